Source: an optimization exercise on an open RTL-to-GDS flow (aim: small area, a short achievable clock period and few clock cycles per item). Production flows keep margins and buffers that such runs may drop. Where RTL was checked, it was by simulation tests only, not by an equivalence proof against the original. Order is by start time. A run may have started before the one above it ended, and the first run may already hold edits. The series may have gaps, and a smaller design here may also do less where the tests do not look. Function not checked in runs 4 to 9, 14, 15, 29 and 30: the RTL went through the layout flow alone. No activity file was given, so power comes from the tool's default toggle rates.

==> run.sh <==
#!/bin/bash
# synth_recipe.tcl (not shown) runs the flow's synth.tcl, then flattens the netlist and writes it again
# the make line also repeats each setting of config.mk as NAME=value (left out here)
make -C /OpenROAD-flow-scripts/flow DESIGN_CONFIG=/design/flow/config.mk WORK_HOME=/design/flow/orfs CLKGATE_MAP_FILE= SYNTH_SCRIPT=/design/flow/synth_recipe.tcl finish
==> design.v <==
`timescale 1ns / 1ps
package sfomd_pkg;
  localparam int unsigned FRAME_KEPT = 7;
  localparam logic [7:0]  END_BYTE   = 8'h80;
  localparam logic [6:0]  SUM_MASK   = 7'h7f;
  localparam logic [7:0]  SPEED_OFFS = 8'd255;
  localparam logic [7:0]  DIV_CONST  = 8'd255;
  localparam logic [15:0] DUTY_MAX   = 16'hffff;
  localparam logic [1:0]  CFG_PWM_PERIOD    = 2'd0;
  localparam logic [1:0]  CFG_ROTATION_GAIN = 2'd1;
  localparam logic [1:0]  CFG_BRAKE_BELOW   = 2'd2;
  localparam logic [15:0] PWM_PERIOD_RST    = 16'd1473;
  localparam logic [2:0]  ROTATION_GAIN_RST = 3'd1;
  localparam logic [7:0]  BRAKE_BELOW_RST   = 8'd50;
  localparam logic [1:0]  LAST_WHEEL = 2'd3;
  typedef struct packed {
    logic [7:0] rx_byte;
  } in_word_t;
  typedef struct packed {
    logic [1:0]  motor_index;
    logic        forward_pin;
    logic        reverse_pin;
    logic [15:0] duty;
    logic        status_led;
    logic        last;
  } out_word_t;
  typedef enum logic [2:0] {
    ST_IDLE,
    ST_CHECK,
    ST_MIX,
    ST_MUL,
    ST_WAIT,
    ST_EMIT
  } sfomd_state_t;
  typedef enum logic [1:0] {
    DU_IDLE,
    DU_DIV,
    DU_DONE
  } du_state_t;
endpackage
`timescale 1ns / 1ps
module sfomd_duty
(
  input  logic        clk,
  input  logic        rst_n,
  input  logic        start,
  input  logic [15:0] period,
  input  logic [12:0] mag,
  output logic        done,
  output logic [15:0] duty
);
  sfomd_pkg::du_state_t   state_r, state_nxt;
  logic [28:0] rem_r, rem_nxt;
  logic [20:0] quo_r, quo_nxt;
  logic [20:0] fold;
  logic        rem_small;
  assign fold      = rem_r[28:8];
  assign rem_small = (fold == '0);
  always_comb begin
    state_nxt = state_r;
    case (state_r)
      sfomd_pkg::DU_IDLE: if (start) state_nxt = sfomd_pkg::DU_DIV;
      sfomd_pkg::DU_DIV:  if (rem_small) state_nxt = sfomd_pkg::DU_DONE;
      sfomd_pkg::DU_DONE: state_nxt = sfomd_pkg::DU_IDLE;
      default: state_nxt = sfomd_pkg::DU_IDLE;
    endcase
  end
  always_comb begin
    rem_nxt = rem_r;
    quo_nxt = quo_r;
    case (state_r)
      sfomd_pkg::DU_IDLE: begin
        rem_nxt = {13'd0, period} * {16'd0, mag};
        quo_nxt = '0;
      end
      sfomd_pkg::DU_DIV: begin
        if (rem_small) begin
          if (rem_r[7:0] == sfomd_pkg::DIV_CONST) quo_nxt = quo_r + 21'd1;
        end else begin
          quo_nxt = quo_r + fold;
          rem_nxt = {21'd0, rem_r[7:0]} + {8'd0, fold};
        end
      end
      default: ;
    endcase
  end
  always_ff @(posedge clk) begin
    if (!rst_n) begin
      state_r <= sfomd_pkg::DU_IDLE;
    end else begin
      state_r <= state_nxt;
    end
  end
  always_ff @(posedge clk) begin
    rem_r <= rem_nxt;
    quo_r <= quo_nxt;
  end
  assign done = (state_r == sfomd_pkg::DU_DONE);
  assign duty = (quo_r[20:16] != '0) ? sfomd_pkg::DUTY_MAX : quo_r[15:0];
endmodule
`timescale 1ns / 1ps
module serial_frame_to_omni_motor_drive
#(
  parameter int unsigned WRAP_SLOTS = 33
) (
  input  logic                   clk,
  input  logic                   rst_n,
  input  logic                   in_valid,
  output logic                   in_ready,
  input  logic [7:0]             in_data,
  output logic                   out_valid,
  input  logic                   out_ready,
  output logic [1:0]             out_motor_index,
  output logic                   out_forward_pin,
  output logic                   out_reverse_pin,
  output logic [15:0]            out_duty,
  output logic                   out_status_led,
  output logic                   out_last,
  input  logic                   cfg_we,
  input  logic [1:0]             cfg_index,
  input  logic [15:0]            cfg_data
);
  logic [15:0] period_r;
  logic [2:0]  gain_r;
  logic [7:0]  brake_r;
  logic [7:0]  frame_r [sfomd_pkg::FRAME_KEPT];
  logic [5:0]  pos_r;
  logic [6:0]  pos_inc;
  logic        led_r;
  sfomd_pkg::sfomd_state_t state_r, state_nxt;
  logic [1:0]   wheel_r;
  logic signed [13:0] turn_r;
  logic [12:0]  mag_r;
  logic         neg_r;
  logic         brake_flag_r;
  logic [15:0]  duty_r;
  logic         out_valid_r;
  sfomd_pkg::out_word_t    out_word_r;
  logic accept, check_ok, do_mix, du_start, du_done, emit, out_free;
  logic [15:0] du_duty;
  logic [9:0]  sum6;
  logic signed [10:0] vx, vy, rot, base;
  logic signed [14:0] turn_prod;
  logic signed [13:0] vel;
  logic [13:0] vel_abs;
  assign sum6 = 10'(frame_r[0]) + 10'(frame_r[1]) + 10'(frame_r[2])
              + 10'(frame_r[3]) + 10'(frame_r[4]) + 10'(frame_r[5]);
  assign check_ok = (frame_r[6] == {1'b0, sum6[6:0] & sfomd_pkg::SUM_MASK});
  assign vx  = $signed({1'b0, frame_r[2], 2'b00}) - $signed({3'b000, sfomd_pkg::SPEED_OFFS});
  assign vy  = $signed({1'b0, frame_r[3], 2'b00}) - $signed({3'b000, sfomd_pkg::SPEED_OFFS});
  assign rot = $signed({1'b0, frame_r[4], 2'b00}) - $signed({3'b000, sfomd_pkg::SPEED_OFFS});
  assign turn_prod = $signed({1'b0, gain_r}) * rot;
  always_comb begin
    case (wheel_r)
      2'd0:    base = vx;
      2'd1:    base = vy;
      2'd2:    base = -vx;
      default: base = -vy;
    endcase
  end
  assign vel     = {{3{base[10]}}, base} + turn_r;
  assign vel_abs = vel[13] ? 14'(-vel) : 14'(vel);
  assign pos_inc  = {1'b0, pos_r} + 7'd1;
  assign out_free = !out_valid_r || out_ready;
  always_comb begin
    state_nxt = state_r;
    case (state_r)
      sfomd_pkg::ST_IDLE:  if (accept && in_data == sfomd_pkg::END_BYTE) state_nxt = sfomd_pkg::ST_CHECK;
      sfomd_pkg::ST_CHECK: state_nxt = check_ok ? sfomd_pkg::ST_MIX : sfomd_pkg::ST_IDLE;
      sfomd_pkg::ST_MIX:   state_nxt = sfomd_pkg::ST_MUL;
      sfomd_pkg::ST_MUL:   state_nxt = sfomd_pkg::ST_WAIT;
      sfomd_pkg::ST_WAIT:  if (du_done) state_nxt = sfomd_pkg::ST_EMIT;
      sfomd_pkg::ST_EMIT: begin
        if (out_free) state_nxt = (wheel_r == sfomd_pkg::LAST_WHEEL) ? sfomd_pkg::ST_IDLE : sfomd_pkg::ST_MIX;
      end
      default:  state_nxt = sfomd_pkg::ST_IDLE;
    endcase
  end
  always_comb begin
    in_ready = 1'b0;
    do_mix      = 1'b0;
    du_start    = 1'b0;
    emit        = 1'b0;
    case (state_r)
      sfomd_pkg::ST_IDLE: in_ready = 1'b1;
      sfomd_pkg::ST_MIX:  do_mix      = 1'b1;
      sfomd_pkg::ST_MUL:  du_start    = 1'b1;
      sfomd_pkg::ST_EMIT: emit        = out_free;
      default: ;
    endcase
  end
  assign accept = in_valid && in_ready;
  always_ff @(posedge clk) begin
    if (!rst_n) begin
      state_r     <= sfomd_pkg::ST_IDLE;
      out_valid_r <= 1'b0;
      period_r    <= sfomd_pkg::PWM_PERIOD_RST;
      gain_r      <= sfomd_pkg::ROTATION_GAIN_RST;
      brake_r     <= sfomd_pkg::BRAKE_BELOW_RST;
      pos_r       <= '0;
      led_r       <= 1'b0;
      wheel_r     <= '0;
      for (int i = 0; i < sfomd_pkg::FRAME_KEPT; i++) frame_r[i] <= '0;
    end else begin
      state_r <= state_nxt;
      if (cfg_we) begin
        case (cfg_index)
          sfomd_pkg::CFG_PWM_PERIOD:    period_r <= cfg_data;
          sfomd_pkg::CFG_ROTATION_GAIN: gain_r   <= cfg_data[2:0];
          sfomd_pkg::CFG_BRAKE_BELOW:   brake_r  <= cfg_data[7:0];
          default: ;
        endcase
      end
      if (accept) begin
        if (pos_r < 6'(sfomd_pkg::FRAME_KEPT)) frame_r[pos_r[2:0]] <= in_data;
        if (in_data == sfomd_pkg::END_BYTE || pos_inc >= 7'(WRAP_SLOTS)) begin
          pos_r <= '0;
        end else begin
          pos_r <= pos_inc[5:0];
        end
      end
      if (state_r == sfomd_pkg::ST_CHECK && check_ok) begin
        led_r   <= !led_r;
        wheel_r <= '0;
      end else if (emit) begin
        wheel_r <= wheel_r + 2'd1;
      end
      if (emit) begin
        out_valid_r <= 1'b1;
      end else if (out_ready) begin
        out_valid_r <= 1'b0;
      end
    end
  end
  always_ff @(posedge clk) begin
    if (state_r == sfomd_pkg::ST_CHECK) turn_r <= turn_prod[13:0];
    if (do_mix) begin
      mag_r        <= vel_abs[12:0];
      neg_r        <= vel[13];
      brake_flag_r <= (vel_abs < {6'd0, brake_r});
    end
    if (du_done) duty_r <= du_duty;
    if (emit) begin
      out_word_r.motor_index <= wheel_r;
      out_word_r.forward_pin <= brake_flag_r || !neg_r;
      out_word_r.reverse_pin <= brake_flag_r || neg_r;
      out_word_r.duty        <= duty_r;
      out_word_r.status_led  <= led_r;
      out_word_r.last        <= (wheel_r == sfomd_pkg::LAST_WHEEL);
    end
  end
  sfomd_duty u_duty (
    .clk    (clk),
    .rst_n  (rst_n),
    .start  (du_start),
    .period (period_r),
    .mag    (mag_r),
    .done   (du_done),
    .duty   (du_duty)
  );
  assign out_valid       = out_valid_r;
  assign out_motor_index = out_word_r.motor_index;
  assign out_forward_pin = out_word_r.forward_pin;
  assign out_reverse_pin = out_word_r.reverse_pin;
  assign out_duty        = out_word_r.duty;
  assign out_status_led  = out_word_r.status_led;
  assign out_last        = out_word_r.last;
endmodule
==> config.mk <==
export PLATFORM = sky130hd
export DESIGN_NAME = serial_frame_to_omni_motor_drive
export DESIGN_NICKNAME = serial_frame_to_omni_motor_drive
export VERILOG_FILES = /design/flow/design.v
export SDC_FILE = /design/flow/constraint.sdc
export NUM_CORES = 4
export LEC_CHECK = 0
export CAP_MARGIN = 20
export CORE_MARGIN = 2
export CORE_UTILIZATION = 40
export SLEW_MARGIN = 20
==> constraint.sdc <==
create_clock -name core_clock -period 7.0 [get_ports {clk}]
set_input_delay 1.4000 -clock core_clock [delete_from_list [all_inputs] [get_ports {clk}]]
set_output_delay 1.4000 -clock core_clock [all_outputs]
set_load 0.01 [all_outputs]
==> flow_metrics.env, run 1 <==
export IMPL_final_layout_size_suffix_gt1_share_pct=4.17
export IMPL_cts_num_sinks=212
export IMPL_grt_pass1_wl_um=70700
export IMPL_first_pass_iters=5
export IMPL_num_fill_cells=4458
export IMPL_synthMuxAreaShare_pct=1.67
export IMPL_maxSlewViolCount=0
export IMPL_top_level_ports=55
export IMPL_mostFrequentLayoutCells="inv_1, nand2_1, fa_1, edfxtp_1, ha_1"
export IMPL_async_reset_ff_share_pct=0
export IMPL_routedWlPerCell_um=15.9
export IMPL_p_leak_nw=9.68
export IMPL_rsz0062_at_grt="false"
export IMPL_cp_data_required_time_ps=7280
export IMPL_drc=0
export IMPL_numCtsBuffers=24
export IMPL_synth_xor_area_share_pct=4.96
export IMPL_ir_drop_v=0.000172
export IMPL_diodes=0
export IMPL_wl_um=42200
export IMPL_die_height_um=224
export IMPL_worst_slew_pin_slew_ps=1080
export IMPL_cts_root_buf="clkbuf_16"
export IMPL_seqCellArea_mm2=0.00587
export IMPL_status="no timing/DRC/antenna violations"
export IMPL_synthCells=2015
export IMPL_htreeDepth=1
export IMPL_dieArea_mm2=0.0502
export IMPL_place_inst=2611
export IMPL_setup_viol=0
export IMPL_yosysWarnings=2
export IMPL_slew_headroom_pct=27.9
export IMPL_postCtsHoldBufs=0
export IMPL_cts_resized=0
export IMPL_skew_ps=11.9
export IMPL_final_common_cell="inv_1"
export IMPL_start_util_pct=40.6
export IMPL_ant_nets=0
export IMPL_hpwl_um=33800
export IMPL_clkTransAtPathRegs_ps=60
export IMPL_finalHoldViolations=0
export IMPL_synth_edf_count=162
export IMPL_insertion_delay_ps=530
export IMPL_place_port_buffers=54
export IMPL_track_usage_pct=17.4
export IMPL_min_period_ps=6340
export IMPL_place_congestion=0.852
export IMPL_yosysUniqueCellTypes=69
export IMPL_synth_compound_area_share_pct=8.36
export IMPL_max_freq_ghz=0.158
export IMPL_worst_setup_path_type="flip-flop to flip-flop"
export IMPL_critPathLaunchType="flip-flop"
export IMPL_ys_ff_latch=212
export IMPL_synthSimpleGateAreaFrac_pct=17.0
export IMPL_synthAdderAreaFrac_pct=29.7
export IMPL_syn_avg_cell_area_um2=9.62
export IMPL_syn_to_final_growth_pct=9.59
export IMPL_cts_buffer_depth=3
export IMPL_hp_class="flip-flop to flip-flop"
export IMPL_yosys_most_used_dff="edfxtp_1"
export IMPL_num_vias=13400
export IMPL_synthesis_nets=2393
export IMPL_num_rows=80
export IMPL_yosysSeqAreaShare_pct=30.3
export IMPL_critPathArrivalTime_ps=6620
export IMPL_synth_comb_area_leader="adder cells"
export IMPL_min_period_over_period_pct=90.6
export IMPL_layout_nets=2400
export IMPL_final_cells=2655
export IMPL_grt_pass1_vias=13900
export IMPL_cts_setup_buffers=0
export IMPL_grt_max_degree=60
export IMPL_cap_violations=0
export IMPL_drt_iter0_drc=608
export IMPL_die_w_um=224
export IMPL_tns_ps=0
export IMPL_cts_tree="built"
export IMPL_viasPerCell=5.06
export IMPL_syn_area_mm2=0.0194
export IMPL_core_area_mm2=0.0477
export IMPL_multi_input_area_mm2=0.0120
export IMPL_powerDensity_mw_per_mm2=213
export IMPL_cp_max_fo=16
export IMPL_grt_ovfl_total=0
export IMPL_worstSetupEndpointType="flip-flop"
export IMPL_antenna_found_initial=0
-- sequential cells by signal, summed over array words and instances, names as in the netlist, 13 cells and up --
name	flops
frame_r	53
u_duty.quo_r	21
turn_r	14
mag_r	13
out_word_r	22
u_duty.rem_r	29
period_r	16
duty_r	16
-- per-stage QoR --
stage	power, mW	setup slack, ps	instance area (um^2)	hold WS (ps)	util [%]
6_report	4.53	656	21200	417	44.5
5_1_grt	4.88	399	21200	427	44.5
4_1_cts	4.58	716	21200	416	44.5
3_5_place_dp	3.30	735	20500	405	42.8
3_3_place_gp	3.27	827	20500	402	42.8
2_1_floorplan	2.93	1260	19400	400	-
-- report_power, final --
part	internal (mW)	total (mW)	switching (mW)
registers	1.48	1.60	0.116
logic	0.727	1.67	0.943
clock network	0.757	1.27	0.509
-- Yosys cell counts (11+ instances only) --
cell	n	area share, %
mux2i_1	20	1.0
clkbuf_1	73	1.4
ha_1	158	10
and3_1	15	0.48
inv_1	324	6.3
edfxtp_1	162	25
a211oi_1	11	0.43
nor3_1	28	0.72
xor2_1	38	1.7
a21oi_1	80	2.1
and2_1	138	4.5
nand3_1	17	0.44
or3_1	22	0.71
xnor2_1	70	3.2
dfxtp_1	50	5.2
nand2_1	227	4.4
mux2_2	11	0.64
nand2b_1	12	0.39
nor2_1	109	2.1
a21boi_0	19	0.74
nor2b_1	33	1.1
o21a_1	13	0.50
a21o_1	22	0.85
fa_1	189	20
o21ai_0	49	1.3
-- final timing paths --
check	slack (ps)	cells after the start	start	to
max	660	20	mag_r[2]$_DFFE_PP_	u_duty.rem_r[26]$_SDFFCE_PP0P_
max reg2reg	660	20	mag_r[2]$_DFFE_PP_	u_duty.rem_r[26]$_SDFFCE_PP0P_
min	420	0	duty_r[11]$_SDFFCE_PP1P_	out_word_r[13]$_DFFE_PP_
min reg2reg	420	0	duty_r[11]$_SDFFCE_PP1P_	out_word_r[13]$_DFFE_PP_
-- kinds of logic after synthesis --
logic type	Yosys count
AND/OR/NAND/NOR	656
adder cells (fa/ha/maj)	347
buffers and inverters	407
XOR/XNOR	109
AO/OA/AOI/OAI	253
flip-flops	212
multiplexers	31
-- metal layers --
layer	wire, um	track usage, %	up-vias
met2	20500	30.3	249
met5	0	0	-
met4	771	3.85	0
met1	19200	23.1	6548
met3	1750	2.35	56
li1	-	-	6574
-- layout make-up --
class                   instances  area share [%]
clock buffers                  32            3.21
well taps                     615            3.62
repair buffers                 64            2.87
flip-flops and latches        212            27.6
multi-input cells            1396            56.4
inverters                     324            5.72
clock inverters                12           0.530
-- worst max-delay path, stage by stage (launching register included) --
cell	delay (ps)
edfxtp_1	590
and2_1	270
fa_1	510
inv_1	60
fa_1	550
inv_1	60
fa_1	460
fa_1	490
inv_1	50
fa_1	520
inv_1	40
ha_1	320
o21a_1	210
o21ai_0	490
nor2b_1	270
a211oi_1	110
o21ai_1	270
a31oi_1	150
o21a_1	200
or3_1	290
and3_1	180
Testbench counts, summed over its fixed seeds: cycles 14,305, frames 384.
==> run 2, diff against run 1 <==
==> design.v (replaced) <==
`timescale 1ns / 1ps
package sfomd_pkg;
  localparam int unsigned FRAME_KEPT = 7;
  localparam int unsigned WRAP_SLOTS = 33;
  localparam logic [7:0]  END_BYTE   = 8'h80;
  localparam logic [1:0]  CFG_PWM_PERIOD    = 2'd0;
  localparam logic [1:0]  CFG_ROTATION_GAIN = 2'd1;
  localparam logic [1:0]  CFG_BRAKE_BELOW   = 2'd2;
  localparam logic [15:0] PWM_PERIOD_RST    = 16'd1473;
  localparam logic [2:0]  ROTATION_GAIN_RST = 3'd1;
  localparam logic [7:0]  BRAKE_BELOW_RST   = 8'd50;
endpackage
`timescale 1ns / 1ps
module sfomd_duty
(
  input  logic [28:0] x,
  output logic [15:0] duty
);
  logic [7:0] a2, a1, a0;
  logic       sat;
  logic [8:0] t9;
  logic [9:0] s10, low;
  logic [1:0] f;
  logic [7:0] hi;
  assign a2  = x[23:16];
  assign a1  = x[15:8];
  assign a0  = x[7:0];
  assign sat = (x[28:24] != '0) || (a2 == 8'hff);
  assign t9  = {1'b0, a2} + {1'b0, a1};
  assign s10 = {1'b0, t9} + {2'b00, a0};
  assign f   = (s10 >= 10'd510) ? 2'd2 : (s10 >= 10'd255) ? 2'd1 : 2'd0;
  assign low = {1'b0, t9} + {8'd0, f};
  assign hi  = a2 + {6'd0, low[9:8]};
  assign duty = sat ? 16'hffff : {hi, low[7:0]};
endmodule
`timescale 1ns / 1ps
module serial_frame_to_omni_motor_drive
(
  input  logic                   clk,
  input  logic                   rst_n,
  input  logic                   in_valid,
  output logic                   in_ready,
  input  logic [7:0]             in_data,
  output logic                   out_valid,
  input  logic                   out_ready,
  output logic [1:0]             out_motor_index,
  output logic                   out_forward_pin,
  output logic                   out_reverse_pin,
  output logic [15:0]            out_duty,
  output logic                   out_status_led,
  output logic                   out_last,
  input  logic                   cfg_we,
  input  logic [1:0]             cfg_index,
  input  logic [15:0]            cfg_data
);
  logic [15:0] period_r;
  logic [2:0]  gain_r;
  logic [7:0]  brake_r;
  logic [7:0]  slot_r [sfomd_pkg::FRAME_KEPT];
  logic [5:0]  pos_r;
  logic [6:0]  pos_inc;
  logic        in_ready_r;
  logic        jp_r;
  logic        cap_v;
  logic [1:0]  mw_r;
  logic [7:0]  cx_r, cy_r;
  logic signed [13:0] turn_r;
  logic        m_v, m_ph;
  logic [12:0] m_r;
  logic        m_neg;
  logic        acc_v;
  logic [28:0] acc_r;
  logic        a_fwd, a_rev;
  logic        out_valid_r;
  logic [1:0]  o_idx;
  logic        o_fwd, o_rev, o_led, o_last;
  logic [15:0] o_duty;
  logic accept, end_acc, out_free, deliver, do_a, do_b, do_mix, mix_last, judge;
  logic jp_nxt, cap_v_nxt, m_v_nxt, m_ph_nxt, jposs_nxt;
  logic [1:0] mw_nxt;
  assign accept   = in_valid && in_ready_r;
  assign end_acc  = accept && (in_data == sfomd_pkg::END_BYTE);
  assign out_free = !out_valid_r || out_ready;
  assign deliver  = acc_v && out_free;
  assign do_a     = m_v && !m_ph && (!acc_v || deliver);
  assign do_b     = m_v && m_ph;
  assign do_mix   = cap_v && (!m_v || do_b);
  assign mix_last = do_mix && (mw_r == 2'd3);
  assign judge    = jp_r && (!cap_v || mix_last);
  logic [6:0]  sum7;
  logic        good;
  logic signed [10:0] s4;
  logic signed [13:0] turn;
  assign sum7 = slot_r[0][6:0] + slot_r[1][6:0] + slot_r[2][6:0]
              + slot_r[3][6:0] + slot_r[4][6:0] + slot_r[5][6:0];
  assign good = (slot_r[6] == {1'b0, sum7});
  assign s4   = $signed({1'b0, slot_r[4], 2'b00}) - 11'sd255;
  assign turn = $signed({1'b0, gain_r}) * s4;
  logic [7:0]  sb;
  logic signed [10:0] sv;
  logic signed [13:0] v;
  logic [13:0] vabs;
  assign sb   = mw_r[0] ? cy_r : cx_r;
  assign sv   = $signed({1'b0, sb, 2'b00}) - 11'sd255;
  assign v    = mw_r[1] ? (turn_r - 14'(sv)) : (turn_r + 14'(sv));
  assign vabs = v[13] ? 14'(-v) : 14'(v);
  logic [6:0]  mb;
  logic [21:0] addend;
  logic [28:0] prod;
  logic        brk;
  assign mb     = m_ph ? m_r[6:0] : {1'b0, m_r[12:7]};
  assign addend = m_ph ? acc_r[21:0] : 22'd0;
  assign prod   = period_r * mb + {addend, 7'd0};
  assign brk    = (m_r < {5'd0, brake_r});
  logic [15:0] duty;
  sfomd_duty u_duty (
    .x    (acc_r),
    .duty (duty)
  );
  assign pos_inc   = {1'b0, pos_r} + 7'd1;
  assign jp_nxt    = end_acc || (jp_r && !judge);
  assign cap_v_nxt = judge ? good : (mix_last ? 1'b0 : cap_v);
  assign mw_nxt    = do_mix ? mw_r + 2'd1 : mw_r;
  assign m_v_nxt   = do_mix ? 1'b1 : (do_b ? 1'b0 : m_v);
  assign m_ph_nxt  = do_mix ? 1'b0 : (do_a ? 1'b1 : m_ph);
  assign jposs_nxt = !cap_v_nxt || ((mw_nxt == 2'd3) && (!m_v_nxt || m_ph_nxt));
  always_ff @(posedge clk) begin
    if (!rst_n) begin
      period_r    <= sfomd_pkg::PWM_PERIOD_RST;
      gain_r      <= sfomd_pkg::ROTATION_GAIN_RST;
      brake_r     <= sfomd_pkg::BRAKE_BELOW_RST;
      for (int i = 0; i < sfomd_pkg::FRAME_KEPT; i++) slot_r[i] <= '0;
      pos_r       <= '0;
      in_ready_r  <= 1'b1;
      jp_r        <= 1'b0;
      cap_v       <= 1'b0;
      mw_r        <= '0;
      m_v         <= 1'b0;
      m_ph        <= 1'b0;
      acc_v       <= 1'b0;
      out_valid_r <= 1'b0;
      o_idx       <= 2'd3;
      o_led       <= 1'b0;
    end else begin
      if (cfg_we) begin
        case (cfg_index)
          sfomd_pkg::CFG_PWM_PERIOD:    period_r <= cfg_data;
          sfomd_pkg::CFG_ROTATION_GAIN: gain_r   <= cfg_data[2:0];
          sfomd_pkg::CFG_BRAKE_BELOW:   brake_r  <= cfg_data[7:0];
          default: ;
        endcase
      end
      if (accept) begin
        if (pos_r < 6'(sfomd_pkg::FRAME_KEPT)) slot_r[pos_r[2:0]] <= in_data;
        if (in_data == sfomd_pkg::END_BYTE || pos_inc >= 7'(sfomd_pkg::WRAP_SLOTS)) begin
          pos_r <= '0;
        end else begin
          pos_r <= pos_inc[5:0];
        end
      end
      jp_r       <= jp_nxt;
      in_ready_r <= !(jp_nxt && !jposs_nxt);
      cap_v      <= cap_v_nxt;
      mw_r       <= mw_nxt;
      m_v        <= m_v_nxt;
      m_ph       <= m_ph_nxt;
      if (do_b) begin
        acc_v <= 1'b1;
      end else if (deliver) begin
        acc_v <= 1'b0;
      end
      if (deliver) begin
        out_valid_r <= 1'b1;
        o_idx       <= o_idx + 2'd1;
        if (o_idx == 2'd3) o_led <= !o_led;
      end else if (out_ready) begin
        out_valid_r <= 1'b0;
      end
    end
  end
  always_ff @(posedge clk) begin
    if (judge) begin
      cx_r   <= slot_r[2];
      cy_r   <= slot_r[3];
      turn_r <= turn;
    end
    if (do_mix) begin
      m_r   <= vabs[12:0];
      m_neg <= v[13];
    end
    if (do_a || do_b) acc_r <= prod;
    if (do_b) begin
      a_fwd <= brk || !m_neg;
      a_rev <= brk || m_neg;
    end
    if (deliver) begin
      o_fwd  <= a_fwd;
      o_rev  <= a_rev;
      o_duty <= duty;
      o_last <= (o_idx == 2'd2);
    end
  end
  assign in_ready        = in_ready_r;
  assign out_valid       = out_valid_r;
  assign out_motor_index = o_idx;
  assign out_forward_pin = o_fwd;
  assign out_reverse_pin = o_rev;
  assign out_duty        = o_duty;
  assign out_status_led  = o_led;
  assign out_last        = o_last;
endmodule
==> flow_metrics.env, run 2 <==
export IMPL_syn_to_final_growth_pct=11.2
export IMPL_layout_nets=1785
export IMPL_tns_ps=0
export IMPL_num_rows=70
export IMPL_routedWlPerCell_um=16.0
export IMPL_clkTransAtPathRegs_ps=80
export IMPL_drt_iter0_drc=449
export IMPL_grt_pass1_wl_um=52600
export IMPL_antenna_found_initial=0
export IMPL_diodes=0
export IMPL_top_register="slot_r"
export IMPL_htreeDepth=4
export IMPL_mostFrequentLayoutCells="inv_1, nand2_1, edfxtp_1, ha_1, fa_1"
export IMPL_top_level_ports=55
export IMPL_die_w_um=198
export IMPL_grt_ovfl_total=0
export IMPL_final_cell_area_mm2=0.0167
export IMPL_hpwl_um=24800
export IMPL_finalHoldViolations=0
export IMPL_viasPerCell=5.03
export IMPL_cap_violations=0
export IMPL_cp_data_required_time_ps=7210
export IMPL_synth_commonest_cells="inv_1, nand2_1, edfxtp_1, ha_1, fa_1"
export IMPL_cp_common_cell="ha_1"
export IMPL_cts_tree="built"
export IMPL_place_congestion=0.786
export IMPL_critPathArrivalTime_ps=6330
export IMPL_final_layout_size_suffix_gt1_share_pct=4.46
export IMPL_dieArea_mm2=0.0391
export IMPL_grt_busiest_layer="met2"
export IMPL_status="no timing/DRC/antenna violations"
export IMPL_place_port_buffers=54
export IMPL_worst_slew_pin_slew_ps=978
export IMPL_synth_edf_count=139
export IMPL_p_leak_nw=7.20
export IMPL_wl_um=31800
export IMPL_ys_ff_latch=192
export IMPL_synthTopCellsByArea="edfxtp_1, fa_1, ha_1, dfxtp_1, inv_1"
export IMPL_critPathMaxStageDelay_ps=490
export IMPL_synthCells=1462
export IMPL_syn_area_mm2=0.0150
export IMPL_yosysSeqAreaShare_pct=34.9
export IMPL_cp_max_fo=6
export IMPL_r2r_end="o_duty[14]$_SDFFCE_PP1P_"
export IMPL_reg_top3="slot_r (53), acc_r (29)"
export IMPL_cts_root_buf="clkbuf_16"
export IMPL_synthesis_nets=1737
export IMPL_final_common_cell="inv_1"
export IMPL_yosysTopAreaCellShare_pct=27.8
export IMPL_syn_avg_cell_area_um2=10.3
export IMPL_synth_most_common_cell="inv_1"
export IMPL_slew_headroom_pct=34.4
export IMPL_hp_class="flip-flop to flip-flop"
export IMPL_rsz0062_at_grt="false"
export IMPL_track_usage_pct=17.4
export IMPL_yosysWarnings=1
export IMPL_drc=0
export IMPL_postCtsHoldBufs=0
export IMPL_met3_usage_pct=2.73
export IMPL_grt_util_met1_pct=21.5
export IMPL_maxSlewViolCount=0
export IMPL_cts_setup_buffers=0
export IMPL_num_vias=10000
export IMPL_reg2reg_from="acc_r[16]$_DFFE_PP_"
export IMPL_rrSetupSlack_ps=880
export IMPL_cts_num_sinks=192
export IMPL_die_height_um=198
export IMPL_grt_pass1_vias=10300
export IMPL_ant_nets=0
export IMPL_pre_cts_ws_ps=862
export IMPL_insertion_delay_ps=460
export IMPL_max_freq_ghz=0.163
export IMPL_worst_slack_ps=880
export IMPL_ir_drop_v=0.000132
export IMPL_hp_start="slot_r[2][7]$_SDFFCE_PN0P_"
export IMPL_yosys_area_top_type="edfxtp_1"
export IMPL_yosysUniqueCellTypes=67
export IMPL_met2_usage_pct=31.4
export IMPL_path_cells="ha_1 > fa_1 > a21o_1 > a21oi_1 > xnor2_1 > ha_1 > and3_1 > a221o_1 > or4_1 > nand2_1 > xor2_1 > nor4_1 > o22ai_1 > ha_1 > fa_1 > and4_1 > nand3_1 > xor2_1 > ha_1 > fa_1 > nand3_1 > xor2_1 > nand2_1"
export IMPL_largest_reg_flops=53
export IMPL_start_util_pct=40.8
export IMPL_hold_path_depth=0
export IMPL_critPathSlowestCell="nor4_1"
export IMPL_min_delay_worst_endpoint="cx_r[7]$_DFFE_PP_"
export IMPL_critPathLaunchType="flip-flop"
export IMPL_skew_ps=14.0
export IMPL_yosys_most_used_dff="edfxtp_1"
export IMPL_min_period_over_period_pct=87.4
export IMPL_grt_max_degree=62
export IMPL_cts_buffer_depth=2
export IMPL_first_pass_iters=5
export IMPL_powerDensity_mw_per_mm2=164
export IMPL_async_reset_ff_share_pct=0
export IMPL_worst_setup_path_type="flip-flop to flip-flop"
export IMPL_setup_viol=0
export IMPL_num_fill_cells=3433
export IMPL_core_area_mm2=0.0368
export IMPL_fin_util_pct=45.4
export IMPL_reg2reg_depth=23
export IMPL_dpl_instance_area_mm2=0.0161
export IMPL_numCtsBuffers=17
export IMPL_cts_resized=0
export IMPL_worstSetupEndpointType="flip-flop"
export IMPL_min_period_ps=6120
-- run 2: cell count changes after synthesis, sizes merged, moves of 26 or more --
cell / previous run / this run
inv: 324 / 193
clkbuf: 76 / 32
ha: 158 / 123
a21oi: 80 / 54
o21ai: 51 / 25
nor2: 109 / 48
nor2b: 33 / 81
and2: 138 / 62
fa: 189 / 121
nand2: 227 / 174
-- run 2: worst max path at each step --
stage                        startpoint                       end  depth (start not counted)
finish              acc_r[16]$_DFFE_PP_  o_duty[14]$_SDFFCE_PP1P_                         23
detailed placement  acc_r[16]$_DFFE_PP_  o_duty[14]$_SDFFCE_PP1P_                         23
global placement    acc_r[16]$_DFFE_PP_  o_duty[12]$_SDFFCE_PP1P_                         24
CTS                 acc_r[16]$_DFFE_PP_  o_duty[14]$_SDFFCE_PP1P_                         23
floorplan           acc_r[16]$_DFFE_PP_  o_duty[14]$_SDFFCE_PP1P_                         23
global route        acc_r[16]$_DFFE_PP_  o_duty[14]$_SDFFCE_PP1P_                         24
-- run 2: power by group --
group          leakage (nW)  internal (mW)  switching [mW]
sequential             1.72           1.24          0.0233
combinational          5.20          0.227           0.259
clock                 0.280          0.479           0.507
total                  7.20           1.95           0.790
-- run 2: cell families after synthesis --
family | count (synthesis) | share of synthesized area (%)
compound gates | 184 | 8.27
simple gates | 469 | 15.9
fa+ha+maj | 244 | 26.4
buf+inv | 228 | 5.72
mux | 34 | 2.29
xor+xnor | 111 | 6.58
flops | 192 | 34.9
-- run 2: layer usage --
metal / part of all wire (%) / vias up
met1: 45 / 4900
met3: 3.1 / 28
li1: - / 4946
met2: 51 / 148
met4: 1.5 / 0
met5: 0 / -
-- run 2: layout make-up --
class	instances	area, um^2	share of cell area, %
Timing Repair Buffer	64	611	3.66
Sequential cell	192	5240	31.4
Multi-Input combinational cell	1042	8950	53.6
Tap cell	468	586	3.51
Clock inverter	15	161	0.967
Inverter	193	724	4.34
Clock buffer	17	425	2.55
-- run 2: critical path, delay by kind of cell, from the launching register on --
family / cells / cell delay, ps
compound gates: 4 / 860
xor+xnor: 4 / 530
fa+ha+maj: 7 / 2340
flops: 1 / 470
simple gates: 8 / 1650
-- run 2: metrics by stage --
stage | hold WS [ps] | instances | total power, mW
floorplan | 400 | 1462 | 1.66
global placement | 400 | 1959 | 1.77
detailed placement | 405 | 1959 | 1.78
CTS | 423 | 1991 | 2.77
global route | 426 | 1991 | 2.88
finish | 421 | 1991 | 2.74
Testbench counts for the RTL of run 2, summed over its fixed seeds: cycles 3,168, frames 384.
==> run 3, diff against run 2 <==
--- a/config.mk
+++ b/config.mk
@@ -5,7 +5,9 @@
 export SDC_FILE = /design/flow/constraint.sdc
 export NUM_CORES = 4
 export LEC_CHECK = 0
+export ABC_CLOCK_PERIOD_IN_PS = 3500
 export CAP_MARGIN = 20
 export CORE_MARGIN = 2
 export CORE_UTILIZATION = 40
+export SETUP_SLACK_MARGIN = 3
 export SLEW_MARGIN = 20
==> flow_metrics.env, run 3 <==
export IMPL_drt_iter0_drc=472
export IMPL_mostFrequentLayoutCells="inv_1, nand2_1, edfxtp_1, fa_1, ha_1"
export IMPL_final_cells=2084
export IMPL_final_layout_size_suffix_gt1_share_pct=18.4
export IMPL_critPathArrivalTime_ps=5670
export IMPL_diodes=0
export IMPL_whs_ps=422
export IMPL_top_register="slot_r"
export IMPL_dieArea_mm2=0.0391
export IMPL_power_total_mw=2.85
export IMPL_yosysUniqueCellTypes=67
export IMPL_ys_ff_latch=192
export IMPL_dpl_instance_area_mm2=0.0165
export IMPL_async_reset_ff_share_pct=0
export IMPL_num_fill_cells=3342
export IMPL_min_period_ps=5450
export IMPL_viasPerCell=5.04
export IMPL_reg2reg_from="acc_r[8]$_DFFE_PP_"
export IMPL_pre_cts_ws_ps=1280
export IMPL_met3_usage_pct=2.78
export IMPL_insertion_delay_ps=470
export IMPL_yosysWarnings=1
export IMPL_layout_nets=1878
export IMPL_rsz0062_at_grt="true"
export IMPL_postCtsHoldBufs=0
export IMPL_reg_top3="slot_r (53), acc_r (29)"
export IMPL_largest_reg_flops=53
export IMPL_rrSetupSlack_ps=1550
export IMPL_first_pass_iters=7
export IMPL_die_height_um=198
export IMPL_cts_buffer_depth=2
export IMPL_skew_ps=17.5
export IMPL_critPathSlowestCell="or4_4"
export IMPL_cp_max_fo=5
export IMPL_r2r_end="o_duty[12]$_SDFFCE_PP1P_"
export IMPL_grt_util_met1_pct=23.5
export IMPL_core_area_mm2=0.0368
export IMPL_synth_edf_count=139
export IMPL_tns_ps=0
export IMPL_cts_tree="built"
export IMPL_hpwl_um=25300
export IMPL_antenna_found_initial=0
export IMPL_grt_pass1_vias=10900
export IMPL_finalHoldViolations=0
export IMPL_powerDensity_mw_per_mm2=155
export IMPL_max_freq_ghz=0.183
export IMPL_num_rows=70
export IMPL_fin_util_pct=50.1
export IMPL_grt_ovfl_total=0
export IMPL_grt_pass1_wl_um=56400
export IMPL_syn_avg_cell_area_um2=10.3
export IMPL_synth_commonest_cells="inv_1, nand2_1, edfxtp_1, ha_1, fa_1"
export IMPL_worst_slew_pin_slew_ps=1060
export IMPL_yosysTopAreaCellShare_pct=27.8
export IMPL_synthesis_nets=1737
export IMPL_ir_drop_v=0.000178
export IMPL_hp_class="flip-flop to flip-flop"
export IMPL_status="no timing/DRC/antenna violations"
export IMPL_worst_setup_path_type="flip-flop to flip-flop"
export IMPL_num_vias=10500
export IMPL_min_period_over_period_pct=77.9
export IMPL_place_congestion=0.828
export IMPL_crit_path_end="o_duty[12]$_SDFFCE_PP1P_"
export IMPL_path_cells="ha_2 > fa_2 > a21o_1 > a21oi_2 > xnor2_2 > ha_4 > and3_4 > a221o_1 > or4_4 > a31oi_4 > nor2b_4 > mux2i_1 > o22ai_2 > ha_2 > fa_2 > and4_4 > nand3_1 > xor2_1 > ha_2 > fa_2 > nand3_1 > xor2_1 > nand2_1"
export IMPL_place_port_buffers=54
export IMPL_yosysSeqAreaShare_pct=34.9
export IMPL_grt_max_degree=62
export IMPL_synth_most_common_cell="inv_1"
export IMPL_synthCells=1462
export IMPL_startpoint="acc_r[8]$_DFFE_PP_"
export IMPL_routedWlPerCell_um=16.6
export IMPL_track_usage_pct=18.7
export IMPL_cts_root_buf="clkbuf_16"
export IMPL_start_util_pct=40.8
export IMPL_critPathLaunchType="flip-flop"
export IMPL_slew_headroom_pct=28.9
export IMPL_p_leak_nw=7.85
export IMPL_die_w_um=198
export IMPL_place_inst=1957
export IMPL_critPathMaxStageDelay_ps=450
export IMPL_top_level_ports=55
export IMPL_cts_num_sinks=192
export IMPL_cp_data_required_time_ps=7210
export IMPL_final_common_cell="inv_1"
export IMPL_reg2reg_depth=23
export IMPL_setup_viol=0
export IMPL_syn_area_mm2=0.0150
export IMPL_yosys_area_top_type="edfxtp_1"
export IMPL_yosys_most_used_dff="edfxtp_1"
export IMPL_worstSetupEndpointType="flip-flop"
export IMPL_synthTopCellsByArea="edfxtp_1, fa_1, ha_1, dfxtp_1, inv_1"
export IMPL_worst_slack_ps=1550
export IMPL_drc=0
export IMPL_cap_violations=0
export IMPL_htreeDepth=4
export IMPL_maxSlewViolCount=0
export IMPL_grt_busiest_layer="met2"
export IMPL_final_cell_area_mm2=0.0184
export IMPL_wl_um=34500
export IMPL_ant_nets=0
export IMPL_syn_to_final_growth_pct=22.6
export IMPL_clkTransAtPathRegs_ps=80
export IMPL_numCtsBuffers=17
export IMPL_met2_usage_pct=32.8
==> run 3: cell counts after synthesis <==
Identical to the previous run, type by type.
==> run 3: worst max-delay path, delay by kind of cell, from the launching register on <==
| family | cells | cell delay (ps) |
|---|---|---|
| mux | 1 | 100 |
| fa+ha+maj | 7 | 1890 |
| compound gates | 5 | 1090 |
| xor+xnor | 3 | 500 |
| flops | 1 | 420 |
| simple gates | 7 | 1210 |
==> run 3: where the power goes <==
part	leakage, nW	total [mW]	switching, mW	internal (mW)
sequential	1.72	1.26	0.0235	1.24
combinational	5.85	0.623	0.313	0.311
clock	0.275	0.965	0.492	0.473
total	7.85	2.85	0.829	2.02
==> run 3: per-layer routing <==
metal	vias up	part of all wire (%)
li1	5130	-
met1	5184	44
met2	162	51
met3	33	3.2
met4	0	1.9
met5	-	0
==> run 3: cell type report <==
| type | instances | area, um^2 | area share [%] |
|---|---|---|---|
| multi-input cells | 1044 | 9790 | 53.2 |
| flip-flops and latches | 192 | 5240 | 28.5 |
| repair buffers | 155 | 1500 | 8.15 |
| inverters | 193 | 724 | 3.93 |
| well taps | 468 | 586 | 3.18 |
| clock buffers | 18 | 429 | 2.33 |
| clock inverters | 14 | 141 | 0.768 |
==> run 3: kinds of logic (layout without fill, tap and decap cells) <==
group,count (synthesis),in the layout,share of synthesized area [%]
buffers and inverters,228,380,5.72
adders and majority gates,244,244,26.4
muxes,34,36,2.29
and+or+nand+nor,469,469,15.9
DFF,192,192,34.9
xor gates and xnor gates,111,111,6.58
AOI/OAI and AO/OA,184,184,8.27
==> run 3: how the worst min path moves through the flow <==
stage | from | slack, ps | cells past startpoint | end
6_report | a_rev$_DFFE_PP_ | 420 | 0 | o_rev$_DFFE_PP_
5_1_grt | a_rev$_DFFE_PP_ | 430 | 0 | o_rev$_DFFE_PP_
4_1_cts | a_rev$_DFFE_PP_ | 420 | 0 | o_rev$_DFFE_PP_
3_5_place_dp | slot_r[3][7]$_SDFFCE_PN0P_ | 410 | 0 | cy_r[7]$_DFFE_PP_
3_3_place_gp | a_rev$_DFFE_PP_ | 400 | 0 | o_rev$_DFFE_PP_
2_1_floorplan | slot_r[2][7]$_SDFFCE_PN0P_ | 400 | 0 | cx_r[7]$_DFFE_PP_
==> run 3: what timing repair did <==
action	CTS	global route
setup endpoints to repair	54	52
pin swaps	50	63
setup buffers	62	29
gates resized for setup	55	64
cloned	4	0
==> run 4, diff against run 3 <==
--- a/design.v
+++ b/design.v
@@ -11,6 +11,49 @@
   localparam logic [7:0]  BRAKE_BELOW_RST   = 8'd50;
 endpackage
 `timescale 1ns / 1ps
+module sfomd_benc (
+  input  logic [2:0] dg,
+  input  logic       s,
+  output logic [2:0] ctl
+);
+  logic one, two;
+  assign one = dg[1] ^ dg[0];
+  assign two = (dg == 3'b011) || (dg == 3'b100);
+  assign ctl = {one, two, (dg[2] ^ s) && (one || two)};
+endmodule
+module sfomd_mul (
+  input  logic [15:0] period,
+  input  logic [2:0]  ctl0, ctl1, ctl2, ctl3,    
+  input  logic        ph,
+  input  logic [22:0] acc,
+  output logic [28:0] sum
+);
+  logic [17:0] r0, r1, r2, r3;
+  logic        n0, n1, n2, n3;
+  assign n0 = ctl0[0];
+  assign n1 = ctl1[0];
+  assign n2 = ctl2[0];
+  assign n3 = ctl3[0];
+  assign r0 = ((ctl0[2] ? {2'b00, period} : 18'd0) | (ctl0[1] ? {1'b0, period, 1'b0} : 18'd0)) ^ {18{n0}};
+  assign r1 = ((ctl1[2] ? {2'b00, period} : 18'd0) | (ctl1[1] ? {1'b0, period, 1'b0} : 18'd0)) ^ {18{n1}};
+  assign r2 = ((ctl2[2] ? {2'b00, period} : 18'd0) | (ctl2[1] ? {1'b0, period, 1'b0} : 18'd0)) ^ {18{n2}};
+  assign r3 = ((ctl3[2] ? {2'b00, period} : 18'd0) | (ctl3[1] ? {1'b0, period, 1'b0} : 18'd0)) ^ {18{n3}};
+  logic [28:0] op0, op1, op2, op3, opc;
+  assign op0 = {11'd0, ~r0[17], r0[16:0]};
+  assign op1 = {9'd0,  ~r1[17], r1[16:0], 1'b0, n0};
+  assign op2 = {7'd0,  ~r2[17], r2[16:0], 1'b0, n1, 2'b00};
+  assign op3 = ph ? {acc, 1'b0, n2, 4'b0000}
+                  : {5'd0, ~r3[17], r3[16:0], 1'b0, n2, 4'b0000};
+  assign opc = {5'b11111, ph, 1'b1, 1'b0, 1'b1, 1'b0, 1'b1, 1'b1, 10'd0, n3 & ~ph, 6'd0};
+  logic [28:0] s1, c1, s2, c2, s3, c3;
+  assign s1 = op0 ^ op1 ^ op2;
+  assign c1 = {((op0 & op1) | (op0 & op2) | (op1 & op2)), 1'b0};
+  assign s2 = s1 ^ c1 ^ op3;
+  assign c2 = {((s1 & c1) | (s1 & op3) | (c1 & op3)), 1'b0};
+  assign s3 = s2 ^ c2 ^ opc;
+  assign c3 = {((s2 & c2) | (s2 & opc) | (c2 & opc)), 1'b0};
+  assign sum = s3 + c3;
+endmodule
 module sfomd_duty
 (
   input  logic [28:0] x,
@@ -18,20 +61,23 @@
 );
   logic [7:0] a2, a1, a0;
   logic       sat;
-  logic [8:0] t9;
-  logic [9:0] s10, low;
-  logic [1:0] f;
-  logic [7:0] hi;
+  logic [8:0] u, u1, u2, l;
+  logic [9:0] t;
+  logic       ge1, ge2;
+  logic [7:0] h;
   assign a2  = x[23:16];
   assign a1  = x[15:8];
   assign a0  = x[7:0];
   assign sat = (x[28:24] != '0) || (a2 == 8'hff);
-  assign t9  = {1'b0, a2} + {1'b0, a1};
-  assign s10 = {1'b0, t9} + {2'b00, a0};
-  assign f   = (s10 >= 10'd510) ? 2'd2 : (s10 >= 10'd255) ? 2'd1 : 2'd0;
-  assign low = {1'b0, t9} + {8'd0, f};
-  assign hi  = a2 + {6'd0, low[9:8]};
-  assign duty = sat ? 16'hffff : {hi, low[7:0]};
+  assign u   = {1'b0, a2} + {1'b0, a1};
+  assign u1  = u + 9'd1;
+  assign u2  = u + 9'd2;
+  assign t   = {2'b00, a2} + {2'b00, a1} + {2'b00, a0};
+  assign ge1 = (t >= 10'd255);
+  assign ge2 = (t >= 10'd510);
+  assign l   = ge2 ? u2 : (ge1 ? u1 : u);
+  assign h   = l[8] ? a2 + 8'd1 : a2;
+  assign duty = sat ? 16'hffff : {h, l[7:0]};
 endmodule
 `timescale 1ns / 1ps
 module serial_frame_to_omni_motor_drive
@@ -66,8 +112,7 @@
   logic [7:0]  cx_r, cy_r;
   logic signed [13:0] turn_r;
   logic        m_v, m_ph;
-  logic [12:0] m_r;
-  logic        m_neg;
+  logic signed [13:0] m_r;
   logic        acc_v;
   logic [28:0] acc_r;
   logic        a_fwd, a_rev;
@@ -76,7 +121,7 @@
   logic        o_fwd, o_rev, o_led, o_last;
   logic [15:0] o_duty;
   logic accept, end_acc, out_free, deliver, do_a, do_b, do_mix, mix_last, judge;
-  logic jp_nxt, cap_v_nxt, m_v_nxt, m_ph_nxt, jposs_nxt;
+  logic jp_nxt, cap_v_nxt, cap_g_nxt, m_v_nxt, m_ph_nxt, jposs_nxt;
   logic [1:0] mw_nxt;
   assign accept   = in_valid && in_ready_r;
   assign end_acc  = accept && (in_data == sfomd_pkg::END_BYTE);
@@ -99,19 +144,35 @@
   logic [7:0]  sb;
   logic signed [10:0] sv;
   logic signed [13:0] v;
-  logic [13:0] vabs;
   assign sb   = mw_r[0] ? cy_r : cx_r;
   assign sv   = $signed({1'b0, sb, 2'b00}) - 11'sd255;
   assign v    = mw_r[1] ? (turn_r - 14'(sv)) : (turn_r + 14'(sv));
-  assign vabs = v[13] ? 14'(-v) : 14'(v);
-  logic [6:0]  mb;
-  logic [21:0] addend;
   logic [28:0] prod;
   logic        brk;
-  assign mb     = m_ph ? m_r[6:0] : {1'b0, m_r[12:7]};
-  assign addend = m_ph ? acc_r[21:0] : 22'd0;
-  assign prod   = period_r * mb + {addend, 7'd0};
-  assign brk    = (m_r < {5'd0, brake_r});
+  logic [14:0] vx_mix, vx_m;
+  logic [2:0]  ctl_r [4];
+  logic [2:0]  ctl_mix [4];
+  logic [2:0]  ctl_lo [3];
+  assign vx_mix = {v, 1'b0};
+  assign vx_m   = {m_r, 1'b0};
+  for (genvar k = 0; k < 4; k++) begin : g_enc_hi
+    sfomd_benc u_enc (.dg(vx_mix[2*(k+3) +: 3]), .s(v[13]), .ctl(ctl_mix[k]));
+  end
+  for (genvar k = 0; k < 3; k++) begin : g_enc_lo
+    sfomd_benc u_enc (.dg(vx_m[2*k +: 3]), .s(m_r[13]), .ctl(ctl_lo[k]));
+  end
+  sfomd_mul u_mul (
+    .period (period_r),
+    .ctl0   (ctl_r[0]),
+    .ctl1   (ctl_r[1]),
+    .ctl2   (ctl_r[2]),
+    .ctl3   (ctl_r[3]),
+    .ph     (m_ph),
+    .acc    (acc_r[22:0]),
+    .sum    (prod)
+  );
+  assign brk = m_r[13] ? ($signed(m_r) > -$signed({6'd0, brake_r}))
+                       : ($signed(m_r) <  $signed({6'd0, brake_r}));
   logic [15:0] duty;
   sfomd_duty u_duty (
     .x    (acc_r),
@@ -123,7 +184,8 @@
   assign mw_nxt    = do_mix ? mw_r + 2'd1 : mw_r;
   assign m_v_nxt   = do_mix ? 1'b1 : (do_b ? 1'b0 : m_v);
   assign m_ph_nxt  = do_mix ? 1'b0 : (do_a ? 1'b1 : m_ph);
-  assign jposs_nxt = !cap_v_nxt || ((mw_nxt == 2'd3) && (!m_v_nxt || m_ph_nxt));
+  assign cap_g_nxt = judge || (cap_v && !mix_last);
+  assign jposs_nxt = !cap_g_nxt || ((mw_nxt == 2'd3) && (!m_v_nxt || m_ph_nxt));
   always_ff @(posedge clk) begin
     if (!rst_n) begin
       period_r    <= sfomd_pkg::PWM_PERIOD_RST;
@@ -185,13 +247,16 @@
       turn_r <= turn;
     end
     if (do_mix) begin
-      m_r   <= vabs[12:0];
-      m_neg <= v[13];
+      m_r   <= v;
+      for (int k = 0; k < 4; k++) ctl_r[k] <= ctl_mix[k];
+    end else if (do_a) begin
+      for (int k = 0; k < 3; k++) ctl_r[k] <= ctl_lo[k];
+      ctl_r[3] <= 3'b000;
     end
     if (do_a || do_b) acc_r <= prod;
     if (do_b) begin
-      a_fwd <= brk || !m_neg;
-      a_rev <= brk || m_neg;
+      a_fwd <= brk || !m_r[13];
+      a_rev <= brk || m_r[13];
     end
     if (deliver) begin
       o_fwd  <= a_fwd;
--- a/config.mk
+++ b/config.mk
@@ -5,9 +5,8 @@
 export SDC_FILE = /design/flow/constraint.sdc
 export NUM_CORES = 4
 export LEC_CHECK = 0
-export ABC_CLOCK_PERIOD_IN_PS = 3500
 export CAP_MARGIN = 20
 export CORE_MARGIN = 2
 export CORE_UTILIZATION = 40
-export SETUP_SLACK_MARGIN = 3
+export SETUP_SLACK_MARGIN = 2.5
 export SLEW_MARGIN = 20
==> flow_metrics.env, run 4 <==
export IMPL_yosysTopAreaCellShare_pct=28.9
export IMPL_cts_buffer_depth=3
export IMPL_multi_input_area_share_pct=52.6
export IMPL_cts_num_sinks=203
export IMPL_place_congestion=0.859
export IMPL_clock_cell_area_share_pct=4.91
export IMPL_grt_ovfl_total=0
export IMPL_drt_iter0_drc=668
export IMPL_multi_input_area_mm2=0.00980
export IMPL_slew_headroom_pct=28.9
export IMPL_postCtsHoldBufs=0
export IMPL_cap_violations=0
export IMPL_synth_most_common_cell="inv_1"
export IMPL_reg2reg_depth=19
export IMPL_maxSlewViolCount=0
export IMPL_cp_max_fo=4
export IMPL_reg2reg_from="ctl_r[2][2]$_DFFE_PP_"
export IMPL_syn_avg_cell_area_um2=9.97
export IMPL_die_w_um=201
export IMPL_min_period_over_period_pct=63.7
export IMPL_met2_usage_pct=31.6
export IMPL_critPathArrivalTime_ps=4750
export IMPL_seq_cell_count=203
export IMPL_num_rows=72
export IMPL_wl_met2_um=18000
export IMPL_yosysSeqAreaShare_pct=35.7
export IMPL_top_level_ports=55
export IMPL_first_pass_iters=6
export IMPL_tns_ps=0
export IMPL_dominant_cells="multi-input gates"
export IMPL_grt_busiest_layer="met2"
export IMPL_p_leak_nw=7.39
export IMPL_n_tap_cell=518
export IMPL_rrSetupSlack_ps=2540
export IMPL_r2r_end="acc_r[27]$_DFFE_PP_"
export IMPL_inv_count=163
export IMPL_viasPerCell=5.23
export IMPL_htreeDepth=1
export IMPL_yosys_area_top_type="edfxtp_1"
export IMPL_skew_ps=27.6
export IMPL_syn_area_mm2=0.0156
export IMPL_diodes=1
export IMPL_synthesis_nets=1810
export IMPL_worst_slew_pin_slew_ps=1060
export IMPL_yosysWarnings=5
export IMPL_wl_um=36300
export IMPL_synth_commonest_cells="inv_1, ha_1, edfxtp_1, nand2_1, xnor2_1"
export IMPL_multi_input_gates=1126
export IMPL_insertion_delay_ps=560
export IMPL_setup_viol=0
export IMPL_clkTransAtPathRegs_ps=60
export IMPL_clkbuf_count=36
export IMPL_hpwl_um=26200
export IMPL_route_layer_met1_wl_um=16000
export IMPL_dpl_instance_area_mm2=0.0166
export IMPL_synthTopCellsByArea="edfxtp_1, ha_1, fa_1, xnor2_1, dfxtp_1"
export IMPL_reg_top3="slot_r (53), acc_r (29)"
export IMPL_final_layout_size_suffix_gt1_share_pct=14.1
export IMPL_met3_usage_pct=2.24
export IMPL_dieArea_mm2=0.0405
export IMPL_routedWlPerCell_um=16.7
export IMPL_min_period_ps=4460
export IMPL_area_share_nonclk_buffers_pct=5.84
export IMPL_layout_nets=1889
export IMPL_worst_setup_path_type="flip-flop to flip-flop"
export IMPL_largest_reg_flops=53
export IMPL_cts_tree="built"
export IMPL_status="no timing/DRC/antenna violations"
export IMPL_place_port_buffers=54
export IMPL_grt_pass1_vias=11400
export IMPL_hp_class="flip-flop to flip-flop"
export IMPL_ys_ff_latch=203
export IMPL_worstSetupEndpointType="flip-flop"
export IMPL_seqCellArea_mm2=0.00557
export IMPL_numCtsBuffers=26
export IMPL_antenna_found_initial=0
export IMPL_async_reset_ff_share_pct=0
export IMPL_num_vias=11400
export IMPL_top_register="slot_r"
export IMPL_powerDensity_mw_per_mm2=187
export IMPL_yosysUniqueCellTypes=77
export IMPL_n_all_buffers=121
export IMPL_cts_root_buf="clkbuf_16"
export IMPL_synthCells=1562
export IMPL_grt_pass1_wl_um=58400
export IMPL_ir_drop_v=0.000190
export IMPL_sh_seq_area_pct=29.9
export IMPL_critPathLaunchType="flip-flop"
export IMPL_core_area_mm2=0.0386
export IMPL_start_util_pct=40.4
export IMPL_rsz0062_at_grt="true"
export IMPL_ant_nets=0
export IMPL_yosys_most_used_dff="edfxtp_1"
export IMPL_met3_length_um=1350
export IMPL_hold_path_depth=0
export IMPL_hp_start="slot_r[2][7]$_SDFFCE_PN0P_"
export IMPL_mostFrequentLayoutCells="inv_1, edfxtp_1, nand2_1, ha_1, xnor2_1"
export IMPL_final_cell_area_mm2=0.0186
export IMPL_grt_util_met1_pct=22.5
export IMPL_track_usage_pct=17.7
export IMPL_grt_max_degree=61
export IMPL_cp_data_required_time_ps=7300
export IMPL_syn_to_final_growth_pct=19.7
export IMPL_die_height_um=201
export IMPL_max_freq_ghz=0.224
export IMPL_highest_layer="met4"
export IMPL_synth_edf_count=150
export IMPL_num_fill_cells=3578
export IMPL_final_common_cell="inv_1"
export IMPL_min_delay_worst_endpoint="cx_r[7]$_DFFE_PP_"
export IMPL_finalHoldViolations=0
export IMPL_drc=0
run 4: changes by cell type after synthesis, moves of 29 or more:
cell | before | now
nand2_1 | 174 | 138
clkbuf_1 | 32 | 66
fa_1 | 121 | 65
xnor2_1 | 74 | 131
o21ai_0 | 25 | 56
inv_1 | 193 | 161
nor2b_1 | 81 | 42
ha_1 | 123 | 152
a22oi_1 | 1 | 62
run 4: power by group:
| part | total [mW] | internal, mW | switching, mW |
|---|---|---|---|
| Sequential | 1.36 | 1.33 | 0.0288 |
| Combinational | 0.744 | 0.371 | 0.373 |
| Clock | 1.39 | 0.848 | 0.541 |
| Total | 3.49 | 2.55 | 0.943 |
run 4: how the worst max path moves through the flow:
stage	end	from	slack [ps]	depth (start not counted)
floorplan	acc_r[28]$_DFFE_PP_	ctl_r[0][1]$_DFFE_PP_	2470	18
global placement	acc_r[28]$_DFFE_PP_	ctl_r[0][0]$_DFFE_PP_	1920	16
detailed placement	acc_r[28]$_DFFE_PP_	ctl_r[0][0]$_DFFE_PP_	1840	16
CTS	acc_r[28]$_DFFE_PP_	ctl_r[1][2]$_DFFE_PP_	2480	17
global route	o_duty[9]$_SDFFCE_PP1P_	acc_r[19]$_DFFE_PP_	2330	16
finish	acc_r[27]$_DFFE_PP_	ctl_r[2][2]$_DFFE_PP_	2540	19
run 4: through the flow:
stage               utilization [%]  hold slack, ps  power (mW)  instances  setup slack [ps]
floorplan                         -             400        1.86       1562              2470
global placement               43.0             400        1.99       2070              1920
detailed placement             43.0             414        2.00       2070              1840
CTS                            46.6             428        3.43       2155              2480
global route                   48.4             435        3.66       2179              2330
finish                         48.4             423        3.49       2180              2540
run 4: kinds of logic after synthesis:
family | after synthesis | share of synthesized area (%)
compound gates | 309 | 13.6
mux | 30 | 1.94
simple gates | 417 | 13.9
flops | 203 | 35.7
buf+inv | 233 | 5.62
xor+xnor | 153 | 8.60
fa+ha+maj | 217 | 20.6
run 4: worst max-delay path: stages, from the launching register on:
cell      delay (ps)
edfxtp_1         460
buf_6            160
buf_6            110
a22oi_2          200
xnor2_2          110
fa_1             520
inv_2             40
fa_1             550
ha_4             220
ha_4             170
a211oi_2         170
o21bai_1         110
buf_4            150
a31oi_4          190
a31oi_4          120
a41oi_2          250
o21ai_2          110
a211o_1          320
a21oi_2          130
xnor2_1           80
run 4: timing repair:
item / in CTS / in global routing
endpoints found under the setup margin: 24 / 25
gates resized for setup: 24 / 85
pin swaps: 11 / 79
setup buffers: 37 / 24
==> run 5, diff against run 4 <==
--- a/config.mk
+++ b/config.mk
@@ -8,5 +8,4 @@
 export CAP_MARGIN = 20
 export CORE_MARGIN = 2
 export CORE_UTILIZATION = 40
-export SETUP_SLACK_MARGIN = 2.5
 export SLEW_MARGIN = 20
==> flow_metrics.env, run 5 <==
export IMPL_yosysSeqAreaShare_pct=35.7
export IMPL_drt_iter0_drc=638
export IMPL_place_inst=2071
export IMPL_worst_setup_path_type="flip-flop to flip-flop"
export IMPL_place_congestion=0.848
export IMPL_grt_busiest_layer="met2"
export IMPL_final_cell_area_mm2=0.0175
export IMPL_maxSlewViolCount=0
export IMPL_ys_ff_latch=203
export IMPL_yosysTopAreaCellShare_pct=28.9
export IMPL_status="no timing/DRC/antenna violations"
export IMPL_layout_nets=1830
export IMPL_grt_ovfl_total=0
export IMPL_wl_um=34800
export IMPL_reg2reg_depth=16
export IMPL_hold_path_depth=0
export IMPL_num_vias=11000
export IMPL_synth_most_common_cell="inv_1"
export IMPL_whs_ps=411
export IMPL_top_level_ports=55
export IMPL_die_height_um=201
export IMPL_htreeDepth=1
export IMPL_cts_root_buf="clkbuf_16"
export IMPL_rrSetupSlack_ps=1610
export IMPL_num_fill_cells=3669
export IMPL_ir_drop_v=0.000232
export IMPL_synthesis_nets=1810
export IMPL_critPathLaunchType="flip-flop"
export IMPL_cap_violations=0
export IMPL_final_layout_size_suffix_gt1_share_pct=5.37
export IMPL_max_freq_ghz=0.186
export IMPL_grt_max_degree=61
export IMPL_rsz0062_at_grt="false"
export IMPL_track_usage_pct=17.6
export IMPL_tns_ps=0
export IMPL_met2_usage_pct=31.5
export IMPL_antenna_found_initial=0
export IMPL_critPathArrivalTime_ps=5690
export IMPL_yosysWarnings=5
export IMPL_hp_start="slot_r[2][7]$_SDFFCE_PN0P_"
export IMPL_p_leak_nw=7.00
export IMPL_cp_max_fo=11
export IMPL_mostFrequentLayoutCells="inv_1, ha_1, edfxtp_1, nand2_1, xnor2_1"
export IMPL_worstSetupEndpointType="flip-flop"
export IMPL_yosys_most_used_dff="edfxtp_1"
export IMPL_first_pass_iters=5
export IMPL_num_rows=72
export IMPL_fin_util_pct=45.3
export IMPL_synthTopCellsByArea="edfxtp_1, ha_1, fa_1, xnor2_1, dfxtp_1"
export IMPL_min_delay_worst_endpoint="cx_r[7]$_DFFE_PP_"
export IMPL_largest_reg_flops=53
export IMPL_syn_avg_cell_area_um2=9.97
export IMPL_worst_slew_pin_slew_ps=970
export IMPL_postCtsHoldBufs=0
export IMPL_core_area_mm2=0.0386
export IMPL_die_w_um=201
export IMPL_diodes=0
export IMPL_place_port_buffers=54
export IMPL_top_register="slot_r"
export IMPL_insertion_delay_ps=560
export IMPL_finalHoldViolations=0
export IMPL_grt_util_met1_pct=22.2
export IMPL_cts_buffer_depth=3
export IMPL_met3_usage_pct=2.28
export IMPL_slew_headroom_pct=34.9
export IMPL_numCtsBuffers=26
export IMPL_multi_input_area_mm2=0.00915
export IMPL_cts_num_sinks=203
export IMPL_reg_top3="slot_r (53), acc_r (29)"
export IMPL_routedWlPerCell_um=16.4
export IMPL_async_reset_ff_share_pct=0
export IMPL_cts_setup_buffers=0
export IMPL_skew_ps=17.6
export IMPL_powerDensity_mw_per_mm2=190
export IMPL_r2r_end="acc_r[28]$_DFFE_PP_"
export IMPL_synthCells=1562
export IMPL_final_cells=2120
export IMPL_min_period_over_period_pct=77.0
export IMPL_min_period_ps=5390
export IMPL_final_common_cell="inv_1"
export IMPL_syn_area_mm2=0.0156
export IMPL_hpwl_um=26800
export IMPL_dpl_instance_area_mm2=0.0166
export IMPL_seqCellArea_mm2=0.00557
export IMPL_clkTransAtPathRegs_ps=60
export IMPL_synth_commonest_cells="inv_1, ha_1, edfxtp_1, nand2_1, xnor2_1"
export IMPL_hp_class="flip-flop to flip-flop"
export IMPL_syn_to_final_growth_pct=12.1
export IMPL_start_util_pct=40.4
export IMPL_reg2reg_from="ctl_r[0][0]$_DFFE_PP_"
export IMPL_drc=0
export IMPL_grt_pass1_wl_um=58200
export IMPL_ant_nets=0
export IMPL_synth_edf_count=150
export IMPL_setup_viol=0
export IMPL_dieArea_mm2=0.0405
export IMPL_cts_resized=0
export IMPL_yosys_area_top_type="edfxtp_1"
export IMPL_viasPerCell=5.18
export IMPL_cp_data_required_time_ps=7300
export IMPL_grt_pass1_vias=11300
export IMPL_cts_tree="built"
export IMPL_yosysUniqueCellTypes=77
[run 5: worst max-delay path by stage]
stage | start | endpoint | slack, ps | depth (start not counted)
6_report | ctl_r[0][0]$_DFFE_PP_ | acc_r[28]$_DFFE_PP_ | 1610 | 16
5_1_grt | ctl_r[0][0]$_DFFE_PP_ | acc_r[28]$_DFFE_PP_ | 1200 | 16
4_1_cts | ctl_r[0][0]$_DFFE_PP_ | acc_r[28]$_DFFE_PP_ | 1590 | 16
3_5_place_dp | ctl_r[0][0]$_DFFE_PP_ | acc_r[28]$_DFFE_PP_ | 1620 | 16
3_3_place_gp | ctl_r[0][0]$_DFFE_PP_ | acc_r[28]$_DFFE_PP_ | 1720 | 16
2_1_floorplan | ctl_r[0][0]$_DFFE_PP_ | acc_r[28]$_DFFE_PP_ | 2020 | 18
[run 5: power by group]
group	internal, mW	total [mW]	switching (mW)
clock	0.811	1.35	0.535
sequential	1.33	1.35	0.0279
combinational	0.289	0.611	0.323
[run 5: area by class of cell]
cell class / instances / share of cell area [%]
Clock inverter: 11 / 0.846
Multi-Input combinational cell: 1126 / 52.4
Tap cell: 518 / 3.71
Clock buffer: 37 / 4.20
Sequential cell: 203 / 31.9
Timing Repair Buffer: 62 / 3.41
Inverter: 163 / 3.51
[run 5: metrics by stage]
stage               total power [mW]  setup slack [ps]
floorplan                       1.85              2020
global placement                1.98              1720
detailed placement              1.99              1620
CTS                             3.35              1590
global route                    3.49              1200
finish                          3.31              1610
[run 5: kinds of logic after synthesis]
logic type                 share of synthesized area, %
and+or+nand+nor                                    13.9
AOI/OAI and AO/OA                                  13.6
buffers and inverters                              5.62
adders and majority gates                          20.6
DFF                                                35.7
xor gates and xnor gates                           8.60
muxes                                              1.94
[run 5: critical path, stage by stage (launching register included)]
cell      delay [ps]
edfxtp_1         560
inv_1            490
xnor2_1          190
fa_1             560
inv_1             60
fa_1             470
ha_1             310
ha_1             350
a21oi_1          170
o21bai_1          70
a41oi_1          290
o21ai_1          200
a221oi_1         570
a31oi_1          200
a41oi_1          340
a21oi_1          140
xor2_1           170
[run 5: metal layers]
layer | vias up | routed length (um) | part of all wire (%)
met5 | - | 0 | 0
met2 | 214 | 17200 | 49
met4 | 0 | 998 | 2.9
li1 | 5478 | - | -
met1 | 5238 | 15200 | 44
met3 | 58 | 1360 | 3.9
==> run 6, diff against run 5 <==
--- a/design.v
+++ b/design.v
@@ -25,34 +25,33 @@
   input  logic [15:0] period,
   input  logic [2:0]  ctl0, ctl1, ctl2, ctl3,    
   input  logic        ph,
-  input  logic [22:0] acc,
-  output logic [28:0] sum
-);
-  logic [17:0] r0, r1, r2, r3;
-  logic        n0, n1, n2, n3;
+  input  logic [28:0] acc_s, acc_c,
+  output logic [28:0] sum_s, sum_c
+);
+  logic [17:0] r0, r1, r2;
+  logic [16:0] r3;
+  logic        n0, n1, n2;
   assign n0 = ctl0[0];
   assign n1 = ctl1[0];
   assign n2 = ctl2[0];
-  assign n3 = ctl3[0];
   assign r0 = ((ctl0[2] ? {2'b00, period} : 18'd0) | (ctl0[1] ? {1'b0, period, 1'b0} : 18'd0)) ^ {18{n0}};
   assign r1 = ((ctl1[2] ? {2'b00, period} : 18'd0) | (ctl1[1] ? {1'b0, period, 1'b0} : 18'd0)) ^ {18{n1}};
   assign r2 = ((ctl2[2] ? {2'b00, period} : 18'd0) | (ctl2[1] ? {1'b0, period, 1'b0} : 18'd0)) ^ {18{n2}};
-  assign r3 = ((ctl3[2] ? {2'b00, period} : 18'd0) | (ctl3[1] ? {1'b0, period, 1'b0} : 18'd0)) ^ {18{n3}};
-  logic [28:0] op0, op1, op2, op3, opc;
-  assign op0 = {11'd0, ~r0[17], r0[16:0]};
-  assign op1 = {9'd0,  ~r1[17], r1[16:0], 1'b0, n0};
-  assign op2 = {7'd0,  ~r2[17], r2[16:0], 1'b0, n1, 2'b00};
-  assign op3 = ph ? {acc, 1'b0, n2, 4'b0000}
-                  : {5'd0, ~r3[17], r3[16:0], 1'b0, n2, 4'b0000};
-  assign opc = {5'b11111, ph, 1'b1, 1'b0, 1'b1, 1'b0, 1'b1, 1'b1, 10'd0, n3 & ~ph, 6'd0};
-  logic [28:0] s1, c1, s2, c2, s3, c3;
-  assign s1 = op0 ^ op1 ^ op2;
-  assign c1 = {((op0 & op1) | (op0 & op2) | (op1 & op2)), 1'b0};
-  assign s2 = s1 ^ c1 ^ op3;
-  assign c2 = {((s1 & c1) | (s1 & op3) | (c1 & op3)), 1'b0};
-  assign s3 = s2 ^ c2 ^ opc;
-  assign c3 = {((s2 & c2) | (s2 & opc) | (c2 & opc)), 1'b0};
-  assign sum = s3 + c3;
+  assign r3 = (ctl3[2] ? {1'b0, period} : 17'd0) | (ctl3[1] ? {period, 1'b0} : 17'd0);
+  logic [28:0] op0, op1, op2, op3, op4;
+  assign op0 = {9'd0, ~r0[17], r0[17], r0[17], r0[16:0]};
+  assign op1 = {8'd0, 1'b1, ~r1[17], r1[16:0], 1'b0, n0};
+  assign op2 = {7'h7f, ~r2[17], r2[16:0], 1'b0, n1, 2'b00};
+  assign op3 = ph ? {acc_s[22:0], 1'b0, n2, 4'b0000}
+                  : {6'd0, r3, 1'b0, n2, 4'b0000};
+  assign op4 = ph ? {acc_c[22:0], 6'd0} : 29'd0;
+  logic [28:0] s1, c1, s2, c2;
+  assign s1    = op0 ^ op1 ^ op2;
+  assign c1    = {((op0 & op1) | (op0 & op2) | (op1 & op2)), 1'b0};
+  assign s2    = s1 ^ c1 ^ op3;
+  assign c2    = {((s1 & c1) | (s1 & op3) | (c1 & op3)), 1'b0};
+  assign sum_s = s2 ^ c2 ^ op4;
+  assign sum_c = {((s2 & c2) | (s2 & op4) | (c2 & op4)), 1'b0};
 endmodule
 module sfomd_duty
 (
@@ -114,20 +113,25 @@
   logic        m_v, m_ph;
   logic signed [13:0] m_r;
   logic        acc_v;
-  logic [28:0] acc_r;
+  logic [28:0] acc_s, acc_c;
   logic        a_fwd, a_rev;
+  logic        x_v;
+  logic [28:0] x_r;
+  logic        x_fwd, x_rev;
   logic        out_valid_r;
   logic [1:0]  o_idx;
   logic        o_fwd, o_rev, o_led, o_last;
   logic [15:0] o_duty;
-  logic accept, end_acc, out_free, deliver, do_a, do_b, do_mix, mix_last, judge;
+  logic accept, end_acc, out_free, deliver, x_free, do_c, do_a, do_b, do_mix, mix_last, judge;
   logic jp_nxt, cap_v_nxt, cap_g_nxt, m_v_nxt, m_ph_nxt, jposs_nxt;
   logic [1:0] mw_nxt;
   assign accept   = in_valid && in_ready_r;
   assign end_acc  = accept && (in_data == sfomd_pkg::END_BYTE);
   assign out_free = !out_valid_r || out_ready;
-  assign deliver  = acc_v && out_free;
-  assign do_a     = m_v && !m_ph && (!acc_v || deliver);
+  assign deliver  = x_v && out_free;
+  assign x_free   = !x_v || deliver;
+  assign do_c     = acc_v && x_free;
+  assign do_a     = m_v && !m_ph && (!acc_v || do_c);
   assign do_b     = m_v && m_ph;
   assign do_mix   = cap_v && (!m_v || do_b);
   assign mix_last = do_mix && (mw_r == 2'd3);
@@ -147,7 +151,7 @@
   assign sb   = mw_r[0] ? cy_r : cx_r;
   assign sv   = $signed({1'b0, sb, 2'b00}) - 11'sd255;
   assign v    = mw_r[1] ? (turn_r - 14'(sv)) : (turn_r + 14'(sv));
-  logic [28:0] prod;
+  logic [28:0] prod_s, prod_c;
   logic        brk;
   logic [14:0] vx_mix, vx_m;
   logic [2:0]  ctl_r [4];
@@ -168,14 +172,16 @@
     .ctl2   (ctl_r[2]),
     .ctl3   (ctl_r[3]),
     .ph     (m_ph),
-    .acc    (acc_r[22:0]),
-    .sum    (prod)
+    .acc_s  (acc_s),
+    .acc_c  (acc_c),
+    .sum_s  (prod_s),
+    .sum_c  (prod_c)
   );
   assign brk = m_r[13] ? ($signed(m_r) > -$signed({6'd0, brake_r}))
                        : ($signed(m_r) <  $signed({6'd0, brake_r}));
   logic [15:0] duty;
   sfomd_duty u_duty (
-    .x    (acc_r),
+    .x    (x_r),
     .duty (duty)
   );
   assign pos_inc   = {1'b0, pos_r} + 7'd1;
@@ -200,6 +206,7 @@
       m_v         <= 1'b0;
       m_ph        <= 1'b0;
       acc_v       <= 1'b0;
+      x_v         <= 1'b0;
       out_valid_r <= 1'b0;
       o_idx       <= 2'd3;
       o_led       <= 1'b0;
@@ -228,8 +235,13 @@
       m_ph       <= m_ph_nxt;
       if (do_b) begin
         acc_v <= 1'b1;
+      end else if (do_c) begin
+        acc_v <= 1'b0;
+      end
+      if (do_c) begin
+        x_v <= 1'b1;
       end else if (deliver) begin
-        acc_v <= 1'b0;
+        x_v <= 1'b0;
       end
       if (deliver) begin
         out_valid_r <= 1'b1;
@@ -253,14 +265,22 @@
       for (int k = 0; k < 3; k++) ctl_r[k] <= ctl_lo[k];
       ctl_r[3] <= 3'b000;
     end
-    if (do_a || do_b) acc_r <= prod;
+    if (do_a || do_b) begin
+      acc_s <= prod_s;
+      acc_c <= prod_c;
+    end
     if (do_b) begin
       a_fwd <= brk || !m_r[13];
       a_rev <= brk || m_r[13];
     end
+    if (do_c) begin
+      x_r   <= acc_s + acc_c;
+      x_fwd <= a_fwd;
+      x_rev <= a_rev;
+    end
     if (deliver) begin
-      o_fwd  <= a_fwd;
-      o_rev  <= a_rev;
+      o_fwd  <= x_fwd;
+      o_rev  <= x_rev;
       o_duty <= duty;
       o_last <= (o_idx == 2'd2);
     end
--- a/config.mk
+++ b/config.mk
@@ -8,4 +8,5 @@
 export CAP_MARGIN = 20
 export CORE_MARGIN = 2
 export CORE_UTILIZATION = 40
+export SETUP_SLACK_MARGIN = 2.5
 export SLEW_MARGIN = 20
==> flow_metrics.env, run 6 <==
export IMPL_slew_headroom_pct=28.8
export IMPL_hp_start="x_fwd$_DFFE_PP_"
export IMPL_top_level_ports=55
export IMPL_synthesis_nets=1892
export IMPL_mostFrequentLayoutCells="edfxtp_1, inv_1, nand2_1, ha_1, xnor2_1"
export IMPL_track_usage_pct=17.5
export IMPL_final_cells=2297
export IMPL_start_util_pct=40.7
export IMPL_critPathLaunchType="flip-flop"
export IMPL_grt_util_met1_pct=23.9
export IMPL_htreeDepth=2
export IMPL_num_rows=76
export IMPL_drc=0
export IMPL_finalHoldViolations=0
export IMPL_cp_max_fo=6
export IMPL_final_common_cell="edfxtp_1"
export IMPL_reg2reg_depth=15
export IMPL_synthCells=1640
export IMPL_yosysUniqueCellTypes=75
export IMPL_final_layout_size_suffix_gt1_share_pct=8.01
export IMPL_reg2reg_from="x_r[16]$_DFFE_PP_"
export IMPL_place_port_buffers=54
export IMPL_grt_ovfl_total=0
export IMPL_yosysWarnings=5
export IMPL_critPathArrivalTime_ps=4600
export IMPL_min_period_over_period_pct=61.9
export IMPL_synth_edf_count=206
export IMPL_synth_commonest_cells="edfxtp_1, inv_1, nand2_1, ha_1, xnor2_1"
export IMPL_status="no timing/DRC/antenna violations"
export IMPL_dieArea_mm2=0.0457
export IMPL_wl_um=38300
export IMPL_skew_ps=23.7
export IMPL_die_w_um=214
export IMPL_yosys_area_top_type="edfxtp_1"
export IMPL_routedWlPerCell_um=16.7
export IMPL_ys_ff_latch=260
export IMPL_antenna_found_initial=1
export IMPL_largest_reg_flops=53
export IMPL_cp_data_required_time_ps=7270
export IMPL_die_height_um=214
export IMPL_maxSlewViolCount=0
export IMPL_async_reset_ff_share_pct=0
export IMPL_hold_path_depth=0
export IMPL_min_period_ps=4330
export IMPL_grt_max_degree=62
export IMPL_met2_usage_pct=27.8
export IMPL_max_freq_ghz=0.231
export IMPL_syn_to_final_growth_pct=14.3
export IMPL_place_inst=2213
export IMPL_cts_root_buf="clkbuf_16"
export IMPL_cts_buffer_depth=3
export IMPL_num_vias=11900
export IMPL_power_total_mw=3.86
export IMPL_syn_area_mm2=0.0176
export IMPL_p_leak_nw=7.80
export IMPL_top_register="slot_r"
export IMPL_tns_ps=0
export IMPL_clkTransAtPathRegs_ps=60
export IMPL_grt_pass1_wl_um=63200
export IMPL_yosys_most_used_dff="edfxtp_1"
export IMPL_numCtsBuffers=35
export IMPL_first_pass_iters=5
export IMPL_grt_busiest_layer="met2"
export IMPL_reg_top3="slot_r (53), acc_s (29), x_r (29)"
export IMPL_worst_setup_path_type="flip-flop to flip-flop"
export IMPL_path_cells="ha_1 > fa_2 > a21oi_2 > o21bai_1 > xor2_2 > ha_4 > nor2b_2 > a221o_1 > a211oi_4 > nand4b_1 > o311ai_4 > a211oi_2 > nand3_4 > o31a_1 > or3b_1"
export IMPL_grt_pass1_vias=12100
export IMPL_synthTopCellsByArea="edfxtp_1, fa_1, ha_1, dfxtp_1, xnor2_1"
export IMPL_syn_avg_cell_area_um2=10.7
export IMPL_critPathMaxStageDelay_ps=410
export IMPL_drt_iter0_drc=660
export IMPL_dpl_instance_area_mm2=0.0187
export IMPL_setup_viol=0
export IMPL_cap_violations=0
export IMPL_worst_slew_pin_slew_ps=1060
export IMPL_yosysTopAreaCellShare_pct=35.1
export IMPL_insertion_delay_ps=550
export IMPL_synth_most_common_cell="edfxtp_1"
export IMPL_final_cell_area_mm2=0.0201
export IMPL_critPathSlowestCell="fa_2"
export IMPL_powerDensity_mw_per_mm2=192
export IMPL_cts_tree="built"
export IMPL_yosysSeqAreaShare_pct=41.3
export IMPL_postCtsHoldBufs=0
export IMPL_core_area_mm2=0.0433
export IMPL_startpoint="x_r[16]$_DFFE_PP_"
export IMPL_place_congestion=0.854
export IMPL_ant_nets=0
export IMPL_ir_drop_v=0.000221
export IMPL_rsz0062_at_grt="false"
export IMPL_hp_class="flip-flop to flip-flop"
export IMPL_cts_num_sinks=260
export IMPL_viasPerCell=5.20
export IMPL_hpwl_um=28700
export IMPL_layout_nets=1937
export IMPL_worstSetupEndpointType="flip-flop"
export IMPL_met3_usage_pct=3.18
run 6: cells by family after synthesis:
family                   Yosys count  share of synthesized area (%)
AND/OR/NAND/NOR                  434                           12.4
AO/OA/AOI/OAI                    317                           12.7
flip-flops                       260                           41.3
buffers and inverters            224                           4.87
adder cells (fa/ha/maj)          221                           19.3
XOR/XNOR                         147                           7.31
multiplexers                      37                           2.13
run 6: where the power goes:
part	switching, mW	leakage [nW]	internal, mW
combinational	0.199	4.91	0.187
clock	0.704	0.552	1.06
sequential	0.0263	2.34	1.69
run 6: path summary, 6_finish.rpt:
kind              slack (ps)                        to
hold / removal           410           o_fwd$_DFFE_PP_
setup / recovery        2670  o_duty[13]$_SDFFCE_PP1P_
setup reg to reg        2670  o_duty[13]$_SDFFCE_PP1P_
hold reg to reg          410           o_fwd$_DFFE_PP_
run 6: routing by layer:
metal  routed length [um]  share of wire (%)
met1                18200                 47
met2                17200                 45
met3                 1900                5.0
met4                 1020                2.7
met5                    0                  0
run 6: worst max-delay path, delay by kind of cell (launching register included):
kind            cells  cell delay, ps
compound gates      7            1650
fa+ha+maj           3             910
simple gates        4             860
flops               1             390
xor+xnor            1             240
run 6: repair_timing:
item / in CTS / in global routing
gates resized for setup: 15 / 13
endpoints found under the hold margin: 0 / 0
setup endpoints to repair: 12 / 8
setup buffers: 13 / 7
pin swaps: 6 / 9
run 6: cell type report:
type                       count  area (um^2)
multi-input combinational   1156         9670
antenna                        1         2.50
sequential                   260         7270
clock inverter                23          214
clock buffer                  40          915
timing repair buffer          83          756
fill                        4016        23100
inverter                     149          559
tap                          585          732
run 6: through the flow:
stage                     hold slack, ps  utilization [%]  worst slack, ps
final                                410             46.5             2670
after global routing                 427             46.5             2470
after CTS                            411             46.2             2540
after detailed placement             408             43.1             1870
after global placement               405             43.1             2020
after floorplan                      400                -             2650
==> run 7, diff against run 6 <==
--- a/config.mk
+++ b/config.mk
@@ -8,5 +8,5 @@
 export CAP_MARGIN = 20
 export CORE_MARGIN = 2
 export CORE_UTILIZATION = 40
-export SETUP_SLACK_MARGIN = 2.5
+export SETUP_SLACK_MARGIN = 3.5
 export SLEW_MARGIN = 20
==> flow_metrics.env, run 7 <==
export IMPL_synth_comb_area_leader="adder cells"
export IMPL_max_freq_ghz=0.235
export IMPL_cts_buffer_depth=3
export IMPL_place_inst=2212
export IMPL_layout_nets=1966
export IMPL_dieArea_mm2=0.0457
export IMPL_seqCellArea_mm2=0.00728
export IMPL_top_level_ports=55
export IMPL_synthSimpleGateAreaFrac_pct=12.4
export IMPL_power_total_mw=3.73
export IMPL_sequentialPower_mw=1.71
export IMPL_track_usage_pct=17.5
export IMPL_synth_most_common_cell="edfxtp_1"
export IMPL_num_fill_cells=3962
export IMPL_cp_data_required_time_ps=7320
export IMPL_ir_drop_v=0.000200
export IMPL_synthAdderAreaFrac_pct=19.3
export IMPL_drt_iter0_drc=627
export IMPL_reg_top3="slot_r (53), acc_s (29), x_r (29)"
export IMPL_yosysSeqAreaShare_pct=41.3
export IMPL_postCtsHoldBufs=0
export IMPL_yosys_most_used_dff="edfxtp_1"
export IMPL_synthesis_nets=1892
export IMPL_powerDensity_mw_per_mm2=180
export IMPL_start_util_pct=40.7
export IMPL_insertion_delay_ps=600
export IMPL_pwr_share_seq_pct=45.9
export IMPL_top_register="slot_r"
export IMPL_ys_ff_latch=260
export IMPL_num_rows=76
export IMPL_syn_to_final_growth_pct=17.6
export IMPL_slew_headroom_pct=29.6
export IMPL_power_leader="registers"
export IMPL_fin_util_pct=47.8
export IMPL_p_leak_nw=8.01
export IMPL_hold_path_depth=0
export IMPL_place_congestion=0.821
export IMPL_wl_um=39100
export IMPL_grt_pass1_vias=12100
export IMPL_skew_ps=31.8
export IMPL_cts_root_buf="clkbuf_16"
export IMPL_cap_violations=0
export IMPL_syn_avg_cell_area_um2=10.7
export IMPL_synth_compound_area_share_pct=12.7
export IMPL_yosysTopAreaCellShare_pct=35.1
export IMPL_worst_setup_path_type="flip-flop to flip-flop"
export IMPL_cts_tree="built"
export IMPL_ant_nets=0
export IMPL_synthCells=1640
export IMPL_worst_slew_pin_slew_ps=1050
export IMPL_whs_ps=421
export IMPL_maxSlewViolCount=0
export IMPL_cp_max_fo=5
export IMPL_yosysUniqueCellTypes=75
export IMPL_first_pass_iters=5
export IMPL_yosysWarnings=5
export IMPL_comb_power_share_pct=11.5
export IMPL_final_cells=2324
export IMPL_p_clk_mw=1.59
export IMPL_p_sw_mw=0.907
export IMPL_async_reset_ff_share_pct=0
export IMPL_synthMuxAreaShare_pct=2.13
export IMPL_min_period_ps=4250
export IMPL_mostFrequentLayoutCells="edfxtp_1, inv_1, nand2_1, ha_1, xnor2_1"
export IMPL_clkTransAtPathRegs_ps=60
export IMPL_grt_ovfl_total=0
export IMPL_hp_class="flip-flop to flip-flop"
export IMPL_place_port_buffers=54
export IMPL_reg2reg_depth=15
export IMPL_viasPerCell=5.13
export IMPL_largest_reg_flops=53
export IMPL_grt_pass1_wl_um=64000
export IMPL_die_w_um=214
export IMPL_tns_ps=0
export IMPL_worstSetupEndpointType="flip-flop"
export IMPL_synth_xor_area_share_pct=7.31
export IMPL_finalHoldViolations=0
export IMPL_hpwl_um=29000
export IMPL_grt_max_degree=62
export IMPL_yosys_area_top_type="edfxtp_1"
export IMPL_critPathLaunchType="flip-flop"
export IMPL_rsz0062_at_grt="true"
export IMPL_final_common_cell="edfxtp_1"
export IMPL_min_period_over_period_pct=60.8
export IMPL_multi_input_area_mm2=0.0101
export IMPL_die_height_um=214
export IMPL_intPower_mw=2.82
export IMPL_routedWlPerCell_um=16.8
export IMPL_num_vias=11900
export IMPL_p_comb_mw=0.430
export IMPL_clockPowerShare_pct=42.6
export IMPL_synth_commonest_cells="edfxtp_1, inv_1, nand2_1, ha_1, xnor2_1"
export IMPL_core_area_mm2=0.0433
export IMPL_drc=0
export IMPL_final_layout_size_suffix_gt1_share_pct=13.1
export IMPL_syn_area_mm2=0.0176
export IMPL_setup_viol=0
export IMPL_numCtsBuffers=31
export IMPL_antenna_found_initial=1
export IMPL_switching_share_pct=24.3
export IMPL_critPathArrivalTime_ps=4580
export IMPL_diodes=0
export IMPL_htreeDepth=1
export IMPL_status="no timing/DRC/antenna violations"
export IMPL_synth_edf_count=206
export IMPL_cts_num_sinks=260
export IMPL_synthTopCellsByArea="edfxtp_1, fa_1, ha_1, dfxtp_1, xnor2_1"
-- run 7: changes by cell type in the layout (fill, tap and decap cells not counted), moves of 6 or more --
cell | before | now
a21oi_2 | 2 | 9
buf_4 | 30 | 54
mux2i_1 | 34 | 27
xnor2_1 | 114 | 105
o21ai_0 | 62 | 52
xnor2_2 | 1 | 9
a21oi_1 | 47 | 37
ha_1 | 131 | 124
mux2i_2 | 0 | 6
-- run 7: what timing repair did --
action | in CTS | in global routing
endpoints found under the setup margin | 41 | 51
pin swaps | 34 | 35
resized for setup | 52 | 56
setup buffers | 31 | 21
-- run 7: worst paths after layout --
kind | start | endpoint | slack, ps
worst max-delay path | x_r[16]$_DFFE_PP_ | o_duty[13]$_SDFFCE_PP1P_ | 2750
worst max register to register | x_r[16]$_DFFE_PP_ | o_duty[13]$_SDFFCE_PP1P_ | 2750
worst min-delay path | a_rev$_DFFE_PP_ | x_rev$_DFFE_PP_ | 420
worst min register to register | a_rev$_DFFE_PP_ | x_rev$_DFFE_PP_ | 420
-- run 7: area by class of cell --
class / instances / area share, %
Clock buffer: 41 / 4.28
Sequential cell: 260 / 35.1
Timing Repair Buffer: 116 / 5.08
Multi-Input combinational cell: 1156 / 48.6
Tap cell: 585 / 3.54
Clock inverter: 17 / 0.641
Inverter: 149 / 2.71
-- run 7: through the flow --
step	setup WS (ps)	area (um^2)
3_3_place_gp	2320	18700
5_1_grt	2510	20700
3_5_place_dp	2240	18700
4_1_cts	2740	20200
2_1_floorplan	2870	17700
6_report	2750	20700
-- run 7: kinds of logic after synthesis --
logic type,count (synthesis)
adder cells (fa/ha/maj),221
flip-flops,260
AO/OA/AOI/OAI,317
AND/OR/NAND/NOR,434
XOR/XNOR,147
buffers and inverters,224
multiplexers,37
-- run 7: critical path, stage by stage, from the launching register on --
cell,delay (ps)
edfxtp_1,410
ha_2,200
fa_2,410
a21oi_4,240
o2111ai_4,190
xor2_4,250
ha_4,250
a21o_1,170
o2111ai_1,170
and4bb_2,270
nand4b_1,200
o311ai_4,190
a211oi_4,300
nand3_4,120
o31a_1,280
or3b_1,330
-- run 7: per-layer routing --
metal / share of wire, % / up-vias / GRT usage (%) / wire (um)
li1: - / 5909 / - / -
met1: 47 / 5723 / 24.1 / 18300
met4: 2.0 / 0 / 4.29 / 763
met3: 5.1 / 47 / 3.28 / 1980
met2: 46 / 239 / 28.6 / 18000
met5: 0 / - / 0 / 0
==> run 8, diff against run 7 <==
--- a/design.v
+++ b/design.v
@@ -56,14 +56,13 @@
 module sfomd_duty
 (
   input  logic [28:0] x,
-  output logic [15:0] duty
+  output logic [17:0] part    
 );
   logic [7:0] a2, a1, a0;
   logic       sat;
   logic [8:0] u, u1, u2, l;
   logic [9:0] t;
   logic       ge1, ge2;
-  logic [7:0] h;
   assign a2  = x[23:16];
   assign a1  = x[15:8];
   assign a0  = x[7:0];
@@ -74,8 +73,19 @@
   assign t   = {2'b00, a2} + {2'b00, a1} + {2'b00, a0};
   assign ge1 = (t >= 10'd255);
   assign ge2 = (t >= 10'd510);
-  assign l   = ge2 ? u2 : (ge1 ? u1 : u);
-  assign h   = l[8] ? a2 + 8'd1 : a2;
+  assign l    = ge2 ? u2 : (ge1 ? u1 : u);
+  assign part = {sat, a2, l};
+endmodule
+module sfomd_duty_fin
+(
+  input  logic [17:0] part,
+  output logic [15:0] duty
+);
+  logic       sat;
+  logic [7:0] a2, h;
+  logic [8:0] l;
+  assign {sat, a2, l} = part;
+  assign h    = l[8] ? a2 + 8'd1 : a2;
   assign duty = sat ? 16'hffff : {h, l[7:0]};
 endmodule
 `timescale 1ns / 1ps
@@ -108,27 +118,30 @@
   logic        jp_r;
   logic        cap_v;
   logic [1:0]  mw_r;
-  logic [7:0]  cx_r, cy_r;
+  logic [7:0]  op_r, oth_r;
   logic signed [13:0] turn_r;
   logic        m_v, m_ph;
   logic signed [13:0] m_r;
+  logic [2:0]  ctl_r [4];
   logic        acc_v;
   logic [28:0] acc_s, acc_c;
   logic        a_fwd, a_rev;
-  logic        x_v;
+  logic        x_v, x_ph;
   logic [28:0] x_r;
   logic        x_fwd, x_rev;
   logic        out_valid_r;
   logic [1:0]  o_idx;
   logic        o_fwd, o_rev, o_led, o_last;
   logic [15:0] o_duty;
-  logic accept, end_acc, out_free, deliver, x_free, do_c, do_a, do_b, do_mix, mix_last, judge;
+  logic accept, end_acc, out_free, deliver, do_d1, x_free, do_c, do_a, do_b;
+  logic do_mix, mix_last, judge;
   logic jp_nxt, cap_v_nxt, cap_g_nxt, m_v_nxt, m_ph_nxt, jposs_nxt;
   logic [1:0] mw_nxt;
   assign accept   = in_valid && in_ready_r;
   assign end_acc  = accept && (in_data == sfomd_pkg::END_BYTE);
   assign out_free = !out_valid_r || out_ready;
-  assign deliver  = x_v && out_free;
+  assign deliver  = x_v && x_ph && out_free;
+  assign do_d1    = x_v && !x_ph;
   assign x_free   = !x_v || deliver;
   assign do_c     = acc_v && x_free;
   assign do_a     = m_v && !m_ph && (!acc_v || do_c);
@@ -136,25 +149,36 @@
   assign do_mix   = cap_v && (!m_v || do_b);
   assign mix_last = do_mix && (mw_r == 2'd3);
   assign judge    = jp_r && (!cap_v || mix_last);
-  logic [6:0]  sum7;
+  logic [6:0]  k0, k1, k2, k3, k4, k5, k6;
+  logic [6:0]  ks1, kc1, ks2, kc2, ks3, kc3, ks4, kc4, ka, kb;
   logic        good;
   logic signed [10:0] s4;
   logic signed [13:0] turn;
-  assign sum7 = slot_r[0][6:0] + slot_r[1][6:0] + slot_r[2][6:0]
-              + slot_r[3][6:0] + slot_r[4][6:0] + slot_r[5][6:0];
-  assign good = (slot_r[6] == {1'b0, sum7});
+  assign k0  = slot_r[0][6:0];
+  assign k1  = slot_r[1][6:0];
+  assign k2  = slot_r[2][6:0];
+  assign k3  = slot_r[3][6:0];
+  assign k4  = slot_r[4][6:0];
+  assign k5  = slot_r[5][6:0];
+  assign k6  = ~slot_r[6][6:0];
+  assign ks1 = k0 ^ k1 ^ k2;
+  assign kc1 = {((k0 & k1) | (k0 & k2) | (k1 & k2)), 1'b0};
+  assign ks2 = k3 ^ k4 ^ k5;
+  assign kc2 = {((k3 & k4) | (k3 & k5) | (k4 & k5)), 1'b0};
+  assign ks3 = ks1 ^ kc1 ^ ks2;
+  assign kc3 = {((ks1 & kc1) | (ks1 & ks2) | (kc1 & ks2)), 1'b0};
+  assign ks4 = ks3 ^ kc3 ^ kc2;
+  assign kc4 = {((ks3 & kc3) | (ks3 & kc2) | (kc3 & kc2)), 1'b0};
+  assign ka  = ks4 ^ kc4 ^ k6;
+  assign kb  = {((ks4 & kc4) | (ks4 & k6) | (kc4 & k6)), 1'b0};
+  assign good = !slot_r[6][7] && ((ka ^ kb) == 7'h7f);
   assign s4   = $signed({1'b0, slot_r[4], 2'b00}) - 11'sd255;
   assign turn = $signed({1'b0, gain_r}) * s4;
-  logic [7:0]  sb;
   logic signed [10:0] sv;
   logic signed [13:0] v;
-  assign sb   = mw_r[0] ? cy_r : cx_r;
-  assign sv   = $signed({1'b0, sb, 2'b00}) - 11'sd255;
-  assign v    = mw_r[1] ? (turn_r - 14'(sv)) : (turn_r + 14'(sv));
-  logic [28:0] prod_s, prod_c;
-  logic        brk;
+  assign sv = $signed({1'b0, op_r, 2'b00}) - 11'sd255;
+  assign v  = mw_r[1] ? (turn_r - 14'(sv)) : (turn_r + 14'(sv));
   logic [14:0] vx_mix, vx_m;
-  logic [2:0]  ctl_r [4];
   logic [2:0]  ctl_mix [4];
   logic [2:0]  ctl_lo [3];
   assign vx_mix = {v, 1'b0};
@@ -165,6 +189,8 @@
   for (genvar k = 0; k < 3; k++) begin : g_enc_lo
     sfomd_benc u_enc (.dg(vx_m[2*k +: 3]), .s(m_r[13]), .ctl(ctl_lo[k]));
   end
+  logic [28:0] prod_s, prod_c;
+  logic        brk;
   sfomd_mul u_mul (
     .period (period_r),
     .ctl0   (ctl_r[0]),
@@ -179,9 +205,14 @@
   );
   assign brk = m_r[13] ? ($signed(m_r) > -$signed({6'd0, brake_r}))
                        : ($signed(m_r) <  $signed({6'd0, brake_r}));
+  logic [17:0] part;
   logic [15:0] duty;
   sfomd_duty u_duty (
     .x    (x_r),
+    .part (part)
+  );
+  sfomd_duty_fin u_duty_fin (
+    .part (x_r[17:0]),
     .duty (duty)
   );
   assign pos_inc   = {1'b0, pos_r} + 7'd1;
@@ -207,6 +238,7 @@
       m_ph        <= 1'b0;
       acc_v       <= 1'b0;
       x_v         <= 1'b0;
+      x_ph        <= 1'b0;
       out_valid_r <= 1'b0;
       o_idx       <= 2'd3;
       o_led       <= 1'b0;
@@ -239,9 +271,11 @@
         acc_v <= 1'b0;
       end
       if (do_c) begin
-        x_v <= 1'b1;
-      end else if (deliver) begin
-        x_v <= 1'b0;
+        x_v  <= 1'b1;
+        x_ph <= 1'b0;
+      end else begin
+        if (deliver) x_v <= 1'b0;
+        if (do_d1)   x_ph <= 1'b1;
       end
       if (deliver) begin
         out_valid_r <= 1'b1;
@@ -254,12 +288,15 @@
   end
   always_ff @(posedge clk) begin
     if (judge) begin
-      cx_r   <= slot_r[2];
-      cy_r   <= slot_r[3];
+      op_r   <= slot_r[2];
+      oth_r  <= slot_r[3];
       turn_r <= turn;
+    end else if (do_mix) begin
+      op_r   <= oth_r;
+      oth_r  <= op_r;
     end
     if (do_mix) begin
-      m_r   <= v;
+      m_r <= v;
       for (int k = 0; k < 4; k++) ctl_r[k] <= ctl_mix[k];
     end else if (do_a) begin
       for (int k = 0; k < 3; k++) ctl_r[k] <= ctl_lo[k];
@@ -277,6 +314,8 @@
       x_r   <= acc_s + acc_c;
       x_fwd <= a_fwd;
       x_rev <= a_rev;
+    end else if (do_d1) begin
+      x_r[17:0] <= part;
     end
     if (deliver) begin
       o_fwd  <= x_fwd;
==> flow_metrics.env, run 8 <==
export IMPL_yosysTopAreaCellShare_pct=34.7
export IMPL_worst_setup_path_type="flip-flop to flip-flop"
export IMPL_htreeDepth=1
export IMPL_mostFrequentLayoutCells="edfxtp_1, inv_1, nand2_1, ha_1, xnor2_1"
export IMPL_powerDensity_mw_per_mm2=185
export IMPL_final_cells=2379
export IMPL_yosysUniqueCellTypes=76
export IMPL_slew_headroom_pct=36.7
export IMPL_p_leak_nw=8.17
export IMPL_synthesis_nets=1953
export IMPL_place_port_buffers=54
export IMPL_insertion_delay_ps=570
export IMPL_setup_viol=0
export IMPL_syn_avg_cell_area_um2=10.5
export IMPL_grt_max_degree=64
export IMPL_critPathLaunchType="flip-flop"
export IMPL_maxSlewViolCount=0
export IMPL_routedWlPerCell_um=16.5
export IMPL_final_cell_area_mm2=0.0206
export IMPL_synth_edf_count=206
export IMPL_syn_area_mm2=0.0178
export IMPL_reg2reg_from="x_r[17]$_DFFE_PP_"
export IMPL_cts_buffer_depth=3
export IMPL_wl_um=39200
export IMPL_ant_nets=0
export IMPL_worst_slack_ps=2970
export IMPL_tns_ps=0
export IMPL_first_pass_iters=5
export IMPL_reg2reg_depth=16
export IMPL_min_period_over_period_pct=57.6
export IMPL_grt_pass1_vias=12400
export IMPL_synth_most_common_cell="edfxtp_1"
export IMPL_worst_slew_pin_slew_ps=943
export IMPL_numCtsBuffers=30
export IMPL_grt_pass1_wl_um=64300
export IMPL_cp_max_fo=6
export IMPL_reg_top3="slot_r (53), acc_s (29), x_r (29)"
export IMPL_cp_data_required_time_ps=7410
export IMPL_dpl_instance_area_mm2=0.0189
export IMPL_rrSetupSlack_ps=2970
export IMPL_core_area_mm2=0.0440
export IMPL_postCtsHoldBufs=0
export IMPL_num_rows=77
export IMPL_fin_util_pct=46.9
export IMPL_async_reset_ff_share_pct=0
export IMPL_worstSetupEndpointType="flip-flop"
export IMPL_place_inst=2281
export IMPL_hp_class="flip-flop to flip-flop"
export IMPL_die_height_um=215
export IMPL_diodes=0
export IMPL_top_level_ports=55
export IMPL_hp_start="a_rev$_DFFE_PP_"
export IMPL_r2r_end="x_r[4]$_DFFE_PP_"
export IMPL_yosys_area_top_type="edfxtp_1"
export IMPL_min_delay_worst_endpoint="x_rev$_DFFE_PP_"
export IMPL_critPathArrivalTime_ps=4440
export IMPL_grt_ovfl_total=0
export IMPL_ys_ff_latch=261
export IMPL_pre_cts_ws_ps=2520
export IMPL_final_layout_size_suffix_gt1_share_pct=11.4
export IMPL_yosysWarnings=5
export IMPL_drt_iter0_drc=889
export IMPL_dieArea_mm2=0.0462
export IMPL_max_freq_ghz=0.248
export IMPL_viasPerCell=5.13
export IMPL_final_common_cell="edfxtp_1"
export IMPL_ir_drop_v=0.000186
export IMPL_die_w_um=215
export IMPL_top_register="slot_r"
export IMPL_drc=0
export IMPL_start_util_pct=40.4
export IMPL_rsz0062_at_grt="true"
export IMPL_status="no timing/DRC/antenna violations"
export IMPL_cts_root_buf="clkbuf_16"
export IMPL_min_period_ps=4030
export IMPL_skew_ps=8.33
export IMPL_cts_num_sinks=261
export IMPL_layout_nets=2017
export IMPL_finalHoldViolations=0
export IMPL_cap_violations=0
export IMPL_yosys_most_used_dff="edfxtp_1"
export IMPL_clkTransAtPathRegs_ps=60
export IMPL_hold_path_depth=0
export IMPL_num_vias=12200
export IMPL_largest_reg_flops=53
export IMPL_syn_to_final_growth_pct=16.0
export IMPL_hpwl_um=29300
export IMPL_synthCells=1700
export IMPL_antenna_found_initial=0
export IMPL_place_congestion=0.860
export IMPL_synth_commonest_cells="edfxtp_1, inv_1, nand2_1, ha_1, xnor2_1"
export IMPL_yosysSeqAreaShare_pct=40.9
export IMPL_cts_tree="built"
export IMPL_track_usage_pct=16.9
export IMPL_synthTopCellsByArea="edfxtp_1, fa_1, ha_1, dfxtp_1, xnor2_1"
[run 8: worst max-delay path: stages (launching register included)]
cell,delay [ps]
edfxtp_1,440
ha_1,320
a21o_1,190
a21oi_2,190
nor2_2,60
o31a_1,290
o31ai_2,260
xnor2_2,110
ha_1,350
and2_4,170
a31oi_4,90
nor3_4,210
a21oi_2,80
a2bb2oi_4,160
mux2_4,350
or4_1,410
a31oi_1,180
[run 8: worst max-delay path by stage]
stage	end	from	slack [ps]	cells after the start
after global routing	x_r[4]$_DFFE_PP_	x_r[17]$_DFFE_PP_	2820	16
after global placement	x_r[8]$_DFFE_PP_	x_r[17]$_DFFE_PP_	2580	16
after CTS	x_r[6]$_DFFE_PP_	x_r[17]$_DFFE_PP_	3020	16
after detailed placement	x_r[6]$_DFFE_PP_	x_r[17]$_DFFE_PP_	2520	16
after floorplan	x_r[4]$_DFFE_PP_	x_r[17]$_DFFE_PP_	3040	16
final	x_r[4]$_DFFE_PP_	x_r[17]$_DFFE_PP_	2970	16
[run 8: cells by family (layout without fill, tap and decap cells)]
| logic type | count (synthesis) | in the layout | share of synthesized area, % |
|---|---|---|---|
| muxes | 35 | 35 | 2.09 |
| xor gates and xnor gates | 159 | 159 | 7.86 |
| AOI/OAI and AO/OA | 321 | 321 | 11.9 |
| and+or+nand+nor | 454 | 454 | 12.7 |
| adders and majority gates | 222 | 222 | 19.3 |
| buffers and inverters | 248 | 335 | 5.27 |
| DFF | 261 | 261 | 40.9 |
[run 8: layer usage]
layer	vias up	part of all wire, %	global-route usage, %
met4	0	2.2	4.14
met3	49	3.2	1.94
met5	-	0	0
li1	5999	-	-
met2	206	50	30.9
met1	5954	44	21.3
[run 8: area by class of cell]
class	count	area, um^2
tap	592	741
clock buffer	37	818
sequential	261	7290
timing repair buffer	103	911
fill	4088	23400
multi-input combinational	1191	9940
clock inverter	18	274
inverter	177	666
[run 8: power breakdown]
group / internal (mW) / total, mW / leakage [nW] / switching (mW)
combinational: 0.173 / 0.369 / 5.31 / 0.197
sequential: 1.69 / 1.71 / 2.33 / 0.0234
clock: 1.08 / 1.73 / 0.527 / 0.645
[run 8: timing repair]
action                     4_1_cts  5_1_grt
pin swaps                       18       27
setup endpoints to repair       47       36
resized for setup               20       48
setup buffers                   20       23
[run 8: through the flow]
| step | power (mW) | hold WS, ps |
|---|---|---|
| finish | 3.81 | 418 |
| detailed placement | 2.11 | 405 |
| global route | 3.97 | 427 |
| floorplan | 2.01 | 400 |
| global placement | 2.11 | 408 |
| CTS | 3.86 | 418 |
==> run 9, diff against run 8 <==
--- a/design.v
+++ b/design.v
@@ -61,7 +61,9 @@
   logic [7:0] a2, a1, a0;
   logic       sat;
   logic [8:0] u, u1, u2, l;
-  logic [9:0] t;
+  logic [7:0] ts;
+  logic [8:0] tc;
+  logic [9:0] e1, e2;
   logic       ge1, ge2;
   assign a2  = x[23:16];
   assign a1  = x[15:8];
@@ -70,9 +72,12 @@
   assign u   = {1'b0, a2} + {1'b0, a1};
   assign u1  = u + 9'd1;
   assign u2  = u + 9'd2;
-  assign t   = {2'b00, a2} + {2'b00, a1} + {2'b00, a0};
-  assign ge1 = (t >= 10'd255);
-  assign ge2 = (t >= 10'd510);
+  assign ts  = a2 ^ a1 ^ a0;
+  assign tc  = {((a2 & a1) | (a2 & a0) | (a1 & a0)), 1'b0};
+  assign e1  = {2'b00, ts} + {1'b0, tc} + 10'd1;
+  assign e2  = {2'b00, ts} + {1'b0, tc} + 10'd2;
+  assign ge1 = e1[9] || e1[8];
+  assign ge2 = e2[9];
   assign l    = ge2 ? u2 : (ge1 ? u1 : u);
   assign part = {sat, a2, l};
 endmodule
==> flow_metrics.env, run 9 <==
export IMPL_finalHoldViolations=0
export IMPL_routedWlPerCell_um=16.5
export IMPL_cp_data_required_time_ps=7440
export IMPL_ys_ff_latch=261
export IMPL_dieArea_mm2=0.0473
export IMPL_worst_setup_path_type="flip-flop to flip-flop"
export IMPL_min_delay_worst_endpoint="x_fwd$_DFFE_PP_"
export IMPL_setup_viol=0
export IMPL_cts_tree="built"
export IMPL_hold_path_depth=0
export IMPL_cts_buffer_depth=3
export IMPL_diodes=0
export IMPL_p_comb_mw=0.406
export IMPL_synthCells=1746
export IMPL_largest_reg_flops=53
export IMPL_top_register="slot_r"
export IMPL_synthTopCellsByArea="edfxtp_1, fa_1, ha_1, dfxtp_1, xnor2_1"
export IMPL_intPower_mw=2.76
export IMPL_num_rows=78
export IMPL_hpwl_um=30000
export IMPL_p_clk_mw=1.54
export IMPL_grt_ovfl_total=0
export IMPL_syn_to_final_growth_pct=13.2
export IMPL_comb_power_share_pct=11.1
export IMPL_final_layout_size_suffix_gt1_share_pct=8.66
export IMPL_grt_pass1_vias=12600
export IMPL_reg_top3="slot_r (53), acc_s (29), x_r (29)"
export IMPL_rsz0062_at_grt="true"
export IMPL_track_usage_pct=17.1
export IMPL_slew_headroom_pct=24.5
export IMPL_status="no timing/DRC/antenna violations"
export IMPL_htreeDepth=1
export IMPL_powerDensity_mw_per_mm2=178
export IMPL_core_area_mm2=0.0452
export IMPL_worstSetupEndpointType="flip-flop"
export IMPL_insertion_delay_ps=580
export IMPL_seqCellArea_mm2=0.00729
export IMPL_critPathMaxStageDelay_ps=540
export IMPL_grt_pass1_wl_um=65200
export IMPL_syn_area_mm2=0.0182
export IMPL_start_util_pct=40.3
export IMPL_yosys_area_top_type="edfxtp_1"
export IMPL_antenna_found_initial=0
export IMPL_cap_violations=0
export IMPL_clkTransAtPathRegs_ps=60
export IMPL_clockPowerShare_pct=42.1
export IMPL_hp_start="a_fwd$_DFFE_PP_"
export IMPL_multi_input_area_mm2=0.0101
export IMPL_num_fill_cells=4159
export IMPL_place_port_buffers=54
export IMPL_place_congestion=0.854
export IMPL_synthesis_nets=2006
export IMPL_yosysWarnings=5
export IMPL_cts_num_sinks=261
export IMPL_yosysSeqAreaShare_pct=40.0
export IMPL_synth_most_common_cell="edfxtp_1"
export IMPL_critPathLaunchType="flip-flop"
export IMPL_drc=0
export IMPL_final_common_cell="edfxtp_1"
export IMPL_max_freq_ghz=0.279
export IMPL_wl_um=39800
export IMPL_power_total_mw=3.67
export IMPL_skew_ps=16.4
export IMPL_mostFrequentLayoutCells="edfxtp_1, inv_1, nand2_1, ha_1, xnor2_1"
export IMPL_worst_slew_pin_slew_ps=1130
export IMPL_hp_class="flip-flop to flip-flop"
export IMPL_synth_edf_count=206
export IMPL_critPathSlowestCell="edfxtp_1"
export IMPL_top_level_ports=55
export IMPL_layout_nets=2049
export IMPL_yosys_most_used_dff="edfxtp_1"
export IMPL_synth_commonest_cells="edfxtp_1, inv_1, nand2_1, ha_1, xnor2_1"
export IMPL_yosysTopAreaCellShare_pct=33.9
export IMPL_async_reset_ff_share_pct=0
export IMPL_min_period_over_period_pct=51.3
export IMPL_rrSetupSlack_ps=3410
export IMPL_path_cells="fa_1 > ha_2 > inv_2 > fa_2 > nor2b_4 > o31a_1 > o311a_1 > a211o_4 > a31oi_4 > o221ai_4 > or3b_1 > nand3_1"
export IMPL_reg2reg_from="x_r[8]$_DFFE_PP_"
export IMPL_switching_share_pct=24.6
export IMPL_yosysUniqueCellTypes=80
export IMPL_grt_max_degree=64
export IMPL_maxSlewViolCount=0
export IMPL_num_vias=12400
export IMPL_drt_iter0_drc=588
export IMPL_critPathArrivalTime_ps=4030
export IMPL_cp_max_fo=7
export IMPL_syn_avg_cell_area_um2=10.4
export IMPL_tns_ps=0
export IMPL_cts_root_buf="clkbuf_16"
export IMPL_power_leader="registers"
export IMPL_first_pass_iters=5
export IMPL_sequentialPower_mw=1.72
export IMPL_numCtsBuffers=31
export IMPL_p_sw_mw=0.902
export IMPL_die_w_um=217
export IMPL_ir_drop_v=0.000197
export IMPL_min_period_ps=3590
export IMPL_viasPerCell=5.14
export IMPL_ant_nets=0
export IMPL_reg2reg_depth=12
export IMPL_p_leak_nw=8.20
export IMPL_die_height_um=217
export IMPL_r2r_end="x_r[5]$_DFFE_PP_"
export IMPL_pwr_share_seq_pct=46.8
==> run 9: changes by cell type after synthesis, sizes merged, moves of 9 or more <==
cell   before  now
and2       54   68
inv       175  184
nand2     161  171
o21a        8   19
o21ai      87   72
==> run 9: kinds of logic after synthesis <==
| logic type | count (synthesis) | share of synthesized area (%) |
|---|---|---|
| simple gates | 481 | 13.2 |
| xor+xnor | 153 | 7.40 |
| flops | 261 | 40.0 |
| compound gates | 318 | 12.0 |
| fa+ha+maj | 229 | 19.7 |
| mux | 40 | 2.30 |
| buf+inv | 264 | 5.45 |
==> run 9: cell type report <==
| cell class | instances | share of cell area, % |
|---|---|---|
| timing repair buffer | 88 | 3.85 |
| clock buffer | 39 | 4.05 |
| multi-input combinational | 1221 | 49.0 |
| inverter | 186 | 3.43 |
| sequential | 261 | 35.3 |
| clock inverter | 18 | 0.685 |
| tap | 600 | 3.64 |
==> run 9: per-layer routing <==
metal / wire length [um] / track usage [%] / share of wire (%)
met1: 17300 / 21.1 / 44
met2: 20100 / 31.0 / 50
met3: 1270 / 2.06 / 3.2
met4: 1120 / 5.11 / 2.8
met5: 0 / 0 / 0
==> run 9: what timing repair did <==
item / in CTS / in global routing
setup buffers: 18 / 8
pin swaps: 23 / 20
setup endpoints to repair: 19 / 28
hold buffers: 0 / 0
resized for setup: 19 / 20
==> run 9: worst max-delay path: cells and delay by family, from the launching register on <==
kind,cells,cell delay (ps)
compound gates,5,1400
fa+ha+maj,3,930
flops,1,540
simple gates,3,530
buf+inv,1,60
==> run 9: how the worst max path moves through the flow <==
| stage | slack, ps | from | end | depth (start not counted) |
|---|---|---|---|---|
| floorplan | 3460 | x_r[17]$_DFFE_PP_ | x_r[0]$_DFFE_PP_ | 15 |
| global placement | 2580 | out_ready | x_r[6]$_DFFE_PP_ | 10 |
| detailed placement | 2560 | out_ready | x_r[6]$_DFFE_PP_ | 10 |
| CTS | 3450 | slot_r[5][5]$_DFFE_PP_ | cap_v$_SDFFE_PN0P_ | 12 |
| global route | 3280 | x_r[9]$_DFFE_PP_ | x_r[5]$_DFFE_PP_ | 14 |
| finish | 3410 | x_r[8]$_DFFE_PP_ | x_r[5]$_DFFE_PP_ | 12 |
==> run 9: metrics by stage <==
stage	worst slack [ps]	hold WS, ps	cell area, um^2	std cells	util [%]
2_1_floorplan	3460	400	18200	1746	-
3_3_place_gp	2580	410	19300	2330	42.7
3_5_place_dp	2560	414	19300	2330	42.7
4_1_cts	3450	430	20500	2405	45.3
5_1_grt	3280	438	20600	2413	45.7
6_report	3410	425	20600	2413	45.7
==> run 10, diff against run 9 <==
--- a/design.v
+++ b/design.v
@@ -56,40 +56,43 @@
 module sfomd_duty
 (
   input  logic [28:0] x,
-  output logic [17:0] part    
+  output logic [19:0] part    
 );
   logic [7:0] a2, a1, a0;
   logic       sat;
-  logic [8:0] u, u1, u2, l;
+  logic [8:0] u;
   logic [7:0] ts;
   logic [8:0] tc;
-  logic [9:0] e1, e2;
-  logic       ge1, ge2;
+  logic       g71, p71, ge1, ge2;
   assign a2  = x[23:16];
   assign a1  = x[15:8];
   assign a0  = x[7:0];
   assign sat = (x[28:24] != '0) || (a2 == 8'hff);
   assign u   = {1'b0, a2} + {1'b0, a1};
-  assign u1  = u + 9'd1;
-  assign u2  = u + 9'd2;
   assign ts  = a2 ^ a1 ^ a0;
   assign tc  = {((a2 & a1) | (a2 & a0) | (a1 & a0)), 1'b0};
-  assign e1  = {2'b00, ts} + {1'b0, tc} + 10'd1;
-  assign e2  = {2'b00, ts} + {1'b0, tc} + 10'd2;
-  assign ge1 = e1[9] || e1[8];
-  assign ge2 = e2[9];
-  assign l    = ge2 ? u2 : (ge1 ? u1 : u);
-  assign part = {sat, a2, l};
+  always_comb begin
+    g71 = 1'b0;
+    p71 = 1'b1;
+    for (int i = 1; i < 8; i++) begin
+      g71 = (ts[i] & tc[i]) | ((ts[i] | tc[i]) & g71);
+      p71 = p71 & (ts[i] | tc[i]);
+    end
+  end
+  assign ge1  = tc[8] | g71 | (p71 & ts[0]);
+  assign ge2  = tc[8] & (g71 | p71);
+  assign part = {sat, ge2, ge1, a2, u};
 endmodule
 module sfomd_duty_fin
 (
-  input  logic [17:0] part,
+  input  logic [19:0] part,
   output logic [15:0] duty
 );
-  logic       sat;
+  logic       sat, ge2, ge1;
   logic [7:0] a2, h;
-  logic [8:0] l;
-  assign {sat, a2, l} = part;
+  logic [8:0] u, l;
+  assign {sat, ge2, ge1, a2, u} = part;
+  assign l    = ge2 ? u + 9'd2 : (ge1 ? u + 9'd1 : u);
   assign h    = l[8] ? a2 + 8'd1 : a2;
   assign duty = sat ? 16'hffff : {h, l[7:0]};
 endmodule
@@ -154,8 +157,8 @@
   assign do_mix   = cap_v && (!m_v || do_b);
   assign mix_last = do_mix && (mw_r == 2'd3);
   assign judge    = jp_r && (!cap_v || mix_last);
-  logic [6:0]  k0, k1, k2, k3, k4, k5, k6;
-  logic [6:0]  ks1, kc1, ks2, kc2, ks3, kc3, ks4, kc4, ka, kb;
+  logic [6:0]  k0, k1, k2, k3, k4, k5, kk;
+  logic [6:0]  ks1, kc1, ks2, kc2, ks3, kc3, ka, kb, kq, kg;
   logic        good;
   logic signed [10:0] s4;
   logic signed [13:0] turn;
@@ -165,18 +168,18 @@
   assign k3  = slot_r[3][6:0];
   assign k4  = slot_r[4][6:0];
   assign k5  = slot_r[5][6:0];
-  assign k6  = ~slot_r[6][6:0];
+  assign kk  = slot_r[6][6:0];
   assign ks1 = k0 ^ k1 ^ k2;
   assign kc1 = {((k0 & k1) | (k0 & k2) | (k1 & k2)), 1'b0};
   assign ks2 = k3 ^ k4 ^ k5;
   assign kc2 = {((k3 & k4) | (k3 & k5) | (k4 & k5)), 1'b0};
   assign ks3 = ks1 ^ kc1 ^ ks2;
   assign kc3 = {((ks1 & kc1) | (ks1 & ks2) | (kc1 & ks2)), 1'b0};
-  assign ks4 = ks3 ^ kc3 ^ kc2;
-  assign kc4 = {((ks3 & kc3) | (ks3 & kc2) | (kc3 & kc2)), 1'b0};
-  assign ka  = ks4 ^ kc4 ^ k6;
-  assign kb  = {((ks4 & kc4) | (ks4 & k6) | (kc4 & k6)), 1'b0};
-  assign good = !slot_r[6][7] && ((ka ^ kb) == 7'h7f);
+  assign ka  = ks3 ^ kc3 ^ kc2;
+  assign kb  = {((ks3 & kc3) | (ks3 & kc2) | (kc3 & kc2)), 1'b0};
+  assign kq  = ka ^ kb ^ kk;
+  assign kg  = (ka & kb) | ((ka ^ kb) & ~kk);
+  assign good = !slot_r[6][7] && !kq[0] && (kg[5:0] == kq[6:1]);
   assign s4   = $signed({1'b0, slot_r[4], 2'b00}) - 11'sd255;
   assign turn = $signed({1'b0, gain_r}) * s4;
   logic signed [10:0] sv;
@@ -210,14 +213,14 @@
   );
   assign brk = m_r[13] ? ($signed(m_r) > -$signed({6'd0, brake_r}))
                        : ($signed(m_r) <  $signed({6'd0, brake_r}));
-  logic [17:0] part;
+  logic [19:0] part;
   logic [15:0] duty;
   sfomd_duty u_duty (
     .x    (x_r),
     .part (part)
   );
   sfomd_duty_fin u_duty_fin (
-    .part (x_r[17:0]),
+    .part (x_r[19:0]),
     .duty (duty)
   );
   assign pos_inc   = {1'b0, pos_r} + 7'd1;
@@ -320,7 +323,7 @@
       x_fwd <= a_fwd;
       x_rev <= a_rev;
     end else if (do_d1) begin
-      x_r[17:0] <= part;
+      x_r[19:0] <= part;
     end
     if (deliver) begin
       o_fwd  <= x_fwd;
==> flow_metrics.env, run 10 <==
export IMPL_grt_ovfl_total=0
export IMPL_grt_pass1_wl_um=63800
export IMPL_num_rows=77
export IMPL_pre_cts_ws_ps=2860
export IMPL_worst_slew_pin_slew_ps=977
export IMPL_status="no timing/DRC/antenna violations"
export IMPL_yosysSeqAreaShare_pct=41.1
export IMPL_final_common_cell="edfxtp_1"
export IMPL_hp_class="flip-flop to flip-flop"
export IMPL_yosys_area_top_type="edfxtp_1"
export IMPL_top_level_ports=55
export IMPL_met3_length_um=1310
export IMPL_critPathSlowestCell="fa_1"
export IMPL_place_congestion=0.884
export IMPL_cts_root_buf="clkbuf_16"
export IMPL_critPathLaunchType="flip-flop"
export IMPL_skew_ps=26.8
export IMPL_synthesis_nets=1942
export IMPL_tns_ps=0
export IMPL_insertion_delay_ps=580
export IMPL_final_cells=2329
export IMPL_antenna_found_initial=1
export IMPL_track_usage_pct=17.0
export IMPL_critPathTopFamily="adder cells"
export IMPL_viasPerCell=5.19
export IMPL_seqCellArea_mm2=0.00729
export IMPL_htreeDepth=1
export IMPL_rsz0062_at_grt="true"
export IMPL_final_cell_area_mm2=0.0200
export IMPL_worst_setup_path_type="flip-flop to flip-flop"
export IMPL_worst_slack_ps=3520
export IMPL_min_period_over_period_pct=49.8
export IMPL_grt_pass1_vias=12200
export IMPL_p_leak_nw=7.86
export IMPL_largest_reg_flops=53
export IMPL_mostFrequentLayoutCells="edfxtp_1, nand2_1, inv_1, ha_1, xnor2_1"
export IMPL_clkTransAtPathRegs_ps=60
export IMPL_syn_area_mm2=0.0177
export IMPL_dpl_instance_area_mm2=0.0188
export IMPL_routedWlPerCell_um=16.7
export IMPL_wl_um=39000
export IMPL_top_register="slot_r"
export IMPL_core_area_mm2=0.0440
export IMPL_final_layout_size_suffix_gt1_share_pct=6.68
export IMPL_place_port_buffers=54
export IMPL_yosys_most_used_dff="edfxtp_1"
export IMPL_setup_viol=0
export IMPL_maxSlewViolCount=0
export IMPL_syn_to_final_growth_pct=13.0
export IMPL_start_util_pct=40.3
export IMPL_finalHoldViolations=0
export IMPL_wl_met2_um=19200
export IMPL_rrSetupSlack_ps=3520
export IMPL_max_freq_ghz=0.287
export IMPL_async_reset_ff_share_pct=0
export IMPL_numCtsBuffers=30
export IMPL_dieArea_mm2=0.0460
export IMPL_cap_violations=0
export IMPL_hpwl_um=29800
export IMPL_cts_tree="built"
export IMPL_powerDensity_mw_per_mm2=191
export IMPL_multi_input_area_mm2=0.00960
export IMPL_layout_nets=1966
export IMPL_ir_drop_v=0.000185
export IMPL_num_vias=12100
export IMPL_synthTopCellsByArea="edfxtp_1, fa_1, ha_1, dfxtp_1, xnor2_1"
export IMPL_yosysTopAreaCellShare_pct=34.9
export IMPL_drt_iter0_drc=906
export IMPL_reg2reg_from="slot_r[4][2]$_SDFFCE_PN0P_"
export IMPL_synth_most_common_cell="edfxtp_1"
export IMPL_cp_data_required_time_ps=7510
export IMPL_ys_ff_latch=261
export IMPL_yosysUniqueCellTypes=68
export IMPL_ant_nets=0
export IMPL_cts_buffer_depth=3
export IMPL_place_inst=2265
export IMPL_slew_headroom_pct=34.2
export IMPL_yosysWarnings=6
export IMPL_grt_max_degree=64
export IMPL_synthCells=1690
export IMPL_reg_top3="slot_r (53), acc_s (29), x_r (29)"
export IMPL_hp_start="a_rev$_DFFE_PP_"
export IMPL_first_pass_iters=5
export IMPL_diodes=0
export IMPL_die_w_um=215
export IMPL_route_layer_met1_wl_um=17500
export IMPL_cp_max_fo=3
export IMPL_highest_layer="met5"
export IMPL_critPathMaxStageDelay_ps=530
export IMPL_cp_common_cell="fa_1"
export IMPL_critPathArrivalTime_ps=4000
export IMPL_synth_edf_count=206
export IMPL_startpoint="slot_r[4][2]$_SDFFCE_PN0P_"
export IMPL_drc=0
export IMPL_num_fill_cells=4126
export IMPL_crit_buf_inv=4
export IMPL_min_period_ps=3480
export IMPL_cts_num_sinks=261
export IMPL_synth_commonest_cells="edfxtp_1, nand2_1, inv_1, ha_1, xnor2_1"
export IMPL_die_height_um=215
export IMPL_syn_avg_cell_area_um2=10.5
export IMPL_postCtsHoldBufs=0
export IMPL_worstSetupEndpointType="flip-flop"
export IMPL_path_cells="buf_4 > fa_1 > inv_1 > fa_1 > inv_1 > fa_1 > inv_1 > fa_1 > xnor2_1 > nand4_1 > nor4_2 > o21a_1"
run 10: cell types whose count changed in the layout (fill, tap and decap cells not counted), moves of 8 or more:
cell and delta:
nand4_1 -8, mux2i_1 -9, nand2_1 +14, a21o_1 +9
o21ai_0 +8, buf_4 -17, o21a_1 -9, and2_1 -17
inv_1 -13, nor3_1 -8
run 10: worst reg2reg max path, stage by stage (launching register included):
cell      delay [ps]
edfxtp_1         450
buf_4            180
fa_1             470
inv_1             50
fa_1             480
inv_1             60
fa_1             530
inv_1             50
fa_1             510
xnor2_1          130
nand4_1          120
nor4_2           270
o21a_1           140
run 10: cell families after synthesis:
| family | Yosys count | share of synthesized area, % |
|---|---|---|
| adders and majority gates | 221 | 19.6 |
| xor gates and xnor gates | 150 | 7.41 |
| AOI/OAI and AO/OA | 319 | 11.8 |
| muxes | 31 | 1.83 |
| buffers and inverters | 250 | 5.31 |
| DFF | 261 | 41.1 |
| and+or+nand+nor | 458 | 12.9 |
run 10: cell type report:
type / instances / share of cell area (%)
multi-input combinational: 1179 / 47.9
sequential: 261 / 36.4
timing repair buffer: 70 / 3.27
timing repair inverter: 1 / 0.0250
tap: 592 / 3.70
clock inverter: 14 / 1.24
clock buffer: 41 / 4.21
inverter: 171 / 3.22
run 10: metrics by stage:
step | hold WS, ps | util [%] | power, mW
CTS | 424 | 45.3 | 3.86
finish | 420 | 45.5 | 3.82
detailed placement | 409 | 42.6 | 2.12
global route | 443 | 45.5 | 3.98
global placement | 408 | 42.6 | 2.11
floorplan | 400 | - | 2.02
run 10: where the power goes:
part / total, mW / switching [mW] / internal [mW]
logic: 0.383 / 0.200 / 0.183
registers: 1.71 / 0.0259 / 1.69
clock network: 1.72 / 0.629 / 1.09
total: 3.82 / 0.855 / 2.97
run 10: final timing paths:
path / end / cells past startpoint
setup / recovery: cap_v$_SDFFE_PN0P_ / 12
hold / removal: x_rev$_DFFE_PP_ / 0
setup reg to reg: cap_v$_SDFFE_PN0P_ / 12
hold reg to reg: x_rev$_DFFE_PP_ / 0
run 10: timing repair:
item / in CTS / in global routing
endpoints found under the hold margin: 0 / 0
gates cloned: 0 / 1
resized for setup: 6 / 22
pin swaps: 5 / 12
setup buffers: 6 / 2
setup endpoints to repair: 27 / 45
run 10: metal layers:
metal / up-vias / track usage [%]
met4: 2 / 4.28
met1: 5911 / 21.9
li1: 5897 / -
met2: 208 / 30.2
met3: 66 / 2.18
met5: - / 0
Testbench counts for the RTL of run 10, summed over its fixed seeds: cycles 3,184, frames 384.
==> run 11, diff against run 10 <==
--- a/config.mk
+++ b/config.mk
@@ -7,6 +7,7 @@
 export LEC_CHECK = 0
 export CAP_MARGIN = 20
 export CORE_MARGIN = 2
-export CORE_UTILIZATION = 40
-export SETUP_SLACK_MARGIN = 3.5
+export CORE_UTILIZATION = 60
+export CTS_BUF_LIST = sky130_fd_sc_hd__clkbuf_4 sky130_fd_sc_hd__clkbuf_8
+export SETUP_SLACK_MARGIN = 4.2
 export SLEW_MARGIN = 20
==> flow_metrics.env, run 11 <==
export IMPL_synth_most_common_cell="edfxtp_1"
export IMPL_critPathLaunchType="flip-flop"
export IMPL_syn_to_final_growth_pct=21.9
export IMPL_cts_tree="built"
export IMPL_syn_area_mm2=0.0177
export IMPL_seqCellArea_mm2=0.00730
export IMPL_largest_reg_flops=53
export IMPL_whs_ps=419
export IMPL_place_port_buffers=54
export IMPL_min_period_ps=3420
export IMPL_slew_headroom_pct=22.2
export IMPL_p_leak_nw=8.58
export IMPL_synthCells=1690
export IMPL_yosysUniqueCellTypes=68
export IMPL_ant_nets=0
export IMPL_cts_buffer_depth=3
export IMPL_reg2reg_depth=11
export IMPL_mostFrequentLayoutCells="edfxtp_1, nand2_1, inv_1, ha_1, xnor2_1"
export IMPL_reg_top3="slot_r (53), acc_s (29), x_r (29)"
export IMPL_track_usage_pct=26.5
export IMPL_grt_max_degree=64
export IMPL_yosysWarnings=6
export IMPL_postCtsHoldBufs=0
export IMPL_drt_iter0_drc=842
export IMPL_num_fill_cells=1981
export IMPL_die_w_um=176
export IMPL_wl_um=42100
export IMPL_cts_root_buf="clkbuf_8"
export IMPL_synth_commonest_cells="edfxtp_1, nand2_1, inv_1, ha_1, xnor2_1"
export IMPL_worstSetupEndpointType="flip-flop"
export IMPL_yosys_area_top_type="edfxtp_1"
export IMPL_setup_viol=0
export IMPL_fin_util_pct=74.7
export IMPL_yosys_most_used_dff="edfxtp_1"
export IMPL_synthesis_nets=1942
export IMPL_viasPerCell=5.72
export IMPL_routedWlPerCell_um=18.7
export IMPL_cap_violations=0
export IMPL_final_common_cell="edfxtp_1"
export IMPL_insertion_delay_ps=590
export IMPL_worst_setup_path_type="flip-flop to flip-flop"
export IMPL_skew_ps=35.7
export IMPL_yosysSeqAreaShare_pct=41.1
export IMPL_status="no timing/DRC/antenna violations"
export IMPL_hp_class="flip-flop to flip-flop"
export IMPL_grt_pass1_wl_um=65300
export IMPL_rsz0062_at_grt="true"
export IMPL_dieArea_mm2=0.0309
export IMPL_diodes=0
export IMPL_synthTopCellsByArea="edfxtp_1, fa_1, ha_1, dfxtp_1, xnor2_1"
export IMPL_first_pass_iters=6
export IMPL_layout_nets=2080
export IMPL_drc=0
export IMPL_cts_num_sinks=261
export IMPL_powerDensity_mw_per_mm2=168
export IMPL_max_freq_ghz=0.292
export IMPL_cp_max_fo=2
export IMPL_top_level_ports=55
export IMPL_async_reset_ff_share_pct=0
export IMPL_cp_data_required_time_ps=7470
export IMPL_min_period_over_period_pct=48.9
export IMPL_core_area_mm2=0.0289
export IMPL_grt_pass1_vias=12800
export IMPL_place_congestion=0.854
export IMPL_hpwl_um=28700
export IMPL_synth_edf_count=206
export IMPL_htreeDepth=2
export IMPL_ir_drop_v=0.000181
export IMPL_num_vias=12900
export IMPL_final_layout_size_suffix_gt1_share_pct=21.0
export IMPL_power_total_mw=3.62
export IMPL_critPathArrivalTime_ps=3890
export IMPL_clkTransAtPathRegs_ps=50
export IMPL_hold_path_depth=0
export IMPL_grt_ovfl_total=0
export IMPL_syn_avg_cell_area_um2=10.5
export IMPL_antenna_found_initial=0
export IMPL_top_register="slot_r"
export IMPL_rrSetupSlack_ps=3580
export IMPL_die_height_um=176
export IMPL_num_rows=62
export IMPL_finalHoldViolations=0
export IMPL_worst_slew_pin_slew_ps=1170
export IMPL_start_util_pct=61.3
export IMPL_multi_input_area_mm2=0.0106
export IMPL_yosysTopAreaCellShare_pct=34.9
export IMPL_maxSlewViolCount=0
export IMPL_numCtsBuffers=46
export IMPL_tns_ps=0
export IMPL_ys_ff_latch=261
## run 11: cell counts after synthesis
No cell type changed its count.
## run 11: worst paths after layout
kind | start | to
min | a_fwd$_DFFE_PP_ | x_fwd$_DFFE_PP_
min reg2reg | a_fwd$_DFFE_PP_ | x_fwd$_DFFE_PP_
max reg2reg | slot_r[2][5]$_SDFFCE_PN0P_ | cap_v$_SDFFE_PN0P_
max | slot_r[2][5]$_SDFFCE_PN0P_ | cap_v$_SDFFE_PN0P_
## run 11: worst max-delay path: stages, from the launching register on
cell and delay (ps):
edfxtp_1 420, fa_1 510, fa_1 520, inv_1 50, fa_1 480, fa_2 380, xnor2_2 150, xnor2_1 130
xnor2_1 140, xnor2_1 260, nor4_2 80, o21a_1 180
## run 11: cell type report
class / instances / area share [%]
tap: 384 / 2.22
multi-input combinational: 1180 / 49.0
timing repair buffer: 167 / 7.41
sequential: 261 / 33.8
inverter: 171 / 3.04
timing repair inverter: 1 / 0.0347
clock buffer: 58 / 3.46
clock inverter: 25 / 1.06
## run 11: through the flow
stage / setup WS [ps] / area (um^2) / instances
2_1_floorplan: 3830 / 17900 / 1690
3_3_place_gp: 3160 / 18700 / 2053
3_5_place_dp: 3080 / 18700 / 2053
4_1_cts: 3620 / 20700 / 2213
5_1_grt: 3430 / 21600 / 2247
6_report: 3580 / 21600 / 2247
## run 11: power breakdown
group / internal, mW / leakage [nW] / switching [mW]
registers: 1.69 / 2.34 / 0.0284
logic: 0.191 / 5.72 / 0.207
clock network: 0.855 / 0.513 / 0.651
total: 2.74 / 8.58 / 0.886
## run 11: cell families (layout without fill, tap and decap cells)
logic type	after synthesis	in the layout	share of synthesized area (%)
multiplexers	31	31	1.83
XOR/XNOR	150	150	7.41
adder cells (fa/ha/maj)	221	221	19.6
AND/OR/NAND/NOR	458	458	12.9
buffers and inverters	250	422	5.31
AO/OA/AOI/OAI	319	320	11.8
flip-flops	261	261	41.1
## run 11: timing repair
action,4_1_cts,5_1_grt
cloned,3,1
pin swaps,55,91
setup endpoints to repair,230,144
setup buffers,74,33
resized for setup,116,127
## run 11: metal layers
| layer | vias to the layer above | part of all wire, % | global-route usage [%] |
|---|---|---|---|
| met5 | - | 0 | 0 |
| met2 | 284 | 53 | 48.6 |
| li1 | 6146 | - | - |
| met3 | 107 | 3.3 | 3.18 |
| met4 | 0 | 3.2 | 9.06 |
| met1 | 6318 | 41 | 32.4 |
==> run 12, diff against run 11 <==
--- a/config.mk
+++ b/config.mk
@@ -9,5 +9,5 @@
 export CORE_MARGIN = 2
 export CORE_UTILIZATION = 60
 export CTS_BUF_LIST = sky130_fd_sc_hd__clkbuf_4 sky130_fd_sc_hd__clkbuf_8
-export SETUP_SLACK_MARGIN = 4.2
+export SETUP_SLACK_MARGIN = 3.5
 export SLEW_MARGIN = 20
==> flow_metrics.env, run 12 <==
export IMPL_status="no timing/DRC/antenna violations"
export IMPL_cts_tree="built"
export IMPL_dieArea_mm2=0.0309
export IMPL_top_level_ports=55
export IMPL_critPathLaunchType="flip-flop"
export IMPL_insertion_delay_ps=580
export IMPL_worst_slew_pin_slew_ps=1090
export IMPL_min_period_ps=3450
export IMPL_whs_ps=420
export IMPL_synthesis_nets=1942
export IMPL_top_register="slot_r"
export IMPL_synth_most_common_cell="edfxtp_1"
export IMPL_critPathArrivalTime_ps=3980
export IMPL_skew_ps=36.2
export IMPL_min_period_over_period_pct=49.3
export IMPL_track_usage_pct=25.4
export IMPL_grt_ovfl_total=0
export IMPL_cts_num_sinks=261
export IMPL_cp_data_required_time_ps=7530
export IMPL_num_vias=12200
export IMPL_htreeDepth=2
export IMPL_grt_pass1_vias=12200
export IMPL_die_w_um=176
export IMPL_place_port_buffers=54
export IMPL_ir_drop_v=0.000179
export IMPL_syn_avg_cell_area_um2=10.5
export IMPL_worst_setup_path_type="flip-flop to flip-flop"
export IMPL_reg2reg_from="slot_r[4][2]$_SDFFCE_PN0P_"
export IMPL_syn_to_final_growth_pct=11.2
export IMPL_reg2reg_depth=12
export IMPL_ys_ff_latch=261
export IMPL_synth_comb_area_leader="adder cells"
export IMPL_synthSimpleGateAreaFrac_pct=12.9
export IMPL_yosys_area_top_type="edfxtp_1"
export IMPL_slew_headroom_pct=27.3
export IMPL_place_congestion=0.843
export IMPL_numCtsBuffers=46
export IMPL_postCtsHoldBufs=0
export IMPL_cap_violations=0
export IMPL_startpoint="slot_r[4][2]$_SDFFCE_PN0P_"
export IMPL_rrSetupSlack_ps=3550
export IMPL_synth_compound_area_share_pct=11.8
export IMPL_core_area_mm2=0.0289
export IMPL_synth_xor_area_share_pct=7.41
export IMPL_viasPerCell=5.67
export IMPL_synthAdderAreaFrac_pct=19.6
export IMPL_rsz0062_at_grt="true"
export IMPL_cts_buffer_depth=3
export IMPL_setup_viol=0
export IMPL_diodes=0
export IMPL_synthCells=1690
export IMPL_worstSetupEndpointType="flip-flop"
export IMPL_yosysWarnings=6
export IMPL_final_layout_size_suffix_gt1_share_pct=8.72
export IMPL_cts_root_buf="clkbuf_8"
export IMPL_tns_ps=0
export IMPL_maxSlewViolCount=0
export IMPL_mostFrequentLayoutCells="edfxtp_1, nand2_1, inv_1, ha_1, xnor2_1"
export IMPL_die_height_um=176
export IMPL_p_leak_nw=7.88
export IMPL_synth_edf_count=206
export IMPL_reg_top3="slot_r (53), acc_s (29), x_r (29)"
export IMPL_powerDensity_mw_per_mm2=185
export IMPL_num_rows=62
export IMPL_ant_nets=0
export IMPL_drc=0
export IMPL_hold_path_depth=0
export IMPL_syn_area_mm2=0.0177
export IMPL_finalHoldViolations=0
export IMPL_hpwl_um=28700
export IMPL_clkTransAtPathRegs_ps=60
export IMPL_yosysSeqAreaShare_pct=41.1
export IMPL_largest_reg_flops=53
export IMPL_synthMuxAreaShare_pct=1.83
export IMPL_layout_nets=1980
export IMPL_power_total_mw=3.65
export IMPL_routedWlPerCell_um=17.8
export IMPL_wl_um=38200
export IMPL_yosysTopAreaCellShare_pct=34.9
export IMPL_grt_pass1_wl_um=62700
export IMPL_hp_class="flip-flop to flip-flop"
export IMPL_num_fill_cells=2285
export IMPL_start_util_pct=61.3
export IMPL_cp_max_fo=3
export IMPL_async_reset_ff_share_pct=0
export IMPL_grt_max_degree=64
export IMPL_yosysUniqueCellTypes=68
export IMPL_r2r_end="cap_v$_SDFFE_PN0P_"
export IMPL_synth_commonest_cells="edfxtp_1, nand2_1, inv_1, ha_1, xnor2_1"
export IMPL_yosys_most_used_dff="edfxtp_1"
export IMPL_synthTopCellsByArea="edfxtp_1, fa_1, ha_1, dfxtp_1, xnor2_1"
export IMPL_drt_iter0_drc=945
export IMPL_final_common_cell="edfxtp_1"
export IMPL_crit_path_end="cap_v$_SDFFE_PN0P_"
export IMPL_antenna_found_initial=0
export IMPL_first_pass_iters=7
export IMPL_max_freq_ghz=0.290
==> run 12: cell counts after synthesis <==
Identical to the previous run, type by type.
==> run 12: where the power goes <==
part / total [mW] / switching (mW) / internal [mW]
clock network: 1.53 / 0.636 / 0.899
logic: 0.395 / 0.207 / 0.188
registers: 1.72 / 0.0267 / 1.69
==> run 12: worst min-delay path by stage <==
stage	from	endpoint	slack (ps)
2_1_floorplan	x_fwd$_DFFE_PP_	o_fwd$_DFFE_PP_	400
3_3_place_gp	a_fwd$_DFFE_PP_	x_fwd$_DFFE_PP_	410
3_5_place_dp	a_fwd$_DFFE_PP_	x_fwd$_DFFE_PP_	410
4_1_cts	a_fwd$_DFFE_PP_	x_fwd$_DFFE_PP_	420
5_1_grt	a_fwd$_DFFE_PP_	x_fwd$_DFFE_PP_	450
6_report	a_fwd$_DFFE_PP_	x_fwd$_DFFE_PP_	420
==> run 12: layer usage <==
metal	vias to the layer above	part of all wire, %	track usage [%]
li1	5934	-	-
met1	5900	42	32.0
met2	266	52	45.4
met3	83	3.4	3.46
met4	0	2.8	8.13
met5	-	0	0
==> run 12: kinds of logic (layout without fill, tap and decap cells) <==
family	Yosys count	count (layout)
simple gates	458	458
compound gates	319	319
flops	261	261
buf+inv	250	326
fa+ha+maj	221	221
xor+xnor	150	150
mux	31	31
==> run 12: what timing repair did <==
item,4_1_cts,5_1_grt
setup buffers,6,2
gates cloned,0,1
setup endpoints to repair,38,34
pin swaps,6,16
gates resized for setup,10,22
==> run 12: critical path: stages, from the launching register on <==
cell and delay, ps:
edfxtp_1 470, buf_6 160, fa_1 480, inv_2 40, fa_1 510, inv_2 40, fa_1 490, inv_1 50
fa_1 490, xnor2_1 120, nand4_1 110, nor4_2 270, o21a_1 160
==> run 12: stage by stage <==
stage               area (um^2)  utilization [%]  cells  setup WS [ps]
finish                    19700             68.1   2150           3550
CTS                       19600             67.8   2147           3440
global placement          18500             63.9   2055           2810
global route              19700             68.1   2150           3400
floorplan                 17700                -   1690           3530
detailed placement        18500             63.9   2055           2660
==> run 12: cell type report <==
cell class / count / area [um^2] / area share [%]
tap: 384 / 480 / 2.44
sequential: 261 / 7290 / 37.0
clock buffer: 75 / 907 / 4.60
timing repair inverter: 1 / 5.00 / 0.0254
multi-input combinational: 1179 / 9620 / 48.8
timing repair buffer: 68 / 644 / 3.27
inverter: 171 / 647 / 3.28
clock inverter: 11 / 124 / 0.628
==> run 13, diff against run 12 <==
--- a/config.mk
+++ b/config.mk
@@ -7,7 +7,7 @@
 export LEC_CHECK = 0
 export CAP_MARGIN = 20
 export CORE_MARGIN = 2
-export CORE_UTILIZATION = 60
+export CORE_UTILIZATION = 40
 export CTS_BUF_LIST = sky130_fd_sc_hd__clkbuf_4 sky130_fd_sc_hd__clkbuf_8
 export SETUP_SLACK_MARGIN = 3.5
 export SLEW_MARGIN = 20
==> flow_metrics.env, run 13 <==
export IMPL_track_usage_pct=17.3
export IMPL_critPathLaunchType="flip-flop"
export IMPL_min_period_ps=3430
export IMPL_cts_buffer_depth=3
export IMPL_place_port_buffers=54
export IMPL_cts_tree="built"
export IMPL_cp_data_required_time_ps=7510
export IMPL_htreeDepth=2
export IMPL_worst_setup_path_type="flip-flop to flip-flop"
export IMPL_first_pass_iters=6
export IMPL_core_area_mm2=0.0440
export IMPL_cp_max_fo=2
export IMPL_yosys_most_used_dff="edfxtp_1"
export IMPL_die_height_um=215
export IMPL_startpoint="slot_r[4][5]$_SDFFCE_PN0P_"
export IMPL_grt_max_degree=64
export IMPL_slew_headroom_pct=33.8
export IMPL_reg2reg_from="slot_r[4][5]$_SDFFCE_PN0P_"
export IMPL_skew_ps=37.0
export IMPL_highest_layer="met5"
export IMPL_cts_root_buf="clkbuf_8"
export IMPL_grt_ovfl_total=0
export IMPL_synth_most_common_cell="edfxtp_1"
export IMPL_syn_to_final_growth_pct=12.9
export IMPL_hpwl_um=29800
export IMPL_yosysSeqAreaShare_pct=41.1
export IMPL_synthCells=1690
export IMPL_ys_ff_latch=261
export IMPL_setup_viol=0
export IMPL_hp_class="flip-flop to flip-flop"
export IMPL_powerDensity_mw_per_mm2=185
export IMPL_yosys_area_top_type="edfxtp_1"
export IMPL_met2_usage_pct=30.4
export IMPL_min_period_over_period_pct=49.0
export IMPL_numCtsBuffers=48
export IMPL_num_rows=77
export IMPL_grt_pass1_vias=12300
export IMPL_met3_length_um=1360
export IMPL_reg_top3="slot_r (53), acc_s (29), x_r (29)"
export IMPL_synthesis_nets=1942
export IMPL_start_util_pct=40.3
export IMPL_syn_area_mm2=0.0177
export IMPL_critPathArrivalTime_ps=3940
export IMPL_route_layer_met1_wl_um=17800
export IMPL_synth_edf_count=206
export IMPL_largest_reg_flops=53
export IMPL_worstSetupEndpointType="flip-flop"
export IMPL_wl_met2_um=19600
export IMPL_cts_num_sinks=261
export IMPL_wl_um=39700
export IMPL_final_cells=2366
export IMPL_diodes=0
export IMPL_place_inst=2265
export IMPL_max_freq_ghz=0.292
export IMPL_yosysWarnings=6
export IMPL_synthTopCellsByArea="edfxtp_1, fa_1, ha_1, dfxtp_1, xnor2_1"
export IMPL_routedWlPerCell_um=16.8
export IMPL_grt_util_met1_pct=21.7
export IMPL_syn_avg_cell_area_um2=10.5
export IMPL_cap_violations=0
export IMPL_tns_ps=0
export IMPL_rsz0062_at_grt="true"
export IMPL_final_layout_size_suffix_gt1_share_pct=8.57
export IMPL_async_reset_ff_share_pct=0
export IMPL_place_congestion=0.884
export IMPL_yosysUniqueCellTypes=68
export IMPL_maxSlewViolCount=0
export IMPL_final_common_cell="edfxtp_1"
export IMPL_ant_nets=0
export IMPL_insertion_delay_ps=630
export IMPL_p_leak_nw=7.89
export IMPL_drc=0
export IMPL_drt_iter0_drc=876
export IMPL_viasPerCell=5.15
export IMPL_die_w_um=215
export IMPL_hp_start="a_fwd$_DFFE_PP_"
export IMPL_clkTransAtPathRegs_ps=60
export IMPL_ir_drop_v=0.000137
export IMPL_synth_commonest_cells="edfxtp_1, nand2_1, inv_1, ha_1, xnor2_1"
export IMPL_worst_slew_pin_slew_ps=982
export IMPL_grt_busiest_layer="met2"
export IMPL_met3_usage_pct=2.64
export IMPL_mostFrequentLayoutCells="edfxtp_1, nand2_1, inv_1, ha_1, xnor2_1"
export IMPL_top_level_ports=55
export IMPL_top_register="slot_r"
export IMPL_finalHoldViolations=0
export IMPL_grt_pass1_wl_um=64200
export IMPL_num_vias=12200
export IMPL_yosysTopAreaCellShare_pct=34.9
export IMPL_status="no timing/DRC/antenna violations"
export IMPL_num_fill_cells=4137
export IMPL_layout_nets=1986
export IMPL_antenna_found_initial=1
export IMPL_dieArea_mm2=0.0460
run 13: kinds of logic after synthesis:
family | synth area share (%)
buf+inv | 5.31
compound gates | 11.8
fa+ha+maj | 19.6
flops | 41.1
xor+xnor | 7.41
simple gates | 12.9
mux | 1.83
run 13: metrics by stage:
step / power (mW) / util (%) / hold WS, ps / cell area (um^2) / setup WS (ps)
2_1_floorplan: 2.02 / - / 400 / 17700 / 3530
3_3_place_gp: 2.11 / 42.6 / 408 / 18800 / 2930
3_5_place_dp: 2.12 / 42.6 / 409 / 18800 / 2860
4_1_cts: 3.74 / 45.2 / 423 / 19900 / 3510
5_1_grt: 3.86 / 45.5 / 435 / 20000 / 3450
6_report: 3.70 / 45.5 / 419 / 20000 / 3570
run 13: report_power, final:
group | switching [mW] | internal [mW] | total (mW) | leakage (nW)
combinational | 0.201 | 0.184 | 0.385 | 5.00
clock | 0.666 | 0.936 | 1.60 | 0.546
sequential | 0.0262 | 1.69 | 1.72 | 2.34
total | 0.893 | 2.81 | 3.70 | 7.89
run 13: worst paths after layout:
| path | cells past startpoint | slack [ps] | endpoint |
|---|---|---|---|
| hold reg to reg | 0 | 420 | x_fwd$_DFFE_PP_ |
| setup reg to reg | 11 | 3570 | cap_v$_SDFFE_PN0P_ |
| setup / recovery | 11 | 3570 | cap_v$_SDFFE_PN0P_ |
| hold / removal | 0 | 420 | x_fwd$_DFFE_PP_ |
run 13: final cells by class:
class | count | area, um^2 | area share (%)
repair inverters | 1 | 5.00 | 0.0250
inverters | 171 | 646 | 3.23
well taps | 592 | 741 | 3.70
flip-flops and latches | 261 | 7290 | 36.4
multi-input cells | 1179 | 9610 | 48.0
clock inverters | 22 | 238 | 1.19
repair buffers | 72 | 671 | 3.35
clock buffers | 68 | 811 | 4.05
run 13: what timing repair did:
| item | 4_1_cts | 5_1_grt |
|---|---|---|
| resized for setup | 6 | 22 |
| hold buffers | 0 | 0 |
| hold endpoints to repair | 0 | 0 |
| pin swaps | 6 | 10 |
| setup buffers | 6 | 4 |
| endpoints found under the setup margin | 11 | 44 |
| gates cloned | 0 | 1 |
run 13: critical path, cell delays in order, from the launching register on:
cell and delay [ps]:
edfxtp_1 430, fa_1 550, fa_1 500, inv_1 50
fa_1 500, fa_2 380, xnor2_2 180, xnor2_1 150
xnor2_1 160, xnor2_1 190, nor4_2 60, o21a_1 170
==> run 14, diff against run 13 <==
--- a/design.v
+++ b/design.v
@@ -122,11 +122,13 @@
   logic [7:0]  slot_r [sfomd_pkg::FRAME_KEPT];
   logic [5:0]  pos_r;
   logic [6:0]  pos_inc;
+  logic [6:0]  wsel_r;      
+  logic [6:0]  sa_r, sb_r;  
   logic        in_ready_r;
   logic        jp_r;
   logic        cap_v;
   logic [1:0]  mw_r;
-  logic [7:0]  op_r, oth_r;
+  logic signed [10:0] op_r, oth_r;
   logic signed [13:0] turn_r;
   logic        m_v, m_ph;
   logic signed [13:0] m_r;
@@ -157,18 +159,15 @@
   assign do_mix   = cap_v && (!m_v || do_b);
   assign mix_last = do_mix && (mw_r == 2'd3);
   assign judge    = jp_r && (!cap_v || mix_last);
-  logic [6:0]  k0, k1, k2, k3, k4, k5, kk;
-  logic [6:0]  ks1, kc1, ks2, kc2, ks3, kc3, ka, kb, kq, kg;
+  logic [6:0]  k0, k1, k2, k3, k4, k5;
+  logic [6:0]  ks1, kc1, ks2, kc2, ks3, kc3, ka, kb, sm;
   logic        good;
-  logic signed [10:0] s4;
-  logic signed [13:0] turn;
-  assign k0  = slot_r[0][6:0];
-  assign k1  = slot_r[1][6:0];
-  assign k2  = slot_r[2][6:0];
-  assign k3  = slot_r[3][6:0];
-  assign k4  = slot_r[4][6:0];
-  assign k5  = slot_r[5][6:0];
-  assign kk  = slot_r[6][6:0];
+  assign k0  = wsel_r[0] ? 7'd0 : slot_r[0][6:0];
+  assign k1  = wsel_r[1] ? 7'd0 : slot_r[1][6:0];
+  assign k2  = wsel_r[2] ? 7'd0 : slot_r[2][6:0];
+  assign k3  = wsel_r[3] ? 7'd0 : slot_r[3][6:0];
+  assign k4  = wsel_r[4] ? 7'd0 : slot_r[4][6:0];
+  assign k5  = wsel_r[5] ? 7'd0 : slot_r[5][6:0];
   assign ks1 = k0 ^ k1 ^ k2;
   assign kc1 = {((k0 & k1) | (k0 & k2) | (k1 & k2)), 1'b0};
   assign ks2 = k3 ^ k4 ^ k5;
@@ -177,15 +176,26 @@
   assign kc3 = {((ks1 & kc1) | (ks1 & ks2) | (kc1 & ks2)), 1'b0};
   assign ka  = ks3 ^ kc3 ^ kc2;
   assign kb  = {((ks3 & kc3) | (ks3 & kc2) | (kc3 & kc2)), 1'b0};
-  assign kq  = ka ^ kb ^ kk;
-  assign kg  = (ka & kb) | ((ka ^ kb) & ~kk);
-  assign good = !slot_r[6][7] && !kq[0] && (kg[5:0] == kq[6:1]);
-  assign s4   = $signed({1'b0, slot_r[4], 2'b00}) - 11'sd255;
-  assign turn = $signed({1'b0, gain_r}) * s4;
-  logic signed [10:0] sv;
+  assign sm  = sa_r + sb_r;
+  assign good = !slot_r[6][7] && (sm == slot_r[6][6:0]);
+  logic signed [10:0] s4, s4n;
+  logic signed [13:0] trow1, trow0, turn;
+  logic [1:0]  td1;
+  logic signed [2:0] td0;
+  assign s4    = {3'({1'b0, slot_r[4][7:6]} - 3'd1), slot_r[4][5:0], 2'b01};
+  assign s4n   = {3'({1'b0, ~slot_r[4][7:6]} - 3'd3), ~slot_r[4][5:0], 2'b11};
+  assign td1   = {1'b0, gain_r[2]} + {1'b0, gain_r[1]};
+  assign td0   = $signed({2'b00, gain_r[0]}) - $signed({1'b0, gain_r[1], 1'b0});
+  assign trow1 = (td1 == 2'd2) ? 14'(s4) <<< 3 : (td1 == 2'd1) ? 14'(s4) <<< 2 : 14'sd0;
+  assign trow0 = (td0 == 3'sd1)  ? 14'(s4)
+               : (td0 == -3'sd1) ? 14'(s4n)
+               : (td0 == -3'sd2) ? 14'(s4n) <<< 1 : 14'sd0;
+  assign turn  = trow1 + trow0;
+  logic signed [10:0] s2, s3;
   logic signed [13:0] v;
-  assign sv = $signed({1'b0, op_r, 2'b00}) - 11'sd255;
-  assign v  = mw_r[1] ? (turn_r - 14'(sv)) : (turn_r + 14'(sv));
+  assign s2 = {3'({1'b0, slot_r[2][7:6]} - 3'd1), slot_r[2][5:0], 2'b01};
+  assign s3 = {3'({1'b0, slot_r[3][7:6]} - 3'd1), slot_r[3][5:0], 2'b01};
+  assign v  = turn_r + 14'(op_r);
   logic [14:0] vx_mix, vx_m;
   logic [2:0]  ctl_mix [4];
   logic [2:0]  ctl_lo [3];
@@ -236,8 +246,8 @@
       period_r    <= sfomd_pkg::PWM_PERIOD_RST;
       gain_r      <= sfomd_pkg::ROTATION_GAIN_RST;
       brake_r     <= sfomd_pkg::BRAKE_BELOW_RST;
-      for (int i = 0; i < sfomd_pkg::FRAME_KEPT; i++) slot_r[i] <= '0;
       pos_r       <= '0;
+      wsel_r      <= 7'd1;
       in_ready_r  <= 1'b1;
       jp_r        <= 1'b0;
       cap_v       <= 1'b0;
@@ -260,11 +270,12 @@
         endcase
       end
       if (accept) begin
-        if (pos_r < 6'(sfomd_pkg::FRAME_KEPT)) slot_r[pos_r[2:0]] <= in_data;
         if (in_data == sfomd_pkg::END_BYTE || pos_inc >= 7'(sfomd_pkg::WRAP_SLOTS)) begin
-          pos_r <= '0;
+          pos_r  <= '0;
+          wsel_r <= 7'd1;
         end else begin
-          pos_r <= pos_inc[5:0];
+          pos_r  <= pos_inc[5:0];
+          wsel_r <= {wsel_r[5:0], 1'b0};
         end
       end
       jp_r       <= jp_nxt;
@@ -295,13 +306,22 @@
     end
   end
   always_ff @(posedge clk) begin
+    for (int j = 0; j < sfomd_pkg::FRAME_KEPT; j++) begin
+      if (!rst_n || (accept && wsel_r[j])) slot_r[j] <= rst_n ? in_data : 8'd0;
+    end
+  end
+  always_ff @(posedge clk) begin
+    if (accept) begin
+      sa_r <= ka;
+      sb_r <= kb;
+    end
     if (judge) begin
-      op_r   <= slot_r[2];
-      oth_r  <= slot_r[3];
+      op_r   <= s2;
+      oth_r  <= s3;
       turn_r <= turn;
     end else if (do_mix) begin
       op_r   <= oth_r;
-      oth_r  <= op_r;
+      oth_r  <= -op_r;
     end
     if (do_mix) begin
       m_r <= v;
--- a/config.mk
+++ b/config.mk
@@ -9,5 +9,5 @@
 export CORE_MARGIN = 2
 export CORE_UTILIZATION = 40
 export CTS_BUF_LIST = sky130_fd_sc_hd__clkbuf_4 sky130_fd_sc_hd__clkbuf_8
-export SETUP_SLACK_MARGIN = 3.5
+export SETUP_SLACK_MARGIN = 3.0
 export SLEW_MARGIN = 20
==> flow_metrics.env, run 14 <==
export IMPL_top_register="slot_r"
export IMPL_worst_setup_path_type="flip-flop to flip-flop"
export IMPL_synth_comb_area_leader="adder cells"
export IMPL_yosysUniqueCellTypes=75
export IMPL_wl_um=40700
export IMPL_layout_nets=1998
export IMPL_synth_compound_area_share_pct=13.2
export IMPL_rsz0062_at_grt="false"
export IMPL_first_pass_iters=5
export IMPL_yosys_most_used_dff="edfxtp_1"
export IMPL_synthAdderAreaFrac_pct=17.6
export IMPL_synth_commonest_cells="edfxtp_1, nand2_1, inv_1, ha_1, xnor2_1"
export IMPL_place_congestion=0.846
export IMPL_routedWlPerCell_um=16.9
export IMPL_yosysWarnings=8
export IMPL_synthTopCellsByArea="edfxtp_1, fa_1, ha_1, dfxtp_1, xnor2_1"
export IMPL_cap_violations=0
export IMPL_cts_tree="built"
export IMPL_core_area_mm2=0.0454
export IMPL_ant_nets=0
export IMPL_syn_avg_cell_area_um2=10.6
export IMPL_reg_top3="slot_r (53), acc_s (29), x_r (29)"
export IMPL_synthMuxAreaShare_pct=0.886
export IMPL_tns_ps=0
export IMPL_setup_viol=0
export IMPL_clkTransAtPathRegs_ps=60
export IMPL_cts_num_sinks=286
export IMPL_die_height_um=218
export IMPL_drc=0
export IMPL_skew_ps=35.0
export IMPL_syn_to_final_growth_pct=11.6
export IMPL_cts_root_buf="clkbuf_8"
export IMPL_slew_headroom_pct=36.2
export IMPL_final_common_cell="edfxtp_1"
export IMPL_htreeDepth=2
export IMPL_final_cells=2403
export IMPL_cp_data_required_time_ps=7360
export IMPL_critPathArrivalTime_ps=4010
export IMPL_grt_max_degree=70
export IMPL_antenna_found_initial=2
export IMPL_ir_drop_v=0.000119
export IMPL_synth_most_common_cell="edfxtp_1"
export IMPL_place_inst=2308
export IMPL_finalHoldViolations=0
export IMPL_min_period_ps=3650
export IMPL_yosysTopAreaCellShare_pct=37.3
export IMPL_final_layout_size_suffix_gt1_share_pct=7.04
export IMPL_track_usage_pct=17.5
export IMPL_synthCells=1735
export IMPL_insertion_delay_ps=640
export IMPL_cts_resized=0
export IMPL_diodes=0
export IMPL_min_period_over_period_pct=52.1
export IMPL_worstSetupEndpointType="flip-flop"
export IMPL_pre_cts_ws_ps=2590
export IMPL_fin_util_pct=45.2
export IMPL_synth_xor_area_share_pct=7.49
export IMPL_hpwl_um=30100
export IMPL_cts_setup_buffers=0
export IMPL_synthesis_nets=1971
export IMPL_async_reset_ff_share_pct=0
export IMPL_numCtsBuffers=51
export IMPL_status="no timing/DRC/antenna violations"
export IMPL_yosys_area_top_type="edfxtp_1"
export IMPL_dieArea_mm2=0.0476
export IMPL_cp_max_fo=23
export IMPL_hp_class="flip-flop to flip-flop"
export IMPL_maxSlewViolCount=0
export IMPL_cts_buffer_depth=3
export IMPL_viasPerCell=5.18
export IMPL_critPathLaunchType="flip-flop"
export IMPL_ys_ff_latch=286
export IMPL_worst_slew_pin_slew_ps=953
export IMPL_die_w_um=218
export IMPL_powerDensity_mw_per_mm2=200
export IMPL_postCtsHoldBufs=0
export IMPL_drt_iter0_drc=741
export IMPL_syn_area_mm2=0.0184
export IMPL_yosysSeqAreaShare_pct=43.6
export IMPL_grt_ovfl_total=0
export IMPL_synthSimpleGateAreaFrac_pct=12.7
export IMPL_mostFrequentLayoutCells="edfxtp_1, nand2_1, inv_1, ha_1, xnor2_1"
export IMPL_max_freq_ghz=0.274
export IMPL_worst_slack_ps=3350
export IMPL_grt_pass1_wl_um=66200
export IMPL_synth_edf_count=228
export IMPL_num_vias=12400
export IMPL_p_leak_nw=8.03
export IMPL_num_rows=78
export IMPL_largest_reg_flops=53
export IMPL_grt_pass1_vias=12700
export IMPL_top_level_ports=55
export IMPL_start_util_pct=40.4
export IMPL_place_port_buffers=54
[run 14: cell count changes in the layout (fill, tap and decap cells not counted), moves of 8 or more]
cell,before,now
nand2_1,183,221
edfxtp_1,206,228
inv_1,167,126
xnor2_1,111,120
buf_4,18,7
nor2b_1,42,63
a21oi_1,53,68
o21ai_0,74,83
fa_1,93,84
mux2_2,12,2
clkinv_2,3,11
clkbuf_4,20,12
and2_1,51,27
[run 14: critical path, stage by stage (launching register included)]
cell and delay [ps]:
dfxtp_1 880, ha_1 700, nor2_1 120, ha_1 360, a21o_1 180, a21oi_1 210, o21bai_1 90, a21oi_1 230
o21ai_0 170, a21o_1 210, a21oi_1 170, xnor2_1 80
[run 14: routing by layer]
layer,share of wire [%],vias up,track usage [%]
met5,0.044,-,0
met4,2.4,2,5.06
met3,4.0,68,3.49
met2,51,229,31.5
met1,43,6035,21.0
li1,-,6102,-
[run 14: worst paths after layout]
path | startpoint | end | slack (ps) | cells after the start
setup / recovery | gain_r[1]$_SDFFE_PN0P_ | turn_r[12]$_DFFE_PP_ | 3350 | 11
hold / removal | a_fwd$_DFFE_PP_ | x_fwd$_DFFE_PP_ | 420 | 0
setup reg to reg | gain_r[1]$_SDFFE_PN0P_ | turn_r[12]$_DFFE_PP_ | 3350 | 11
hold reg to reg | a_fwd$_DFFE_PP_ | x_fwd$_DFFE_PP_ | 420 | 0
[run 14: kinds of logic (layout without fill, tap and decap cells)]
group           count (synthesis)  in the layout
simple gates                  490            490
compound gates                360            360
flops                         286            286
buf+inv                       218            286
fa+ha+maj                     208            208
xor+xnor                      157            157
mux                            16             16
[run 14: per-stage QoR]
stage / power, mW / area [um^2] / hold WS (ps)
CTS: 4.14 / 20500 / 424
floorplan: 2.28 / 18400 / 400
finish: 4.09 / 20500 / 418
global route: 4.28 / 20500 / 438
global placement: 2.40 / 19300 / 404
detailed placement: 2.41 / 19300 / 409
[run 14: final cells by class]
cell class | instances | area [um^2]
Sequential cell | 286 | 8010
Fill cell | 4225 | 24900
Tap cell | 600 | 751
Multi-Input combinational cell | 1231 | 9520
Inverter | 130 | 488
Clock buffer | 67 | 847
Timing Repair Buffer | 62 | 616
Clock inverter | 27 | 270
[run 14: where the power goes]
group	internal, mW	switching [mW]	total [mW]
combinational	0.201	0.223	0.424
sequential	1.91	0.0414	1.95
clock	0.981	0.737	1.72
total	3.09	1.00	4.09
==> run 15, diff against run 14 <==
--- a/config.mk
+++ b/config.mk
@@ -9,5 +9,5 @@
 export CORE_MARGIN = 2
 export CORE_UTILIZATION = 40
 export CTS_BUF_LIST = sky130_fd_sc_hd__clkbuf_4 sky130_fd_sc_hd__clkbuf_8
-export SETUP_SLACK_MARGIN = 3.0
+export SETUP_SLACK_MARGIN = 3.5
 export SLEW_MARGIN = 20
==> flow_metrics.env, run 15 <==
export IMPL_final_cell_area_mm2=0.0206
export IMPL_place_congestion=0.848
export IMPL_first_pass_iters=7
export IMPL_synth_compound_area_share_pct=13.2
export IMPL_die_height_um=218
export IMPL_min_period_over_period_pct=48.1
export IMPL_worst_slack_ps=3630
export IMPL_p_leak_nw=8.04
export IMPL_dieArea_mm2=0.0476
export IMPL_largest_reg_flops=53
export IMPL_wl_um=40700
export IMPL_num_rows=78
export IMPL_track_usage_pct=17.5
export IMPL_synthSimpleGateAreaFrac_pct=12.7
export IMPL_critPathArrivalTime_ps=3730
export IMPL_status="no timing/DRC/antenna violations"
export IMPL_place_port_buffers=54
export IMPL_p_sw_mw=0.999
export IMPL_yosys_area_top_type="edfxtp_1"
export IMPL_core_area_mm2=0.0454
export IMPL_worst_slew_pin_slew_ps=942
export IMPL_grt_max_degree=70
export IMPL_skew_ps=44.1
export IMPL_htreeDepth=2
export IMPL_syn_avg_cell_area_um2=10.6
export IMPL_routedWlPerCell_um=16.9
export IMPL_pre_cts_ws_ps=2630
export IMPL_viasPerCell=5.18
export IMPL_hp_class="flip-flop to flip-flop"
export IMPL_cap_violations=0
export IMPL_worst_setup_path_type="flip-flop to flip-flop"
export IMPL_slew_headroom_pct=37.1
export IMPL_async_reset_ff_share_pct=0
export IMPL_reg_top3="slot_r (53), acc_s (29), x_r (29)"
export IMPL_yosysWarnings=8
export IMPL_synthCells=1735
export IMPL_finalHoldViolations=0
export IMPL_yosysSeqAreaShare_pct=43.6
export IMPL_dpl_instance_area_mm2=0.0193
export IMPL_synth_comb_area_leader="adder cells"
export IMPL_min_period_ps=3370
export IMPL_mostFrequentLayoutCells="edfxtp_1, nand2_1, inv_1, xnor2_1, ha_1"
export IMPL_num_vias=12500
export IMPL_synthTopCellsByArea="edfxtp_1, fa_1, ha_1, dfxtp_1, xnor2_1"
export IMPL_tns_ps=0
export IMPL_diodes=0
export IMPL_synthAdderAreaFrac_pct=17.6
export IMPL_synth_xor_area_share_pct=7.49
export IMPL_max_freq_ghz=0.297
export IMPL_whs_ps=418
export IMPL_grt_pass1_wl_um=66700
export IMPL_cts_tree="built"
export IMPL_top_level_ports=55
export IMPL_switching_share_pct=24.1
export IMPL_hpwl_um=29900
export IMPL_cts_buffer_depth=3
export IMPL_cts_num_sinks=286
export IMPL_syn_to_final_growth_pct=12.0
export IMPL_yosys_most_used_dff="edfxtp_1"
export IMPL_syn_area_mm2=0.0184
export IMPL_intPower_mw=3.15
export IMPL_powerDensity_mw_per_mm2=202
export IMPL_critPathLaunchType="flip-flop"
export IMPL_synthMuxAreaShare_pct=0.886
export IMPL_grt_ovfl_total=0
export IMPL_top_register="slot_r"
export IMPL_cts_root_buf="clkbuf_8"
export IMPL_ys_ff_latch=286
export IMPL_final_layout_size_suffix_gt1_share_pct=7.71
export IMPL_fin_util_pct=45.3
export IMPL_place_inst=2308
export IMPL_maxSlewViolCount=0
export IMPL_reg2reg_depth=6
export IMPL_synth_most_common_cell="edfxtp_1"
export IMPL_worstSetupEndpointType="flip-flop"
export IMPL_final_cells=2404
export IMPL_setup_viol=0
export IMPL_hold_path_depth=0
export IMPL_ir_drop_v=0.000110
export IMPL_layout_nets=1998
export IMPL_start_util_pct=40.4
export IMPL_antenna_found_initial=0
export IMPL_final_common_cell="edfxtp_1"
export IMPL_yosysUniqueCellTypes=75
export IMPL_rsz0062_at_grt="true"
export IMPL_synth_edf_count=228
export IMPL_die_w_um=218
export IMPL_num_fill_cells=4216
export IMPL_ant_nets=0
export IMPL_clkTransAtPathRegs_ps=60
export IMPL_power_total_mw=4.15
export IMPL_cp_data_required_time_ps=7360
export IMPL_cp_max_fo=13
export IMPL_synth_commonest_cells="edfxtp_1, nand2_1, inv_1, ha_1, xnor2_1"
export IMPL_clockPowerShare_pct=42.7
export IMPL_numCtsBuffers=50
export IMPL_drt_iter0_drc=753
export IMPL_grt_pass1_vias=12800
export IMPL_synthesis_nets=1971
export IMPL_comb_power_share_pct=10.4
export IMPL_insertion_delay_ps=660
export IMPL_pwr_share_seq_pct=46.9
export IMPL_drc=0
export IMPL_yosysTopAreaCellShare_pct=37.3
-- run 15: repair_timing --
item / 4_1_cts / 5_1_grt
setup buffers: 0 / 1
hold buffers: 0 / 0
setup endpoints to repair: 6 / 5
pin swaps: 0 / 1
resized for setup: 3 / 8
gates cloned: 0 / 1
hold endpoints to repair: 0 / 0
-- run 15: cells by family after synthesis --
family | after synthesis
compound gates | 360
xor+xnor | 157
fa+ha+maj | 208
buf+inv | 218
flops | 286
mux | 16
simple gates | 490
-- run 15: power groups by stage --
stage	combinational [mW]	clock [mW]	sequential [mW]
floorplan	0.327	0	1.96
global placement	0.422	0	1.98
detailed placement	0.436	0	1.98
CTS	0.439	1.82	1.95
global route	0.498	1.89	1.95
finish	0.433	1.77	1.95
-- run 15: area by class of cell --
cell class | instances | area (um^2) | share of cell area, %
multi-input combinational | 1231 | 9540 | 46.4
timing repair inverter | 1 | 5.00 | 0.0243
clock buffer | 71 | 877 | 4.27
timing repair buffer | 62 | 596 | 2.90
inverter | 130 | 493 | 2.40
clock inverter | 23 | 287 | 1.39
sequential | 286 | 8010 | 39.0
tap | 600 | 751 | 3.65
-- run 15: routing by layer --
layer / vias up / track usage [%] / part of all wire, %
met5: - / 0 / 0
met4: 0 / 6.10 / 2.4
met3: 65 / 2.52 / 3.5
met2: 209 / 31.5 / 51
met1: 6069 / 21.4 / 43
li1: 6114 / - / -
-- run 15: final timing paths --
kind | from | end | slack (ps)
max | ctl_r[0][0]$_DFFE_PP_ | acc_s[9]$_DFFE_PP_ | 3630
min | x_rev$_DFFE_PP_ | o_rev$_DFFE_PP_ | 420
max reg2reg | ctl_r[0][0]$_DFFE_PP_ | acc_s[9]$_DFFE_PP_ | 3630
min reg2reg | x_rev$_DFFE_PP_ | o_rev$_DFFE_PP_ | 420
-- run 15: critical path: stages, from the launching register on --
cell,delay [ps]
edfxtp_1,850
clkinv_2,420
xnor2_1,260
fa_1,550
inv_1,50
fa_1,500
fa_1,470
==> run 16, diff against run 15 <==
--- a/design.v
+++ b/design.v
@@ -149,7 +149,7 @@
   logic [1:0] mw_nxt;
   assign accept   = in_valid && in_ready_r;
   assign end_acc  = accept && (in_data == sfomd_pkg::END_BYTE);
-  assign out_free = !out_valid_r || out_ready;
+  assign out_free = !out_valid_r;
   assign deliver  = x_v && x_ph && out_free;
   assign do_d1    = x_v && !x_ph;
   assign x_free   = !x_v || deliver;
@@ -199,6 +199,8 @@
   logic [14:0] vx_mix, vx_m;
   logic [2:0]  ctl_mix [4];
   logic [2:0]  ctl_lo [3];
+  logic [2:0]  ctl_hi [4];
+  logic [2:0]  ctl_nxt [4];
   assign vx_mix = {v, 1'b0};
   assign vx_m   = {m_r, 1'b0};
   for (genvar k = 0; k < 4; k++) begin : g_enc_hi
@@ -207,8 +209,18 @@
   for (genvar k = 0; k < 3; k++) begin : g_enc_lo
     sfomd_benc u_enc (.dg(vx_m[2*k +: 3]), .s(m_r[13]), .ctl(ctl_lo[k]));
   end
+  for (genvar k = 0; k < 4; k++) begin : g_enc_hold
+    sfomd_benc u_enc (.dg(vx_m[2*(k+3) +: 3]), .s(m_r[13]), .ctl(ctl_hi[k]));
+  end
+  always_comb begin
+    for (int k = 0; k < 4; k++) begin
+      if (do_mix)        ctl_nxt[k] = ctl_mix[k];
+      else if (m_ph_nxt) ctl_nxt[k] = (k < 3) ? ctl_lo[k] : 3'b000;
+      else               ctl_nxt[k] = ctl_hi[k];
+    end
+  end
   logic [28:0] prod_s, prod_c;
-  logic        brk;
+  logic        brk, brk_r;
   sfomd_mul u_mul (
     .period (period_r),
     .ctl0   (ctl_r[0]),
@@ -325,18 +337,16 @@
     end
     if (do_mix) begin
       m_r <= v;
-      for (int k = 0; k < 4; k++) ctl_r[k] <= ctl_mix[k];
-    end else if (do_a) begin
-      for (int k = 0; k < 3; k++) ctl_r[k] <= ctl_lo[k];
-      ctl_r[3] <= 3'b000;
     end
+    for (int k = 0; k < 4; k++) ctl_r[k] <= ctl_nxt[k];
+    if (do_a) brk_r <= brk;
     if (do_a || do_b) begin
       acc_s <= prod_s;
       acc_c <= prod_c;
     end
     if (do_b) begin
-      a_fwd <= brk || !m_r[13];
-      a_rev <= brk || m_r[13];
+      a_fwd <= brk_r || !m_r[13];
+      a_rev <= brk_r || m_r[13];
     end
     if (do_c) begin
       x_r   <= acc_s + acc_c;
--- a/config.mk
+++ b/config.mk
@@ -9,5 +9,5 @@
 export CORE_MARGIN = 2
 export CORE_UTILIZATION = 40
 export CTS_BUF_LIST = sky130_fd_sc_hd__clkbuf_4 sky130_fd_sc_hd__clkbuf_8
-export SETUP_SLACK_MARGIN = 3.5
+export SETUP_SLACK_MARGIN = 3.0
 export SLEW_MARGIN = 20
==> flow_metrics.env, run 16 <==
export IMPL_yosys_most_used_dff="edfxtp_1"
export IMPL_p_leak_nw=8.03
export IMPL_p_sw_mw=0.964
export IMPL_die_w_um=219
export IMPL_first_pass_iters=5
export IMPL_cts_root_buf="clkbuf_8"
export IMPL_path_cells="ha_1 > nor2_1 > ha_1 > a21o_1 > a21oi_1 > o21bai_1 > a21oi_1 > o21ai_0 > a21o_1 > a21oi_1 > xnor2_1"
export IMPL_syn_area_mm2=0.0186
export IMPL_finalHoldViolations=0
export IMPL_max_freq_ghz=0.275
export IMPL_setup_viol=0
export IMPL_comb_power_share_pct=10.5
export IMPL_worst_slew_pin_slew_ps=957
export IMPL_synth_comb_area_leader="adder cells"
export IMPL_critPathMaxStageDelay_ps=860
export IMPL_critPathLaunchType="flip-flop"
export IMPL_top_level_ports=55
export IMPL_synthAdderAreaFrac_pct=17.8
export IMPL_clkTransAtPathRegs_ps=60
export IMPL_final_layout_size_suffix_gt1_share_pct=6.86
export IMPL_cp_max_fo=23
export IMPL_skew_ps=33.9
export IMPL_min_period_ps=3640
export IMPL_status="no timing/DRC/antenna violations"
export IMPL_synth_edf_count=218
export IMPL_wl_um=41600
export IMPL_worst_setup_path_type="flip-flop to flip-flop"
export IMPL_intPower_mw=2.97
export IMPL_critPathTopFamily="compound AO/OA/AOI/OAI gates"
export IMPL_rsz0062_at_grt="false"
export IMPL_syn_avg_cell_area_um2=10.4
export IMPL_tns_ps=0
export IMPL_synthMuxAreaShare_pct=1.23
export IMPL_ys_ff_latch=287
export IMPL_diodes=0
export IMPL_hold_path_depth=0
export IMPL_critPathSlowestCell="dfxtp_1"
export IMPL_yosys_area_top_type="edfxtp_1"
export IMPL_place_port_buffers=54
export IMPL_num_vias=12800
export IMPL_switching_share_pct=24.5
export IMPL_num_rows=78
export IMPL_drc=0
export IMPL_power_total_mw=3.94
export IMPL_min_period_over_period_pct=52.0
export IMPL_crit_buf_inv=0
export IMPL_slew_headroom_pct=36.1
export IMPL_hp_class="flip-flop to flip-flop"
export IMPL_insertion_delay_ps=620
export IMPL_cts_resized=0
export IMPL_track_usage_pct=17.6
export IMPL_mostFrequentLayoutCells="nand2_1, edfxtp_1, ha_1, inv_1, xnor2_1"
export IMPL_synth_xor_area_share_pct=7.59
export IMPL_cp_common_cell="a21oi_1"
export IMPL_die_height_um=219
export IMPL_yosysUniqueCellTypes=76
export IMPL_dpl_instance_area_mm2=0.0196
export IMPL_final_cell_area_mm2=0.0206
export IMPL_synthTopCellsByArea="edfxtp_1, fa_1, ha_1, dfxtp_1, xnor2_1"
export IMPL_syn_to_final_growth_pct=11.0
export IMPL_rrSetupSlack_ps=3360
export IMPL_hpwl_um=31100
export IMPL_synth_compound_area_share_pct=13.3
export IMPL_core_area_mm2=0.0456
export IMPL_maxSlewViolCount=0
export IMPL_viasPerCell=5.22
export IMPL_start_util_pct=40.7
export IMPL_postCtsHoldBufs=0
export IMPL_layout_nets=2054
export IMPL_crit_cells=11
export IMPL_worstSetupEndpointType="flip-flop"
export IMPL_cts_tree="built"
export IMPL_reg_top3="slot_r (53), acc_s (29), x_r (29)"
export IMPL_synthCells=1785
export IMPL_cts_buffer_depth=3
export IMPL_htreeDepth=2
export IMPL_powerDensity_mw_per_mm2=191
export IMPL_cts_setup_buffers=0
export IMPL_yosysSeqAreaShare_pct=42.7
export IMPL_cap_violations=0
export IMPL_grt_max_degree=71
export IMPL_top_register="slot_r"
export IMPL_pwr_share_seq_pct=49.3
export IMPL_yosysWarnings=11
export IMPL_ant_nets=0
export IMPL_synthSimpleGateAreaFrac_pct=12.9
export IMPL_yosysTopAreaCellShare_pct=35.3
export IMPL_clockPowerShare_pct=40.2
export IMPL_ir_drop_v=0.000138
export IMPL_cp_data_required_time_ps=7350
export IMPL_grt_ovfl_total=0
export IMPL_reg2reg_depth=11
export IMPL_async_reset_ff_share_pct=0
export IMPL_dieArea_mm2=0.0482
export IMPL_synth_commonest_cells="nand2_1, edfxtp_1, ha_1, inv_1, xnor2_1"
export IMPL_synthesis_nets=2028
export IMPL_antenna_found_initial=0
export IMPL_drt_iter0_drc=840
export IMPL_routedWlPerCell_um=17.0
export IMPL_final_common_cell="nand2_1"
export IMPL_grt_pass1_wl_um=66900
export IMPL_grt_pass1_vias=12700
export IMPL_critPathArrivalTime_ps=3990
export IMPL_largest_reg_flops=53
export IMPL_synth_most_common_cell="nand2_1"
export IMPL_cts_num_sinks=287
export IMPL_numCtsBuffers=51
export IMPL_place_congestion=0.858
run 16: changes by cell type after synthesis, moves of 6 or more:
cell / delta
nor2_1: +8
o211ai_1: +9
dfxtp_1: +11
clkbuf_1: +6
ha_1: +7
nand3_1: -8
a21o_1: -10
o21ai_0: +19
o21ai_1: +8
edfxtp_1: -10
o21a_1: -6
run 16: power by group through the flow:
stage,logic (mW),registers (mW),clock network (mW)
floorplan,0.316,1.95,0
global placement,0.401,1.98,0
detailed placement,0.416,1.98,0
CTS,0.417,1.94,1.62
global route,0.468,1.95,1.69
finish,0.412,1.94,1.58
run 16: metal layers:
metal | global-route usage [%] | vias up | wire length (um)
met1 | 22.4 | 6125 | 18900
met5 | 0 | - | 0
met3 | 2.61 | 79 | 1560
met4 | 6.44 | 0 | 1130
li1 | - | 6295 | -
met2 | 30.3 | 279 | 20000
run 16: logic make-up after synthesis:
kind of cell,Yosys count
AO/OA/AOI/OAI,383
XOR/XNOR,158
adder cells (fa/ha/maj),214
buffers and inverters,222
flip-flops,287
multiplexers,22
AND/OR/NAND/NOR,499
run 16: cell type report:
cell class / instances / area [um^2]
clock buffers: 74 / 925
clock inverters: 18 / 103
fillers: 4250 / 25000
inverters: 131 / 492
multi-input cells: 1276 / 9810
flip-flops and latches: 287 / 7930
well taps: 600 / 751
repair buffers: 64 / 611
run 16: path summary, 6_finish.rpt:
check,from,endpoint
setup / recovery,gain_r[1]$_SDFFE_PN0P_,turn_r[12]$_DFFE_PP_
hold reg to reg,x_rev$_DFFE_PP_,o_rev$_DFFE_PP_
setup reg to reg,gain_r[1]$_SDFFE_PN0P_,turn_r[12]$_DFFE_PP_
hold / removal,x_rev$_DFFE_PP_,o_rev$_DFFE_PP_
run 16: metrics by stage:
step | utilization, % | std cells | setup slack [ps] | hold WS (ps)
6_report | 45.2 | 2450 | 3360 | 431
5_1_grt | 45.2 | 2450 | 3110 | 438
4_1_cts | 45.2 | 2450 | 3390 | 426
3_5_place_dp | 43.0 | 2358 | 3310 | 413
3_3_place_gp | 43.0 | 2358 | 3370 | 409
2_1_floorplan | - | 1785 | 3800 | 400
Testbench counts for the RTL of run 16, summed over its fixed seeds: cycles 3,184, frames 384.
==> run 17, diff against run 16 <==
--- a/config.mk
+++ b/config.mk
@@ -9,5 +9,5 @@
 export CORE_MARGIN = 2
 export CORE_UTILIZATION = 40
 export CTS_BUF_LIST = sky130_fd_sc_hd__clkbuf_4 sky130_fd_sc_hd__clkbuf_8
-export SETUP_SLACK_MARGIN = 3.0
+export SETUP_SLACK_MARGIN = 3.5
 export SLEW_MARGIN = 20
==> flow_metrics.env, run 17 <==
export IMPL_max_freq_ghz=0.304
export IMPL_cp_data_required_time_ps=7350
export IMPL_critPathMaxStageDelay_ps=610
export IMPL_hp_class="flip-flop to flip-flop"
export IMPL_setup_viol=0
export IMPL_hpwl_um=31100
export IMPL_p_sw_mw=0.965
export IMPL_largest_reg_flops=53
export IMPL_hold_path_depth=0
export IMPL_pwr_share_seq_pct=49.3
export IMPL_clkTransAtPathRegs_ps=60
export IMPL_antenna_found_initial=0
export IMPL_wl_um=41700
export IMPL_grt_max_degree=71
export IMPL_yosysSeqAreaShare_pct=42.7
export IMPL_insertion_delay_ps=630
export IMPL_yosysWarnings=11
export IMPL_synthesis_nets=2028
export IMPL_switching_share_pct=24.5
export IMPL_synthTopCellsByArea="edfxtp_1, fa_1, ha_1, dfxtp_1, xnor2_1"
export IMPL_status="no timing/DRC/antenna violations"
export IMPL_yosys_area_top_type="edfxtp_1"
export IMPL_viasPerCell=5.21
export IMPL_rrSetupSlack_ps=3710
export IMPL_drc=0
export IMPL_place_port_buffers=54
export IMPL_final_layout_size_suffix_gt1_share_pct=7.03
export IMPL_worstSetupEndpointType="flip-flop"
export IMPL_cts_buffer_depth=3
export IMPL_worst_setup_path_type="flip-flop to flip-flop"
export IMPL_min_period_over_period_pct=47.0
export IMPL_grt_pass1_wl_um=66900
export IMPL_final_cell_area_mm2=0.0206
export IMPL_ant_nets=0
export IMPL_min_period_ps=3290
export IMPL_num_rows=78
export IMPL_reg2reg_from="gain_r[1]$_SDFFE_PN0P_"
export IMPL_grt_pass1_vias=12700
export IMPL_core_area_mm2=0.0456
export IMPL_numCtsBuffers=51
export IMPL_slew_headroom_pct=36.1
export IMPL_path_cells="ha_2 > ha_1 > fa_1 > a21o_1 > a21oi_1 > o21bai_1 > a21oi_1 > o21ai_0 > a21o_1 > a21oi_1 > xnor2_1"
export IMPL_syn_area_mm2=0.0186
export IMPL_rsz0062_at_grt="false"
export IMPL_first_pass_iters=5
export IMPL_dieArea_mm2=0.0482
export IMPL_synth_edf_count=218
export IMPL_ys_ff_latch=287
export IMPL_cts_root_buf="clkbuf_8"
export IMPL_num_vias=12800
export IMPL_track_usage_pct=17.6
export IMPL_clockPowerShare_pct=40.2
export IMPL_diodes=0
export IMPL_synth_commonest_cells="nand2_1, edfxtp_1, ha_1, inv_1, xnor2_1"
export IMPL_critPathSlowestCell="dfxtp_2"
export IMPL_critPathLaunchType="flip-flop"
export IMPL_critPathArrivalTime_ps=3630
export IMPL_routedWlPerCell_um=17.0
export IMPL_dpl_instance_area_mm2=0.0196
export IMPL_start_util_pct=40.7
export IMPL_skew_ps=29.7
export IMPL_tns_ps=0
export IMPL_synthCells=1785
export IMPL_yosysUniqueCellTypes=76
export IMPL_drt_iter0_drc=846
export IMPL_worst_slew_pin_slew_ps=957
export IMPL_reg_top3="slot_r (53), acc_s (29), x_r (29)"
export IMPL_min_delay_worst_endpoint="o_rev$_DFFE_PP_"
export IMPL_final_common_cell="nand2_1"
export IMPL_crit_buf_inv=0
export IMPL_htreeDepth=2
export IMPL_die_height_um=219
export IMPL_comb_power_share_pct=10.4
export IMPL_top_level_ports=55
export IMPL_syn_avg_cell_area_um2=10.4
export IMPL_reg2reg_depth=11
export IMPL_maxSlewViolCount=0
export IMPL_whs_ps=431
export IMPL_pre_cts_ws_ps=3310
export IMPL_p_leak_nw=8.03
export IMPL_cts_num_sinks=287
export IMPL_layout_nets=2054
export IMPL_ir_drop_v=0.000138
export IMPL_cap_violations=0
export IMPL_cp_max_fo=23
export IMPL_yosys_most_used_dff="edfxtp_1"
export IMPL_die_w_um=219
export IMPL_r2r_end="turn_r[12]$_DFFE_PP_"
export IMPL_async_reset_ff_share_pct=0
export IMPL_worst_slack_ps=3710
export IMPL_yosysTopAreaCellShare_pct=35.3
export IMPL_top_register="slot_r"
export IMPL_cp_common_cell="a21oi_1"
export IMPL_critPathTopFamily="compound AO/OA/AOI/OAI gates"
export IMPL_cts_setup_buffers=0
export IMPL_synth_most_common_cell="nand2_1"
export IMPL_hp_start="x_rev$_DFFE_PP_"
export IMPL_place_congestion=0.858
export IMPL_grt_ovfl_total=0
export IMPL_finalHoldViolations=0
export IMPL_mostFrequentLayoutCells="nand2_1, edfxtp_1, ha_1, inv_1, xnor2_1"
export IMPL_powerDensity_mw_per_mm2=191
export IMPL_syn_to_final_growth_pct=11.1
export IMPL_intPower_mw=2.97
export IMPL_cts_tree="built"
[run 17: cell counts after synthesis]
No cell type changed its count.
[run 17: cell families (layout without fill, tap and decap cells)]
logic type / count (synthesis) / count (layout) / synth area share, %
flops: 287 / 287 / 42.7
simple gates: 499 / 499 / 12.9
xor+xnor: 158 / 158 / 7.59
buf+inv: 222 / 287 / 4.50
compound gates: 383 / 383 / 13.3
mux: 22 / 22 / 1.23
fa+ha+maj: 214 / 214 / 17.8
[run 17: power groups by stage]
stage / combinational [mW] / sequential [mW] / clock (mW)
after floorplan: 0.316 / 1.95 / 0
after global placement: 0.401 / 1.98 / 0
after detailed placement: 0.416 / 1.98 / 0
after CTS: 0.417 / 1.94 / 1.62
after global routing: 0.469 / 1.95 / 1.69
final: 0.412 / 1.94 / 1.59
[run 17: how the worst max path moves through the flow]
stage / start / slack (ps) / cells after the start / endpoint
6_report: gain_r[1]$_SDFFE_PN0P_ / 3710 / 11 / turn_r[12]$_DFFE_PP_
3_3_place_gp: in_valid / 3370 / 5 / slot_r[4][7]$_DFFE_PP_
2_1_floorplan: gain_r[1]$_SDFFE_PN0P_ / 3800 / 13 / turn_r[12]$_DFFE_PP_
3_5_place_dp: in_valid / 3310 / 5 / slot_r[6][3]$_DFFE_PP_
5_1_grt: gain_r[0]$_SDFFE_PN1P_ / 3500 / 12 / turn_r[12]$_DFFE_PP_
4_1_cts: ctl_r[0][0]$_DFF_P_ / 3700 / 6 / acc_s[9]$_DFFE_PP_
[run 17: per-layer routing]
metal  GRT usage (%)  up-vias  routed length [um]  share of wire [%]
li1                -     6294                   -                  -
met1            22.4     6123               18900                 45
met2            30.3      258               20100                 48
met3            2.61       78                1590                3.8
met4            6.44        0                1140                2.7
met5               0        -                   0                  0
[run 17: metrics by stage]
stage | power, mW | util (%) | instances
floorplan | 2.27 | - | 1785
global placement | 2.38 | 43.0 | 2358
detailed placement | 2.39 | 43.0 | 2358
CTS | 3.98 | 45.3 | 2450
global route | 4.11 | 45.3 | 2450
finish | 3.94 | 45.3 | 2450
[run 17: repair_timing]
| action | CTS | global route |
|---|---|---|
| endpoints found under the setup margin | 4 | 0 |
| hold buffers | 0 | 0 |
| resized for setup | 3 | 0 |
[run 17: layout make-up]
type,count,area (um^2)
Fill cell,4252,25000
Multi-Input combinational cell,1276,9810
Sequential cell,287,7930
Clock buffer,74,925
Tap cell,600,751
Timing Repair Buffer,64,611
Inverter,131,493
Clock inverter,18,103
==> run 18, diff against run 17 <==
==> flow/run.sh (new file) <==
#!/bin/bash
set -euo pipefail
bash standard.sh synth > synth.log 2>&1
bash standard.sh "BUFFER_PORTS_ARGS=-buffer_cell sky130_fd_sc_hd__buf_2" finish > layout.log 2>&1
==> standard.sh (new file) <==
#!/bin/bash
# synth_recipe.tcl (not shown) runs the flow's synth.tcl, then flattens the netlist and writes it again
# the make line also repeats each setting of config.mk as NAME=value (left out here)
make -C /OpenROAD-flow-scripts/flow DESIGN_CONFIG=/design/flow/config.mk WORK_HOME=/design/flow/orfs CLKGATE_MAP_FILE= SYNTH_SCRIPT=/design/flow/synth_recipe.tcl "${@:-finish}"
removed: run.sh
==> flow_metrics.env, run 18 <==
export IMPL_final_layout_size_suffix_gt1_share_pct=10.3
export IMPL_grt_pass1_vias=12700
export IMPL_yosys_area_top_type="edfxtp_1"
export IMPL_num_rows=78
export IMPL_die_w_um=219
export IMPL_insertion_delay_ps=630
export IMPL_cp_data_required_time_ps=7350
export IMPL_min_period_over_period_pct=47.3
export IMPL_finalHoldViolations=0
export IMPL_die_height_um=219
export IMPL_layout_nets=2055
export IMPL_power_total_mw=4.00
export IMPL_critPathMaxStageDelay_ps=780
export IMPL_p_leak_nw=8.06
export IMPL_first_pass_iters=5
export IMPL_tns_ps=0
export IMPL_synth_commonest_cells="nand2_1, edfxtp_1, ha_1, inv_1, xnor2_1"
export IMPL_reg2reg_from="ctl_r[0][0]$_DFF_P_"
export IMPL_worstSetupEndpointType="flip-flop"
export IMPL_synth_xor_area_share_pct=7.59
export IMPL_synthCells=1785
export IMPL_path_cells="clkinv_2 > xnor2_1 > fa_1 > inv_1 > fa_1 > fa_1"
export IMPL_switching_share_pct=24.7
export IMPL_r2r_end="acc_s[9]$_DFFE_PP_"
export IMPL_antenna_found_initial=0
export IMPL_syn_to_final_growth_pct=10.1
export IMPL_syn_avg_cell_area_um2=10.4
export IMPL_setup_viol=0
export IMPL_max_freq_ghz=0.302
export IMPL_ant_nets=0
export IMPL_synth_comb_area_leader="adder cells"
export IMPL_critPathArrivalTime_ps=3660
export IMPL_dieArea_mm2=0.0482
export IMPL_reg_top3="slot_r (53), acc_s (29), x_r (29)"
export IMPL_yosysUniqueCellTypes=76
export IMPL_viasPerCell=5.24
export IMPL_cts_num_sinks=287
export IMPL_numCtsBuffers=52
export IMPL_grt_max_degree=71
export IMPL_top_register="slot_r"
export IMPL_hpwl_um=31000
export IMPL_startpoint="ctl_r[0][0]$_DFF_P_"
export IMPL_worst_setup_path_type="flip-flop to flip-flop"
export IMPL_critPathLaunchType="flip-flop"
export IMPL_reg2reg_depth=6
export IMPL_place_congestion=0.848
export IMPL_synthAdderAreaFrac_pct=17.8
export IMPL_rrSetupSlack_ps=3690
export IMPL_start_util_pct=40.7
export IMPL_htreeDepth=2
export IMPL_num_vias=12900
export IMPL_pwr_share_seq_pct=48.5
export IMPL_yosys_most_used_dff="edfxtp_1"
export IMPL_cap_violations=0
export IMPL_yosysWarnings=11
export IMPL_largest_reg_flops=53
export IMPL_skew_ps=26.5
export IMPL_hp_class="flip-flop to flip-flop"
export IMPL_grt_ovfl_total=0
export IMPL_cts_buffer_depth=3
export IMPL_synthesis_nets=2028
export IMPL_top_level_ports=55
export IMPL_wl_um=41300
export IMPL_cts_root_buf="clkbuf_8"
export IMPL_clockPowerShare_pct=41.5
export IMPL_mostFrequentLayoutCells="nand2_1, edfxtp_1, ha_1, inv_1, xnor2_1"
export IMPL_cts_tree="built"
export IMPL_async_reset_ff_share_pct=0
export IMPL_intPower_mw=3.02
export IMPL_ir_drop_v=0.000176
export IMPL_cts_setup_buffers=0
export IMPL_grt_pass1_wl_um=66300
export IMPL_num_fill_cells=4222
export IMPL_synth_edf_count=218
export IMPL_yosysSeqAreaShare_pct=42.7
export IMPL_synthMuxAreaShare_pct=1.23
export IMPL_yosysTopAreaCellShare_pct=35.3
export IMPL_synthTopCellsByArea="edfxtp_1, fa_1, ha_1, dfxtp_1, xnor2_1"
export IMPL_maxSlewViolCount=0
export IMPL_final_common_cell="nand2_1"
export IMPL_clkTransAtPathRegs_ps=70
export IMPL_status="no timing/DRC/antenna violations"
export IMPL_rsz0062_at_grt="false"
export IMPL_ys_ff_latch=287
export IMPL_cp_max_fo=13
export IMPL_comb_power_share_pct=10.0
export IMPL_crit_path_end="acc_s[9]$_DFFE_PP_"
export IMPL_drt_iter0_drc=916
export IMPL_place_port_buffers=54
export IMPL_diodes=0
export IMPL_routedWlPerCell_um=16.8
export IMPL_core_area_mm2=0.0456
export IMPL_synth_most_common_cell="nand2_1"
export IMPL_drc=0
export IMPL_powerDensity_mw_per_mm2=196
export IMPL_track_usage_pct=17.4
export IMPL_worst_slew_pin_slew_ps=964
export IMPL_p_sw_mw=0.988
export IMPL_synthSimpleGateAreaFrac_pct=12.9
export IMPL_syn_area_mm2=0.0186
export IMPL_cp_common_cell="fa_1"
export IMPL_min_period_ps=3310
export IMPL_synth_compound_area_share_pct=13.3
export IMPL_critPathSlowestCell="dfxtp_1"
export IMPL_slew_headroom_pct=35.6
## run 18: cell counts after synthesis
No cell type changed its count.
## run 18: how the worst min path moves through the flow
stage	to	start	cells after the start	slack [ps]
final	x_fwd$_DFFE_PP_	a_fwd$_DFFE_PP_	0	410
after global routing	x_fwd$_DFFE_PP_	a_fwd$_DFFE_PP_	0	420
after floorplan	o_fwd$_DFFE_PP_	x_fwd$_DFFE_PP_	0	400
after global placement	o_rev$_DFFE_PP_	x_rev$_DFFE_PP_	0	410
after CTS	x_fwd$_DFFE_PP_	a_fwd$_DFFE_PP_	0	400
after detailed placement	x_fwd$_DFFE_PP_	a_fwd$_DFFE_PP_	0	410
## run 18: worst max-delay path, delay by kind of cell, from the launching register on
family                   cells  cell delay, ps
XOR/XNOR                     1             260
adder cells (fa/ha/maj)      3            1520
buffers and inverters        2             460
flip-flops                   1             780
## run 18: power by group through the flow
stage	Combinational [mW]	Clock, mW	Sequential [mW]
4_1_cts	0.409	1.71	1.94
6_report	0.401	1.66	1.94
5_1_grt	0.462	1.78	1.95
2_1_floorplan	0.316	0	1.95
3_3_place_gp	0.396	0	1.98
3_5_place_dp	0.408	0	1.98
## run 18: stage by stage
step                worst slack (ps)  hold WS (ps)  instances  instance area (um^2)  util [%]
floorplan                       3800           400       1785                 18600         -
global placement                3520           406       2357                 19300      42.4
detailed placement              3390           407       2358                 19300      42.4
CTS                             3410           403       2456                 20400      44.9
global route                    3510           416       2456                 20400      44.9
finish                          3690           405       2456                 20400      44.9
## run 18: cell type report
class / instances / area, um^2 / share of cell area (%)
multi-input cells: 1276 / 9810 / 48.0
flip-flops and latches: 287 / 7930 / 38.8
clock buffers: 76 / 927 / 4.53
well taps: 600 / 751 / 3.67
inverters: 131 / 493 / 2.41
repair buffers: 64 / 365 / 1.79
clock inverters: 22 / 166 / 0.814
## run 18: layer usage
metal | routed length [um] | track usage (%) | vias to the layer above
met5 | 0 | 0 | -
met4 | 1080 | 6.01 | 0
met3 | 1780 | 2.72 | 74
met2 | 20100 | 30.2 | 307
met1 | 18300 | 22.0 | 6181
li1 | - | - | 6301
## run 18: cell families after synthesis
kind of cell    Yosys count
simple gates            499
buf+inv                 222
fa+ha+maj               214
xor+xnor                158
mux                      22
compound gates          383
flops                   287
## run 18: repair_timing
item                                    CTS  global route
gates resized for setup                   2             2
pin swaps                                 0             0
endpoints found under the setup margin    4             4
hold buffers                              0             0
==> run 19, diff against run 18 <==
==> run.sh (new file) <==
#!/bin/bash
# synth_recipe.tcl (not shown) runs the flow's synth.tcl, then flattens the netlist and writes it again
# the make line also repeats each setting of config.mk as NAME=value (left out here)
make -C /OpenROAD-flow-scripts/flow DESIGN_CONFIG=/design/flow/config.mk WORK_HOME=/design/flow/orfs CLKGATE_MAP_FILE= SYNTH_SCRIPT=/design/flow/synth_recipe.tcl finish
--- a/config.mk
+++ b/config.mk
@@ -9,5 +9,5 @@
 export CORE_MARGIN = 2
 export CORE_UTILIZATION = 40
 export CTS_BUF_LIST = sky130_fd_sc_hd__clkbuf_4 sky130_fd_sc_hd__clkbuf_8
-export SETUP_SLACK_MARGIN = 3.5
+export SETUP_SLACK_MARGIN = 4.5
 export SLEW_MARGIN = 20
removed: flow/run.sh
removed: standard.sh
==> flow_metrics.env, run 19 <==
export IMPL_layout_nets=2189
export IMPL_core_area_mm2=0.0456
export IMPL_async_reset_ff_share_pct=0
export IMPL_yosysWarnings=11
export IMPL_drt_iter0_drc=781
export IMPL_num_vias=13500
export IMPL_wl_um=45300
export IMPL_worst_slew_pin_slew_ps=747
export IMPL_htreeDepth=2
export IMPL_p_leak_nw=8.93
export IMPL_synth_commonest_cells="nand2_1, edfxtp_1, ha_1, inv_1, xnor2_1"
export IMPL_worstSetupEndpointType="flip-flop"
export IMPL_yosysTopAreaCellShare_pct=35.3
export IMPL_critPathLaunchType="flip-flop"
export IMPL_ys_ff_latch=287
export IMPL_yosys_most_used_dff="edfxtp_1"
export IMPL_critPathSlowestCell="edfxtp_1"
export IMPL_grt_ovfl_total=0
export IMPL_cts_tree="built"
export IMPL_place_congestion=0.856
export IMPL_min_period_ps=2770
export IMPL_cp_common_cell="o21ai_2"
export IMPL_cp_max_fo=2
export IMPL_clkTransAtPathRegs_ps=60
export IMPL_cap_violations=0
export IMPL_hp_class="flip-flop to flip-flop"
export IMPL_syn_avg_cell_area_um2=10.4
export IMPL_min_period_over_period_pct=39.6
export IMPL_largest_reg_flops=53
export IMPL_postCtsHoldBufs=0
export IMPL_reg_top3="slot_r (53), acc_s (29), x_r (29)"
export IMPL_grt_max_degree=71
export IMPL_synth_most_common_cell="nand2_1"
export IMPL_cts_root_buf="clkbuf_8"
export IMPL_final_common_cell="edfxtp_1"
export IMPL_start_util_pct=40.7
export IMPL_grt_pass1_wl_um=71000
export IMPL_cts_num_sinks=287
export IMPL_syn_area_mm2=0.0186
export IMPL_yosysSeqAreaShare_pct=42.7
export IMPL_synthCells=1785
export IMPL_num_fill_cells=4028
export IMPL_maxSlewViolCount=0
export IMPL_numCtsBuffers=50
export IMPL_slew_headroom_pct=50.2
export IMPL_yosys_area_top_type="edfxtp_1"
export IMPL_max_freq_ghz=0.361
export IMPL_cp_data_required_time_ps=7500
export IMPL_die_w_um=219
export IMPL_seqCellArea_mm2=0.00804
export IMPL_viasPerCell=5.22
export IMPL_top_register="slot_r"
export IMPL_routedWlPerCell_um=17.5
export IMPL_critPathTopFamily="compound AO/OA/AOI/OAI gates"
export IMPL_num_rows=78
export IMPL_crit_buf_inv=1
export IMPL_finalHoldViolations=0
export IMPL_ant_nets=0
export IMPL_top_level_ports=55
export IMPL_tns_ps=0
export IMPL_multi_input_area_mm2=0.0109
export IMPL_rsz0062_at_grt="true"
export IMPL_ir_drop_v=0.000176
export IMPL_insertion_delay_ps=630
export IMPL_synthTopCellsByArea="edfxtp_1, fa_1, ha_1, dfxtp_1, xnor2_1"
export IMPL_mostFrequentLayoutCells="edfxtp_1, nand2_1, buf_4, inv_1, ha_1"
export IMPL_whs_ps=417
export IMPL_track_usage_pct=18.6
export IMPL_cts_buffer_depth=3
export IMPL_skew_ps=36.7
export IMPL_rrSetupSlack_ps=4230
export IMPL_setup_viol=0
export IMPL_hpwl_um=31100
export IMPL_critPathArrivalTime_ps=3270
export IMPL_path_cells="ha_4 > inv_2 > fa_2 > nor2b_2 > o21ai_2 > a21boi_2 > o21ai_2 > a21oi_2 > o21ai_2 > mux2_4 > or2_4 > ha_4 > nor2_2 > a211oi_2"
export IMPL_final_layout_size_suffix_gt1_share_pct=27.1
export IMPL_dieArea_mm2=0.0482
export IMPL_worst_setup_path_type="flip-flop to flip-flop"
export IMPL_critPathMaxStageDelay_ps=380
export IMPL_powerDensity_mw_per_mm2=173
export IMPL_drc=0
export IMPL_synth_edf_count=218
export IMPL_status="no timing/DRC/antenna violations"
export IMPL_first_pass_iters=7
export IMPL_yosysUniqueCellTypes=76
export IMPL_place_port_buffers=54
export IMPL_grt_pass1_vias=13300
export IMPL_synthesis_nets=2028
export IMPL_antenna_found_initial=1
export IMPL_syn_to_final_growth_pct=23.5
export IMPL_die_height_um=219
[run 19: layout make-up]
class	count	share of cell area (%)
Clock buffer	76	4.13
Timing Repair inverter	2	0.0437
Clock inverter	18	0.404
Sequential cell	287	35.1
Inverter	131	2.24
Antenna cell	1	0.0109
Multi-Input combinational cell	1276	47.6
Timing Repair Buffer	198	7.23
Tap cell	600	3.27
[run 19: power breakdown]
part | internal [mW] | switching [mW]
clock | 0.866 | 0.713
combinational | 0.222 | 0.233
sequential | 1.89 | 0.0423
[run 19: worst paths after layout]
check | startpoint | endpoint | cells after the start
worst min-delay path | a_rev$_DFFE_PP_ | x_rev$_DFFE_PP_ | 0
worst max register to register | turn_r[0]$_SDFFCE_PP1P_ | ctl_r[2][0]$_DFF_P_ | 14
worst max-delay path | turn_r[0]$_SDFFCE_PP1P_ | ctl_r[2][0]$_DFF_P_ | 14
worst min register to register | a_rev$_DFFE_PP_ | x_rev$_DFFE_PP_ | 0
[run 19: cell families (layout without fill, tap and decap cells)]
kind of cell               after synthesis  in the layout  synth area share, %
and+or+nand+nor                        499            499                 12.9
AOI/OAI and AO/OA                      383            383                 13.3
muxes                                   22             22                 1.23
other                                    0              1                    0
buffers and inverters                  222            425                 4.50
DFF                                    287            287                 42.7
xor gates and xnor gates               158            158                 7.59
adders and majority gates              214            214                 17.8
[run 19: what timing repair did]
action / 4_1_cts / 5_1_grt
setup buffers: 76 / 59
resized for setup: 239 / 151
endpoints found under the setup margin: 206 / 161
gates cloned: 1 / 1
pin swaps: 58 / 105
[run 19: worst reg2reg max path, stage by stage (launching register included)]
cell and delay [ps]:
edfxtp_1 380, ha_4 150, inv_2 30, fa_2 330, nor2b_2 120, o21ai_2 70, a21boi_2 160, o21ai_2 90
a21oi_2 160, o21ai_2 70, mux2_4 310, or2_4 250, ha_4 260, nor2_2 40, a211oi_2 230
[run 19: routing by layer]
layer,vias up,wire [um],global-route usage [%]
li1,6593,-,-
met1,6505,19300,23.5
met2,292,22400,32.5
met3,113,1830,2.88
met4,0,1690,6.40
met5,-,0,0
[run 19: through the flow]
step	utilization, %	area, um^2	worst slack, ps	cells	total power, mW
floorplan	-	19000	4300	1785	2.27
global route	50.3	22900	4060	2589	4.16
finish	50.3	22900	4230	2589	3.97
global placement	43.5	19800	3370	2357	2.38
CTS	48.0	21900	4130	2528	4.00
detailed placement	43.5	19800	3330	2357	2.40
==> run 20, diff against run 19 <==
==> flow/run.sh (new file) <==
#!/bin/bash
set -euo pipefail
bash standard.sh synth > synth.log 2>&1
bash standard.sh "BUFFER_PORTS_ARGS=-buffer_cell sky130_fd_sc_hd__buf_2" finish > layout.log 2>&1
==> standard.sh (new file) <==
#!/bin/bash
# synth_recipe.tcl (not shown) runs the flow's synth.tcl, then flattens the netlist and writes it again
# the make line also repeats each setting of config.mk as NAME=value (left out here)
make -C /OpenROAD-flow-scripts/flow DESIGN_CONFIG=/design/flow/config.mk WORK_HOME=/design/flow/orfs CLKGATE_MAP_FILE= SYNTH_SCRIPT=/design/flow/synth_recipe.tcl "${@:-finish}"
--- a/config.mk
+++ b/config.mk
@@ -9,5 +9,5 @@
 export CORE_MARGIN = 2
 export CORE_UTILIZATION = 40
 export CTS_BUF_LIST = sky130_fd_sc_hd__clkbuf_4 sky130_fd_sc_hd__clkbuf_8
-export SETUP_SLACK_MARGIN = 4.5
+export SETUP_SLACK_MARGIN = 4.0
 export SLEW_MARGIN = 20
removed: run.sh
==> flow_metrics.env, run 20 <==
export IMPL_status="no timing/DRC/antenna violations"
export IMPL_insertion_delay_ps=630
export IMPL_cp_common_cell="o21ai_1"
export IMPL_mostFrequentLayoutCells="nand2_1, edfxtp_1, inv_1, ha_1, xnor2_1"
export IMPL_start_util_pct=40.7
export IMPL_hp_class="flip-flop to flip-flop"
export IMPL_num_rows=78
export IMPL_routedWlPerCell_um=16.9
export IMPL_clockPowerShare_pct=43.2
export IMPL_wl_um=41900
export IMPL_maxSlewViolCount=0
export IMPL_critPathLaunchType="flip-flop"
export IMPL_grt_max_degree=71
export IMPL_worst_setup_path_type="flip-flop to flip-flop"
export IMPL_cts_root_buf="clkbuf_8"
export IMPL_comb_power_share_pct=9.9
export IMPL_track_usage_pct=17.6
export IMPL_ys_ff_latch=287
export IMPL_grt_pass1_vias=12800
export IMPL_place_congestion=0.848
export IMPL_synth_edf_count=218
export IMPL_top_register="slot_r"
export IMPL_intPower_mw=3.13
export IMPL_synthCells=1785
export IMPL_skew_ps=23.5
export IMPL_die_w_um=219
export IMPL_pwr_share_seq_pct=46.9
export IMPL_grt_pass1_wl_um=67100
export IMPL_cp_max_fo=2
export IMPL_postCtsHoldBufs=0
export IMPL_cts_buffer_depth=3
export IMPL_yosysUniqueCellTypes=76
export IMPL_dieArea_mm2=0.0482
export IMPL_async_reset_ff_share_pct=0
export IMPL_power_total_mw=4.14
export IMPL_slew_headroom_pct=34.7
export IMPL_switching_share_pct=24.3
export IMPL_cts_num_sinks=287
export IMPL_reg_top3="slot_r (53), acc_s (29), x_r (29)"
export IMPL_synth_most_common_cell="nand2_1"
export IMPL_synth_commonest_cells="nand2_1, edfxtp_1, ha_1, inv_1, xnor2_1"
export IMPL_yosysTopAreaCellShare_pct=35.3
export IMPL_ant_nets=0
export IMPL_hpwl_um=31000
export IMPL_finalHoldViolations=0
export IMPL_syn_avg_cell_area_um2=10.4
export IMPL_rsz0062_at_grt="true"
export IMPL_min_period_over_period_pct=42.3
export IMPL_yosys_most_used_dff="edfxtp_1"
export IMPL_yosysWarnings=11
export IMPL_yosysSeqAreaShare_pct=42.7
export IMPL_drc=0
export IMPL_worst_slew_pin_slew_ps=977
export IMPL_tns_ps=0
export IMPL_num_vias=12900
export IMPL_worstSetupEndpointType="flip-flop"
export IMPL_min_period_ps=2960
export IMPL_drt_iter0_drc=815
export IMPL_critPathMaxStageDelay_ps=370
export IMPL_top_level_ports=55
export IMPL_final_cell_area_mm2=0.0209
export IMPL_antenna_found_initial=0
export IMPL_max_freq_ghz=0.337
export IMPL_rrSetupSlack_ps=4040
export IMPL_cts_tree="built"
export IMPL_path_cells="ha_2 > inv_1 > fa_2 > nor2b_1 > o21ai_1 > a21boi_1 > o21ai_1 > a21oi_2 > o21ai_1 > mux2_2 > or2_4 > ha_4 > nor2_4 > a211oi_2"
export IMPL_final_cells=2477
export IMPL_htreeDepth=2
export IMPL_diodes=0
export IMPL_critPathSlowestCell="edfxtp_1"
export IMPL_layout_nets=2077
export IMPL_viasPerCell=5.20
export IMPL_synthTopCellsByArea="edfxtp_1, fa_1, ha_1, dfxtp_1, xnor2_1"
export IMPL_clkTransAtPathRegs_ps=60
export IMPL_cap_violations=0
export IMPL_first_pass_iters=5
export IMPL_largest_reg_flops=53
export IMPL_yosys_area_top_type="edfxtp_1"
export IMPL_syn_area_mm2=0.0186
export IMPL_powerDensity_mw_per_mm2=198
export IMPL_final_layout_size_suffix_gt1_share_pct=13.3
export IMPL_numCtsBuffers=51
export IMPL_grt_ovfl_total=0
export IMPL_cp_data_required_time_ps=7540
export IMPL_place_inst=2357
export IMPL_die_height_um=219
export IMPL_p_sw_mw=1.01
export IMPL_synthesis_nets=2028
export IMPL_ir_drop_v=0.000158
export IMPL_place_port_buffers=54
export IMPL_p_leak_nw=8.22
export IMPL_fin_util_pct=45.8
export IMPL_core_area_mm2=0.0456
export IMPL_dpl_instance_area_mm2=0.0193
export IMPL_setup_viol=0
export IMPL_critPathArrivalTime_ps=3500
export IMPL_syn_to_final_growth_pct=12.4
export IMPL_final_common_cell="nand2_1"
[run 20: repair_timing]
action / in CTS / in global routing
pin swaps: 5 / 8
endpoints found under the hold margin: 0 / 0
endpoints found under the setup margin: 39 / 26
setup buffers: 4 / 20
resized for setup: 17 / 37
[run 20: path summary, 6_finish.rpt]
path                            from  cells after the start                   to
max          turn_r[0]$_SDFFCE_PP1P_                     14  ctl_r[2][0]$_DFF_P_
max reg2reg  turn_r[0]$_SDFFCE_PP1P_                     14  ctl_r[2][0]$_DFF_P_
min                  x_rev$_DFFE_PP_                      0      o_rev$_DFFE_PP_
min reg2reg          x_rev$_DFFE_PP_                      0      o_rev$_DFFE_PP_
[run 20: metrics by stage]
step / setup WS [ps] / hold WS [ps]
after detailed placement: 3390 / 405
after global placement: 3520 / 405
after global routing: 3930 / 434
final: 4040 / 419
after CTS: 3950 / 423
after floorplan: 4020 / 400
[run 20: area by class of cell]
type / count / area [um^2]
Sequential cell: 287 / 7950
Fill cell: 4248 / 24700
Multi-Input combinational cell: 1276 / 9950
Inverter: 131 / 497
Clock inverter: 23 / 254
Tap cell: 600 / 751
Timing Repair Buffer: 87 / 538
Clock buffer: 73 / 923
[run 20: power groups by stage]
stage | clock [mW] | sequential, mW | combinational [mW]
6_report | 1.79 | 1.94 | 0.411
3_5_place_dp | 0 | 1.98 | 0.411
5_1_grt | 1.90 | 1.95 | 0.472
2_1_floorplan | 0 | 1.95 | 0.316
3_3_place_gp | 0 | 1.98 | 0.396
4_1_cts | 1.83 | 1.94 | 0.414
[run 20: kinds of logic after synthesis]
logic type | after synthesis | share of synthesized area [%]
compound gates | 383 | 13.3
buf+inv | 222 | 4.50
mux | 22 | 1.23
xor+xnor | 158 | 7.59
flops | 287 | 42.7
fa+ha+maj | 214 | 17.8
simple gates | 499 | 12.9
[run 20: routing by layer]
metal	global-route usage, %	routed length (um)	vias to the layer above
met5	0	0	-
met4	6.31	1150	0
li1	-	-	6348
met2	30.1	20300	270
met1	22.4	18600	6176
met3	2.91	1850	78
[run 20: worst max-delay path: cells and delay by family, from the launching register on]
family / cells / cell delay [ps]
AOI/OAI and AO/OA: 6 / 930
adders and majority gates: 3 / 810
and+or+nand+nor: 3 / 440
DFF: 1 / 370
muxes: 1 / 300
buffers and inverters: 1 / 50
==> run 21, diff against run 20 <==
==> run.sh (new file) <==
#!/bin/bash
# synth_recipe.tcl (not shown) runs the flow's synth.tcl, then flattens the netlist and writes it again
# the make line also repeats each setting of config.mk as NAME=value (left out here)
make -C /OpenROAD-flow-scripts/flow DESIGN_CONFIG=/design/flow/config.mk WORK_HOME=/design/flow/orfs CLKGATE_MAP_FILE= SYNTH_SCRIPT=/design/flow/synth_recipe.tcl finish
removed: flow/run.sh
removed: standard.sh
==> flow_metrics.env, run 21 <==
export IMPL_layout_nets=2073
export IMPL_synthCells=1785
export IMPL_yosysWarnings=11
export IMPL_ir_drop_v=0.000157
export IMPL_worstSetupEndpointType="flip-flop"
export IMPL_htreeDepth=2
export IMPL_synthTopCellsByArea="edfxtp_1, fa_1, ha_1, dfxtp_1, xnor2_1"
export IMPL_skew_ps=21.1
export IMPL_numCtsBuffers=51
export IMPL_die_w_um=219
export IMPL_power_total_mw=4.04
export IMPL_cts_num_sinks=287
export IMPL_num_rows=78
export IMPL_cap_violations=0
export IMPL_fin_util_pct=46.1
export IMPL_start_util_pct=40.7
export IMPL_critPathArrivalTime_ps=3310
export IMPL_yosys_area_top_type="edfxtp_1"
export IMPL_num_fill_cells=4188
export IMPL_num_vias=12800
export IMPL_clockPowerShare_pct=41.5
export IMPL_grt_pass1_vias=12700
export IMPL_routedWlPerCell_um=17.2
export IMPL_reg2reg_depth=13
export IMPL_reg_top3="slot_r (53), acc_s (29), x_r (29)"
export IMPL_switching_share_pct=24.4
export IMPL_yosysSeqAreaShare_pct=42.7
export IMPL_setup_viol=0
export IMPL_hpwl_um=31200
export IMPL_insertion_delay_ps=630
export IMPL_clkTransAtPathRegs_ps=60
export IMPL_hold_path_depth=0
export IMPL_drt_iter0_drc=820
export IMPL_slew_headroom_pct=34.9
export IMPL_die_height_um=219
export IMPL_hp_class="flip-flop to flip-flop"
export IMPL_pwr_share_seq_pct=48.1
export IMPL_yosys_most_used_dff="edfxtp_1"
export IMPL_place_port_buffers=54
export IMPL_drc=0
export IMPL_tns_ps=0
export IMPL_min_period_over_period_pct=42.2
export IMPL_critPathLaunchType="flip-flop"
export IMPL_min_period_ps=2950
export IMPL_seqCellArea_mm2=0.00795
export IMPL_synth_edf_count=218
export IMPL_core_area_mm2=0.0456
export IMPL_comb_power_share_pct=10.4
export IMPL_synthesis_nets=2028
export IMPL_async_reset_ff_share_pct=0
export IMPL_dieArea_mm2=0.0482
export IMPL_postCtsHoldBufs=0
export IMPL_intPower_mw=3.05
export IMPL_maxSlewViolCount=0
export IMPL_multi_input_area_mm2=0.00994
export IMPL_syn_to_final_growth_pct=13.1
export IMPL_place_congestion=0.856
export IMPL_grt_max_degree=71
export IMPL_powerDensity_mw_per_mm2=192
export IMPL_cts_root_buf="clkbuf_8"
export IMPL_antenna_found_initial=0
export IMPL_syn_area_mm2=0.0186
export IMPL_synth_commonest_cells="nand2_1, edfxtp_1, ha_1, inv_1, xnor2_1"
export IMPL_largest_reg_flops=53
export IMPL_mostFrequentLayoutCells="nand2_1, edfxtp_1, ha_1, inv_1, xnor2_1"
export IMPL_cts_buffer_depth=3
export IMPL_diodes=0
export IMPL_synth_most_common_cell="nand2_1"
export IMPL_worst_setup_path_type="flip-flop to flip-flop"
export IMPL_top_level_ports=55
export IMPL_grt_ovfl_total=0
export IMPL_status="no timing/DRC/antenna violations"
export IMPL_yosysUniqueCellTypes=76
export IMPL_viasPerCell=5.19
export IMPL_final_common_cell="nand2_1"
export IMPL_cp_max_fo=4
export IMPL_rsz0062_at_grt="true"
export IMPL_p_sw_mw=0.986
export IMPL_worst_slew_pin_slew_ps=974
export IMPL_final_layout_size_suffix_gt1_share_pct=10.5
export IMPL_ant_nets=0
export IMPL_yosysTopAreaCellShare_pct=35.3
export IMPL_first_pass_iters=5
export IMPL_grt_pass1_wl_um=67900
export IMPL_track_usage_pct=17.8
export IMPL_ys_ff_latch=287
export IMPL_finalHoldViolations=0
export IMPL_p_leak_nw=8.20
export IMPL_syn_avg_cell_area_um2=10.4
export IMPL_cp_data_required_time_ps=7360
export IMPL_top_register="slot_r"
export IMPL_max_freq_ghz=0.339
export IMPL_cts_tree="built"
export IMPL_wl_um=42400
## run 21: cell count changes in the layout (fill, tap and decap cells not counted), sizes merged, moves of 2 or more
cell and delta:
inv -2, dlymetal6s2s +2, clkinvlp +2, buf -58, dlygate4sd2 +3, clkdlybuf4s50 +48
bufinv -2
## run 21: power groups by stage
stage                     clock network, mW  logic [mW]  registers [mW]
final                                  1.67       0.420            1.94
after global routing                   1.79       0.479            1.95
after CTS                              1.72       0.421            1.94
after detailed placement                  0       0.418            1.98
after global placement                    0       0.401            1.98
after floorplan                           0       0.316            1.95
## run 21: critical path, cell delays in order (launching register included)
cell,delay (ps)
dfxtp_4,360
inv_4,60
nand4_1,130
or4_4,590
xnor2_2,160
ha_1,310
a21o_1,160
a21o_1,180
a21oi_2,120
nor2_1,70
a211oi_2,180
nand3_1,140
o2111ai_2,140
o21ai_2,90
## run 21: worst paths after layout
check                                             start         endpoint  slack (ps)
worst max-delay path            brake_r[2]$_SDFFE_PN0P_  brk_r$_DFFE_PP_        4050
worst min-delay path                    a_rev$_DFFE_PP_  x_rev$_DFFE_PP_         420
worst min register to register          a_rev$_DFFE_PP_  x_rev$_DFFE_PP_         420
worst max register to register  brake_r[2]$_SDFFE_PN0P_  brk_r$_DFFE_PP_        4050
## run 21: cells by family after synthesis
family | share of synthesized area [%]
flip-flops | 42.7
AO/OA/AOI/OAI | 13.3
adder cells (fa/ha/maj) | 17.8
buffers and inverters | 4.50
XOR/XNOR | 7.59
AND/OR/NAND/NOR | 12.9
multiplexers | 1.23
## run 21: cell type report
| class | instances | area share, % |
|---|---|---|
| clock buffers | 74 | 4.37 |
| well taps | 600 | 3.58 |
| repair inverters | 1 | 0.0238 |
| clock inverters | 21 | 0.822 |
| repair buffers | 82 | 3.59 |
| inverters | 131 | 2.40 |
| flip-flops and latches | 287 | 37.9 |
| multi-input cells | 1276 | 47.3 |
## run 21: timing repair
action	CTS	global route
setup buffers	5	13
setup endpoints to repair	57	82
pin swaps	2	15
cloned	0	1
gates resized for setup	21	43
## run 21: metal layers
layer	track usage [%]	wire length, um	up-vias
met4	6.19	1220	0
li1	-	-	6325
met1	22.7	19000	6176
met3	3.26	1650	73
met2	30.4	20600	262
met5	0	0	-
## run 21: metrics by stage
stage | hold WS [ps] | worst slack, ps | area (um^2) | std cells
CTS | 423 | 3950 | 20800 | 2458
detailed placement | 409 | 3280 | 19600 | 2358
floorplan | 400 | 4020 | 18600 | 1785
global placement | 406 | 3370 | 19600 | 2357
finish | 422 | 4050 | 21000 | 2472
global route | 424 | 3890 | 21000 | 2472
==> run 22, diff against run 21 <==
--- a/config.mk
+++ b/config.mk
@@ -9,5 +9,6 @@
 export CORE_MARGIN = 2
 export CORE_UTILIZATION = 40
 export CTS_BUF_LIST = sky130_fd_sc_hd__clkbuf_4 sky130_fd_sc_hd__clkbuf_8
+export CTS_CLUSTER_SIZE = 24
 export SETUP_SLACK_MARGIN = 4.0
 export SLEW_MARGIN = 20
==> flow_metrics.env, run 22 <==
export IMPL_status="no timing/DRC/antenna violations"
export IMPL_cap_violations=0
export IMPL_yosysTopAreaCellShare_pct=35.3
export IMPL_postCtsHoldBufs=0
export IMPL_num_rows=78
export IMPL_syn_area_mm2=0.0186
export IMPL_finalHoldViolations=0
export IMPL_rrSetupSlack_ps=4050
export IMPL_yosys_most_used_dff="edfxtp_1"
export IMPL_dieArea_mm2=0.0482
export IMPL_grt_pass1_vias=12700
export IMPL_cts_root_buf="clkbuf_8"
export IMPL_worst_setup_path_type="flip-flop to flip-flop"
export IMPL_critPathLaunchType="flip-flop"
export IMPL_reg2reg_depth=13
export IMPL_track_usage_pct=17.8
export IMPL_syn_avg_cell_area_um2=10.4
export IMPL_reg2reg_from="brake_r[2]$_SDFFE_PN0P_"
export IMPL_final_layout_size_suffix_gt1_share_pct=10.5
export IMPL_tns_ps=0
export IMPL_ys_ff_latch=287
export IMPL_startpoint="brake_r[2]$_SDFFE_PN0P_"
export IMPL_worst_slack_ps=4050
export IMPL_syn_to_final_growth_pct=13.1
export IMPL_maxSlewViolCount=0
export IMPL_yosys_area_top_type="edfxtp_1"
export IMPL_yosysUniqueCellTypes=76
export IMPL_r2r_end="brk_r$_DFFE_PP_"
export IMPL_synthesis_nets=2028
export IMPL_setup_viol=0
export IMPL_drt_iter0_drc=820
export IMPL_wl_met2_um=20600
export IMPL_slew_headroom_pct=34.9
export IMPL_reg_top3="slot_r (53), acc_s (29), x_r (29)"
export IMPL_cts_tree="built"
export IMPL_met3_length_um=1650
export IMPL_first_pass_iters=5
export IMPL_clkTransAtPathRegs_ps=60
export IMPL_drc=0
export IMPL_yosysWarnings=11
export IMPL_yosysSeqAreaShare_pct=42.7
export IMPL_fin_util_pct=46.1
export IMPL_start_util_pct=40.7
export IMPL_htreeDepth=2
export IMPL_seqCellArea_mm2=0.00795
export IMPL_num_fill_cells=4188
export IMPL_core_area_mm2=0.0456
export IMPL_final_cells=2472
export IMPL_cp_data_required_time_ps=7360
export IMPL_synth_commonest_cells="nand2_1, edfxtp_1, ha_1, inv_1, xnor2_1"
export IMPL_p_leak_nw=8.20
export IMPL_grt_max_degree=71
export IMPL_insertion_delay_ps=630
export IMPL_grt_ovfl_total=0
export IMPL_synth_most_common_cell="nand2_1"
export IMPL_crit_path_end="brk_r$_DFFE_PP_"
export IMPL_viasPerCell=5.19
export IMPL_die_w_um=219
export IMPL_place_port_buffers=54
export IMPL_min_period_ps=2950
export IMPL_rsz0062_at_grt="true"
export IMPL_top_level_ports=55
export IMPL_skew_ps=21.1
export IMPL_largest_reg_flops=53
export IMPL_top_register="slot_r"
export IMPL_numCtsBuffers=51
export IMPL_highest_layer="met4"
export IMPL_hpwl_um=31200
export IMPL_worstSetupEndpointType="flip-flop"
export IMPL_place_congestion=0.856
export IMPL_route_layer_met1_wl_um=19000
export IMPL_diodes=0
export IMPL_layout_nets=2073
export IMPL_die_height_um=219
export IMPL_power_total_mw=4.04
export IMPL_async_reset_ff_share_pct=0
export IMPL_routedWlPerCell_um=17.2
export IMPL_cp_max_fo=4
export IMPL_min_period_over_period_pct=42.2
export IMPL_ant_nets=0
export IMPL_wl_um=42400
export IMPL_cts_num_sinks=287
export IMPL_grt_pass1_wl_um=67900
export IMPL_place_inst=2358
export IMPL_multi_input_area_mm2=0.00994
export IMPL_pre_cts_ws_ps=3280
export IMPL_synthCells=1785
export IMPL_ir_drop_v=0.000157
export IMPL_hp_class="flip-flop to flip-flop"
export IMPL_worst_slew_pin_slew_ps=974
export IMPL_final_common_cell="nand2_1"
export IMPL_cts_buffer_depth=3
export IMPL_synth_edf_count=218
export IMPL_synthTopCellsByArea="edfxtp_1, fa_1, ha_1, dfxtp_1, xnor2_1"
export IMPL_num_vias=12800
export IMPL_powerDensity_mw_per_mm2=192
export IMPL_max_freq_ghz=0.339
export IMPL_mostFrequentLayoutCells="nand2_1, edfxtp_1, ha_1, inv_1, xnor2_1"
export IMPL_critPathArrivalTime_ps=3310
export IMPL_antenna_found_initial=0
run 22: cell counts after synthesis:
No cell type changed its count.
run 22: cells by family after synthesis:
family / Yosys count / share of synthesized area (%)
buf+inv: 222 / 4.50
mux: 22 / 1.23
simple gates: 499 / 12.9
flops: 287 / 42.7
fa+ha+maj: 214 / 17.8
xor+xnor: 158 / 7.59
compound gates: 383 / 13.3
run 22: how the worst min path moves through the flow:
| stage | startpoint | to | slack, ps | cells after the start |
|---|---|---|---|---|
| 3_3_place_gp | a_rev$_DFFE_PP_ | x_rev$_DFFE_PP_ | 410 | 0 |
| 4_1_cts | a_rev$_DFFE_PP_ | x_rev$_DFFE_PP_ | 420 | 0 |
| 3_5_place_dp | a_rev$_DFFE_PP_ | x_rev$_DFFE_PP_ | 410 | 0 |
| 6_report | a_rev$_DFFE_PP_ | x_rev$_DFFE_PP_ | 420 | 0 |
| 2_1_floorplan | x_fwd$_DFFE_PP_ | o_fwd$_DFFE_PP_ | 400 | 0 |
| 5_1_grt | a_rev$_DFFE_PP_ | x_rev$_DFFE_PP_ | 420 | 0 |
run 22: routing by layer:
layer	vias up	track usage [%]
met5	-	0
met4	0	6.19
met3	73	3.26
met2	262	30.4
met1	6176	22.7
li1	6325	-
run 22: repair_timing:
item	CTS	global route
endpoints found under the hold margin	0	0
pin swaps	2	15
endpoints found under the setup margin	57	82
resized for setup	21	43
gates cloned	0	1
setup buffers	5	13
run 22: final cells by class:
cell class	instances	area share, %
clock buffer	74	4.37
clock inverter	21	0.822
inverter	131	2.40
multi-input combinational	1276	47.3
sequential	287	37.9
tap	600	3.58
timing repair buffer	82	3.59
timing repair inverter	1	0.0238
run 22: worst max-delay path, stage by stage (launching register included):
cell and delay (ps):
dfxtp_4 360, inv_4 60, nand4_1 130, or4_4 590, xnor2_2 160, ha_1 310, a21o_1 160, a21o_1 180
a21oi_2 120, nor2_1 70, a211oi_2 180, nand3_1 140, o2111ai_2 140, o21ai_2 90
run 22: through the flow:
| stage | cell area [um^2] | hold slack, ps |
|---|---|---|
| after floorplan | 18600 | 400 |
| after global placement | 19600 | 406 |
| after detailed placement | 19600 | 409 |
| after CTS | 20800 | 423 |
| after global routing | 21000 | 424 |
| final | 21000 | 422 |
run 22: power breakdown:
group,internal [mW],switching (mW),leakage (nW)
sequential,1.90,0.0416,2.60
clock,0.953,0.722,0.572
combinational,0.198,0.223,5.03
total,3.05,0.986,8.20
==> run 23, diff against run 22 <==
--- a/config.mk
+++ b/config.mk
@@ -8,7 +8,8 @@
 export CAP_MARGIN = 20
 export CORE_MARGIN = 2
 export CORE_UTILIZATION = 40
-export CTS_BUF_LIST = sky130_fd_sc_hd__clkbuf_4 sky130_fd_sc_hd__clkbuf_8
+export CTS_BUF_LIST = sky130_fd_sc_hd__clkbuf_8 sky130_fd_sc_hd__clkbuf_16
+export CTS_CLUSTER_DIAMETER = 60
 export CTS_CLUSTER_SIZE = 24
 export SETUP_SLACK_MARGIN = 4.0
 export SLEW_MARGIN = 20
==> flow_metrics.env, run 23 <==
export IMPL_synthAdderAreaFrac_pct=17.8
export IMPL_yosys_area_top_type="edfxtp_1"
export IMPL_final_layout_size_suffix_gt1_share_pct=8.91
export IMPL_hp_class="flip-flop to flip-flop"
export IMPL_critPathSlowestCell="dfxtp_2"
export IMPL_critPathArrivalTime_ps=3410
export IMPL_grt_pass1_wl_um=67000
export IMPL_place_port_buffers=54
export IMPL_finalHoldViolations=0
export IMPL_path_cells="ha_2 > inv_1 > fa_2 > nor2b_2 > o21ai_2 > a21boi_2 > o21ai_2 > a21oi_2 > o21ai_1 > mux2_2 > or2_1 > ha_4 > mux2i_2 > o21ai_0"
export IMPL_worst_slew_pin_slew_ps=967
export IMPL_rsz0062_at_grt="true"
export IMPL_layout_nets=2050
export IMPL_r2r_end="ctl_r[2][1]$_DFF_P_"
export IMPL_cp_data_required_time_ps=7430
export IMPL_setup_viol=0
export IMPL_yosysWarnings=11
export IMPL_p_leak_nw=8.10
export IMPL_reg2reg_depth=14
export IMPL_grt_ovfl_total=0
export IMPL_yosys_most_used_dff="edfxtp_1"
export IMPL_syn_to_final_growth_pct=12.7
export IMPL_cts_tree="built"
export IMPL_postCtsHoldBufs=0
export IMPL_final_common_cell="nand2_1"
export IMPL_start_util_pct=40.7
export IMPL_hpwl_um=31200
export IMPL_diodes=0
export IMPL_ys_ff_latch=287
export IMPL_status="no timing/DRC/antenna violations"
export IMPL_numCtsBuffers=28
export IMPL_maxSlewViolCount=0
export IMPL_tns_ps=0
export IMPL_top_level_ports=55
export IMPL_num_rows=78
export IMPL_skew_ps=24.6
export IMPL_powerDensity_mw_per_mm2=192
export IMPL_cts_num_sinks=287
export IMPL_core_area_mm2=0.0456
export IMPL_synth_comb_area_leader="adder cells"
export IMPL_min_period_ps=2980
export IMPL_die_height_um=219
export IMPL_ir_drop_v=0.000199
export IMPL_rrSetupSlack_ps=4020
export IMPL_cts_root_buf="clkbuf_16"
export IMPL_whs_ps=409
export IMPL_grt_max_degree=71
export IMPL_wl_um=41800
export IMPL_dpl_instance_area_mm2=0.0196
export IMPL_slew_headroom_pct=35.4
export IMPL_place_congestion=0.856
export IMPL_reg2reg_from="op_r[0]$_SDFFE_PP1P_"
export IMPL_dieArea_mm2=0.0482
export IMPL_ant_nets=0
export IMPL_top_register="slot_r"
export IMPL_fin_util_pct=45.9
export IMPL_die_w_um=219
export IMPL_grt_pass1_vias=12500
export IMPL_htreeDepth=1
export IMPL_cp_max_fo=3
export IMPL_synth_edf_count=218
export IMPL_routedWlPerCell_um=17.2
export IMPL_synthSimpleGateAreaFrac_pct=12.9
export IMPL_async_reset_ff_share_pct=0
export IMPL_mostFrequentLayoutCells="nand2_1, edfxtp_1, ha_1, inv_1, xnor2_1"
export IMPL_max_freq_ghz=0.336
export IMPL_yosysSeqAreaShare_pct=42.7
export IMPL_cp_common_cell="o21ai_2"
export IMPL_drc=0
export IMPL_worstSetupEndpointType="flip-flop"
export IMPL_synth_xor_area_share_pct=7.59
export IMPL_min_period_over_period_pct=42.5
export IMPL_largest_reg_flops=53
export IMPL_hp_start="x_rev$_DFFE_PP_"
export IMPL_place_inst=2358
export IMPL_antenna_found_initial=0
export IMPL_critPathMaxStageDelay_ps=360
export IMPL_worst_setup_path_type="flip-flop to flip-flop"
export IMPL_synthMuxAreaShare_pct=1.23
export IMPL_synth_most_common_cell="nand2_1"
export IMPL_final_cells=2429
export IMPL_cap_violations=0
export IMPL_reg_top3="slot_r (53), acc_s (29), x_r (29)"
export IMPL_synthCells=1785
export IMPL_min_delay_worst_endpoint="o_rev$_DFFE_PP_"
export IMPL_synthesis_nets=2028
export IMPL_synth_commonest_cells="nand2_1, edfxtp_1, ha_1, inv_1, xnor2_1"
export IMPL_synthTopCellsByArea="edfxtp_1, fa_1, ha_1, dfxtp_1, xnor2_1"
export IMPL_drt_iter0_drc=888
export IMPL_hold_path_depth=0
export IMPL_critPathLaunchType="flip-flop"
export IMPL_first_pass_iters=5
export IMPL_syn_area_mm2=0.0186
export IMPL_num_vias=12700
export IMPL_track_usage_pct=17.4
export IMPL_viasPerCell=5.24
export IMPL_final_cell_area_mm2=0.0209
export IMPL_syn_avg_cell_area_um2=10.4
export IMPL_clkTransAtPathRegs_ps=80
export IMPL_yosysTopAreaCellShare_pct=35.3
export IMPL_synth_compound_area_share_pct=13.3
export IMPL_insertion_delay_ps=580
export IMPL_yosysUniqueCellTypes=76
export IMPL_cts_buffer_depth=3
[run 23: cell counts after synthesis]
No cell type changed its count.
[run 23: power breakdown]
part	internal [mW]	total (mW)	switching, mW
Clock	0.892	1.67	0.773
Combinational	0.197	0.420	0.223
Sequential	1.90	1.94	0.0411
[run 23: cell families after synthesis]
family                     Yosys count
and+or+nand+nor                    499
AOI/OAI and AO/OA                  383
DFF                                287
buffers and inverters              222
adders and majority gates          214
xor gates and xnor gates           158
muxes                               22
[run 23: layout make-up]
cell class / count / area (um^2)
clock buffer: 30 / 739
clock inverter: 22 / 292
fill: 4180 / 24600
inverter: 131 / 503
multi-input combinational: 1276 / 9930
sequential: 287 / 7960
tap: 600 / 751
timing repair buffer: 82 / 756
timing repair inverter: 1 / 5.00
[run 23: stage by stage]
step | setup slack [ps] | power, mW
floorplan | 4020 | 2.27
global placement | 3370 | 2.38
detailed placement | 3280 | 2.40
CTS | 3860 | 4.07
global route | 3870 | 4.19
finish | 4020 | 4.02
[run 23: per-layer routing]
| layer | vias to the layer above | global-route usage (%) | wire length, um |
|---|---|---|---|
| li1 | 6284 | - | - |
| met1 | 6162 | 22.8 | 19000 |
| met2 | 216 | 30.6 | 20600 |
| met3 | 57 | 1.93 | 1340 |
| met4 | 0 | 4.68 | 896 |
| met5 | - | 0 | 0 |
[run 23: worst max-delay path by stage]
| stage | startpoint | endpoint | slack, ps | cells after the start |
|---|---|---|---|---|
| finish | op_r[0]$_SDFFE_PP1P_ | ctl_r[2][1]$_DFF_P_ | 4020 | 14 |
| global route | op_r[0]$_SDFFE_PP1P_ | ctl_r[2][1]$_DFF_P_ | 3870 | 14 |
| CTS | gain_r[1]$_SDFFE_PN0P_ | turn_r[12]$_DFFE_PP_ | 3860 | 11 |
| detailed placement | in_valid | slot_r[4][4]$_DFFE_PP_ | 3280 | 5 |
| global placement | in_valid | slot_r[6][7]$_DFFE_PP_ | 3370 | 5 |
| floorplan | gain_r[1]$_SDFFE_PN0P_ | turn_r[12]$_DFFE_PP_ | 4020 | 13 |
[run 23: what timing repair did]
action / in CTS / in global routing
gates resized for setup: 21 / 41
setup buffers: 4 / 14
gates cloned: 1 / 0
endpoints found under the setup margin: 92 / 51
pin swaps: 2 / 15
[run 23: worst max-delay path, delay by kind of cell (launching register included)]
kind / cells / cell delay, ps
and+or+nand+nor: 2 / 410
AOI/OAI and AO/OA: 6 / 720
adders and majority gates: 3 / 730
buffers and inverters: 1 / 60
muxes: 2 / 530
DFF: 1 / 360
==> run 24, diff against run 23 <==
--- a/design.v
+++ b/design.v
@@ -233,8 +233,14 @@
     .sum_s  (prod_s),
     .sum_c  (prod_c)
   );
-  assign brk = m_r[13] ? ($signed(m_r) > -$signed({6'd0, brake_r}))
-                       : ($signed(m_r) <  $signed({6'd0, brake_r}));
+  logic       bsg, bhi;
+  logic [7:0] bw;
+  logic [8:0] bl;
+  assign bsg = m_r[13];
+  assign bhi = (m_r[13:8] == {6{bsg}});
+  assign bw  = m_r[7:0] ^ {8{bsg}};
+  assign bl  = {1'b0, brake_r} - {8'd0, bsg};
+  assign brk = bhi && !bl[8] && ({1'b0, bw} < bl);
   logic [19:0] part;
   logic [15:0] duty;
   sfomd_duty u_duty (
==> flow/run.sh (new file) <==
#!/bin/bash
set -euo pipefail
bash standard.sh synth > synth.log 2>&1
bash standard.sh "BUFFER_PORTS_ARGS=-buffer_cell sky130_fd_sc_hd__buf_2" finish > layout.log 2>&1
==> standard.sh (new file) <==
#!/bin/bash
# synth_recipe.tcl (not shown) runs the flow's synth.tcl, then flattens the netlist and writes it again
# the make line also repeats each setting of config.mk as NAME=value (left out here)
make -C /OpenROAD-flow-scripts/flow DESIGN_CONFIG=/design/flow/config.mk WORK_HOME=/design/flow/orfs CLKGATE_MAP_FILE= SYNTH_SCRIPT=/design/flow/synth_recipe.tcl "${@:-finish}"
--- a/config.mk
+++ b/config.mk
@@ -8,8 +8,6 @@
 export CAP_MARGIN = 20
 export CORE_MARGIN = 2
 export CORE_UTILIZATION = 40
-export CTS_BUF_LIST = sky130_fd_sc_hd__clkbuf_8 sky130_fd_sc_hd__clkbuf_16
-export CTS_CLUSTER_DIAMETER = 60
-export CTS_CLUSTER_SIZE = 24
+export CTS_BUF_LIST = sky130_fd_sc_hd__clkbuf_4 sky130_fd_sc_hd__clkbuf_8
 export SETUP_SLACK_MARGIN = 4.0
 export SLEW_MARGIN = 20
removed: run.sh
==> flow_metrics.env, run 24 <==
export IMPL_die_w_um=219
export IMPL_final_layout_size_suffix_gt1_share_pct=12.0
export IMPL_cap_violations=0
export IMPL_cts_buffer_depth=3
export IMPL_place_congestion=0.834
export IMPL_hpwl_um=30500
export IMPL_worst_slew_pin_slew_ps=869
export IMPL_grt_pass1_vias=12600
export IMPL_yosysTopAreaCellShare_pct=35.5
export IMPL_maxSlewViolCount=0
export IMPL_synthSimpleGateAreaFrac_pct=13.3
export IMPL_yosysSeqAreaShare_pct=43.0
export IMPL_critPathLaunchType="flip-flop"
export IMPL_synth_compound_area_share_pct=13.2
export IMPL_first_pass_iters=8
export IMPL_synth_most_common_cell="nand2_1"
export IMPL_num_rows=78
export IMPL_comb_power_share_pct=10.0
export IMPL_syn_to_final_growth_pct=11.4
export IMPL_yosysUniqueCellTypes=73
export IMPL_p_leak_nw=8.04
export IMPL_min_period_ps=2860
export IMPL_synthAdderAreaFrac_pct=16.9
export IMPL_layout_nets=2036
export IMPL_clkTransAtPathRegs_ps=60
export IMPL_viasPerCell=5.23
export IMPL_routedWlPerCell_um=17.1
export IMPL_cts_root_buf="clkbuf_8"
export IMPL_pwr_share_seq_pct=48.4
export IMPL_finalHoldViolations=0
export IMPL_tns_ps=0
export IMPL_start_util_pct=40.5
export IMPL_synth_edf_count=218
export IMPL_ir_drop_v=0.000116
export IMPL_ys_ff_latch=287
export IMPL_status="no timing/DRC/antenna violations"
export IMPL_synthMuxAreaShare_pct=1.39
export IMPL_slew_headroom_pct=41.9
export IMPL_drc=0
export IMPL_synth_commonest_cells="nand2_1, edfxtp_1, inv_1, xnor2_1, ha_1"
export IMPL_clockPowerShare_pct=41.6
export IMPL_synthCells=1769
export IMPL_whs_ps=425
export IMPL_antenna_found_initial=2
export IMPL_insertion_delay_ps=640
export IMPL_dieArea_mm2=0.0478
export IMPL_p_sw_mw=0.997
export IMPL_critPathArrivalTime_ps=3360
export IMPL_worstSetupEndpointType="flip-flop"
export IMPL_intPower_mw=3.01
export IMPL_synth_comb_area_leader="adder cells"
export IMPL_cts_num_sinks=287
export IMPL_die_height_um=219
export IMPL_yosys_most_used_dff="edfxtp_1"
export IMPL_async_reset_ff_share_pct=0
export IMPL_top_register="slot_r"
export IMPL_yosys_area_top_type="edfxtp_1"
export IMPL_max_freq_ghz=0.350
export IMPL_numCtsBuffers=49
export IMPL_htreeDepth=2
export IMPL_grt_pass1_wl_um=67800
export IMPL_synthTopCellsByArea="edfxtp_1, fa_1, ha_1, dfxtp_1, xnor2_1"
export IMPL_syn_avg_cell_area_um2=10.4
export IMPL_mostFrequentLayoutCells="nand2_1, edfxtp_1, inv_1, xnor2_1, ha_1"
export IMPL_reg_top3="slot_r (53), acc_s (29), x_r (29)"
export IMPL_top_level_ports=55
export IMPL_grt_ovfl_total=0
export IMPL_switching_share_pct=24.9
export IMPL_hp_class="flip-flop to flip-flop"
export IMPL_cp_data_required_time_ps=7500
export IMPL_setup_viol=0
export IMPL_worst_setup_path_type="flip-flop to flip-flop"
export IMPL_yosysWarnings=11
export IMPL_cp_max_fo=4
export IMPL_synthesis_nets=1999
export IMPL_final_common_cell="nand2_1"
export IMPL_wl_um=41800
export IMPL_num_vias=12800
export IMPL_synth_xor_area_share_pct=7.64
export IMPL_core_area_mm2=0.0455
export IMPL_syn_area_mm2=0.0184
export IMPL_drt_iter0_drc=934
export IMPL_skew_ps=32.6
export IMPL_grt_max_degree=69
export IMPL_cts_tree="built"
export IMPL_rsz0062_at_grt="true"
export IMPL_track_usage_pct=17.9
export IMPL_powerDensity_mw_per_mm2=195
export IMPL_power_total_mw=4.00
export IMPL_ant_nets=0
export IMPL_place_port_buffers=54
export IMPL_largest_reg_flops=53
export IMPL_min_period_over_period_pct=40.8
==> run 24: cell type report <==
type | count | area, um^2
fillers | 4288 | 24900
multi-input cells | 1262 | 9840
flip-flops and latches | 287 | 7950
clock buffers | 60 | 776
well taps | 600 | 751
inverters | 130 | 489
repair buffers | 76 | 443
clock inverters | 31 | 285
diodes | 1 | 2.50
==> run 24: power by group through the flow <==
stage	sequential, mW	combinational, mW	clock (mW)
2_1_floorplan	1.95	0.309	0
3_3_place_gp	1.97	0.392	0
3_5_place_dp	1.97	0.402	0
4_1_cts	1.94	0.406	1.72
5_1_grt	1.94	0.463	1.79
6_report	1.94	0.401	1.67
==> run 24: worst max-delay path, stage by stage (launching register included) <==
cell and delay (ps):
edfxtp_1 390, ha_2 220, inv_2 60, fa_2 200, nor2b_1 50, o21a_1 170
o21a_1 200, o21ai_2 180, o21ai_2 100, a21oi_4 250, o21ai_4 120, buf_6 140
xnor2_1 120, ha_2 180, mux2i_2 170, a22o_1 150, a21oi_1 40
==> run 24: per-layer routing <==
layer  global-route usage [%]  part of all wire (%)  up-vias
li1                         -                     -     6265
met1                     25.0                    48     6197
met2                     28.4                    46      278
met3                     3.52                   5.0       53
met4                     4.48                   1.7        0
met5                        0                     0        -
==> run 24: repair_timing <==
item,4_1_cts,5_1_grt
setup buffers,1,9
gates resized for setup,19,37
pin swaps,2,13
hold buffers,0,0
endpoints found under the setup margin,41,35
==> run 24: path summary, 6_finish.rpt <==
check	startpoint	endpoint	slack, ps	cells past startpoint
setup / recovery	turn_r[0]$_SDFFCE_PP1P_	ctl_r[2][0]$_DFF_P_	4140	16
hold / removal	a_rev$_DFFE_PP_	x_rev$_DFFE_PP_	430	0
setup reg to reg	turn_r[0]$_SDFFCE_PP1P_	ctl_r[2][0]$_DFF_P_	4140	16
hold reg to reg	a_rev$_DFFE_PP_	x_rev$_DFFE_PP_	430	0
==> run 24: through the flow <==
stage / cells / setup WS [ps] / area [um^2] / util, %
6_report: 2447 / 4140 / 20500 / 45.1
5_1_grt: 2446 / 3910 / 20500 / 45.1
4_1_cts: 2436 / 3950 / 20300 / 44.7
3_5_place_dp: 2344 / 3290 / 19200 / 42.2
3_3_place_gp: 2344 / 3410 / 19200 / 42.2
2_1_floorplan: 1769 / 4000 / 18400 / -
==> run 24: cell families after synthesis <==
family / after synthesis
flip-flops: 287
AO/OA/AOI/OAI: 375
adder cells (fa/ha/maj): 199
XOR/XNOR: 160
multiplexers: 25
buffers and inverters: 220
AND/OR/NAND/NOR: 503
Testbench counts for the RTL of run 24, summed over its fixed seeds: cycles 3,184, frames 384.
==> run 25, diff against run 24 <==
==> run.sh (new file) <==
#!/bin/bash
# synth_recipe.tcl (not shown) runs the flow's synth.tcl, then flattens the netlist and writes it again
# the make line also repeats each setting of config.mk as NAME=value (left out here)
make -C /OpenROAD-flow-scripts/flow DESIGN_CONFIG=/design/flow/config.mk WORK_HOME=/design/flow/orfs CLKGATE_MAP_FILE= SYNTH_SCRIPT=/design/flow/synth_recipe.tcl finish
removed: flow/run.sh
removed: standard.sh
==> flow_metrics.env, run 25 <==
export IMPL_hpwl_um=30900
export IMPL_power_leader="registers"
export IMPL_top_register="slot_r"
export IMPL_layout_nets=2037
export IMPL_synthesis_nets=1999
export IMPL_critPathTopFamily="compound AO/OA/AOI/OAI gates"
export IMPL_dieArea_mm2=0.0478
export IMPL_yosysWarnings=11
export IMPL_fin_util_pct=46.1
export IMPL_ant_nets=0
export IMPL_rrSetupSlack_ps=4040
export IMPL_async_reset_ff_share_pct=0
export IMPL_first_pass_iters=5
export IMPL_track_usage_pct=18.2
export IMPL_hp_start="a_fwd$_DFFE_PP_"
export IMPL_synth_most_common_cell="nand2_1"
export IMPL_antenna_found_initial=1
export IMPL_clockPowerShare_pct=43.6
export IMPL_critPathLaunchType="flip-flop"
export IMPL_viasPerCell=5.22
export IMPL_critPathMaxStageDelay_ps=390
export IMPL_synthCells=1769
export IMPL_grt_pass1_vias=12800
export IMPL_synth_edf_count=218
export IMPL_sequentialPower_mw=1.94
export IMPL_largest_reg_flops=53
export IMPL_yosysTopAreaCellShare_pct=35.5
export IMPL_rsz0062_at_grt="true"
export IMPL_hp_class="flip-flop to flip-flop"
export IMPL_skew_ps=29.9
export IMPL_yosysSeqAreaShare_pct=43.0
export IMPL_grt_max_degree=69
export IMPL_num_fill_cells=4272
export IMPL_syn_avg_cell_area_um2=10.4
export IMPL_min_delay_worst_endpoint="x_fwd$_DFFE_PP_"
export IMPL_cts_tree="built"
export IMPL_hold_path_depth=0
export IMPL_switching_share_pct=24.5
export IMPL_yosysUniqueCellTypes=73
export IMPL_crit_buf_inv=1
export IMPL_comb_power_share_pct=9.9
export IMPL_final_common_cell="nand2_1"
export IMPL_place_congestion=0.851
export IMPL_worstSetupEndpointType="flip-flop"
export IMPL_p_clk_mw=1.82
export IMPL_slew_headroom_pct=44.1
export IMPL_yosys_area_top_type="edfxtp_1"
export IMPL_cts_root_buf="clkbuf_8"
export IMPL_worst_setup_path_type="flip-flop to flip-flop"
export IMPL_cap_violations=0
export IMPL_wl_um=42500
export IMPL_p_sw_mw=1.02
export IMPL_cp_max_fo=4
export IMPL_path_cells="ha_2 > inv_2 > fa_2 > nor2b_1 > o21a_1 > o21a_1 > o21ai_2 > o21ai_2 > a21oi_4 > o21ai_4 > a311o_1 > ha_2 > mux2i_2 > o21ai_2"
export IMPL_syn_area_mm2=0.0184
export IMPL_max_freq_ghz=0.338
export IMPL_drc=0
export IMPL_ir_drop_v=0.000119
export IMPL_place_port_buffers=54
export IMPL_min_period_over_period_pct=42.3
export IMPL_insertion_delay_ps=630
export IMPL_htreeDepth=2
export IMPL_reg_top3="slot_r (53), acc_s (29), x_r (29)"
export IMPL_r2r_end="ctl_r[3][1]$_DFF_P_"
export IMPL_reg2reg_from="turn_r[0]$_SDFFCE_PP1P_"
export IMPL_status="no timing/DRC/antenna violations"
export IMPL_cts_buffer_depth=3
export IMPL_top_level_ports=55
export IMPL_core_area_mm2=0.0455
export IMPL_cp_data_required_time_ps=7490
export IMPL_routedWlPerCell_um=17.3
export IMPL_mostFrequentLayoutCells="nand2_1, edfxtp_1, inv_1, xnor2_1, ha_1"
export IMPL_final_layout_size_suffix_gt1_share_pct=9.95
export IMPL_num_vias=12800
export IMPL_pwr_share_seq_pct=46.5
export IMPL_start_util_pct=40.5
export IMPL_grt_ovfl_total=0
export IMPL_syn_to_final_growth_pct=13.7
export IMPL_cts_num_sinks=287
export IMPL_clkTransAtPathRegs_ps=70
export IMPL_finalHoldViolations=0
export IMPL_cp_common_cell="o21ai_2"
export IMPL_whs_ps=422
export IMPL_intPower_mw=3.15
export IMPL_die_height_um=219
export IMPL_powerDensity_mw_per_mm2=199
export IMPL_die_w_um=219
export IMPL_setup_viol=0
export IMPL_critPathArrivalTime_ps=3450
export IMPL_reg2reg_depth=14
export IMPL_synthTopCellsByArea="edfxtp_1, fa_1, ha_1, dfxtp_1, xnor2_1"
export IMPL_drt_iter0_drc=1082
export IMPL_synth_commonest_cells="nand2_1, edfxtp_1, inv_1, xnor2_1, ha_1"
export IMPL_min_period_ps=2960
export IMPL_p_leak_nw=8.10
export IMPL_yosys_most_used_dff="edfxtp_1"
export IMPL_ys_ff_latch=287
export IMPL_numCtsBuffers=51
export IMPL_worst_slew_pin_slew_ps=838
export IMPL_p_comb_mw=0.412
export IMPL_critPathSlowestCell="edfxtp_1"
export IMPL_tns_ps=0
export IMPL_num_rows=78
export IMPL_maxSlewViolCount=0
export IMPL_grt_pass1_wl_um=69200
## run 25: cell families (layout without fill, tap and decap cells)
family / Yosys count / in the layout / synth area share [%]
multiplexers: 25 / 25 / 1.39
XOR/XNOR: 160 / 160 / 7.64
flip-flops: 287 / 287 / 43.0
AND/OR/NAND/NOR: 503 / 503 / 13.3
buffers and inverters: 220 / 301 / 4.50
adder cells (fa/ha/maj): 199 / 199 / 16.9
AO/OA/AOI/OAI: 375 / 375 / 13.2
other: 0 / 1 / 0
## run 25: how the worst max path moves through the flow
stage                       startpoint                      to  cells after the start
4_1_cts           op_r[0]$_SDFFE_PP1P_     ctl_r[3][1]$_DFF_P_                     14
5_1_grt        turn_r[0]$_SDFFCE_PP1P_     ctl_r[2][0]$_DFF_P_                     15
6_report       turn_r[0]$_SDFFCE_PP1P_     ctl_r[3][1]$_DFF_P_                     14
2_1_floorplan   gain_r[1]$_SDFFE_PN0P_    turn_r[12]$_DFFE_PP_                     13
3_5_place_dp                  in_valid  slot_r[4][1]$_DFFE_PP_                      5
3_3_place_gp                  in_valid  slot_r[4][1]$_DFFE_PP_                      5
## run 25: stage by stage
step                      setup WS (ps)  total power, mW  cell area, um^2  instances
after floorplan                    4000             2.26            18400       1769
after global placement             3270             2.37            19400       2342
after detailed placement           3230             2.39            19400       2342
after CTS                          4000             4.22            20700       2440
after global routing               3890             4.35            20900       2450
final                              4040             4.17            20900       2451
## run 25: cell type report
type                            instances  area (um^2)  area share (%)
Antenna cell                            1         2.50          0.0119
Clock buffer                           70          882            4.21
Clock inverter                         26          314            1.50
Inverter                              130          493            2.35
Multi-Input combinational cell       1262         9860            47.1
Sequential cell                       287         7950            38.0
Tap cell                              600          751            3.58
Timing Repair Buffer                   74          687            3.28
Timing Repair inverter                  1         5.00          0.0239
## run 25: routing by layer
metal,vias to the layer above,GRT usage [%],routed length [um]
li1,6261,-,-
met1,6195,25.4,20300
met2,261,29.0,19400
met3,66,2.74,1800
met4,0,5.92,1010
met5,-,0,0
## run 25: what timing repair did
item / in CTS / in global routing
resized for setup: 30 / 33
gates cloned: 1 / 0
pin swaps: 5 / 14
hold buffers: 0 / 0
endpoints found under the setup margin: 104 / 39
endpoints found under the hold margin: 0 / 0
setup buffers: 1 / 10
==> run 26, diff against run 25 <==
==> flow/run.sh (new file) <==
#!/bin/bash
set -euo pipefail
bash standard.sh synth > synth.log 2>&1
bash standard.sh "BUFFER_PORTS_ARGS=-buffer_cell sky130_fd_sc_hd__buf_2" finish > layout.log 2>&1
==> standard.sh (new file) <==
#!/bin/bash
# synth_recipe.tcl (not shown) runs the flow's synth.tcl, then flattens the netlist and writes it again
# the make line also repeats each setting of config.mk as NAME=value (left out here)
make -C /OpenROAD-flow-scripts/flow DESIGN_CONFIG=/design/flow/config.mk WORK_HOME=/design/flow/orfs CLKGATE_MAP_FILE= SYNTH_SCRIPT=/design/flow/synth_recipe.tcl "${@:-finish}"
--- a/config.mk
+++ b/config.mk
@@ -9,5 +9,5 @@
 export CORE_MARGIN = 2
 export CORE_UTILIZATION = 40
 export CTS_BUF_LIST = sky130_fd_sc_hd__clkbuf_4 sky130_fd_sc_hd__clkbuf_8
-export SETUP_SLACK_MARGIN = 4.0
+export SETUP_SLACK_MARGIN = 4.2
 export SLEW_MARGIN = 20
removed: run.sh
==> flow_metrics.env, run 26 <==
export IMPL_die_height_um=219
export IMPL_final_common_cell="nand2_1"
export IMPL_whs_ps=443
export IMPL_min_period_over_period_pct=41.2
export IMPL_die_w_um=219
export IMPL_min_period_ps=2880
export IMPL_yosysWarnings=11
export IMPL_numCtsBuffers=51
export IMPL_dieArea_mm2=0.0478
export IMPL_p_sw_mw=1.01
export IMPL_antenna_found_initial=2
export IMPL_ys_ff_latch=287
export IMPL_maxSlewViolCount=0
export IMPL_reg_top3="slot_r (53), acc_s (29), x_r (29)"
export IMPL_yosys_area_top_type="edfxtp_1"
export IMPL_synthesis_nets=1999
export IMPL_syn_avg_cell_area_um2=10.4
export IMPL_num_vias=12900
export IMPL_critPathLaunchType="flip-flop"
export IMPL_layout_nets=2061
export IMPL_num_fill_cells=4223
export IMPL_seqCellArea_mm2=0.00796
export IMPL_drt_iter0_drc=936
export IMPL_place_port_buffers=54
export IMPL_drc=0
export IMPL_setup_viol=0
export IMPL_switching_share_pct=24.5
export IMPL_pwr_share_seq_pct=46.9
export IMPL_mostFrequentLayoutCells="nand2_1, edfxtp_1, inv_1, xnor2_1, ha_1"
export IMPL_skew_ps=35.7
export IMPL_core_area_mm2=0.0455
export IMPL_viasPerCell=5.20
export IMPL_grt_ovfl_total=0
export IMPL_rsz0062_at_grt="true"
export IMPL_num_rows=78
export IMPL_p_leak_nw=8.25
export IMPL_grt_max_degree=69
export IMPL_pre_cts_ws_ps=3320
export IMPL_yosysSeqAreaShare_pct=43.0
export IMPL_final_cell_area_mm2=0.0211
export IMPL_cts_tree="built"
export IMPL_routedWlPerCell_um=17.1
export IMPL_slew_headroom_pct=36.7
export IMPL_critPathArrivalTime_ps=3370
export IMPL_cts_buffer_depth=3
export IMPL_dpl_instance_area_mm2=0.0192
export IMPL_track_usage_pct=17.9
export IMPL_hpwl_um=30600
export IMPL_comb_power_share_pct=10.0
export IMPL_cts_num_sinks=287
export IMPL_largest_reg_flops=53
export IMPL_powerDensity_mw_per_mm2=195
export IMPL_final_layout_size_suffix_gt1_share_pct=15.2
export IMPL_cap_violations=0
export IMPL_finalHoldViolations=0
export IMPL_start_util_pct=40.5
export IMPL_grt_pass1_wl_um=68000
export IMPL_synth_commonest_cells="nand2_1, edfxtp_1, inv_1, xnor2_1, ha_1"
export IMPL_synthTopCellsByArea="edfxtp_1, fa_1, ha_1, dfxtp_1, xnor2_1"
export IMPL_async_reset_ff_share_pct=0
export IMPL_cp_data_required_time_ps=7490
export IMPL_ant_nets=0
export IMPL_grt_pass1_vias=12500
export IMPL_ir_drop_v=0.000113
export IMPL_power_total_mw=4.13
export IMPL_clkTransAtPathRegs_ps=70
export IMPL_place_congestion=0.845
export IMPL_cp_max_fo=4
export IMPL_first_pass_iters=7
export IMPL_htreeDepth=2
export IMPL_top_register="slot_r"
export IMPL_reg2reg_depth=13
export IMPL_tns_ps=0
export IMPL_synth_edf_count=218
export IMPL_worst_slack_ps=4120
export IMPL_worstSetupEndpointType="flip-flop"
export IMPL_fin_util_pct=46.5
export IMPL_synth_most_common_cell="nand2_1"
export IMPL_wl_um=42400
export IMPL_place_inst=2343
export IMPL_hp_class="flip-flop to flip-flop"
export IMPL_insertion_delay_ps=640
export IMPL_syn_area_mm2=0.0184
export IMPL_top_level_ports=55
export IMPL_syn_to_final_growth_pct=14.7
export IMPL_yosysUniqueCellTypes=73
export IMPL_final_cells=2475
export IMPL_clockPowerShare_pct=43.1
export IMPL_max_freq_ghz=0.347
export IMPL_intPower_mw=3.12
export IMPL_yosysTopAreaCellShare_pct=35.5
export IMPL_worst_setup_path_type="flip-flop to flip-flop"
export IMPL_status="no timing/DRC/antenna violations"
export IMPL_yosys_most_used_dff="edfxtp_1"
export IMPL_synthCells=1769
export IMPL_worst_slew_pin_slew_ps=947
export IMPL_cts_root_buf="clkbuf_8"
export IMPL_hold_path_depth=0
export IMPL_multi_input_area_mm2=0.0101
run 26: cell counts after synthesis:
No cell type changed its count.
run 26: cell type report:
class | count | area share (%)
antenna | 2 | 0.0237
clock buffer | 69 | 4.08
clock inverter | 26 | 1.41
inverter | 130 | 2.35
multi-input combinational | 1262 | 47.9
sequential | 287 | 37.7
tap | 600 | 3.55
timing repair buffer | 99 | 3.03
run 26: power groups by stage:
| stage | Clock [mW] | Sequential [mW] | Combinational, mW |
|---|---|---|---|
| detailed placement | 0 | 1.97 | 0.404 |
| CTS | 1.82 | 1.94 | 0.410 |
| global placement | 0 | 1.97 | 0.394 |
| finish | 1.78 | 1.94 | 0.412 |
| global route | 1.89 | 1.94 | 0.468 |
| floorplan | 0 | 1.95 | 0.309 |
run 26: cells by family (layout without fill, tap and decap cells):
kind of cell             Yosys count  after routing  synth area share [%]
XOR/XNOR                         160            160                  7.64
buffers and inverters            220            324                  4.50
flip-flops                       287            287                  43.0
AND/OR/NAND/NOR                  503            503                  13.3
adder cells (fa/ha/maj)          199            199                  16.9
AO/OA/AOI/OAI                    375            375                  13.2
multiplexers                      25             25                  1.39
other                              0              2                     0
run 26: final timing paths:
check / start / to / slack [ps]
max reg2reg: op_r[2]$_DFFE_PP_ / ctl_r[0][0]$_DFF_P_ / 4120
max: op_r[2]$_DFFE_PP_ / ctl_r[0][0]$_DFF_P_ / 4120
min: a_fwd$_DFFE_PP_ / x_fwd$_DFFE_PP_ / 440
min reg2reg: a_fwd$_DFFE_PP_ / x_fwd$_DFFE_PP_ / 440
run 26: timing repair:
action                     CTS  global route
setup endpoints to repair   61            42
setup buffers                6            28
hold buffers                 0             0
pin swaps                   13            36
gates resized for setup     52            54
gates cloned                 0             1
run 26: critical path, cell delays in order (launching register included):
cell and delay (ps):
edfxtp_1 470, ha_4 290, nor2b_1 120, o21a_1 190, o21a_1 210, o21ai_2 170, buf_4 130, buf_4 90
buf_4 110, nand2b_4 60, xnor2_2 270, ha_4 260, o2111ai_2 210, o311ai_4 150
run 26: routing by layer:
layer | global-route usage, % | vias up | share of wire, %
met4 | 4.89 | 0 | 1.9
met3 | 3.22 | 56 | 4.6
met5 | 0 | - | 0
li1 | - | 6317 | -
met1 | 25.2 | 6229 | 48
met2 | 28.2 | 266 | 46
==> run 27, diff against run 26 <==
==> flow/run.sh (replaced) <==
#!/bin/bash
set -euo pipefail
bash standard.sh synth > synth.log 2>&1
bash standard.sh \
  "BUFFER_PORTS_ARGS=-buffer_cell sky130_fd_sc_hd__buf_2" \
  "CTS_ARGS=-sink_clustering_enable -repair_clock_nets -dont_use_dummy_load -buf_list {sky130_fd_sc_hd__clkbuf_4 sky130_fd_sc_hd__clkbuf_8}" \
  finish > layout.log 2>&1
--- a/config.mk
+++ b/config.mk
@@ -9,5 +9,5 @@
 export CORE_MARGIN = 2
 export CORE_UTILIZATION = 40
 export CTS_BUF_LIST = sky130_fd_sc_hd__clkbuf_4 sky130_fd_sc_hd__clkbuf_8
-export SETUP_SLACK_MARGIN = 4.2
+export SETUP_SLACK_MARGIN = 4.1
 export SLEW_MARGIN = 20
==> flow_metrics.env, run 27 <==
export IMPL_start_util_pct=40.5
export IMPL_pre_cts_ws_ps=3310
export IMPL_finalHoldViolations=0
export IMPL_worst_setup_path_type="flip-flop to flip-flop"
export IMPL_ant_nets=0
export IMPL_synthCells=1769
export IMPL_grt_max_degree=69
export IMPL_p_leak_nw=7.91
export IMPL_yosysTopAreaCellShare_pct=35.5
export IMPL_met3_length_um=1800
export IMPL_synthTopCellsByArea="edfxtp_1, fa_1, ha_1, dfxtp_1, xnor2_1"
export IMPL_syn_area_mm2=0.0184
export IMPL_place_congestion=0.836
export IMPL_drc=0
export IMPL_yosysSeqAreaShare_pct=43.0
export IMPL_top_level_ports=55
export IMPL_cts_num_sinks=287
export IMPL_yosys_most_used_dff="edfxtp_1"
export IMPL_num_vias=12600
export IMPL_syn_to_final_growth_pct=10.5
export IMPL_tns_ps=0
export IMPL_die_height_um=219
export IMPL_mostFrequentLayoutCells="nand2_1, edfxtp_1, inv_1, xnor2_1, ha_1"
export IMPL_intPower_mw=2.70
export IMPL_place_port_buffers=54
export IMPL_clkTransAtPathRegs_ps=60
export IMPL_wl_um=41700
export IMPL_largest_reg_flops=53
export IMPL_drt_iter0_drc=989
export IMPL_routedWlPerCell_um=17.3
export IMPL_grt_pass1_vias=12500
export IMPL_cp_max_fo=3
export IMPL_dieArea_mm2=0.0478
export IMPL_cts_root_buf="clkbuf_8"
export IMPL_viasPerCell=5.21
export IMPL_synthMuxAreaShare_pct=1.39
export IMPL_rsz0062_at_grt="true"
export IMPL_htreeDepth=2
export IMPL_async_reset_ff_share_pct=0
export IMPL_cts_tree="built"
export IMPL_skew_ps=38.7
export IMPL_cap_violations=0
export IMPL_synth_comb_area_leader="adder cells"
export IMPL_die_w_um=219
export IMPL_yosysWarnings=11
export IMPL_ys_ff_latch=287
export IMPL_num_rows=78
export IMPL_track_usage_pct=17.9
export IMPL_reg_top3="slot_r (53), acc_s (29), x_r (29)"
export IMPL_antenna_found_initial=3
export IMPL_layout_nets=2049
export IMPL_worst_slack_ps=4070
export IMPL_synth_edf_count=218
export IMPL_clockPowerShare_pct=34.5
export IMPL_yosys_area_top_type="edfxtp_1"
export IMPL_status="no timing/DRC/antenna violations"
export IMPL_synth_most_common_cell="nand2_1"
export IMPL_powerDensity_mw_per_mm2=175
export IMPL_maxSlewViolCount=0
export IMPL_path_cells="ha_2 > inv_2 > fa_2 > nor2b_1 > o21a_1 > o21a_1 > o21ai_2 > o21ai_2 > a21oi_4 > o211a_1 > a311o_1 > ha_4 > mux2i_1 > o21ai_1"
export IMPL_grt_pass1_wl_um=67800
export IMPL_critPathMaxStageDelay_ps=410
export IMPL_min_period_over_period_pct=41.9
export IMPL_cp_data_required_time_ps=7460
export IMPL_highest_layer="met4"
export IMPL_wl_met2_um=19100
export IMPL_synthesis_nets=1999
export IMPL_numCtsBuffers=49
export IMPL_top_register="slot_r"
export IMPL_hp_class="flip-flop to flip-flop"
export IMPL_min_period_ps=2930
export IMPL_first_pass_iters=5
export IMPL_synth_compound_area_share_pct=13.2
export IMPL_worst_slew_pin_slew_ps=859
export IMPL_max_freq_ghz=0.341
export IMPL_comb_power_share_pct=11.2
export IMPL_ir_drop_v=0.000106
export IMPL_slew_headroom_pct=42.7
export IMPL_critPathLaunchType="flip-flop"
export IMPL_syn_avg_cell_area_um2=10.4
export IMPL_critPathArrivalTime_ps=3390
export IMPL_insertion_delay_ps=620
export IMPL_route_layer_met1_wl_um=19800
export IMPL_synthAdderAreaFrac_pct=16.9
export IMPL_synth_xor_area_share_pct=7.64
export IMPL_yosysUniqueCellTypes=73
export IMPL_synth_commonest_cells="nand2_1, edfxtp_1, inv_1, xnor2_1, ha_1"
export IMPL_cts_buffer_depth=3
export IMPL_grt_ovfl_total=0
export IMPL_critPathSlowestCell="a311o_1"
export IMPL_switching_share_pct=24.5
export IMPL_pwr_share_seq_pct=54.2
export IMPL_core_area_mm2=0.0455
export IMPL_hpwl_um=30700
export IMPL_synthSimpleGateAreaFrac_pct=13.3
export IMPL_setup_viol=0
export IMPL_p_sw_mw=0.875
export IMPL_postCtsHoldBufs=0
export IMPL_final_layout_size_suffix_gt1_share_pct=11.8
export IMPL_worstSetupEndpointType="flip-flop"
## run 27: stage by stage
step / util [%] / hold slack (ps) / power, mW / instance area, um^2 / instances
after global routing: 44.8 / 434 / 3.75 / 20400 / 2418
after CTS: 44.1 / 418 / 3.62 / 20100 / 2397
after detailed placement: 42.2 / 417 / 2.37 / 19200 / 2343
after floorplan: - / 400 / 2.26 / 18400 / 1769
final: 44.8 / 422 / 3.57 / 20400 / 2419
after global placement: 42.2 / 410 / 2.36 / 19200 / 2343
## run 27: metal layers
layer	vias up	GRT usage [%]
met3	68	3.55
met5	-	0
met1	6051	24.5
met2	241	28.5
li1	6246	-
met4	0	5.54
## run 27: final timing paths
check                       start             endpoint  slack [ps]  cells after the start
max          op_r[0]$_SDFFE_PP1P_  ctl_r[3][1]$_DFF_P_        4070                     14
min               a_fwd$_DFFE_PP_      x_fwd$_DFFE_PP_         420                      0
max reg2reg  op_r[0]$_SDFFE_PP1P_  ctl_r[3][1]$_DFF_P_        4070                     14
min reg2reg       a_fwd$_DFFE_PP_      x_fwd$_DFFE_PP_         420                      0
## run 27: kinds of logic (layout without fill, tap and decap cells)
family,count (synthesis),after routing
mux,25,25
flops,287,287
fa+ha+maj,199,199
xor+xnor,160,160
other cells,0,2
buf+inv,220,268
compound gates,375,375
simple gates,503,503
## run 27: area by class of cell
cell class	count	area (um^2)
Clock buffer	49	674
Multi-Input combinational cell	1262	9940
Fill cell	4273	25100
Antenna cell	2	5.00
Sequential cell	287	7950
Timing Repair Buffer	89	563
Tap cell	600	751
Inverter	130	490
## run 27: repair_timing
item                       4_1_cts  5_1_grt
setup buffers                    5       19
gates resized for setup         41       37
setup endpoints to repair       55       22
pin swaps                       10       16
## run 27: worst max-delay path, delay by kind of cell, from the launching register on
family	cells	cell delay (ps)
fa+ha+maj	3	720
simple gates	1	140
buf+inv	1	40
flops	1	350
compound gates	8	1390
mux	1	140
## run 27: power by group through the flow
stage                     Combinational, mW  Sequential, mW  Clock, mW
after global placement                0.392            1.97          0
after CTS                             0.405            1.94       1.28
final                                 0.401            1.94       1.23
after floorplan                       0.309            1.95          0
after detailed placement              0.400            1.97          0
after global routing                  0.462            1.94       1.35
==> run 28, diff against run 27 <==
--- a/config.mk
+++ b/config.mk
@@ -9,5 +9,5 @@
 export CORE_MARGIN = 2
 export CORE_UTILIZATION = 40
 export CTS_BUF_LIST = sky130_fd_sc_hd__clkbuf_4 sky130_fd_sc_hd__clkbuf_8
-export SETUP_SLACK_MARGIN = 4.1
+export SETUP_SLACK_MARGIN = 4.0
 export SLEW_MARGIN = 20
==> flow_metrics.env, run 28 <==
export IMPL_track_usage_pct=17.8
export IMPL_first_pass_iters=5
export IMPL_layout_nets=2036
export IMPL_syn_to_final_growth_pct=9.12
export IMPL_ys_ff_latch=287
export IMPL_die_height_um=219
export IMPL_routedWlPerCell_um=17.2
export IMPL_cts_root_buf="clkbuf_8"
export IMPL_htreeDepth=2
export IMPL_critPathSlowestCell="edfxtp_1"
export IMPL_top_register="slot_r"
export IMPL_hp_class="flip-flop to flip-flop"
export IMPL_crit_buf_inv=1
export IMPL_synthesis_nets=1999
export IMPL_synth_comb_area_leader="adder cells"
export IMPL_min_period_ps=2880
export IMPL_hp_start="a_fwd$_DFFE_PP_"
export IMPL_synthSimpleGateAreaFrac_pct=13.3
export IMPL_critPathArrivalTime_ps=3350
export IMPL_tns_ps=0
export IMPL_reg2reg_depth=9
export IMPL_worstSetupEndpointType="flip-flop"
export IMPL_synthAdderAreaFrac_pct=16.9
export IMPL_p_leak_nw=7.83
export IMPL_critPathMaxStageDelay_ps=520
export IMPL_r2r_end="ctl_r[0][0]$_DFF_P_"
export IMPL_core_area_mm2=0.0455
export IMPL_setup_viol=0
export IMPL_final_cells=2405
export IMPL_synthTopCellsByArea="edfxtp_1, fa_1, ha_1, dfxtp_1, xnor2_1"
export IMPL_reg_top3="slot_r (53), acc_s (29), x_r (29)"
export IMPL_synth_compound_area_share_pct=13.2
export IMPL_yosysWarnings=11
export IMPL_yosysUniqueCellTypes=73
export IMPL_ant_nets=0
export IMPL_min_period_over_period_pct=41.1
export IMPL_viasPerCell=5.28
export IMPL_cp_common_cell="o2111ai_1"
export IMPL_mostFrequentLayoutCells="nand2_1, edfxtp_1, inv_1, xnor2_1, ha_1"
export IMPL_synthMuxAreaShare_pct=1.39
export IMPL_num_fill_cells=4309
export IMPL_yosys_most_used_dff="edfxtp_1"
export IMPL_synthCells=1769
export IMPL_final_cell_area_mm2=0.0201
export IMPL_place_inst=2344
export IMPL_clkTransAtPathRegs_ps=70
export IMPL_die_w_um=219
export IMPL_powerDensity_mw_per_mm2=178
export IMPL_synth_commonest_cells="nand2_1, edfxtp_1, inv_1, xnor2_1, ha_1"
export IMPL_insertion_delay_ps=620
export IMPL_power_total_mw=3.58
export IMPL_num_rows=78
export IMPL_cts_buffer_depth=3
export IMPL_postCtsHoldBufs=0
export IMPL_start_util_pct=40.5
export IMPL_whs_ps=401
export IMPL_yosysSeqAreaShare_pct=43.0
export IMPL_finalHoldViolations=0
export IMPL_critPathTopFamily="compound AO/OA/AOI/OAI gates"
export IMPL_grt_pass1_wl_um=67400
export IMPL_fin_util_pct=44.2
export IMPL_async_reset_ff_share_pct=0
export IMPL_grt_pass1_vias=12500
export IMPL_drc=0
export IMPL_largest_reg_flops=53
export IMPL_dieArea_mm2=0.0478
export IMPL_slew_headroom_pct=43.2
export IMPL_yosys_area_top_type="edfxtp_1"
export IMPL_drt_iter0_drc=907
export IMPL_grt_ovfl_total=0
export IMPL_final_common_cell="nand2_1"
export IMPL_worst_slack_ps=4120
export IMPL_cap_violations=0
export IMPL_syn_avg_cell_area_um2=10.4
export IMPL_max_freq_ghz=0.347
export IMPL_critPathLaunchType="flip-flop"
export IMPL_hpwl_um=30500
export IMPL_synth_xor_area_share_pct=7.64
export IMPL_cts_tree="built"
export IMPL_synth_edf_count=218
export IMPL_top_level_ports=55
export IMPL_yosysTopAreaCellShare_pct=35.5
export IMPL_wl_um=41400
export IMPL_dpl_instance_area_mm2=0.0192
export IMPL_min_delay_worst_endpoint="x_fwd$_DFFE_PP_"
export IMPL_worst_setup_path_type="flip-flop to flip-flop"
export IMPL_rsz0062_at_grt="true"
export IMPL_path_cells="ha_1 > inv_1 > o31ai_1 > a41oi_2 > o2111ai_1 > a21oi_1 > xnor2_2 > o2111ai_1 > o311ai_2"
export IMPL_rrSetupSlack_ps=4120
export IMPL_antenna_found_initial=2
export IMPL_status="no timing/DRC/antenna violations"
export IMPL_synth_most_common_cell="nand2_1"
export IMPL_cts_num_sinks=287
export IMPL_num_vias=12700
export IMPL_worst_slew_pin_slew_ps=850
export IMPL_numCtsBuffers=49
export IMPL_place_port_buffers=54
export IMPL_grt_max_degree=69
export IMPL_reg2reg_from="op_r[6]$_DFFE_PP_"
export IMPL_cp_data_required_time_ps=7470
export IMPL_cp_max_fo=6
export IMPL_ir_drop_v=0.000118
export IMPL_skew_ps=56.0
export IMPL_final_layout_size_suffix_gt1_share_pct=10.2
export IMPL_maxSlewViolCount=0
export IMPL_hold_path_depth=0
export IMPL_pre_cts_ws_ps=3290
export IMPL_place_congestion=0.834
export IMPL_syn_area_mm2=0.0184
==> run 28: cell type report <==
class                           count  area [um^2]  area share [%]
Tap cell                          600          751            3.73
Sequential cell                   287         7950            39.5
Inverter                          130          489            2.43
Timing Repair Buffer               76          439            2.18
Clock buffer                       49          674            3.35
Multi-Input combinational cell   1262         9810            48.8
Antenna cell                        1         2.50          0.0124
==> run 28: how the worst max path moves through the flow <==
stage	startpoint	cells past startpoint	end
final	op_r[6]$_DFFE_PP_	9	ctl_r[0][0]$_DFF_P_
after global routing	turn_r[0]$_SDFFCE_PP1P_	16	ctl_r[2][0]$_DFF_P_
after CTS	op_r[2]$_DFFE_PP_	13	ctl_r[1][0]$_DFF_P_
after detailed placement	gain_r[1]$_SDFFE_PN0P_	12	turn_r[12]$_DFFE_PP_
after global placement	gain_r[1]$_SDFFE_PN0P_	12	turn_r[12]$_DFFE_PP_
after floorplan	gain_r[1]$_SDFFE_PN0P_	13	turn_r[12]$_DFFE_PP_
==> run 28: cells by family after synthesis <==
family,Yosys count
DFF,287
AOI/OAI and AO/OA,375
adders and majority gates,199
buffers and inverters,220
muxes,25
and+or+nand+nor,503
xor gates and xnor gates,160
==> run 28: layer usage <==
metal / track usage [%] / wire length (um)
met3: 3.47 / 2020
met5: 0 / 0
met1: 24.9 / 19700
met4: 5.00 / 910
met2: 28.0 / 18800
==> run 28: report_power, final <==
| part | internal, mW | switching, mW |
|---|---|---|
| combinational | 0.183 | 0.218 |
| sequential | 1.90 | 0.0378 |
| clock | 0.614 | 0.629 |
| total | 2.70 | 0.885 |
==> run 28: what timing repair did <==
action,4_1_cts,5_1_grt
resized for setup,19,30
endpoints found under the hold margin,0,0
endpoints found under the setup margin,41,38
pin swaps,1,9
setup buffers,1,9
cloned,0,0
==> run 29, diff against run 28 <==
--- a/design.v
+++ b/design.v
@@ -141,7 +141,7 @@
   logic        x_fwd, x_rev;
   logic        out_valid_r;
   logic [1:0]  o_idx;
-  logic        o_fwd, o_rev, o_led, o_last;
+  logic        o_fwd, o_rev, o_led;
   logic [15:0] o_duty;
   logic accept, end_acc, out_free, deliver, do_d1, x_free, do_c, do_a, do_b;
   logic do_mix, mix_last, judge;
@@ -196,27 +196,24 @@
   assign s2 = {3'({1'b0, slot_r[2][7:6]} - 3'd1), slot_r[2][5:0], 2'b01};
   assign s3 = {3'({1'b0, slot_r[3][7:6]} - 3'd1), slot_r[3][5:0], 2'b01};
   assign v  = turn_r + 14'(op_r);
-  logic [14:0] vx_mix, vx_m;
-  logic [2:0]  ctl_mix [4];
-  logic [2:0]  ctl_lo [3];
+  logic signed [13:0] v_hi;
+  logic [14:0] vx_hi, vx_m;
   logic [2:0]  ctl_hi [4];
+  logic [2:0]  ctl_lo [3];
   logic [2:0]  ctl_nxt [4];
-  assign vx_mix = {v, 1'b0};
-  assign vx_m   = {m_r, 1'b0};
+  assign v_hi  = do_mix ? v : m_r;
+  assign vx_hi = {v_hi, 1'b0};
+  assign vx_m  = {m_r, 1'b0};
   for (genvar k = 0; k < 4; k++) begin : g_enc_hi
-    sfomd_benc u_enc (.dg(vx_mix[2*(k+3) +: 3]), .s(v[13]), .ctl(ctl_mix[k]));
+    sfomd_benc u_enc (.dg(vx_hi[2*(k+3) +: 3]), .s(v_hi[13]), .ctl(ctl_hi[k]));
   end
   for (genvar k = 0; k < 3; k++) begin : g_enc_lo
     sfomd_benc u_enc (.dg(vx_m[2*k +: 3]), .s(m_r[13]), .ctl(ctl_lo[k]));
   end
-  for (genvar k = 0; k < 4; k++) begin : g_enc_hold
-    sfomd_benc u_enc (.dg(vx_m[2*(k+3) +: 3]), .s(m_r[13]), .ctl(ctl_hi[k]));
-  end
   always_comb begin
     for (int k = 0; k < 4; k++) begin
-      if (do_mix)        ctl_nxt[k] = ctl_mix[k];
-      else if (m_ph_nxt) ctl_nxt[k] = (k < 3) ? ctl_lo[k] : 3'b000;
-      else               ctl_nxt[k] = ctl_hi[k];
+      if (!do_mix && m_ph_nxt) ctl_nxt[k] = (k < 3) ? ctl_lo[k] : 3'b000;
+      else                     ctl_nxt[k] = ctl_hi[k];
     end
   end
   logic [28:0] prod_s, prod_c;
@@ -365,7 +362,6 @@
       o_fwd  <= x_fwd;
       o_rev  <= x_rev;
       o_duty <= duty;
-      o_last <= (o_idx == 2'd2);
     end
   end
   assign in_ready        = in_ready_r;
@@ -375,5 +371,5 @@
   assign out_reverse_pin = o_rev;
   assign out_duty        = o_duty;
   assign out_status_led  = o_led;
-  assign out_last        = o_last;
+  assign out_last        = (o_idx == 2'd3);
 endmodule
--- a/config.mk
+++ b/config.mk
@@ -9,5 +9,5 @@
 export CORE_MARGIN = 2
 export CORE_UTILIZATION = 40
 export CTS_BUF_LIST = sky130_fd_sc_hd__clkbuf_4 sky130_fd_sc_hd__clkbuf_8
-export SETUP_SLACK_MARGIN = 4.0
+export SETUP_SLACK_MARGIN = 4.2
 export SLEW_MARGIN = 20
==> flow_metrics.env, run 29 <==
export IMPL_setup_viol=0
export IMPL_powerDensity_mw_per_mm2=222
export IMPL_ys_ff_latch=286
export IMPL_pwr_share_seq_pct=46.8
export IMPL_cts_buffer_depth=3
export IMPL_skew_ps=73.8
export IMPL_grt_max_degree=69
export IMPL_tns_ps=0
export IMPL_rsz0062_at_grt="true"
export IMPL_cap_violations=0
export IMPL_syn_avg_cell_area_um2=10.3
export IMPL_viasPerCell=5.25
export IMPL_p_leak_nw=7.87
export IMPL_synthesis_nets=1981
export IMPL_diodes=0
export IMPL_status="no timing/DRC/antenna violations"
export IMPL_largest_reg_flops=53
export IMPL_syn_to_final_growth_pct=11.7
export IMPL_yosysWarnings=10
export IMPL_track_usage_pct=17.9
export IMPL_synth_commonest_cells="nand2_1, edfxtp_1, inv_1, ha_1, xnor2_1"
export IMPL_min_period_over_period_pct=42.2
export IMPL_insertion_delay_ps=640
export IMPL_whs_ps=422
export IMPL_first_pass_iters=5
export IMPL_final_common_cell="nand2_1"
export IMPL_ir_drop_v=0.000157
export IMPL_drt_iter0_drc=954
export IMPL_die_w_um=217
export IMPL_reg_top3="slot_r (53), acc_s (29), x_r (29)"
export IMPL_grt_ovfl_total=0
export IMPL_max_freq_ghz=0.338
export IMPL_worst_setup_path_type="flip-flop to flip-flop"
export IMPL_postCtsHoldBufs=0
export IMPL_place_port_buffers=54
export IMPL_yosysTopAreaCellShare_pct=34.4
export IMPL_clockPowerShare_pct=28.3
export IMPL_cts_tree="built"
export IMPL_num_rows=78
export IMPL_mostFrequentLayoutCells="nand2_1, edfxtp_1, inv_1, xnor2_1, o21ai_0"
export IMPL_maxSlewViolCount=0
export IMPL_rrSetupSlack_ps=4040
export IMPL_switching_share_pct=29.8
export IMPL_numCtsBuffers=52
export IMPL_layout_nets=2058
export IMPL_clkTransAtPathRegs_ps=50
export IMPL_worst_slew_pin_slew_ps=783
export IMPL_intPower_mw=3.17
export IMPL_place_congestion=0.856
export IMPL_cts_root_buf="clkbuf_8"
export IMPL_htreeDepth=2
export IMPL_hp_class="flip-flop to flip-flop"
export IMPL_ant_nets=0
export IMPL_synth_edf_count=208
export IMPL_async_reset_ff_share_pct=0
export IMPL_top_register="slot_r"
export IMPL_yosys_most_used_dff="edfxtp_1"
export IMPL_critPathArrivalTime_ps=3390
export IMPL_routedWlPerCell_um=17.2
export IMPL_comb_power_share_pct=24.9
export IMPL_yosysSeqAreaShare_pct=43.0
export IMPL_top_level_ports=55
export IMPL_hpwl_um=31000
export IMPL_yosysUniqueCellTypes=71
export IMPL_core_area_mm2=0.0451
export IMPL_critPathLaunchType="flip-flop"
export IMPL_grt_pass1_vias=12600
export IMPL_cts_num_sinks=286
export IMPL_antenna_found_initial=1
export IMPL_cp_data_required_time_ps=7440
export IMPL_synth_most_common_cell="nand2_1"
export IMPL_p_sw_mw=1.34
export IMPL_drc=0
export IMPL_num_vias=12800
export IMPL_synthTopCellsByArea="edfxtp_1, fa_1, dfxtp_1, ha_1, xnor2_1"
export IMPL_wl_um=42000
export IMPL_cp_max_fo=4
export IMPL_worstSetupEndpointType="flip-flop"
export IMPL_start_util_pct=40.3
export IMPL_yosys_area_top_type="edfxtp_1"
export IMPL_min_period_ps=2960
export IMPL_die_height_um=217
export IMPL_dieArea_mm2=0.0471
export IMPL_slew_headroom_pct=47.7
export IMPL_num_fill_cells=4311
export IMPL_grt_pass1_wl_um=67200
export IMPL_final_layout_size_suffix_gt1_share_pct=13.2
export IMPL_synthCells=1760
export IMPL_syn_area_mm2=0.0182
export IMPL_finalHoldViolations=0
[run 29: worst paths after layout]
kind / endpoint / depth (start not counted) / start
setup / recovery: ctl_r[1][0]$_DFF_P_ / 15 / turn_r[0]$_SDFFCE_PP1P_
hold / removal: o_fwd$_DFFE_PP_ / 0 / x_fwd$_DFFE_PP_
setup reg to reg: ctl_r[1][0]$_DFF_P_ / 15 / turn_r[0]$_SDFFCE_PP1P_
hold reg to reg: o_fwd$_DFFE_PP_ / 0 / x_fwd$_DFFE_PP_
[run 29: kinds of logic after synthesis]
group	share of synthesized area (%)
XOR/XNOR	7.37
buffers and inverters	4.26
adder cells (fa/ha/maj)	16.7
AO/OA/AOI/OAI	14.0
flip-flops	43.0
AND/OR/NAND/NOR	13.6
multiplexers	1.13
[run 29: routing by layer]
layer | up-vias | routed length (um) | global-route usage (%)
met5 | - | 0 | 0
met4 | 0 | 920 | 5.11
met3 | 64 | 2020 | 3.24
met2 | 297 | 19200 | 28.8
met1 | 6134 | 19800 | 24.7
li1 | 6295 | - | -
[run 29: repair_timing]
item                                    CTS  global route
setup buffers                            18            25
gates resized for setup                  42            33
pin swaps                                15            20
gates cloned                              1             1
endpoints found under the setup margin   58            70
[run 29: stage by stage]
stage | setup WS [ps] | area, um^2 | power [mW] | utilization, % | instances
floorplan | 4200 | 18200 | 2.95 | - | 1760
global placement | 3690 | 19000 | 3.22 | 42.1 | 2338
detailed placement | 3580 | 19000 | 3.27 | 42.1 | 2338
CTS | 3990 | 20000 | 4.57 | 44.3 | 2409
global route | 3860 | 20300 | 4.82 | 45.0 | 2435
finish | 4040 | 20300 | 4.51 | 45.0 | 2435
[run 29: power groups by stage]
stage / Combinational, mW / Clock, mW / Sequential, mW
floorplan: 0.905 / 0 / 2.04
global placement: 1.08 / 0 / 2.14
detailed placement: 1.13 / 0 / 2.14
CTS: 1.14 / 1.32 / 2.11
global route: 1.31 / 1.39 / 2.12
finish: 1.12 / 1.28 / 2.11
[run 29: cell type report]
cell class                 count  area (um^2)  area share, %
inverter                     120          463           2.28
multi-input combinational   1268         9840           48.5
timing repair buffer         107          668           3.29
timing repair inverter         2         10.0         0.0493
sequential                   286         7850           38.7
tap                          600          751           3.70
clock buffer                  52          716           3.53
[run 29: worst max-delay path: stages (launching register included)]
cell and delay (ps):
edfxtp_1 330, ha_2 180, inv_2 40, fa_2 340
nor2b_2 130, o21ai_2 70, a21boi_2 180, o21ai_2 120
a211o_1 280, a211o_1 290, and3_1 160, ha_2 190
o21ai_2 120, nor3_1 60, o211ai_1 120, o221ai_1 150
==> run 30, diff against run 29 <==
--- a/config.mk
+++ b/config.mk
@@ -9,5 +9,5 @@
 export CORE_MARGIN = 2
 export CORE_UTILIZATION = 40
 export CTS_BUF_LIST = sky130_fd_sc_hd__clkbuf_4 sky130_fd_sc_hd__clkbuf_8
-export SETUP_SLACK_MARGIN = 4.2
+export SETUP_SLACK_MARGIN = 4.0
 export SLEW_MARGIN = 20
==> flow_metrics.env, run 30 <==
export IMPL_status="no timing/DRC/antenna violations"
export IMPL_yosysWarnings=10
export IMPL_async_reset_ff_share_pct=0
export IMPL_start_util_pct=40.3
export IMPL_core_area_mm2=0.0451
export IMPL_grt_ovfl_total=0
export IMPL_cts_root_buf="clkbuf_8"
export IMPL_drt_iter0_drc=1088
export IMPL_skew_ps=58.2
export IMPL_final_common_cell="nand2_1"
export IMPL_top_register="slot_r"
export IMPL_synth_edf_count=208
export IMPL_synth_most_common_cell="nand2_1"
export IMPL_hp_class="flip-flop to flip-flop"
export IMPL_grt_pass1_wl_um=66900
export IMPL_syn_area_mm2=0.0182
export IMPL_path_cells="ha_4 > inv_1 > fa_2 > nor2b_2 > o21ai_2 > a21boi_2 > o21ai_2 > buf_6 > a211oi_4 > nor3_2 > o31ai_2 > ha_1 > buf_4 > o211ai_1 > o221ai_1"
export IMPL_dieArea_mm2=0.0471
export IMPL_cp_data_required_time_ps=7440
export IMPL_yosysTopAreaCellShare_pct=34.4
export IMPL_reg_top3="slot_r (53), acc_s (29), x_r (29)"
export IMPL_syn_to_final_growth_pct=10.5
export IMPL_power_total_mw=4.49
export IMPL_final_layout_size_suffix_gt1_share_pct=11.1
export IMPL_insertion_delay_ps=630
export IMPL_clkTransAtPathRegs_ps=50
export IMPL_synthCells=1760
export IMPL_cp_common_cell="o21ai_2"
export IMPL_critPathSlowestCell="dfxtp_4"
export IMPL_min_period_ps=2990
export IMPL_numCtsBuffers=52
export IMPL_synthesis_nets=1981
export IMPL_critPathTopFamily="compound AO/OA/AOI/OAI gates"
export IMPL_largest_reg_flops=53
export IMPL_tns_ps=0
export IMPL_yosysSeqAreaShare_pct=43.0
export IMPL_ant_nets=0
export IMPL_mostFrequentLayoutCells="nand2_1, edfxtp_1, inv_1, xnor2_1, ha_1"
export IMPL_cts_tree="built"
export IMPL_ys_ff_latch=286
export IMPL_maxSlewViolCount=0
export IMPL_critPathArrivalTime_ps=3420
export IMPL_num_rows=78
export IMPL_p_leak_nw=7.78
export IMPL_yosys_most_used_dff="edfxtp_1"
export IMPL_top_level_ports=55
export IMPL_yosys_area_top_type="edfxtp_1"
export IMPL_yosysUniqueCellTypes=71
export IMPL_critPathLaunchType="flip-flop"
export IMPL_worst_slew_pin_slew_ps=1120
export IMPL_drc=0
export IMPL_setup_viol=0
export IMPL_layout_nets=2038
export IMPL_worstSetupEndpointType="flip-flop"
export IMPL_place_congestion=0.886
export IMPL_powerDensity_mw_per_mm2=224
export IMPL_max_freq_ghz=0.335
export IMPL_worst_setup_path_type="flip-flop to flip-flop"
export IMPL_cts_buffer_depth=3
export IMPL_crit_buf_inv=3
export IMPL_critPathMaxStageDelay_ps=380
export IMPL_cp_max_fo=3
export IMPL_htreeDepth=2
export IMPL_grt_max_degree=62
export IMPL_viasPerCell=5.27
export IMPL_place_port_buffers=54
export IMPL_finalHoldViolations=0
export IMPL_grt_pass1_vias=12700
export IMPL_rsz0062_at_grt="true"
export IMPL_slew_headroom_pct=23.2
export IMPL_syn_avg_cell_area_um2=10.3
export IMPL_min_period_over_period_pct=42.7
export IMPL_wl_um=41700
export IMPL_cap_violations=0
export IMPL_num_vias=12700
export IMPL_die_height_um=217
export IMPL_synthTopCellsByArea="edfxtp_1, fa_1, dfxtp_1, ha_1, xnor2_1"
export IMPL_die_w_um=217
export IMPL_hpwl_um=30700
export IMPL_ir_drop_v=0.000135
export IMPL_track_usage_pct=17.8
export IMPL_synth_commonest_cells="nand2_1, edfxtp_1, inv_1, ha_1, xnor2_1"
export IMPL_routedWlPerCell_um=17.2
export IMPL_first_pass_iters=6
export IMPL_cts_num_sinks=286
export IMPL_num_fill_cells=4304
export IMPL_antenna_found_initial=0
[run 30: metrics by stage]
stage	instances	setup WS, ps	cell area (um^2)	hold slack [ps]	util, %
after floorplan	1760	4000	18200	400	-
after global placement	2337	3600	18900	411	42.0
after CTS	2400	3890	19900	428	44.0
after global routing	2415	3840	20100	440	44.5
after detailed placement	2338	3490	19000	415	42.1
final	2416	4010	20100	424	44.5
[run 30: report_power, final]
group | total [mW] | internal, mW | switching [mW]
combinational | 1.11 | 0.521 | 0.593
clock | 1.27 | 0.648 | 0.626
sequential | 2.10 | 1.99 | 0.113
total | 4.49 | 3.16 | 1.33
[run 30: final timing paths]
| path | from | to | slack (ps) | cells after the start |
|---|---|---|---|---|
| setup / recovery | op_r[0]$_SDFFE_PP1P_ | ctl_r[2][0]$_DFF_P_ | 4010 | 15 |
| hold / removal | x_fwd$_DFFE_PP_ | o_fwd$_DFFE_PP_ | 420 | 0 |
| setup reg to reg | op_r[0]$_SDFFE_PP1P_ | ctl_r[2][0]$_DFF_P_ | 4010 | 15 |
| hold reg to reg | x_fwd$_DFFE_PP_ | o_fwd$_DFFE_PP_ | 420 | 0 |
[run 30: layer usage]
layer  vias to the layer above  wire length (um)  share of wire [%]  global-route usage [%]
met5                         -                 0                  0                       0
met4                         0               837                2.0                    4.25
met3                        63              2150                5.2                    3.28
met2                       266             19400                 47                    29.1
met1                      6144             19300                 46                    24.3
li1                       6251                 -                  -                       -
[run 30: what timing repair did]
action                     4_1_cts  5_1_grt
hold buffers                     0        0
resized for setup               27       31
gates cloned                     0        1
setup buffers                   10       14
setup endpoints to repair       40       26
pin swaps                       14       12
[run 30: logic make-up (layout without fill, tap and decap cells)]
family / after synthesis / after routing / share of synthesized area [%]
AND/OR/NAND/NOR: 515 / 515 / 13.6
buffers and inverters: 206 / 261 / 4.26
other: 0 / 1 / 0
flip-flops: 286 / 286 / 43.0
multiplexers: 20 / 20 / 1.13
adder cells (fa/ha/maj): 193 / 193 / 16.7
AO/OA/AOI/OAI: 387 / 387 / 14.0
XOR/XNOR: 153 / 153 / 7.37
[run 30: final cells by class]
| type | count | area, um^2 | share of cell area, % |
|---|---|---|---|
| multi-input combinational | 1268 | 9770 | 48.6 |
| sequential | 286 | 7830 | 39.0 |
| tap | 600 | 751 | 3.74 |
| clock buffer | 52 | 716 | 3.56 |
| timing repair buffer | 88 | 549 | 2.74 |
| inverter | 120 | 460 | 2.29 |
| timing repair inverter | 1 | 5.00 | 0.0249 |
| antenna | 1 | 2.50 | 0.0125 |
==> run 31, diff against run 30 <==
--- a/design.v
+++ b/design.v
@@ -141,7 +141,7 @@
   logic        x_fwd, x_rev;
   logic        out_valid_r;
   logic [1:0]  o_idx;
-  logic        o_fwd, o_rev, o_led;
+  logic        o_fwd, o_rev, o_led, o_last;
   logic [15:0] o_duty;
   logic accept, end_acc, out_free, deliver, do_d1, x_free, do_c, do_a, do_b;
   logic do_mix, mix_last, judge;
@@ -196,24 +196,27 @@
   assign s2 = {3'({1'b0, slot_r[2][7:6]} - 3'd1), slot_r[2][5:0], 2'b01};
   assign s3 = {3'({1'b0, slot_r[3][7:6]} - 3'd1), slot_r[3][5:0], 2'b01};
   assign v  = turn_r + 14'(op_r);
-  logic signed [13:0] v_hi;
-  logic [14:0] vx_hi, vx_m;
-  logic [2:0]  ctl_hi [4];
+  logic [14:0] vx_mix, vx_m;
+  logic [2:0]  ctl_mix [4];
   logic [2:0]  ctl_lo [3];
+  logic [2:0]  ctl_hi [4];
   logic [2:0]  ctl_nxt [4];
-  assign v_hi  = do_mix ? v : m_r;
-  assign vx_hi = {v_hi, 1'b0};
-  assign vx_m  = {m_r, 1'b0};
+  assign vx_mix = {v, 1'b0};
+  assign vx_m   = {m_r, 1'b0};
   for (genvar k = 0; k < 4; k++) begin : g_enc_hi
-    sfomd_benc u_enc (.dg(vx_hi[2*(k+3) +: 3]), .s(v_hi[13]), .ctl(ctl_hi[k]));
+    sfomd_benc u_enc (.dg(vx_mix[2*(k+3) +: 3]), .s(v[13]), .ctl(ctl_mix[k]));
   end
   for (genvar k = 0; k < 3; k++) begin : g_enc_lo
     sfomd_benc u_enc (.dg(vx_m[2*k +: 3]), .s(m_r[13]), .ctl(ctl_lo[k]));
   end
+  for (genvar k = 0; k < 4; k++) begin : g_enc_hold
+    sfomd_benc u_enc (.dg(vx_m[2*(k+3) +: 3]), .s(m_r[13]), .ctl(ctl_hi[k]));
+  end
   always_comb begin
     for (int k = 0; k < 4; k++) begin
-      if (!do_mix && m_ph_nxt) ctl_nxt[k] = (k < 3) ? ctl_lo[k] : 3'b000;
-      else                     ctl_nxt[k] = ctl_hi[k];
+      if (do_mix)        ctl_nxt[k] = ctl_mix[k];
+      else if (m_ph_nxt) ctl_nxt[k] = (k < 3) ? ctl_lo[k] : 3'b000;
+      else               ctl_nxt[k] = ctl_hi[k];
     end
   end
   logic [28:0] prod_s, prod_c;
@@ -362,6 +365,7 @@
       o_fwd  <= x_fwd;
       o_rev  <= x_rev;
       o_duty <= duty;
+      o_last <= (o_idx == 2'd2);
     end
   end
   assign in_ready        = in_ready_r;
@@ -371,5 +375,5 @@
   assign out_reverse_pin = o_rev;
   assign out_duty        = o_duty;
   assign out_status_led  = o_led;
-  assign out_last        = (o_idx == 2'd3);
+  assign out_last        = o_last;
 endmodule
==> flow/run.sh (replaced) <==
#!/bin/bash
set -euo pipefail
bash standard.sh synth > synth.log 2>&1
bash standard.sh \
  "BUFFER_PORTS_ARGS=-buffer_cell sky130_fd_sc_hd__buf_2" \
  "CTS_ARGS=-sink_clustering_enable -repair_clock_nets -dont_use_dummy_load -buf_list {sky130_fd_sc_hd__clkbuf_4}" \
  finish > layout.log 2>&1
==> flow_metrics.env, run 31 <==
export IMPL_syn_to_final_growth_pct=8.78
export IMPL_track_usage_pct=17.8
export IMPL_cts_tree="built"
export IMPL_viasPerCell=5.27
export IMPL_ys_ff_latch=287
export IMPL_slew_headroom_pct=42.7
export IMPL_postCtsHoldBufs=0
export IMPL_yosys_area_top_type="edfxtp_1"
export IMPL_rsz0062_at_grt="true"
export IMPL_synthTopCellsByArea="edfxtp_1, fa_1, ha_1, dfxtp_1, xnor2_1"
export IMPL_tns_ps=0
export IMPL_skew_ps=88.8
export IMPL_top_level_ports=55
export IMPL_layout_nets=2069
export IMPL_htreeDepth=3
export IMPL_largest_reg_flops=53
export IMPL_min_period_ps=2900
export IMPL_grt_pass1_vias=12600
export IMPL_final_common_cell="nand2_1"
export IMPL_dpl_instance_area_mm2=0.0192
export IMPL_hpwl_um=30500
export IMPL_yosysSeqAreaShare_pct=43.0
export IMPL_cts_num_sinks=287
export IMPL_final_cells=2439
export IMPL_insertion_delay_ps=800
export IMPL_critPathArrivalTime_ps=3500
export IMPL_reg_top3="slot_r (53), acc_s (29), x_r (29)"
export IMPL_mostFrequentLayoutCells="nand2_1, edfxtp_1, inv_1, xnor2_1, ha_1"
export IMPL_yosysWarnings=11
export IMPL_core_area_mm2=0.0455
export IMPL_status="no timing/DRC/antenna violations"
export IMPL_worst_setup_path_type="flip-flop to flip-flop"
export IMPL_cp_data_required_time_ps=7600
export IMPL_fin_util_pct=44.1
export IMPL_num_vias=12800
export IMPL_p_leak_nw=7.85
export IMPL_syn_avg_cell_area_um2=10.4
export IMPL_cp_max_fo=4
export IMPL_max_freq_ghz=0.345
export IMPL_grt_pass1_wl_um=67300
export IMPL_synthesis_nets=1999
export IMPL_setup_viol=0
export IMPL_die_height_um=219
export IMPL_place_inst=2344
export IMPL_antenna_found_initial=3
export IMPL_ir_drop_v=0.0000811
export IMPL_maxSlewViolCount=0
export IMPL_pre_cts_ws_ps=3290
export IMPL_place_congestion=0.834
export IMPL_place_port_buffers=54
export IMPL_synthCells=1769
export IMPL_yosysUniqueCellTypes=73
export IMPL_die_w_um=219
export IMPL_cap_violations=0
export IMPL_ant_nets=0
export IMPL_worst_slack_ps=4100
export IMPL_worstSetupEndpointType="flip-flop"
export IMPL_whs_ps=422
export IMPL_cts_root_buf="clkbuf_4"
export IMPL_first_pass_iters=5
export IMPL_drt_iter0_drc=841
export IMPL_cts_buffer_depth=3
export IMPL_seqCellArea_mm2=0.00795
export IMPL_grt_max_degree=69
export IMPL_wl_um=41200
export IMPL_synth_most_common_cell="nand2_1"
export IMPL_powerDensity_mw_per_mm2=174
export IMPL_syn_area_mm2=0.0184
export IMPL_start_util_pct=40.5
export IMPL_drc=0
export IMPL_routedWlPerCell_um=16.9
export IMPL_yosys_most_used_dff="edfxtp_1"
export IMPL_hp_class="flip-flop to flip-flop"
export IMPL_finalHoldViolations=0
export IMPL_power_total_mw=3.48
export IMPL_synth_edf_count=218
export IMPL_min_period_over_period_pct=41.4
export IMPL_async_reset_ff_share_pct=0
export IMPL_final_cell_area_mm2=0.0201
export IMPL_synth_commonest_cells="nand2_1, edfxtp_1, inv_1, xnor2_1, ha_1"
export IMPL_critPathLaunchType="flip-flop"
export IMPL_worst_slew_pin_slew_ps=857
export IMPL_num_fill_cells=4330
export IMPL_numCtsBuffers=81
export IMPL_num_rows=78
export IMPL_clkTransAtPathRegs_ps=60
export IMPL_yosysTopAreaCellShare_pct=35.5
export IMPL_top_register="slot_r"
export IMPL_multi_input_area_mm2=0.00980
export IMPL_grt_ovfl_total=0
export IMPL_dieArea_mm2=0.0478
export IMPL_final_layout_size_suffix_gt1_share_pct=11.6
run 31: final timing paths:
kind                      startpoint             endpoint  slack (ps)  depth (start not counted)
max          turn_r[0]$_SDFFCE_PP1P_  ctl_r[2][0]$_DFF_P_        4100                         15
min                  a_rev$_DFFE_PP_      x_rev$_DFFE_PP_         420                          0
max reg2reg  turn_r[0]$_SDFFCE_PP1P_  ctl_r[2][0]$_DFF_P_        4100                         15
min reg2reg          a_rev$_DFFE_PP_      x_rev$_DFFE_PP_         420                          0
run 31: area by class of cell:
class / instances / area share, %
inverter: 130 / 2.44
timing repair buffer: 77 / 2.23
clock buffer: 81 / 3.03
tap: 600 / 3.74
antenna: 2 / 0.0250
multi-input combinational: 1262 / 48.9
sequential: 287 / 39.7
run 31: timing repair:
item	in CTS	in global routing
setup buffers	1	10
setup endpoints to repair	44	39
gates cloned	0	0
pin swaps	3	10
gates resized for setup	16	30
run 31: power by group:
group	internal [mW]	switching (mW)
Combinational	0.183	0.217
Sequential	1.90	0.0379
Clock	0.521	0.622
Total	2.61	0.876
run 31: logic make-up after synthesis:
group | Yosys count | share of synthesized area, %
flip-flops | 287 | 43.0
buffers and inverters | 220 | 4.50
adder cells (fa/ha/maj) | 199 | 16.9
AO/OA/AOI/OAI | 375 | 13.2
multiplexers | 25 | 1.39
AND/OR/NAND/NOR | 503 | 13.3
XOR/XNOR | 160 | 7.64
run 31: worst max-delay path, cell delays in order, from the launching register on:
cell	delay, ps
edfxtp_1	400
ha_4	160
inv_1	50
fa_2	340
nor2b_1	130
o21a_1	150
o21a_1	150
o21ai_2	70
o21ai_2	170
a21oi_4	100
o21ai_2	230
xor2_1	220
ha_1	280
nor2_2	140
a22o_1	140
a21oi_1	40
run 31: metal layers:
| metal | share of wire, % | wire length (um) | track usage [%] |
|---|---|---|---|
| met1 | 47 | 19400 | 24.4 |
| met4 | 2.2 | 899 | 6.17 |
| met2 | 46 | 18800 | 28.0 |
| met5 | 0 | 0 | 0 |
| met3 | 5.2 | 2140 | 3.70 |
Testbench counts for the RTL of run 31, summed over its fixed seeds: cycles 3,184, frames 384.
==> run 32, diff against run 31 <==
--- a/config.mk
+++ b/config.mk
@@ -7,7 +7,7 @@
 export LEC_CHECK = 0
 export CAP_MARGIN = 20
 export CORE_MARGIN = 2
-export CORE_UTILIZATION = 40
-export CTS_BUF_LIST = sky130_fd_sc_hd__clkbuf_4 sky130_fd_sc_hd__clkbuf_8
+export CORE_UTILIZATION = 55
+export PLACE_DENSITY = 0.6
 export SETUP_SLACK_MARGIN = 4.0
 export SLEW_MARGIN = 20
==> flow_metrics.env, run 32 <==
export IMPL_worst_setup_path_type="flip-flop to flip-flop"
export IMPL_die_w_um=187
export IMPL_insertion_delay_ps=730
export IMPL_skew_ps=66.0
export IMPL_place_port_buffers=54
export IMPL_ir_drop_v=0.000138
export IMPL_largest_reg_flops=53
export IMPL_final_cell_area_mm2=0.0199
export IMPL_reg2reg_from="turn_r[1]$_SDFFCE_PP0P_"
export IMPL_ant_nets=0
export IMPL_core_area_mm2=0.0333
export IMPL_status="no timing/DRC/antenna violations"
export IMPL_fin_util_pct=59.8
export IMPL_top_level_ports=55
export IMPL_synth_commonest_cells="nand2_1, edfxtp_1, inv_1, xnor2_1, ha_1"
export IMPL_hpwl_um=30400
export IMPL_final_layout_size_suffix_gt1_share_pct=11.8
export IMPL_first_pass_iters=6
export IMPL_viasPerCell=5.60
export IMPL_startpoint="turn_r[1]$_SDFFCE_PP0P_"
export IMPL_critPathTopFamily="compound AO/OA/AOI/OAI gates"
export IMPL_synthesis_nets=1999
export IMPL_num_vias=12800
export IMPL_met3_length_um=1280
export IMPL_synth_most_common_cell="nand2_1"
export IMPL_power_total_mw=3.47
export IMPL_whs_ps=429
export IMPL_yosysUniqueCellTypes=73
export IMPL_dpl_instance_area_mm2=0.0190
export IMPL_finalHoldViolations=0
export IMPL_yosysSeqAreaShare_pct=43.0
export IMPL_num_fill_cells=2932
export IMPL_die_height_um=187
export IMPL_cts_buffer_depth=3
export IMPL_grt_ovfl_total=0
export IMPL_place_congestion=0.862
export IMPL_worstSetupEndpointType="flip-flop"
export IMPL_max_freq_ghz=0.345
export IMPL_postCtsHoldBufs=0
export IMPL_synth_edf_count=218
export IMPL_maxSlewViolCount=0
export IMPL_powerDensity_mw_per_mm2=174
export IMPL_layout_nets=2068
export IMPL_wl_um=41100
export IMPL_routedWlPerCell_um=18.0
export IMPL_hp_class="flip-flop to flip-flop"
export IMPL_hp_start="a_fwd$_DFFE_PP_"
export IMPL_worst_slew_pin_slew_ps=1050
export IMPL_start_util_pct=55.4
export IMPL_critPathLaunchType="flip-flop"
export IMPL_tns_ps=0
export IMPL_grt_pass1_wl_um=67200
export IMPL_cts_root_buf="clkbuf_4"
export IMPL_grt_pass1_vias=13000
export IMPL_path_cells="ha_1 > a211oi_1 > o211ai_1 > buf_4 > a41oi_2 > o2111ai_1 > a21oi_1 > xnor2_2 > buf_4 > mux2i_1 > o21ai_0"
export IMPL_reg_top3="slot_r (53), acc_s (29), x_r (29)"
export IMPL_track_usage_pct=24.1
export IMPL_yosysTopAreaCellShare_pct=35.5
export IMPL_yosys_most_used_dff="edfxtp_1"
export IMPL_syn_to_final_growth_pct=7.98
export IMPL_p_leak_nw=7.86
export IMPL_wl_met2_um=21600
export IMPL_setup_viol=0
export IMPL_htreeDepth=3
export IMPL_cp_common_cell="buf_4"
export IMPL_numCtsBuffers=80
export IMPL_mostFrequentLayoutCells="nand2_1, edfxtp_1, inv_1, xnor2_1, ha_1"
export IMPL_drt_iter0_drc=717
export IMPL_highest_layer="met4"
export IMPL_async_reset_ff_share_pct=0
export IMPL_min_period_over_period_pct=41.4
export IMPL_dieArea_mm2=0.0350
export IMPL_slew_headroom_pct=30.0
export IMPL_syn_area_mm2=0.0184
export IMPL_critPathArrivalTime_ps=3460
export IMPL_ys_ff_latch=287
export IMPL_critPathSlowestCell="a211oi_1"
export IMPL_cp_max_fo=6
export IMPL_min_period_ps=2900
export IMPL_final_common_cell="nand2_1"
export IMPL_syn_avg_cell_area_um2=10.4
export IMPL_route_layer_met1_wl_um=17300
export IMPL_synthTopCellsByArea="edfxtp_1, fa_1, ha_1, dfxtp_1, xnor2_1"
export IMPL_num_rows=67
export IMPL_cp_data_required_time_ps=7560
export IMPL_crit_buf_inv=2
export IMPL_rsz0062_at_grt="true"
export IMPL_yosys_area_top_type="edfxtp_1"
export IMPL_yosysWarnings=11
export IMPL_drc=0
export IMPL_cts_tree="built"
export IMPL_top_register="slot_r"
export IMPL_antenna_found_initial=2
export IMPL_cts_num_sinks=287
export IMPL_clkTransAtPathRegs_ps=60
export IMPL_critPathMaxStageDelay_ps=410
export IMPL_synthCells=1769
export IMPL_grt_max_degree=69
export IMPL_cap_violations=0
==> run 32: cell counts after synthesis <==
Identical to the previous run, type by type.
==> run 32: cells by family (layout without fill, tap and decap cells) <==
family	after synthesis	count (layout)	share of synthesized area, %
other cells	0	5	0
compound gates	375	375	13.2
buf+inv	220	287	4.50
xor+xnor	160	160	7.64
fa+ha+maj	199	199	16.9
simple gates	503	503	13.3
flops	287	287	43.0
mux	25	25	1.39
==> run 32: path summary, 6_finish.rpt <==
path	slack, ps	to	cells after the start
max	4100	ctl_r[3][1]$_DFF_P_	11
min	430	x_fwd$_DFFE_PP_	0
max reg2reg	4100	ctl_r[3][1]$_DFF_P_	11
min reg2reg	430	x_fwd$_DFFE_PP_	0
==> run 32: final cells by class <==
| cell class | instances | area (um^2) | area share, % |
|---|---|---|---|
| well taps | 448 | 561 | 2.82 |
| inverters | 130 | 493 | 2.48 |
| multi-input cells | 1262 | 9840 | 49.4 |
| clock buffers | 80 | 601 | 3.02 |
| flip-flops and latches | 287 | 7950 | 39.9 |
| repair buffers | 77 | 445 | 2.24 |
| diodes | 5 | 12.5 | 0.0629 |
==> run 32: worst reg2reg max path, cell delays in order (launching register included) <==
cell and delay, ps:
edfxtp_1 400, ha_1 310, a211oi_1 410, o211ai_1 140
buf_4 160, a41oi_2 290, o2111ai_1 160, a21oi_1 250
xnor2_2 140, buf_4 190, mux2i_1 200, o21ai_0 80
==> run 32: metrics by stage <==
| stage | std cells | setup WS [ps] |
|---|---|---|
| 6_report | 2289 | 4100 |
| 5_1_grt | 2289 | 3930 |
| 4_1_cts | 2271 | 4010 |
| 3_3_place_gp | 2191 | 3380 |
| 2_1_floorplan | 1769 | 4000 |
| 3_5_place_dp | 2191 | 3270 |
==> run 32: power breakdown <==
part           switching, mW  internal (mW)
Sequential            0.0400           1.90
Combinational          0.211          0.183
Clock                  0.619          0.516
Total                  0.870           2.60
==> run 32: routing by layer <==
metal | track usage [%] | vias to the layer above
li1 | - | 6322
met1 | 29.0 | 6256
met2 | 44.0 | 179
met3 | 4.07 | 70
met4 | 7.26 | 0
met5 | 0 | -
==> run 32: timing repair <==
item	CTS	global route
gates resized for setup	17	35
pin swaps	2	13
endpoints found under the setup margin	38	35
setup buffers	0	13
==> run 33, diff against run 32 <==
--- a/config.mk
+++ b/config.mk
@@ -7,7 +7,7 @@
 export LEC_CHECK = 0
 export CAP_MARGIN = 20
 export CORE_MARGIN = 2
-export CORE_UTILIZATION = 55
-export PLACE_DENSITY = 0.6
+export CORE_UTILIZATION = 40
+export PLACE_DENSITY = 0.75
 export SETUP_SLACK_MARGIN = 4.0
 export SLEW_MARGIN = 20
==> flow_metrics.env, run 33 <==
export IMPL_syn_area_mm2=0.0184
export IMPL_yosysSeqAreaShare_pct=43.0
export IMPL_cts_num_sinks=287
export IMPL_multi_input_area_mm2=0.00985
export IMPL_insertion_delay_ps=790
export IMPL_place_port_buffers=54
export IMPL_synth_most_common_cell="nand2_1"
export IMPL_yosys_most_used_dff="edfxtp_1"
export IMPL_critPathTopFamily="compound AO/OA/AOI/OAI gates"
export IMPL_cap_violations=0
export IMPL_final_layout_size_suffix_gt1_share_pct=11.9
export IMPL_place_congestion=0.879
export IMPL_ys_ff_latch=287
export IMPL_reg2reg_from="op_r[0]$_SDFFE_PP1P_"
export IMPL_wl_um=41100
export IMPL_htreeDepth=3
export IMPL_finalHoldViolations=0
export IMPL_rrSetupSlack_ps=4040
export IMPL_whs_ps=410
export IMPL_synthAdderAreaFrac_pct=16.9
export IMPL_cts_root_buf="clkbuf_4"
export IMPL_first_pass_iters=5
export IMPL_synth_edf_count=218
export IMPL_max_freq_ghz=0.338
export IMPL_cp_max_fo=4
export IMPL_path_cells="ha_4 > inv_2 > fa_2 > nor2b_2 > o21a_1 > o21a_1 > o21ai_2 > o21ai_2 > a21oi_4 > o21ai_2 > buf_4 > xnor2_1 > ha_2 > mux2i_1 > a22o_1 > a21oi_2"
export IMPL_top_register="slot_r"
export IMPL_die_height_um=219
export IMPL_start_util_pct=40.5
export IMPL_dieArea_mm2=0.0478
export IMPL_hp_class="flip-flop to flip-flop"
export IMPL_cts_buffer_depth=3
export IMPL_top_level_ports=55
export IMPL_yosysWarnings=11
export IMPL_num_vias=13100
export IMPL_die_w_um=219
export IMPL_min_period_over_period_pct=42.3
export IMPL_hold_path_depth=0
export IMPL_yosys_area_top_type="edfxtp_1"
export IMPL_crit_buf_inv=2
export IMPL_grt_ovfl_total=0
export IMPL_postCtsHoldBufs=0
export IMPL_mostFrequentLayoutCells="nand2_1, edfxtp_1, inv_1, xnor2_1, ha_1"
export IMPL_maxSlewViolCount=0
export IMPL_grt_max_degree=69
export IMPL_startpoint="op_r[0]$_SDFFE_PP1P_"
export IMPL_synth_commonest_cells="nand2_1, edfxtp_1, inv_1, xnor2_1, ha_1"
export IMPL_num_fill_cells=4245
export IMPL_antenna_found_initial=3
export IMPL_powerDensity_mw_per_mm2=173
export IMPL_skew_ps=106
export IMPL_largest_reg_flops=53
export IMPL_crit_path_end="ctl_r[2][0]$_DFF_P_"
export IMPL_core_area_mm2=0.0455
export IMPL_worst_setup_path_type="flip-flop to flip-flop"
export IMPL_tns_ps=0
export IMPL_critPathArrivalTime_ps=3600
export IMPL_rsz0062_at_grt="true"
export IMPL_numCtsBuffers=77
export IMPL_seqCellArea_mm2=0.00795
export IMPL_status="no timing/DRC/antenna violations"
export IMPL_reg2reg_depth=16
export IMPL_crit_cells=16
export IMPL_routedWlPerCell_um=16.9
export IMPL_yosysTopAreaCellShare_pct=35.5
export IMPL_synth_comb_area_leader="adder cells"
export IMPL_ir_drop_v=0.000133
export IMPL_synth_compound_area_share_pct=13.2
export IMPL_critPathLaunchType="flip-flop"
export IMPL_synthCells=1769
export IMPL_clkTransAtPathRegs_ps=60
export IMPL_p_leak_nw=7.84
export IMPL_critPathMaxStageDelay_ps=380
export IMPL_worstSetupEndpointType="flip-flop"
export IMPL_synth_xor_area_share_pct=7.64
export IMPL_async_reset_ff_share_pct=0
export IMPL_reg_top3="slot_r (53), acc_s (29), x_r (29)"
export IMPL_drc=0
export IMPL_critPathSlowestCell="fa_2"
export IMPL_syn_to_final_growth_pct=8.87
export IMPL_cts_tree="built"
export IMPL_viasPerCell=5.38
export IMPL_final_common_cell="nand2_1"
export IMPL_cp_common_cell="o21ai_2"
export IMPL_slew_headroom_pct=22.4
export IMPL_r2r_end="ctl_r[2][0]$_DFF_P_"
export IMPL_hpwl_um=30200
export IMPL_synthMuxAreaShare_pct=1.39
export IMPL_yosysUniqueCellTypes=73
export IMPL_num_rows=78
export IMPL_setup_viol=0
export IMPL_grt_pass1_wl_um=66900
export IMPL_synthesis_nets=1999
export IMPL_synthTopCellsByArea="edfxtp_1, fa_1, ha_1, dfxtp_1, xnor2_1"
export IMPL_cp_data_required_time_ps=7640
export IMPL_track_usage_pct=17.6
export IMPL_drt_iter0_drc=1064
export IMPL_synthSimpleGateAreaFrac_pct=13.3
export IMPL_layout_nets=2064
export IMPL_min_period_ps=2960
export IMPL_worst_slew_pin_slew_ps=1160
export IMPL_syn_avg_cell_area_um2=10.4
export IMPL_ant_nets=0
export IMPL_grt_pass1_vias=13300
==> run 33: changes by cell type in the layout (fill, tap and decap cells not counted), sizes merged <==
cell	delta
clkbuf	-2
diode	-2
buf	-2
clkinv	-1
inv	+1
==> run 33: worst min-delay path by stage <==
stage                            endpoint             from  slack [ps]
final                     o_fwd$_DFFE_PP_  x_fwd$_DFFE_PP_         410
after global routing      o_fwd$_DFFE_PP_  x_fwd$_DFFE_PP_         420
after CTS                 o_fwd$_DFFE_PP_  x_fwd$_DFFE_PP_         410
after detailed placement  o_fwd$_DFFE_PP_  x_fwd$_DFFE_PP_         410
after global placement    x_rev$_DFFE_PP_  a_rev$_DFFE_PP_         410
after floorplan           o_fwd$_DFFE_PP_  x_fwd$_DFFE_PP_         400
==> run 33: layout make-up <==
| type | instances | share of cell area [%] |
|---|---|---|
| well taps | 600 | 3.74 |
| diodes | 3 | 0.0374 |
| flip-flops and latches | 287 | 39.6 |
| inverters | 130 | 2.44 |
| repair buffers | 76 | 2.17 |
| clock buffers | 77 | 2.88 |
| multi-input cells | 1262 | 49.1 |
==> run 33: cell families after synthesis <==
logic type,after synthesis
simple gates,503
compound gates,375
flops,287
buf+inv,220
fa+ha+maj,199
xor+xnor,160
mux,25
==> run 33: routing by layer <==
layer / global-route usage, % / wire (um)
met2: 31.0 / 20900
met1: 21.0 / 17000
met4: 6.06 / 895
met3: 3.90 / 2300
met5: 0 / 0
==> run 33: metrics by stage <==
step           instance area, um^2  utilization, %  power [mW]  cells  setup WS [ps]
3_3_place_gp                 19200            42.2        2.35   2340           3430
2_1_floorplan                18400               -        2.26   1769           4000
4_1_cts                      19800            43.6        3.50   2418           3940
3_5_place_dp                 19200            42.2        2.38   2340           3290
6_report                     20100            44.1        3.46   2435           4040
5_1_grt                      20100            44.1        3.65   2435           3900
==> run 33: what timing repair did <==
action / in CTS / in global routing
hold endpoints to repair: 0 / 0
gates cloned: 0 / 0
setup buffers: 1 / 14
setup endpoints to repair: 50 / 35
resized for setup: 20 / 36
pin swaps: 1 / 15
==> run 33: power breakdown <==
part	switching, mW	internal [mW]
sequential	0.0397	1.90
combinational	0.221	0.186
clock	0.620	0.498
total	0.881	2.58
==> run 34, diff against run 33 <==
--- a/config.mk
+++ b/config.mk
@@ -8,6 +8,6 @@
 export CAP_MARGIN = 20
 export CORE_MARGIN = 2
 export CORE_UTILIZATION = 40
-export PLACE_DENSITY = 0.75
 export SETUP_SLACK_MARGIN = 4.0
 export SLEW_MARGIN = 20
+export TNS_END_PERCENT = 30
==> flow_metrics.env, run 34 <==
export IMPL_met2_usage_pct=27.9
export IMPL_drt_iter0_drc=854
export IMPL_r2r_end="acc_s[14]$_DFFE_PP_"
export IMPL_cts_root_buf="clkbuf_4"
export IMPL_num_fill_cells=4321
export IMPL_mostFrequentLayoutCells="nand2_1, edfxtp_1, inv_1, xnor2_1, ha_1"
export IMPL_synth_edf_count=218
export IMPL_hpwl_um=30500
export IMPL_skew_ps=86.3
export IMPL_cp_data_required_time_ps=7440
export IMPL_finalHoldViolations=0
export IMPL_yosys_area_top_type="edfxtp_1"
export IMPL_final_cells=2444
export IMPL_numCtsBuffers=81
export IMPL_htreeDepth=3
export IMPL_drc=0
export IMPL_status="no timing/DRC/antenna violations"
export IMPL_yosysSeqAreaShare_pct=43.0
export IMPL_ys_ff_latch=287
export IMPL_switching_share_pct=25.2
export IMPL_dieArea_mm2=0.0478
export IMPL_clkTransAtPathRegs_ps=50
export IMPL_grt_pass1_vias=12600
export IMPL_multi_input_area_mm2=0.00986
export IMPL_yosys_most_used_dff="edfxtp_1"
export IMPL_first_pass_iters=5
export IMPL_final_common_cell="nand2_1"
export IMPL_p_leak_nw=7.88
export IMPL_startpoint="ctl_r[1][1]$_DFF_P_"
export IMPL_ir_drop_v=0.0000821
export IMPL_grt_util_met1_pct=24.4
export IMPL_grt_busiest_layer="met2"
export IMPL_yosysUniqueCellTypes=73
export IMPL_place_port_buffers=54
export IMPL_antenna_found_initial=3
export IMPL_powerDensity_mw_per_mm2=173
export IMPL_start_util_pct=40.5
export IMPL_critPathLaunchType="flip-flop"
export IMPL_reg2reg_from="ctl_r[1][1]$_DFF_P_"
export IMPL_met3_usage_pct=3.70
export IMPL_synth_commonest_cells="nand2_1, edfxtp_1, inv_1, xnor2_1, ha_1"
export IMPL_die_height_um=219
export IMPL_worst_setup_path_type="flip-flop to flip-flop"
export IMPL_yosysTopAreaCellShare_pct=35.5
export IMPL_hp_class="flip-flop to flip-flop"
export IMPL_rrSetupSlack_ps=4030
export IMPL_ant_nets=0
export IMPL_cp_max_fo=16
export IMPL_wl_um=41500
export IMPL_comb_power_share_pct=11.5
export IMPL_clockPowerShare_pct=32.9
export IMPL_worstSetupEndpointType="flip-flop"
export IMPL_path_cells="a22oi_1 > xnor2_1 > fa_1 > fa_1 > fa_1"
export IMPL_whs_ps=421
export IMPL_final_layout_size_suffix_gt1_share_pct=12.1
export IMPL_synthCells=1769
export IMPL_reg_top3="slot_r (53), acc_s (29), x_r (29)"
export IMPL_maxSlewViolCount=0
export IMPL_crit_path_end="acc_s[14]$_DFFE_PP_"
export IMPL_critPathSlowestCell="dfxtp_1"
export IMPL_insertion_delay_ps=800
export IMPL_cts_buffer_depth=3
export IMPL_min_period_ps=2970
export IMPL_syn_to_final_growth_pct=9.29
export IMPL_synth_most_common_cell="nand2_1"
export IMPL_max_freq_ghz=0.337
export IMPL_viasPerCell=5.27
export IMPL_tns_ps=0
export IMPL_syn_area_mm2=0.0184
export IMPL_track_usage_pct=17.8
export IMPL_die_w_um=219
export IMPL_pwr_share_seq_pct=55.6
export IMPL_setup_viol=0
export IMPL_grt_max_degree=69
export IMPL_place_congestion=0.834
export IMPL_critPathMaxStageDelay_ps=760
export IMPL_p_sw_mw=0.880
export IMPL_critPathArrivalTime_ps=3410
export IMPL_syn_avg_cell_area_um2=10.4
export IMPL_cts_num_sinks=287
export IMPL_slew_headroom_pct=40.3
export IMPL_top_level_ports=55
export IMPL_cap_violations=0
export IMPL_grt_ovfl_total=0
export IMPL_yosysWarnings=11
export IMPL_rsz0062_at_grt="true"
export IMPL_place_inst=2344
export IMPL_min_period_over_period_pct=42.4
export IMPL_async_reset_ff_share_pct=0
export IMPL_reg2reg_depth=5
export IMPL_cp_common_cell="fa_1"
export IMPL_synthTopCellsByArea="edfxtp_1, fa_1, ha_1, dfxtp_1, xnor2_1"
export IMPL_core_area_mm2=0.0455
export IMPL_largest_reg_flops=53
export IMPL_layout_nets=2074
export IMPL_intPower_mw=2.61
export IMPL_cts_tree="built"
export IMPL_seqCellArea_mm2=0.00794
export IMPL_worst_slew_pin_slew_ps=894
export IMPL_num_vias=12900
export IMPL_routedWlPerCell_um=17.0
export IMPL_synthesis_nets=1999
export IMPL_grt_pass1_wl_um=67200
export IMPL_num_rows=78
export IMPL_top_register="slot_r"
run 34: cell counts after synthesis:
Identical to the previous run, type by type.
run 34: timing repair:
item / in CTS / in global routing
resized for setup: 9 / 42
hold buffers: 0 / 0
setup endpoints to repair: 44 / 41
setup buffers: 0 / 16
pin swaps: 0 / 13
run 34: kinds of logic (layout without fill, tap and decap cells):
group,count (synthesis),in the layout,share of synthesized area (%)
simple gates,503,503,13.3
compound gates,375,375,13.2
flops,287,287,43.0
buf+inv,220,293,4.50
fa+ha+maj,199,199,16.9
xor+xnor,160,160,7.64
mux,25,25,1.39
other cells,0,2,0
run 34: how the worst min path moves through the flow:
stage	start	to	slack, ps	cells past startpoint
3_3_place_gp	a_rev$_DFFE_PP_	x_rev$_DFFE_PP_	410	0
4_1_cts	a_rev$_DFFE_PP_	x_rev$_DFFE_PP_	420	0
3_5_place_dp	a_rev$_DFFE_PP_	x_rev$_DFFE_PP_	420	0
5_1_grt	a_rev$_DFFE_PP_	x_rev$_DFFE_PP_	430	0
2_1_floorplan	x_fwd$_DFFE_PP_	o_fwd$_DFFE_PP_	400	0
6_report	a_rev$_DFFE_PP_	x_rev$_DFFE_PP_	420	0
run 34: critical path, delay by kind of cell (launching register included):
family | cells | cell delay (ps)
adders and majority gates | 3 | 1500
xor gates and xnor gates | 1 | 240
AOI/OAI and AO/OA | 1 | 170
DFF | 1 | 760
run 34: metal layers:
| metal | routed length, um | vias up |
|---|---|---|
| met5 | 0 | - |
| met4 | 924 | 0 |
| met3 | 2090 | 68 |
| met2 | 18900 | 290 |
| met1 | 19500 | 6212 |
| li1 | - | 6321 |
run 34: through the flow:
| stage | total power, mW | cell area (um^2) | setup WS (ps) | util [%] |
|---|---|---|---|---|
| 2_1_floorplan | 2.26 | 18400 | 4000 | - |
| 3_3_place_gp | 2.36 | 19200 | 3410 | 42.2 |
| 3_5_place_dp | 2.38 | 19200 | 3290 | 42.2 |
| 4_1_cts | 3.55 | 19800 | 3860 | 43.6 |
| 5_1_grt | 3.68 | 20100 | 3880 | 44.3 |
| 6_report | 3.49 | 20100 | 4030 | 44.3 |
run 34: power groups by stage:
stage	clock network, mW	registers (mW)	logic [mW]
finish	1.15	1.94	0.401
detailed placement	0	1.97	0.402
global placement	0	1.97	0.392
CTS	1.20	1.94	0.405
global route	1.27	1.94	0.464
floorplan	0	1.95	0.309
run 34: cell type report:
cell class	instances	area share, %
multi-input combinational	1262	48.9
sequential	287	39.4
tap	600	3.73
clock buffer	81	3.02
inverter	130	2.43
timing repair buffer	82	2.42
antenna	2	0.0248
==> run 35, diff against run 34 <==
--- a/config.mk
+++ b/config.mk
@@ -10,4 +10,4 @@
 export CORE_UTILIZATION = 40
 export SETUP_SLACK_MARGIN = 4.0
 export SLEW_MARGIN = 20
-export TNS_END_PERCENT = 30
+export TNS_END_PERCENT = 10
==> flow_metrics.env, run 35 <==
export IMPL_seqCellArea_mm2=0.00795
export IMPL_layout_nets=2063
export IMPL_ant_nets=0
export IMPL_numCtsBuffers=81
export IMPL_synthTopCellsByArea="edfxtp_1, fa_1, ha_1, dfxtp_1, xnor2_1"
export IMPL_cts_num_sinks=287
export IMPL_track_usage_pct=17.7
export IMPL_final_common_cell="nand2_1"
export IMPL_final_layout_size_suffix_gt1_share_pct=11.3
export IMPL_drc=0
export IMPL_die_w_um=219
export IMPL_ys_ff_latch=287
export IMPL_top_level_ports=55
export IMPL_comb_power_share_pct=11.6
export IMPL_num_vias=12800
export IMPL_maxSlewViolCount=0
export IMPL_routedWlPerCell_um=17.1
export IMPL_syn_avg_cell_area_um2=10.4
export IMPL_die_height_um=219
export IMPL_yosysWarnings=11
export IMPL_sequentialPower_mw=1.94
export IMPL_num_fill_cells=4353
export IMPL_critPathSlowestCell="edfxtp_1"
export IMPL_p_clk_mw=1.15
export IMPL_largest_reg_flops=53
export IMPL_status="no timing/DRC/antenna violations"
export IMPL_first_pass_iters=6
export IMPL_drt_iter0_drc=868
export IMPL_ir_drop_v=0.0000767
export IMPL_crit_buf_inv=2
export IMPL_antenna_found_initial=3
export IMPL_grt_max_degree=69
export IMPL_grt_ovfl_total=0
export IMPL_yosysTopAreaCellShare_pct=35.5
export IMPL_min_period_over_period_pct=42.0
export IMPL_viasPerCell=5.26
export IMPL_top_register="slot_r"
export IMPL_num_rows=78
export IMPL_worstSetupEndpointType="flip-flop"
export IMPL_synth_commonest_cells="nand2_1, edfxtp_1, inv_1, xnor2_1, ha_1"
export IMPL_critPathMaxStageDelay_ps=440
export IMPL_finalHoldViolations=0
export IMPL_p_comb_mw=0.406
export IMPL_yosysSeqAreaShare_pct=43.0
export IMPL_synthCells=1769
export IMPL_yosysUniqueCellTypes=73
export IMPL_yosys_area_top_type="edfxtp_1"
export IMPL_worst_slew_pin_slew_ps=873
export IMPL_clockPowerShare_pct=33.0
export IMPL_synth_edf_count=218
export IMPL_setup_viol=0
export IMPL_pwr_share_seq_pct=55.4
export IMPL_critPathArrivalTime_ps=3510
export IMPL_hpwl_um=30600
export IMPL_min_period_ps=2940
export IMPL_cap_violations=0
export IMPL_syn_area_mm2=0.0184
export IMPL_syn_to_final_growth_pct=8.66
export IMPL_grt_pass1_wl_um=67200
export IMPL_grt_pass1_vias=12600
export IMPL_tns_ps=0
export IMPL_htreeDepth=3
export IMPL_cp_data_required_time_ps=7570
export IMPL_synthSimpleGateAreaFrac_pct=13.3
export IMPL_synth_most_common_cell="nand2_1"
export IMPL_async_reset_ff_share_pct=0
export IMPL_synth_xor_area_share_pct=7.64
export IMPL_cts_root_buf="clkbuf_4"
export IMPL_power_leader="registers"
export IMPL_core_area_mm2=0.0455
export IMPL_reg_top3="slot_r (53), acc_s (29), x_r (29)"
export IMPL_p_sw_mw=0.891
export IMPL_powerDensity_mw_per_mm2=175
export IMPL_p_leak_nw=7.83
export IMPL_critPathTopFamily="compound AO/OA/AOI/OAI gates"
export IMPL_multi_input_area_mm2=0.00983
export IMPL_yosys_most_used_dff="edfxtp_1"
export IMPL_hp_class="flip-flop to flip-flop"
export IMPL_cts_buffer_depth=3
export IMPL_worst_setup_path_type="flip-flop to flip-flop"
export IMPL_synthMuxAreaShare_pct=1.39
export IMPL_clkTransAtPathRegs_ps=60
export IMPL_synth_comb_area_leader="adder cells"
export IMPL_mostFrequentLayoutCells="nand2_1, edfxtp_1, inv_1, xnor2_1, ha_1"
export IMPL_slew_headroom_pct=41.7
export IMPL_cts_tree="built"
export IMPL_rsz0062_at_grt="true"
export IMPL_place_congestion=0.843
export IMPL_switching_share_pct=25.5
export IMPL_path_cells="ha_4 > inv_2 > fa_2 > nor2b_1 > o21a_1 > o21a_1 > o21ai_2 > o21ai_2 > a21oi_4 > o21ai_4 > buf_4 > xnor2_1 > ha_1 > mux2i_1 > a22o_1 > a21oi_1"
export IMPL_wl_um=41500
export IMPL_whs_ps=403
export IMPL_intPower_mw=2.61
export IMPL_synth_compound_area_share_pct=13.2
export IMPL_place_port_buffers=54
export IMPL_critPathLaunchType="flip-flop"
export IMPL_synthesis_nets=1999
export IMPL_cp_max_fo=4
export IMPL_skew_ps=64.2
export IMPL_dieArea_mm2=0.0478
export IMPL_synthAdderAreaFrac_pct=16.9
export IMPL_start_util_pct=40.5
export IMPL_insertion_delay_ps=760
export IMPL_max_freq_ghz=0.340
export IMPL_postCtsHoldBufs=0
-- run 35: changes by cell type in the layout (fill, tap and decap cells not counted), moves of 2 or more --
| cell | previous run | this run |
|---|---|---|
| ha_2 | 2 | 0 |
| buf_4 | 26 | 18 |
| buf_6 | 2 | 0 |
| dfxtp_2 | 6 | 8 |
| a21oi_1 | 68 | 71 |
| o21ai_1 | 5 | 3 |
| ha_1 | 109 | 112 |
| dfxtp_1 | 61 | 59 |
| a21oi_2 | 8 | 4 |
-- run 35: area by class of cell --
class	count	share of cell area [%]
Tap cell	600	3.75
Inverter	130	2.45
Clock buffer	81	3.04
Multi-Input combinational cell	1262	49.1
Timing Repair Buffer	71	2.00
Antenna cell	2	0.0250
Sequential cell	287	39.7
-- run 35: worst paths after layout --
kind / from / to / slack (ps) / cells past startpoint
max: turn_r[0]$_SDFFCE_PP1P_ / ctl_r[2][0]$_DFF_P_ / 4060 / 16
min: a_rev$_DFFE_PP_ / x_rev$_DFFE_PP_ / 400 / 0
max reg2reg: turn_r[0]$_SDFFCE_PP1P_ / ctl_r[2][0]$_DFF_P_ / 4060 / 16
min reg2reg: a_rev$_DFFE_PP_ / x_rev$_DFFE_PP_ / 400 / 0
-- run 35: metrics by stage --
stage	util, %	cell area, um^2	setup slack (ps)	power, mW	cells
after floorplan	-	18400	3940	2.26	1769
after global placement	42.2	19200	3410	2.36	2343
after detailed placement	42.2	19200	3270	2.38	2343
after CTS	43.6	19800	3860	3.55	2424
after global routing	44.0	20000	3910	3.69	2432
final	44.0	20000	4060	3.50	2433
-- run 35: timing repair --
item,4_1_cts,5_1_grt
pin swaps,0,7
setup endpoints to repair,44,39
gates resized for setup,8,35
setup buffers,0,7
gates cloned,0,0
-- run 35: worst register-to-register path, stage by stage, from the launching register on --
cell      delay [ps]
edfxtp_1         440
ha_4             200
inv_2             50
fa_2             200
nor2b_1           50
o21a_1           170
o21a_1           190
o21ai_2          180
o21ai_2          100
a21oi_4          220
o21ai_4           90
buf_4            150
xnor2_1          120
ha_1             190
mux2i_1          230
a22o_1           160
a21oi_1           40
-- run 35: logic make-up after synthesis --
family	after synthesis
multiplexers	25
AO/OA/AOI/OAI	375
flip-flops	287
XOR/XNOR	160
buffers and inverters	220
adder cells (fa/ha/maj)	199
AND/OR/NAND/NOR	503
-- run 35: routing by layer --
metal	GRT usage [%]	vias to the layer above	share of wire, %
met2	27.5	284	45
met5	0	-	0
met3	3.22	69	5.0
met4	6.64	0	2.5
met1	24.7	6142	47
li1	-	6300	-
==> run 36, diff against run 35 <==
--- a/config.mk
+++ b/config.mk
@@ -5,9 +5,9 @@
 export SDC_FILE = /design/flow/constraint.sdc
 export NUM_CORES = 4
 export LEC_CHECK = 0
+export ABC_AREA = 1
 export CAP_MARGIN = 20
 export CORE_MARGIN = 2
 export CORE_UTILIZATION = 40
 export SETUP_SLACK_MARGIN = 4.0
 export SLEW_MARGIN = 20
-export TNS_END_PERCENT = 10
==> flow_metrics.env, run 36 <==
export IMPL_critPathArrivalTime_ps=3370
export IMPL_intPower_mw=2.61
export IMPL_numCtsBuffers=80
export IMPL_place_port_buffers=54
export IMPL_grt_pass1_vias=14200
export IMPL_cp_data_required_time_ps=7450
export IMPL_hpwl_um=35700
export IMPL_yosys_most_used_dff="edfxtp_1"
export IMPL_die_w_um=220
export IMPL_whs_ps=442
export IMPL_layout_nets=2400
export IMPL_clockPowerShare_pct=32.3
export IMPL_status="no timing/DRC/antenna violations"
export IMPL_drt_iter0_drc=899
export IMPL_postCtsHoldBufs=0
export IMPL_min_period_over_period_pct=41.7
export IMPL_num_rows=79
export IMPL_max_freq_ghz=0.343
export IMPL_drc=0
export IMPL_yosysTopAreaCellShare_pct=34.9
export IMPL_p_leak_nw=8.98
export IMPL_cp_max_fo=15
export IMPL_start_util_pct=40.4
export IMPL_ys_ff_latch=287
export IMPL_wl_um=47000
export IMPL_antenna_found_initial=2
export IMPL_ir_drop_v=0.0000919
export IMPL_synthTopCellsByArea="edfxtp_1, fa_1, ha_1, nand2_1, dfxtp_1"
export IMPL_mostFrequentLayoutCells="nand2_1, inv_1, edfxtp_1, o21ai_0, nor2_1"
export IMPL_largest_reg_flops=53
export IMPL_track_usage_pct=19.7
export IMPL_finalHoldViolations=0
export IMPL_first_pass_iters=5
export IMPL_grt_ovfl_total=0
export IMPL_syn_to_final_growth_pct=8.88
export IMPL_yosysSeqAreaShare_pct=42.3
export IMPL_p_sw_mw=0.951
export IMPL_htreeDepth=3
export IMPL_synth_edf_count=218
export IMPL_die_height_um=220
export IMPL_reg_top3="slot_r (53), acc_s (29), x_r (29)"
export IMPL_yosys_area_top_type="edfxtp_1"
export IMPL_routedWlPerCell_um=16.9
export IMPL_pwr_share_seq_pct=54.5
export IMPL_place_congestion=0.890
export IMPL_cap_violations=0
export IMPL_synthCells=2065
export IMPL_core_area_mm2=0.0464
export IMPL_min_period_ps=2920
export IMPL_synth_most_common_cell="nand2_1"
export IMPL_hp_class="flip-flop to flip-flop"
export IMPL_skew_ps=76.1
export IMPL_clkTransAtPathRegs_ps=60
export IMPL_final_common_cell="nand2_1"
export IMPL_top_register="slot_r"
export IMPL_async_reset_ff_share_pct=0
export IMPL_rsz0062_at_grt="true"
export IMPL_switching_share_pct=26.7
export IMPL_viasPerCell=5.17
export IMPL_yosysWarnings=11
export IMPL_worstSetupEndpointType="flip-flop"
export IMPL_worst_setup_path_type="flip-flop to flip-flop"
export IMPL_cts_buffer_depth=3
export IMPL_yosysUniqueCellTypes=52
export IMPL_insertion_delay_ps=770
export IMPL_tns_ps=0
export IMPL_syn_area_mm2=0.0187
export IMPL_comb_power_share_pct=13.2
export IMPL_maxSlewViolCount=0
export IMPL_worst_slew_pin_slew_ps=1060
export IMPL_cts_num_sinks=287
export IMPL_dieArea_mm2=0.0486
export IMPL_syn_avg_cell_area_um2=9.08
export IMPL_cts_tree="built"
export IMPL_powerDensity_mw_per_mm2=174
export IMPL_slew_headroom_pct=28.5
export IMPL_grt_pass1_wl_um=74500
export IMPL_num_vias=14400
export IMPL_num_fill_cells=4603
export IMPL_cts_root_buf="clkbuf_4"
export IMPL_synthesis_nets=2295
export IMPL_synth_commonest_cells="nand2_1, inv_1, edfxtp_1, o21ai_0, nor2_1"
export IMPL_setup_viol=0
export IMPL_ant_nets=0
export IMPL_grt_max_degree=55
export IMPL_top_level_ports=55
export IMPL_final_layout_size_suffix_gt1_share_pct=9.92
export IMPL_critPathLaunchType="flip-flop"
-- run 36: power groups by stage --
| stage | Combinational [mW] | Clock (mW) | Sequential (mW) |
|---|---|---|---|
| final | 0.470 | 1.15 | 1.94 |
| after global routing | 0.540 | 1.28 | 1.94 |
| after CTS | 0.472 | 1.20 | 1.94 |
| after detailed placement | 0.471 | 0 | 1.97 |
| after global placement | 0.453 | 0 | 1.97 |
| after floorplan | 0.332 | 0 | 1.96 |
-- run 36: cells by family (layout without fill, tap and decap cells) --
group | count (synthesis) | after routing | synth area share [%]
and+or+nand+nor | 673 | 674 | 15.3
AOI/OAI and AO/OA | 390 | 390 | 11.8
buffers and inverters | 384 | 486 | 7.83
DFF | 287 | 287 | 42.3
adders and majority gates | 199 | 199 | 16.6
xor gates and xnor gates | 131 | 131 | 6.16
muxes | 1 | 1 | 0.0534
other | 0 | 3 | 0
-- run 36: final cells by class --
type	count	area (um^2)	area share [%]
repair inverters	1	5.00	0.0245
diodes	3	7.51	0.0368
clock buffers	80	601	2.94
flip-flops and latches	287	7940	38.9
inverters	328	1250	6.14
well taps	607	759	3.72
repair buffers	77	463	2.27
multi-input cells	1395	9390	46.0
-- run 36: per-stage QoR --
stage          power, mW  utilization, %  worst slack (ps)  cell area, um^2  instances
2_1_floorplan       2.29               -              4020            18700       2065
3_3_place_gp        2.42            42.2              3310            19600       2673
3_5_place_dp        2.44            42.2              3110            19600       2674
4_1_cts             3.60            43.6              4040            20200       2755
5_1_grt             3.76            44.0              3950            20400       2778
6_report            3.56            44.0              4080            20400       2778
-- run 36: timing repair --
item	CTS	global route
setup endpoints to repair	85	50
gates cloned	0	2
resized for setup	7	11
hold endpoints to repair	0	0
pin swaps	0	3
setup buffers	1	18
-- run 36: critical path: stages (launching register included) --
cell and delay (ps):
dfxtp_1 320, inv_1 380, o22ai_1 170, xor2_1 190, fa_1 530, inv_1 60
fa_1 520, fa_1 490
-- run 36: worst paths after layout --
path,startpoint,to,slack (ps),cells past startpoint
max,ctl_r[1][2]$_DFF_P_,acc_s[17]$_DFFE_PP_,4080,7
min,x_rev$_DFFE_PP_,o_rev$_DFFE_PP_,440,0
max reg2reg,ctl_r[1][2]$_DFF_P_,acc_s[17]$_DFFE_PP_,4080,7
min reg2reg,x_rev$_DFFE_PP_,o_rev$_DFFE_PP_,440,0
-- run 36: routing by layer --
layer	share of wire, %	routed length [um]	track usage, %
met1	43	20400	25.1
met2	49	23000	33.8
met3	5.4	2540	3.68
met4	2.3	1090	6.22
met5	0	0	0
==> run 37, diff against run 36 <==
--- a/config.mk
+++ b/config.mk
@@ -9,5 +9,5 @@
 export CAP_MARGIN = 20
 export CORE_MARGIN = 2
 export CORE_UTILIZATION = 40
-export SETUP_SLACK_MARGIN = 4.0
+export SETUP_SLACK_MARGIN = 3.5
 export SLEW_MARGIN = 20
==> flow_metrics.env, run 37 <==
export IMPL_status="no timing/DRC/antenna violations"
export IMPL_htreeDepth=3
export IMPL_num_fill_cells=4607
export IMPL_syn_area_mm2=0.0187
export IMPL_postCtsHoldBufs=0
export IMPL_pre_cts_ws_ps=3110
export IMPL_worst_slew_pin_slew_ps=1030
export IMPL_final_layout_size_suffix_gt1_share_pct=8.43
export IMPL_yosysUniqueCellTypes=52
export IMPL_final_cell_area_mm2=0.0202
export IMPL_cp_data_required_time_ps=7460
export IMPL_grt_max_degree=55
export IMPL_antenna_found_initial=2
export IMPL_maxSlewViolCount=0
export IMPL_synth_compound_area_share_pct=11.8
export IMPL_cp_max_fo=13
export IMPL_num_rows=79
export IMPL_place_congestion=0.890
export IMPL_hp_start="x_rev$_DFFE_PP_"
export IMPL_synthesis_nets=2295
export IMPL_dieArea_mm2=0.0486
export IMPL_powerDensity_mw_per_mm2=176
export IMPL_routedWlPerCell_um=16.8
export IMPL_drt_iter0_drc=874
export IMPL_min_period_ps=3170
export IMPL_yosysWarnings=11
export IMPL_cp_common_cell="fa_1"
export IMPL_ant_nets=0
export IMPL_grt_pass1_vias=14200
export IMPL_cts_tree="built"
export IMPL_top_level_ports=55
export IMPL_slew_headroom_pct=30.3
export IMPL_num_vias=14200
export IMPL_critPathMaxStageDelay_ps=860
export IMPL_top_register="slot_r"
export IMPL_ys_ff_latch=287
export IMPL_critPathLaunchType="flip-flop"
export IMPL_ir_drop_v=0.0000892
export IMPL_drc=0
export IMPL_numCtsBuffers=80
export IMPL_track_usage_pct=19.7
export IMPL_yosysTopAreaCellShare_pct=34.9
export IMPL_start_util_pct=40.4
export IMPL_synth_comb_area_leader="adder cells"
export IMPL_worst_slack_ps=3830
export IMPL_synthMuxAreaShare_pct=0.0534
export IMPL_dpl_instance_area_mm2=0.0196
export IMPL_synth_most_common_cell="nand2_1"
export IMPL_synthAdderAreaFrac_pct=16.6
export IMPL_min_period_over_period_pct=45.3
export IMPL_critPathSlowestCell="dfxtp_1"
export IMPL_yosys_most_used_dff="edfxtp_1"
export IMPL_synthCells=2065
export IMPL_setup_viol=0
export IMPL_path_cells="inv_2 > xor2_1 > fa_1 > inv_1 > fa_1 > fa_1"
export IMPL_syn_avg_cell_area_um2=9.08
export IMPL_insertion_delay_ps=780
export IMPL_layout_nets=2380
export IMPL_mostFrequentLayoutCells="nand2_1, inv_1, edfxtp_1, o21ai_0, nor2_1"
export IMPL_reg_top3="slot_r (53), acc_s (29), x_r (29)"
export IMPL_hpwl_um=35700
export IMPL_max_freq_ghz=0.315
export IMPL_first_pass_iters=5
export IMPL_die_height_um=220
export IMPL_synth_edf_count=218
export IMPL_grt_ovfl_total=0
export IMPL_synth_xor_area_share_pct=6.16
export IMPL_skew_ps=78.3
export IMPL_hp_class="flip-flop to flip-flop"
export IMPL_worst_setup_path_type="flip-flop to flip-flop"
export IMPL_yosys_area_top_type="edfxtp_1"
export IMPL_rsz0062_at_grt="false"
export IMPL_synthTopCellsByArea="edfxtp_1, fa_1, ha_1, nand2_1, dfxtp_1"
export IMPL_wl_um=46300
export IMPL_async_reset_ff_share_pct=0
export IMPL_die_w_um=220
export IMPL_cts_num_sinks=287
export IMPL_synth_commonest_cells="nand2_1, inv_1, edfxtp_1, o21ai_0, nor2_1"
export IMPL_cap_violations=0
export IMPL_synthSimpleGateAreaFrac_pct=15.3
export IMPL_clkTransAtPathRegs_ps=60
export IMPL_tns_ps=0
export IMPL_place_port_buffers=54
export IMPL_grt_pass1_wl_um=74500
export IMPL_finalHoldViolations=0
export IMPL_core_area_mm2=0.0464
export IMPL_cts_buffer_depth=3
export IMPL_p_leak_nw=8.91
export IMPL_startpoint="ctl_r[2][0]$_DFF_P_"
export IMPL_viasPerCell=5.16
export IMPL_critPathArrivalTime_ps=3630
export IMPL_worstSetupEndpointType="flip-flop"
export IMPL_reg2reg_from="ctl_r[2][0]$_DFF_P_"
export IMPL_cts_root_buf="clkbuf_4"
export IMPL_syn_to_final_growth_pct=7.76
export IMPL_yosysSeqAreaShare_pct=42.3
export IMPL_largest_reg_flops=53
export IMPL_final_common_cell="nand2_1"
run 37: cell count changes in the layout (fill, tap and decap cells not counted), sizes merged:
cell      previous run  this run
nor2               150       149
buf                 77        59
inv                323       327
diode                3         2
clkinvlp             6         1
run 37: critical path, delay by kind of cell, from the launching register on:
family | cells | cell delay [ps]
adder cells (fa/ha/maj) | 3 | 1510
flip-flops | 1 | 860
buffers and inverters | 2 | 310
XOR/XNOR | 1 | 240
run 37: logic make-up (layout without fill, tap and decap cells):
kind of cell,count (synthesis),count (layout)
adders and majority gates,199,199
other,0,2
DFF,287,287
xor gates and xnor gates,131,131
and+or+nand+nor,673,673
AOI/OAI and AO/OA,390,390
muxes,1,1
buffers and inverters,384,467
run 37: area by class of cell:
cell class              count  area [um^2]  share of cell area [%]
multi-input cells        1394         9350                    46.3
flip-flops and latches    287         7930                    39.3
inverters                 328         1240                    6.13
well taps                 607          759                    3.76
clock buffers              80          601                    2.97
repair buffers             59          315                    1.56
diodes                      2         5.00                  0.0248
run 37: what timing repair did:
| action | CTS | global route |
|---|---|---|
| resized for setup | 1 | 3 |
| setup endpoints to repair | 18 | 18 |
| setup buffers | 0 | 1 |
run 37: layer usage:
| metal | up-vias | part of all wire [%] | track usage (%) |
|---|---|---|---|
| met5 | - | 0 | 0 |
| met4 | 0 | 2.3 | 6.13 |
| met3 | 83 | 5.7 | 3.71 |
| met2 | 393 | 49 | 33.8 |
| met1 | 6726 | 43 | 25.1 |
| li1 | 7033 | - | - |
run 37: path summary, 6_finish.rpt:
check / end / slack, ps / depth (start not counted)
setup / recovery: acc_s[17]$_DFFE_PP_ / 3830 / 6
setup reg to reg: acc_s[17]$_DFFE_PP_ / 3830 / 6
hold reg to reg: o_rev$_DFFE_PP_ / 440 / 0
hold / removal: o_rev$_DFFE_PP_ / 440 / 0
run 37: stage by stage:
| stage | hold WS [ps] | instances | util [%] | total power [mW] |
|---|---|---|---|---|
| after global placement | 446 | 2673 | 42.2 | 2.42 |
| after CTS | 448 | 2754 | 43.5 | 3.60 |
| after floorplan | 400 | 2065 | - | 2.29 |
| after detailed placement | 449 | 2674 | 42.2 | 2.44 |
| final | 438 | 2757 | 43.6 | 3.55 |
| after global routing | 461 | 2757 | 43.6 | 3.76 |
run 37: power breakdown:
group	internal, mW	leakage (nW)	switching [mW]
Sequential	1.91	2.60	0.0311
Combinational	0.184	5.94	0.287
Clock	0.516	0.368	0.630
==> run 38, diff against run 37 <==
--- a/design.v
+++ b/design.v
@@ -141,7 +141,7 @@
   logic        x_fwd, x_rev;
   logic        out_valid_r;
   logic [1:0]  o_idx;
-  logic        o_fwd, o_rev, o_led, o_last;
+  logic        o_fwd, o_rev, o_led;
   logic [15:0] o_duty;
   logic accept, end_acc, out_free, deliver, do_d1, x_free, do_c, do_a, do_b;
   logic do_mix, mix_last, judge;
@@ -180,16 +180,17 @@
   assign good = !slot_r[6][7] && (sm == slot_r[6][6:0]);
   logic signed [10:0] s4, s4n;
   logic signed [13:0] trow1, trow0, turn;
-  logic [1:0]  td1;
-  logic signed [2:0] td0;
+  logic        t8, t4, tp1, tm1, tm2;
   assign s4    = {3'({1'b0, slot_r[4][7:6]} - 3'd1), slot_r[4][5:0], 2'b01};
   assign s4n   = {3'({1'b0, ~slot_r[4][7:6]} - 3'd3), ~slot_r[4][5:0], 2'b11};
-  assign td1   = {1'b0, gain_r[2]} + {1'b0, gain_r[1]};
-  assign td0   = $signed({2'b00, gain_r[0]}) - $signed({1'b0, gain_r[1], 1'b0});
-  assign trow1 = (td1 == 2'd2) ? 14'(s4) <<< 3 : (td1 == 2'd1) ? 14'(s4) <<< 2 : 14'sd0;
-  assign trow0 = (td0 == 3'sd1)  ? 14'(s4)
-               : (td0 == -3'sd1) ? 14'(s4n)
-               : (td0 == -3'sd2) ? 14'(s4n) <<< 1 : 14'sd0;
+  assign t8    = gain_r[2] & gain_r[1];              
+  assign t4    = gain_r[2] ^ gain_r[1];              
+  assign tp1   = !gain_r[1] & gain_r[0];             
+  assign tm1   = gain_r[1] & gain_r[0];              
+  assign tm2   = gain_r[1] & !gain_r[0];             
+  assign trow1 = (t8 ? (14'(s4) <<< 3) : 14'sd0) | (t4 ? (14'(s4) <<< 2) : 14'sd0);
+  assign trow0 = (tp1 ? 14'(s4) : 14'sd0) | (tm1 ? 14'(s4n) : 14'sd0)
+               | (tm2 ? (14'(s4n) <<< 1) : 14'sd0);
   assign turn  = trow1 + trow0;
   logic signed [10:0] s2, s3;
   logic signed [13:0] v;
@@ -365,7 +366,6 @@
       o_fwd  <= x_fwd;
       o_rev  <= x_rev;
       o_duty <= duty;
-      o_last <= (o_idx == 2'd2);
     end
   end
   assign in_ready        = in_ready_r;
@@ -375,5 +375,5 @@
   assign out_reverse_pin = o_rev;
   assign out_duty        = o_duty;
   assign out_status_led  = o_led;
-  assign out_last        = o_last;
+  assign out_last        = (o_idx == 2'd3);
 endmodule
--- a/config.mk
+++ b/config.mk
@@ -5,9 +5,8 @@
 export SDC_FILE = /design/flow/constraint.sdc
 export NUM_CORES = 4
 export LEC_CHECK = 0
-export ABC_AREA = 1
 export CAP_MARGIN = 20
 export CORE_MARGIN = 2
 export CORE_UTILIZATION = 40
-export SETUP_SLACK_MARGIN = 3.5
+export SETUP_SLACK_MARGIN = 4.0
 export SLEW_MARGIN = 20
==> flow_metrics.env, run 38 <==
export IMPL_status="no timing/DRC/antenna violations"
export IMPL_drc=0
export IMPL_num_rows=78
export IMPL_top_register="slot_r"
export IMPL_maxSlewViolCount=0
export IMPL_crit_path_end="ctl_r[2][0]$_DFF_P_"
export IMPL_grt_ovfl_total=0
export IMPL_cp_data_required_time_ps=7610
export IMPL_reg2reg_from="op_r[4]$_DFFE_PP_"
export IMPL_yosys_area_top_type="edfxtp_1"
export IMPL_path_cells="ha_4 > nand3_1 > o211ai_1 > o221ai_2 > o21bai_1 > a21o_1 > xor2_4 > ha_1 > o2111ai_2 > nand3_1"
export IMPL_synth_most_common_cell="nand2_1"
export IMPL_yosysUniqueCellTypes=69
export IMPL_num_fill_cells=4328
export IMPL_ant_nets=0
export IMPL_clockPowerShare_pct=32.5
export IMPL_synth_commonest_cells="nand2_1, edfxtp_1, xnor2_1, inv_1, ha_1"
export IMPL_die_height_um=218
export IMPL_cts_buffer_depth=3
export IMPL_switching_share_pct=25.1
export IMPL_tns_ps=0
export IMPL_r2r_end="ctl_r[2][0]$_DFF_P_"
export IMPL_core_area_mm2=0.0453
export IMPL_numCtsBuffers=79
export IMPL_start_util_pct=40.4
export IMPL_grt_pass1_wl_um=66000
export IMPL_skew_ps=140
export IMPL_pwr_share_seq_pct=56.0
export IMPL_rrSetupSlack_ps=4050
export IMPL_first_pass_iters=5
export IMPL_dieArea_mm2=0.0474
export IMPL_multi_input_area_mm2=0.00974
export IMPL_layout_nets=2049
export IMPL_final_common_cell="nand2_1"
export IMPL_num_vias=12500
export IMPL_p_sw_mw=0.867
export IMPL_cp_common_cell="nand3_1"
export IMPL_cp_max_fo=4
export IMPL_yosys_most_used_dff="edfxtp_1"
export IMPL_track_usage_pct=17.6
export IMPL_pre_cts_ws_ps=3450
export IMPL_grt_pass1_vias=12600
export IMPL_final_cells=2422
export IMPL_slew_headroom_pct=37.4
export IMPL_antenna_found_initial=2
export IMPL_reg_top3="slot_r (53), acc_s (29), x_r (29)"
export IMPL_seqCellArea_mm2=0.00792
export IMPL_worst_slew_pin_slew_ps=939
export IMPL_async_reset_ff_share_pct=0
export IMPL_syn_avg_cell_area_um2=10.5
export IMPL_worst_slack_ps=4050
export IMPL_powerDensity_mw_per_mm2=173
export IMPL_cts_num_sinks=286
export IMPL_htreeDepth=3
export IMPL_hpwl_um=30300
export IMPL_postCtsHoldBufs=0
export IMPL_viasPerCell=5.17
export IMPL_final_cell_area_mm2=0.0200
export IMPL_fin_util_pct=44.1
export IMPL_syn_to_final_growth_pct=9.24
export IMPL_intPower_mw=2.59
export IMPL_reg2reg_depth=10
export IMPL_hp_start="x_rev$_DFFE_PP_"
export IMPL_crit_buf_inv=0
export IMPL_grt_max_degree=69
export IMPL_place_congestion=0.871
export IMPL_synthesis_nets=1975
export IMPL_rsz0062_at_grt="true"
export IMPL_cap_violations=0
export IMPL_cts_tree="built"
export IMPL_worstSetupEndpointType="flip-flop"
export IMPL_critPathMaxStageDelay_ps=500
export IMPL_critPathArrivalTime_ps=3570
export IMPL_final_layout_size_suffix_gt1_share_pct=12.0
export IMPL_yosysSeqAreaShare_pct=43.2
export IMPL_min_period_over_period_pct=42.2
export IMPL_place_port_buffers=54
export IMPL_drt_iter0_drc=707
export IMPL_top_level_ports=55
export IMPL_synthTopCellsByArea="edfxtp_1, fa_1, ha_1, dfxtp_1, xnor2_1"
export IMPL_p_leak_nw=7.77
export IMPL_comb_power_share_pct=11.5
export IMPL_crit_cells=10
export IMPL_hp_class="flip-flop to flip-flop"
export IMPL_ir_drop_v=0.000151
export IMPL_min_period_ps=2950
export IMPL_max_freq_ghz=0.338
export IMPL_insertion_delay_ps=830
export IMPL_cts_root_buf="clkbuf_4"
export IMPL_syn_area_mm2=0.0183
export IMPL_setup_viol=0
export IMPL_place_inst=2320
export IMPL_synth_edf_count=217
export IMPL_wl_um=40800
export IMPL_startpoint="op_r[4]$_DFFE_PP_"
export IMPL_die_w_um=218
export IMPL_yosysWarnings=11
export IMPL_finalHoldViolations=0
export IMPL_synthCells=1745
export IMPL_ys_ff_latch=286
export IMPL_critPathTopFamily="compound AO/OA/AOI/OAI gates"
export IMPL_dpl_instance_area_mm2=0.0190
export IMPL_mostFrequentLayoutCells="nand2_1, edfxtp_1, inv_1, xnor2_1, ha_1"
export IMPL_critPathLaunchType="flip-flop"
export IMPL_clkTransAtPathRegs_ps=60
export IMPL_worst_setup_path_type="flip-flop to flip-flop"
export IMPL_largest_reg_flops=53
export IMPL_critPathSlowestCell="edfxtp_1"
export IMPL_yosysTopAreaCellShare_pct=35.7
export IMPL_routedWlPerCell_um=16.8
==> run 38: changes by cell type after synthesis, sizes merged, moves of 55 or more <==
| cell | delta |
|---|---|
| a21oi | -55 |
| a22oi | +56 |
| inv | -204 |
| nand2 | -155 |
| nor2 | -98 |
| nor2b | +60 |
| xnor2 | +100 |
| xor2 | -58 |
==> run 38: cell type report <==
type / count / area share, %
Inverter: 127 / 2.41
Sequential cell: 286 / 39.7
Clock buffer: 79 / 2.97
Timing Repair Buffer: 80 / 2.33
Multi-Input combinational cell: 1245 / 48.8
Antenna cell: 5 / 0.0627
Tap cell: 600 / 3.76
==> run 38: how the worst min path moves through the flow <==
stage | cells after the start | to
final | 0 | o_rev$_DFFE_PP_
after global routing | 0 | o_rev$_DFFE_PP_
after CTS | 0 | o_rev$_DFFE_PP_
after detailed placement | 0 | x_fwd$_DFFE_PP_
after global placement | 0 | x_rev$_DFFE_PP_
after floorplan | 0 | o_fwd$_DFFE_PP_
==> run 38: worst register-to-register path: cells and delay by family (launching register included) <==
kind / cells / cell delay, ps
flip-flops: 1 / 500
adder cells (fa/ha/maj): 2 / 640
XOR/XNOR: 1 / 240
AO/OA/AOI/OAI: 5 / 1170
AND/OR/NAND/NOR: 2 / 190
==> run 38: routing by layer <==
metal	global-route usage, %	up-vias	part of all wire [%]
met1	22.1	5949	43
met5	0	-	0
met4	6.71	0	2.4
li1	-	6212	-
met2	30.1	291	50
met3	3.31	74	4.8
==> run 38: logic make-up (layout without fill, tap and decap cells) <==
group	Yosys count	in the layout	synth area share [%]
DFF	286	286	43.2
other	0	5	0
buffers and inverters	214	286	4.42
AOI/OAI and AO/OA	352	352	12.4
and+or+nand+nor	491	491	12.9
adders and majority gates	201	201	17.2
xor gates and xnor gates	173	173	8.29
muxes	28	28	1.57
==> run 38: what timing repair did <==
item,in CTS,in global routing
setup buffers,6,12
endpoints found under the setup margin,74,50
pin swaps,1,12
resized for setup,16,30
==> run 38: power by group through the flow <==
stage | Clock, mW | Combinational [mW] | Sequential (mW)
floorplan | 0 | 0.310 | 1.95
global placement | 0 | 0.391 | 1.97
detailed placement | 0 | 0.402 | 1.97
CTS | 1.17 | 0.405 | 1.93
global route | 1.25 | 0.461 | 1.94
finish | 1.12 | 0.398 | 1.93
==> run 38: metrics by stage <==
| stage | total power [mW] | hold slack (ps) |
|---|---|---|
| floorplan | 2.26 | 400 |
| global placement | 2.36 | 404 |
| detailed placement | 2.37 | 409 |
| CTS | 3.51 | 407 |
| global route | 3.65 | 420 |
| finish | 3.45 | 402 |
Testbench counts for the RTL of run 38, summed over its fixed seeds: cycles 3,184, frames 384.
==> run 39, diff against run 38 <==
==> flow/run.sh (replaced) <==
#!/bin/bash
set -euo pipefail
bash standard.sh synth > synth.log 2>&1
bash standard.sh \
  "BUFFER_PORTS_ARGS=-buffer_cell sky130_fd_sc_hd__buf_2" \
  "CTS_ARGS=-sink_clustering_enable -repair_clock_nets -dont_use_dummy_load -buf_list {sky130_fd_sc_hd__clkbuf_4 sky130_fd_sc_hd__clkbuf_8}" \
  finish > layout.log 2>&1
==> flow_metrics.env, run 39 <==
export IMPL_status="no timing/DRC/antenna violations"
export IMPL_largest_reg_flops=53
export IMPL_finalHoldViolations=0
export IMPL_worst_setup_path_type="flip-flop to flip-flop"
export IMPL_htreeDepth=2
export IMPL_num_vias=12300
export IMPL_path_cells="ha_4 > nor2b_1 > o21ai_1 > nand2b_1 > a21o_1 > a31o_2 > a41oi_2 > nor2b_4 > xnor2_2 > ha_1 > o2111ai_1 > nand3_1"
export IMPL_top_level_ports=55
export IMPL_critPathSlowestCell="edfxtp_1"
export IMPL_met2_usage_pct=30.4
export IMPL_synth_most_common_cell="nand2_1"
export IMPL_final_layout_size_suffix_gt1_share_pct=10.2
export IMPL_grt_util_met1_pct=22.3
export IMPL_insertion_delay_ps=620
export IMPL_powerDensity_mw_per_mm2=179
export IMPL_drc=0
export IMPL_synthCells=1745
export IMPL_start_util_pct=40.4
export IMPL_die_w_um=218
export IMPL_hold_path_depth=0
export IMPL_yosysWarnings=11
export IMPL_worst_slack_ps=4090
export IMPL_layout_nets=2014
export IMPL_routedWlPerCell_um=17.0
export IMPL_met3_usage_pct=2.59
export IMPL_place_port_buffers=54
export IMPL_worstSetupEndpointType="flip-flop"
export IMPL_crit_cells=12
export IMPL_diodes=0
export IMPL_critPathMaxStageDelay_ps=460
export IMPL_slew_headroom_pct=38.9
export IMPL_grt_pass1_vias=12300
export IMPL_syn_to_final_growth_pct=9.43
export IMPL_mostFrequentLayoutCells="nand2_1, edfxtp_1, inv_1, xnor2_1, ha_1"
export IMPL_yosysTopAreaCellShare_pct=35.7
export IMPL_cp_data_required_time_ps=7460
export IMPL_critPathLaunchType="flip-flop"
export IMPL_async_reset_ff_share_pct=0
export IMPL_power_total_mw=3.58
export IMPL_final_cell_area_mm2=0.0200
export IMPL_first_pass_iters=5
export IMPL_ys_ff_latch=286
export IMPL_die_height_um=218
export IMPL_synthTopCellsByArea="edfxtp_1, fa_1, ha_1, dfxtp_1, xnor2_1"
export IMPL_reg2reg_depth=12
export IMPL_grt_ovfl_total=0
export IMPL_grt_max_degree=69
export IMPL_skew_ps=90.4
export IMPL_yosysUniqueCellTypes=69
export IMPL_min_period_ps=2910
export IMPL_synth_edf_count=217
export IMPL_grt_pass1_wl_um=65800
export IMPL_grt_busiest_layer="met2"
export IMPL_rsz0062_at_grt="true"
export IMPL_crit_buf_inv=0
export IMPL_pre_cts_ws_ps=3450
export IMPL_dpl_instance_area_mm2=0.0190
export IMPL_cts_buffer_depth=3
export IMPL_reg_top3="slot_r (53), acc_s (29), x_r (29)"
export IMPL_numCtsBuffers=51
export IMPL_syn_area_mm2=0.0183
export IMPL_syn_avg_cell_area_um2=10.5
export IMPL_max_freq_ghz=0.344
export IMPL_cts_num_sinks=286
export IMPL_cts_tree="built"
export IMPL_cts_root_buf="clkbuf_8"
export IMPL_critPathTopFamily="compound AO/OA/AOI/OAI gates"
export IMPL_num_rows=78
export IMPL_wl_um=40600
export IMPL_min_period_over_period_pct=41.6
export IMPL_tns_ps=0
export IMPL_whs_ps=419
export IMPL_cp_max_fo=4
export IMPL_hpwl_um=30300
export IMPL_core_area_mm2=0.0453
export IMPL_num_fill_cells=4289
export IMPL_critPathArrivalTime_ps=3370
export IMPL_yosysSeqAreaShare_pct=43.2
export IMPL_place_congestion=0.871
export IMPL_synth_commonest_cells="nand2_1, edfxtp_1, xnor2_1, inv_1, ha_1"
export IMPL_antenna_found_initial=0
export IMPL_postCtsHoldBufs=0
export IMPL_viasPerCell=5.18
export IMPL_ant_nets=0
export IMPL_yosys_area_top_type="edfxtp_1"
export IMPL_ir_drop_v=0.000146
export IMPL_top_register="slot_r"
export IMPL_drt_iter0_drc=643
export IMPL_clkTransAtPathRegs_ps=60
export IMPL_hp_class="flip-flop to flip-flop"
export IMPL_setup_viol=0
export IMPL_synthesis_nets=1975
export IMPL_cap_violations=0
export IMPL_maxSlewViolCount=0
export IMPL_final_common_cell="nand2_1"
export IMPL_yosys_most_used_dff="edfxtp_1"
export IMPL_track_usage_pct=17.4
export IMPL_dieArea_mm2=0.0474
export IMPL_worst_slew_pin_slew_ps=911
export IMPL_p_leak_nw=7.72
## run 39: where the power goes
| part | internal [mW] | switching, mW |
|---|---|---|
| clock network | 0.637 | 0.612 |
| registers | 1.90 | 0.0402 |
| logic | 0.183 | 0.214 |
| total | 2.72 | 0.866 |
## run 39: final cells by class
| type | count | area (um^2) | share of cell area (%) |
|---|---|---|---|
| inverter | 127 | 487 | 2.43 |
| sequential | 286 | 7920 | 39.6 |
| clock buffer | 51 | 702 | 3.51 |
| timing repair buffer | 72 | 405 | 2.03 |
| multi-input combinational | 1245 | 9730 | 48.7 |
| tap | 600 | 751 | 3.75 |
| timing repair inverter | 1 | 5.00 | 0.0250 |
## run 39: logic make-up after synthesis
logic type	after synthesis	synth area share [%]
buf+inv	214	4.42
xor+xnor	173	8.29
flops	286	43.2
mux	28	1.57
simple gates	491	12.9
fa+ha+maj	201	17.2
compound gates	352	12.4
## run 39: through the flow
step | std cells | utilization [%]
after detailed placement | 2320 | 42.0
final | 2382 | 44.2
after CTS | 2374 | 43.8
after floorplan | 1745 | -
after global placement | 2320 | 42.0
after global routing | 2382 | 44.2
## run 39: per-layer routing
metal	vias up	part of all wire, %
li1	6116	-
met2	255	50
met3	79	4.3
met5	-	0
met1	5897	44
met4	0	2.5
## run 39: path summary, 6_finish.rpt
check | startpoint | to | slack [ps]
worst max-delay path | op_r[2]$_DFFE_PP_ | ctl_r[2][0]$_DFF_P_ | 4090
worst min-delay path | a_fwd$_DFFE_PP_ | x_fwd$_DFFE_PP_ | 420
worst max register to register | op_r[2]$_DFFE_PP_ | ctl_r[2][0]$_DFF_P_ | 4090
worst min register to register | a_fwd$_DFFE_PP_ | x_fwd$_DFFE_PP_ | 420
## run 39: worst register-to-register path, cell delays in order (launching register included)
cell       delay (ps)
edfxtp_1          460
ha_4              300
nor2b_1           130
o21ai_1           110
nand2b_1           90
a21o_1            200
a31o_2            260
a41oi_2           220
nor2b_4           220
xnor2_2           150
ha_1              310
o2111ai_1         190
nand3_1           110
## run 39: what timing repair did
item	in CTS	in global routing
gates cloned	0	1
setup buffers	3	7
gates resized for setup	13	33
setup endpoints to repair	65	65
pin swaps	1	8
==> run 40, diff against run 39 <==
--- a/design.v
+++ b/design.v
@@ -141,7 +141,7 @@
   logic        x_fwd, x_rev;
   logic        out_valid_r;
   logic [1:0]  o_idx;
-  logic        o_fwd, o_rev, o_led;
+  logic        o_fwd, o_rev, o_led, o_last;
   logic [15:0] o_duty;
   logic accept, end_acc, out_free, deliver, do_d1, x_free, do_c, do_a, do_b;
   logic do_mix, mix_last, judge;
@@ -180,17 +180,16 @@
   assign good = !slot_r[6][7] && (sm == slot_r[6][6:0]);
   logic signed [10:0] s4, s4n;
   logic signed [13:0] trow1, trow0, turn;
-  logic        t8, t4, tp1, tm1, tm2;
+  logic [1:0]  td1;
+  logic signed [2:0] td0;
   assign s4    = {3'({1'b0, slot_r[4][7:6]} - 3'd1), slot_r[4][5:0], 2'b01};
   assign s4n   = {3'({1'b0, ~slot_r[4][7:6]} - 3'd3), ~slot_r[4][5:0], 2'b11};
-  assign t8    = gain_r[2] & gain_r[1];              
-  assign t4    = gain_r[2] ^ gain_r[1];              
-  assign tp1   = !gain_r[1] & gain_r[0];             
-  assign tm1   = gain_r[1] & gain_r[0];              
-  assign tm2   = gain_r[1] & !gain_r[0];             
-  assign trow1 = (t8 ? (14'(s4) <<< 3) : 14'sd0) | (t4 ? (14'(s4) <<< 2) : 14'sd0);
-  assign trow0 = (tp1 ? 14'(s4) : 14'sd0) | (tm1 ? 14'(s4n) : 14'sd0)
-               | (tm2 ? (14'(s4n) <<< 1) : 14'sd0);
+  assign td1   = {1'b0, gain_r[2]} + {1'b0, gain_r[1]};
+  assign td0   = $signed({2'b00, gain_r[0]}) - $signed({1'b0, gain_r[1], 1'b0});
+  assign trow1 = (td1 == 2'd2) ? 14'(s4) <<< 3 : (td1 == 2'd1) ? 14'(s4) <<< 2 : 14'sd0;
+  assign trow0 = (td0 == 3'sd1)  ? 14'(s4)
+               : (td0 == -3'sd1) ? 14'(s4n)
+               : (td0 == -3'sd2) ? 14'(s4n) <<< 1 : 14'sd0;
   assign turn  = trow1 + trow0;
   logic signed [10:0] s2, s3;
   logic signed [13:0] v;
@@ -366,6 +365,7 @@
       o_fwd  <= x_fwd;
       o_rev  <= x_rev;
       o_duty <= duty;
+      o_last <= (o_idx == 2'd2);
     end
   end
   assign in_ready        = in_ready_r;
@@ -375,5 +375,5 @@
   assign out_reverse_pin = o_rev;
   assign out_duty        = o_duty;
   assign out_status_led  = o_led;
-  assign out_last        = (o_idx == 2'd3);
+  assign out_last        = o_last;
 endmodule
==> flow/run.sh (replaced) <==
#!/bin/bash
set -euo pipefail
bash standard.sh synth > synth.log 2>&1
bash standard.sh \
  "BUFFER_PORTS_ARGS=-buffer_cell sky130_fd_sc_hd__buf_2" \
  "CTS_ARGS=-sink_clustering_enable -repair_clock_nets -dont_use_dummy_load -buf_list {sky130_fd_sc_hd__clkbuf_4 sky130_fd_sc_hd__clkbuf_8} -sink_clustering_size 14 -sink_clustering_max_diameter 50" \
  finish > layout.log 2>&1
==> flow_metrics.env, run 40 <==
export IMPL_critPathSlowestCell="edfxtp_1"
export IMPL_ir_drop_v=0.0000959
export IMPL_first_pass_iters=5
export IMPL_die_height_um=219
export IMPL_maxSlewViolCount=0
export IMPL_synthTopCellsByArea="edfxtp_1, fa_1, ha_1, dfxtp_1, xnor2_1"
export IMPL_crit_buf_inv=0
export IMPL_antenna_found_initial=4
export IMPL_syn_area_mm2=0.0184
export IMPL_hpwl_um=30500
export IMPL_drc=0
export IMPL_rsz0062_at_grt="true"
export IMPL_numCtsBuffers=37
export IMPL_reg_top3="slot_r (53), acc_s (29), x_r (29)"
export IMPL_yosys_most_used_dff="edfxtp_1"
export IMPL_die_w_um=219
export IMPL_top_level_ports=55
export IMPL_grt_pass1_wl_um=66900
export IMPL_r2r_end="ctl_r[3][1]$_DFF_P_"
export IMPL_synth_edf_count=218
export IMPL_layout_nets=2026
export IMPL_synth_most_common_cell="nand2_1"
export IMPL_async_reset_ff_share_pct=0
export IMPL_min_delay_worst_endpoint="x_rev$_DFFE_PP_"
export IMPL_final_layout_size_suffix_gt1_share_pct=9.75
export IMPL_cp_data_required_time_ps=7400
export IMPL_final_common_cell="nand2_1"
export IMPL_core_area_mm2=0.0455
export IMPL_syn_avg_cell_area_um2=10.4
export IMPL_hp_start="a_rev$_DFFE_PP_"
export IMPL_synthCells=1769
export IMPL_yosysTopAreaCellShare_pct=35.5
export IMPL_final_cell_area_mm2=0.0200
export IMPL_p_leak_nw=7.76
export IMPL_cp_max_fo=6
export IMPL_reg2reg_from="op_r[3]$_DFFE_PP_"
export IMPL_num_rows=78
export IMPL_worst_slack_ps=4120
export IMPL_tns_ps=0
export IMPL_place_congestion=0.834
export IMPL_num_vias=12700
export IMPL_ys_ff_latch=287
export IMPL_drt_iter0_drc=869
export IMPL_place_port_buffers=54
export IMPL_insertion_delay_ps=600
export IMPL_min_period_over_period_pct=41.1
export IMPL_wl_um=41400
export IMPL_yosysUniqueCellTypes=73
export IMPL_cts_tree="built"
export IMPL_setup_viol=0
export IMPL_htreeDepth=2
export IMPL_yosysWarnings=11
export IMPL_worst_slew_pin_slew_ps=849
export IMPL_dpl_instance_area_mm2=0.0192
export IMPL_mostFrequentLayoutCells="nand2_1, edfxtp_1, inv_1, xnor2_1, ha_1"
export IMPL_postCtsHoldBufs=0
export IMPL_routedWlPerCell_um=17.3
export IMPL_max_freq_ghz=0.348
export IMPL_track_usage_pct=17.6
export IMPL_reg2reg_depth=9
export IMPL_cts_buffer_depth=3
export IMPL_yosys_area_top_type="edfxtp_1"
export IMPL_viasPerCell=5.29
export IMPL_top_register="slot_r"
export IMPL_finalHoldViolations=0
export IMPL_powerDensity_mw_per_mm2=170
export IMPL_critPathTopFamily="compound AO/OA/AOI/OAI gates"
export IMPL_slew_headroom_pct=43.3
export IMPL_cap_violations=0
export IMPL_synth_commonest_cells="nand2_1, edfxtp_1, inv_1, xnor2_1, ha_1"
export IMPL_critPathMaxStageDelay_ps=530
export IMPL_min_period_ps=2880
export IMPL_hold_path_depth=0
export IMPL_critPathArrivalTime_ps=3280
export IMPL_status="no timing/DRC/antenna violations"
export IMPL_grt_pass1_vias=12300
export IMPL_largest_reg_flops=53
export IMPL_rrSetupSlack_ps=4120
export IMPL_pre_cts_ws_ps=3290
export IMPL_dieArea_mm2=0.0478
export IMPL_path_cells="ha_1 > o21ai_0 > o211ai_1 > a41oi_2 > o2111ai_1 > a21oi_1 > xnor2_2 > mux2i_1 > o21ai_1"
export IMPL_startpoint="op_r[3]$_DFFE_PP_"
export IMPL_worstSetupEndpointType="flip-flop"
export IMPL_synthesis_nets=1999
export IMPL_hp_class="flip-flop to flip-flop"
export IMPL_critPathLaunchType="flip-flop"
export IMPL_cts_num_sinks=287
export IMPL_syn_to_final_growth_pct=8.54
export IMPL_start_util_pct=40.5
export IMPL_power_total_mw=3.40
export IMPL_fin_util_pct=44.0
export IMPL_yosysSeqAreaShare_pct=43.0
export IMPL_grt_ovfl_total=0
export IMPL_clkTransAtPathRegs_ps=90
export IMPL_skew_ps=81.0
export IMPL_worst_setup_path_type="flip-flop to flip-flop"
export IMPL_ant_nets=0
export IMPL_cts_root_buf="clkbuf_8"
export IMPL_grt_max_degree=69
-- run 40: report_power, final --
part	internal (mW)	switching [mW]	total (mW)
clock	0.469	0.590	1.06
combinational	0.183	0.218	0.401
sequential	1.90	0.0382	1.94
-- run 40: final cells by class --
class,count,area [um^2]
fill,4313,25500
sequential,287,7950
inverter,130,489
antenna,3,7.51
timing repair buffer,78,454
clock buffer,37,509
tap,600,751
multi-input combinational,1262,9840
-- run 40: worst max-delay path by stage --
stage | slack (ps) | depth (start not counted) | to
after floorplan | 4000 | 13 | turn_r[12]$_DFFE_PP_
after detailed placement | 3290 | 12 | turn_r[12]$_DFFE_PP_
after global routing | 3950 | 16 | ctl_r[2][0]$_DFF_P_
final | 4120 | 9 | ctl_r[3][1]$_DFF_P_
after CTS | 3980 | 11 | turn_r[12]$_DFFE_PP_
after global placement | 3410 | 12 | turn_r[12]$_DFFE_PP_
-- run 40: per-layer routing --
metal | part of all wire (%) | global-route usage, % | vias to the layer above
met3 | 4.9 | 3.27 | 61
li1 | - | - | 6195
met5 | 0 | 0 | -
met2 | 46 | 27.7 | 263
met1 | 47 | 24.8 | 6150
met4 | 2.2 | 5.16 | 0
-- run 40: cells by family (layout without fill, tap and decap cells) --
logic type / after synthesis / in the layout / share of synthesized area, %
XOR/XNOR: 160 / 160 / 7.64
flip-flops: 287 / 287 / 43.0
AO/OA/AOI/OAI: 375 / 375 / 13.2
multiplexers: 25 / 25 / 1.39
other: 0 / 3 / 0
buffers and inverters: 220 / 245 / 4.50
adder cells (fa/ha/maj): 199 / 199 / 16.9
AND/OR/NAND/NOR: 503 / 503 / 13.3
-- run 40: what timing repair did --
| action | 4_1_cts | 5_1_grt |
|---|---|---|
| hold endpoints to repair | 0 | 0 |
| pin swaps | 4 | 8 |
| endpoints found under the setup margin | 42 | 31 |
| setup buffers | 2 | 10 |
| resized for setup | 20 | 33 |
-- run 40: stage by stage --
step           hold slack, ps  std cells
2_1_floorplan             400       1769
3_3_place_gp              407       2344
3_5_place_dp              416       2344
4_1_cts                   421       2383
5_1_grt                   434       2396
6_report                  419       2397
Testbench counts for the RTL of run 40, summed over its fixed seeds: cycles 3,184, frames 384.
==> run 41, diff against run 40 <==
==> flow/run.sh (replaced) <==
#!/bin/bash
set -euo pipefail
bash standard.sh synth > synth.log 2>&1
bash standard.sh \
  "BUFFER_PORTS_ARGS=-buffer_cell sky130_fd_sc_hd__buf_2" \
  "CTS_ARGS=-sink_clustering_enable -repair_clock_nets -dont_use_dummy_load -buf_list {sky130_fd_sc_hd__clkbuf_8} -sink_clustering_size 20 -sink_clustering_max_diameter 60" \
  finish > layout.log 2>&1
==> flow_metrics.env, run 41 <==
export IMPL_syn_to_final_growth_pct=8.15
export IMPL_critPathLaunchType="flip-flop"
export IMPL_insertion_delay_ps=640
export IMPL_viasPerCell=5.30
export IMPL_maxSlewViolCount=0
export IMPL_cap_violations=0
export IMPL_drc=0
export IMPL_num_rows=78
export IMPL_syn_area_mm2=0.0184
export IMPL_cp_common_cell="o2111ai_1"
export IMPL_hp_class="flip-flop to flip-flop"
export IMPL_yosys_area_top_type="edfxtp_1"
export IMPL_setup_viol=0
export IMPL_yosysWarnings=11
export IMPL_powerDensity_mw_per_mm2=164
export IMPL_status="no timing/DRC/antenna violations"
export IMPL_clkTransAtPathRegs_ps=90
export IMPL_synth_most_common_cell="nand2_1"
export IMPL_final_layout_size_suffix_gt1_share_pct=9.60
export IMPL_top_level_ports=55
export IMPL_worst_slack_ps=4120
export IMPL_critPathTopFamily="compound AO/OA/AOI/OAI gates"
export IMPL_htreeDepth=1
export IMPL_worst_slew_pin_slew_ps=869
export IMPL_worstSetupEndpointType="flip-flop"
export IMPL_critPathMaxStageDelay_ps=520
export IMPL_cp_max_fo=6
export IMPL_syn_avg_cell_area_um2=10.4
export IMPL_wl_um=41100
export IMPL_met2_usage_pct=28.0
export IMPL_grt_pass1_vias=12300
export IMPL_slew_headroom_pct=41.9
export IMPL_track_usage_pct=17.4
export IMPL_dieArea_mm2=0.0478
export IMPL_place_port_buffers=54
export IMPL_synth_commonest_cells="nand2_1, edfxtp_1, inv_1, xnor2_1, ha_1"
export IMPL_cts_num_sinks=287
export IMPL_antenna_found_initial=2
export IMPL_reg2reg_depth=9
export IMPL_crit_cells=9
export IMPL_rsz0062_at_grt="true"
export IMPL_top_register="slot_r"
export IMPL_start_util_pct=40.5
export IMPL_skew_ps=71.2
export IMPL_num_fill_cells=4319
export IMPL_p_leak_nw=7.73
export IMPL_grt_pass1_wl_um=66500
export IMPL_largest_reg_flops=53
export IMPL_cts_tree="built"
export IMPL_core_area_mm2=0.0455
export IMPL_min_period_over_period_pct=41.1
export IMPL_critPathSlowestCell="edfxtp_1"
export IMPL_met3_usage_pct=2.46
export IMPL_max_freq_ghz=0.348
export IMPL_grt_ovfl_total=0
export IMPL_yosysSeqAreaShare_pct=43.0
export IMPL_synthesis_nets=1999
export IMPL_power_total_mw=3.28
export IMPL_cp_data_required_time_ps=7460
export IMPL_ys_ff_latch=287
export IMPL_die_w_um=219
export IMPL_cts_buffer_depth=3
export IMPL_min_period_ps=2880
export IMPL_hold_path_depth=0
export IMPL_final_common_cell="nand2_1"
export IMPL_routedWlPerCell_um=17.2
export IMPL_async_reset_ff_share_pct=0
export IMPL_die_height_um=219
export IMPL_grt_max_degree=69
export IMPL_numCtsBuffers=30
export IMPL_first_pass_iters=5
export IMPL_yosys_most_used_dff="edfxtp_1"
export IMPL_drt_iter0_drc=934
export IMPL_grt_util_met1_pct=24.9
export IMPL_mostFrequentLayoutCells="nand2_1, edfxtp_1, inv_1, xnor2_1, ha_1"
export IMPL_pre_cts_ws_ps=3290
export IMPL_worst_setup_path_type="flip-flop to flip-flop"
export IMPL_num_vias=12700
export IMPL_ir_drop_v=0.000121
export IMPL_cts_root_buf="clkbuf_8"
export IMPL_grt_busiest_layer="met2"
export IMPL_place_congestion=0.834
export IMPL_critPathArrivalTime_ps=3340
export IMPL_reg_top3="slot_r (53), acc_s (29), x_r (29)"
export IMPL_path_cells="ha_1 > o21ai_0 > o211ai_1 > a41oi_2 > o2111ai_1 > a21oi_1 > xnor2_2 > o2111ai_1 > o311ai_2"
export IMPL_crit_buf_inv=0
export IMPL_hpwl_um=30500
export IMPL_synth_edf_count=218
export IMPL_synthCells=1769
export IMPL_yosysTopAreaCellShare_pct=35.5
export IMPL_finalHoldViolations=0
export IMPL_layout_nets=2023
export IMPL_ant_nets=0
export IMPL_yosysUniqueCellTypes=73
export IMPL_tns_ps=0
export IMPL_synthTopCellsByArea="edfxtp_1, fa_1, ha_1, dfxtp_1, xnor2_1"
[run 41: cell counts after synthesis]
Identical to the previous run, type by type.
[run 41: kinds of logic (layout without fill, tap and decap cells)]
family / count (synthesis) / after routing / synth area share, %
muxes: 25 / 25 / 1.39
adders and majority gates: 199 / 199 / 16.9
and+or+nand+nor: 503 / 503 / 13.3
other: 0 / 1 / 0
AOI/OAI and AO/OA: 375 / 375 / 13.2
buffers and inverters: 220 / 242 / 4.50
xor gates and xnor gates: 160 / 160 / 7.64
DFF: 287 / 287 / 43.0
[run 41: area by class of cell]
type	count	area [um^2]	area share, %
Antenna cell	1	2.50	0.0126
Clock buffer	30	413	2.07
Inverter	130	489	2.45
Multi-Input combinational cell	1262	9840	49.4
Sequential cell	287	7950	39.9
Tap cell	600	751	3.77
Timing Repair Buffer	82	484	2.43
[run 41: path summary, 6_finish.rpt]
kind	start	to	slack, ps
max	op_r[3]$_DFFE_PP_	ctl_r[0][0]$_DFF_P_	4120
min	a_rev$_DFFE_PP_	x_rev$_DFFE_PP_	430
max reg2reg	op_r[3]$_DFFE_PP_	ctl_r[0][0]$_DFF_P_	4120
min reg2reg	a_rev$_DFFE_PP_	x_rev$_DFFE_PP_	430
[run 41: repair_timing]
action | in CTS | in global routing
cloned | 0 | 0
setup buffers | 1 | 15
gates resized for setup | 21 | 33
pin swaps | 2 | 10
endpoints found under the setup margin | 44 | 33
hold buffers | 0 | 0
[run 41: routing by layer]
layer	vias up	wire length (um)
li1	6190	-
met1	6166	19500
met2	268	18900
met3	48	2060
met4	0	694
met5	-	0
[run 41: power breakdown]
group          switching (mW)  leakage [nW]  internal (mW)
Clock                   0.565         0.216          0.378
Combinational           0.217          4.92          0.183
Sequential             0.0381          2.60           1.90
[run 41: through the flow]
| step | utilization (%) | instances | hold slack (ps) | area [um^2] |
|---|---|---|---|---|
| floorplan | - | 1769 | 400 | 18400 |
| global placement | 42.2 | 2344 | 407 | 19200 |
| detailed placement | 42.2 | 2344 | 416 | 19200 |
| CTS | 43.3 | 2375 | 426 | 19700 |
| global route | 43.8 | 2391 | 441 | 19900 |
| finish | 43.8 | 2392 | 431 | 19900 |
==> run 42, diff against run 41 <==
==> flow/run.sh (replaced) <==
#!/bin/bash
set -euo pipefail
bash standard.sh synth > synth.log 2>&1
bash standard.sh \
  "BUFFER_PORTS_ARGS=-buffer_cell sky130_fd_sc_hd__buf_2" \
  "CTS_ARGS=-sink_clustering_enable -repair_clock_nets -dont_use_dummy_load -buf_list {sky130_fd_sc_hd__clkbuf_4 sky130_fd_sc_hd__clkbuf_8} -sink_clustering_size 14 -sink_clustering_max_diameter 50" \
  finish > layout.log 2>&1
==> flow_metrics.env, run 42 <==
export IMPL_hp_start="a_rev$_DFFE_PP_"
export IMPL_crit_buf_inv=0
export IMPL_critPathMaxStageDelay_ps=530
export IMPL_wl_um=41400
export IMPL_slew_headroom_pct=43.3
export IMPL_r2r_end="ctl_r[3][1]$_DFF_P_"
export IMPL_min_delay_worst_endpoint="x_rev$_DFFE_PP_"
export IMPL_critPathLaunchType="flip-flop"
export IMPL_worst_slew_pin_slew_ps=849
export IMPL_worst_setup_path_type="flip-flop to flip-flop"
export IMPL_tns_ps=0
export IMPL_rsz0062_at_grt="true"
export IMPL_start_util_pct=40.5
export IMPL_grt_ovfl_total=0
export IMPL_syn_to_final_growth_pct=8.54
export IMPL_dpl_instance_area_mm2=0.0192
export IMPL_setup_viol=0
export IMPL_rrSetupSlack_ps=4120
export IMPL_synth_edf_count=218
export IMPL_finalHoldViolations=0
export IMPL_yosys_most_used_dff="edfxtp_1"
export IMPL_hp_class="flip-flop to flip-flop"
export IMPL_reg2reg_depth=9
export IMPL_drt_iter0_drc=869
export IMPL_skew_ps=81.0
export IMPL_ant_nets=0
export IMPL_ir_drop_v=0.0000959
export IMPL_worst_slack_ps=4120
export IMPL_yosysUniqueCellTypes=73
export IMPL_antenna_found_initial=4
export IMPL_yosysSeqAreaShare_pct=43.0
export IMPL_status="no timing/DRC/antenna violations"
export IMPL_routedWlPerCell_um=17.3
export IMPL_cap_violations=0
export IMPL_viasPerCell=5.29
export IMPL_critPathTopFamily="compound AO/OA/AOI/OAI gates"
export IMPL_place_port_buffers=54
export IMPL_mostFrequentLayoutCells="nand2_1, edfxtp_1, inv_1, xnor2_1, ha_1"
export IMPL_final_layout_size_suffix_gt1_share_pct=9.75
export IMPL_synth_commonest_cells="nand2_1, edfxtp_1, inv_1, xnor2_1, ha_1"
export IMPL_dieArea_mm2=0.0478
export IMPL_first_pass_iters=5
export IMPL_track_usage_pct=17.6
export IMPL_syn_area_mm2=0.0184
export IMPL_cts_tree="built"
export IMPL_largest_reg_flops=53
export IMPL_reg2reg_from="op_r[3]$_DFFE_PP_"
export IMPL_num_fill_cells=4313
export IMPL_layout_nets=2026
export IMPL_async_reset_ff_share_pct=0
export IMPL_cp_data_required_time_ps=7400
export IMPL_powerDensity_mw_per_mm2=170
export IMPL_final_common_cell="nand2_1"
export IMPL_reg_top3="slot_r (53), acc_s (29), x_r (29)"
export IMPL_whs_ps=419
export IMPL_clkTransAtPathRegs_ps=90
export IMPL_synthCells=1769
export IMPL_yosysWarnings=11
export IMPL_yosysTopAreaCellShare_pct=35.5
export IMPL_p_leak_nw=7.76
export IMPL_insertion_delay_ps=600
export IMPL_top_level_ports=55
export IMPL_hpwl_um=30500
export IMPL_min_period_over_period_pct=41.1
export IMPL_die_height_um=219
export IMPL_min_period_ps=2880
export IMPL_top_register="slot_r"
export IMPL_cts_root_buf="clkbuf_8"
export IMPL_num_rows=78
export IMPL_yosys_area_top_type="edfxtp_1"
export IMPL_max_freq_ghz=0.348
export IMPL_grt_pass1_wl_um=66900
export IMPL_ys_ff_latch=287
export IMPL_htreeDepth=2
export IMPL_cp_max_fo=6
export IMPL_synthTopCellsByArea="edfxtp_1, fa_1, ha_1, dfxtp_1, xnor2_1"
export IMPL_grt_max_degree=69
export IMPL_worstSetupEndpointType="flip-flop"
export IMPL_num_vias=12700
export IMPL_place_inst=2344
export IMPL_pre_cts_ws_ps=3290
export IMPL_critPathSlowestCell="edfxtp_1"
export IMPL_place_congestion=0.834
export IMPL_synth_most_common_cell="nand2_1"
export IMPL_syn_avg_cell_area_um2=10.4
export IMPL_core_area_mm2=0.0455
export IMPL_maxSlewViolCount=0
export IMPL_final_cells=2397
export IMPL_drc=0
export IMPL_grt_pass1_vias=12300
export IMPL_critPathArrivalTime_ps=3280
export IMPL_synthesis_nets=1999
export IMPL_die_w_um=219
export IMPL_hold_path_depth=0
export IMPL_cts_buffer_depth=3
export IMPL_path_cells="ha_1 > o21ai_0 > o211ai_1 > a41oi_2 > o2111ai_1 > a21oi_1 > xnor2_2 > mux2i_1 > o21ai_1"
export IMPL_cts_num_sinks=287
export IMPL_final_cell_area_mm2=0.0200
export IMPL_numCtsBuffers=37
[run 42: cell counts after synthesis]
Identical to the previous run, type by type.
[run 42: power by group]
part | switching (mW) | leakage, nW | internal (mW)
registers | 0.0382 | 2.60 | 1.90
logic | 0.218 | 4.90 | 0.183
clock network | 0.590 | 0.266 | 0.469
[run 42: cell families after synthesis]
family	count (synthesis)	share of synthesized area, %
multiplexers	25	1.39
buffers and inverters	220	4.50
flip-flops	287	43.0
AO/OA/AOI/OAI	375	13.2
AND/OR/NAND/NOR	503	13.3
XOR/XNOR	160	7.64
adder cells (fa/ha/maj)	199	16.9
[run 42: worst max-delay path by stage]
stage                                 start                   end  cells after the start  slack (ps)
detailed placement   gain_r[1]$_SDFFE_PN0P_  turn_r[12]$_DFFE_PP_                     12        3290
finish                    op_r[3]$_DFFE_PP_   ctl_r[3][1]$_DFF_P_                      9        4120
global route        turn_r[0]$_SDFFCE_PP1P_   ctl_r[2][0]$_DFF_P_                     16        3950
CTS                  gain_r[1]$_SDFFE_PN0P_  turn_r[12]$_DFFE_PP_                     11        3980
global placement     gain_r[1]$_SDFFE_PN0P_  turn_r[12]$_DFFE_PP_                     12        3410
floorplan            gain_r[1]$_SDFFE_PN0P_  turn_r[12]$_DFFE_PP_                     13        4000
[run 42: layout make-up]
class | count | area [um^2] | area share [%]
Timing Repair Buffer | 78 | 454 | 2.27
Clock buffer | 37 | 509 | 2.55
Tap cell | 600 | 751 | 3.75
Antenna cell | 3 | 7.51 | 0.0375
Sequential cell | 287 | 7950 | 39.8
Inverter | 130 | 489 | 2.45
Multi-Input combinational cell | 1262 | 9840 | 49.2
[run 42: what timing repair did]
item                                    4_1_cts  5_1_grt
resized for setup                            20       33
hold buffers                                  0        0
setup buffers                                 2       10
pin swaps                                     4        8
endpoints found under the setup margin       42       31
[run 42: per-stage QoR]
step	total power, mW	util, %
6_report	3.40	44.0
3_5_place_dp	2.38	42.2
3_3_place_gp	2.36	42.2
2_1_floorplan	2.26	-
4_1_cts	3.45	43.5
5_1_grt	3.56	44.0
[run 42: layer usage]
metal / GRT usage [%] / part of all wire, % / vias up
met4: 5.16 / 2.2 / 0
met2: 27.7 / 46 / 263
met3: 3.27 / 4.9 / 61
li1: - / - / 6195
met1: 24.8 / 47 / 6150
met5: 0 / 0 / -
[run 42: worst reg2reg max path: stages, from the launching register on]
cell	delay [ps]
edfxtp_1	530
ha_1	390
o21ai_0	130
o211ai_1	300
a41oi_2	230
o2111ai_1	230
a21oi_1	130
xnor2_2	390
mux2i_1	270
o21ai_1	80
==> run 43, diff against run 42 <==
--- a/config.mk
+++ b/config.mk
@@ -8,5 +8,5 @@
 export CAP_MARGIN = 20
 export CORE_MARGIN = 2
 export CORE_UTILIZATION = 40
-export SETUP_SLACK_MARGIN = 4.0
+export SETUP_SLACK_MARGIN = 3.9
 export SLEW_MARGIN = 20
==> flow_metrics.env, run 43 <==
export IMPL_status="no timing/DRC/antenna violations"
export IMPL_wl_um=41100
export IMPL_max_freq_ghz=0.340
export IMPL_numCtsBuffers=37
export IMPL_synth_xor_area_share_pct=7.64
export IMPL_syn_to_final_growth_pct=7.54
export IMPL_die_height_um=219
export IMPL_critPathArrivalTime_ps=3270
export IMPL_synthAdderAreaFrac_pct=16.9
export IMPL_cap_violations=0
export IMPL_place_congestion=0.843
export IMPL_synthSimpleGateAreaFrac_pct=13.3
export IMPL_synthTopCellsByArea="edfxtp_1, fa_1, ha_1, dfxtp_1, xnor2_1"
export IMPL_fin_util_pct=43.6
export IMPL_p_leak_nw=7.68
export IMPL_multi_input_area_mm2=0.00976
export IMPL_cts_root_buf="clkbuf_8"
export IMPL_synthesis_nets=1999
export IMPL_cts_buffer_depth=3
export IMPL_cp_max_fo=16
export IMPL_grt_pass1_vias=12200
export IMPL_clkTransAtPathRegs_ps=80
export IMPL_hpwl_um=30600
export IMPL_critPathSlowestCell="dfxtp_1"
export IMPL_powerDensity_mw_per_mm2=171
export IMPL_min_period_ps=2940
export IMPL_path_cells="a22oi_1 > xnor2_1 > fa_1 > fa_1 > fa_1"
export IMPL_hp_class="flip-flop to flip-flop"
export IMPL_whs_ps=424
export IMPL_antenna_found_initial=3
export IMPL_maxSlewViolCount=0
export IMPL_drc=0
export IMPL_yosys_area_top_type="edfxtp_1"
export IMPL_postCtsHoldBufs=0
export IMPL_drt_iter0_drc=852
export IMPL_critPathMaxStageDelay_ps=720
export IMPL_synthMuxAreaShare_pct=1.39
export IMPL_pwr_share_seq_pct=57.0
export IMPL_insertion_delay_ps=600
export IMPL_setup_viol=0
export IMPL_critPathTopFamily="adder cells"
export IMPL_synth_edf_count=218
export IMPL_reg_top3="slot_r (53), acc_s (29), x_r (29)"
export IMPL_power_total_mw=3.39
export IMPL_synthCells=1769
export IMPL_final_layout_size_suffix_gt1_share_pct=8.25
export IMPL_skew_ps=63.7
export IMPL_place_port_buffers=54
export IMPL_core_area_mm2=0.0455
export IMPL_mostFrequentLayoutCells="nand2_1, edfxtp_1, inv_1, xnor2_1, ha_1"
export IMPL_synth_compound_area_share_pct=13.2
export IMPL_final_cells=2384
export IMPL_finalHoldViolations=0
export IMPL_ant_nets=0
export IMPL_cp_data_required_time_ps=7330
export IMPL_switching_share_pct=24.9
export IMPL_grt_pass1_wl_um=66300
export IMPL_largest_reg_flops=53
export IMPL_worst_slew_pin_slew_ps=922
export IMPL_place_inst=2343
export IMPL_min_period_over_period_pct=42.0
export IMPL_synth_comb_area_leader="adder cells"
export IMPL_viasPerCell=5.26
export IMPL_rsz0062_at_grt="true"
export IMPL_crit_buf_inv=0
export IMPL_clockPowerShare_pct=31.1
export IMPL_cts_tree="built"
export IMPL_synth_most_common_cell="nand2_1"
export IMPL_dpl_instance_area_mm2=0.0192
export IMPL_final_common_cell="nand2_1"
export IMPL_num_vias=12500
export IMPL_first_pass_iters=5
export IMPL_syn_area_mm2=0.0184
export IMPL_worst_slack_ps=4060
export IMPL_yosysSeqAreaShare_pct=43.0
export IMPL_critPathLaunchType="flip-flop"
export IMPL_ir_drop_v=0.000105
export IMPL_yosysTopAreaCellShare_pct=35.5
export IMPL_die_w_um=219
export IMPL_worstSetupEndpointType="flip-flop"
export IMPL_num_fill_cells=4332
export IMPL_intPower_mw=2.55
export IMPL_final_cell_area_mm2=0.0198
export IMPL_synth_commonest_cells="nand2_1, edfxtp_1, inv_1, xnor2_1, ha_1"
export IMPL_track_usage_pct=17.5
export IMPL_syn_avg_cell_area_um2=10.4
export IMPL_routedWlPerCell_um=17.3
export IMPL_worst_setup_path_type="flip-flop to flip-flop"
export IMPL_rrSetupSlack_ps=4060
export IMPL_cp_common_cell="fa_1"
export IMPL_yosysUniqueCellTypes=73
export IMPL_top_level_ports=55
export IMPL_start_util_pct=40.5
export IMPL_htreeDepth=2
export IMPL_slew_headroom_pct=38.4
export IMPL_cts_num_sinks=287
export IMPL_dieArea_mm2=0.0478
export IMPL_num_rows=78
export IMPL_yosysWarnings=11
export IMPL_comb_power_share_pct=11.9
export IMPL_layout_nets=2014
export IMPL_pre_cts_ws_ps=3270
export IMPL_yosys_most_used_dff="edfxtp_1"
export IMPL_p_sw_mw=0.845
export IMPL_seqCellArea_mm2=0.00795
export IMPL_async_reset_ff_share_pct=0
export IMPL_top_register="slot_r"
export IMPL_ys_ff_latch=287
export IMPL_grt_max_degree=69
export IMPL_grt_ovfl_total=0
export IMPL_tns_ps=0
-- run 43: changes by cell type in the layout (fill, tap and decap cells not counted), moves of 2 or more --
cell     before  now
xnor2_2       3    1
dfxtp_1      56   60
xnor2_1     115  117
buf_4        23   13
dfxtp_2       9    6
nor3b_2       2    0
xor2_2        2    0
a21oi_2       5    3
xor2_1       40   42
a21oi_1      70   73
-- run 43: per-layer routing --
layer	up-vias	routed length, um	global-route usage, %
li1	6182	-	-
met1	6041	20000	24.9
met2	238	18200	27.1
met3	69	1710	2.91
met4	0	1250	5.72
met5	-	0	0
-- run 43: layout make-up --
type                       count  area share, %
inverter                     130           2.47
clock buffer                  37           2.57
multi-input combinational   1262           49.2
antenna                        2         0.0252
tap                          600           3.79
sequential                   287           40.1
timing repair buffer          66           1.83
-- run 43: final timing paths --
check,startpoint,endpoint,depth (start not counted)
max reg2reg,ctl_r[0][1]$_DFF_P_,acc_s[12]$_DFFE_PP_,5
min reg2reg,a_fwd$_DFFE_PP_,x_fwd$_DFFE_PP_,0
min,a_fwd$_DFFE_PP_,x_fwd$_DFFE_PP_,0
max,ctl_r[0][1]$_DFF_P_,acc_s[12]$_DFFE_PP_,5
-- run 43: power by group through the flow --
stage	combinational, mW	clock, mW	sequential, mW
6_report	0.404	1.05	1.94
5_1_grt	0.463	1.16	1.94
2_1_floorplan	0.309	0	1.95
3_5_place_dp	0.406	0	1.97
3_3_place_gp	0.393	0	1.97
4_1_cts	0.409	1.10	1.94
-- run 43: cells by family (layout without fill, tap and decap cells) --
| logic type | Yosys count | count (layout) |
|---|---|---|
| adder cells (fa/ha/maj) | 199 | 199 |
| flip-flops | 287 | 287 |
| AO/OA/AOI/OAI | 375 | 375 |
| AND/OR/NAND/NOR | 503 | 503 |
| other | 0 | 2 |
| multiplexers | 25 | 25 |
| buffers and inverters | 220 | 233 |
| XOR/XNOR | 160 | 160 |
-- run 43: what timing repair did --
| item | 4_1_cts | 5_1_grt |
|---|---|---|
| resized for setup | 10 | 21 |
| pin swaps | 1 | 4 |
| endpoints found under the setup margin | 35 | 25 |
| setup buffers | 0 | 2 |
| cloned | 0 | 0 |
| endpoints found under the hold margin | 0 | 0 |
==> run 44, diff against run 43 <==
--- a/design.v
+++ b/design.v
@@ -141,7 +141,7 @@
   logic        x_fwd, x_rev;
   logic        out_valid_r;
   logic [1:0]  o_idx;
-  logic        o_fwd, o_rev, o_led, o_last;
+  logic        o_fwd, o_rev, o_led;
   logic [15:0] o_duty;
   logic accept, end_acc, out_free, deliver, do_d1, x_free, do_c, do_a, do_b;
   logic do_mix, mix_last, judge;
@@ -180,16 +180,17 @@
   assign good = !slot_r[6][7] && (sm == slot_r[6][6:0]);
   logic signed [10:0] s4, s4n;
   logic signed [13:0] trow1, trow0, turn;
-  logic [1:0]  td1;
-  logic signed [2:0] td0;
+  logic        t8, t4, tp1, tm1, tm2;
   assign s4    = {3'({1'b0, slot_r[4][7:6]} - 3'd1), slot_r[4][5:0], 2'b01};
   assign s4n   = {3'({1'b0, ~slot_r[4][7:6]} - 3'd3), ~slot_r[4][5:0], 2'b11};
-  assign td1   = {1'b0, gain_r[2]} + {1'b0, gain_r[1]};
-  assign td0   = $signed({2'b00, gain_r[0]}) - $signed({1'b0, gain_r[1], 1'b0});
-  assign trow1 = (td1 == 2'd2) ? 14'(s4) <<< 3 : (td1 == 2'd1) ? 14'(s4) <<< 2 : 14'sd0;
-  assign trow0 = (td0 == 3'sd1)  ? 14'(s4)
-               : (td0 == -3'sd1) ? 14'(s4n)
-               : (td0 == -3'sd2) ? 14'(s4n) <<< 1 : 14'sd0;
+  assign t8    = gain_r[2] & gain_r[1];              
+  assign t4    = gain_r[2] ^ gain_r[1];              
+  assign tp1   = !gain_r[1] & gain_r[0];             
+  assign tm1   = gain_r[1] & gain_r[0];              
+  assign tm2   = gain_r[1] & !gain_r[0];             
+  assign trow1 = (t8 ? (14'(s4) <<< 3) : 14'sd0) | (t4 ? (14'(s4) <<< 2) : 14'sd0);
+  assign trow0 = (tp1 ? 14'(s4) : 14'sd0) | (tm1 ? 14'(s4n) : 14'sd0)
+               | (tm2 ? (14'(s4n) <<< 1) : 14'sd0);
   assign turn  = trow1 + trow0;
   logic signed [10:0] s2, s3;
   logic signed [13:0] v;
@@ -365,7 +366,6 @@
       o_fwd  <= x_fwd;
       o_rev  <= x_rev;
       o_duty <= duty;
-      o_last <= (o_idx == 2'd2);
     end
   end
   assign in_ready        = in_ready_r;
@@ -375,5 +375,5 @@
   assign out_reverse_pin = o_rev;
   assign out_duty        = o_duty;
   assign out_status_led  = o_led;
-  assign out_last        = o_last;
+  assign out_last        = (o_idx == 2'd3);
 endmodule
--- a/config.mk
+++ b/config.mk
@@ -8,5 +8,5 @@
 export CAP_MARGIN = 20
 export CORE_MARGIN = 2
 export CORE_UTILIZATION = 40
-export SETUP_SLACK_MARGIN = 3.9
+export SETUP_SLACK_MARGIN = 4.0
 export SLEW_MARGIN = 20
==> flow_metrics.env, run 44 <==
export IMPL_synth_most_common_cell="nand2_1"
export IMPL_min_period_over_period_pct=41.2
export IMPL_layout_nets=2009
export IMPL_syn_avg_cell_area_um2=10.5
export IMPL_yosysUniqueCellTypes=69
export IMPL_place_congestion=0.871
export IMPL_critPathArrivalTime_ps=3330
export IMPL_wl_um=40600
export IMPL_top_register="slot_r"
export IMPL_mostFrequentLayoutCells="nand2_1, edfxtp_1, inv_1, xnor2_1, ha_1"
export IMPL_ir_drop_v=0.000127
export IMPL_clkTransAtPathRegs_ps=70
export IMPL_wl_met2_um=20200
export IMPL_ant_nets=0
export IMPL_htreeDepth=2
export IMPL_yosys_most_used_dff="edfxtp_1"
export IMPL_critPathSlowestCell="edfxtp_1"
export IMPL_power_total_mw=3.38
export IMPL_viasPerCell=5.19
export IMPL_max_freq_ghz=0.347
export IMPL_numCtsBuffers=37
export IMPL_core_area_mm2=0.0453
export IMPL_synth_commonest_cells="nand2_1, edfxtp_1, xnor2_1, inv_1, ha_1"
export IMPL_synthCells=1745
export IMPL_cts_tree="built"
export IMPL_path_cells="ha_2 > inv_1 > fa_2 > nor2b_1 > o21ai_1 > nand2b_1 > a21o_1 > a31o_2 > a41oi_2 > nor2b_4 > xnor2_2 > ha_1 > o2111ai_1 > nand3_1"
export IMPL_powerDensity_mw_per_mm2=170
export IMPL_yosysWarnings=11
export IMPL_met3_length_um=1770
export IMPL_syn_area_mm2=0.0183
export IMPL_first_pass_iters=5
export IMPL_drc=0
export IMPL_die_height_um=218
export IMPL_syn_to_final_growth_pct=8.82
export IMPL_grt_max_degree=69
export IMPL_async_reset_ff_share_pct=0
export IMPL_final_layout_size_suffix_gt1_share_pct=10.1
export IMPL_yosys_area_top_type="edfxtp_1"
export IMPL_synth_edf_count=217
export IMPL_place_port_buffers=54
export IMPL_cap_violations=0
export IMPL_die_w_um=218
export IMPL_grt_ovfl_total=0
export IMPL_skew_ps=63.5
export IMPL_grt_pass1_wl_um=65300
export IMPL_reg_top3="slot_r (53), acc_s (29), x_r (29)"
export IMPL_num_rows=78
export IMPL_routedWlPerCell_um=17.1
export IMPL_final_cell_area_mm2=0.0199
export IMPL_status="no timing/DRC/antenna violations"
export IMPL_diodes=0
export IMPL_slew_headroom_pct=38.8
export IMPL_rrSetupSlack_ps=4120
export IMPL_insertion_delay_ps=590
export IMPL_cts_buffer_depth=3
export IMPL_whs_ps=386
export IMPL_synthTopCellsByArea="edfxtp_1, fa_1, ha_1, dfxtp_1, xnor2_1"
export IMPL_min_period_ps=2880
export IMPL_rsz0062_at_grt="true"
export IMPL_dieArea_mm2=0.0474
export IMPL_finalHoldViolations=0
export IMPL_worst_slew_pin_slew_ps=915
export IMPL_worstSetupEndpointType="flip-flop"
export IMPL_cts_root_buf="clkbuf_8"
export IMPL_cp_max_fo=3
export IMPL_num_fill_cells=4297
export IMPL_synthesis_nets=1975
export IMPL_setup_viol=0
export IMPL_worst_setup_path_type="flip-flop to flip-flop"
export IMPL_grt_pass1_vias=12200
export IMPL_drt_iter0_drc=675
export IMPL_dpl_instance_area_mm2=0.0190
export IMPL_highest_layer="met4"
export IMPL_final_common_cell="nand2_1"
export IMPL_route_layer_met1_wl_um=17800
export IMPL_hpwl_um=30300
export IMPL_maxSlewViolCount=0
export IMPL_tns_ps=0
export IMPL_critPathLaunchType="flip-flop"
export IMPL_antenna_found_initial=0
export IMPL_yosysTopAreaCellShare_pct=35.7
export IMPL_cp_data_required_time_ps=7450
export IMPL_start_util_pct=40.4
export IMPL_hp_class="flip-flop to flip-flop"
export IMPL_yosysSeqAreaShare_pct=43.2
export IMPL_top_level_ports=55
export IMPL_num_vias=12300
export IMPL_ys_ff_latch=286
export IMPL_p_leak_nw=7.67
export IMPL_cts_num_sinks=286
export IMPL_largest_reg_flops=53
export IMPL_track_usage_pct=17.3
export IMPL_critPathMaxStageDelay_ps=380
run 44: critical path: cells and delay by family, from the launching register on:
kind	cells	cell delay, ps
buffers and inverters	1	70
and+or+nand+nor	4	470
adders and majority gates	3	690
AOI/OAI and AO/OA	5	1000
DFF	1	380
xor gates and xnor gates	1	150
run 44: path summary, 6_finish.rpt:
| kind | start | endpoint | depth (start not counted) |
|---|---|---|---|
| worst max-delay path | turn_r[0]$_DFFE_PP_ | ctl_r[2][0]$_DFF_P_ | 14 |
| worst min-delay path | x_rev$_DFFE_PP_ | o_rev$_DFFE_PP_ | 0 |
| worst max register to register | turn_r[0]$_DFFE_PP_ | ctl_r[2][0]$_DFF_P_ | 14 |
| worst min register to register | x_rev$_DFFE_PP_ | o_rev$_DFFE_PP_ | 0 |
run 44: cell type report:
cell class / count / area [um^2] / area share, %
Timing Repair Buffer: 81 / 473 / 2.38
Tap cell: 600 / 751 / 3.78
Timing Repair inverter: 1 / 5.00 / 0.0252
Clock buffer: 37 / 509 / 2.56
Multi-Input combinational cell: 1245 / 9740 / 49.0
Inverter: 127 / 484 / 2.44
Sequential cell: 286 / 7920 / 39.8
run 44: metrics by stage:
step	instances	utilization, %	setup WS [ps]
final	2377	43.9	4120
after floorplan	1745	-	4090
after detailed placement	2320	42.0	3450
after global placement	2320	42.0	3510
after CTS	2360	43.3	4010
after global routing	2377	43.9	3980
run 44: cell families after synthesis:
group                      share of synthesized area, %
AOI/OAI and AO/OA                                  12.4
muxes                                              1.57
adders and majority gates                          17.2
xor gates and xnor gates                           8.29
buffers and inverters                              4.42
DFF                                                43.2
and+or+nand+nor                                    12.9
run 44: repair_timing:
| action | in CTS | in global routing |
|---|---|---|
| cloned | 0 | 1 |
| pin swaps | 1 | 8 |
| setup buffers | 3 | 16 |
| gates resized for setup | 15 | 34 |
| setup endpoints to repair | 72 | 83 |
| hold buffers | 0 | 0 |
run 44: where the power goes:
part | total [mW] | internal, mW | leakage (nW) | switching (mW)
Sequential | 1.93 | 1.89 | 2.59 | 0.0393
Clock | 1.05 | 0.469 | 0.266 | 0.578
Combinational | 0.399 | 0.184 | 4.82 | 0.215
Total | 3.38 | 2.54 | 7.67 | 0.832
run 44: per-layer routing:
layer	vias up	GRT usage, %
li1	6102	-
met1	5915	22.4
met2	248	29.9
met4	0	4.92
met5	-	0
met3	62	2.85
Testbench counts for the RTL of run 44, summed over its fixed seeds: cycles 3,184, frames 384.
==> run 45, diff against run 44 <==
--- a/design.v
+++ b/design.v
@@ -141,7 +141,7 @@
   logic        x_fwd, x_rev;
   logic        out_valid_r;
   logic [1:0]  o_idx;
-  logic        o_fwd, o_rev, o_led;
+  logic        o_fwd, o_rev, o_led, o_last;
   logic [15:0] o_duty;
   logic accept, end_acc, out_free, deliver, do_d1, x_free, do_c, do_a, do_b;
   logic do_mix, mix_last, judge;
@@ -180,17 +180,16 @@
   assign good = !slot_r[6][7] && (sm == slot_r[6][6:0]);
   logic signed [10:0] s4, s4n;
   logic signed [13:0] trow1, trow0, turn;
-  logic        t8, t4, tp1, tm1, tm2;
+  logic [1:0]  td1;
+  logic signed [2:0] td0;
   assign s4    = {3'({1'b0, slot_r[4][7:6]} - 3'd1), slot_r[4][5:0], 2'b01};
   assign s4n   = {3'({1'b0, ~slot_r[4][7:6]} - 3'd3), ~slot_r[4][5:0], 2'b11};
-  assign t8    = gain_r[2] & gain_r[1];              
-  assign t4    = gain_r[2] ^ gain_r[1];              
-  assign tp1   = !gain_r[1] & gain_r[0];             
-  assign tm1   = gain_r[1] & gain_r[0];              
-  assign tm2   = gain_r[1] & !gain_r[0];             
-  assign trow1 = (t8 ? (14'(s4) <<< 3) : 14'sd0) | (t4 ? (14'(s4) <<< 2) : 14'sd0);
-  assign trow0 = (tp1 ? 14'(s4) : 14'sd0) | (tm1 ? 14'(s4n) : 14'sd0)
-               | (tm2 ? (14'(s4n) <<< 1) : 14'sd0);
+  assign td1   = {1'b0, gain_r[2]} + {1'b0, gain_r[1]};
+  assign td0   = $signed({2'b00, gain_r[0]}) - $signed({1'b0, gain_r[1], 1'b0});
+  assign trow1 = (td1 == 2'd2) ? 14'(s4) <<< 3 : (td1 == 2'd1) ? 14'(s4) <<< 2 : 14'sd0;
+  assign trow0 = (td0 == 3'sd1)  ? 14'(s4)
+               : (td0 == -3'sd1) ? 14'(s4n)
+               : (td0 == -3'sd2) ? 14'(s4n) <<< 1 : 14'sd0;
   assign turn  = trow1 + trow0;
   logic signed [10:0] s2, s3;
   logic signed [13:0] v;
@@ -366,6 +365,7 @@
       o_fwd  <= x_fwd;
       o_rev  <= x_rev;
       o_duty <= duty;
+      o_last <= (o_idx == 2'd2);
     end
   end
   assign in_ready        = in_ready_r;
@@ -375,5 +375,5 @@
   assign out_reverse_pin = o_rev;
   assign out_duty        = o_duty;
   assign out_status_led  = o_led;
-  assign out_last        = (o_idx == 2'd3);
+  assign out_last        = o_last;
 endmodule
--- a/config.mk
+++ b/config.mk
@@ -8,5 +8,5 @@
 export CAP_MARGIN = 20
 export CORE_MARGIN = 2
 export CORE_UTILIZATION = 40
-export SETUP_SLACK_MARGIN = 4.0
+export SETUP_SLACK_MARGIN = 4.1
 export SLEW_MARGIN = 20
==> flow_metrics.env, run 45 <==
export IMPL_num_fill_cells=4271
export IMPL_powerDensity_mw_per_mm2=168
export IMPL_place_congestion=0.836
export IMPL_skew_ps=67.7
export IMPL_first_pass_iters=7
export IMPL_htreeDepth=2
export IMPL_clockPowerShare_pct=31.2
export IMPL_largest_reg_flops=53
export IMPL_dieArea_mm2=0.0478
export IMPL_track_usage_pct=17.7
export IMPL_async_reset_ff_share_pct=0
export IMPL_viasPerCell=5.22
export IMPL_num_rows=78
export IMPL_status="no timing/DRC/antenna violations"
export IMPL_cp_data_required_time_ps=7450
export IMPL_cts_tree="built"
export IMPL_comb_power_share_pct=11.7
export IMPL_critPathSlowestCell="dfxtp_2"
export IMPL_synthTopCellsByArea="edfxtp_1, fa_1, ha_1, dfxtp_1, xnor2_1"
export IMPL_layout_nets=2027
export IMPL_top_register="slot_r"
export IMPL_yosysTopAreaCellShare_pct=35.5
export IMPL_finalHoldViolations=0
export IMPL_critPathMaxStageDelay_ps=360
export IMPL_final_layout_size_suffix_gt1_share_pct=10.8
export IMPL_ant_nets=0
export IMPL_yosysWarnings=11
export IMPL_pre_cts_ws_ps=3310
export IMPL_antenna_found_initial=3
export IMPL_tns_ps=0
export IMPL_num_vias=12500
export IMPL_p_leak_nw=7.77
export IMPL_start_util_pct=40.5
export IMPL_ys_ff_latch=287
export IMPL_worstSetupEndpointType="flip-flop"
export IMPL_cts_buffer_depth=3
export IMPL_grt_ovfl_total=0
export IMPL_yosysSeqAreaShare_pct=43.0
export IMPL_cap_violations=0
export IMPL_hpwl_um=30700
export IMPL_power_total_mw=3.39
export IMPL_grt_pass1_vias=12400
export IMPL_path_cells="ha_4 > inv_2 > fa_2 > nor2b_1 > o21a_1 > o21a_1 > o21ai_2 > o21ai_2 > a21oi_4 > o21ai_4 > xor2_2 > ha_4 > nor2_4 > a22o_1 > a21oi_2"
export IMPL_worst_slew_pin_slew_ps=873
export IMPL_synthCells=1769
export IMPL_top_level_ports=55
export IMPL_synth_most_common_cell="nand2_1"
export IMPL_drc=0
export IMPL_yosys_area_top_type="edfxtp_1"
export IMPL_setup_viol=0
export IMPL_critPathLaunchType="flip-flop"
export IMPL_clkTransAtPathRegs_ps=90
export IMPL_critPathArrivalTime_ps=3300
export IMPL_intPower_mw=2.55
export IMPL_numCtsBuffers=37
export IMPL_grt_max_degree=69
export IMPL_postCtsHoldBufs=0
export IMPL_synthesis_nets=1999
export IMPL_min_period_ps=2850
export IMPL_slew_headroom_pct=41.8
export IMPL_die_height_um=219
export IMPL_grt_pass1_wl_um=67300
export IMPL_cp_max_fo=4
export IMPL_die_w_um=219
export IMPL_rsz0062_at_grt="true"
export IMPL_syn_avg_cell_area_um2=10.4
export IMPL_routedWlPerCell_um=17.3
export IMPL_core_area_mm2=0.0455
export IMPL_cts_root_buf="clkbuf_8"
export IMPL_cts_num_sinks=287
export IMPL_synth_edf_count=218
export IMPL_ir_drop_v=0.0000995
export IMPL_whs_ps=407
export IMPL_place_port_buffers=54
export IMPL_min_period_over_period_pct=40.7
export IMPL_maxSlewViolCount=0
export IMPL_synth_commonest_cells="nand2_1, edfxtp_1, inv_1, xnor2_1, ha_1"
export IMPL_switching_share_pct=24.9
export IMPL_worst_slack_ps=4150
export IMPL_syn_area_mm2=0.0184
export IMPL_max_freq_ghz=0.351
export IMPL_wl_um=41600
export IMPL_pwr_share_seq_pct=57.1
export IMPL_drt_iter0_drc=925
export IMPL_syn_to_final_growth_pct=9.22
export IMPL_yosysUniqueCellTypes=73
export IMPL_reg_top3="slot_r (53), acc_s (29), x_r (29)"
export IMPL_mostFrequentLayoutCells="nand2_1, edfxtp_1, inv_1, xnor2_1, ha_1"
export IMPL_hp_class="flip-flop to flip-flop"
export IMPL_p_sw_mw=0.844
export IMPL_yosys_most_used_dff="edfxtp_1"
export IMPL_insertion_delay_ps=600
export IMPL_worst_setup_path_type="flip-flop to flip-flop"
run 45: repair_timing:
action,4_1_cts,5_1_grt
setup endpoints to repair,55,21
hold endpoints to repair,0,0
pin swaps,3,19
setup buffers,3,11
gates resized for setup,34,43
run 45: per-layer routing:
metal,global-route usage [%],vias to the layer above,routed length (um)
met2,28.6,241,19000
li1,-,6212,-
met3,2.77,62,1780
met5,0,-,0
met1,24.5,6007,19800
met4,5.36,0,990
run 45: through the flow:
step | utilization [%] | instances | instance area, um^2
after detailed placement | 42.2 | 2343 | 19200
after CTS | 43.6 | 2383 | 19900
final | 44.3 | 2397 | 20100
after global routing | 44.3 | 2395 | 20100
after global placement | 42.2 | 2343 | 19200
after floorplan | - | 1769 | 18400
run 45: worst paths after layout:
path / slack [ps] / cells past startpoint / startpoint / to
min: 410 / 0 / a_rev$_DFFE_PP_ / x_rev$_DFFE_PP_
min reg2reg: 410 / 0 / a_rev$_DFFE_PP_ / x_rev$_DFFE_PP_
max reg2reg: 4150 / 15 / op_r[0]$_SDFFE_PP1P_ / ctl_r[2][0]$_DFF_P_
max: 4150 / 15 / op_r[0]$_SDFFE_PP1P_ / ctl_r[2][0]$_DFF_P_
run 45: cell families after synthesis:
family | Yosys count | synth area share (%)
flip-flops | 287 | 43.0
XOR/XNOR | 160 | 7.64
AND/OR/NAND/NOR | 503 | 13.3
buffers and inverters | 220 | 4.50
adder cells (fa/ha/maj) | 199 | 16.9
AO/OA/AOI/OAI | 375 | 13.2
multiplexers | 25 | 1.39
run 45: power groups by stage:
stage | Clock, mW | Sequential, mW | Combinational [mW]
2_1_floorplan | 0 | 1.95 | 0.309
3_3_place_gp | 0 | 1.97 | 0.392
3_5_place_dp | 0 | 1.97 | 0.400
4_1_cts | 1.10 | 1.94 | 0.403
5_1_grt | 1.15 | 1.94 | 0.459
6_report | 1.06 | 1.94 | 0.397
run 45: cell type report:
cell class                 instances  area, um^2  share of cell area [%]
antenna                            2        5.00                  0.0249
timing repair buffer              79         464                    2.31
multi-input combinational       1262        9950                    49.4
clock buffer                      37         509                    2.53
sequential                       287        7960                    39.5
inverter                         130         489                    2.43
tap                              600         751                    3.73
run 45: critical path, delay by kind of cell (launching register included):
family          cells  cell delay [ps]
simple gates        2              200
fa+ha+maj           3              740
compound gates      8             1100
xor+xnor            1              250
buf+inv             1               40
flops               1              360
Testbench counts for the RTL of run 45, summed over its fixed seeds: cycles 3,184, frames 384.
==> run 46, diff against run 45 <==
--- a/design.v
+++ b/design.v
@@ -141,7 +141,7 @@
   logic        x_fwd, x_rev;
   logic        out_valid_r;
   logic [1:0]  o_idx;
-  logic        o_fwd, o_rev, o_led, o_last;
+  logic        o_fwd, o_rev, o_led;
   logic [15:0] o_duty;
   logic accept, end_acc, out_free, deliver, do_d1, x_free, do_c, do_a, do_b;
   logic do_mix, mix_last, judge;
@@ -180,16 +180,17 @@
   assign good = !slot_r[6][7] && (sm == slot_r[6][6:0]);
   logic signed [10:0] s4, s4n;
   logic signed [13:0] trow1, trow0, turn;
-  logic [1:0]  td1;
-  logic signed [2:0] td0;
+  logic        t8, t4, tp1, tm1, tm2;
   assign s4    = {3'({1'b0, slot_r[4][7:6]} - 3'd1), slot_r[4][5:0], 2'b01};
   assign s4n   = {3'({1'b0, ~slot_r[4][7:6]} - 3'd3), ~slot_r[4][5:0], 2'b11};
-  assign td1   = {1'b0, gain_r[2]} + {1'b0, gain_r[1]};
-  assign td0   = $signed({2'b00, gain_r[0]}) - $signed({1'b0, gain_r[1], 1'b0});
-  assign trow1 = (td1 == 2'd2) ? 14'(s4) <<< 3 : (td1 == 2'd1) ? 14'(s4) <<< 2 : 14'sd0;
-  assign trow0 = (td0 == 3'sd1)  ? 14'(s4)
-               : (td0 == -3'sd1) ? 14'(s4n)
-               : (td0 == -3'sd2) ? 14'(s4n) <<< 1 : 14'sd0;
+  assign t8    = gain_r[2] & gain_r[1];              
+  assign t4    = gain_r[2] ^ gain_r[1];              
+  assign tp1   = !gain_r[1] & gain_r[0];             
+  assign tm1   = gain_r[1] & gain_r[0];              
+  assign tm2   = gain_r[1] & !gain_r[0];             
+  assign trow1 = (t8 ? (14'(s4) <<< 3) : 14'sd0) | (t4 ? (14'(s4) <<< 2) : 14'sd0);
+  assign trow0 = (tp1 ? 14'(s4) : 14'sd0) | (tm1 ? 14'(s4n) : 14'sd0)
+               | (tm2 ? (14'(s4n) <<< 1) : 14'sd0);
   assign turn  = trow1 + trow0;
   logic signed [10:0] s2, s3;
   logic signed [13:0] v;
@@ -365,7 +366,6 @@
       o_fwd  <= x_fwd;
       o_rev  <= x_rev;
       o_duty <= duty;
-      o_last <= (o_idx == 2'd2);
     end
   end
   assign in_ready        = in_ready_r;
@@ -375,5 +375,5 @@
   assign out_reverse_pin = o_rev;
   assign out_duty        = o_duty;
   assign out_status_led  = o_led;
-  assign out_last        = o_last;
+  assign out_last        = (o_idx == 2'd3);
 endmodule
==> flow_metrics.env, run 46 <==
export IMPL_antenna_found_initial=0
export IMPL_wl_met2_um=20100
export IMPL_yosysUniqueCellTypes=69
export IMPL_cp_max_fo=5
export IMPL_syn_area_mm2=0.0183
export IMPL_yosys_most_used_dff="edfxtp_1"
export IMPL_hp_class="flip-flop to flip-flop"
export IMPL_cts_num_sinks=286
export IMPL_track_usage_pct=17.6
export IMPL_htreeDepth=2
export IMPL_slew_headroom_pct=37.9
export IMPL_power_total_mw=3.38
export IMPL_powerDensity_mw_per_mm2=168
export IMPL_worstSetupEndpointType="flip-flop"
export IMPL_die_w_um=218
export IMPL_reg_top3="slot_r (53), acc_s (29), x_r (29)"
export IMPL_rsz0062_at_grt="true"
export IMPL_layout_nets=2021
export IMPL_critPathLaunchType="flip-flop"
export IMPL_multi_input_gates=1245
export IMPL_place_congestion=0.881
export IMPL_ys_ff_latch=286
export IMPL_num_vias=12400
export IMPL_cts_setup_buffers=10
export IMPL_start_util_pct=40.4
export IMPL_insertion_delay_ps=620
export IMPL_synth_most_common_cell="nand2_1"
export IMPL_grt_ovfl_total=0
export IMPL_yosysSeqAreaShare_pct=43.2
export IMPL_viasPerCell=5.19
export IMPL_cap_violations=0
export IMPL_num_fill_cells=4284
export IMPL_synth_edf_count=217
export IMPL_synth_commonest_cells="nand2_1, edfxtp_1, xnor2_1, inv_1, ha_1"
export IMPL_grt_max_degree=69
export IMPL_mostFrequentLayoutCells="nand2_1, edfxtp_1, inv_1, xnor2_1, ha_1"
export IMPL_drc=0
export IMPL_multi_input_area_share_pct=49.0
export IMPL_status="no timing/DRC/antenna violations"
export IMPL_yosys_area_top_type="edfxtp_1"
export IMPL_multi_input_area_mm2=0.00985
export IMPL_die_height_um=218
export IMPL_clkbuf_count=37
export IMPL_diodes=0
export IMPL_area_share_nonclk_buffers_pct=2.82
export IMPL_startpoint="op_r[4]$_DFFE_PP_"
export IMPL_min_period_ps=2830
export IMPL_worst_slew_pin_slew_ps=929
export IMPL_maxSlewViolCount=0
export IMPL_async_reset_ff_share_pct=0
export IMPL_synthTopCellsByArea="edfxtp_1, fa_1, ha_1, dfxtp_1, xnor2_1"
export IMPL_setup_viol=0
export IMPL_synthCells=1745
export IMPL_finalHoldViolations=0
export IMPL_cp_data_required_time_ps=7450
export IMPL_rrSetupSlack_ps=4170
export IMPL_n_tap_cell=600
export IMPL_final_common_cell="nand2_1"
export IMPL_ant_nets=0
export IMPL_place_port_buffers=54
export IMPL_max_freq_ghz=0.354
export IMPL_postCtsHoldBufs=0
export IMPL_reg2reg_from="op_r[4]$_DFFE_PP_"
export IMPL_cts_resized=29
export IMPL_met3_length_um=1640
export IMPL_grt_pass1_vias=12300
export IMPL_dominant_cells="multi-input gates"
export IMPL_cts_root_buf="clkbuf_8"
export IMPL_top_register="slot_r"
export IMPL_num_rows=78
export IMPL_numCtsBuffers=37
export IMPL_inv_count=128
export IMPL_yosysTopAreaCellShare_pct=35.7
export IMPL_clkTransAtPathRegs_ps=90
export IMPL_top_level_ports=55
export IMPL_critPathArrivalTime_ps=3280
export IMPL_skew_ps=87.5
export IMPL_highest_layer="met4"
export IMPL_core_area_mm2=0.0453
export IMPL_grt_pass1_wl_um=66300
export IMPL_routedWlPerCell_um=17.2
export IMPL_ir_drop_v=0.000125
export IMPL_seqCellArea_mm2=0.00792
export IMPL_synthesis_nets=1975
export IMPL_clock_cell_area_share_pct=2.53
export IMPL_crit_path_end="ctl_r[2][0]$_DFF_P_"
export IMPL_min_period_over_period_pct=40.4
export IMPL_p_leak_nw=7.72
export IMPL_dieArea_mm2=0.0474
export IMPL_seq_cell_count=286
export IMPL_n_all_buffers=93
export IMPL_hpwl_um=30500
export IMPL_cts_buffer_depth=3
export IMPL_tns_ps=0
export IMPL_reg2reg_depth=11
export IMPL_r2r_end="ctl_r[2][0]$_DFF_P_"
export IMPL_cts_tree="built"
export IMPL_wl_um=41100
export IMPL_drt_iter0_drc=621
export IMPL_final_layout_size_suffix_gt1_share_pct=11.7
export IMPL_syn_to_final_growth_pct=9.98
export IMPL_largest_reg_flops=53
export IMPL_syn_avg_cell_area_um2=10.5
export IMPL_yosysWarnings=11
export IMPL_worst_setup_path_type="flip-flop to flip-flop"
export IMPL_sh_seq_area_pct=39.4
export IMPL_route_layer_met1_wl_um=18200
export IMPL_first_pass_iters=5
-- run 46: cell count changes after synthesis, sizes merged, moves of 4 or more --
cell	previous run	this run
o22ai	8	14
and3	10	5
a21o	23	14
nand2b	20	15
nor3	23	19
nor2b	54	60
a21oi	76	64
nor3b	6	2
xnor2	118	124
nor2	55	51
or3	6	13
nand2	219	225
xor2	42	49
-- run 46: cell families (layout without fill, tap and decap cells) --
| family | Yosys count | count (layout) | synth area share [%] |
|---|---|---|---|
| and+or+nand+nor | 491 | 491 | 12.9 |
| AOI/OAI and AO/OA | 352 | 352 | 12.4 |
| DFF | 286 | 286 | 43.2 |
| buffers and inverters | 214 | 258 | 4.42 |
| adders and majority gates | 201 | 201 | 17.2 |
| xor gates and xnor gates | 173 | 173 | 8.29 |
| muxes | 28 | 28 | 1.57 |
-- run 46: power by group --
part	leakage [nW]	total [mW]	internal [mW]	switching (mW)
registers	2.59	1.93	1.89	0.0393
logic	4.86	0.405	0.187	0.218
clock network	0.266	1.04	0.468	0.574
-- run 46: how the worst min path moves through the flow --
stage               depth (start not counted)         endpoint       startpoint
finish                                      0  x_rev$_DFFE_PP_  a_rev$_DFFE_PP_
global placement                            0  x_rev$_DFFE_PP_  a_rev$_DFFE_PP_
detailed placement                          0  o_rev$_DFFE_PP_  x_rev$_DFFE_PP_
global route                                0  x_rev$_DFFE_PP_  a_rev$_DFFE_PP_
floorplan                                   0  o_fwd$_DFFE_PP_  x_fwd$_DFFE_PP_
CTS                                         0  x_rev$_DFFE_PP_  a_rev$_DFFE_PP_
-- run 46: per-layer routing --
metal / vias to the layer above / track usage [%]
li1: 6129 / -
met1: 5942 / 22.4
met2: 249 / 30.0
met3: 69 / 2.98
met4: 0 / 6.46
met5: - / 0
-- run 46: through the flow --
| stage | utilization [%] | instance area (um^2) | hold slack, ps | std cells | worst slack (ps) |
|---|---|---|---|---|---|
| final | 44.4 | 20100 | 426 | 2389 | 4170 |
| after global routing | 44.4 | 20100 | 434 | 2389 | 4030 |
| after CTS | 43.5 | 19700 | 431 | 2368 | 4100 |
| after detailed placement | 42.0 | 19000 | 410 | 2320 | 3450 |
| after global placement | 42.0 | 19000 | 407 | 2320 | 3520 |
| after floorplan | - | 18300 | 400 | 1745 | 4120 |
-- run 46: worst max-delay path, stage by stage (launching register included) --
cell and delay (ps):
edfxtp_1 460, ha_2 400, nand3_1 90, o211ai_1 270
o221ai_2 190, o21bai_1 170, a21o_1 210, xor2_4 210
buf_4 160, ha_4 210, o2111ai_1 170, nand3_1 100
Testbench counts for the RTL of run 46, summed over its fixed seeds: cycles 3,184, frames 384.
==> run 47, diff against run 46 <==
--- a/config.mk
+++ b/config.mk
@@ -8,5 +8,5 @@
 export CAP_MARGIN = 20
 export CORE_MARGIN = 2
 export CORE_UTILIZATION = 40
-export SETUP_SLACK_MARGIN = 4.1
+export SETUP_SLACK_MARGIN = 4.4
 export SLEW_MARGIN = 20
==> flow_metrics.env, run 47 <==
export IMPL_status="no timing/DRC/antenna violations"
export IMPL_slew_headroom_pct=53.1
export IMPL_clkTransAtPathRegs_ps=70
export IMPL_ir_drop_v=0.000167
export IMPL_hp_class="flip-flop to flip-flop"
export IMPL_synth_xor_area_share_pct=8.29
export IMPL_multi_input_area_mm2=0.0103
export IMPL_yosysSeqAreaShare_pct=43.2
export IMPL_synthMuxAreaShare_pct=1.57
export IMPL_crit_buf_inv=1
export IMPL_yosys_area_top_type="edfxtp_1"
export IMPL_place_congestion=0.882
export IMPL_critPathMaxStageDelay_ps=420
export IMPL_track_usage_pct=17.7
export IMPL_first_pass_iters=5
export IMPL_numCtsBuffers=35
export IMPL_skew_ps=86.3
export IMPL_grt_max_degree=69
export IMPL_layout_nets=2093
export IMPL_cap_violations=0
export IMPL_met2_usage_pct=32.1
export IMPL_cp_data_required_time_ps=7410
export IMPL_synth_edf_count=217
export IMPL_syn_avg_cell_area_um2=10.5
export IMPL_cts_num_sinks=286
export IMPL_cts_tree="built"
export IMPL_num_fill_cells=4123
export IMPL_powerDensity_mw_per_mm2=157
export IMPL_startpoint="turn_r[0]$_DFFE_PP_"
export IMPL_top_level_ports=55
export IMPL_ys_ff_latch=286
export IMPL_grt_busiest_layer="met2"
export IMPL_tns_ps=0
export IMPL_routedWlPerCell_um=17.6
export IMPL_power_total_mw=3.35
export IMPL_critPathLaunchType="flip-flop"
export IMPL_clockPowerShare_pct=30.1
export IMPL_grt_util_met1_pct=21.6
export IMPL_fin_util_pct=47.0
export IMPL_rsz0062_at_grt="true"
export IMPL_grt_pass1_vias=12500
export IMPL_final_common_cell="nand2_1"
export IMPL_num_rows=78
export IMPL_p_sw_mw=0.824
export IMPL_ant_nets=0
export IMPL_syn_to_final_growth_pct=16.5
export IMPL_largest_reg_flops=53
export IMPL_seqCellArea_mm2=0.00797
export IMPL_critPathArrivalTime_ps=3270
export IMPL_finalHoldViolations=0
export IMPL_hp_start="a_fwd$_DFFE_PP_"
export IMPL_intPower_mw=2.53
export IMPL_hpwl_um=30700
export IMPL_place_port_buffers=54
export IMPL_synth_comb_area_leader="adder cells"
export IMPL_yosys_most_used_dff="edfxtp_1"
export IMPL_worstSetupEndpointType="flip-flop"
export IMPL_drt_iter0_drc=701
export IMPL_core_area_mm2=0.0453
export IMPL_critPathTopFamily="compound AO/OA/AOI/OAI gates"
export IMPL_max_freq_ghz=0.350
export IMPL_whs_ps=426
export IMPL_p_leak_nw=8.23
export IMPL_die_w_um=218
export IMPL_synth_compound_area_share_pct=12.4
export IMPL_min_period_over_period_pct=40.8
export IMPL_synthTopCellsByArea="edfxtp_1, fa_1, ha_1, dfxtp_1, xnor2_1"
export IMPL_synth_commonest_cells="nand2_1, edfxtp_1, xnor2_1, inv_1, ha_1"
export IMPL_reg2reg_from="turn_r[0]$_DFFE_PP_"
export IMPL_worst_slew_pin_slew_ps=703
export IMPL_syn_area_mm2=0.0183
export IMPL_maxSlewViolCount=0
export IMPL_reg_top3="slot_r (53), acc_s (29), x_r (29)"
export IMPL_async_reset_ff_share_pct=0
export IMPL_top_register="slot_r"
export IMPL_setup_viol=0
export IMPL_start_util_pct=40.4
export IMPL_wl_um=43300
export IMPL_cts_root_buf="clkbuf_8"
export IMPL_synthesis_nets=1975
export IMPL_grt_pass1_wl_um=66500
export IMPL_yosysUniqueCellTypes=69
export IMPL_cp_max_fo=3
export IMPL_cts_buffer_depth=3
export IMPL_grt_ovfl_total=0
export IMPL_comb_power_share_pct=12.4
export IMPL_htreeDepth=2
export IMPL_antenna_found_initial=1
export IMPL_synth_most_common_cell="nand2_1"
export IMPL_min_period_ps=2850
export IMPL_worst_setup_path_type="flip-flop to flip-flop"
export IMPL_yosysWarnings=11
export IMPL_insertion_delay_ps=600
export IMPL_drc=0
export IMPL_dieArea_mm2=0.0474
export IMPL_synthAdderAreaFrac_pct=17.2
export IMPL_switching_share_pct=24.6
export IMPL_synthCells=1745
export IMPL_num_vias=12800
export IMPL_path_cells="ha_2 > inv_2 > fa_2 > nor2b_1 > o21ai_1 > nand2b_1 > a21o_1 > a31o_2 > a41oi_2 > nor2b_4 > xnor2_2 > ha_1 > o2111ai_2 > nand3_2"
export IMPL_die_height_um=218
export IMPL_viasPerCell=5.20
export IMPL_synthSimpleGateAreaFrac_pct=12.9
export IMPL_yosysTopAreaCellShare_pct=35.7
export IMPL_met3_usage_pct=3.49
export IMPL_pwr_share_seq_pct=57.5
export IMPL_critPathSlowestCell="edfxtp_1"
export IMPL_mostFrequentLayoutCells="nand2_1, edfxtp_1, inv_1, xnor2_1, ha_1"
export IMPL_final_layout_size_suffix_gt1_share_pct=20.7
run 47: cell counts after synthesis:
No cell type changed its count.
run 47: cell type report:
type	count	area share, %
multi-input cells	1245	48.3
repair inverters	1	0.0235
clock buffers	35	2.26
inverters	127	2.32
well taps	600	3.53
flip-flops and latches	286	37.4
diodes	1	0.0118
repair buffers	167	6.11
run 47: metal layers:
layer | share of wire (%) | wire length (um)
met1 | 42 | 18300
met2 | 50 | 21800
met3 | 4.4 | 1930
met4 | 2.8 | 1230
met5 | 0.018 | 8
run 47: cells by family after synthesis:
group | after synthesis
fa+ha+maj | 201
flops | 286
compound gates | 352
mux | 28
buf+inv | 214
simple gates | 491
xor+xnor | 173
run 47: stage by stage:
| stage | cell area, um^2 | cells | setup WS, ps |
|---|---|---|---|
| floorplan | 18500 | 1745 | 4360 |
| global placement | 19200 | 2321 | 3670 |
| detailed placement | 19200 | 2321 | 3590 |
| CTS | 20400 | 2400 | 4160 |
| global route | 21300 | 2461 | 3980 |
| finish | 21300 | 2462 | 4150 |
run 47: what timing repair did:
| item | CTS | global route |
|---|---|---|
| setup endpoints to repair | 189 | 104 |
| gates resized for setup | 103 | 95 |
| cloned | 2 | 1 |
| hold buffers | 0 | 0 |
| setup buffers | 42 | 60 |
| pin swaps | 39 | 74 |
run 47: path summary, 6_finish.rpt:
path | to | slack [ps] | cells past startpoint
hold reg to reg | x_fwd$_DFFE_PP_ | 430 | 0
setup / recovery | ctl_r[2][0]$_DFF_P_ | 4150 | 14
setup reg to reg | ctl_r[2][0]$_DFF_P_ | 4150 | 14
hold / removal | x_fwd$_DFFE_PP_ | 430 | 0
run 47: power by group through the flow:
stage | clock (mW) | combinational [mW] | sequential (mW)
3_3_place_gp | 0 | 0.394 | 1.97
2_1_floorplan | 0 | 0.313 | 1.95
3_5_place_dp | 0 | 0.405 | 1.97
5_1_grt | 1.11 | 0.476 | 1.93
6_report | 1.01 | 0.416 | 1.93
4_1_cts | 1.05 | 0.413 | 1.93
==> run 48, diff against run 47 <==
--- a/config.mk
+++ b/config.mk
@@ -8,5 +8,5 @@
 export CAP_MARGIN = 20
 export CORE_MARGIN = 2
 export CORE_UTILIZATION = 40
-export SETUP_SLACK_MARGIN = 4.4
+export SETUP_SLACK_MARGIN = 4.3
 export SLEW_MARGIN = 20
==> flow_metrics.env, run 48 <==
export IMPL_rsz0062_at_grt="true"
export IMPL_cts_tree="built"
export IMPL_track_usage_pct=17.6
export IMPL_slew_headroom_pct=49.0
export IMPL_num_rows=78
export IMPL_die_w_um=218
export IMPL_hp_start="x_fwd$_DFFE_PP_"
export IMPL_worst_slew_pin_slew_ps=746
export IMPL_antenna_found_initial=0
export IMPL_viasPerCell=5.19
export IMPL_ys_ff_latch=286
export IMPL_grt_max_degree=69
export IMPL_drt_iter0_drc=789
export IMPL_die_height_um=218
export IMPL_htreeDepth=2
export IMPL_synthesis_nets=1975
export IMPL_wl_um=41900
export IMPL_yosys_area_top_type="edfxtp_1"
export IMPL_drc=0
export IMPL_comb_power_share_pct=12.1
export IMPL_top_register="slot_r"
export IMPL_largest_reg_flops=53
export IMPL_grt_pass1_wl_um=66100
export IMPL_synth_commonest_cells="nand2_1, edfxtp_1, xnor2_1, inv_1, ha_1"
export IMPL_rrSetupSlack_ps=4210
export IMPL_maxSlewViolCount=0
export IMPL_p_sw_mw=0.838
export IMPL_num_vias=12600
export IMPL_critPathLaunchType="flip-flop"
export IMPL_yosysUniqueCellTypes=69
export IMPL_clockPowerShare_pct=31.4
export IMPL_pwr_share_seq_pct=56.5
export IMPL_num_fill_cells=4246
export IMPL_cp_data_required_time_ps=7460
export IMPL_p_leak_nw=7.94
export IMPL_yosysWarnings=11
export IMPL_core_area_mm2=0.0453
export IMPL_ant_nets=0
export IMPL_start_util_pct=40.4
export IMPL_cts_root_buf="clkbuf_8"
export IMPL_final_common_cell="nand2_1"
export IMPL_min_period_ps=2790
export IMPL_multi_input_area_mm2=0.0101
export IMPL_hp_class="flip-flop to flip-flop"
export IMPL_switching_share_pct=24.6
export IMPL_synthTopCellsByArea="edfxtp_1, fa_1, ha_1, dfxtp_1, xnor2_1"
export IMPL_synthCells=1745
export IMPL_syn_area_mm2=0.0183
export IMPL_top_level_ports=55
export IMPL_yosysTopAreaCellShare_pct=35.7
export IMPL_insertion_delay_ps=590
export IMPL_reg2reg_depth=12
export IMPL_synth_most_common_cell="nand2_1"
export IMPL_grt_pass1_vias=12500
export IMPL_fin_util_pct=45.6
export IMPL_grt_ovfl_total=0
export IMPL_yosysSeqAreaShare_pct=43.2
export IMPL_synth_edf_count=217
export IMPL_diodes=0
export IMPL_place_port_buffers=54
export IMPL_setup_viol=0
export IMPL_numCtsBuffers=39
export IMPL_routedWlPerCell_um=17.3
export IMPL_startpoint="op_r[2]$_DFFE_PP_"
export IMPL_worstSetupEndpointType="flip-flop"
export IMPL_max_freq_ghz=0.358
export IMPL_powerDensity_mw_per_mm2=165
export IMPL_min_period_over_period_pct=39.9
export IMPL_dieArea_mm2=0.0474
export IMPL_r2r_end="ctl_r[2][0]$_DFF_P_"
export IMPL_seqCellArea_mm2=0.00793
export IMPL_min_delay_worst_endpoint="o_fwd$_DFFE_PP_"
export IMPL_worst_setup_path_type="flip-flop to flip-flop"
export IMPL_ir_drop_v=0.000152
export IMPL_final_layout_size_suffix_gt1_share_pct=15.0
export IMPL_hpwl_um=30600
export IMPL_cts_num_sinks=286
export IMPL_yosys_most_used_dff="edfxtp_1"
export IMPL_intPower_mw=2.57
export IMPL_mostFrequentLayoutCells="nand2_1, edfxtp_1, inv_1, xnor2_1, ha_1"
export IMPL_critPathArrivalTime_ps=3250
export IMPL_first_pass_iters=5
export IMPL_syn_avg_cell_area_um2=10.5
export IMPL_clkTransAtPathRegs_ps=70
export IMPL_hold_path_depth=0
export IMPL_cap_violations=0
export IMPL_layout_nets=2051
export IMPL_async_reset_ff_share_pct=0
export IMPL_finalHoldViolations=0
export IMPL_reg2reg_from="op_r[2]$_DFFE_PP_"
export IMPL_reg_top3="slot_r (53), acc_s (29), x_r (29)"
export IMPL_skew_ps=54.2
export IMPL_place_congestion=0.877
export IMPL_cp_max_fo=4
export IMPL_cts_buffer_depth=3
export IMPL_status="no timing/DRC/antenna violations"
export IMPL_syn_to_final_growth_pct=13.0
export IMPL_tns_ps=0
[run 48: cell count changes in the layout (fill, tap and decap cells not counted), sizes merged]
cell,change
clkinvlp,+2
bufbuf,-1
clkbuf,+1
buf,-43
diode,-1
inv,-1
[run 48: timing repair]
action	CTS	global route
hold buffers	0	0
pin swaps	22	32
gates cloned	1	1
resized for setup	64	73
hold endpoints to repair	0	0
setup buffers	35	25
endpoints found under the setup margin	184	91
[run 48: area by class of cell]
cell class	count	share of cell area, %
clock buffers	39	2.60
inverters	127	2.41
multi-input cells	1245	48.8
flip-flops and latches	286	38.4
well taps	600	3.64
repair buffers	120	4.02
repair inverters	2	0.0606
[run 48: logic make-up after synthesis]
group	Yosys count	synth area share [%]
simple gates	491	12.9
compound gates	352	12.4
flops	286	43.2
buf+inv	214	4.42
fa+ha+maj	201	17.2
xor+xnor	173	8.29
mux	28	1.57
[run 48: per-layer routing]
layer / vias up / wire (um) / global-route usage, %
met2: 254 / 21000 / 30.7
met4: 0 / 1150 / 6.08
met3: 70 / 1590 / 2.68
li1: 6198 / - / -
met5: - / 0 / 0
met1: 6039 / 18100 / 22.2
[run 48: critical path, stage by stage (launching register included)]
cell and delay (ps):
edfxtp_1 450, ha_4 290, nor2b_1 130, o21ai_1 130, nand2b_1 90, a21o_1 190
a31o_2 220, a41oi_2 230, nor2b_4 270, xnor2_4 160, ha_4 240, o2111ai_2 160
nand3_1 100
[run 48: per-stage QoR]
stage | setup slack (ps) | cell area, um^2 | total power, mW | hold slack (ps) | instances
2_1_floorplan | 4300 | 18300 | 2.26 | 400 | 1745
5_1_grt | 4070 | 20600 | 3.58 | 433 | 2419
4_1_cts | 4130 | 20100 | 3.45 | 423 | 2393
3_5_place_dp | 3560 | 19000 | 2.37 | 405 | 2318
3_3_place_gp | 3610 | 19000 | 2.36 | 406 | 2318
6_report | 4210 | 20600 | 3.41 | 421 | 2419
[run 48: worst max path at each step]
stage	end	slack (ps)
after floorplan	turn_r[12]$_DFFE_PP_	4300
after global placement	slot_r[4][3]$_DFFE_PP_	3610
after detailed placement	slot_r[2][2]$_DFFE_PP_	3560
after CTS	turn_r[12]$_DFFE_PP_	4130
after global routing	ctl_r[2][1]$_DFF_P_	4070
final	ctl_r[2][0]$_DFF_P_	4210
[run 48: power by group through the flow]
stage / combinational (mW) / sequential, mW / clock [mW]
floorplan: 0.310 / 1.95 / 0
global placement: 0.392 / 1.97 / 0
detailed placement: 0.405 / 1.97 / 0
CTS: 0.413 / 1.93 / 1.11
global route: 0.468 / 1.93 / 1.17
finish: 0.413 / 1.93 / 1.07
==> run 49, diff against run 48 <==
--- a/config.mk
+++ b/config.mk
@@ -8,5 +8,5 @@
 export CAP_MARGIN = 20
 export CORE_MARGIN = 2
 export CORE_UTILIZATION = 40
-export SETUP_SLACK_MARGIN = 4.3
+export SETUP_SLACK_MARGIN = 4.2
 export SLEW_MARGIN = 20
==> flow_metrics.env, run 49 <==
export IMPL_crit_path_end="ctl_r[2][0]$_DFF_P_"
export IMPL_diodes=0
export IMPL_grt_max_degree=69
export IMPL_synthMuxAreaShare_pct=1.57
export IMPL_max_freq_ghz=0.359
export IMPL_final_common_cell="nand2_1"
export IMPL_yosys_area_top_type="edfxtp_1"
export IMPL_synthTopCellsByArea="edfxtp_1, fa_1, ha_1, dfxtp_1, xnor2_1"
export IMPL_dieArea_mm2=0.0474
export IMPL_num_rows=78
export IMPL_die_height_um=218
export IMPL_cts_buffer_depth=3
export IMPL_critPathTopFamily="compound AO/OA/AOI/OAI gates"
export IMPL_drc=0
export IMPL_rrSetupSlack_ps=4210
export IMPL_synthesis_nets=1975
export IMPL_cp_max_fo=4
export IMPL_top_register="slot_r"
export IMPL_grt_pass1_vias=12300
export IMPL_r2r_end="ctl_r[2][0]$_DFF_P_"
export IMPL_grt_ovfl_total=0
export IMPL_insertion_delay_ps=620
export IMPL_core_area_mm2=0.0453
export IMPL_cts_num_sinks=286
export IMPL_track_usage_pct=17.5
export IMPL_synth_comb_area_leader="adder cells"
export IMPL_ys_ff_latch=286
export IMPL_setup_viol=0
export IMPL_hpwl_um=30600
export IMPL_reg2reg_from="op_r[3]$_DFFE_PP_"
export IMPL_critPathMaxStageDelay_ps=420
export IMPL_cts_root_buf="clkbuf_8"
export IMPL_cp_common_cell="nand3_1"
export IMPL_place_port_buffers=54
export IMPL_critPathLaunchType="flip-flop"
export IMPL_numCtsBuffers=37
export IMPL_maxSlewViolCount=0
export IMPL_largest_reg_flops=53
export IMPL_top_level_ports=55
export IMPL_skew_ps=98.1
export IMPL_hp_start="a_fwd$_DFFE_PP_"
export IMPL_final_layout_size_suffix_gt1_share_pct=12.0
export IMPL_routedWlPerCell_um=17.2
export IMPL_num_vias=12400
export IMPL_crit_cells=11
export IMPL_clkTransAtPathRegs_ps=70
export IMPL_synth_compound_area_share_pct=12.4
export IMPL_grt_pass1_wl_um=65900
export IMPL_worstSetupEndpointType="flip-flop"
export IMPL_rsz0062_at_grt="true"
export IMPL_yosysSeqAreaShare_pct=43.2
export IMPL_viasPerCell=5.17
export IMPL_die_w_um=218
export IMPL_synth_most_common_cell="nand2_1"
export IMPL_yosysTopAreaCellShare_pct=35.7
export IMPL_yosysUniqueCellTypes=69
export IMPL_wl_um=41100
export IMPL_synthAdderAreaFrac_pct=17.2
export IMPL_yosys_most_used_dff="edfxtp_1"
export IMPL_synthCells=1745
export IMPL_ant_nets=0
export IMPL_layout_nets=2021
export IMPL_postCtsHoldBufs=0
export IMPL_worst_setup_path_type="flip-flop to flip-flop"
export IMPL_syn_to_final_growth_pct=10.3
export IMPL_syn_area_mm2=0.0183
export IMPL_async_reset_ff_share_pct=0
export IMPL_status="no timing/DRC/antenna violations"
export IMPL_ir_drop_v=0.000169
export IMPL_worst_slew_pin_slew_ps=746
export IMPL_synth_edf_count=217
export IMPL_reg_top3="slot_r (53), acc_s (29), x_r (29)"
export IMPL_slew_headroom_pct=50.1
export IMPL_drt_iter0_drc=623
export IMPL_reg2reg_depth=11
export IMPL_htreeDepth=2
export IMPL_hp_class="flip-flop to flip-flop"
export IMPL_synth_xor_area_share_pct=8.29
export IMPL_tns_ps=0
export IMPL_place_congestion=0.889
export IMPL_start_util_pct=40.4
export IMPL_critPathArrivalTime_ps=3260
export IMPL_syn_avg_cell_area_um2=10.5
export IMPL_cp_data_required_time_ps=7470
export IMPL_min_period_over_period_pct=39.8
export IMPL_synth_commonest_cells="nand2_1, edfxtp_1, xnor2_1, inv_1, ha_1"
export IMPL_yosysWarnings=11
export IMPL_final_cells=2389
export IMPL_cts_tree="built"
export IMPL_synthSimpleGateAreaFrac_pct=12.9
export IMPL_min_period_ps=2790
export IMPL_p_leak_nw=7.73
export IMPL_crit_buf_inv=1
export IMPL_first_pass_iters=5
export IMPL_startpoint="op_r[3]$_DFFE_PP_"
export IMPL_critPathSlowestCell="edfxtp_1"
export IMPL_mostFrequentLayoutCells="nand2_1, edfxtp_1, inv_1, xnor2_1, ha_1"
export IMPL_powerDensity_mw_per_mm2=167
export IMPL_cap_violations=0
export IMPL_finalHoldViolations=0
export IMPL_place_inst=2319
export IMPL_path_cells="ha_1 > nand3_1 > o211ai_1 > o221ai_2 > o21bai_1 > a21o_1 > xor2_4 > buf_4 > ha_4 > o2111ai_2 > nand3_1"
export IMPL_antenna_found_initial=0
## run 49: cell types whose count changed in the layout (fill, tap and decap cells not counted), sizes merged
cell,delta
buf,-28
inv,+1
clkinv,-1
clkbuf,-2
## run 49: what timing repair did
item,in CTS,in global routing
gates cloned,1,1
gates resized for setup,37,51
setup buffers,16,15
endpoints found under the setup margin,106,118
pin swaps,17,17
## run 49: power breakdown
group | internal (mW) | switching [mW] | total, mW | leakage, nW
Sequential | 1.89 | 0.0395 | 1.93 | 2.60
Clock | 0.468 | 0.570 | 1.04 | 0.266
Combinational | 0.186 | 0.217 | 0.403 | 4.87
Total | 2.54 | 0.827 | 3.37 | 7.73
## run 49: cell families (layout without fill, tap and decap cells)
family / Yosys count / count (layout)
simple gates: 491 / 491
buf+inv: 214 / 258
mux: 28 / 28
xor+xnor: 173 / 173
fa+ha+maj: 201 / 201
compound gates: 352 / 352
flops: 286 / 286
## run 49: worst min-delay path by stage
| stage | cells past startpoint | endpoint | slack, ps |
|---|---|---|---|
| 3_5_place_dp | 0 | o_rev$_DFFE_PP_ | 410 |
| 3_3_place_gp | 0 | x_rev$_DFFE_PP_ | 410 |
| 6_report | 0 | x_fwd$_DFFE_PP_ | 430 |
| 5_1_grt | 0 | x_fwd$_DFFE_PP_ | 440 |
| 4_1_cts | 0 | x_fwd$_DFFE_PP_ | 430 |
| 2_1_floorplan | 0 | o_fwd$_DFFE_PP_ | 400 |
## run 49: area by class of cell
| cell class | instances | area, um^2 |
|---|---|---|
| Tap cell | 600 | 751 |
| Timing Repair Buffer | 92 | 567 |
| Inverter | 127 | 490 |
| Timing Repair inverter | 2 | 10.0 |
| Multi-Input combinational cell | 1245 | 9880 |
| Clock buffer | 37 | 509 |
| Fill cell | 4355 | 25100 |
| Sequential cell | 286 | 7940 |
## run 49: per-stage QoR
step | area, um^2 | power, mW | setup WS, ps | hold WS (ps) | utilization, %
2_1_floorplan | 18300 | 2.26 | 4210 | 400 | -
3_3_place_gp | 19000 | 2.36 | 3650 | 406 | 42.0
3_5_place_dp | 19000 | 2.37 | 3600 | 410 | 42.0
4_1_cts | 19800 | 3.42 | 4060 | 431 | 43.7
5_1_grt | 20200 | 3.54 | 4070 | 442 | 44.5
6_report | 20200 | 3.37 | 4210 | 426 | 44.5
## run 49: per-layer routing
layer	vias to the layer above	global-route usage, %	share of wire (%)
li1	6130	-	-
met1	5912	22.3	44
met2	247	30.2	49
met3	74	3.11	4.0
met4	0	5.60	2.7
met5	-	0	0
==> run 50, diff against run 49 <==
--- a/design.v
+++ b/design.v
@@ -129,6 +129,7 @@
   logic        cap_v;
   logic [1:0]  mw_r;
   logic signed [10:0] op_r, oth_r;
+  logic        op_c, oth_c;
   logic signed [13:0] turn_r;
   logic        m_v, m_ph;
   logic signed [13:0] m_r;
@@ -196,7 +197,9 @@
   logic signed [13:0] v;
   assign s2 = {3'({1'b0, slot_r[2][7:6]} - 3'd1), slot_r[2][5:0], 2'b01};
   assign s3 = {3'({1'b0, slot_r[3][7:6]} - 3'd1), slot_r[3][5:0], 2'b01};
-  assign v  = turn_r + 14'(op_r);
+  logic [14:0] vsum;
+  assign vsum = {turn_r, 1'b1} + {14'(op_r), op_c};
+  assign v    = vsum[14:1];
   logic [14:0] vx_mix, vx_m;
   logic [2:0]  ctl_mix [4];
   logic [2:0]  ctl_lo [3];
@@ -336,11 +339,15 @@
     end
     if (judge) begin
       op_r   <= s2;
+      op_c   <= 1'b0;
       oth_r  <= s3;
+      oth_c  <= 1'b0;
       turn_r <= turn;
     end else if (do_mix) begin
       op_r   <= oth_r;
-      oth_r  <= -op_r;
+      op_c   <= oth_c;
+      oth_r  <= ~op_r;
+      oth_c  <= !op_c;
     end
     if (do_mix) begin
       m_r <= v;
==> flow_metrics.env, run 50 <==
export IMPL_synth_comb_area_leader="adder cells"
export IMPL_drt_iter0_drc=699
export IMPL_ir_drop_v=0.000164
export IMPL_num_rows=78
export IMPL_pwr_share_seq_pct=57.0
export IMPL_reg2reg_depth=13
export IMPL_powerDensity_mw_per_mm2=169
export IMPL_min_period_ps=2860
export IMPL_dieArea_mm2=0.0478
export IMPL_p_leak_nw=7.81
export IMPL_grt_pass1_wl_um=66400
export IMPL_synthMuxAreaShare_pct=1.44
export IMPL_clockPowerShare_pct=30.7
export IMPL_max_freq_ghz=0.349
export IMPL_fin_util_pct=44.4
export IMPL_syn_area_mm2=0.0184
export IMPL_numCtsBuffers=37
export IMPL_maxSlewViolCount=0
export IMPL_synth_xor_area_share_pct=7.35
export IMPL_die_w_um=219
export IMPL_grt_ovfl_total=0
export IMPL_critPathSlowestCell="edfxtp_1"
export IMPL_reg_top3="slot_r (53), acc_s (29), x_r (29)"
export IMPL_largest_reg_flops=53
export IMPL_cap_violations=0
export IMPL_synth_most_common_cell="edfxtp_1"
export IMPL_cts_buffer_depth=3
export IMPL_yosysSeqAreaShare_pct=43.0
export IMPL_worst_setup_path_type="flip-flop to flip-flop"
export IMPL_synthAdderAreaFrac_pct=17.0
export IMPL_final_cell_area_mm2=0.0202
export IMPL_diodes=0
export IMPL_syn_avg_cell_area_um2=10.4
export IMPL_tns_ps=0
export IMPL_intPower_mw=2.56
export IMPL_insertion_delay_ps=590
export IMPL_syn_to_final_growth_pct=9.53
export IMPL_final_cells=2408
export IMPL_setup_viol=0
export IMPL_path_cells="ha_1 > a21o_1 > a21o_1 > a21oi_2 > o21ai_2 > a211oi_2 > a21oi_2 > buf_4 > mux2i_4 > and2_1 > ha_1 > mux2i_1 > o21ai_1"
export IMPL_worst_slew_pin_slew_ps=772
export IMPL_cts_tree="built"
export IMPL_startpoint="turn_r[0]$_DFFE_PP_"
export IMPL_cp_data_required_time_ps=7420
export IMPL_antenna_found_initial=0
export IMPL_viasPerCell=5.28
export IMPL_yosysUniqueCellTypes=70
export IMPL_synthesis_nets=2004
export IMPL_ant_nets=0
export IMPL_yosys_most_used_dff="edfxtp_1"
export IMPL_top_level_ports=55
export IMPL_status="no timing/DRC/antenna violations"
export IMPL_grt_max_degree=69
export IMPL_synth_compound_area_share_pct=13.5
export IMPL_place_port_buffers=54
export IMPL_async_reset_ff_share_pct=0
export IMPL_hp_class="flip-flop to flip-flop"
export IMPL_rrSetupSlack_ps=4140
export IMPL_start_util_pct=40.6
export IMPL_rsz0062_at_grt="true"
export IMPL_yosysTopAreaCellShare_pct=35.3
export IMPL_critPathLaunchType="flip-flop"
export IMPL_track_usage_pct=17.6
export IMPL_synth_edf_count=217
export IMPL_critPathMaxStageDelay_ps=440
export IMPL_dpl_instance_area_mm2=0.0192
export IMPL_skew_ps=65.0
export IMPL_cts_root_buf="clkbuf_8"
export IMPL_grt_pass1_vias=12500
export IMPL_worstSetupEndpointType="flip-flop"
export IMPL_drc=0
export IMPL_cp_max_fo=2
export IMPL_htreeDepth=2
export IMPL_whs_ps=413
export IMPL_min_period_over_period_pct=40.9
export IMPL_top_register="slot_r"
export IMPL_cts_num_sinks=288
export IMPL_wl_um=41700
export IMPL_place_congestion=0.890
export IMPL_slew_headroom_pct=48.5
export IMPL_switching_share_pct=24.8
export IMPL_postCtsHoldBufs=0
export IMPL_comb_power_share_pct=12.2
export IMPL_core_area_mm2=0.0455
export IMPL_synthSimpleGateAreaFrac_pct=13.2
export IMPL_final_common_cell="edfxtp_1"
export IMPL_r2r_end="ctl_r[3][1]$_DFF_P_"
export IMPL_critPathArrivalTime_ps=3290
export IMPL_clkTransAtPathRegs_ps=90
export IMPL_synthCells=1775
export IMPL_num_vias=12700
export IMPL_crit_path_end="ctl_r[3][1]$_DFF_P_"
export IMPL_synthTopCellsByArea="edfxtp_1, fa_1, ha_1, dfxtp_1, xnor2_1"
export IMPL_yosysWarnings=11
export IMPL_ys_ff_latch=288
export IMPL_finalHoldViolations=0
export IMPL_power_total_mw=3.41
export IMPL_reg2reg_from="turn_r[0]$_DFFE_PP_"
export IMPL_pre_cts_ws_ps=3570
export IMPL_hpwl_um=30800
export IMPL_yosys_area_top_type="edfxtp_1"
export IMPL_layout_nets=2039
export IMPL_p_sw_mw=0.845
export IMPL_place_inst=2344
export IMPL_final_layout_size_suffix_gt1_share_pct=11.7
export IMPL_die_height_um=219
export IMPL_first_pass_iters=5
export IMPL_mostFrequentLayoutCells="edfxtp_1, nand2_1, inv_1, xnor2_1, ha_1"
export IMPL_worst_slack_ps=4140
export IMPL_synth_commonest_cells="edfxtp_1, nand2_1, inv_1, ha_1, xnor2_1"
export IMPL_routedWlPerCell_um=17.3
## run 50: changes by cell type in the layout (fill, tap and decap cells not counted), moves of 8 or more
cell,delta
a21o_1,+8
a22oi_1,+10
nand2_1,-12
nor2_1,+24
nor2b_1,+8
xnor2_1,-9
## run 50: power by group through the flow
| stage | Clock, mW | Combinational (mW) | Sequential [mW] |
|---|---|---|---|
| floorplan | 0 | 0.316 | 1.96 |
| global placement | 0 | 0.398 | 1.98 |
| detailed placement | 0 | 0.409 | 1.99 |
| CTS | 1.09 | 0.415 | 1.95 |
| global route | 1.14 | 0.473 | 1.95 |
| finish | 1.05 | 0.417 | 1.95 |
## run 50: metal layers
layer / wire length, um / vias to the layer above / GRT usage [%]
met3: 1530 / 68 / 2.49
met5: 0 / - / 0
met1: 18800 / 6186 / 22.7
li1: - / 6221 / -
met4: 1080 / 0 / 6.17
met2: 20300 / 239 / 30.2
## run 50: worst max-delay path: cells and delay by family, from the launching register on
kind	cells	cell delay (ps)
compound gates	7	1120
fa+ha+maj	2	480
flops	1	440
mux	2	340
buf+inv	1	160
simple gates	1	160
## run 50: final cells by class
type                       count  area (um^2)
fill                        4316        25300
multi-input combinational   1268         9930
sequential                   288         7970
tap                          600          751
timing repair buffer          92          563
clock buffer                  37          509
inverter                     123          473
## run 50: worst min-delay path by stage
stage,cells past startpoint,to,slack (ps),from
after CTS,2,op_c$_SDFFE_PP0P_,420,oth_c$_SDFFE_PP0P_
final,2,op_c$_SDFFE_PP0P_,410,oth_c$_SDFFE_PP0P_
after floorplan,0,o_fwd$_DFFE_PP_,400,x_fwd$_DFFE_PP_
after global routing,0,o_fwd$_DFFE_PP_,430,x_fwd$_DFFE_PP_
after global placement,0,o_fwd$_DFFE_PP_,410,x_fwd$_DFFE_PP_
after detailed placement,0,o_fwd$_DFFE_PP_,410,x_fwd$_DFFE_PP_
## run 50: cells by family after synthesis
logic type	after synthesis
simple gates	509
compound gates	379
flops	288
buf+inv	219
fa+ha+maj	201
xor+xnor	153
mux	26
## run 50: repair_timing
item | in CTS | in global routing
resized for setup | 34 | 50
pin swaps | 15 | 19
endpoints found under the setup margin | 59 | 56
setup buffers | 13 | 14
Testbench counts for the RTL of run 50, summed over its fixed seeds: cycles 3,184, frames 384.
==> run 51, diff against run 50 <==
--- a/config.mk
+++ b/config.mk
@@ -8,5 +8,5 @@
 export CAP_MARGIN = 20
 export CORE_MARGIN = 2
 export CORE_UTILIZATION = 40
-export SETUP_SLACK_MARGIN = 4.2
+export SETUP_SLACK_MARGIN = 4.1
 export SLEW_MARGIN = 20
==> flow_metrics.env, run 51 <==
export IMPL_antenna_found_initial=1
export IMPL_seqCellArea_mm2=0.00796
export IMPL_core_area_mm2=0.0455
export IMPL_cap_violations=0
export IMPL_ys_ff_latch=288
export IMPL_ir_drop_v=0.000179
export IMPL_reg2reg_depth=13
export IMPL_grt_pass1_vias=12600
export IMPL_synthMuxAreaShare_pct=1.44
export IMPL_rrSetupSlack_ps=4230
export IMPL_dpl_instance_area_mm2=0.0192
export IMPL_viasPerCell=5.24
export IMPL_num_vias=12600
export IMPL_hp_class="flip-flop to flip-flop"
export IMPL_drc=0
export IMPL_synth_comb_area_leader="adder cells"
export IMPL_layout_nets=2039
export IMPL_yosys_most_used_dff="edfxtp_1"
export IMPL_syn_area_mm2=0.0184
export IMPL_cts_buffer_depth=3
export IMPL_routedWlPerCell_um=17.1
export IMPL_r2r_end="ctl_r[3][1]$_DFF_P_"
export IMPL_final_cells=2408
export IMPL_critPathLaunchType="flip-flop"
export IMPL_place_inst=2345
export IMPL_top_level_ports=55
export IMPL_synthSimpleGateAreaFrac_pct=13.2
export IMPL_dieArea_mm2=0.0478
export IMPL_grt_max_degree=69
export IMPL_cp_max_fo=2
export IMPL_top_register="slot_r"
export IMPL_fin_util_pct=44.3
export IMPL_drt_iter0_drc=755
export IMPL_reg2reg_from="turn_r[0]$_DFFE_PP_"
export IMPL_largest_reg_flops=53
export IMPL_synth_xor_area_share_pct=7.35
export IMPL_worst_slack_ps=4230
export IMPL_postCtsHoldBufs=0
export IMPL_setup_viol=0
export IMPL_place_congestion=0.897
export IMPL_min_delay_worst_endpoint="x_fwd$_DFFE_PP_"
export IMPL_tns_ps=0
export IMPL_synthAdderAreaFrac_pct=17.0
export IMPL_yosysSeqAreaShare_pct=43.0
export IMPL_skew_ps=87.6
export IMPL_maxSlewViolCount=0
export IMPL_yosysWarnings=11
export IMPL_worstSetupEndpointType="flip-flop"
export IMPL_reg_top3="slot_r (53), acc_s (29), x_r (29)"
export IMPL_num_fill_cells=4392
export IMPL_cts_num_sinks=288
export IMPL_die_height_um=219
export IMPL_num_rows=78
export IMPL_synthCells=1775
export IMPL_cts_root_buf="clkbuf_8"
export IMPL_clkTransAtPathRegs_ps=80
export IMPL_async_reset_ff_share_pct=0
export IMPL_worst_slew_pin_slew_ps=782
export IMPL_finalHoldViolations=0
export IMPL_start_util_pct=40.6
export IMPL_final_cell_area_mm2=0.0201
export IMPL_synth_most_common_cell="edfxtp_1"
export IMPL_mostFrequentLayoutCells="edfxtp_1, nand2_1, inv_1, xnor2_1, ha_1"
export IMPL_insertion_delay_ps=610
export IMPL_max_freq_ghz=0.361
export IMPL_yosysUniqueCellTypes=70
export IMPL_synthTopCellsByArea="edfxtp_1, fa_1, ha_1, dfxtp_1, xnor2_1"
export IMPL_min_period_ps=2770
export IMPL_powerDensity_mw_per_mm2=169
export IMPL_yosys_area_top_type="edfxtp_1"
export IMPL_htreeDepth=2
export IMPL_diodes=0
export IMPL_syn_avg_cell_area_um2=10.4
export IMPL_hpwl_um=30900
export IMPL_met2_usage_pct=29.7
export IMPL_synthesis_nets=2004
export IMPL_numCtsBuffers=37
export IMPL_min_period_over_period_pct=39.6
export IMPL_first_pass_iters=7
export IMPL_ant_nets=0
export IMPL_grt_pass1_wl_um=67100
export IMPL_final_common_cell="edfxtp_1"
export IMPL_slew_headroom_pct=47.7
export IMPL_hold_path_depth=0
export IMPL_p_leak_nw=7.79
export IMPL_worst_setup_path_type="flip-flop to flip-flop"
export IMPL_multi_input_area_mm2=0.00989
export IMPL_synth_commonest_cells="edfxtp_1, nand2_1, inv_1, ha_1, xnor2_1"
export IMPL_final_layout_size_suffix_gt1_share_pct=11.1
export IMPL_power_total_mw=3.40
export IMPL_track_usage_pct=17.8
export IMPL_synth_edf_count=217
export IMPL_critPathArrivalTime_ps=3250
export IMPL_met3_usage_pct=2.89
export IMPL_grt_ovfl_total=0
export IMPL_place_port_buffers=54
export IMPL_grt_util_met1_pct=23.3
export IMPL_yosysTopAreaCellShare_pct=35.3
export IMPL_pre_cts_ws_ps=3460
export IMPL_grt_busiest_layer="met2"
export IMPL_hp_start="a_fwd$_DFFE_PP_"
export IMPL_rsz0062_at_grt="true"
export IMPL_die_w_um=219
export IMPL_cts_tree="built"
export IMPL_syn_to_final_growth_pct=9.14
export IMPL_cp_data_required_time_ps=7480
export IMPL_whs_ps=417
export IMPL_wl_um=41300
export IMPL_status="no timing/DRC/antenna violations"
export IMPL_synth_compound_area_share_pct=13.5
[run 51: cell types whose count changed in the layout (fill, tap and decap cells not counted), sizes merged]
cell / previous run / this run
buf: 92 / 91
clkbuf: 37 / 38
[run 51: worst max path at each step]
stage	to	start
final	ctl_r[3][1]$_DFF_P_	turn_r[0]$_DFFE_PP_
after global routing	ctl_r[3][1]$_DFF_P_	turn_r[0]$_DFFE_PP_
after CTS	acc_s[9]$_DFFE_PP_	ctl_r[0][0]$_DFF_P_
after detailed placement	acc_s[9]$_DFFE_PP_	ctl_r[0][0]$_DFF_P_
after global placement	acc_s[9]$_DFFE_PP_	ctl_r[0][0]$_DFF_P_
after floorplan	acc_s[9]$_DFFE_PP_	ctl_r[0][2]$_DFF_P_
[run 51: kinds of logic (layout without fill, tap and decap cells)]
group,Yosys count,after routing
buffers and inverters,219,252
AOI/OAI and AO/OA,379,379
DFF,288,288
and+or+nand+nor,509,509
muxes,26,26
xor gates and xnor gates,153,153
adders and majority gates,201,201
[run 51: cell type report]
type | count | area share (%)
Tap cell | 600 | 3.73
Sequential cell | 288 | 39.5
Inverter | 123 | 2.32
Timing Repair Buffer | 92 | 2.76
Multi-Input combinational cell | 1268 | 49.1
Clock buffer | 37 | 2.53
[run 51: timing repair]
action                                  in CTS  in global routing
pin swaps                                    5                 18
endpoints found under the setup margin      45                 34
cloned                                       0                  0
setup buffers                                5                 21
gates resized for setup                     26                 38
[run 51: power by group]
part	leakage [nW]	internal [mW]	switching (mW)
logic	4.91	0.188	0.219
clock network	0.266	0.468	0.578
registers	2.61	1.91	0.0402
[run 51: critical path, stage by stage, from the launching register on]
cell and delay, ps:
edfxtp_1 390, ha_1 300, a21o_1 170, a21o_1 180, a21oi_2 180, o21ai_2 80
a211oi_2 260, a21oi_2 130, buf_4 160, mux2i_2 200, nand2_1 130, ha_2 200
mux2i_2 160, o21ai_2 100
[run 51: routing by layer]
| layer | up-vias | share of wire (%) |
|---|---|---|
| li1 | 6220 | - |
| met1 | 6084 | 45 |
| met2 | 251 | 48 |
| met3 | 63 | 4.3 |
| met4 | 0 | 2.7 |
| met5 | - | 0 |

[re-timing with driven ports]
Ports are ideal in the flow. The routed layouts listed here were re-timed in OpenROAD. Step 1, drivers: a clkbuf_16 drives clk and a buf_2 each remaining input, both assumed. Step 2 adds t to the input delays and takes it off the output delays; t is the mean of the earliest and latest rising clock arrival at the registers after step 1. Input paths then give back, and output paths get back, about the clock's delay inside the block. Three values: ideal ports, drivers, drivers and shift; two values: the first two.
run	t (ns)	setup WS [ns]	worst setup path at the end	clock arrival spread, ns
run 1	0.573	0.656 / 0.656 / 0.656	register to register	0.014 / 0.014
run 2	0.508	0.880 / 0.880 / 0.880	register to register	0.016 / 0.017
run 3	0.510	1.548 / 1.548 / 1.548	register to register	0.018 / 0.019
run 4	0.604	2.542 / 2.542 / 2.542	register to register	0.035 / 0.036
run 5	0.598	1.612 / 1.612 / 1.612	register to register	0.022 / 0.022
run 6	0.591	2.668 / 2.668 / 2.668	register to register	0.024 / 0.023
run 7	0.638	2.745 / 2.745 / 2.745	register to register	0.034 / 0.034
run 8	0.619	2.971 / 2.971 / 2.971	register to register	0.009 / 0.009
run 9	0.624	3.410 / 3.410 / 3.077	input to register	0.017 / 0.016
run 10	0.615	3.516 / 3.516 / 3.041	input to register	0.029 / 0.029
run 11	0.617	3.580 / 3.580 / 3.580	register to register	0.037 / 0.037
run 12	0.613	3.551 / 3.551 / 3.047	input to register	0.036 / 0.037
run 13	0.660	3.573 / 3.573 / 3.044	input to register	0.044 / 0.044
run 14	0.668	3.353 / 3.353 / 3.038	input to register	0.039 / 0.039
run 15	0.686	3.631 / 3.631 / 3.132	input to register	0.046 / 0.046
run 16	0.661	3.357 / 3.357 / 3.283	input to register	0.036 / 0.035
run 17	0.661	3.711 / 3.711 / 3.296	input to register	0.034 / 0.035
run 18	0.664	3.692 / 3.692 / 3.692	register to register	0.038 / 0.038
run 19	0.665	4.228 / 4.228 / 3.948	input to register	0.038 / 0.038
run 20	0.667	4.037 / 4.037 / 3.763	input to register	0.030 / 0.029
run 21	0.665	4.047 / 4.047 / 3.553	input to register	0.028 / 0.029
run 22	0.665	4.047 / 4.047 / 3.553	input to register	0.028 / 0.029
run 23	0.623	4.025 / 4.008 / 3.798	input to register	0.031 / 0.031
run 24	0.669	4.142 / 4.142 / 3.749	input to register	0.033 / 0.034
run 25	0.668	4.040 / 4.040 / 3.531	input to register	0.034 / 0.034
run 26	0.678	4.117 / 4.117 / 3.764	input to register	0.041 / 0.040
run 27	0.651	4.070 / 4.070 / 3.767	input to register	0.041 / 0.041
run 28	0.639	4.121 / 4.121 / 3.787	input to register	0.062 / 0.063
run 29	0.651	4.045 / 4.045 / 3.788	input to register	0.083 / 0.082
run 30	0.643	4.012 / 4.012 / 3.529	input to register	0.071 / 0.071
run 31	0.800	4.102 / 4.102 / 3.794	input to register	0.091 / 0.091
run 32	0.752	4.101 / 4.101 / 3.611	input to register	0.072 / 0.072
run 33	0.780	4.038 / 4.038 / 3.697	input to register	0.114 / 0.115
run 34	0.801	4.030 / 4.030 / 3.769	input to register	0.093 / 0.093
run 35	0.776	4.060 / 4.060 / 3.801	input to register	0.066 / 0.065
run 36	0.788	4.083 / 4.083 / 3.476	input to register	0.078 / 0.078
run 37	0.796	3.826 / 3.826 / 3.489	input to register	0.080 / 0.080
run 38	0.806	4.045 / 4.045 / 3.529	input to register	0.144 / 0.144
run 39	0.621	4.090 / 4.090 / 3.703	input to register	0.091 / 0.091
run 40	0.614	4.124 / 4.124 / 3.750	input to register	0.086 / 0.086
run 41	0.651	4.123 / 4.123 / 3.763	input to register	0.072 / 0.072
run 42	0.614	4.124 / 4.124 / 3.750	input to register	0.086 / 0.086
run 43	0.623	4.057 / 4.057 / 3.726	input to register	0.070 / 0.071
run 44	0.611	4.115 / 4.115 / 3.701	input to register	0.063 / 0.063
run 45	0.620	4.153 / 4.153 / 3.749	input to register	0.067 / 0.068
run 46	0.621	4.171 / 4.171 / 3.809	input to register	0.103 / 0.103
run 47	0.605	4.145 / 4.145 / 4.110	input to register	0.088 / 0.088
run 48	0.615	4.210 / 4.210 / 4.065	input to register	0.083 / 0.082
run 49	0.618	4.211 / 4.211 / 3.772	input to register	0.098 / 0.098
run 50	0.610	4.137 / 4.137 / 3.848	input to register	0.070 / 0.070
run 51	0.613	4.231 / 4.231 / 3.899	input to register	0.090 / 0.090
After both steps every run listed still meets setup and hold. For run 36, which loses most, drivers alone change the setup slack by 0.000 ns; drivers and shift together by -0.607 ns.
